Background: an optimization exercise with open tools, aiming at small area and a short achievable clock period. Do not read the settings as production practice.
RTL that was checked went through simulation tests only; none was proved equivalent to the original.
Order is by start time. A run may have started before the one above it ended, and the first run may already hold edits.
Not every run is shown, and edits may drop behaviour that the tests do not exercise.
Only the layout flow was run in runs 12, 16, 18 to 20, 24 and 29; the RTL was not checked for function there.
No activity file was given, so power comes from the tool's default toggle rates.

==> flow/design.v <==
`default_nettype none
package mm_pkg;
  localparam int ARRAY_N = 3;
  localparam int ELEM_W = 8;
  localparam int ACC_W  = 16;
  typedef logic signed [ELEM_W-1:0] elem_t;
  typedef logic signed [ACC_W-1:0]  acc_t;
  typedef enum logic [1:0] {
    SEQ_IDLE = 2'd0,
    SEQ_RUN  = 2'd1,
    SEQ_DONE = 2'd2
  } seq_state_t;
endpackage
`default_nettype wire
`default_nettype none
package mm_regs_pkg;
  localparam int AXI_ADDR_W = 8;
  localparam int AXI_DATA_W = 32;
  localparam logic [AXI_ADDR_W-1:0] REG_CTRL   = 8'h00;
  localparam logic [AXI_ADDR_W-1:0] REG_STATUS = 8'h04;
  localparam logic [AXI_ADDR_W-1:0] OPND_BASE  = 8'h40;
  localparam logic [AXI_ADDR_W-1:0] RES_BASE   = 8'h80;
  localparam int CTRL_START = 0;
  localparam int CTRL_CLEAR = 1;
  localparam int STAT_BUSY = 0;
  localparam int STAT_DONE = 1;
  localparam int STAT_FULL = 2;
  typedef enum logic [1:0] {
    RESP_OKAY   = 2'b00,
    RESP_SLVERR = 2'b10
  } axi_resp_t;
endpackage
`default_nettype wire
`timescale 1ns/1ps
`default_nettype none
module mm_pe (
  input  logic          clk,
  input  logic          rst_n,
  input  logic          i_clear_acc,
  input  mm_pkg::elem_t i_a,
  input  mm_pkg::elem_t i_b,
  output mm_pkg::elem_t o_a,
  output mm_pkg::elem_t o_b,
  output mm_pkg::acc_t  o_acc
);
  mm_pkg::elem_t a_q;
  mm_pkg::elem_t b_q;
  mm_pkg::acc_t  acc_q;
  mm_pkg::acc_t  prod;
  assign prod = i_a * i_b;
  always_ff @(posedge clk or negedge rst_n) begin
    if (!rst_n) begin
      a_q   <= '0;
      b_q   <= '0;
      acc_q <= '0;
    end else begin
      a_q <= i_a;
      b_q <= i_b;
      if (i_clear_acc) begin
        acc_q <= '0;
      end else begin
        acc_q <= acc_q + prod;
      end
    end
  end
  assign o_a   = a_q;
  assign o_b   = b_q;
  assign o_acc = acc_q;
endmodule
`default_nettype wire
`timescale 1ns/1ps
`default_nettype none
module mm_systolic_array #(
  parameter int N = mm_pkg::ARRAY_N
) (
  input  logic                          clk,
  input  logic                          rst_n,
  input  logic                          i_clear_acc,
  input  mm_pkg::elem_t [N-1:0]         i_row_a,
  input  mm_pkg::elem_t [N-1:0]         i_col_b,
  output mm_pkg::acc_t  [N-1:0][N-1:0]  o_results
);
  mm_pkg::elem_t a_link [N][N+1];
  mm_pkg::elem_t b_link [N+1][N];
  for (genvar i = 0; i < N; i++) begin : g_edge
    assign a_link[i][0] = i_row_a[i];
    assign b_link[0][i] = i_col_b[i];
  end
  for (genvar i = 0; i < N; i++) begin : g_row
    for (genvar j = 0; j < N; j++) begin : g_col
      mm_pe u_pe (
        .clk         (clk),
        .rst_n       (rst_n),
        .i_clear_acc (i_clear_acc),
        .i_a         (a_link[i][j]),
        .i_b         (b_link[i][j]),
        .o_a         (a_link[i][j+1]),
        .o_b         (b_link[i+1][j]),
        .o_acc       (o_results[i][j])
      );
    end
  end
endmodule
`default_nettype wire
`timescale 1ns/1ps
`default_nettype none
module mm_operand_bank #(
  parameter int N = mm_pkg::ARRAY_N
) (
  input  logic                          clk,
  input  logic                          rst_n,
  input  logic                          i_opnd_we,
  input  logic [$clog2(2*N*N)-1:0]      i_opnd_idx,
  input  mm_pkg::elem_t                 i_opnd_data,
  input  logic                          i_clear_pulse,
  output logic                          o_full,
  output mm_pkg::elem_t [N-1:0][N-1:0]  o_a_mat,
  output mm_pkg::elem_t [N-1:0][N-1:0]  o_b_mat
);
  localparam int SLOTS = 2 * N * N;
  mm_pkg::elem_t    slot_q [SLOTS];
  logic [SLOTS-1:0] mask_q;
  always_ff @(posedge clk) begin
    if (i_opnd_we) begin
      slot_q[i_opnd_idx] <= i_opnd_data;
    end
  end
  always_ff @(posedge clk or negedge rst_n) begin
    if (!rst_n) begin
      mask_q <= '0;
    end else if (i_clear_pulse) begin
      mask_q <= '0;
    end else if (i_opnd_we) begin
      mask_q[i_opnd_idx] <= 1'b1;
    end
  end
  assign o_full = &mask_q;
  always_comb begin
    for (int r = 0; r < N; r++) begin
      for (int c = 0; c < N; c++) begin
        o_a_mat[r][c] = slot_q[r * N + c];
        o_b_mat[r][c] = slot_q[N * N + r * N + c];
      end
    end
  end
endmodule
`default_nettype wire
`timescale 1ns/1ps
`default_nettype none
module mm_skew_feeder #(
  parameter int N = mm_pkg::ARRAY_N
) (
  input  logic                          clk,
  input  logic                          rst_n,
  input  logic                          i_start_pulse,
  input  logic                          i_full,
  output logic                          o_busy,
  output logic                          o_done,
  input  mm_pkg::elem_t [N-1:0][N-1:0]  i_a_mat,
  input  mm_pkg::elem_t [N-1:0][N-1:0]  i_b_mat,
  output mm_pkg::elem_t [N-1:0]         o_row_a,
  output mm_pkg::elem_t [N-1:0]         o_col_b,
  output logic                          o_clear_acc
);
  localparam int LAST  = 3 * N - 2;
  localparam int CNT_W = $clog2(LAST + 1);
  mm_pkg::seq_state_t    state_q;
  logic [CNT_W-1:0]      cnt_q;
  logic                  accept;
  mm_pkg::elem_t [N-1:0] sel_a;
  mm_pkg::elem_t [N-1:0] sel_b;
  assign accept      = i_start_pulse && i_full && (state_q != mm_pkg::SEQ_RUN);
  assign o_clear_acc = accept;
  assign o_busy   = (state_q == mm_pkg::SEQ_RUN);
  assign o_done   = (state_q == mm_pkg::SEQ_DONE);
  always_ff @(posedge clk or negedge rst_n) begin
    if (!rst_n) begin
      state_q <= mm_pkg::SEQ_IDLE;
      cnt_q   <= '0;
    end else if (accept) begin
      state_q <= mm_pkg::SEQ_RUN;
      cnt_q   <= '0;
    end else if (state_q == mm_pkg::SEQ_RUN) begin
      if (cnt_q == CNT_W'(LAST)) begin
        state_q <= mm_pkg::SEQ_DONE;
      end else begin
        cnt_q <= cnt_q + 1'b1;
      end
    end
  end
  always_comb begin
    sel_a = '0;
    sel_b = '0;
    if (state_q == mm_pkg::SEQ_RUN) begin
      for (int k = 0; k < N; k++) begin
        if (cnt_q == k) begin
          for (int i = 0; i < N; i++) begin
            sel_a[i] = i_a_mat[i][k];
            sel_b[i] = i_b_mat[k][i];
          end
        end
      end
    end
  end
  for (genvar i = 0; i < N; i++) begin : g_lane
    if (i == 0) begin : g_direct
      assign o_row_a[i] = sel_a[i];
      assign o_col_b[i] = sel_b[i];
    end else begin : g_skew
      logic [2*mm_pkg::ELEM_W-1:0] pipe_q [i];
      always_ff @(posedge clk or negedge rst_n) begin
        if (!rst_n) begin
          for (int s = 0; s < i; s++) begin
            pipe_q[s] <= '0;
          end
        end else begin
          pipe_q[0] <= {sel_a[i], sel_b[i]};
          for (int s = 1; s < i; s++) begin
            pipe_q[s] <= pipe_q[s-1];
          end
        end
      end
      assign o_row_a[i] = pipe_q[i-1][2*mm_pkg::ELEM_W-1:mm_pkg::ELEM_W];
      assign o_col_b[i] = pipe_q[i-1][mm_pkg::ELEM_W-1:0];
    end
  end
endmodule
`default_nettype wire
`timescale 1ns/1ps
`default_nettype none
module mm_axil_slave #(
  parameter int N = mm_pkg::ARRAY_N
) (
  input  logic                                clk,
  input  logic                                rst_n,
  input  logic                                i_awvalid,
  output logic                                o_awready,
  input  logic [mm_regs_pkg::AXI_ADDR_W-1:0]  i_awaddr,
  input  logic                                i_wvalid,
  output logic                                o_wready,
  input  logic [mm_regs_pkg::AXI_DATA_W-1:0]  i_wdata,
  output logic                                o_bvalid,
  input  logic                                i_bready,
  output logic [1:0]                          o_bresp,
  input  logic                                i_arvalid,
  output logic                                o_arready,
  input  logic [mm_regs_pkg::AXI_ADDR_W-1:0]  i_araddr,
  output logic                                o_rvalid,
  input  logic                                i_rready,
  output logic [mm_regs_pkg::AXI_DATA_W-1:0]  o_rdata,
  output logic [1:0]                          o_rresp,
  output logic                                o_opnd_we,
  output logic [$clog2(2*N*N)-1:0]            o_opnd_idx,
  output mm_pkg::elem_t                       o_opnd_data,
  output logic                                o_start_pulse,
  output logic                                o_clear_pulse,
  input  logic                                i_full,
  input  logic                                i_busy,
  input  logic                                i_done,
  input  mm_pkg::acc_t [N-1:0][N-1:0]         i_results
);
  localparam int SLOTS   = 2 * N * N;
  localparam int RESULTS = N * N;
  localparam int IDX_W   = $clog2(SLOTS);
  logic                               wr_go;
  logic                               wr_is_ctrl;
  logic                               wr_is_opnd;
  logic [mm_regs_pkg::AXI_ADDR_W-1:0] wr_off;
  logic                               bvalid_q;
  mm_regs_pkg::axi_resp_t             bresp_q;
  logic                               start_q;
  logic                               clear_q;
  logic                               we_q;
  logic [IDX_W-1:0]                   idx_q;
  mm_pkg::elem_t                      data_q;
  logic                               ar_go;
  logic                               arready_q;
  logic                               rvalid_q;
  mm_regs_pkg::axi_resp_t             rresp_q;
  logic [mm_regs_pkg::AXI_DATA_W-1:0] rdata_q;
  logic [mm_regs_pkg::AXI_ADDR_W-1:0] rd_off;
  logic [mm_regs_pkg::AXI_DATA_W-1:0] rd_data;
  mm_regs_pkg::axi_resp_t             rd_resp;
  assign wr_go     = i_awvalid && i_wvalid && !bvalid_q;
  assign o_awready = wr_go;
  assign o_wready  = wr_go;
  assign wr_off     = i_awaddr - mm_regs_pkg::OPND_BASE;
  assign wr_is_ctrl = (i_awaddr == mm_regs_pkg::REG_CTRL);
  assign wr_is_opnd = (i_awaddr >= mm_regs_pkg::OPND_BASE) && (wr_off < 4 * SLOTS) &&
                      (i_awaddr[1:0] == 2'b00);
  always_ff @(posedge clk or negedge rst_n) begin
    if (!rst_n) begin
      bvalid_q <= 1'b0;
      bresp_q  <= mm_regs_pkg::RESP_OKAY;
      start_q  <= 1'b0;
      clear_q  <= 1'b0;
      we_q     <= 1'b0;
    end else begin
      start_q <= 1'b0;
      clear_q <= 1'b0;
      we_q    <= 1'b0;
      if (bvalid_q && i_bready) begin
        bvalid_q <= 1'b0;
      end
      if (wr_go) begin
        bvalid_q <= 1'b1;
        bresp_q  <= mm_regs_pkg::RESP_OKAY;
        if (wr_is_ctrl) begin
          start_q <= i_wdata[mm_regs_pkg::CTRL_START];
          clear_q <= i_wdata[mm_regs_pkg::CTRL_CLEAR];
        end else if (wr_is_opnd && !i_busy) begin
          we_q <= 1'b1;
        end else begin
          bresp_q <= mm_regs_pkg::RESP_SLVERR;
        end
      end
    end
  end
  always_ff @(posedge clk) begin
    if (wr_go) begin
      idx_q  <= IDX_W'(wr_off >> 2);
      data_q <= i_wdata[mm_pkg::ELEM_W-1:0];
    end
  end
  assign o_bvalid         = bvalid_q;
  assign o_bresp          = bresp_q;
  assign o_opnd_we     = we_q;
  assign o_opnd_idx    = idx_q;
  assign o_opnd_data   = data_q;
  assign o_start_pulse = start_q;
  assign o_clear_pulse = clear_q;
  assign rd_off = i_araddr - mm_regs_pkg::RES_BASE;
  always_comb begin
    rd_data = '0;
    rd_resp = mm_regs_pkg::RESP_SLVERR;
    if (i_araddr == mm_regs_pkg::REG_CTRL) begin
      rd_resp = mm_regs_pkg::RESP_OKAY;
    end else if (i_araddr == mm_regs_pkg::REG_STATUS) begin
      rd_resp = mm_regs_pkg::RESP_OKAY;
      rd_data[mm_regs_pkg::STAT_BUSY] = i_busy;
      rd_data[mm_regs_pkg::STAT_DONE] = i_done;
      rd_data[mm_regs_pkg::STAT_FULL] = i_full;
    end else if (i_araddr >= mm_regs_pkg::RES_BASE && i_araddr[1:0] == 2'b00) begin
      for (int k = 0; k < RESULTS; k++) begin
        if (rd_off == 4 * k) begin
          rd_resp = mm_regs_pkg::RESP_OKAY;
          rd_data = {{(mm_regs_pkg::AXI_DATA_W - mm_pkg::ACC_W){i_results[k / N][k % N][mm_pkg::ACC_W-1]}},
                     i_results[k / N][k % N]};
        end
      end
    end
  end
  assign ar_go     = i_arvalid && arready_q;
  assign o_arready = arready_q;
  always_ff @(posedge clk or negedge rst_n) begin
    if (!rst_n) begin
      arready_q <= 1'b0;
      rvalid_q  <= 1'b0;
      rresp_q   <= mm_regs_pkg::RESP_OKAY;
    end else if (ar_go) begin
      arready_q <= 1'b0;
      rvalid_q  <= 1'b1;
      rresp_q   <= rd_resp;
    end else begin
      if (rvalid_q && i_rready) begin
        rvalid_q <= 1'b0;
      end
      arready_q <= !rvalid_q || i_rready;
    end
  end
  always_ff @(posedge clk) begin
    if (ar_go) begin
      rdata_q <= rd_data;
    end
  end
  assign o_rvalid = rvalid_q;
  assign o_rdata  = rdata_q;
  assign o_rresp  = rresp_q;
endmodule
`default_nettype wire
`timescale 1ns/1ps
`default_nettype none
module mm_top #(
  parameter int N = mm_pkg::ARRAY_N
) (
  input  logic                                clk,
  input  logic                                rst_n,
  input  logic                                i_awvalid,
  output logic                                o_awready,
  input  logic [mm_regs_pkg::AXI_ADDR_W-1:0]  i_awaddr,
  input  logic                                i_wvalid,
  output logic                                o_wready,
  input  logic [mm_regs_pkg::AXI_DATA_W-1:0]  i_wdata,
  input  logic [mm_regs_pkg::AXI_DATA_W/8-1:0] i_wstrb,
  output logic                                o_bvalid,
  input  logic                                i_bready,
  output logic [1:0]                          o_bresp,
  input  logic                                i_arvalid,
  output logic                                o_arready,
  input  logic [mm_regs_pkg::AXI_ADDR_W-1:0]  i_araddr,
  output logic                                o_rvalid,
  input  logic                                i_rready,
  output logic [mm_regs_pkg::AXI_DATA_W-1:0]  o_rdata,
  output logic [1:0]                          o_rresp
);
  logic                         opnd_we;
  logic [$clog2(2*N*N)-1:0]     opnd_idx;
  mm_pkg::elem_t                opnd_data;
  logic                         start_pulse;
  logic                         clear_pulse;
  logic                         full;
  logic                         busy;
  logic                         done;
  mm_pkg::elem_t [N-1:0][N-1:0] a_mat;
  mm_pkg::elem_t [N-1:0][N-1:0] b_mat;
  mm_pkg::elem_t [N-1:0]        row_a;
  mm_pkg::elem_t [N-1:0]        col_b;
  logic                         clear_acc;
  mm_pkg::acc_t  [N-1:0][N-1:0] results;
  mm_axil_slave #(.N(N)) u_slave (
    .clk       (clk),
    .rst_n     (rst_n),
    .i_awvalid (i_awvalid),
    .o_awready (o_awready),
    .i_awaddr  (i_awaddr),
    .i_wvalid  (i_wvalid),
    .o_wready  (o_wready),
    .i_wdata   (i_wdata),
    .o_bvalid  (o_bvalid),
    .i_bready  (i_bready),
    .o_bresp   (o_bresp),
    .i_arvalid (i_arvalid),
    .o_arready (o_arready),
    .i_araddr  (i_araddr),
    .o_rvalid  (o_rvalid),
    .i_rready  (i_rready),
    .o_rdata   (o_rdata),
    .o_rresp   (o_rresp),
    .o_opnd_we     (opnd_we),
    .o_opnd_idx    (opnd_idx),
    .o_opnd_data   (opnd_data),
    .o_start_pulse (start_pulse),
    .o_clear_pulse (clear_pulse),
    .i_full        (full),
    .i_busy        (busy),
    .i_done        (done),
    .i_results (results)
  );
  mm_operand_bank #(.N(N)) u_bank (
    .clk     (clk),
    .rst_n   (rst_n),
    .i_opnd_we     (opnd_we),
    .i_opnd_idx    (opnd_idx),
    .i_opnd_data   (opnd_data),
    .i_clear_pulse (clear_pulse),
    .o_full        (full),
    .o_a_mat (a_mat),
    .o_b_mat (b_mat)
  );
  mm_skew_feeder #(.N(N)) u_feeder (
    .clk         (clk),
    .rst_n       (rst_n),
    .i_start_pulse (start_pulse),
    .i_full        (full),
    .o_busy        (busy),
    .o_done        (done),
    .i_a_mat     (a_mat),
    .i_b_mat     (b_mat),
    .o_row_a     (row_a),
    .o_col_b     (col_b),
    .o_clear_acc (clear_acc)
  );
  mm_systolic_array #(.N(N)) u_array (
    .clk         (clk),
    .rst_n       (rst_n),
    .i_clear_acc (clear_acc),
    .i_row_a     (row_a),
    .i_col_b     (col_b),
    .o_results   (results)
  );
endmodule
`default_nettype wire
==> flow/run.sh <==
#!/bin/bash
# synth_recipe.tcl (not shown) runs the flow's synth.tcl, then flattens the netlist and writes it again
# the make line also repeats each setting of config.mk as NAME=value (left out here)
make -C /OpenROAD-flow-scripts/flow DESIGN_CONFIG=/design/flow/config.mk WORK_HOME=/design/flow/orfs CLKGATE_MAP_FILE= SYNTH_SCRIPT=/design/flow/synth_recipe.tcl finish
==> flow/config.mk <==
export PLATFORM = sky130hd
export DESIGN_NAME = mm_top
export DESIGN_NICKNAME = mm_top
export VERILOG_FILES = /design/flow/design.v
export SDC_FILE = /design/flow/constraint.sdc
export NUM_CORES = 4
export LEC_CHECK = 0
export CAP_MARGIN = 20
export CORE_MARGIN = 2
export CORE_UTILIZATION = 40
export PLACE_DENSITY = 0.6
export SLEW_MARGIN = 20
==> flow/constraint.sdc <==
create_clock -name core_clock -period 8.0 [get_ports {clk}]
set_input_delay 1.6000 -clock core_clock [delete_from_list [all_inputs] [get_ports {clk}]]
set_output_delay 1.6000 -clock core_clock [all_outputs]
set_load 0.01 [all_outputs]
==> metrics.md, run 1 <==
| Metric | Value |
|---|---|
| Status | finished clean |
| Sequential area share after synthesis | 29.99% |
| Via count | 28110 |
| Most numerous cell in the Yosys netlist | inv_1 |
| EDFF count, synth | 173 |
| Number of antenna violations at the first check in global routing | 3 |
| Critical path's most frequent cell | fa_1 |
| Multiplexer share of the synthesized area | 1.056% |
| Clk root buf | clkbuf_16 |
| Yosys top cell area share | a little under 30% |
| Worst path cell trace | inv_1 > ha_1 > nand2_1 > a21oi_1 > a21oi_1 > nor2_1 > nand2_1 > fa_1 > inv_1 > fa_1 > inv_1 > fa_1 > inv_1 > fa_1 > fa_1 > ha_1 > o21a_1 > a2111oi_1 > nor3_1 > nor3_1 > xor2_1 > nor2_1 |
| Setup bufs post-CTS | 0 |
| Clock Power Share | 49.6% |
| Combinational share of power | 2.6% |
| Mean Syn Cell Area | 10.69 sq um |
| Layout Skew | around 67 ps |
| Post-route non-filler standard cell count | between 5000 and 6000 |
| Drt pass-1 iters | 5 |
| CP Depth | 22 |
| Crit path launch type | flip-flop |
| Cell area after synthesis | 0.04394 sq mm |
| CTS Buffer Depth | 3 |
| Clock sink count | 492 |
| Post_cts resized | 0 |
| Pleak | about 23 nW |
| Post-route setup slack | 1150 ps |
| Compound-Gate Fraction of Synth Area | 6.356% |
| Core area | 0.1089 sq mm |
| Finished Cell Area | 0.04808 sq mm |
| Worst slew pin tran | 977.4 ps |
| Max-slew violations | 0 |
| Vias per cell | 5.007 |
| RR Endpoint | u_array.g_row[0].g_col[0].u_pe.acc_q[13]$_DFF_PN0_ |
| Final core occ | between 40% and 50% |
| GRT Util Overall | 19.91% |
| Hold Vio Cnt, Final | 0 |
| Post-DP HPWL | about 84000 um |
| Dpl cells | 5511 |
| Fraction of registers with async set/reset | between 60% and 70% |
| Die W | 335.4 um |
| Reg2Reg Launch Point | u_feeder.cnt_q[1]$_DFFE_PN0P_ |
| CP top delay family | adder cells |
| Count of input and output buffers | 69 |
| Min Tclk post-route | 6850 ps |
| GPL Wtd Cong | 0.8673 |
| Max Fclk | 146.0 MHz |
| Share of cells above drive strength 1 | 3.357% |
| Crit path required time | 8500 ps |
| CTS clk-pin slew, worst paths | about 70 ps |
| Worst hold path depth | 0 |
| Placed instance area | 0.04610 sq mm |
| Rows | about 120 |
| Grt ovf | 0 |
| R2r setup slk | approximately 1200 ps |
| Synth area leaders | fa_1 29%, dfrtp_1 18%, edfxtp_1 12%, ha_1 9.8%, inv_1 7.0% |
| Hold buffers post-CTS | 0 |
| Unrepaired setup endpoints after global routing | false |
| Max Cap Violations | 0 |
| Yosys cell types | 64 |
| Post-synth top cells | 822 x inv_1, 639 x fa_1, 344 x ha_1, 342 x nand2_1, 319 x dfrtp_1 |
| WL/cell | 18.99 um |
| Setup CP Type | flip-flop to flip-flop |
| Total negative slack | 0 ps |
| Ant diodes | 0 |
| DRT antenna net count | 0 |
| First-pass GRT wire length | 173300 um |
| Net Sw Frac | between 20% and 30% |
| Synth warn | 11 |
| Max transition margin | 34.84% |
| CP Max Fanout | 32 |
| Worst hold path class | flip-flop to flip-flop |
| Xor and xnor area share after synthesis | under 10% |
| Ys flop type | dfrtp_1 |
| Sequential group share of total power | 47.8% |
| Vias in the first global route | 30230 |
| Largest area contributor in the netlist | fa_1 |
| Setup crit end kind | flip-flop |
| Crit path launch | u_feeder.cnt_q[1]$_DFFE_PN0P_ |
| # setup viols final | 0 |
| Synthesis-to-layout area growth | 9.423% |
| Adder-Cell Fraction of Synth Area | 38.91% |
| Clock latency on the worst-skew pair | 680 ps |
| Pwr dens | 115.3 mW/mm^2 |
| Fin crit share | 85.62% |
| Power Total | 5.546 mW |
| Simple-Gate Fraction of Synth Area | 12.44% |
| Number of standard cells after synthesis | slightly above 4000 |
| Arrival time at the worst endpoint | ~7400 ps |
| Worst setup path endpoint | u_array.g_row[0].g_col[0].u_pe.acc_q[13]$_DFF_PN0_ |
| Final net count | just over 5000 |
| FF-to-FF path depth | 22 |
| Clock buffer count from CTS | between 50 and 60 |
| Initial core utilization | 40.36% |
| Num ports | 100 |
| DR DRC count | 0 |
| DRC marker count from the first detailed-route iteration | 1575 |
| Fill cell count | 10220 |
| Critical path buffers and inverters | 4 |
| Internal cell power | between 4 and 5 mW |
| Critical path's largest stage delay | roughly 800 ps |
| Yosys reg bits | roughly 490 |
| Main combinational cell family by area after synthesis | adder cells |
| Drt total wl | 106600 um |
| Largest net degree at the start of global routing | 130 |
| DP Worst Slack | 1287 ps |
| H-tree levels | 2 |
| CTS tree | built |
| WHS | 348.1 ps |
| Slowest cell on crit path | ha_1 |
| IR drop worst, VDD | 0.1977 mV |
| Net load switching power | 1.281 mW |
| Die area | 0.1125 sq mm |
| Die H | about 340 um |
registers in the layout (all words and copies together), names as in the netlist:
register and count:
u_feeder.g_lane.g_skew.pipe_q 48, u_array.g_row.g_col.u_pe.acc_q 144, u_feeder.cnt_q 3, u_slave.start_q 1, u_slave.idx_q 5, u_slave.arready_q 1, u_bank.slot_q 144, u_slave.rvalid_q 1
u_slave.bresp_q 1, u_bank.mask_q 18, u_array.g_row.g_col.u_pe.a_q 48, u_slave.data_q 8, u_slave.we_q 1, u_slave.rdata_q 16, u_slave.clear_q 1, u_feeder.state_q 2
u_slave.bvalid_q 1, u_array.g_row.g_col.u_pe.b_q 48, u_slave.rresp_q 1
worst register-to-register path: stages, from the launching register on:
cell and delay (ps):
dfrtp_1 420, inv_1 100, ha_1 800, nand2_1 140, a21oi_1 180, a21oi_1 90, nor2_1 540, nand2_1 160
fa_1 510, inv_1 50, fa_1 500, inv_1 60, fa_1 530, inv_1 50, fa_1 390, fa_1 470
ha_1 320, o21a_1 130, a2111oi_1 600, nor3_1 170, nor3_1 240, xor2_1 170, nor2_1 60
area by class of cell:
| class | count | area, sq um | area share (%) |
|---|---|---|---|
| Multi-Input combinational cell | 2696 | 27230 | 56.64 |
| Sequential cell | 492 | 13180 | 27.41 |
| Inverter | 822 | 3085 | 6.418 |
| Tap cell | 1414 | 1769 | 3.680 |
| Clock buffer | 70 | 1515 | 3.152 |
| Timing Repair Buffer | 88 | 863.3 | 1.796 |
| Clock inverter | 32 | 435.4 | 0.9056 |
layer usage:
metal | part of all wire [%] | global-route usage (%) | up-vias
li1 | - | - | 12950
met4 | 2.6 | 5.143 | 2
met5 | 0.0066 | 0 | -
met3 | 4.8 | 2.662 | 110
met1 | 44 | 27.00 | 14490
met2 | 48 | 33.64 | 547
power by group through the flow:
stage	clock network (mW)	logic [mW]	registers [mW]
floorplan	0	0.0536	2.69
global placement	0	0.147	2.70
detailed placement	0	0.148	2.70
CTS	2.81	0.148	2.65
global route	2.91	0.160	2.65
finish	2.75	0.144	2.65
how the worst min path moves through the flow:
stage / to / from
after floorplan: u_feeder.g_lane[2].g_skew.pipe_q[1][0]$_DFF_PN0_ / u_feeder.g_lane[2].g_skew.pipe_q[0][0]$_DFF_PN0_
after global placement: u_feeder.g_lane[2].g_skew.pipe_q[1][15]$_DFF_PN0_ / u_feeder.g_lane[2].g_skew.pipe_q[0][15]$_DFF_PN0_
after detailed placement: u_feeder.g_lane[2].g_skew.pipe_q[1][1]$_DFF_PN0_ / u_feeder.g_lane[2].g_skew.pipe_q[0][1]$_DFF_PN0_
after CTS: u_feeder.g_lane[2].g_skew.pipe_q[1][1]$_DFF_PN0_ / u_feeder.g_lane[2].g_skew.pipe_q[0][1]$_DFF_PN0_
after global routing: u_feeder.g_lane[2].g_skew.pipe_q[1][0]$_DFF_PN0_ / u_feeder.g_lane[2].g_skew.pipe_q[0][0]$_DFF_PN0_
final: u_feeder.g_lane[2].g_skew.pipe_q[1][1]$_DFF_PN0_ / u_feeder.g_lane[2].g_skew.pipe_q[0][1]$_DFF_PN0_
cell families (layout without fill, tap and decap cells):
| group | count (synthesis) | in the layout |
|---|---|---|
| AOI/OAI and AO/OA | 416 | 416 |
| xor gates and xnor gates | 157 | 157 |
| adders and majority gates | 983 | 983 |
| buffers and inverters | 923 | 1012 |
| DFF | 492 | 492 |
| muxes | 31 | 31 |
| other | 1 | 2 |
| and+or+nand+nor | 1107 | 1107 |
cell usage in the layout (no fill, tap or decap), types with 81 or more instances in the layout:
cell	instances
fa_1	639
nor2_1	231
inv_1	822
and2_1	271
dfrtp_1	319
o21ai_0	81
xnor2_1	121
edfxtp_1	173
ha_1	344
nand2_1	342
a21oi_1	86
nand2b_1	86
==> run 2: changes to the inputs <==
==> flow/design.v (replaced) <==
`default_nettype none
package mm_pkg;
  localparam int ARRAY_N = 3;
  localparam int ELEM_W = 8;
  localparam int ACC_W  = 16;
  typedef logic signed [ELEM_W-1:0] elem_t;
  typedef logic signed [ACC_W-1:0]  acc_t;
  typedef enum logic [1:0] {
    SEQ_IDLE = 2'd0,
    SEQ_RUN  = 2'd1,
    SEQ_DONE = 2'd2
  } seq_state_t;
endpackage
`default_nettype wire
`default_nettype none
package mm_regs_pkg;
  localparam int AXI_ADDR_W = 8;
  localparam int AXI_DATA_W = 32;
  localparam logic [AXI_ADDR_W-1:0] REG_CTRL   = 8'h00;
  localparam logic [AXI_ADDR_W-1:0] REG_STATUS = 8'h04;
  localparam logic [AXI_ADDR_W-1:0] OPND_BASE  = 8'h40;
  localparam logic [AXI_ADDR_W-1:0] RES_BASE   = 8'h80;
  localparam int CTRL_START = 0;
  localparam int CTRL_CLEAR = 1;
  localparam int STAT_BUSY = 0;
  localparam int STAT_DONE = 1;
  localparam int STAT_FULL = 2;
  typedef enum logic [1:0] {
    RESP_OKAY   = 2'b00,
    RESP_SLVERR = 2'b10
  } axi_resp_t;
endpackage
`default_nettype wire
`timescale 1ns/1ps
`default_nettype none
module mm_top (
  input  logic        clk,
  input  logic        rst_n,
  input  logic        i_awvalid,
  output logic        o_awready,
  input  logic [7:0]  i_awaddr,
  input  logic        i_wvalid,
  output logic        o_wready,
  input  logic [31:0] i_wdata,
  input  logic [3:0]  i_wstrb,
  output logic        o_bvalid,
  input  logic        i_bready,
  output logic [1:0]  o_bresp,
  input  logic        i_arvalid,
  output logic        o_arready,
  input  logic [7:0]  i_araddr,
  output logic        o_rvalid,
  input  logic        i_rready,
  output logic [31:0] o_rdata,
  output logic [1:0]  o_rresp
);
  logic        bvalid_q;
  logic        bslverr_q;
  logic        start_q;
  logic        clear_q;
  logic        busy_q;
  logic        done_q;
  logic [2:0]  cnt_q;
  logic [17:0] mask_q;
  logic        newbit_q;
  logic        full;
  logic        accept;
  logic        wr_go;
  logic        wr_ctrl;
  logic        wr_opnd;
  logic [4:0]  wr_slot;
  logic        opnd_we;
  assign wr_go     = i_awvalid && i_wvalid && !bvalid_q;
  assign o_awready = wr_go;
  assign o_wready  = wr_go;
  assign wr_ctrl = (i_awaddr == 8'h00);
  assign wr_opnd = (i_awaddr[1:0] == 2'b00) &&
                   ((i_awaddr[7:6] == 2'b01) || (i_awaddr[7:3] == 5'b10000));
  assign wr_slot = i_awaddr[6:2] - 5'd16;
  assign opnd_we = wr_go && wr_opnd && !busy_q;
  always_ff @(posedge clk or negedge rst_n) begin
    if (!rst_n) begin
      bvalid_q <= 1'b0;
      start_q  <= 1'b0;
      clear_q  <= 1'b0;
    end else begin
      if (bvalid_q && i_bready) bvalid_q <= 1'b0;
      if (wr_go) bvalid_q <= 1'b1;
      start_q <= wr_go && wr_ctrl && i_wdata[0];
      clear_q <= wr_go && wr_ctrl && i_wdata[1];
    end
  end
  always_ff @(posedge clk) begin
    if (wr_go) bslverr_q <= !(wr_ctrl || (wr_opnd && !busy_q));
  end
  assign o_bvalid = bvalid_q;
  assign o_bresp  = {bslverr_q, 1'b0};
  logic signed [7:0] opnd_q [18];
  always_ff @(posedge clk) begin
    for (int s = 0; s < 18; s++) begin
      if (opnd_we && wr_slot == 5'(s)) opnd_q[s] <= i_wdata[7:0];
    end
  end
  always_ff @(posedge clk or negedge rst_n) begin
    if (!rst_n) begin
      mask_q   <= '0;
      newbit_q <= 1'b0;
    end else begin
      newbit_q <= 1'b0;
      if (clear_q) begin
        mask_q <= '0;
      end else if (opnd_we) begin
        mask_q[wr_slot] <= 1'b1;
        newbit_q        <= !mask_q[wr_slot];
      end
    end
  end
  assign full = (&mask_q) && !newbit_q;
  assign accept = start_q && full && !busy_q;
  always_ff @(posedge clk or negedge rst_n) begin
    if (!rst_n) begin
      busy_q <= 1'b0;
      done_q <= 1'b0;
    end else if (accept) begin
      busy_q <= 1'b1;
      done_q <= 1'b0;
    end else if (busy_q && cnt_q == 3'd7) begin
      busy_q <= 1'b0;
      done_q <= 1'b1;
    end
  end
  always_ff @(posedge clk) begin
    if (accept) cnt_q <= 3'd0;
    else if (busy_q) cnt_q <= cnt_q + 3'd1;
  end
  logic [2:0] ph_i_q;
  logic [2:0] ph_j_q;
  always_ff @(posedge clk or negedge rst_n) begin
    if (!rst_n) begin
      ph_i_q <= 3'b001;
      ph_j_q <= 3'b001;
    end else begin
      ph_j_q <= {ph_j_q[1:0], ph_j_q[2]};
      if (ph_j_q[2]) ph_i_q <= {ph_i_q[1:0], ph_i_q[2]};
    end
  end
  logic signed [7:0]  a_sel [3];
  logic signed [7:0]  b_sel [3];
  logic signed [15:0] prod_q [3];
  logic        [15:0] sum;
  logic               ring_we;
  logic        [15:0] ring_q [9];
  always_comb begin
    for (int k = 0; k < 3; k++) begin
      a_sel[k] = ({8{ph_i_q[0]}} & opnd_q[k])     |
                 ({8{ph_i_q[1]}} & opnd_q[3 + k]) |
                 ({8{ph_i_q[2]}} & opnd_q[6 + k]);
      b_sel[k] = ({8{ph_j_q[0]}} & opnd_q[9 + 3 * k])     |
                 ({8{ph_j_q[1]}} & opnd_q[9 + 3 * k + 1]) |
                 ({8{ph_j_q[2]}} & opnd_q[9 + 3 * k + 2]);
    end
  end
  always_ff @(posedge clk) begin
    for (int k = 0; k < 3; k++) prod_q[k] <= a_sel[k] * b_sel[k];
  end
  assign sum     = prod_q[0] + prod_q[1] + prod_q[2];
  assign ring_we = accept || busy_q;
  always_ff @(posedge clk) begin
    ring_q[0] <= ring_we ? sum : ring_q[8];
    for (int p = 1; p < 9; p++) ring_q[p] <= ring_q[p-1];
  end
  logic        arready_q;
  logic        rvalid_q;
  logic        rslverr_q;
  logic [15:0] rdata_q;
  logic        ar_go;
  logic        rd_ctrl;
  logic        rd_stat;
  logic        rd_res;
  logic [8:0]  rd_k;
  logic [8:0]  phase;
  logic [8:0]  rd_pos;
  logic [15:0] rd_val;
  logic [15:0] rd_data;
  assign ar_go   = i_arvalid && arready_q;
  assign rd_ctrl = (i_araddr == 8'h00);
  assign rd_stat = (i_araddr == 8'h04);
  assign rd_res  = (i_araddr[7] == 1'b1) && (i_araddr[1:0] == 2'b00) &&
                   (i_araddr[6:2] <= 5'd8);
  always_comb begin
    for (int f = 0; f < 9; f++) phase[f] = ph_i_q[f / 3] && ph_j_q[f % 3];
    for (int k = 0; k < 9; k++) rd_k[k] = (i_araddr[5:2] == 4'(k));
    for (int p = 0; p < 9; p++) begin
      rd_pos[p] = 1'b0;
      for (int k = 0; k < 9; k++) rd_pos[p] = rd_pos[p] | (rd_k[k] & phase[(p + k + 2) % 9]);
    end
    rd_val = '0;
    for (int p = 0; p < 9; p++) rd_val = rd_val | ({16{rd_pos[p]}} & ring_q[p]);
    rd_data = '0;
    if (rd_res) rd_data = rd_val;
    else if (rd_stat) rd_data = {13'd0, full, done_q, busy_q};
  end
  always_ff @(posedge clk or negedge rst_n) begin
    if (!rst_n) begin
      arready_q <= 1'b0;
      rvalid_q  <= 1'b0;
    end else if (ar_go) begin
      arready_q <= 1'b0;
      rvalid_q  <= 1'b1;
    end else begin
      if (rvalid_q && i_rready) rvalid_q <= 1'b0;
      arready_q <= !rvalid_q || i_rready;
    end
  end
  always_ff @(posedge clk) begin
    if (ar_go) begin
      rslverr_q <= !(rd_ctrl || rd_stat || rd_res);
      rdata_q   <= rd_data;
    end
  end
  assign o_arready = arready_q;
  assign o_rvalid  = rvalid_q;
  assign o_rresp   = {rslverr_q, 1'b0};
  assign o_rdata   = {{16{rdata_q[15]}}, rdata_q};
endmodule
`default_nettype wire
==> metrics.md, run 2 <==
| Metric | Value |
|---|---|
| Status | finished clean |
| Most common cell after layout, fill and taps aside | inv_1 |
| Hold buffers post-CTS | 0 (unchanged) |
| Min Tclk post-route | 6191 ps (-658.5 ps) |
| Reg2Reg Launch Point | ph_i_q[2]$_DFFE_PN0P_ |
| Vias per cell | 5.146 (+2.8%) |
| Via count | 14680 (-48%) |
| Synthesis-to-layout area growth | 12.96% |
| Yosys top cell area share | 21.92% (-7.2 points) |
| GRT Util Overall | 17.79% (-2.1 points) |
| Fill cell count | 5099 (-50%) |
| Crit path required time | 8400 ps (-100 ps) |
| DRC marker count from the first detailed-route iteration | 1062 (-33%) |
| Synth warn | 6 (-5) |
| Setup CP Type | flip-flop to flip-flop |
| Ys flop type | dfxtp_1 |
| Most frequent cells in the layout | 284 x inv_1, 198 x nor2_1, 195 x dfxtp_1, 181 x fa_1, 162 x edfxtp_1 |
| Sequential cell area | 0.009572 sq mm (-27%) |
| Yosys cell types | 92 (+44%) |
| Regs by FF count | opnd_q: 144 flops, ring_q: 144 flops, prod_q: 48 flops |
| Cell area after synthesis | 0.02219 sq mm (-49%) |
| Worst path cell trace | buf_12 > a222oi_1 > nor2_1 > fa_1 > inv_1 > fa_1 > inv_1 > fa_1 > inv_1 > fa_1 > inv_1 > ha_1 > nand2_1 > o21ai_0 > o311ai_0 > nand2_1 > nor2_1 > xnor2_1 |
| Sequential area share after synthesis | 43.13% (+13 points) |
| CP Max Fanout | 23 (-28%) |
| R2r setup slk | 1810 ps (+660 ps) |
| Largest net degree at the start of global routing | 51 (-61%) |
| Fin crit share | 77.39% (-8.2 points) |
| Share of cells above drive strength 1 | 9.748% (+6.4 points) |
| DP Worst Slack | 1762 ps (+474.7 ps) |
| CP Depth | 18 (-18%) |
| DR DRC count | 0 (unchanged) |
| Most numerous cell in the Yosys netlist | inv_1 |
| Worst hold path class | flip-flop to flip-flop |
| Setup crit end kind | flip-flop |
| Crit path launch type | flip-flop |
| Die H | 239.5 um (-29%) |
| Mean Syn Cell Area | 11.14 sq um (+4.2%) |
| Critical path buffers and inverters | 5 (+1) |
| Initial core utilization | 40.36% (about the same) |
| FF-to-FF path depth | 18 (-18%) |
| IR drop worst, VDD | 0.1607 mV (-19%) |
| Post_cts resized | 0 (unchanged) |
| CTS Buffer Depth | 3 (unchanged) |
| First-pass GRT wire length | 80890 um (-53%) |
| Pleak | 10.01 nW (-57%) |
| Number of antenna violations at the first check in global routing | 2 (-1) |
| Count of input and output buffers | 69 (unchanged) |
| CTS tree | built |
| Grt ovf | 0 (unchanged) |
| Placed instance area | 0.02363 sq mm (-49%) |
| H-tree levels | 2 (unchanged) |
| Unrepaired setup endpoints after global routing | false |
| Clock latency on the worst-skew pair | 540 ps (-140 ps) |
| Post-DP HPWL | 36190 um (-57%) |
| Num ports | 100 (unchanged) |
| Drt total wl | 49840 um (-53%) |
| Slowest cell on crit path | a222oi_1 |
| Critical path's largest stage delay | 1000 ps (+200 ps) |
| DRT antenna net count | 0 (unchanged) |
| Worst slew pin tran | 1184 ps (+206.3 ps) |
| Clock buffer count from CTS | 41 (-25%) |
| Post-route non-filler standard cell count | 2852 (-49%) |
| Pwr dens | 166.3 mW/mm^2 (+44%) |
| Number of standard cells after synthesis | 1992 (-52%) |
| Die W | 239.5 um (-29%) |
| Hold Vio Cnt, Final | 0 (unchanged) |
| Final core occ | 45.59% (+1.4 points) |
| Yosys reg bits | 389 (-21%) |
| Max Cap Violations | 0 (unchanged) |
| Post-route setup slack | 1809 ps (+658.5 ps) |
| Clk root buf | clkbuf_16 |
| EDFF count, synth | 162 (-6.4%) |
| Clock sink count | 389 (-21%) |
| Vias in the first global route | 15120 (-50%) |
| Final net count | 2419 (-53%) |
| Max transition margin | 21.09% (-14 points) |
| # setup viols final | 0 (unchanged) |
| Core area | 0.05499 sq mm (-49%) |
| GPL Wtd Cong | 0.8449 (-2.6%) |
| Rows | 86 (-29%) |
| Worst setup path endpoint | prod_q[1][13]$_DFF_P_ |
| Multi-input logic area | 0.01095 sq mm (-60%) |
| Dpl cells | 2771 (-50%) |
| Layout Skew | 18.27 ps (-48.69 ps) |
| Power Total | 4.169 mW (-25%) |
| Max-slew violations | 0 (unchanged) |
| WL/cell | 17.48 um (-8.0%) |
| CP top delay family | adder cells |
| WHS | 344.5 ps (-3.577 ps) |
| Largest area contributor in the netlist | edfxtp_1 |
| CTS clk-pin slew, worst paths | 70 ps (about the same) |
| Fraction of registers with async set/reset | 8.226% (-57 points) |
| Drt pass-1 iters | 6 (+1) |
| Max Fclk | 161.5 MHz (+11%) |
| Crit path launch | ph_i_q[2]$_DFFE_PN0P_ |
| Die area | 0.05738 sq mm (-49%) |
| Arrival time at the worst endpoint | 6590 ps (-760 ps) |
| Setup bufs post-CTS | 0 (unchanged) |
| RR Endpoint | prod_q[1][13]$_DFF_P_ |
| Finished Cell Area | 0.02507 sq mm (-48%) |
| Post-synth top cells | 284 x inv_1, 199 x nor2_1, 195 x dfxtp_1, 181 x fa_1, 162 x edfxtp_1 |
| Total negative slack | 0 ps (unchanged) |
| Synth area leaders | edfxtp_1 22%, dfxtp_1 18%, fa_1 16%, ha_1 6.1%, inv_1 4.8% |
run 2: cell count changes in the layout (fill, tap and decap cells not counted), sizes merged, moves of 43 or more:
cell and delta:
xnor2 -73, and2 -253, ha -235, nand2b -73, a222oi +50, fa -458, dfxtp +195, dfrtp -289
inv -541, nand2 -266, or2 +43
run 2: worst min path at each step:
stage                               start                     to  slack (ps)  depth (start not counted)
finish               ring_q[1][8]$_DFF_P_   ring_q[2][8]$_DFF_P_         340                          0
global route         ring_q[3][9]$_DFF_P_   ring_q[4][9]$_DFF_P_         350                          0
CTS                  ring_q[3][7]$_DFF_P_   ring_q[4][7]$_DFF_P_         340                          0
detailed placement  ring_q[1][14]$_DFF_P_  ring_q[2][14]$_DFF_P_         330                          0
global placement     ring_q[4][4]$_DFF_P_   ring_q[5][4]$_DFF_P_         330                          0
floorplan           ring_q[1][10]$_DFF_P_  ring_q[2][10]$_DFF_P_         320                          0
run 2: area by class of cell:
| cell class | count | area share, % |
|---|---|---|
| Sequential cell | 389 | 38.18 |
| Clock inverter | 21 | 0.9633 |
| Clock buffer | 55 | 4.672 |
| Timing Repair Buffer | 128 | 4.502 |
| Antenna cell | 1 | 0.009983 |
| Tap cell | 748 | 3.733 |
| Inverter | 284 | 4.253 |
| Multi-Input combinational cell | 1226 | 43.68 |
run 2: power breakdown:
part,internal (mW),switching (mW)
logic,0.0507,0.0726
registers,2.08,0.00553
clock network,1.17,0.793
total,3.30,0.871
run 2: routing by layer:
| metal | track usage, % | share of wire [%] |
|---|---|---|
| met3 | 2.293 | 4.3 |
| met1 | 23.68 | 45 |
| met5 | 0 | 0 |
| met4 | 4.091 | 1.9 |
| met2 | 30.84 | 49 |
run 2: cell families (layout without fill, tap and decap cells):
logic type | Yosys count | after routing | synth area share [%]
buf+inv | 378 | 488 | 7.583
mux | 19 | 19 | 1.314
compound gates | 315 | 315 | 10.47
xor+xnor | 60 | 60 | 2.368
fa+ha+maj | 290 | 290 | 22.47
flops | 389 | 389 | 43.13
other cells | 1 | 3 | 0.01690
simple gates | 540 | 540 | 12.65
==> run 3: changes to the inputs <==
--- a/flow/config.mk
+++ b/flow/config.mk
@@ -9,4 +9,5 @@
 export CORE_MARGIN = 2
 export CORE_UTILIZATION = 40
 export PLACE_DENSITY = 0.6
+export SETUP_SLACK_MARGIN = 3.5
 export SLEW_MARGIN = 20
==> metrics.md, run 3 <==
| Metric | Value |
|---|---|
| Max-slew violations | 0 (unchanged) |
| Status | finished clean |
| Max Fclk | 194.0 MHz (+20%) |
| Yosys cell types | 92 (unchanged) |
| Max Cap Violations | 0 (unchanged) |
| DR DRC count | 0 (unchanged) |
| FF-to-FF path depth | 19 (+1) |
| Worst hold path class | flip-flop to flip-flop |
| Initial core utilization | 40.36% (unchanged) |
| Ys flop type | dfxtp_1 |
| Critical path's most frequent cell | fa_1 |
| Crit path launch type | flip-flop |
| Max transition margin | 32.99% (+12 points) |
| Drt total wl | 54670 um (+9.7%) |
| Worst path cell trace | buf_12 > buf_4 > a222oi_1 > buf_4 > nand2_1 > fa_1 > fa_1 > inv_1 > fa_1 > inv_1 > fa_1 > inv_2 > ha_4 > nand2_4 > o21ai_4 > or4_4 > a31o_4 > o41ai_4 > xnor2_1 |
| Synthesis-to-layout area growth | 21.37% |
| Reg2Reg Launch Point | ph_i_q[0]$_DFFE_PN1P_ |
| Final core occ | 48.99% (+3.4 points) |
| Slowest cell on crit path | dfstp_4 |
| Min-delay src | ring_q[5][6]$_DFF_P_ |
| Worst hold path depth | 0 (unchanged) |
| Sequential area share after synthesis | 43.13% (unchanged) |
| GRT Util Overall | 19.21% (+1.4 points) |
| Hold Vio Cnt, Final | 0 (unchanged) |
| Arrival time at the worst endpoint | 5560 ps (-1030 ps) |
| Setup CP Type | flip-flop to flip-flop |
| Worst slew pin tran | 1002 ps (-181.6 ps) |
| Largest net degree at the start of global routing | 50 (-2.0%) |
| Largest area contributor in the netlist | edfxtp_1 |
| Clock buffer count from CTS | 39 (-4.9%) |
| Mean Syn Cell Area | 11.14 sq um (unchanged) |
| CTS clk-pin slew, worst paths | 60 ps (about the same) |
| Yosys reg bits | 389 (unchanged) |
| WL/cell | 18.48 um (+5.8%) |
| Total negative slack | 0 ps (unchanged) |
| Worst min-delay path endpoint | ring_q[6][6]$_DFF_P_ |
| Crit path required time | 8400 ps (about the same) |
| Number of standard cells after synthesis | 1992 (unchanged) |
| Setup crit end kind | flip-flop |
| Post-synth top cells | 284 x inv_1, 199 x nor2_1, 195 x dfxtp_1, 181 x fa_1, 162 x edfxtp_1 |
| Vias per cell | 5.148 (about the same) |
| Clock latency on the worst-skew pair | 550 ps (about the same) |
| Cell area after synthesis | 0.02219 sq mm (unchanged) |
| H-tree levels | 2 (unchanged) |
| GPL Wtd Cong | 0.8522 (+0.86%) |
| Most frequent cells in the layout | 261 x inv_1, 195 x dfxtp_1, 188 x nor2_1, 162 x fa_1, 162 x edfxtp_1 |
| R2r setup slk | 2850 ps (+1040 ps) |
| CTS tree | built |
| Synth area leaders | edfxtp_1 22%, dfxtp_1 18%, fa_1 16%, ha_1 6.1%, inv_1 4.8% |
| CTS Buffer Depth | 3 (unchanged) |
| Post-DP HPWL | 36750 um (+1.6%) |
| CP Max Fanout | 6 (-74%) |
| Fraction of registers with async set/reset | 8.226% (unchanged) |
| Pleak | 10.67 nW (+6.6%) |
| Critical path's largest stage delay | 530 ps (-470 ps) |
| Pwr dens | 149.5 mW/mm^2 (-10%) |
| Count of input and output buffers | 69 (unchanged) |
| Critical path buffers and inverters | 6 (+1) |
| Die area | 0.05738 sq mm (unchanged) |
| # setup viols final | 0 (unchanged) |
| Min Tclk post-route | 5155 ps (-1036 ps) |
| Rows | 86 (unchanged) |
| Clock sink count | 389 (unchanged) |
| Regs by FF count | opnd_q: 144 flops, ring_q: 144 flops, prod_q: 48 flops |
| Ant diodes | 0 (-1) |
| Post-route setup slack | 2845 ps (+1036 ps) |
| RR Endpoint | prod_q[2][15]$_DFF_P_ |
| CP top delay family | adder cells |
| IR drop worst, VDD | 0.1334 mV (-17%) |
| Yosys top cell area share | 21.92% (unchanged) |
| Layout Skew | 19.86 ps (+1.594 ps) |
| Via count | 15230 (+3.8%) |
| Unrepaired setup endpoints after global routing | true |
| Die H | 239.5 um (unchanged) |
| Most common cell after layout, fill and taps aside | inv_1 |
| DP Worst Slack | 1912 ps (+150.1 ps) |
| Most numerous cell in the Yosys netlist | inv_1 |
| Drt pass-1 iters | 5 (-1) |
| Hold buffers post-CTS | 0 (unchanged) |
| Vias in the first global route | 15650 (+3.5%) |
| DRC marker count from the first detailed-route iteration | 1063 (+0.094%) |
| Share of cells above drive strength 1 | 20.50% (+11 points) |
| Final net count | 2528 (+4.5%) |
| EDFF count, synth | 162 (unchanged) |
| First-pass GRT wire length | 86250 um (+6.6%) |
| Num ports | 100 (unchanged) |
| Core area | 0.05499 sq mm (unchanged) |
| Fin crit share | 64.44% (-13 points) |
| Synth warn | 6 (unchanged) |
| Die W | 239.5 um (unchanged) |
| Number of antenna violations at the first check in global routing | 0 (-2) |
| Grt ovf | 0 (unchanged) |
| Clk root buf | clkbuf_16 |
| DRT antenna net count | 0 (unchanged) |
-- run 3: worst max-delay path by stage --
stage / start / endpoint / depth (start not counted)
final: ph_i_q[0]$_DFFE_PN1P_ / prod_q[2][15]$_DFF_P_ / 19
after global routing: ph_i_q[0]$_DFFE_PN1P_ / prod_q[2][15]$_DFF_P_ / 19
after CTS: ph_i_q[0]$_DFFE_PN1P_ / prod_q[0][14]$_DFF_P_ / 17
after detailed placement: ph_j_q[2]$_DFF_PN0_ / prod_q[0][14]$_DFF_P_ / 17
after global placement: ph_j_q[1]$_DFF_PN0_ / prod_q[2][15]$_DFF_P_ / 17
after floorplan: ph_i_q[0]$_DFFE_PN1P_ / prod_q[2][15]$_DFF_P_ / 21
-- run 3: layer usage --
metal / vias up / part of all wire [%] / track usage (%)
li1: 7188 / - / -
met1: 7545 / 44 / 25.42
met2: 421 / 48 / 32.57
met3: 73 / 5.1 / 2.985
met4: 0 / 2.5 / 5.511
met5: - / 0 / 0
-- run 3: where the power goes --
part | internal, mW | switching (mW)
Sequential | 2.08 | 0.00555
Clock | 1.05 | 0.769
Combinational | 0.0507 | 0.0730
Total | 3.18 | 0.848
-- run 3: area by class of cell --
type / instances / area, sq um
Clock buffer: 53 / 1081
Clock inverter: 19 / 182.7
Fill cell: 4834 / 28050
Inverter: 284 / 1069
Multi-Input combinational cell: 1226 / 11890
Sequential cell: 389 / 9594
Tap cell: 748 / 935.9
Timing Repair Buffer: 239 / 2186
-- run 3: kinds of logic after synthesis --
family | count (synthesis) | synth area share, %
XOR/XNOR | 60 | 2.368
adder cells (fa/ha/maj) | 290 | 22.47
buffers and inverters | 378 | 7.583
multiplexers | 19 | 1.314
flip-flops | 389 | 43.13
AO/OA/AOI/OAI | 315 | 10.47
other | 1 | 0.01690
AND/OR/NAND/NOR | 540 | 12.65
-- run 3: metrics by stage --
stage	hold slack, ps	power, mW	instances	cell area, sq um
floorplan	324.9	2.190	1993	22470
global placement	327.2	2.247	2760	23750
detailed placement	330.3	2.250	2767	23800
CTS	344.1	4.065	2928	26270
global route	352.0	4.149	2958	26940
finish	342.1	4.027	2958	26940
-- run 3: what timing repair did --
action | CTS | global route
endpoints found under the setup margin | 36 | 36
setup buffers | 88 | 30
cloned | 1 | 0
pin swaps | 55 | 60
gates resized for setup | 93 | 105
==> run 4: changes to the inputs <==
--- a/flow/config.mk
+++ b/flow/config.mk
@@ -5,9 +5,10 @@
 export SDC_FILE = /design/flow/constraint.sdc
 export NUM_CORES = 4
 export LEC_CHECK = 0
+export ABC_CLOCK_PERIOD_IN_PS = 4000
 export CAP_MARGIN = 20
 export CORE_MARGIN = 2
-export CORE_UTILIZATION = 40
-export PLACE_DENSITY = 0.6
+export CORE_UTILIZATION = 60
+export PLACE_DENSITY = 0.7
 export SETUP_SLACK_MARGIN = 3.5
 export SLEW_MARGIN = 20
==> metrics.md, run 4 <==
| Metric | Value |
|---|---|
| WL/cell | 19.52 um (+5.6%) |
| Crit path required time | 8490 ps (+90 ps) |
| Grt ovf | 0 (unchanged) |
| Num ports | 100 (unchanged) |
| Main combinational cell family by area after synthesis | adder cells |
| Post-DP HPWL | 34910 um (-5.0%) |
| Hold buffers post-CTS | 0 (unchanged) |
| Yosys cell types | 92 (unchanged) |
| Worst slew pin tran | 896.1 ps (-105.9 ps) |
| Critical path's largest stage delay | 710 ps (+180 ps) |
| First-pass GRT wire length | 83160 um (-3.6%) |
| # setup viols final | 0 (unchanged) |
| Synth warn | 6 (unchanged) |
| Crit path launch type | flip-flop |
| Die area | 0.03854 sq mm (-33%) |
| DR DRC count | 0 (unchanged) |
| CP top delay family | adder cells |
| Pwr dens | 154.6 mW/mm^2 (+3.4%) |
| CTS tree | built |
| GPL Wtd Cong | 0.8630 (+1.3%) |
| Dpl cells | 2489 (-10%) |
| Sequential area share after synthesis | 43.13% (unchanged) |
| Multiplexer share of the synthesized area | 1.314% (unchanged) |
| Die H | 196.3 um (-18%) |
| Compound-Gate Fraction of Synth Area | 10.47% (unchanged) |
| Adder-Cell Fraction of Synth Area | 22.47% (unchanged) |
| Most common cell after layout, fill and taps aside | inv_1 |
| Vias per cell | 5.774 (+12%) |
| Critical path buffers and inverters | 5 (-1) |
| Xor and xnor area share after synthesis | 2.368% (unchanged) |
| IR drop worst, VDD | 0.1887 mV (+41%) |
| Clk root buf | clkbuf_16 |
| Rows | 70 (-19%) |
| Unrepaired setup endpoints after global routing | true |
| Mean Syn Cell Area | 11.14 sq um (unchanged) |
| Fraction of registers with async set/reset | 8.226% (unchanged) |
| Number of antenna violations at the first check in global routing | 0 (unchanged) |
| Max transition margin | 40.26% (+7.3 points) |
| Most numerous cell in the Yosys netlist | inv_1 |
| Min Tclk post-route | 5121 ps (-34.40 ps) |
| Cell area after synthesis | 0.02219 sq mm (unchanged) |
| Pleak | 10.54 nW (-1.2%) |
| DRT antenna net count | 0 (unchanged) |
| Largest area contributor in the netlist | edfxtp_1 |
| Yosys reg bits | 389 (unchanged) |
| CTS Buffer Depth | 3 (unchanged) |
| Fin crit share | 64.01% (-0.43 points) |
| Slowest cell on crit path | dfstp_4 |
| Post-route non-filler standard cell count | 2669 (-9.8%) |
| Ys flop type | dfxtp_1 |
| Number of standard cells after synthesis | 1992 (unchanged) |
| Simple-Gate Fraction of Synth Area | 12.65% (unchanged) |
| Setup crit end kind | flip-flop |
| Max Fclk | 195.3 MHz (+0.67%) |
| Max Cap Violations | 0 (unchanged) |
| EDFF count, synth | 162 (unchanged) |
| Clock buffer count from CTS | 40 (+2.6%) |
| Initial core utilization | 60.76% (+20 points) |
| Via count | 15410 (+1.2%) |
| Post-synth top cells | 284 x inv_1, 199 x nor2_1, 195 x dfxtp_1, 181 x fa_1, 162 x edfxtp_1 |
| Layout Skew | 35.71 ps (+15.85 ps) |
| Critical path's most frequent cell | fa_1 |
| Fill cell count | 2524 (-48%) |
| Most frequent cells in the layout | 270 x inv_1, 195 x dfxtp_1, 193 x nor2_1, 170 x fa_1, 162 x edfxtp_1 |
| Status | finished clean |
| Worst hold path class | flip-flop to flip-flop |
| Core area | 0.03652 sq mm (-34%) |
| Clock sink count | 389 (unchanged) |
| CP Max Fanout | 8 (+2) |
| CTS clk-pin slew, worst paths | 70 ps (about the same) |
| Synthesis-to-layout area growth | 17.74% |
| Count of input and output buffers | 69 (unchanged) |
| Clock latency on the worst-skew pair | 570 ps (+20 ps) |
| Total negative slack | 0 ps (unchanged) |
| Drt pass-1 iters | 7 (+2) |
| Die W | 196.3 um (-18%) |
| Setup CP Type | flip-flop to flip-flop |
| Drt total wl | 52100 um (-4.7%) |
| Max-slew violations | 0 (unchanged) |
| DRC marker count from the first detailed-route iteration | 1331 (+25%) |
| Final core occ | 71.54% (+23 points) |
| Hold Vio Cnt, Final | 0 (unchanged) |
| Worst path cell trace | buf_12 > a222oi_1 > buf_4 > or2_2 > fa_1 > fa_1 > inv_1 > fa_1 > inv_1 > fa_1 > inv_2 > ha_4 > nand2_2 > o21ai_2 > or4_4 > a31o_4 > o41ai_4 > xnor2_1 |
| Yosys top cell area share | 21.92% (unchanged) |
| Arrival time at the worst endpoint | 5610 ps (+50 ps) |
| Power Total | 4.041 mW (+0.34%) |
| Synth area leaders | edfxtp_1 22%, dfxtp_1 18%, fa_1 16%, ha_1 6.1%, inv_1 4.8% |
| Regs by FF count | opnd_q: 144 flops, ring_q: 144 flops, prod_q: 48 flops |
| Final net count | 2517 (-0.44%) |
| Share of cells above drive strength 1 | 18.27% (-2.2 points) |
| GRT Util Overall | 27.77% (+8.6 points) |
| H-tree levels | 2 (unchanged) |
| Largest net degree at the start of global routing | 51 (+2.0%) |
| Vias in the first global route | 15920 (+1.7%) |
## run 4: logic make-up after synthesis
| family | count (synthesis) |
|---|---|
| AO/OA/AOI/OAI | 315 |
| XOR/XNOR | 60 |
| adder cells (fa/ha/maj) | 290 |
| buffers and inverters | 378 |
| flip-flops | 389 |
| multiplexers | 19 |
| other | 1 |
| AND/OR/NAND/NOR | 540 |
## run 4: final cells by class
cell class / count / area (sq um) / area share (%)
clock inverters: 23 / 178.9 / 0.6848
repair buffers: 227 / 2046 / 7.829
well taps: 468 / 585.6 / 2.241
clock buffers: 51 / 1126 / 4.310
flip-flops and latches: 389 / 9592 / 36.71
diodes: 1 / 2.502 / 0.009577
multi-input cells: 1226 / 11530 / 44.14
inverters: 284 / 1066 / 4.080
## run 4: what timing repair did
action / in CTS / in global routing
pin swaps: 55 / 22
gates cloned: 1 / 1
gates resized for setup: 70 / 47
setup buffers: 91 / 12
setup endpoints to repair: 34 / 28
## run 4: where the power goes
| part | internal [mW] | leakage (nW) | switching [mW] |
|---|---|---|---|
| combinational | 0.0511 | 6.44 | 0.0728 |
| sequential | 2.08 | 3.46 | 0.00567 |
| clock | 1.04 | 0.640 | 0.793 |
| total | 3.17 | 10.5 | 0.871 |
## run 4: metal layers
| metal | wire (um) | track usage [%] | vias to the layer above |
|---|---|---|---|
| met5 | 0 | 0 | - |
| met4 | 1618 | 9.877 | 0 |
| met3 | 3212 | 3.713 | 106 |
| met2 | 25740 | 48.82 | 508 |
| met1 | 21530 | 35.36 | 7635 |
| li1 | - | - | 7163 |
## run 4: final timing paths
check                                   endpoint                  from  slack, ps  cells after the start
setup / recovery           prod_q[2][15]$_DFF_P_   ph_j_q[0]$_DFF_PN1_       2880                     18
max in group asynchronous    ph_j_q[1]$_DFF_PN0_                 rst_n       6190                      2
hold reg to reg             ring_q[6][0]$_DFF_P_  ring_q[5][0]$_DFF_P_        340                      0
hold / removal              ring_q[6][0]$_DFF_P_  ring_q[5][0]$_DFF_P_        340                      0
min in group asynchronous     busy_q$_DFFE_PN0P_                 rst_n       1440                      2
setup reg to reg           prod_q[2][15]$_DFF_P_   ph_j_q[0]$_DFF_PN1_       2880                     18
## run 4: worst register-to-register path: stages (launching register included)
cell      delay (ps)
dfstp_4          710
buf_12           140
a222oi_1         130
buf_4            210
or2_2            320
fa_1             490
fa_1             490
inv_1             50
fa_1             470
inv_1             40
fa_1             480
inv_2             40
ha_4             230
nand2_2           70
o21ai_2           70
or4_4            450
a31o_4           260
o41ai_4          230
xnor2_1          150
## run 4: stage by stage
stage / instance area (sq um) / worst slack, ps / hold slack [ps]
2_1_floorplan: 22470 / 2722 / 324.9
3_3_place_gp: 23400 / 2108 / 326.8
3_5_place_dp: 23450 / 2131 / 329.7
4_1_cts: 25840 / 2914 / 345.1
5_1_grt: 26130 / 2743 / 350.2
6_report: 26130 / 2879 / 343.6
==> run 5: changes to the inputs <==
--- a/flow/design.v
+++ b/flow/design.v
@@ -31,6 +31,923 @@
   } axi_resp_t;
 endpackage
 `default_nettype wire
+`default_nettype none
+module mm_dot3 (
+  input  wire [7:0]  i_a0, i_a1, i_a2,
+  input  wire [7:0]  i_b0, i_b1, i_b2,
+  output wire [15:0] o_n0,
+  output wire [15:0] o_n1
+);
+  wire pp1;
+  wire pp2;
+  wire pp3;
+  wire pp4;
+  wire pp5;
+  wire pp6;
+  wire pp7;
+  wire pp8;
+  wire pp9;
+  wire pp10;
+  wire pp11;
+  wire pp12;
+  wire pp13;
+  wire pp14;
+  wire pp15;
+  wire pp16;
+  wire pp17;
+  wire pp18;
+  wire pp19;
+  wire pp20;
+  wire pp21;
+  wire pp22;
+  wire pp23;
+  wire pp24;
+  wire pp25;
+  wire pp26;
+  wire pp27;
+  wire pp28;
+  wire pp29;
+  wire pp30;
+  wire pp31;
+  wire pp32;
+  wire pp33;
+  wire pp34;
+  wire pp35;
+  wire pp36;
+  wire pp37;
+  wire pp38;
+  wire pp39;
+  wire pp40;
+  wire pp41;
+  wire pp42;
+  wire pp43;
+  wire pp44;
+  wire pp45;
+  wire pp46;
+  wire pp47;
+  wire pp48;
+  wire pp49;
+  wire pp50;
+  wire pp51;
+  wire pp52;
+  wire pp53;
+  wire pp54;
+  wire pp55;
+  wire pp56;
+  wire pp57;
+  wire pp58;
+  wire pp59;
+  wire pp60;
+  wire pp61;
+  wire pp62;
+  wire pp63;
+  wire pp64;
+  wire pp65;
+  wire pp66;
+  wire pp67;
+  wire pp68;
+  wire pp69;
+  wire pp70;
+  wire pp71;
+  wire pp72;
+  wire pp73;
+  wire pp74;
+  wire pp75;
+  wire pp76;
+  wire pp77;
+  wire pp78;
+  wire pp79;
+  wire pp80;
+  wire pp81;
+  wire pp82;
+  wire pp83;
+  wire pp84;
+  wire pp85;
+  wire pp86;
+  wire pp87;
+  wire pp88;
+  wire pp89;
+  wire pp90;
+  wire pp91;
+  wire pp92;
+  wire pp93;
+  wire pp94;
+  wire pp95;
+  wire pp96;
+  wire pp97;
+  wire pp98;
+  wire pp99;
+  wire pp100;
+  wire pp101;
+  wire pp102;
+  wire pp103;
+  wire pp104;
+  wire pp105;
+  wire pp106;
+  wire pp107;
+  wire pp108;
+  wire pp109;
+  wire pp110;
+  wire pp111;
+  wire pp112;
+  wire pp113;
+  wire pp114;
+  wire pp115;
+  wire pp116;
+  wire pp117;
+  wire pp118;
+  wire pp119;
+  wire pp120;
+  wire pp121;
+  wire pp122;
+  wire pp123;
+  wire pp124;
+  wire pp125;
+  wire pp126;
+  wire pp127;
+  wire pp128;
+  wire pp129;
+  wire pp130;
+  wire pp131;
+  wire pp132;
+  wire pp133;
+  wire pp134;
+  wire pp135;
+  wire pp136;
+  wire pp137;
+  wire pp138;
+  wire pp139;
+  wire pp140;
+  wire pp141;
+  wire pp142;
+  wire pp143;
+  wire pp144;
+  wire pp145;
+  wire pp146;
+  wire pp147;
+  wire pp148;
+  wire pp149;
+  wire pp150;
+  wire pp151;
+  wire pp152;
+  wire pp153;
+  wire pp154;
+  wire pp155;
+  wire pp156;
+  wire pp157;
+  wire pp158;
+  wire pp159;
+  wire pp160;
+  wire pp161;
+  wire pp162;
+  wire pp163;
+  wire pp164;
+  wire pp165;
+  wire pp166;
+  wire pp167;
+  wire pp168;
+  wire pp169;
+  wire pp170;
+  wire pp171;
+  wire pp172;
+  wire pp173;
+  wire pp174;
+  wire pp175;
+  wire pp176;
+  wire pp177;
+  wire pp178;
+  wire pp179;
+  wire pp180;
+  wire pp181;
+  wire pp182;
+  wire pp183;
+  wire pp184;
+  wire pp185;
+  wire pp186;
+  wire pp187;
+  wire pp188;
+  wire pp189;
+  wire pp190;
+  wire pp191;
+  wire pp192;
+  wire s193;
+  wire c194;
+  wire s195;
+  wire c196;
+  wire s197;
+  wire c198;
+  wire s199;
+  wire c200;
+  wire s201;
+  wire c202;
+  wire s203;
+  wire c204;
+  wire s205;
+  wire c206;
+  wire s207;
+  wire c208;
+  wire s209;
+  wire c210;
+  wire s211;
+  wire c212;
+  wire s213;
+  wire c214;
+  wire s215;
+  wire c216;
+  wire s217;
+  wire c218;
+  wire s219;
+  wire c220;
+  wire s221;
+  wire c222;
+  wire s223;
+  wire c224;
+  wire s225;
+  wire c226;
+  wire s227;
+  wire c228;
+  wire s229;
+  wire c230;
+  wire s231;
+  wire c232;
+  wire s233;
+  wire c234;
+  wire s235;
+  wire c236;
+  wire s237;
+  wire c238;
+  wire s239;
+  wire c240;
+  wire s241;
+  wire c242;
+  wire s243;
+  wire c244;
+  wire s245;
+  wire c246;
+  wire s247;
+  wire c248;
+  wire s249;
+  wire c250;
+  wire s251;
+  wire c252;
+  wire s253;
+  wire c254;
+  wire s255;
+  wire c256;
+  wire s257;
+  wire c258;
+  wire s259;
+  wire c260;
+  wire s261;
+  wire c262;
+  wire s263;
+  wire c264;
+  wire s265;
+  wire c266;
+  wire s267;
+  wire c268;
+  wire s269;
+  wire c270;
+  wire s271;
+  wire c272;
+  wire s273;
+  wire c274;
+  wire s275;
+  wire c276;
+  wire s277;
+  wire c278;
+  wire s279;
+  wire c280;
+  wire s281;
+  wire c282;
+  wire s283;
+  wire c284;
+  wire s285;
+  wire c286;
+  wire s287;
+  wire c288;
+  wire s289;
+  wire c290;
+  wire s291;
+  wire c292;
+  wire s293;
+  wire c294;
+  wire s295;
+  wire c296;
+  wire s297;
+  wire c298;
+  wire s299;
+  wire c300;
+  wire s301;
+  wire c302;
+  wire s303;
+  wire c304;
+  wire s305;
+  wire c306;
+  wire s307;
+  wire c308;
+  wire s309;
+  wire c310;
+  wire s311;
+  wire c312;
+  wire s313;
+  wire c314;
+  wire s315;
+  wire c316;
+  wire s317;
+  wire c318;
+  wire s319;
+  wire c320;
+  wire s321;
+  wire c322;
+  wire s323;
+  wire c324;
+  wire s325;
+  wire c326;
+  wire s327;
+  wire c328;
+  wire s329;
+  wire c330;
+  wire s331;
+  wire c332;
+  wire s333;
+  wire c334;
+  wire s335;
+  wire c336;
+  wire s337;
+  wire c338;
+  wire s339;
+  wire c340;
+  wire s341;
+  wire c342;
+  wire s343;
+  wire c344;
+  wire s345;
+  wire c346;
+  wire s347;
+  wire c348;
+  wire s349;
+  wire c350;
+  wire s351;
+  wire c352;
+  wire s353;
+  wire c354;
+  wire s355;
+  wire c356;
+  wire s357;
+  wire c358;
+  wire s359;
+  wire c360;
+  wire s361;
+  wire c362;
+  wire s363;
+  wire c364;
+  wire s365;
+  wire c366;
+  wire s367;
+  wire c368;
+  wire s369;
+  wire c370;
+  wire s371;
+  wire c372;
+  wire s373;
+  wire c374;
+  wire s375;
+  wire c376;
+  wire s377;
+  wire c378;
+  wire s379;
+  wire c380;
+  wire s381;
+  wire c382;
+  wire s383;
+  wire c384;
+  wire s385;
+  wire c386;
+  wire s387;
+  wire c388;
+  wire s389;
+  wire c390;
+  wire s391;
+  wire c392;
+  wire s393;
+  wire c394;
+  wire s395;
+  wire c396;
+  wire s397;
+  wire c398;
+  wire s399;
+  wire c400;
+  wire s401;
+  wire c402;
+  wire s403;
+  wire c404;
+  wire s405;
+  wire c406;
+  wire s407;
+  wire c408;
+  wire s409;
+  wire c410;
+  wire s411;
+  wire c412;
+  wire s413;
+  wire c414;
+  wire s415;
+  wire c416;
+  wire s417;
+  wire c418;
+  wire s419;
+  wire c420;
+  wire s421;
+  wire c422;
+  wire s423;
+  wire c424;
+  wire s425;
+  wire c426;
+  wire s427;
+  wire c428;
+  wire s429;
+  wire c430;
+  wire s431;
+  wire c432;
+  wire s433;
+  wire c434;
+  wire s435;
+  wire c436;
+  wire s437;
+  wire c438;
+  wire s439;
+  wire c440;
+  wire s441;
+  wire c442;
+  wire s443;
+  wire c444;
+  wire s445;
+  wire c446;
+  wire s447;
+  wire c448;
+  wire s449;
+  wire c450;
+  wire s451;
+  wire c452;
+  wire s453;
+  wire c454;
+  wire s455;
+  wire c456;
+  wire s457;
+  wire c458;
+  wire s459;
+  wire c460;
+  wire s461;
+  wire c462;
+  wire s463;
+  wire c464;
+  wire s465;
+  wire c466;
+  wire s467;
+  wire c468;
+  wire s469;
+  wire c470;
+  wire s471;
+  wire c472;
+  wire s473;
+  wire c474;
+  wire s475;
+  wire c476;
+  wire s477;
+  wire c478;
+  wire s479;
+  wire c480;
+  wire s481;
+  wire c482;
+  wire s483;
+  wire c484;
+  wire s485;
+  wire c486;
+  wire s487;
+  wire c488;
+  wire s489;
+  wire c490;
+  wire s491;
+  wire c492;
+  wire s493;
+  wire c494;
+  wire s495;
+  wire c496;
+  wire s497;
+  wire c498;
+  wire s499;
+  wire c500;
+  wire s501;
+  wire c502;
+  wire s503;
+  wire s504;
+  wire c505;
+  wire s506;
+  wire c507;
+  wire s508;
+  wire c509;
+  wire s510;
+  wire c511;
+  wire s512;
+  wire c513;
+  wire s514;
+  wire c515;
+  wire s516;
+  wire c517;
+  wire s518;
+  wire c519;
+  wire s520;
+  wire c521;
+  wire s522;
+  wire c523;
+  wire s524;
+  wire c525;
+  wire s526;
+  wire c527;
+  wire s528;
+  wire c529;
+  wire s530;
+  wire c531;
+  wire s532;
+  wire c533;
+  wire s534;
+  assign pp1 = ~(i_a0[0] & i_b0[0]);
+  assign pp2 = ~(i_a0[0] & i_b0[1]);
+  assign pp3 = ~(i_a0[0] & i_b0[2]);
+  assign pp4 = ~(i_a0[0] & i_b0[3]);
+  assign pp5 = ~(i_a0[0] & i_b0[4]);
+  assign pp6 = ~(i_a0[0] & i_b0[5]);
+  assign pp7 = ~(i_a0[0] & i_b0[6]);
+  assign pp8 = i_a0[0] & i_b0[7];
+  assign pp9 = ~(i_a0[1] & i_b0[0]);
+  assign pp10 = ~(i_a0[1] & i_b0[1]);
+  assign pp11 = ~(i_a0[1] & i_b0[2]);
+  assign pp12 = ~(i_a0[1] & i_b0[3]);
+  assign pp13 = ~(i_a0[1] & i_b0[4]);
+  assign pp14 = ~(i_a0[1] & i_b0[5]);
+  assign pp15 = ~(i_a0[1] & i_b0[6]);
+  assign pp16 = i_a0[1] & i_b0[7];
+  assign pp17 = ~(i_a0[2] & i_b0[0]);
+  assign pp18 = ~(i_a0[2] & i_b0[1]);
+  assign pp19 = ~(i_a0[2] & i_b0[2]);
+  assign pp20 = ~(i_a0[2] & i_b0[3]);
+  assign pp21 = ~(i_a0[2] & i_b0[4]);
+  assign pp22 = ~(i_a0[2] & i_b0[5]);
+  assign pp23 = ~(i_a0[2] & i_b0[6]);
+  assign pp24 = i_a0[2] & i_b0[7];
+  assign pp25 = ~(i_a0[3] & i_b0[0]);
+  assign pp26 = ~(i_a0[3] & i_b0[1]);
+  assign pp27 = ~(i_a0[3] & i_b0[2]);
+  assign pp28 = ~(i_a0[3] & i_b0[3]);
+  assign pp29 = ~(i_a0[3] & i_b0[4]);
+  assign pp30 = ~(i_a0[3] & i_b0[5]);
+  assign pp31 = ~(i_a0[3] & i_b0[6]);
+  assign pp32 = i_a0[3] & i_b0[7];
+  assign pp33 = ~(i_a0[4] & i_b0[0]);
+  assign pp34 = ~(i_a0[4] & i_b0[1]);
+  assign pp35 = ~(i_a0[4] & i_b0[2]);
+  assign pp36 = ~(i_a0[4] & i_b0[3]);
+  assign pp37 = ~(i_a0[4] & i_b0[4]);
+  assign pp38 = ~(i_a0[4] & i_b0[5]);
+  assign pp39 = ~(i_a0[4] & i_b0[6]);
+  assign pp40 = i_a0[4] & i_b0[7];
+  assign pp41 = ~(i_a0[5] & i_b0[0]);
+  assign pp42 = ~(i_a0[5] & i_b0[1]);
+  assign pp43 = ~(i_a0[5] & i_b0[2]);
+  assign pp44 = ~(i_a0[5] & i_b0[3]);
+  assign pp45 = ~(i_a0[5] & i_b0[4]);
+  assign pp46 = ~(i_a0[5] & i_b0[5]);
+  assign pp47 = ~(i_a0[5] & i_b0[6]);
+  assign pp48 = i_a0[5] & i_b0[7];
+  assign pp49 = ~(i_a0[6] & i_b0[0]);
+  assign pp50 = ~(i_a0[6] & i_b0[1]);
+  assign pp51 = ~(i_a0[6] & i_b0[2]);
+  assign pp52 = ~(i_a0[6] & i_b0[3]);
+  assign pp53 = ~(i_a0[6] & i_b0[4]);
+  assign pp54 = ~(i_a0[6] & i_b0[5]);
+  assign pp55 = ~(i_a0[6] & i_b0[6]);
+  assign pp56 = i_a0[6] & i_b0[7];
+  assign pp57 = i_a0[7] & i_b0[0];
+  assign pp58 = i_a0[7] & i_b0[1];
+  assign pp59 = i_a0[7] & i_b0[2];
+  assign pp60 = i_a0[7] & i_b0[3];
+  assign pp61 = i_a0[7] & i_b0[4];
+  assign pp62 = i_a0[7] & i_b0[5];
+  assign pp63 = i_a0[7] & i_b0[6];
+  assign pp64 = ~(i_a0[7] & i_b0[7]);
+  assign pp65 = ~(i_a1[0] & i_b1[0]);
+  assign pp66 = ~(i_a1[0] & i_b1[1]);
+  assign pp67 = ~(i_a1[0] & i_b1[2]);
+  assign pp68 = ~(i_a1[0] & i_b1[3]);
+  assign pp69 = ~(i_a1[0] & i_b1[4]);
+  assign pp70 = ~(i_a1[0] & i_b1[5]);
+  assign pp71 = ~(i_a1[0] & i_b1[6]);
+  assign pp72 = i_a1[0] & i_b1[7];
+  assign pp73 = ~(i_a1[1] & i_b1[0]);
+  assign pp74 = ~(i_a1[1] & i_b1[1]);
+  assign pp75 = ~(i_a1[1] & i_b1[2]);
+  assign pp76 = ~(i_a1[1] & i_b1[3]);
+  assign pp77 = ~(i_a1[1] & i_b1[4]);
+  assign pp78 = ~(i_a1[1] & i_b1[5]);
+  assign pp79 = ~(i_a1[1] & i_b1[6]);
+  assign pp80 = i_a1[1] & i_b1[7];
+  assign pp81 = ~(i_a1[2] & i_b1[0]);
+  assign pp82 = ~(i_a1[2] & i_b1[1]);
+  assign pp83 = ~(i_a1[2] & i_b1[2]);
+  assign pp84 = ~(i_a1[2] & i_b1[3]);
+  assign pp85 = ~(i_a1[2] & i_b1[4]);
+  assign pp86 = ~(i_a1[2] & i_b1[5]);
+  assign pp87 = ~(i_a1[2] & i_b1[6]);
+  assign pp88 = i_a1[2] & i_b1[7];
+  assign pp89 = ~(i_a1[3] & i_b1[0]);
+  assign pp90 = ~(i_a1[3] & i_b1[1]);
+  assign pp91 = ~(i_a1[3] & i_b1[2]);
+  assign pp92 = ~(i_a1[3] & i_b1[3]);
+  assign pp93 = ~(i_a1[3] & i_b1[4]);
+  assign pp94 = ~(i_a1[3] & i_b1[5]);
+  assign pp95 = ~(i_a1[3] & i_b1[6]);
+  assign pp96 = i_a1[3] & i_b1[7];
+  assign pp97 = ~(i_a1[4] & i_b1[0]);
+  assign pp98 = ~(i_a1[4] & i_b1[1]);
+  assign pp99 = ~(i_a1[4] & i_b1[2]);
+  assign pp100 = ~(i_a1[4] & i_b1[3]);
+  assign pp101 = ~(i_a1[4] & i_b1[4]);
+  assign pp102 = ~(i_a1[4] & i_b1[5]);
+  assign pp103 = ~(i_a1[4] & i_b1[6]);
+  assign pp104 = i_a1[4] & i_b1[7];
+  assign pp105 = ~(i_a1[5] & i_b1[0]);
+  assign pp106 = ~(i_a1[5] & i_b1[1]);
+  assign pp107 = ~(i_a1[5] & i_b1[2]);
+  assign pp108 = ~(i_a1[5] & i_b1[3]);
+  assign pp109 = ~(i_a1[5] & i_b1[4]);
+  assign pp110 = ~(i_a1[5] & i_b1[5]);
+  assign pp111 = ~(i_a1[5] & i_b1[6]);
+  assign pp112 = i_a1[5] & i_b1[7];
+  assign pp113 = ~(i_a1[6] & i_b1[0]);
+  assign pp114 = ~(i_a1[6] & i_b1[1]);
+  assign pp115 = ~(i_a1[6] & i_b1[2]);
+  assign pp116 = ~(i_a1[6] & i_b1[3]);
+  assign pp117 = ~(i_a1[6] & i_b1[4]);
+  assign pp118 = ~(i_a1[6] & i_b1[5]);
+  assign pp119 = ~(i_a1[6] & i_b1[6]);
+  assign pp120 = i_a1[6] & i_b1[7];
+  assign pp121 = i_a1[7] & i_b1[0];
+  assign pp122 = i_a1[7] & i_b1[1];
+  assign pp123 = i_a1[7] & i_b1[2];
+  assign pp124 = i_a1[7] & i_b1[3];
+  assign pp125 = i_a1[7] & i_b1[4];
+  assign pp126 = i_a1[7] & i_b1[5];
+  assign pp127 = i_a1[7] & i_b1[6];
+  assign pp128 = ~(i_a1[7] & i_b1[7]);
+  assign pp129 = ~(i_a2[0] & i_b2[0]);
+  assign pp130 = ~(i_a2[0] & i_b2[1]);
+  assign pp131 = ~(i_a2[0] & i_b2[2]);
+  assign pp132 = ~(i_a2[0] & i_b2[3]);
+  assign pp133 = ~(i_a2[0] & i_b2[4]);
+  assign pp134 = ~(i_a2[0] & i_b2[5]);
+  assign pp135 = ~(i_a2[0] & i_b2[6]);
+  assign pp136 = i_a2[0] & i_b2[7];
+  assign pp137 = ~(i_a2[1] & i_b2[0]);
+  assign pp138 = ~(i_a2[1] & i_b2[1]);
+  assign pp139 = ~(i_a2[1] & i_b2[2]);
+  assign pp140 = ~(i_a2[1] & i_b2[3]);
+  assign pp141 = ~(i_a2[1] & i_b2[4]);
+  assign pp142 = ~(i_a2[1] & i_b2[5]);
+  assign pp143 = ~(i_a2[1] & i_b2[6]);
+  assign pp144 = i_a2[1] & i_b2[7];
+  assign pp145 = ~(i_a2[2] & i_b2[0]);
+  assign pp146 = ~(i_a2[2] & i_b2[1]);
+  assign pp147 = ~(i_a2[2] & i_b2[2]);
+  assign pp148 = ~(i_a2[2] & i_b2[3]);
+  assign pp149 = ~(i_a2[2] & i_b2[4]);
+  assign pp150 = ~(i_a2[2] & i_b2[5]);
+  assign pp151 = ~(i_a2[2] & i_b2[6]);
+  assign pp152 = i_a2[2] & i_b2[7];
+  assign pp153 = ~(i_a2[3] & i_b2[0]);
+  assign pp154 = ~(i_a2[3] & i_b2[1]);
+  assign pp155 = ~(i_a2[3] & i_b2[2]);
+  assign pp156 = ~(i_a2[3] & i_b2[3]);
+  assign pp157 = ~(i_a2[3] & i_b2[4]);
+  assign pp158 = ~(i_a2[3] & i_b2[5]);
+  assign pp159 = ~(i_a2[3] & i_b2[6]);
+  assign pp160 = i_a2[3] & i_b2[7];
+  assign pp161 = ~(i_a2[4] & i_b2[0]);
+  assign pp162 = ~(i_a2[4] & i_b2[1]);
+  assign pp163 = ~(i_a2[4] & i_b2[2]);
+  assign pp164 = ~(i_a2[4] & i_b2[3]);
+  assign pp165 = ~(i_a2[4] & i_b2[4]);
+  assign pp166 = ~(i_a2[4] & i_b2[5]);
+  assign pp167 = ~(i_a2[4] & i_b2[6]);
+  assign pp168 = i_a2[4] & i_b2[7];
+  assign pp169 = ~(i_a2[5] & i_b2[0]);
+  assign pp170 = ~(i_a2[5] & i_b2[1]);
+  assign pp171 = ~(i_a2[5] & i_b2[2]);
+  assign pp172 = ~(i_a2[5] & i_b2[3]);
+  assign pp173 = ~(i_a2[5] & i_b2[4]);
+  assign pp174 = ~(i_a2[5] & i_b2[5]);
+  assign pp175 = ~(i_a2[5] & i_b2[6]);
+  assign pp176 = i_a2[5] & i_b2[7];
+  assign pp177 = ~(i_a2[6] & i_b2[0]);
+  assign pp178 = ~(i_a2[6] & i_b2[1]);
+  assign pp179 = ~(i_a2[6] & i_b2[2]);
+  assign pp180 = ~(i_a2[6] & i_b2[3]);
+  assign pp181 = ~(i_a2[6] & i_b2[4]);
+  assign pp182 = ~(i_a2[6] & i_b2[5]);
+  assign pp183 = ~(i_a2[6] & i_b2[6]);
+  assign pp184 = i_a2[6] & i_b2[7];
+  assign pp185 = i_a2[7] & i_b2[0];
+  assign pp186 = i_a2[7] & i_b2[1];
+  assign pp187 = i_a2[7] & i_b2[2];
+  assign pp188 = i_a2[7] & i_b2[3];
+  assign pp189 = i_a2[7] & i_b2[4];
+  assign pp190 = i_a2[7] & i_b2[5];
+  assign pp191 = i_a2[7] & i_b2[6];
+  assign pp192 = ~(i_a2[7] & i_b2[7]);
+  mm_fa u_s193 (.i_a(pp106), .i_b(pp113), .i_c(pp135), .o_s(s193), .o_c(c194));
+  mm_fa u_s195 (.i_a(pp100), .i_b(pp107), .i_c(pp114), .o_s(s195), .o_c(c196));
+  mm_fa u_s197 (.i_a(pp121), .i_b(pp136), .i_c(pp143), .o_s(s197), .o_c(c198));
+  mm_fa u_s199 (.i_a(pp15), .i_b(pp150), .i_c(pp157), .o_s(s199), .o_c(c200));
+  mm_ha u_s201 (.i_a(pp101), .i_b(pp108), .o_s(s201), .o_c(c202));
+  mm_fa u_s203 (.i_a(pp115), .i_b(pp122), .i_c(pp144), .o_s(s203), .o_c(c204));
+  mm_fa u_s205 (.i_a(pp151), .i_b(pp158), .i_c(pp16), .o_s(s205), .o_c(c206));
+  mm_ha u_s207 (.i_a(pp102), .i_b(pp109), .o_s(s207), .o_c(c208));
+  mm_fa u_s209 (.i_a(pp116), .i_b(pp123), .i_c(1'b1), .o_s(s209), .o_c(c210));
+  mm_fa u_s211 (.i_a(pp12), .i_b(pp133), .i_c(pp140), .o_s(s211), .o_c(c212));
+  mm_fa u_s213 (.i_a(pp105), .i_b(pp13), .i_c(pp134), .o_s(s213), .o_c(c214));
+  mm_fa u_s215 (.i_a(pp141), .i_b(pp148), .i_c(pp155), .o_s(s215), .o_c(c216));
+  mm_fa u_s217 (.i_a(pp162), .i_b(pp169), .i_c(pp20), .o_s(s217), .o_c(c218));
+  mm_fa u_s219 (.i_a(pp14), .i_b(pp142), .i_c(pp149), .o_s(s219), .o_c(c220));
+  mm_fa u_s221 (.i_a(pp156), .i_b(pp163), .i_c(pp170), .o_s(s221), .o_c(c222));
+  mm_fa u_s223 (.i_a(pp177), .i_b(pp21), .i_c(pp28), .o_s(s223), .o_c(c224));
+  mm_fa u_s225 (.i_a(pp35), .i_b(pp42), .i_c(pp49), .o_s(s225), .o_c(c226));
+  mm_fa u_s227 (.i_a(pp7), .i_b(pp71), .i_c(1'b1), .o_s(s227), .o_c(c228));
+  mm_fa u_s229 (.i_a(pp164), .i_b(pp171), .i_c(pp178), .o_s(s229), .o_c(c230));
+  mm_fa u_s231 (.i_a(pp185), .i_b(pp22), .i_c(pp29), .o_s(s231), .o_c(c232));
+  mm_fa u_s233 (.i_a(pp36), .i_b(pp43), .i_c(pp50), .o_s(s233), .o_c(c234));
+  mm_fa u_s235 (.i_a(pp57), .i_b(pp72), .i_c(pp79), .o_s(s235), .o_c(c236));
+  mm_fa u_s237 (.i_a(pp8), .i_b(pp86), .i_c(pp93), .o_s(s237), .o_c(c238));
+  mm_fa u_s239 (.i_a(c194), .i_b(s195), .i_c(1'b1), .o_s(s239), .o_c(c240));
+  mm_fa u_s241 (.i_a(pp165), .i_b(pp172), .i_c(pp179), .o_s(s241), .o_c(c242));
+  mm_fa u_s243 (.i_a(pp186), .i_b(pp23), .i_c(pp30), .o_s(s243), .o_c(c244));
+  mm_fa u_s245 (.i_a(pp37), .i_b(pp44), .i_c(pp51), .o_s(s245), .o_c(c246));
+  mm_fa u_s247 (.i_a(pp58), .i_b(pp80), .i_c(pp87), .o_s(s247), .o_c(c248));
+  mm_fa u_s249 (.i_a(pp94), .i_b(c196), .i_c(c198), .o_s(s249), .o_c(c250));
+  mm_fa u_s251 (.i_a(c200), .i_b(s201), .i_c(s203), .o_s(s251), .o_c(c252));
+  mm_fa u_s253 (.i_a(pp152), .i_b(pp159), .i_c(pp166), .o_s(s253), .o_c(c254));
+  mm_fa u_s255 (.i_a(pp173), .i_b(pp180), .i_c(pp187), .o_s(s255), .o_c(c256));
+  mm_fa u_s257 (.i_a(pp24), .i_b(pp31), .i_c(pp38), .o_s(s257), .o_c(c258));
+  mm_fa u_s259 (.i_a(pp45), .i_b(pp52), .i_c(pp59), .o_s(s259), .o_c(c260));
+  mm_fa u_s261 (.i_a(pp88), .i_b(pp95), .i_c(s209), .o_s(s261), .o_c(c262));
+  mm_fa u_s263 (.i_a(c202), .i_b(c204), .i_c(c206), .o_s(s263), .o_c(c264));
+  mm_fa u_s265 (.i_a(pp103), .i_b(pp110), .i_c(pp117), .o_s(s265), .o_c(c266));
+  mm_fa u_s267 (.i_a(pp124), .i_b(pp160), .i_c(pp167), .o_s(s267), .o_c(c268));
+  mm_fa u_s269 (.i_a(pp174), .i_b(pp181), .i_c(pp188), .o_s(s269), .o_c(c270));
+  mm_fa u_s271 (.i_a(pp32), .i_b(pp39), .i_c(pp46), .o_s(s271), .o_c(c272));
+  mm_fa u_s273 (.i_a(pp53), .i_b(pp60), .i_c(pp96), .o_s(s273), .o_c(c274));
+  mm_fa u_s275 (.i_a(pp104), .i_b(pp111), .i_c(pp118), .o_s(s275), .o_c(c276));
+  mm_fa u_s277 (.i_a(pp125), .i_b(pp168), .i_c(pp175), .o_s(s277), .o_c(c278));
+  mm_fa u_s279 (.i_a(pp11), .i_b(pp132), .i_c(pp139), .o_s(s279), .o_c(c280));
+  mm_fa u_s281 (.i_a(pp146), .i_b(pp153), .i_c(1'b1), .o_s(s281), .o_c(c282));
+  mm_fa u_s283 (.i_a(pp147), .i_b(pp154), .i_c(pp161), .o_s(s283), .o_c(c284));
+  mm_fa u_s285 (.i_a(pp19), .i_b(pp26), .i_c(pp33), .o_s(s285), .o_c(c286));
+  mm_fa u_s287 (.i_a(pp5), .i_b(pp69), .i_c(pp76), .o_s(s287), .o_c(c288));
+  mm_fa u_s289 (.i_a(pp27), .i_b(pp34), .i_c(pp41), .o_s(s289), .o_c(c290));
+  mm_fa u_s291 (.i_a(pp6), .i_b(pp70), .i_c(pp77), .o_s(s291), .o_c(c292));
+  mm_fa u_s293 (.i_a(pp84), .i_b(pp91), .i_c(pp98), .o_s(s293), .o_c(c294));
+  mm_fa u_s295 (.i_a(c212), .i_b(s213), .i_c(1'b1), .o_s(s295), .o_c(c296));
+  mm_fa u_s297 (.i_a(pp78), .i_b(pp85), .i_c(pp92), .o_s(s297), .o_c(c298));
+  mm_fa u_s299 (.i_a(pp99), .i_b(s227), .i_c(c214), .o_s(s299), .o_c(c300));
+  mm_fa u_s301 (.i_a(c216), .i_b(c218), .i_c(s193), .o_s(s301), .o_c(c302));
+  mm_fa u_s303 (.i_a(s219), .i_b(s221), .i_c(s223), .o_s(s303), .o_c(c304));
+  mm_fa u_s305 (.i_a(c228), .i_b(c220), .i_c(c222), .o_s(s305), .o_c(c306));
+  mm_fa u_s307 (.i_a(c224), .i_b(c226), .i_c(s197), .o_s(s307), .o_c(c308));
+  mm_fa u_s309 (.i_a(s199), .i_b(s229), .i_c(s231), .o_s(s309), .o_c(c310));
+  mm_fa u_s311 (.i_a(s233), .i_b(s235), .i_c(s237), .o_s(s311), .o_c(c312));
+  mm_fa u_s313 (.i_a(c230), .i_b(c232), .i_c(c234), .o_s(s313), .o_c(c314));
+  mm_fa u_s315 (.i_a(c236), .i_b(c238), .i_c(s205), .o_s(s315), .o_c(c316));
+  mm_fa u_s317 (.i_a(s241), .i_b(s243), .i_c(s245), .o_s(s317), .o_c(c318));
+  mm_fa u_s319 (.i_a(s247), .i_b(c240), .i_c(s249), .o_s(s319), .o_c(c320));
+  mm_fa u_s321 (.i_a(c242), .i_b(c244), .i_c(c246), .o_s(s321), .o_c(c322));
+  mm_fa u_s323 (.i_a(c248), .i_b(s207), .i_c(s253), .o_s(s323), .o_c(c324));
+  mm_fa u_s325 (.i_a(s255), .i_b(s257), .i_c(s259), .o_s(s325), .o_c(c326));
+  mm_fa u_s327 (.i_a(s261), .i_b(c250), .i_c(c252), .o_s(s327), .o_c(c328));
+  mm_fa u_s329 (.i_a(c210), .i_b(c208), .i_c(c254), .o_s(s329), .o_c(c330));
+  mm_fa u_s331 (.i_a(c256), .i_b(c258), .i_c(c260), .o_s(s331), .o_c(c332));
+  mm_fa u_s333 (.i_a(s265), .i_b(s267), .i_c(s269), .o_s(s333), .o_c(c334));
+  mm_fa u_s335 (.i_a(s271), .i_b(s273), .i_c(c262), .o_s(s335), .o_c(c336));
+  mm_fa u_s337 (.i_a(pp182), .i_b(pp189), .i_c(pp40), .o_s(s337), .o_c(c338));
+  mm_fa u_s339 (.i_a(pp47), .i_b(pp54), .i_c(pp61), .o_s(s339), .o_c(c340));
+  mm_fa u_s341 (.i_a(c266), .i_b(c268), .i_c(c270), .o_s(s341), .o_c(c342));
+  mm_fa u_s343 (.i_a(c272), .i_b(c274), .i_c(s275), .o_s(s343), .o_c(c344));
+  mm_fa u_s345 (.i_a(pp112), .i_b(pp119), .i_c(pp126), .o_s(s345), .o_c(c346));
+  mm_fa u_s347 (.i_a(pp176), .i_b(pp183), .i_c(pp190), .o_s(s347), .o_c(c348));
+  mm_fa u_s349 (.i_a(pp48), .i_b(pp55), .i_c(pp62), .o_s(s349), .o_c(c350));
+  mm_fa u_s351 (.i_a(pp10), .i_b(pp131), .i_c(pp138), .o_s(s351), .o_c(c352));
+  mm_fa u_s353 (.i_a(pp145), .i_b(pp17), .i_c(1'b1), .o_s(s353), .o_c(c354));
+  mm_fa u_s355 (.i_a(pp18), .i_b(pp25), .i_c(pp4), .o_s(s355), .o_c(c356));
+  mm_fa u_s357 (.i_a(pp68), .i_b(pp75), .i_c(pp82), .o_s(s357), .o_c(c358));
+  mm_fa u_s359 (.i_a(pp89), .i_b(s281), .i_c(1'b1), .o_s(s359), .o_c(c360));
+  mm_fa u_s361 (.i_a(pp83), .i_b(pp90), .i_c(pp97), .o_s(s361), .o_c(c362));
+  mm_fa u_s363 (.i_a(c282), .i_b(c280), .i_c(s211), .o_s(s363), .o_c(c364));
+  mm_fa u_s365 (.i_a(s283), .i_b(s285), .i_c(s287), .o_s(s365), .o_c(c366));
+  mm_fa u_s367 (.i_a(c284), .i_b(c286), .i_c(c288), .o_s(s367), .o_c(c368));
+  mm_fa u_s369 (.i_a(s215), .i_b(s217), .i_c(s289), .o_s(s369), .o_c(c370));
+  mm_fa u_s371 (.i_a(s291), .i_b(s293), .i_c(s295), .o_s(s371), .o_c(c372));
+  mm_fa u_s373 (.i_a(c290), .i_b(c292), .i_c(c294), .o_s(s373), .o_c(c374));
+  mm_fa u_s375 (.i_a(s225), .i_b(s297), .i_c(c296), .o_s(s375), .o_c(c376));
+  mm_fa u_s377 (.i_a(s299), .i_b(s301), .i_c(s303), .o_s(s377), .o_c(c378));
+  mm_fa u_s379 (.i_a(c298), .i_b(c300), .i_c(s239), .o_s(s379), .o_c(c380));
+  mm_fa u_s381 (.i_a(c302), .i_b(c304), .i_c(s305), .o_s(s381), .o_c(c382));
+  mm_fa u_s383 (.i_a(s307), .i_b(s309), .i_c(s311), .o_s(s383), .o_c(c384));
+  mm_fa u_s385 (.i_a(c306), .i_b(c308), .i_c(c310), .o_s(s385), .o_c(c386));
+  mm_fa u_s387 (.i_a(c312), .i_b(s313), .i_c(s315), .o_s(s387), .o_c(c388));
+  mm_fa u_s389 (.i_a(s251), .i_b(s317), .i_c(s319), .o_s(s389), .o_c(c390));
+  mm_fa u_s391 (.i_a(c314), .i_b(c316), .i_c(c318), .o_s(s391), .o_c(c392));
+  mm_fa u_s393 (.i_a(s263), .i_b(s321), .i_c(s323), .o_s(s393), .o_c(c394));
+  mm_fa u_s395 (.i_a(s325), .i_b(c320), .i_c(s327), .o_s(s395), .o_c(c396));
+  mm_fa u_s397 (.i_a(c264), .i_b(c322), .i_c(c324), .o_s(s397), .o_c(c398));
+  mm_fa u_s399 (.i_a(c326), .i_b(s329), .i_c(s331), .o_s(s399), .o_c(c400));
+  mm_fa u_s401 (.i_a(s333), .i_b(s335), .i_c(c328), .o_s(s401), .o_c(c402));
+  mm_fa u_s403 (.i_a(s277), .i_b(s337), .i_c(s339), .o_s(s403), .o_c(c404));
+  mm_fa u_s405 (.i_a(c330), .i_b(c332), .i_c(c334), .o_s(s405), .o_c(c406));
+  mm_fa u_s407 (.i_a(s341), .i_b(s343), .i_c(c336), .o_s(s407), .o_c(c408));
+  mm_fa u_s409 (.i_a(c276), .i_b(c278), .i_c(c338), .o_s(s409), .o_c(c410));
+  mm_fa u_s411 (.i_a(c340), .i_b(s345), .i_c(s347), .o_s(s411), .o_c(c412));
+  mm_fa u_s413 (.i_a(s349), .i_b(c342), .i_c(c344), .o_s(s413), .o_c(c414));
+  mm_fa u_s415 (.i_a(pp120), .i_b(pp127), .i_c(pp184), .o_s(s415), .o_c(c416));
+  mm_fa u_s417 (.i_a(pp191), .i_b(pp56), .i_c(pp63), .o_s(s417), .o_c(c418));
+  mm_fa u_s419 (.i_a(c346), .i_b(c348), .i_c(c350), .o_s(s419), .o_c(c420));
+  mm_fa u_s421 (.i_a(pp130), .i_b(pp137), .i_c(pp2), .o_s(s421), .o_c(c422));
+  mm_fa u_s423 (.i_a(pp3), .i_b(pp67), .i_c(pp74), .o_s(s423), .o_c(c424));
+  mm_fa u_s425 (.i_a(pp81), .i_b(s353), .i_c(1'b1), .o_s(s425), .o_c(c426));
+  mm_fa u_s427 (.i_a(c354), .i_b(c352), .i_c(s279), .o_s(s427), .o_c(c428));
+  mm_fa u_s429 (.i_a(s355), .i_b(s357), .i_c(s359), .o_s(s429), .o_c(c430));
+  mm_fa u_s431 (.i_a(c356), .i_b(c358), .i_c(c360), .o_s(s431), .o_c(c432));
+  mm_fa u_s433 (.i_a(s361), .i_b(s363), .i_c(s365), .o_s(s433), .o_c(c434));
+  mm_fa u_s435 (.i_a(c362), .i_b(c364), .i_c(c366), .o_s(s435), .o_c(c436));
+  mm_fa u_s437 (.i_a(s367), .i_b(s369), .i_c(s371), .o_s(s437), .o_c(c438));
+  mm_fa u_s439 (.i_a(c368), .i_b(c370), .i_c(s373), .o_s(s439), .o_c(c440));
+  mm_fa u_s441 (.i_a(s375), .i_b(c372), .i_c(s377), .o_s(s441), .o_c(c442));
+  mm_fa u_s443 (.i_a(c374), .i_b(c376), .i_c(s379), .o_s(s443), .o_c(c444));
+  mm_fa u_s445 (.i_a(c378), .i_b(s381), .i_c(s383), .o_s(s445), .o_c(c446));
+  mm_fa u_s447 (.i_a(c380), .i_b(c382), .i_c(s385), .o_s(s447), .o_c(c448));
+  mm_fa u_s449 (.i_a(c384), .i_b(s387), .i_c(s389), .o_s(s449), .o_c(c450));
+  mm_fa u_s451 (.i_a(c386), .i_b(c388), .i_c(s391), .o_s(s451), .o_c(c452));
+  mm_fa u_s453 (.i_a(s393), .i_b(c390), .i_c(s395), .o_s(s453), .o_c(c454));
+  mm_fa u_s455 (.i_a(c392), .i_b(s397), .i_c(c394), .o_s(s455), .o_c(c456));
+  mm_fa u_s457 (.i_a(s399), .i_b(s401), .i_c(c396), .o_s(s457), .o_c(c458));
+  mm_fa u_s459 (.i_a(s403), .i_b(c398), .i_c(c400), .o_s(s459), .o_c(c460));
+  mm_fa u_s461 (.i_a(s405), .i_b(s407), .i_c(c402), .o_s(s461), .o_c(c462));
+  mm_fa u_s463 (.i_a(c404), .i_b(s409), .i_c(s411), .o_s(s463), .o_c(c464));
+  mm_fa u_s465 (.i_a(c406), .i_b(s413), .i_c(c408), .o_s(s465), .o_c(c466));
+  mm_fa u_s467 (.i_a(s415), .i_b(s417), .i_c(c410), .o_s(s467), .o_c(c468));
+  mm_fa u_s469 (.i_a(c412), .i_b(s419), .i_c(c414), .o_s(s469), .o_c(c470));
+  mm_fa u_s471 (.i_a(pp128), .i_b(pp192), .i_c(pp64), .o_s(s471), .o_c(c472));
+  mm_fa u_s473 (.i_a(c416), .i_b(c418), .i_c(c420), .o_s(s473), .o_c(c474));
+  mm_fa u_s475 (.i_a(pp66), .i_b(pp73), .i_c(1'b1), .o_s(s475), .o_c(c476));
+  mm_fa u_s477 (.i_a(c422), .i_b(s351), .i_c(s423), .o_s(s477), .o_c(c478));
+  mm_fa u_s479 (.i_a(c424), .i_b(c426), .i_c(s427), .o_s(s479), .o_c(c480));
+  mm_fa u_s481 (.i_a(c428), .i_b(s431), .i_c(c430), .o_s(s481), .o_c(c482));
+  mm_fa u_s483 (.i_a(c432), .i_b(c434), .i_c(s435), .o_s(s483), .o_c(c484));
+  mm_fa u_s485 (.i_a(c436), .i_b(s439), .i_c(c438), .o_s(s485), .o_c(c486));
+  mm_fa u_s487 (.i_a(c440), .i_b(s443), .i_c(c442), .o_s(s487), .o_c(c488));
+  mm_fa u_s489 (.i_a(c444), .i_b(s447), .i_c(c446), .o_s(s489), .o_c(c490));
+  mm_fa u_s491 (.i_a(c448), .i_b(s451), .i_c(c450), .o_s(s491), .o_c(c492));
+  mm_fa u_s493 (.i_a(c452), .i_b(s455), .i_c(c454), .o_s(s493), .o_c(c494));
+  mm_fa u_s495 (.i_a(c456), .i_b(s459), .i_c(s461), .o_s(s495), .o_c(c496));
+  mm_fa u_s497 (.i_a(s463), .i_b(c460), .i_c(s465), .o_s(s497), .o_c(c498));
+  mm_fa u_s499 (.i_a(s467), .i_b(c464), .i_c(s469), .o_s(s499), .o_c(c500));
+  mm_fa u_s501 (.i_a(s471), .i_b(c468), .i_c(s473), .o_s(s501), .o_c(c502));
+  assign s503 = ~(c472);
+  mm_fa u_s504 (.i_a(pp1), .i_b(pp129), .i_c(1'b1), .o_s(s504), .o_c(c505));
+  mm_fa u_s506 (.i_a(pp9), .i_b(s475), .i_c(s421), .o_s(s506), .o_c(c507));
+  mm_fa u_s508 (.i_a(c476), .i_b(s425), .i_c(s477), .o_s(s508), .o_c(c509));
+  mm_fa u_s510 (.i_a(c478), .i_b(s429), .i_c(s479), .o_s(s510), .o_c(c511));
+  mm_fa u_s512 (.i_a(c480), .i_b(s433), .i_c(s481), .o_s(s512), .o_c(c513));
+  mm_fa u_s514 (.i_a(c482), .i_b(s437), .i_c(s483), .o_s(s514), .o_c(c515));
+  mm_fa u_s516 (.i_a(c484), .i_b(s441), .i_c(s485), .o_s(s516), .o_c(c517));
+  mm_fa u_s518 (.i_a(s445), .i_b(c486), .i_c(s487), .o_s(s518), .o_c(c519));
+  mm_fa u_s520 (.i_a(c488), .i_b(s449), .i_c(s489), .o_s(s520), .o_c(c521));
+  mm_fa u_s522 (.i_a(s453), .i_b(c490), .i_c(s491), .o_s(s522), .o_c(c523));
+  mm_fa u_s524 (.i_a(s457), .i_b(c492), .i_c(s493), .o_s(s524), .o_c(c525));
+  mm_fa u_s526 (.i_a(c458), .i_b(s495), .i_c(c494), .o_s(s526), .o_c(c527));
+  mm_fa u_s528 (.i_a(c462), .i_b(s497), .i_c(c496), .o_s(s528), .o_c(c529));
+  mm_fa u_s530 (.i_a(c466), .i_b(s499), .i_c(c498), .o_s(s530), .o_c(c531));
+  mm_fa u_s532 (.i_a(c470), .i_b(s501), .i_c(c500), .o_s(s532), .o_c(c533));
+  assign s534 = s503 ^ c474 ^ c502;
+  assign o_n0 = {s534, s532, s530, s528, c525, c523, c521, c519, c517, c515, c513, c511, c509, c507, c505, pp65};
+  assign o_n1 = {c533, c531, c529, c527, s526, s524, s522, s520, s518, s516, s514, s512, s510, s508, s506, s504};
+endmodule
+module mm_fa (input wire i_a, i_b, i_c, output wire o_s, o_c);
+  assign o_s = i_a ^ i_b ^ i_c;
+  assign o_c = (i_a & i_b) | (i_a & i_c) | (i_b & i_c);
+endmodule
+module mm_ha (input wire i_a, i_b, output wire o_s, o_c);
+  assign o_s = i_a ^ i_b;
+  assign o_c = i_a & i_b;
+endmodule
+`default_nettype wire
 `timescale 1ns/1ps
 `default_nettype none
 module mm_top (
@@ -95,12 +1012,62 @@
   end
   assign o_bvalid = bvalid_q;
   assign o_bresp  = {bslverr_q, 1'b0};
-  logic signed [7:0] opnd_q [18];
+  logic [2:0] ph_i_q;
+  logic [2:0] ph_j_q;
+  logic [2:0] ph_j_next;
+  assign ph_j_next = ph_i_q[2] ? {ph_j_q[1:0], ph_j_q[2]} : ph_j_q;
+  always_ff @(posedge clk or negedge rst_n) begin
+    if (!rst_n) begin
+      ph_i_q <= 3'b001;
+      ph_j_q <= 3'b001;
+    end else begin
+      ph_i_q <= {ph_i_q[1:0], ph_i_q[2]};
+      ph_j_q <= ph_j_next;
+    end
+  end
+  logic [2:0]        wr_row;
+  logic [2:0]        wr_col;
+  logic              wr_a;
+  logic              wr_b;
+  logic [7:0]        a_q [3][3];
+  logic [7:0]        b_q [3][3];
+  logic [7:0]        bsel_q [3];
+  always_comb begin
+    wr_a = opnd_we && (wr_slot < 5'd9);
+    wr_b = opnd_we && (wr_slot >= 5'd9);
+    for (int r = 0; r < 3; r++) begin
+      wr_row[r] = 1'b0;
+      wr_col[r] = 1'b0;
+      for (int c = 0; c < 3; c++) begin
+        wr_row[r] = wr_row[r] | (wr_slot == 5'(3 * r + c)) | (wr_slot == 5'(9 + 3 * r + c));
+        wr_col[r] = wr_col[r] | (wr_slot == 5'(3 * c + r)) | (wr_slot == 5'(9 + 3 * c + r));
+      end
+    end
+  end
   always_ff @(posedge clk) begin
-    for (int s = 0; s < 18; s++) begin
-      if (opnd_we && wr_slot == 5'(s)) opnd_q[s] <= i_wdata[7:0];
+    for (int k = 0; k < 3; k++) begin
+      for (int g = 0; g < 3; g++) begin
+        if (wr_a && wr_col[k] &&
+            ((ph_i_q[0] && wr_row[(g + 1) % 3]) ||
+             (ph_i_q[1] && wr_row[(g + 2) % 3]) ||
+             (ph_i_q[2] && wr_row[g])))
+          a_q[k][g] <= i_wdata[7:0];
+        else
+          a_q[k][g] <= a_q[k][(g + 1) % 3];
+      end
     end
   end
+  always_ff @(posedge clk) begin
+    for (int r = 0; r < 3; r++)
+      for (int c = 0; c < 3; c++)
+        if (wr_b && wr_row[r] && wr_col[c]) b_q[r][c] <= i_wdata[7:0];
+  end
+  always_ff @(posedge clk) begin
+    for (int k = 0; k < 3; k++)
+      bsel_q[k] <= ({8{ph_j_next[0]}} & b_q[k][0]) |
+                   ({8{ph_j_next[1]}} & b_q[k][1]) |
+                   ({8{ph_j_next[2]}} & b_q[k][2]);
+  end
   always_ff @(posedge clk or negedge rst_n) begin
     if (!rst_n) begin
       mask_q   <= '0;
@@ -133,37 +1100,28 @@
     if (accept) cnt_q <= 3'd0;
     else if (busy_q) cnt_q <= cnt_q + 3'd1;
   end
-  logic [2:0] ph_i_q;
-  logic [2:0] ph_j_q;
-  always_ff @(posedge clk or negedge rst_n) begin
-    if (!rst_n) begin
-      ph_i_q <= 3'b001;
-      ph_j_q <= 3'b001;
-    end else begin
-      ph_j_q <= {ph_j_q[1:0], ph_j_q[2]};
-      if (ph_j_q[2]) ph_i_q <= {ph_i_q[1:0], ph_i_q[2]};
-    end
-  end
-  logic signed [7:0]  a_sel [3];
-  logic signed [7:0]  b_sel [3];
-  logic signed [15:0] prod_q [3];
-  logic        [15:0] sum;
-  logic               ring_we;
-  logic        [15:0] ring_q [9];
-  always_comb begin
-    for (int k = 0; k < 3; k++) begin
-      a_sel[k] = ({8{ph_i_q[0]}} & opnd_q[k])     |
-                 ({8{ph_i_q[1]}} & opnd_q[3 + k]) |
-                 ({8{ph_i_q[2]}} & opnd_q[6 + k]);
-      b_sel[k] = ({8{ph_j_q[0]}} & opnd_q[9 + 3 * k])     |
-                 ({8{ph_j_q[1]}} & opnd_q[9 + 3 * k + 1]) |
-                 ({8{ph_j_q[2]}} & opnd_q[9 + 3 * k + 2]);
-    end
-  end
+  logic [15:0] dot_n0;
+  logic [15:0] dot_n1;
+  logic [15:0] cs0_q;
+  logic [15:0] cs1_q;
+  logic [15:0] sum;
+  logic        ring_we;
+  logic [15:0] ring_q [9];
+  mm_dot3 u_dot (
+    .i_a0 (a_q[0][0]),
+    .i_a1 (a_q[1][0]),
+    .i_a2 (a_q[2][0]),
+    .i_b0 (bsel_q[0]),
+    .i_b1 (bsel_q[1]),
+    .i_b2 (bsel_q[2]),
+    .o_n0 (dot_n0),
+    .o_n1 (dot_n1)
+  );
   always_ff @(posedge clk) begin
-    for (int k = 0; k < 3; k++) prod_q[k] <= a_sel[k] * b_sel[k];
+    cs0_q <= dot_n0;
+    cs1_q <= dot_n1;
   end
-  assign sum     = prod_q[0] + prod_q[1] + prod_q[2];
+  assign sum     = ~(cs0_q + cs1_q + 16'd1);
   assign ring_we = accept || busy_q;
   always_ff @(posedge clk) begin
     ring_q[0] <= ring_we ? sum : ring_q[8];
@@ -188,11 +1146,11 @@
   assign rd_res  = (i_araddr[7] == 1'b1) && (i_araddr[1:0] == 2'b00) &&
                    (i_araddr[6:2] <= 5'd8);
   always_comb begin
-    for (int f = 0; f < 9; f++) phase[f] = ph_i_q[f / 3] && ph_j_q[f % 3];
+    for (int f = 0; f < 9; f++) phase[f] = ph_j_q[f / 3] && ph_i_q[f % 3];
     for (int k = 0; k < 9; k++) rd_k[k] = (i_araddr[5:2] == 4'(k));
     for (int p = 0; p < 9; p++) begin
       rd_pos[p] = 1'b0;
-      for (int k = 0; k < 9; k++) rd_pos[p] = rd_pos[p] | (rd_k[k] & phase[(p + k + 2) % 9]);
+      for (int k = 0; k < 9; k++) rd_pos[p] = rd_pos[p] | (rd_k[k] & phase[(p + 3 * (k % 3) + k / 3 + 2) % 9]);
     end
     rd_val = '0;
     for (int p = 0; p < 9; p++) rd_val = rd_val | ({16{rd_pos[p]}} & ring_q[p]);
==> flow/config.mk (replaced) <==
export PLATFORM = sky130hd
export DESIGN_NAME = mm_top
export DESIGN_NICKNAME = mm_top
export VERILOG_FILES = /design/flow/design.v
export SDC_FILE = /design/flow/constraint.sdc
export NUM_CORES = 4
export LEC_CHECK = 0
export CAP_MARGIN = 20
export CORE_MARGIN = 2
export CORE_UTILIZATION = 40
export PLACE_DENSITY = 0.6
export SLEW_MARGIN = 20
export SYNTH_HIERARCHICAL = 1
==> metrics.md, run 5 <==
| Metric | Value |
|---|---|
| Clk root buf | clkbuf_16 |
| Most numerous cell in the Yosys netlist | dfxtp_1 |
| Fin crit share | 57.74% (-6.3 points) |
| Most common cell after layout, fill and taps aside | dfxtp_1 |
| Pwr dens | 207.3 mW/mm^2 (+34%) |
| WL/cell | 20.22 um (+3.6%) |
| H-tree levels | 2 (unchanged) |
| First-pass GRT wire length | 70060 um (-16%) |
| Largest net degree at the start of global routing | 35 (-31%) |
| Grt ovf | 0 (unchanged) |
| Synth warn | 15 (+9) |
| Via count | 11880 (-23%) |
| Drt pass-1 iters | 7 (unchanged) |
| CP Max Fanout | 12 (+4) |
| Synthesis-to-layout area growth | 11.81% |
| Compound-Gate Fraction of Synth Area | 10.05% (-0.42 points) |
| Setup CP Type | input pin to flip-flop |
| Xor and xnor area share after synthesis | 0.6796% (-1.7 points) |
| Regs by FF count | ring_q: 144 flops, a_q: 72 flops, b_q: 72 flops |
| Crit path required time | 8430 ps (-60 ps) |
| Yosys top cell area share | 29.32% (+7.4 points) |
| EDFF count, synth | 90 (-44%) |
| Pleak | 7.435 nW (-29%) |
| Unrepaired setup endpoints after global routing | false |
| Hold Vio Cnt, Final | 0 (unchanged) |
| Post-synth top cells | 275 x dfxtp_1, 209 x nand2_1, 169 x fa_1, 90 x edfxtp_1, 72 x mux2_1 |
| Vias per cell | 5.439 (-5.8%) |
| Post_cts resized | 0 (-100%) |
| Rows | 79 (+13%) |
| Core area | 0.04646 sq mm (+27%) |
| Clock buffer count from CTS | 42 (+5.0%) |
| Max transition margin | 27.88% (-12 points) |
| Post-DP HPWL | 30370 um (-13%) |
| Layout Skew | 18.09 ps (-17.62 ps) |
| Max Cap Violations | 0 (unchanged) |
| Initial core utilization | 40.42% (-20 points) |
| Drt total wl | 44160 um (-15%) |
| Count of input and output buffers | 69 (unchanged) |
| # setup viols final | 0 (unchanged) |
| CTS tree | built |
| WHS | 346.2 ps (+2.598 ps) |
| Number of antenna violations at the first check in global routing | 0 (unchanged) |
| Post-route setup slack | 3381 ps (+501.3 ps) |
| Status | finished clean |
| DRC marker count from the first detailed-route iteration | 1017 (-24%) |
| Simple-Gate Fraction of Synth Area | 10.75% (-1.9 points) |
| Final net count | 1796 (-29%) |
| Synth area leaders | dfxtp_1 29%, fa_1 18%, edfxtp_1 14%, mux2_1 4.3%, nand2_1 4.2% |
| Setup crit end kind | flip-flop |
| Vias in the first global route | 12390 (-22%) |
| IR drop worst, VDD | 0.1597 mV (-15%) |
| Worst hold path class | flip-flop to flip-flop |
| Max-slew violations | 0 (unchanged) |
| Most flops, register | ring_q |
| Share of cells above drive strength 1 | 6.658% (-12 points) |
| Num ports | 100 (unchanged) |
| Hold buffers post-CTS | 0 (unchanged) |
| DR DRC count | 0 (unchanged) |
| Worst slew pin tran | 1082 ps (+185.8 ps) |
| Total negative slack | 0 ps (unchanged) |
| Crit path launch type | input pin |
| Fraction of registers with async set/reset | 8.060% (-0.17 points) |
| Die H | 220.7 um (+12%) |
| GRT Util Overall | 18.67% (-9.1 points) |
| Yosys reg bits | 397 (+2.1%) |
| Ys flop type | dfxtp_1 |
| DP Worst Slack | 2778 ps (+647.4 ps) |
| Setup bufs post-CTS | 0 (-100%) |
| Main combinational cell family by area after synthesis | adder cells |
| Die area | 0.04870 sq mm (+26%) |
| Clock sink count | 397 (+2.1%) |
| Number of standard cells after synthesis | 1549 (-22%) |
| GPL Wtd Cong | 0.8710 (+0.93%) |
| Die W | 220.7 um (+12%) |
| Clock latency on the worst-skew pair | 560 ps (about the same) |
| Max reg flops | 144 |
| Yosys cell types | 89 (-3.3%) |
| DRT antenna net count | 0 (unchanged) |
| CTS clk-pin slew, worst paths | 60 ps (about the same) |
| Multiplexer share of the synthesized area | 5.357% (+4.0 points) |
| Max Fclk | 216.5 MHz (+11%) |
| CTS Buffer Depth | 3 (unchanged) |
| Ant diodes | 0 (-1) |
| Largest area contributor in the netlist | dfxtp_1 |
| Most frequent cells in the layout | 275 x dfxtp_1, 209 x nand2_1, 169 x fa_1, 90 x edfxtp_1, 72 x mux2_1 |
| Adder-Cell Fraction of Synth Area | 19.68% (-2.8 points) |
| Mean Syn Cell Area | 12.12 sq um (+8.8%) |
| Cell area after synthesis | 0.01878 sq mm (-15%) |
| Min Tclk post-route | 4619 ps (-501.3 ps) |
| Arrival time at the worst endpoint | 5050 ps (-560 ps) |
| Sequential area share after synthesis | 47.98% (+4.9 points) |
[run 5: path summary, 6_finish.rpt]
path	startpoint	cells after the start	to	slack (ps)
max	i_awaddr[2]	7	a_q[7][7]$_DFF_P_	3380
max reg2reg	bsel_q[1][3]$_DFF_P_	8	cs1_q[10]$_DFF_P_	3740
min in group asynchronous	rst_n	2	bvalid_q$_DFFE_PN0P_	1450
min reg2reg	ring_q[2][4]$_DFF_P_	0	ring_q[3][4]$_DFF_P_	350
max in group asynchronous	rst_n	2	ph_j_q[0]$_DFF_PN1_	6210
min	ring_q[2][4]$_DFF_P_	0	ring_q[3][4]$_DFF_P_	350
[run 5: through the flow]
step / total power, mW / cells / utilization (%) / area [sq um]
after global routing: 4.501 / 2184 / 45.20 / 21000
after floorplan: 2.274 / 1559 / - / 18820
after CTS: 4.393 / 2184 / 45.21 / 21000
after detailed placement: 2.344 / 2106 / 42.01 / 19520
final: 4.353 / 2184 / 45.20 / 21000
after global placement: 2.340 / 2106 / 42.01 / 19520
[run 5: per-module statistics from Yosys (local to each module, per instance)]
module   cells  flops+latches  times used  area [sq um]
mm_top    1131            397           1         14190
mm_dot3    248              0           1          1202
mm_fa        1              0         168         20.02
mm_ha        1              0           2         12.51
[run 5: kinds of logic (layout without fill, tap and decap cells)]
logic type | Yosys count | in the layout
AO/OA/AOI/OAI | 241 | 241
XOR/XNOR | 13 | 13
adder cells (fa/ha/maj) | 194 | 194
buffers and inverters | 191 | 209
flip-flops | 397 | 397
multiplexers | 85 | 85
other | 2 | 12
AND/OR/NAND/NOR | 426 | 426
[run 5: where the power goes]
group / total, mW / leakage [nW] / switching [mW] / internal (mW)
Clock: 2.05 / 0.728 / 0.796 / 1.26
Sequential: 2.08 / 3.43 / 0.00859 / 2.07
Combinational: 0.221 / 3.28 / 0.126 / 0.0951
Total: 4.35 / 7.44 / 0.930 / 3.42
[run 5: worst max-delay path: stages]
cell and delay [ps]:
clkdlybuf4s50_1 840, ha_1 530, o22ai_1 160, o32a_1 410, nand4b_1 330, nor2b_1 780, mux2_1 390
[run 5: cell type report]
type / count / area [sq um]
inverter: 55 / 206.4
tap: 607 / 759.5
clock inverter: 12 / 181.4
clock buffer: 66 / 1305
timing repair buffer: 76 / 738.2
fill: 4266 / 25460
multi-input combinational: 971 / 8796
sequential: 397 / 9011
[run 5: per-layer routing]
metal / track usage [%] / vias up / wire length (um) / part of all wire, %
met4: 6.044 / 0 / 1135 / 2.6
met2: 30.83 / 391 / 21130 / 48
met5: 0 / - / 0 / 0
li1: - / 5389 / - / -
met1: 24.95 / 6014 / 19280 / 44
met3: 3.313 / 85 / 2610 / 5.9
==> run 6: changes to the inputs <==
--- a/flow/config.mk
+++ b/flow/config.mk
@@ -5,9 +5,11 @@
 export SDC_FILE = /design/flow/constraint.sdc
 export NUM_CORES = 4
 export LEC_CHECK = 0
+export ABC_CLOCK_PERIOD_IN_PS = 4000
 export CAP_MARGIN = 20
 export CORE_MARGIN = 2
-export CORE_UTILIZATION = 40
-export PLACE_DENSITY = 0.6
+export CORE_UTILIZATION = 60
+export PLACE_DENSITY = 0.7
+export SETUP_SLACK_MARGIN = 4.5
 export SLEW_MARGIN = 20
 export SYNTH_HIERARCHICAL = 1
==> metrics.md, run 6 <==
| Metric | Value |
|---|---|
| Share of cells above drive strength 1 | 24.64% (+18 points) |
| Setup crit end kind | flip-flop |
| H-tree levels | 2 (unchanged) |
| Die H | 180.9 um (-18%) |
| Worst hold path class | flip-flop to flip-flop |
| Core area | 0.03067 sq mm (-34%) |
| Crit path required time | 8400 ps (-30 ps) |
| Mean Syn Cell Area | 12.12 sq um (unchanged) |
| CTS Buffer Depth | 3 (unchanged) |
| Post-synth top cells | 275 x dfxtp_1, 209 x nand2_1, 169 x fa_1, 90 x edfxtp_1, 72 x mux2_1 |
| Regs by FF count | ring_q: 144 flops, a_q: 72 flops, b_q: 72 flops |
| EDFF count, synth | 90 (unchanged) |
| Most frequent cells in the layout | 227 x dfxtp_1, 202 x nand2_1, 128 x fa_1, 90 x edfxtp_1, 71 x mux2_4 |
| Unrepaired setup endpoints after global routing | true |
| Number of standard cells after synthesis | 1549 (unchanged) |
| Max Cap Violations | 0 (unchanged) |
| Worst slew pin tran | 858.3 ps (-223.5 ps) |
| CTS tree | built |
| Num ports | 100 (unchanged) |
| Yosys cell types | 89 (unchanged) |
| Placed instance area | 0.01963 sq mm (+0.58%) |
| Max-slew violations | 0 (unchanged) |
| Arrival time at the worst endpoint | 4300 ps (-750 ps) |
| Number of antenna violations at the first check in global routing | 0 (unchanged) |
| Clk root buf | clkbuf_16 |
| WL/cell | 22.38 um (+11%) |
| Main combinational cell family by area after synthesis | adder cells |
| Finished Cell Area | 0.02231 sq mm (+6.3%) |
| Die W | 180.9 um (-18%) |
| Drt total wl | 45920 um (+4.0%) |
| GRT Util Overall | 27.81% (+9.1 points) |
| Fill cell count | 1978 (-54%) |
| CTS clk-pin slew, worst paths | 60 ps (about the same) |
| Yosys top cell area share | 29.32% (unchanged) |
| First-pass GRT wire length | 71170 um (+1.6%) |
| Xor and xnor area share after synthesis | 0.6796% (unchanged) |
| Max transition margin | 42.78% (+15 points) |
| Pleak | 7.957 nW (+7.0%) |
| Most flops, register | ring_q |
| Min-delay src | ring_q[2][1]$_DFF_P_ |
| DRT antenna net count | 0 (unchanged) |
| Final net count | 1879 (+4.6%) |
| Clock buffer count from CTS | 40 (-4.8%) |
| Adder-Cell Fraction of Synth Area | 19.68% (unchanged) |
| Die area | 0.03273 sq mm (-33%) |
| Crit path launch type | flip-flop |
| Rows | 64 (-19%) |
| Synthesis-to-layout area growth | 18.82% |
| Largest area contributor in the netlist | dfxtp_1 |
| Max Fclk | 256.9 MHz (+19%) |
| Total negative slack | 0 ps (unchanged) |
| Drt pass-1 iters | 6 (-1) |
| Layout Skew | 22.92 ps (+4.824 ps) |
| Synth warn | 15 (unchanged) |
| Min Tclk post-route | 3893 ps (-726.5 ps) |
| Vias in the first global route | 12770 (+3.1%) |
| Fraction of registers with async set/reset | 8.060% (unchanged) |
| Ys flop type | dfxtp_1 |
| IR drop worst, VDD | 0.2027 mV (+27%) |
| Reg2Reg Launch Point | a_q[3][7]$_DFF_P_ |
| Clock sink count | 397 (unchanged) |
| Largest net degree at the start of global routing | 33 (-5.7%) |
| # setup viols final | 0 (unchanged) |
| Post-DP HPWL | 28740 um (-5.4%) |
| CP Max Fanout | 5 (-7) |
| Initial core utilization | 61.23% (+21 points) |
| DRC marker count from the first detailed-route iteration | 1489 (+46%) |
| Pwr dens | 185.3 mW/mm^2 (-11%) |
| Ant diodes | 0 (unchanged) |
| Crit path launch | a_q[3][7]$_DFF_P_ |
| Status | finished clean |
| Hold Vio Cnt, Final | 0 (unchanged) |
| Sequential area share after synthesis | 47.98% (unchanged) |
| Yosys reg bits | 397 (unchanged) |
| Most common cell after layout, fill and taps aside | dfxtp_1 |
| Simple-Gate Fraction of Synth Area | 10.75% (unchanged) |
| DR DRC count | 0 (unchanged) |
| Clock latency on the worst-skew pair | 540 ps (-20 ps) |
| Grt ovf | 0 (unchanged) |
| Count of input and output buffers | 69 (unchanged) |
| Cell area after synthesis | 0.01878 sq mm (unchanged) |
| GPL Wtd Cong | 0.8620 (-1.0%) |
| Compound-Gate Fraction of Synth Area | 10.05% (unchanged) |
| Vias per cell | 6.096 (+12%) |
| Max reg flops | 144 (unchanged) |
| Fin crit share | 48.66% (-9.1 points) |
| Via count | 12510 (+5.3%) |
| Most numerous cell in the Yosys netlist | dfxtp_1 |
| Setup CP Type | flip-flop to flip-flop |
| Synth area leaders | dfxtp_1 29%, fa_1 18%, edfxtp_1 14%, mux2_1 4.3%, nand2_1 4.2% |
| Multiplexer share of the synthesized area | 5.357% (unchanged) |
run 6: cell count changes in the layout (fill, tap and decap cells not counted), sizes merged:
cell / previous run / this run
bufbuf: 0 / 2
buf: 8 / 96
clkdlybuf4s50: 68 / 56
bufinv: 4 / 2
clkbuf: 66 / 58
clkinv: 4 / 12
clkinvlp: 0 / 1
a211o: 2 / 3
clkdlybuf4s18: 0 / 1
run 6: through the flow:
| step | cells | hold WS (ps) | setup WS (ps) | utilization (%) | power [mW] |
|---|---|---|---|---|---|
| 3_3_place_gp | 1899 | 330.6 | 2765 | 64.00 | 2.342 |
| 2_1_floorplan | 1559 | 326.2 | 4110 | - | 2.280 |
| 6_report | 2052 | 345.2 | 4107 | 72.75 | 4.135 |
| 3_5_place_dp | 1899 | 334.5 | 2649 | 64.00 | 2.348 |
| 4_1_cts | 2048 | 347.7 | 4131 | 72.26 | 4.142 |
| 5_1_grt | 2052 | 353.7 | 4033 | 72.75 | 4.260 |
run 6: critical path, stage by stage, from the launching register on:
cell,delay [ps]
dfxtp_4,360
and2_4,160
fa_1,460
fa_2,560
fa_1,450
fa_1,490
fa_2,350
fa_1,510
fa_1,430
run 6: routing by layer:
layer / global-route usage, % / up-vias / wire (um)
li1: - / 5542 / -
met1: 37.12 / 6236 / 18440
met2: 46.80 / 600 / 22410
met3: 4.273 / 130 / 3453
met4: 9.387 / 0 / 1606
met5: 0 / - / 0
run 6: area by class of cell:
type	count	area, sq um	share of cell area, %
inverters	55	216.5	0.9701
flip-flops and latches	397	9184	41.16
repair buffers	160	1592	7.133
clock buffers	53	1112	4.985
well taps	396	495.5	2.221
clock inverters	19	172.7	0.7738
multi-input cells	972	9540	42.76
run 6: modules after synthesis (local to each module, per instance):
module / cell area [sq um] / flip-flops and latches / times used / cells inside
mm_ha: 12.51 / 0 / 2 / 1
mm_fa: 20.02 / 0 / 168 / 1
mm_top: 14190 / 397 / 1 / 1131
mm_dot3: 1202 / 0 / 1 / 248
run 6: worst paths after layout:
check                                       end  slack [ps]  cells after the start
setup / recovery              cs1_q[10]$_DFF_P_        4110                      8
min in group asynchronous  bvalid_q$_DFFE_PN0P_        1450                      2
hold / removal             ring_q[3][1]$_DFF_P_         350                      0
max in group asynchronous   ph_j_q[0]$_DFF_PN1_        6180                      2
hold reg to reg            ring_q[3][1]$_DFF_P_         350                      0
setup reg to reg              cs1_q[10]$_DFF_P_        4110                      8
run 6: cell families (layout without fill, tap and decap cells):
group / after synthesis / count (layout)
buffers and inverters: 191 / 287
AND/OR/NAND/NOR: 426 / 426
adder cells (fa/ha/maj): 194 / 194
AO/OA/AOI/OAI: 241 / 242
flip-flops: 397 / 397
XOR/XNOR: 13 / 13
multiplexers: 85 / 85
other: 2 / 12
run 6: power breakdown:
part           switching [mW]  total [mW]  internal, mW  leakage (nW)
combinational           0.139       0.246         0.107          3.86
sequential            0.00854        2.06          2.05          3.47
clock                   0.772        1.82          1.05         0.627
total                   0.919        4.13          3.22          7.96
run 6: timing repair:
| action | CTS | global route |
|---|---|---|
| gates cloned | 2 | 1 |
| hold buffers | 0 | 0 |
| gates resized for setup | 210 | 54 |
| setup buffers | 75 | 3 |
| setup endpoints to repair | 180 | 179 |
| pin swaps | 35 | 29 |
==> run 7: changes to the inputs <==
--- a/flow/design.v
+++ b/flow/design.v
@@ -35,8 +35,7 @@
 module mm_dot3 (
   input  wire [7:0]  i_a0, i_a1, i_a2,
   input  wire [7:0]  i_b0, i_b1, i_b2,
-  output wire [15:0] o_n0,
-  output wire [15:0] o_n1
+  output wire [47:0] o_st
 );
   wire pp1;
   wire pp2;
@@ -541,37 +540,6 @@
   wire s501;
   wire c502;
   wire s503;
-  wire s504;
-  wire c505;
-  wire s506;
-  wire c507;
-  wire s508;
-  wire c509;
-  wire s510;
-  wire c511;
-  wire s512;
-  wire c513;
-  wire s514;
-  wire c515;
-  wire s516;
-  wire c517;
-  wire s518;
-  wire c519;
-  wire s520;
-  wire c521;
-  wire s522;
-  wire c523;
-  wire s524;
-  wire c525;
-  wire s526;
-  wire c527;
-  wire s528;
-  wire c529;
-  wire s530;
-  wire c531;
-  wire s532;
-  wire c533;
-  wire s534;
   assign pp1 = ~(i_a0[0] & i_b0[0]);
   assign pp2 = ~(i_a0[0] & i_b0[1]);
   assign pp3 = ~(i_a0[0] & i_b0[2]);
@@ -920,24 +888,62 @@
   mm_fa u_s499 (.i_a(s467), .i_b(c464), .i_c(s469), .o_s(s499), .o_c(c500));
   mm_fa u_s501 (.i_a(s471), .i_b(c468), .i_c(s473), .o_s(s501), .o_c(c502));
   assign s503 = ~(c472);
-  mm_fa u_s504 (.i_a(pp1), .i_b(pp129), .i_c(1'b1), .o_s(s504), .o_c(c505));
-  mm_fa u_s506 (.i_a(pp9), .i_b(s475), .i_c(s421), .o_s(s506), .o_c(c507));
-  mm_fa u_s508 (.i_a(c476), .i_b(s425), .i_c(s477), .o_s(s508), .o_c(c509));
-  mm_fa u_s510 (.i_a(c478), .i_b(s429), .i_c(s479), .o_s(s510), .o_c(c511));
-  mm_fa u_s512 (.i_a(c480), .i_b(s433), .i_c(s481), .o_s(s512), .o_c(c513));
-  mm_fa u_s514 (.i_a(c482), .i_b(s437), .i_c(s483), .o_s(s514), .o_c(c515));
-  mm_fa u_s516 (.i_a(c484), .i_b(s441), .i_c(s485), .o_s(s516), .o_c(c517));
-  mm_fa u_s518 (.i_a(s445), .i_b(c486), .i_c(s487), .o_s(s518), .o_c(c519));
-  mm_fa u_s520 (.i_a(c488), .i_b(s449), .i_c(s489), .o_s(s520), .o_c(c521));
-  mm_fa u_s522 (.i_a(s453), .i_b(c490), .i_c(s491), .o_s(s522), .o_c(c523));
-  mm_fa u_s524 (.i_a(s457), .i_b(c492), .i_c(s493), .o_s(s524), .o_c(c525));
-  mm_fa u_s526 (.i_a(c458), .i_b(s495), .i_c(c494), .o_s(s526), .o_c(c527));
-  mm_fa u_s528 (.i_a(c462), .i_b(s497), .i_c(c496), .o_s(s528), .o_c(c529));
-  mm_fa u_s530 (.i_a(c466), .i_b(s499), .i_c(c498), .o_s(s530), .o_c(c531));
-  mm_fa u_s532 (.i_a(c470), .i_b(s501), .i_c(c500), .o_s(s532), .o_c(c533));
-  assign s534 = s503 ^ c474 ^ c502;
-  assign o_n0 = {s534, s532, s530, s528, c525, c523, c521, c519, c517, c515, c513, c511, c509, c507, c505, pp65};
-  assign o_n1 = {c533, c531, c529, c527, s526, s524, s522, s520, s518, s516, s514, s512, s510, s508, s506, s504};
+  assign o_st = {c474, s503, c502, c470, s501, c500, c466, s499, c498, c462, s497, c496, c458, s495, c494, s457, s493, c492, s453, s491, c490, s449, s489, c488, s445, s487, c486, s441, s485, c484, s437, s483, c482, s433, s481, c480, s429, s479, c478, s425, s477, c476, s421, pp9, s475, pp65, pp129, pp1};
+endmodule
+module mm_dot3_fin (
+  input  wire [47:0] i_st,
+  output wire [15:0] o_n0,
+  output wire [15:0] o_n1
+);
+  wire s1;
+  wire c2;
+  wire s3;
+  wire c4;
+  wire s5;
+  wire c6;
+  wire s7;
+  wire c8;
+  wire s9;
+  wire c10;
+  wire s11;
+  wire c12;
+  wire s13;
+  wire c14;
+  wire s15;
+  wire c16;
+  wire s17;
+  wire c18;
+  wire s19;
+  wire c20;
+  wire s21;
+  wire c22;
+  wire s23;
+  wire c24;
+  wire s25;
+  wire c26;
+  wire s27;
+  wire c28;
+  wire s29;
+  wire c30;
+  wire s31;
+  mm_fa u_s1 (.i_a(i_st[0]), .i_b(i_st[1]), .i_c(1'b1), .o_s(s1), .o_c(c2));
+  mm_fa u_s3 (.i_a(i_st[3]), .i_b(i_st[4]), .i_c(i_st[5]), .o_s(s3), .o_c(c4));
+  mm_fa u_s5 (.i_a(i_st[6]), .i_b(i_st[7]), .i_c(i_st[8]), .o_s(s5), .o_c(c6));
+  mm_fa u_s7 (.i_a(i_st[10]), .i_b(i_st[11]), .i_c(i_st[9]), .o_s(s7), .o_c(c8));
+  mm_fa u_s9 (.i_a(i_st[12]), .i_b(i_st[13]), .i_c(i_st[14]), .o_s(s9), .o_c(c10));
+  mm_fa u_s11 (.i_a(i_st[15]), .i_b(i_st[16]), .i_c(i_st[17]), .o_s(s11), .o_c(c12));
+  mm_fa u_s13 (.i_a(i_st[18]), .i_b(i_st[19]), .i_c(i_st[20]), .o_s(s13), .o_c(c14));
+  mm_fa u_s15 (.i_a(i_st[21]), .i_b(i_st[22]), .i_c(i_st[23]), .o_s(s15), .o_c(c16));
+  mm_fa u_s17 (.i_a(i_st[24]), .i_b(i_st[25]), .i_c(i_st[26]), .o_s(s17), .o_c(c18));
+  mm_fa u_s19 (.i_a(i_st[27]), .i_b(i_st[28]), .i_c(i_st[29]), .o_s(s19), .o_c(c20));
+  mm_fa u_s21 (.i_a(i_st[30]), .i_b(i_st[31]), .i_c(i_st[32]), .o_s(s21), .o_c(c22));
+  mm_fa u_s23 (.i_a(i_st[33]), .i_b(i_st[34]), .i_c(i_st[35]), .o_s(s23), .o_c(c24));
+  mm_fa u_s25 (.i_a(i_st[36]), .i_b(i_st[37]), .i_c(i_st[38]), .o_s(s25), .o_c(c26));
+  mm_fa u_s27 (.i_a(i_st[39]), .i_b(i_st[40]), .i_c(i_st[41]), .o_s(s27), .o_c(c28));
+  mm_fa u_s29 (.i_a(i_st[42]), .i_b(i_st[43]), .i_c(i_st[44]), .o_s(s29), .o_c(c30));
+  assign s31 = i_st[45] ^ i_st[46] ^ i_st[47];
+  assign o_n0 = {c30, c28, c26, c24, c22, c20, c18, c16, c14, c12, c10, c8, c6, c4, c2, i_st[2]};
+  assign o_n1 = {s31, s29, s27, s25, s23, s21, s19, s17, s15, s13, s11, s9, s7, s5, s3, s1};
 endmodule
 module mm_fa (input wire i_a, i_b, i_c, output wire o_s, o_c);
   assign o_s = i_a ^ i_b ^ i_c;
@@ -1100,10 +1106,10 @@
     if (accept) cnt_q <= 3'd0;
     else if (busy_q) cnt_q <= cnt_q + 3'd1;
   end
-  logic [15:0] dot_n0;
-  logic [15:0] dot_n1;
-  logic [15:0] cs0_q;
-  logic [15:0] cs1_q;
+  logic [47:0] dot_st;
+  logic [47:0] st_q;
+  logic [15:0] fin_n0;
+  logic [15:0] fin_n1;
   logic [15:0] sum;
   logic        ring_we;
   logic [15:0] ring_q [9];
@@ -1114,14 +1120,15 @@
     .i_b0 (bsel_q[0]),
     .i_b1 (bsel_q[1]),
     .i_b2 (bsel_q[2]),
-    .o_n0 (dot_n0),
-    .o_n1 (dot_n1)
+    .o_st (dot_st)
   );
-  always_ff @(posedge clk) begin
-    cs0_q <= dot_n0;
-    cs1_q <= dot_n1;
-  end
-  assign sum     = ~(cs0_q + cs1_q + 16'd1);
+  always_ff @(posedge clk) st_q <= dot_st;
+  mm_dot3_fin u_fin (
+    .i_st (st_q),
+    .o_n0 (fin_n0),
+    .o_n1 (fin_n1)
+  );
+  assign sum     = ~(fin_n0 + fin_n1 + 16'd1);
   assign ring_we = accept || busy_q;
   always_ff @(posedge clk) begin
     ring_q[0] <= ring_we ? sum : ring_q[8];
==> flow/config.mk (replaced) <==
export PLATFORM = sky130hd
export DESIGN_NAME = mm_top
export DESIGN_NICKNAME = mm_top
export VERILOG_FILES = /design/flow/design.v
export SDC_FILE = /design/flow/constraint.sdc
export NUM_CORES = 4
export LEC_CHECK = 0
export ABC_CLOCK_PERIOD_IN_PS = 3500
export CAP_MARGIN = 20
export CORE_MARGIN = 2
export CORE_UTILIZATION = 60
export CTS_BUF_LIST = sky130_fd_sc_hd__clkbuf_4 sky130_fd_sc_hd__clkbuf_8
export PLACE_DENSITY = 0.7
export SETUP_SLACK_MARGIN = 5
export SLEW_MARGIN = 20
export SYNTH_HIERARCHICAL = 1
==> metrics.md, run 7 <==
| Metric | Value |
|---|---|
| Internal cell power | 3.289 mW (+2.3%) |
| Drt pass-1 iters | 9 (+3) |
| Die area | 0.03400 sq mm (+3.9%) |
| Worst path cell trace | buf_6 > nand3_4 > inv_4 > buf_6 |
| Min-delay src | ring_q[0][7]$_DFF_P_ |
| Slowest cell on crit path | buf_6 |
| Critical path's largest stage delay | 110 ps (-450 ps) |
| First-pass GRT wire length | 75220 um (+5.7%) |
| # setup viols final | 0 (unchanged) |
| CP top delay family | buffers and inverters |
| Status | finished clean |
| Net Sw Frac | 23.41% (+1.2 points) |
| Min Tclk post-route | 3529 ps (-363.9 ps) |
| Total negative slack | 0 ps (unchanged) |
| Share of cells above drive strength 1 | 34.88% (+10 points) |
| Crit path launch type | input pin |
| EDFF count, synth | 90 (unchanged) |
| Yosys top cell area share | 29.84% (+0.52 points) |
| Die W | 184.4 um (+1.9%) |
| Multi-input logic area | 0.009993 sq mm (+4.7%) |
| GRT Util Overall | 29.20% (+1.4 points) |
| Max Fclk | 283.4 MHz (+10%) |
| Most frequent cells in the layout | 243 x dfxtp_1, 194 x nand2_1, 131 x fa_1, 118 x buf_4, 90 x edfxtp_1 |
| Die H | 184.4 um (+1.9%) |
| Reg2Reg Launch Point | bsel_q[1][2]$_DFF_P_ |
| Fill cell count | 2014 (+1.8%) |
| Fin crit share | 44.11% (-4.5 points) |
| Vias per cell | 5.914 (-3.0%) |
| Worst slew pin tran | 1005 ps (+147.1 ps) |
| Unrepaired setup endpoints after global routing | true |
| Hold buffers post-CTS | 0 (unchanged) |
| Pleak | 8.963 nW (+13%) |
| RR Endpoint | st_q[31]$_DFF_P_ |
| Mean Syn Cell Area | 12.09 sq um (-0.28%) |
| Worst hold path depth | 0 (unchanged) |
| Worst hold path class | flip-flop to flip-flop |
| H-tree levels | 3 (+1) |
| Clk root buf | clkbuf_8 |
| Drt total wl | 49730 um (+8.3%) |
| Synthesis-to-layout area growth | 24.16% |
| Hold Vio Cnt, Final | 0 (unchanged) |
| Yosys reg bits | 413 (+4.0%) |
| Worst min-delay path endpoint | ring_q[1][7]$_DFF_P_ |
| Sequential cell area | 0.009512 sq mm (+3.6%) |
| Setup crit end kind | output pin |
| Critical path's most frequent cell | buf_6 |
| Crit path required time | 6400 ps (-2000 ps) |
| Number of standard cells after synthesis | 1615 (+4.3%) |
| Pwr dens | 177.2 mW/mm^2 (-4.4%) |
| Most numerous cell in the Yosys netlist | dfxtp_1 |
| Clock Power Share | 43.4% (-0.7 points) |
| Synth warn | 15 (unchanged) |
| Net load switching power | 1.005 mW (+9.4%) |
| R2r setup slk | 4580 ps (+470 ps) |
| Synth area leaders | dfxtp_1 30%, fa_1 17%, edfxtp_1 14%, buf_4 4.9%, mux2_1 4.2% |
| Max Cap Violations | 0 (unchanged) |
| Post-DP HPWL | 29120 um (+1.4%) |
| Arrival time at the worst endpoint | 1930 ps (-2370 ps) |
| Largest net degree at the start of global routing | 33 (unchanged) |
| Largest area contributor in the netlist | dfxtp_1 |
| Core area | 0.03229 sq mm (+5.3%) |
| Max reg flops | 144 (unchanged) |
| DR DRC count | 0 (unchanged) |
| CTS Buffer Depth | 3 (unchanged) |
| GPL Wtd Cong | 0.8944 (+3.8%) |
| Layout Skew | 25.21 ps (+2.296 ps) |
| Ys flop type | dfxtp_1 |
| FF-to-FF path depth | 7 (-1) |
| Max-slew violations | 0 (unchanged) |
| Post-synth top cells | 291 x dfxtp_1, 209 x nand2_1, 169 x fa_1, 128 x buf_4, 90 x edfxtp_1 |
| CP Max Fanout | 3 (-2) |
| Clock buffer count from CTS | 67 (+68%) |
| Setup CP Type | input pin to output pin |
| Count of input and output buffers | 69 (unchanged) |
| Critical path buffers and inverters | 3 (+3) |
| Grt ovf | 0 (unchanged) |
| DRT antenna net count | 0 (unchanged) |
| Sequential group share of total power | 49.8% (about the same) |
| Clock sink count | 413 (+4.0%) |
| IR drop worst, VDD | 0.1695 mV (-16%) |
| Most common cell after layout, fill and taps aside | dfxtp_1 |
| CTS clk-pin slew, worst paths | 60 ps (about the same) |
| WHS | 337.2 ps (-8.048 ps) |
| Num ports | 100 (unchanged) |
| Placed instance area | 0.01998 sq mm (+1.8%) |
| Vias in the first global route | 13810 (+8.2%) |
| WL/cell | 22.12 um (-1.1%) |
| Yosys cell types | 89 (unchanged) |
| Most flops, register | ring_q |
| Initial core utilization | 60.47% (-0.76 points) |
| Sequential area share after synthesis | 47.80% (-0.19 points) |
| Rows | 66 (+3.1%) |
| Fraction of registers with async set/reset | 7.748% (-0.31 points) |
| Final net count | 2008 (+6.9%) |
| Regs by FF count | ring_q: 144 flops, a_q: 72 flops, b_q: 72 flops |
| Combinational share of power | 6.8% (+0.8 points) |
| Cell area after synthesis | 0.01952 sq mm (+4.0%) |
| Finished Cell Area | 0.02424 sq mm (+8.6%) |
| Number of antenna violations at the first check in global routing | 0 (unchanged) |
| Ant diodes | 0 (unchanged) |
| CTS tree | built |
| Clock latency on the worst-skew pair | 620 ps (+80 ps) |
| Max transition margin | 32.97% (-9.8 points) |
| DRC marker count from the first detailed-route iteration | 1402 (-5.8%) |
| Via count | 13300 (+6.3%) |
-- run 7: Yosys stat by module (local to each module, per instance) --
module       cells inside  flops+latches
mm_top               1147            413
mm_dot3_fin            34              0
mm_fa                   1              0
mm_ha                   1              0
mm_dot3               264              0
-- run 7: layout make-up --
| class | instances | share of cell area, % |
|---|---|---|
| Multi-Input combinational cell | 973 | 41.23 |
| Sequential cell | 413 | 39.24 |
| Timing Repair Buffer | 244 | 10.61 |
| Clock buffer | 104 | 5.234 |
| Tap cell | 442 | 2.281 |
| Inverter | 56 | 0.9239 |
| Clock inverter | 16 | 0.4903 |
-- run 7: per-layer routing --
metal | GRT usage (%) | routed length [um] | vias to the layer above
met2 | 48.84 | 24150 | 694
met3 | 5.592 | 3979 | 155
met1 | 36.98 | 19520 | 6605
met5 | 0 | 0 | -
li1 | - | - | 5841
met4 | 13.34 | 2075 | 0
-- run 7: worst max path at each step --
stage	startpoint	end	cells after the start	slack [ps]
floorplan	i_awaddr[3]	a_q[4][0]$_DFF_P_	12	4400
global placement	i_awaddr[2]	a_q[8][7]$_DFF_P_	7	2760
detailed placement	i_awaddr[2]	a_q[8][6]$_DFF_P_	7	2670
CTS	i_wvalid	o_awready	4	4470
global route	i_awvalid	o_wready	4	4460
finish	i_awvalid	o_wready	4	4470
-- run 7: cells by family (layout without fill, tap and decap cells) --
kind of cell	count (synthesis)	in the layout	share of synthesized area [%]
AOI/OAI and AO/OA	241	243	9.664
xor gates and xnor gates	13	13	0.6601
adders and majority gates	194	194	18.93
buffers and inverters	240	420	7.395
DFF	413	413	47.80
muxes	85	85	5.153
other	3	12	0.05767
and+or+nand+nor	426	426	10.34
-- run 7: worst register-to-register path, delay by kind of cell (launching register included) --
kind / cells / cell delay, ps
flip-flops: 1 / 370
AND/OR/NAND/NOR: 1 / 170
adder cells (fa/ha/maj): 6 / 2830
-- run 7: power groups by stage --
stage	combinational [mW]	clock, mW	sequential, mW
2_1_floorplan	0.169	0	2.20
4_1_cts	0.268	1.89	2.14
5_1_grt	0.316	1.98	2.14
3_5_place_dp	0.225	0	2.20
6_report	0.292	1.86	2.14
3_3_place_gp	0.220	0	2.20
-- run 7: what timing repair did --
item,CTS,global route
endpoints found under the hold margin,0,0
gates cloned,7,0
setup buffers,114,44
resized for setup,437,108
setup endpoints to repair,242,201
pin swaps,57,55
-- run 7: through the flow --
stage | setup slack, ps | total power, mW | instances | util, %
finish | 4471 | 4.295 | 2248 | 75.08
detailed placement | 2667 | 2.427 | 1963 | 61.89
global route | 4457 | 4.440 | 2248 | 75.08
global placement | 2762 | 2.421 | 1963 | 61.89
CTS | 4474 | 4.296 | 2204 | 72.52
floorplan | 4398 | 2.372 | 1624 | -
==> run 8: changes to the inputs <==
==> flow/config.mk (replaced) <==
export PLATFORM = sky130hd
export DESIGN_NAME = mm_top
export DESIGN_NICKNAME = mm_top
export VERILOG_FILES = /design/flow/design.v
export SDC_FILE = /design/flow/constraint.sdc
export NUM_CORES = 4
export LEC_CHECK = 0
export ABC_CLOCK_PERIOD_IN_PS = 4000
export CAP_MARGIN = 20
export CORE_MARGIN = 2
export CORE_UTILIZATION = 60
export PLACE_DENSITY = 0.7
export SETUP_SLACK_MARGIN = 4.5
export SLEW_MARGIN = 20
export SYNTH_HIERARCHICAL = 1
==> metrics.md, run 8 <==
| Metric | Value |
|---|---|
| Share of cells above drive strength 1 | 15.70% (-19 points) |
| Pleak | 7.855 nW (-12%) |
| Vias in the first global route | 12710 (-8.0%) |
| DP Worst Slack | 2715 ps (+48.25 ps) |
| Internal cell power | 3.378 mW (+2.7%) |
| Multi-input logic area | 0.009270 sq mm (-7.2%) |
| Worst hold path class | flip-flop to flip-flop |
| CTS tree | built |
| Cell area after synthesis | 0.01952 sq mm (unchanged) |
| # setup viols final | 0 (unchanged) |
| Number of antenna violations at the first check in global routing | 0 (unchanged) |
| Sequential area share after synthesis | 47.80% (unchanged) |
| Regs by FF count | ring_q: 144 flops, a_q: 72 flops, b_q: 72 flops |
| Status | finished clean |
| Grt ovf | 0 (unchanged) |
| Hold Vio Cnt, Final | 0 (unchanged) |
| Pwr dens | 195.2 mW/mm^2 (+10%) |
| Ys flop type | dfxtp_1 |
| Crit path required time | 6400 ps (about the same) |
| Largest net degree at the start of global routing | 35 (+6.1%) |
| Max transition margin | 42.06% (+9.1 points) |
| Vias per cell | 5.948 (+0.57%) |
| Setup CP Type | input pin to output pin |
| Placed instance area | 0.01980 sq mm (-0.94%) |
| Max-slew violations | 0 (unchanged) |
| Clock sink count | 413 (unchanged) |
| CTS Buffer Depth | 3 (unchanged) |
| Via count | 12370 (-7.0%) |
| Net load switching power | 0.9302 mW (-7.5%) |
| Dpl cells | 1958 (-0.25%) |
| Yosys reg bits | 413 (unchanged) |
| Power Total | 4.308 mW (+0.32%) |
| Fill cell count | 2295 (+14%) |
| Most flops, register | ring_q |
| Post-route non-filler standard cell count | 2079 (-7.5%) |
| Synth area leaders | dfxtp_1 30%, fa_1 17%, edfxtp_1 14%, buf_4 4.9%, mux2_1 4.2% |
| Most common cell after layout, fill and taps aside | dfxtp_1 |
| Final core occ | 68.37% (-6.7 points) |
| Worst slew pin tran | 866.5 ps (-138.9 ps) |
| GRT Util Overall | 26.68% (-2.5 points) |
| Fraction of registers with async set/reset | 7.748% (unchanged) |
| First-pass GRT wire length | 69650 um (-7.4%) |
| Largest area contributor in the netlist | dfxtp_1 |
| Max Cap Violations | 0 (unchanged) |
| Most frequent cells in the layout | 270 x dfxtp_1, 209 x nand2_1, 168 x fa_1, 90 x edfxtp_1, 56 x clkdlybuf4s50_1 |
| Post-DP HPWL | 28780 um (-1.2%) |
| Hold buffers post-CTS | 0 (unchanged) |
| Layout Skew | 15.02 ps (-10.19 ps) |
| Die W | 184.4 um (unchanged) |
| GPL Wtd Cong | 0.8802 (-1.6%) |
| Core area | 0.03229 sq mm (unchanged) |
| Total negative slack | 0 ps (unchanged) |
| EDFF count, synth | 90 (unchanged) |
| Combinational share of power | 5.4% (-1.4 points) |
| Crit path launch type | input pin |
| Most numerous cell in the Yosys netlist | dfxtp_1 |
| Finished Cell Area | 0.02208 sq mm (-8.9%) |
| CTS clk-pin slew, worst paths | 60 ps (about the same) |
| IR drop worst, VDD | 0.2275 mV (+34%) |
| Post-route setup slack | 4468 ps (-3.280 ps) |
| Final net count | 1857 (-7.5%) |
| Clk root buf | clkbuf_16 |
| DRT antenna net count | 0 (unchanged) |
| Yosys cell types | 89 (unchanged) |
| Clock Power Share | 44.6% (+1.2 points) |
| WL/cell | 21.31 um (-3.7%) |
| Max reg flops | 144 (unchanged) |
| Die area | 0.03400 sq mm (unchanged) |
| Max Fclk | 283.1 MHz (about the same) |
| Net Sw Frac | 21.59% (-1.8 points) |
| Clock buffer count from CTS | 42 (-37%) |
| Drt pass-1 iters | 7 (-2) |
| Sequential cell area | 0.009385 sq mm (-1.3%) |
| Ant diodes | 0 (unchanged) |
| Mean Syn Cell Area | 12.09 sq um (unchanged) |
| Initial core utilization | 60.47% (unchanged) |
| H-tree levels | 2 (-1) |
| Setup crit end kind | output pin |
| CP Max Fanout | 3 (unchanged) |
| Synth warn | 15 (unchanged) |
| Drt total wl | 44310 um (-11%) |
| WHS | 343.7 ps (+6.541 ps) |
| Unrepaired setup endpoints after global routing | true |
| Post-synth top cells | 291 x dfxtp_1, 209 x nand2_1, 169 x fa_1, 128 x buf_4, 90 x edfxtp_1 |
| Number of standard cells after synthesis | 1615 (unchanged) |
| Count of input and output buffers | 69 (unchanged) |
| Rows | 66 (unchanged) |
| Num ports | 100 (unchanged) |
| Clock latency on the worst-skew pair | 540 ps (-80 ps) |
| Synthesis-to-layout area growth | 13.07% |
| DRC marker count from the first detailed-route iteration | 1323 (-5.6%) |
| Min Tclk post-route | 3532 ps (+3.280 ps) |
| Arrival time at the worst endpoint | 1930 ps (about the same) |
| Sequential group share of total power | 50.0% (+0.2 points) |
| Fin crit share | 44.15% (about the same) |
| Die H | 184.4 um (unchanged) |
| DR DRC count | 0 (unchanged) |
| Yosys top cell area share | 29.84% (unchanged) |
## run 8: final cells by class
| type | count | share of cell area, % |
|---|---|---|
| inverters | 56 | 0.9975 |
| well taps | 442 | 2.505 |
| clock inverters | 21 | 0.8672 |
| repair buffers | 119 | 5.804 |
| clock buffers | 56 | 5.322 |
| multi-input cells | 972 | 41.99 |
| flip-flops and latches | 413 | 42.51 |
## run 8: final timing paths
kind,from,to,slack (ps),depth (start not counted)
worst max-delay path,i_awvalid,o_wready,4470,4
worst min-delay path,ring_q[1][7]$_DFF_P_,ring_q[2][7]$_DFF_P_,340,0
worst max register to register,a_q[6][3]$_DFF_P_,st_q[31]$_DFF_P_,4550,7
worst min register to register,ring_q[1][7]$_DFF_P_,ring_q[2][7]$_DFF_P_,340,0
max in group asynchronous,rst_n,ph_j_q[0]$_DFF_PN1_,6180,2
min in group asynchronous,rst_n,bvalid_q$_DFFE_PN0P_,1450,2
## run 8: metal layers
metal / vias to the layer above / wire [um] / part of all wire [%] / track usage, %
met5: - / 0 / 0 / 0
met4: 0 / 1433 / 3.2 / 9.632
met3: 109 / 3486 / 7.9 / 5.434
met2: 553 / 21090 / 48 / 44.05
met1: 6177 / 18290 / 41 / 35.12
li1: 5526 / - / - / -
## run 8: cell families after synthesis
group | count (synthesis) | share of synthesized area [%]
flip-flops | 413 | 47.80
adder cells (fa/ha/maj) | 194 | 18.93
AO/OA/AOI/OAI | 241 | 9.664
XOR/XNOR | 13 | 0.6601
other | 3 | 0.05767
buffers and inverters | 240 | 7.395
AND/OR/NAND/NOR | 426 | 10.34
multiplexers | 85 | 5.153
## run 8: worst max-delay path, cell delays in order
cell     delay (ps)
buf_6           100
nand3_4          80
inv_4            40
buf_6           110
## run 8: per-module statistics from Yosys (local to each module, per instance)
module / flops+latches / times used / area (sq um)
mm_top: 413 / 1 / 14510
mm_dot3_fin: 0 / 1 / 267.8
mm_fa: 0 / 168 / 20.02
mm_ha: 0 / 2 / 12.51
mm_dot3: 0 / 1 / 1359
## run 8: power groups by stage
stage	sequential, mW	combinational, mW	clock (mW)
after floorplan	2.20	0.161	0
after global placement	2.20	0.214	0
after detailed placement	2.20	0.218	0
after CTS	2.16	0.229	1.95
after global routing	2.15	0.260	2.04
final	2.15	0.234	1.92
## run 8: repair_timing
action                                 4_1_cts  5_1_grt
pin swaps                                    8       11
setup endpoints to repair                  170      111
endpoints found under the hold margin        0        0
gates cloned                                 2        0
setup buffers                               30       12
resized for setup                          127       34
==> run 9: changes to the inputs <==
--- a/flow/config.mk
+++ b/flow/config.mk
@@ -9,7 +9,9 @@
 export CAP_MARGIN = 20
 export CORE_MARGIN = 2
 export CORE_UTILIZATION = 60
+export CTS_CLUSTER_DIAMETER = 100
+export CTS_CLUSTER_SIZE = 24
 export PLACE_DENSITY = 0.7
-export SETUP_SLACK_MARGIN = 4.5
+export SETUP_SLACK_MARGIN = 4.47
 export SLEW_MARGIN = 20
 export SYNTH_HIERARCHICAL = 1
==> metrics.md, run 9 <==
| Metric | Value |
|---|---|
| Max Fclk | 283.8 MHz (+0.24%) |
| Num ports | 100 (unchanged) |
| Hold buffers post-CTS | 0 (unchanged) |
| Count of input and output buffers | 69 (unchanged) |
| Fraction of registers with async set/reset | 7.748% (unchanged) |
| EDFF count, synth | 90 (unchanged) |
| Most common cell after layout, fill and taps aside | dfxtp_1 |
| Post-synth top cells | 291 x dfxtp_1, 209 x nand2_1, 169 x fa_1, 128 x buf_4, 90 x edfxtp_1 |
| Clock sink count | 413 (unchanged) |
| Yosys reg bits | 413 (unchanged) |
| # setup viols final | 0 (unchanged) |
| Clock buffer count from CTS | 21 (-50%) |
| Pleak | 7.383 nW (-6.0%) |
| Final net count | 1825 (-1.7%) |
| Share of cells above drive strength 1 | 12.44% (-3.3 points) |
| Setup CP Type | input pin to output pin |
| Crit path required time | 6400 ps (about the same) |
| Most numerous cell in the Yosys netlist | dfxtp_1 |
| Worst slew pin tran | 804.0 ps (-62.49 ps) |
| Grt ovf | 0 (unchanged) |
| Sequential area share after synthesis | 47.80% (unchanged) |
| Arrival time at the worst endpoint | 1920 ps (about the same) |
| Vias in the first global route | 12350 (-2.8%) |
| IR drop worst, VDD | 0.1623 mV (-29%) |
| Initial core utilization | 60.47% (unchanged) |
| Unrepaired setup endpoints after global routing | true |
| Post-DP HPWL | 29360 um (+2.0%) |
| Crit path launch type | input pin |
| H-tree levels | 1 (-1) |
| Total negative slack | 0 ps (unchanged) |
| WL/cell | 21.18 um (-0.63%) |
| Regs by FF count | ring_q: 144 flops, a_q: 72 flops, b_q: 72 flops |
| Synth warn | 15 (unchanged) |
| Most frequent cells in the layout | 272 x dfxtp_1, 209 x nand2_1, 168 x fa_1, 90 x edfxtp_1, 56 x clkdlybuf4s50_1 |
| Largest area contributor in the netlist | dfxtp_1 |
| Post-route non-filler standard cell count | 2025 (-2.6%) |
| Yosys cell types | 89 (unchanged) |
| Die W | 184.4 um (unchanged) |
| Synthesis-to-layout area growth | 7.831% |
| Ant diodes | 0 (unchanged) |
| Max-slew violations | 0 (unchanged) |
| Clock latency on the worst-skew pair | 530 ps (about the same) |
| Largest net degree at the start of global routing | 35 (unchanged) |
| Fin crit share | 44.04% (-0.11 points) |
| First-pass GRT wire length | 68000 um (-2.4%) |
| Setup crit end kind | output pin |
| Synth area leaders | dfxtp_1 30%, fa_1 17%, edfxtp_1 14%, buf_4 4.9%, mux2_1 4.2% |
| CTS tree | built |
| Max Cap Violations | 0 (unchanged) |
| Worst hold path class | flip-flop to flip-flop |
| CP Max Fanout | 3 (unchanged) |
| Via count | 12130 (-1.9%) |
| Sequential cell area | 0.009378 sq mm (about the same) |
| Mean Syn Cell Area | 12.09 sq um (unchanged) |
| Status | finished clean |
| Max transition margin | 46.40% (+4.3 points) |
| Layout Skew | 16.37 ps (+1.351 ps) |
| CTS clk-pin slew, worst paths | 90 ps (+30 ps) |
| DR DRC count | 0 (unchanged) |
| Yosys top cell area share | 29.84% (unchanged) |
| Dpl cells | 1958 (unchanged) |
| Max reg flops | 144 (unchanged) |
| Ys flop type | dfxtp_1 |
| Fill cell count | 2397 (+4.4%) |
| Die area | 0.03400 sq mm (unchanged) |
| Drt total wl | 42890 um (-3.2%) |
| GRT Util Overall | 25.85% (-0.83 points) |
| Vias per cell | 5.989 (+0.70%) |
| DRT antenna net count | 0 (unchanged) |
| Most flops, register | ring_q |
| Pwr dens | 166.9 mW/mm^2 (-14%) |
| DRC marker count from the first detailed-route iteration | 1291 (-2.4%) |
| Hold Vio Cnt, Final | 0 (unchanged) |
| GPL Wtd Cong | 0.8752 (-0.57%) |
| Clk root buf | clkbuf_16 |
| Die H | 184.4 um (unchanged) |
| Cell area after synthesis | 0.01952 sq mm (unchanged) |
| CTS Buffer Depth | 3 (unchanged) |
| Drt pass-1 iters | 7 (unchanged) |
| Number of antenna violations at the first check in global routing | 0 (unchanged) |
| Min Tclk post-route | 3524 ps (-8.550 ps) |
| Multi-input logic area | 0.009171 sq mm (-1.1%) |
| Rows | 66 (unchanged) |
| Number of standard cells after synthesis | 1615 (unchanged) |
| Core area | 0.03229 sq mm (unchanged) |
-- run 9: what timing repair did --
action                                  4_1_cts  5_1_grt
cloned                                        1        0
pin swaps                                     6       12
endpoints found under the setup margin      170      167
setup buffers                                27        5
resized for setup                           101       42
-- run 9: cell families after synthesis --
family / share of synthesized area, %
xor+xnor: 0.6601
fa+ha+maj: 18.93
other cells: 0.05767
simple gates: 10.34
buf+inv: 7.395
mux: 5.153
flops: 47.80
compound gates: 9.664
-- run 9: area by class of cell --
type                            instances  share of cell area [%]
Sequential cell                       413                   44.54
Multi-Input combinational cell        971                   43.56
Timing Repair Buffer                  109                   5.325
Clock buffer                           32                   2.787
Tap cell                              442                   2.627
Inverter                               56                   1.058
Clock inverter                          2                 0.09509
-- run 9: report_power, final --
part	switching (mW)	internal [mW]	total, mW
Sequential	0.00875	2.14	2.15
Clock	0.620	0.513	1.13
Combinational	0.130	0.101	0.231
-- run 9: per-stage QoR --
stage | power, mW | worst slack [ps] | area (sq um) | utilization [%] | hold WS, ps
2_1_floorplan | 2.365 | 4397 | 19790 | - | 326.2
3_3_place_gp | 2.415 | 2804 | 19790 | 61.30 | 328.2
3_5_place_dp | 2.420 | 2757 | 19800 | 61.32 | 335.8
4_1_cts | 3.541 | 4471 | 20930 | 64.83 | 354.3
5_1_grt | 3.639 | 4438 | 21050 | 65.20 | 357.6
6_report | 3.514 | 4476 | 21050 | 65.20 | 346.4
-- run 9: path summary, 6_finish.rpt --
path	startpoint	to	slack [ps]	cells past startpoint
worst max-delay path	i_awvalid	o_wready	4480	4
worst min-delay path	ring_q[2][5]$_DFF_P_	ring_q[3][5]$_DFF_P_	350	0
worst max register to register	bsel_q[2][5]$_DFF_P_	st_q[31]$_DFF_P_	4510	7
worst min register to register	ring_q[2][5]$_DFF_P_	ring_q[3][5]$_DFF_P_	350	0
max in group asynchronous	rst_n	ph_j_q[0]$_DFF_PN1_	6170	2
min in group asynchronous	rst_n	bvalid_q$_DFFE_PN0P_	1470	2
-- run 9: worst max-delay path, cell delays in order --
cell and delay (ps):
buf_6 100, nand3_4 80, inv_4 40, buf_6 110
-- run 9: modules after synthesis (local to each module, per instance) --
module | cell area, sq um | flops+latches | copies in the design
mm_dot3_fin | 267.8 | 0 | 1
mm_dot3 | 1359 | 0 | 1
mm_fa | 20.02 | 0 | 168
mm_top | 14510 | 413 | 1
mm_ha | 12.51 | 0 | 2
-- run 9: routing by layer --
metal / share of wire, % / GRT usage [%] / vias to the layer above / wire length [um]
li1: - / - / 5433 / -
met5: 0 / 0 / - / 0
met4: 2.5 / 7.136 / 0 / 1051
met2: 48 / 43.28 / 537 / 20630
met1: 42 / 35.60 / 6077 / 18130
met3: 7.2 / 3.537 / 81 / 3077
==> run 10: changes to the inputs <==
--- a/flow/config.mk
+++ b/flow/config.mk
@@ -9,8 +9,8 @@
 export CAP_MARGIN = 20
 export CORE_MARGIN = 2
 export CORE_UTILIZATION = 60
-export CTS_CLUSTER_DIAMETER = 100
-export CTS_CLUSTER_SIZE = 24
+export CTS_CLUSTER_DIAMETER = 70
+export CTS_CLUSTER_SIZE = 30
 export PLACE_DENSITY = 0.7
 export SETUP_SLACK_MARGIN = 4.47
 export SLEW_MARGIN = 20
==> metrics.md, run 10 <==
| Metric | Value |
|---|---|
| Status | finished clean |
| FF-to-FF path depth | 7 (unchanged) |
| Pwr dens | 174.7 mW/mm^2 (+4.7%) |
| Worst path cell trace | buf_6 > nand3_4 > buf_4 > buf_4 > buf_4 > buf_4 > buf_4 > nor3_1 > nand2_1 > a21oi_1 > nand2b_1 > nor2_2 |
| Max-slew violations | 0 (unchanged) |
| Ys flop type | dfxtp_1 |
| Core area | 0.03229 sq mm (unchanged) |
| Clock buffer count from CTS | 23 (+9.5%) |
| Max Cap Violations | 0 (unchanged) |
| GRT Util Overall | 26.56% (+0.71 points) |
| CTS Buffer Depth | 3 (unchanged) |
| DRT antenna net count | 0 (unchanged) |
| First-pass GRT wire length | 69380 um (+2.0%) |
| Total negative slack | 0 ps (unchanged) |
| Largest net degree at the start of global routing | 35 (unchanged) |
| Worst slew pin tran | 836.1 ps (+32.14 ps) |
| Most frequent cells in the layout | 271 x dfxtp_1, 209 x nand2_1, 168 x fa_1, 90 x edfxtp_1, 56 x clkdlybuf4s50_1 |
| Initial core utilization | 60.47% (unchanged) |
| Rows | 66 (unchanged) |
| Clock sink count | 413 (unchanged) |
| Post-synth top cells | 291 x dfxtp_1, 209 x nand2_1, 169 x fa_1, 128 x buf_4, 90 x edfxtp_1 |
| Clk root buf | clkbuf_16 |
| Critical path's most frequent cell | buf_4 |
| Max transition margin | 44.26% (-2.1 points) |
| Num ports | 100 (unchanged) |
| Fraction of registers with async set/reset | 7.748% (unchanged) |
| H-tree levels | 1 (unchanged) |
| Fin crit share | 44.96% (+0.92 points) |
| Via count | 12350 (+1.8%) |
| Cell area after synthesis | 0.01952 sq mm (unchanged) |
| Count of input and output buffers | 69 (unchanged) |
| Hold buffers post-CTS | 0 (unchanged) |
| RR Endpoint | st_q[31]$_DFF_P_ |
| Die area | 0.03400 sq mm (unchanged) |
| Critical path's largest stage delay | 410 ps (+300 ps) |
| # setup viols final | 0 (unchanged) |
| Adder-Cell Fraction of Synth Area | 18.93% (unchanged) |
| Most numerous cell in the Yosys netlist | dfxtp_1 |
| Hold Vio Cnt, Final | 0 (unchanged) |
| Most common cell after layout, fill and taps aside | dfxtp_1 |
| Grt ovf | 0 (unchanged) |
| Final net count | 1845 (+1.1%) |
| Vias per cell | 6.024 (+0.58%) |
| Crit path required time | 8220 ps (+1820 ps) |
| EDFF count, synth | 90 (unchanged) |
| Multiplexer share of the synthesized area | 5.153% (unchanged) |
| Drt total wl | 44180 um (+3.0%) |
| Mean Syn Cell Area | 12.09 sq um (unchanged) |
| Number of standard cells after synthesis | 1615 (unchanged) |
| Drt pass-1 iters | 8 (+1) |
| R2r setup slk | 4530 ps (+20 ps) |
| Number of antenna violations at the first check in global routing | 0 (unchanged) |
| Worst setup path endpoint | b_q[0][4]$_DFFE_PP_ |
| Clock latency on the worst-skew pair | 560 ps (+30 ps) |
| DR DRC count | 0 (unchanged) |
| Worst hold path class | flip-flop to flip-flop |
| WHS | 338.2 ps (-8.205 ps) |
| Setup CP Type | input pin to flip-flop |
| Ant diodes | 0 (unchanged) |
| Share of cells above drive strength 1 | 14.37% (+1.9 points) |
| Die W | 184.4 um (unchanged) |
| Synth area leaders | dfxtp_1 30%, fa_1 17%, edfxtp_1 14%, buf_4 4.9%, mux2_1 4.2% |
| Largest area contributor in the netlist | dfxtp_1 |
| Vias in the first global route | 12500 (+1.2%) |
| Compound-Gate Fraction of Synth Area | 9.664% (unchanged) |
| Max Fclk | 278.0 MHz (-2.0%) |
| DRC marker count from the first detailed-route iteration | 1382 (+7.0%) |
| Arrival time at the worst endpoint | 3820 ps (+1900 ps) |
| Unrepaired setup endpoints after global routing | true |
| Xor and xnor area share after synthesis | 0.6601% (unchanged) |
| GPL Wtd Cong | 0.8752 (unchanged) |
| Synthesis-to-layout area growth | 10.20% |
| CP Max Fanout | 8 (+5) |
| Reg2Reg Launch Point | a_q[6][1]$_DFF_P_ |
| Min Tclk post-route | 3597 ps (+73.53 ps) |
| CTS clk-pin slew, worst paths | 110 ps (+20 ps) |
| Slowest cell on crit path | nor2_2 |
| Synth warn | 15 (unchanged) |
| Sequential area share after synthesis | 47.80% (unchanged) |
| Main combinational cell family by area after synthesis | adder cells |
| WL/cell | 21.55 um (+1.8%) |
| Simple-Gate Fraction of Synth Area | 10.34% (unchanged) |
| Die H | 184.4 um (unchanged) |
| Final core occ | 66.64% (+1.4 points) |
| Max reg flops | 144 (unchanged) |
| Yosys cell types | 89 (unchanged) |
| Layout Skew | 32.83 ps (+16.46 ps) |
| Most flops, register | ring_q |
| IR drop worst, VDD | 0.1758 mV (+8.3%) |
| Regs by FF count | ring_q: 144 flops, a_q: 72 flops, b_q: 72 flops |
| CTS tree | built |
| Setup crit end kind | flip-flop |
| Post-DP HPWL | 29360 um (unchanged) |
| Pleak | 7.626 nW (+3.3%) |
| Yosys top cell area share | 29.84% (unchanged) |
| Crit path launch | i_wvalid |
| Crit path launch type | input pin |
| Yosys reg bits | 413 (unchanged) |
## run 10: cell counts after synthesis
No cell type changed its count.
## run 10: through the flow
step / area (sq um) / power [mW] / setup WS, ps / instances
6_report: 21520 / 3.759 / 4403 / 2050
4_1_cts: 21300 / 3.782 / 4470 / 2038
3_3_place_gp: 19790 / 2.415 / 2804 / 1958
2_1_floorplan: 19790 / 2.365 / 4397 / 1624
3_5_place_dp: 19800 / 2.420 / 2757 / 1958
5_1_grt: 21520 / 3.891 / 4346 / 2050
## run 10: worst min-delay path by stage
| stage | start | to | cells past startpoint |
|---|---|---|---|
| 2_1_floorplan | ring_q[5][12]$_DFF_P_ | ring_q[6][12]$_DFF_P_ | 0 |
| 3_3_place_gp | ring_q[5][12]$_DFF_P_ | ring_q[6][12]$_DFF_P_ | 0 |
| 3_5_place_dp | ring_q[5][12]$_DFF_P_ | ring_q[6][12]$_DFF_P_ | 0 |
| 4_1_cts | ring_q[2][5]$_DFF_P_ | ring_q[3][5]$_DFF_P_ | 0 |
| 5_1_grt | ring_q[4][15]$_DFF_P_ | ring_q[5][15]$_DFF_P_ | 0 |
| 6_report | ring_q[2][5]$_DFF_P_ | ring_q[3][5]$_DFF_P_ | 0 |
## run 10: logic make-up (layout without fill, tap and decap cells)
family,after synthesis,after routing
and+or+nand+nor,426,426
DFF,413,413
AOI/OAI and AO/OA,241,243
buffers and inverters,240,222
adders and majority gates,194,194
muxes,85,85
xor gates and xnor gates,13,13
other,3,12
## run 10: layout make-up
cell class | count | area (sq um)
clock buffers | 28 | 604.3
clock inverters | 13 | 249.0
fillers | 2348 | 10770
inverters | 56 | 217.7
multi-input cells | 973 | 9208
flip-flops and latches | 413 | 9384
well taps | 442 | 553.0
repair buffers | 125 | 1300
## run 10: repair_timing
| action | 4_1_cts | 5_1_grt |
|---|---|---|
| gates resized for setup | 105 | 45 |
| pin swaps | 7 | 3 |
| gates cloned | 2 | 1 |
| setup buffers | 37 | 11 |
| endpoints found under the setup margin | 170 | 183 |
## run 10: Yosys stat by module (local to each module, per instance)
module,area (sq um),times used,cells,flops+latches
mm_dot3,1359,1,264,0
mm_dot3_fin,267.8,1,34,0
mm_fa,20.02,168,1,0
mm_ha,12.51,2,1,0
mm_top,14510,1,1147,413
## run 10: power by group
part	total (mW)	leakage, nW	switching, mW	internal, mW
Combinational	0.234	3.62	0.132	0.103
Sequential	2.15	3.60	0.00788	2.14
Clock	1.38	0.407	0.760	0.616
## run 10: per-layer routing
layer	global-route usage (%)	share of wire [%]	vias to the layer above
met5	0	0	-
met4	7.776	2.6	0
met3	4.307	7.4	93
met2	44.63	49	560
met1	35.80	41	6214
li1	-	-	5482
## run 10: critical path, delay by kind of cell
| family | cells | cell delay [ps] |
|---|---|---|
| buffers and inverters | 6 | 700 |
| AOI/OAI and AO/OA | 1 | 270 |
| and+or+nand+nor | 5 | 1240 |
==> run 11: changes to the inputs <==
--- a/flow/config.mk
+++ b/flow/config.mk
@@ -9,8 +9,9 @@
 export CAP_MARGIN = 20
 export CORE_MARGIN = 2
 export CORE_UTILIZATION = 60
-export CTS_CLUSTER_DIAMETER = 70
-export CTS_CLUSTER_SIZE = 30
+export CTS_BUF_LIST = sky130_fd_sc_hd__clkbuf_8
+export CTS_CLUSTER_DIAMETER = 100
+export CTS_CLUSTER_SIZE = 20
 export PLACE_DENSITY = 0.7
 export SETUP_SLACK_MARGIN = 4.47
 export SLEW_MARGIN = 20
==> metrics.md, run 11 <==
| Metric | Value |
|---|---|
| Max Cap Violations | 0 (unchanged) |
| Worst hold path depth | 0 (unchanged) |
| Mean Syn Cell Area | 12.09 sq um (unchanged) |
| Arrival time at the worst endpoint | 1930 ps (-1890 ps) |
| Rows | 66 (unchanged) |
| CP Max Fanout | 3 (-5) |
| Largest area contributor in the netlist | dfxtp_1 |
| Adder-Cell Fraction of Synth Area | 18.93% (unchanged) |
| Finished Cell Area | 0.02100 sq mm (-2.4%) |
| CTS clk-pin slew, worst paths | 120 ps (about the same) |
| Status | finished clean |
| Grt ovf | 0 (unchanged) |
| EDFF count, synth | 90 (unchanged) |
| Final core occ | 65.03% (-1.6 points) |
| Regs by FF count | ring_q: 144 flops, a_q: 72 flops, b_q: 72 flops |
| Setup CP Type | input pin to output pin |
| Clock sink count | 413 (unchanged) |
| Largest net degree at the start of global routing | 35 (unchanged) |
| Simple-Gate Fraction of Synth Area | 10.34% (unchanged) |
| First-pass GRT wire length | 68270 um (-1.6%) |
| Xor and xnor area share after synthesis | 0.6601% (unchanged) |
| Drt pass-1 iters | 6 (-2) |
| Most numerous cell in the Yosys netlist | dfxtp_1 |
| Max transition margin | 44.12% (-0.14 points) |
| DP Worst Slack | 2757 ps (unchanged) |
| Compound-Gate Fraction of Synth Area | 9.664% (unchanged) |
| Number of standard cells after synthesis | 1615 (unchanged) |
| Max reg flops | 144 (unchanged) |
| Core area | 0.03229 sq mm (unchanged) |
| Sequential area share after synthesis | 47.80% (unchanged) |
| Fin crit share | 44.08% (-0.88 points) |
| FF-to-FF path depth | 7 (unchanged) |
| Setup crit end kind | output pin |
| Drt total wl | 43040 um (-2.6%) |
| CTS Buffer Depth | 3 (unchanged) |
| Total negative slack | 0 ps (unchanged) |
| Fraction of registers with async set/reset | 7.748% (unchanged) |
| Count of input and output buffers | 69 (unchanged) |
| Reg2Reg Launch Point | a_q[6][1]$_DFF_P_ |
| Crit path launch type | input pin |
| Main combinational cell family by area after synthesis | adder cells |
| Placed instance area | 0.01980 sq mm (unchanged) |
| DR DRC count | 0 (unchanged) |
| Max-slew violations | 0 (unchanged) |
| Post-synth top cells | 291 x dfxtp_1, 209 x nand2_1, 169 x fa_1, 128 x buf_4, 90 x edfxtp_1 |
| Hold buffers post-CTS | 0 (unchanged) |
| Die H | 184.4 um (unchanged) |
| DRC marker count from the first detailed-route iteration | 1193 (-14%) |
| Synth warn | 15 (unchanged) |
| Initial core utilization | 60.47% (unchanged) |
| H-tree levels | 1 (unchanged) |
| Worst min-delay path endpoint | ring_q[3][5]$_DFF_P_ |
| Ys flop type | dfxtp_1 |
| Max Fclk | 283.5 MHz (+2.0%) |
| Ant diodes | 0 (unchanged) |
| Die W | 184.4 um (unchanged) |
| Power Total | 3.370 mW (-10%) |
| Multiplexer share of the synthesized area | 5.153% (unchanged) |
| Critical path's largest stage delay | 110 ps (-300 ps) |
| Pleak | 7.425 nW (-2.6%) |
| CP top delay family | buffers and inverters |
| Layout Skew | 34.08 ps (+1.250 ps) |
| WHS | 344.4 ps (+6.150 ps) |
| DRT antenna net count | 0 (unchanged) |
| Most frequent cells in the layout | 271 x dfxtp_1, 209 x nand2_1, 168 x fa_1, 90 x edfxtp_1, 62 x inv_1 |
| Yosys top cell area share | 29.84% (unchanged) |
| Via count | 12180 (-1.3%) |
| Vias in the first global route | 12420 (-0.61%) |
| Clk root buf | clkbuf_8 |
| Min-delay src | ring_q[2][5]$_DFF_P_ |
| GPL Wtd Cong | 0.8752 (unchanged) |
| Dpl cells | 1958 (unchanged) |
| Synthesis-to-layout area growth | 7.549% |
| Post-route setup slack | 4473 ps (+70.35 ps) |
| Vias per cell | 5.970 (-0.90%) |
| Num ports | 100 (unchanged) |
| Cell area after synthesis | 0.01952 sq mm (unchanged) |
| CTS tree | built |
| Share of cells above drive strength 1 | 12.88% (-1.5 points) |
| Final net count | 1838 (-0.38%) |
| Post-route non-filler standard cell count | 2041 (-0.44%) |
| # setup viols final | 0 (unchanged) |
| Yosys reg bits | 413 (unchanged) |
| Worst slew pin tran | 835.6 ps (-0.4619 ps) |
| Hold Vio Cnt, Final | 0 (unchanged) |
| Most common cell after layout, fill and taps aside | dfxtp_1 |
| IR drop worst, VDD | 0.1777 mV (+1.1%) |
| Critical path's most frequent cell | buf_6 |
| Number of antenna violations at the first check in global routing | 0 (unchanged) |
| Pwr dens | 160.5 mW/mm^2 (-8.2%) |
| Clock buffer count from CTS | 25 (+8.7%) |
| Synth area leaders | dfxtp_1 30%, fa_1 17%, edfxtp_1 14%, buf_4 4.9%, mux2_1 4.2% |
| Crit path required time | 6400 ps (-1820 ps) |
| Unrepaired setup endpoints after global routing | true |
| Critical path buffers and inverters | 3 (-3) |
| Worst path cell trace | buf_6 > nand3_4 > inv_2 > buf_6 |
| RR Endpoint | st_q[31]$_DFF_P_ |
| Worst hold path class | flip-flop to flip-flop |
| Slowest cell on crit path | buf_6 |
| GRT Util Overall | 25.96% (-0.60 points) |
| Most flops, register | ring_q |
| Yosys cell types | 89 (unchanged) |
| WL/cell | 21.09 um (-2.2%) |
| R2r setup slk | 4550 ps (+20 ps) |
| Clock latency on the worst-skew pair | 610 ps (+50 ps) |
| Post-DP HPWL | 29360 um (unchanged) |
| Die area | 0.03400 sq mm (unchanged) |
| Min Tclk post-route | 3527 ps (-70.35 ps) |
run 11: cell counts after synthesis:
No cell type changed its count.
run 11: final cells by class:
type	count	area (sq um)
fillers	2407	11290
flip-flops and latches	413	9382
multi-input cells	971	9145
repair buffers	118	1230
well taps	442	553.0
clock buffers	25	344.1
inverters	56	217.7
clock inverters	16	126.4
run 11: timing repair:
action | 4_1_cts | 5_1_grt
gates resized for setup | 101 | 30
cloned | 1 | 0
pin swaps | 8 | 5
setup endpoints to repair | 187 | 142
hold endpoints to repair | 0 | 0
setup buffers | 40 | 1
run 11: how the worst max path moves through the flow:
stage	depth (start not counted)	start	endpoint	slack, ps
3_3_place_gp	7	i_awaddr[2]	a_q[8][7]$_DFF_P_	2800
3_5_place_dp	7	i_awaddr[2]	a_q[7][6]$_DFF_P_	2760
2_1_floorplan	12	i_awaddr[3]	a_q[4][0]$_DFF_P_	4400
6_report	4	i_wvalid	o_wready	4470
4_1_cts	4	i_wvalid	o_wready	4470
5_1_grt	12	i_wvalid	b_q[7][2]$_DFFE_PP_	4430
run 11: where the power goes:
part           internal, mW  switching [mW]
Combinational         0.103           0.130
Clock                 0.362           0.625
Sequential             2.14         0.00786
run 11: routing by layer:
metal | share of wire, % | GRT usage (%) | wire length (um)
met5 | 0 | 0 | 0
met4 | 2.2 | 6.656 | 939
met3 | 7.2 | 3.912 | 3082
met2 | 48 | 43.91 | 20870
met1 | 42 | 35.33 | 18150
run 11: cell families after synthesis:
| family | count (synthesis) |
|---|---|
| xor+xnor | 13 |
| other cells | 3 |
| buf+inv | 240 |
| simple gates | 426 |
| flops | 413 |
| mux | 85 |
| compound gates | 241 |
| fa+ha+maj | 194 |
run 11: per-module statistics from Yosys (local to each module, per instance):
module,area (sq um),cells inside,flops+latches
mm_dot3,1359,264,0
mm_dot3_fin,267.8,34,0
mm_ha,12.51,1,0
mm_fa,20.02,1,0
mm_top,14510,1147,413
==> run 12: changes to the inputs <==
--- a/flow/design.v
+++ b/flow/design.v
@@ -35,7 +35,7 @@
 module mm_dot3 (
   input  wire [7:0]  i_a0, i_a1, i_a2,
   input  wire [7:0]  i_b0, i_b1, i_b2,
-  output wire [47:0] o_st
+  output wire [34:0] o_st
 );
   wire pp1;
   wire pp2;
@@ -540,6 +540,31 @@
   wire s501;
   wire c502;
   wire s503;
+  wire s504;
+  wire c505;
+  wire s506;
+  wire c507;
+  wire s508;
+  wire c509;
+  wire s510;
+  wire c511;
+  wire s512;
+  wire c513;
+  wire s514;
+  wire c515;
+  wire s516;
+  wire c517;
+  wire s518;
+  wire c519;
+  wire s520;
+  wire c521;
+  wire s522;
+  wire c523;
+  wire s524;
+  wire c525;
+  wire s526;
+  wire c527;
+  wire s528;
   assign pp1 = ~(i_a0[0] & i_b0[0]);
   assign pp2 = ~(i_a0[0] & i_b0[1]);
   assign pp3 = ~(i_a0[0] & i_b0[2]);
@@ -888,10 +913,23 @@
   mm_fa u_s499 (.i_a(s467), .i_b(c464), .i_c(s469), .o_s(s499), .o_c(c500));
   mm_fa u_s501 (.i_a(s471), .i_b(c468), .i_c(s473), .o_s(s501), .o_c(c502));
   assign s503 = ~(c472);
-  assign o_st = {c474, s503, c502, c470, s501, c500, c466, s499, c498, c462, s497, c496, c458, s495, c494, s457, s493, c492, s453, s491, c490, s449, s489, c488, s445, s487, c486, s441, s485, c484, s437, s483, c482, s433, s481, c480, s429, s479, c478, s425, s477, c476, s421, pp9, s475, pp65, pp129, pp1};
+  mm_fa u_s504 (.i_a(pp1), .i_b(pp129), .i_c(pp65), .o_s(s504), .o_c(c505));
+  mm_fa u_s506 (.i_a(pp9), .i_b(s475), .i_c(c505), .o_s(s506), .o_c(c507));
+  mm_fa u_s508 (.i_a(s421), .i_b(s506), .i_c(1'b1), .o_s(s508), .o_c(c509));
+  mm_fa u_s510 (.i_a(c476), .i_b(s425), .i_c(c507), .o_s(s510), .o_c(c511));
+  mm_fa u_s512 (.i_a(s477), .i_b(c509), .i_c(s510), .o_s(s512), .o_c(c513));
+  mm_fa u_s514 (.i_a(c478), .i_b(s429), .i_c(c511), .o_s(s514), .o_c(c515));
+  mm_fa u_s516 (.i_a(s479), .i_b(c513), .i_c(s514), .o_s(s516), .o_c(c517));
+  mm_fa u_s518 (.i_a(c480), .i_b(s433), .i_c(s481), .o_s(s518), .o_c(c519));
+  mm_fa u_s520 (.i_a(c515), .i_b(c517), .i_c(s518), .o_s(s520), .o_c(c521));
+  mm_fa u_s522 (.i_a(c482), .i_b(s437), .i_c(c519), .o_s(s522), .o_c(c523));
+  mm_fa u_s524 (.i_a(c484), .i_b(s441), .i_c(s485), .o_s(s524), .o_c(c525));
+  mm_fa u_s526 (.i_a(c470), .i_b(s501), .i_c(c500), .o_s(s526), .o_c(c527));
+  assign s528 = s503 ^ c474 ^ c502;
+  assign o_st = {c527, s528, s526, c498, s499, c466, c496, s497, c462, c494, s495, c458, s493, c492, s457, s491, c490, s453, s489, s449, c488, c525, s487, c486, s445, s524, c523, c521, s522, s483, s520, s516, s512, s508, s504};
 endmodule
 module mm_dot3_fin (
-  input  wire [47:0] i_st,
+  input  wire [34:0] i_st,
   output wire [15:0] o_n0,
   output wire [15:0] o_n1
 );
@@ -926,24 +964,30 @@
   wire s29;
   wire c30;
   wire s31;
-  mm_fa u_s1 (.i_a(i_st[0]), .i_b(i_st[1]), .i_c(1'b1), .o_s(s1), .o_c(c2));
-  mm_fa u_s3 (.i_a(i_st[3]), .i_b(i_st[4]), .i_c(i_st[5]), .o_s(s3), .o_c(c4));
-  mm_fa u_s5 (.i_a(i_st[6]), .i_b(i_st[7]), .i_c(i_st[8]), .o_s(s5), .o_c(c6));
-  mm_fa u_s7 (.i_a(i_st[10]), .i_b(i_st[11]), .i_c(i_st[9]), .o_s(s7), .o_c(c8));
-  mm_fa u_s9 (.i_a(i_st[12]), .i_b(i_st[13]), .i_c(i_st[14]), .o_s(s9), .o_c(c10));
-  mm_fa u_s11 (.i_a(i_st[15]), .i_b(i_st[16]), .i_c(i_st[17]), .o_s(s11), .o_c(c12));
-  mm_fa u_s13 (.i_a(i_st[18]), .i_b(i_st[19]), .i_c(i_st[20]), .o_s(s13), .o_c(c14));
-  mm_fa u_s15 (.i_a(i_st[21]), .i_b(i_st[22]), .i_c(i_st[23]), .o_s(s15), .o_c(c16));
-  mm_fa u_s17 (.i_a(i_st[24]), .i_b(i_st[25]), .i_c(i_st[26]), .o_s(s17), .o_c(c18));
-  mm_fa u_s19 (.i_a(i_st[27]), .i_b(i_st[28]), .i_c(i_st[29]), .o_s(s19), .o_c(c20));
-  mm_fa u_s21 (.i_a(i_st[30]), .i_b(i_st[31]), .i_c(i_st[32]), .o_s(s21), .o_c(c22));
-  mm_fa u_s23 (.i_a(i_st[33]), .i_b(i_st[34]), .i_c(i_st[35]), .o_s(s23), .o_c(c24));
-  mm_fa u_s25 (.i_a(i_st[36]), .i_b(i_st[37]), .i_c(i_st[38]), .o_s(s25), .o_c(c26));
-  mm_fa u_s27 (.i_a(i_st[39]), .i_b(i_st[40]), .i_c(i_st[41]), .o_s(s27), .o_c(c28));
-  mm_fa u_s29 (.i_a(i_st[42]), .i_b(i_st[43]), .i_c(i_st[44]), .o_s(s29), .o_c(c30));
-  assign s31 = i_st[45] ^ i_st[46] ^ i_st[47];
-  assign o_n0 = {c30, c28, c26, c24, c22, c20, c18, c16, c14, c12, c10, c8, c6, c4, c2, i_st[2]};
-  assign o_n1 = {s31, s29, s27, s25, s23, s21, s19, s17, s15, s13, s11, s9, s7, s5, s3, s1};
+  wire c32;
+  wire s33;
+  wire c34;
+  wire s35;
+  mm_fa u_s1 (.i_a(i_st[10]), .i_b(i_st[11]), .i_c(1'b1), .o_s(s1), .o_c(c2));
+  mm_fa u_s3 (.i_a(i_st[14]), .i_b(i_st[15]), .i_c(1'b1), .o_s(s3), .o_c(c4));
+  mm_fa u_s5 (.i_a(i_st[17]), .i_b(i_st[18]), .i_c(1'b1), .o_s(s5), .o_c(c6));
+  mm_fa u_s7 (.i_a(i_st[20]), .i_b(i_st[21]), .i_c(1'b1), .o_s(s7), .o_c(c8));
+  mm_fa u_s9 (.i_a(i_st[23]), .i_b(i_st[24]), .i_c(1'b1), .o_s(s9), .o_c(c10));
+  mm_fa u_s11 (.i_a(i_st[26]), .i_b(i_st[27]), .i_c(1'b1), .o_s(s11), .o_c(c12));
+  mm_fa u_s13 (.i_a(i_st[29]), .i_b(i_st[30]), .i_c(1'b1), .o_s(s13), .o_c(c14));
+  mm_fa u_s15 (.i_a(i_st[5]), .i_b(i_st[6]), .i_c(1'b1), .o_s(s15), .o_c(c16));
+  mm_fa u_s17 (.i_a(i_st[8]), .i_b(i_st[9]), .i_c(1'b1), .o_s(s17), .o_c(c18));
+  mm_fa u_s19 (.i_a(i_st[12]), .i_b(i_st[13]), .i_c(s1), .o_s(s19), .o_c(c20));
+  mm_fa u_s21 (.i_a(i_st[16]), .i_b(c2), .i_c(s3), .o_s(s21), .o_c(c22));
+  mm_fa u_s23 (.i_a(i_st[19]), .i_b(c4), .i_c(s5), .o_s(s23), .o_c(c24));
+  mm_fa u_s25 (.i_a(i_st[22]), .i_b(c6), .i_c(s7), .o_s(s25), .o_c(c26));
+  mm_fa u_s27 (.i_a(i_st[25]), .i_b(c8), .i_c(s9), .o_s(s27), .o_c(c28));
+  mm_fa u_s29 (.i_a(i_st[28]), .i_b(c10), .i_c(s11), .o_s(s29), .o_c(c30));
+  mm_fa u_s31 (.i_a(i_st[31]), .i_b(c12), .i_c(s13), .o_s(s31), .o_c(c32));
+  mm_fa u_s33 (.i_a(i_st[32]), .i_b(c14), .i_c(1'b1), .o_s(s33), .o_c(c34));
+  assign s35 = ~(i_st[33] ^ i_st[34]);
+  assign o_n0 = {s35, s33, c30, c28, c26, c24, c22, c20, c18, c16, i_st[7], i_st[4], i_st[3], i_st[2], i_st[1], i_st[0]};
+  assign o_n1 = {c34, c32, s31, s29, s27, s25, s23, s21, s19, s17, s15, 1'b1, 1'b1, 1'b1, 1'b1, 1'b1};
 endmodule
 module mm_fa (input wire i_a, i_b, i_c, output wire o_s, o_c);
   assign o_s = i_a ^ i_b ^ i_c;
@@ -1106,8 +1150,8 @@
     if (accept) cnt_q <= 3'd0;
     else if (busy_q) cnt_q <= cnt_q + 3'd1;
   end
-  logic [47:0] dot_st;
-  logic [47:0] st_q;
+  logic [34:0] dot_st;
+  logic [34:0] st_q;
   logic [15:0] fin_n0;
   logic [15:0] fin_n1;
   logic [15:0] sum;
--- a/flow/config.mk
+++ b/flow/config.mk
@@ -9,9 +9,8 @@
 export CAP_MARGIN = 20
 export CORE_MARGIN = 2
 export CORE_UTILIZATION = 60
-export CTS_BUF_LIST = sky130_fd_sc_hd__clkbuf_8
 export CTS_CLUSTER_DIAMETER = 100
-export CTS_CLUSTER_SIZE = 20
+export CTS_CLUSTER_SIZE = 24
 export PLACE_DENSITY = 0.7
 export SETUP_SLACK_MARGIN = 4.47
 export SLEW_MARGIN = 20
==> metrics.md, run 12 <==
| Metric | Value |
|---|---|
| WL/cell | 21.42 um (+1.6%) |
| Share of cells above drive strength 1 | 15.35% (+2.5 points) |
| DP Worst Slack | 2687 ps (-69.68 ps) |
| Arrival time at the worst endpoint | 1930 ps (about the same) |
| Max Cap Violations | 0 (unchanged) |
| Initial core utilization | 61.15% (+0.68 points) |
| Drt total wl | 43360 um (+0.74%) |
| Min-delay src | ring_q[6][9]$_DFF_P_ |
| Most numerous cell in the Yosys netlist | dfxtp_1 |
| Final net count | 1878 (+2.2%) |
| WHS | 348.5 ps (+4.165 ps) |
| Vias in the first global route | 12660 (+1.9%) |
| Min Tclk post-route | 3531 ps (+3.900 ps) |
| Pleak | 7.633 nW (+2.8%) |
| Clock latency on the worst-skew pair | 540 ps (-70 ps) |
| Setup crit end kind | output pin |
| H-tree levels | 1 (unchanged) |
| Ys flop type | dfxtp_1 |
| Count of input and output buffers | 69 (unchanged) |
| CTS clk-pin slew, worst paths | 90 ps (-30 ps) |
| Status | finished clean |
| DR DRC count | 0 (unchanged) |
| Largest net degree at the start of global routing | 33 (-5.7%) |
| Worst slew pin tran | 829.6 ps (-6.075 ps) |
| EDFF count, synth | 90 (unchanged) |
| First-pass GRT wire length | 68860 um (+0.87%) |
| Regs by FF count | ring_q: 144 flops, a_q: 72 flops, b_q: 72 flops |
| Drt pass-1 iters | 9 (+3) |
| Unrepaired setup endpoints after global routing | true |
| Mean Syn Cell Area | 12.10 sq um (about the same) |
| Hold buffers post-CTS | 0 (unchanged) |
| Reg2Reg Launch Point | bsel_q[2][5]$_DFF_P_ |
| Synth warn | 15 (unchanged) |
| Die W | 183.8 um (-0.32%) |
| R2r setup slk | 4550 ps (about the same) |
| Layout Skew | 20.96 ps (-13.12 ps) |
| Hold Vio Cnt, Final | 0 (unchanged) |
| Synthesis-to-layout area growth | 11.26% |
| Num ports | 100 (unchanged) |
| GPL Wtd Cong | 0.8802 (+0.57%) |
| Combinational share of power | 9.1% (+2.2 points) |
| Grt ovf | 0 (unchanged) |
| CP Max Fanout | 3 (unchanged) |
| Sequential group share of total power | 58.3% (-5.5 points) |
| Synth area leaders | dfxtp_1 29%, fa_1 19%, edfxtp_1 14%, mux2_1 4.2%, nand2_1 4.0% |
| Yosys cell types | 89 (unchanged) |
| DRC marker count from the first detailed-route iteration | 1403 (+18%) |
| Die area | 0.03378 sq mm (-0.64%) |
| Largest area contributor in the netlist | dfxtp_1 |
| Sequential area share after synthesis | 46.77% (-1.0 points) |
| Finished Cell Area | 0.02158 sq mm (+2.8%) |
| Pwr dens | 165.7 mW/mm^2 (+3.2%) |
| Worst hold path class | flip-flop to flip-flop |
| Post-route setup slack | 4469 ps (-3.900 ps) |
| CTS Buffer Depth | 3 (unchanged) |
| Critical path's largest stage delay | 110 ps (about the same) |
| Crit path launch type | input pin |
| Clk root buf | clkbuf_16 |
| Fin crit share | 44.13% (+0.049 points) |
| Total negative slack | 0 ps (unchanged) |
| Placed instance area | 0.01984 sq mm (+0.21%) |
| Clock Power Share | 32.6% (+3.3 points) |
| Worst hold path depth | 0 (unchanged) |
| Max-slew violations | 0 (unchanged) |
| Worst min-delay path endpoint | ring_q[7][9]$_DFF_P_ |
| Net Sw Frac | 23.09% (+0.46 points) |
| Max transition margin | 44.70% (+0.58 points) |
| Cell area after synthesis | 0.01939 sq mm (-0.66%) |
| Net load switching power | 0.8254 mW (+8.2%) |
| Most flops, register | ring_q |
| Post-DP HPWL | 29050 um (-1.0%) |
| Via count | 12280 (+0.81%) |
| Post-synth top cells | 278 x dfxtp_1, 209 x nand2_1, 183 x fa_1, 93 x buf_4, 90 x edfxtp_1 |
| Fraction of registers with async set/reset | 8.000% (+0.25 points) |
| Number of antenna violations at the first check in global routing | 0 (unchanged) |
| CTS tree | built |
| RR Endpoint | st_q[9]$_DFF_P_ |
| Number of standard cells after synthesis | 1603 (-0.74%) |
| Setup CP Type | input pin to output pin |
| Internal cell power | 2.750 mW (+5.5%) |
| Max Fclk | 283.2 MHz (-0.11%) |
| Crit path required time | 6400 ps (about the same) |
| Yosys reg bits | 400 (-3.1%) |
| FF-to-FF path depth | 7 (unchanged) |
| Vias per cell | 6.069 (+1.7%) |
| IR drop worst, VDD | 0.1813 mV (+2.0%) |
| Most common cell after layout, fill and taps aside | dfxtp_1 |
| Most frequent cells in the layout | 240 x dfxtp_1, 209 x nand2_1, 178 x fa_1, 90 x edfxtp_1, 56 x clkdlybuf4s50_1 |
| # setup viols final | 0 (unchanged) |
| Yosys top cell area share | 28.69% (-1.1 points) |
| Max reg flops | 144 (unchanged) |
| Core area | 0.03172 sq mm (-1.8%) |
| Worst path cell trace | buf_6 > nand3_4 > inv_4 > buf_6 |
| Critical path's most frequent cell | buf_6 |
| Ant diodes | 0 (unchanged) |
| DRT antenna net count | 0 (unchanged) |
| Rows | 65 (-1.5%) |
| Slowest cell on crit path | buf_6 |
| Clock buffer count from CTS | 21 (-16%) |
| GRT Util Overall | 26.31% (+0.35 points) |
| Fill cell count | 2285 (-5.1%) |
| Die H | 183.8 um (-0.32%) |
| Clock sink count | 400 (-3.1%) |
-- run 12: changes by cell type in the layout (fill, tap and decap cells not counted), moves of 6 or more --
cell       delta
dfxtp_1      -31
clkbuf_8     -25
clkbuf_16    +21
conb_1       +15
dfxtp_4      +13
inv_1        -13
fa_1         +10
clkbuf_1      +9
buf_12        +7
nor2_2        -7
nor2_4        +7
buf_4         +6
-- run 12: how the worst max path moves through the flow --
stage               depth (start not counted)                  end  slack (ps)        start
finish                                      4             o_wready        4470    i_awvalid
global route                                8  b_q[6][2]$_DFFE_PP_        4400  i_awaddr[6]
global placement                            7    a_q[8][6]$_DFF_P_        2770  i_awaddr[2]
detailed placement                          7    a_q[8][3]$_DFF_P_        2690  i_awaddr[2]
floorplan                                  12    a_q[4][0]$_DFF_P_        4400  i_awaddr[3]
CTS                                         4             o_wready        4470     i_wvalid
-- run 12: layer usage --
metal | wire length (um) | track usage, % | vias up | part of all wire (%)
met3 | 2846 | 3.130 | 101 | 6.6
met1 | 18480 | 36.04 | 6172 | 43
met2 | 20690 | 44.39 | 516 | 48
li1 | - | - | 5494 | -
met5 | 0 | 0 | - | 0
met4 | 1341 | 7.968 | 0 | 3.1
-- run 12: logic make-up (layout without fill, tap and decap cells) --
family / count (synthesis) / after routing / synth area share (%)
simple gates: 426 / 426 / 10.41
flops: 400 / 400 / 46.77
compound gates: 241 / 241 / 9.729
buf+inv: 226 / 221 / 6.638
fa+ha+maj: 208 / 208 / 20.50
mux: 85 / 85 / 5.187
xor+xnor: 14 / 14 / 0.7032
other cells: 3 / 27 / 0.05806
-- run 12: power by group through the flow --
| stage | Sequential (mW) | Combinational (mW) | Clock [mW] |
|---|---|---|---|
| 2_1_floorplan | 2.14 | 0.246 | 0 |
| 3_3_place_gp | 2.14 | 0.301 | 0 |
| 3_5_place_dp | 2.14 | 0.307 | 0 |
| 4_1_cts | 2.09 | 0.324 | 1.19 |
| 5_1_grt | 2.09 | 0.363 | 1.26 |
| 6_report | 2.08 | 0.327 | 1.17 |
-- run 12: worst max-delay path, delay by kind of cell --
| family | cells | cell delay (ps) |
|---|---|---|
| buffers and inverters | 3 | 250 |
| AND/OR/NAND/NOR | 1 | 80 |
-- run 12: cell type report --
class                   count  area [sq um]  share of cell area, %
clock inverters             4         63.81                 0.2957
multi-input cells        1001          9610                  44.54
well taps                 402         503.0                  2.331
repair buffers            132          1449                  6.715
clock buffers              30         559.3                  2.592
inverters                  55         216.5                  1.003
flip-flops and latches    400          9176                  42.53
-- run 12: through the flow --
stage,power (mW),util [%],std cells
6_report,3.575,68.03,2024
5_1_grt,3.708,68.03,2024
4_1_cts,3.599,66.90,1999
3_5_place_dp,2.445,62.55,1936
3_3_place_gp,2.438,62.55,1936
2_1_floorplan,2.386,-,1627
-- run 12: what timing repair did --
| action | in CTS | in global routing |
|---|---|---|
| pin swaps | 7 | 12 |
| setup buffers | 27 | 25 |
| gates cloned | 2 | 0 |
| gates resized for setup | 141 | 49 |
| setup endpoints to repair | 177 | 160 |
-- run 12: Yosys stat by module (local to each module, per instance) --
module	cells inside	area (sq um)	flops+latches	times used
mm_top	1134	14250	400	1
mm_ha	1	12.51	0	2
mm_dot3_fin	34	252.7	0	1
mm_dot3	251	1225	0	1
mm_fa	1	20.02	0	182
==> run 13: changes to the inputs <==
==> flow/design.v: back to that of run 7 <==
==> flow/flow/run.sh (new file) <==
#!/bin/bash
# Layout flow: the standard ORFS flow (standard.sh, unchanged synthesis and
# scripts) with the port buffers that placement inserts made the smallest
# buffer instead of the one buffer_ports picks by default. Timing repair still
# resizes any port buffer on a critical path.
set -euo pipefail
export BUFFER_PORTS_ARGS="-buffer_cell sky130_fd_sc_hd__buf_1"
bash standard.sh > standard.log 2>&1
==> flow/standard.sh (new file) <==
#!/bin/bash
# synth_recipe.tcl (not shown) runs the flow's synth.tcl, then flattens the netlist and writes it again
# the make line also repeats each setting of config.mk as NAME=value (left out here)
make -C /OpenROAD-flow-scripts/flow DESIGN_CONFIG=/design/flow/config.mk WORK_HOME=/design/flow/orfs CLKGATE_MAP_FILE= SYNTH_SCRIPT=/design/flow/synth_recipe.tcl "${@:-finish}"
removed: flow/run.sh
==> metrics.md, run 13 <==
| Metric | Value |
|---|---|
| Share of cells above drive strength 1 | 11.75% (-3.6 points) |
| GRT Util Overall | 25.79% (-0.52 points) |
| DRT antenna net count | 0 (unchanged) |
| Crit path required time | 6400 ps (about the same) |
| Largest net degree at the start of global routing | 35 (+6.1%) |
| Met3 routed WL | 2862 um (+0.56%) |
| CTS tree | built |
| Max Fclk | 283.3 MHz (about the same) |
| DRC marker count from the first detailed-route iteration | 1414 (+0.78%) |
| Clock latency on the worst-skew pair | 540 ps (about the same) |
| EDFF count, synth | 90 (unchanged) |
| Total negative slack | 0 ps (unchanged) |
| Most common cell after layout, fill and taps aside | dfxtp_1 |
| Detailed-route wire length on metal 1 | 18490 um (about the same) |
| WL/cell | 21.26 um (-0.78%) |
| Drt pass-1 iters | 7 (-2) |
| Ant diodes | 0 (unchanged) |
| Crit path launch type | input pin |
| Arrival time at the worst endpoint | 1930 ps (about the same) |
| Fill cell count | 2377 (+4.0%) |
| Post-DP HPWL | 29190 um (+0.45%) |
| Max Cap Violations | 0 (unchanged) |
| Unrepaired setup endpoints after global routing | true |
| Synth area leaders | dfxtp_1 30%, fa_1 17%, edfxtp_1 14%, buf_4 4.9%, mux2_1 4.2% |
| Status | finished clean |
| Number of standard cells after synthesis | 1615 (+0.75%) |
| Mean Syn Cell Area | 12.09 sq um (about the same) |
| Yosys reg bits | 413 (+3.3%) |
| Worst slew pin tran | 1007 ps (+177.9 ps) |
| Most frequent cells in the layout | 273 x dfxtp_1, 209 x nand2_1, 167 x fa_1, 90 x edfxtp_1, 57 x buf_1 |
| R2r setup slk | 4530 ps (-20 ps) |
| DR DRC count | 0 (unchanged) |
| Vias per cell | 5.994 (-1.2%) |
| H-tree levels | 1 (unchanged) |
| Core area | 0.03229 sq mm (+1.8%) |
| Vias in the first global route | 12320 (-2.6%) |
| Ys flop type | dfxtp_1 |
| Worst setup path endpoint | o_wready |
| Die W | 184.4 um (+0.32%) |
| Post-synth top cells | 291 x dfxtp_1, 209 x nand2_1, 169 x fa_1, 128 x buf_4, 90 x edfxtp_1 |
| Max transition margin | 32.84% (-12 points) |
| Drt total wl | 42870 um (-1.1%) |
| Pwr dens | 170.4 mW/mm^2 (+2.9%) |
| RR Endpoint | st_q[31]$_DFF_P_ |
| Yosys top cell area share | 29.84% (+1.1 points) |
| Pleak | 7.183 nW (-5.9%) |
| Layout Skew | 20.95 ps (-0.01100 ps) |
| Largest area contributor in the netlist | dfxtp_1 |
| Max-slew violations | 0 (unchanged) |
| Final core occ | 63.93% (-4.1 points) |
| # setup viols final | 0 (unchanged) |
| Hold Vio Cnt, Final | 0 (unchanged) |
| Most flops, register | ring_q |
| Rows | 66 (+1.5%) |
| Crit path launch | i_awvalid |
| Reg2Reg Launch Point | a_q[6][4]$_DFF_P_ |
| Synthesis-to-layout area growth | 5.723% |
| IR drop worst, VDD | 0.1714 mV (-5.4%) |
| Number of antenna violations at the first check in global routing | 0 (unchanged) |
| Cell area after synthesis | 0.01952 sq mm (+0.66%) |
| Grt ovf | 0 (unchanged) |
| CTS Buffer Depth | 3 (unchanged) |
| Synth warn | 15 (unchanged) |
| Via count | 12090 (-1.6%) |
| Top Layer Used | met4 |
| Clk root buf | clkbuf_16 |
| Min Tclk post-route | 3529 ps (-1.370 ps) |
| Setup CP Type | input pin to output pin |
| Worst hold path class | flip-flop to flip-flop |
| Yosys cell types | 89 (unchanged) |
| Setup crit end kind | output pin |
| Fin crit share | 44.12% (about the same) |
| Regs by FF count | ring_q: 144 flops, a_q: 72 flops, b_q: 72 flops |
| Count of input and output buffers | 69 (unchanged) |
| Most numerous cell in the Yosys netlist | dfxtp_1 |
| Num ports | 100 (unchanged) |
| Clock buffer count from CTS | 21 (unchanged) |
| Final net count | 1817 (-3.2%) |
| CP Max Fanout | 3 (unchanged) |
| Die H | 184.4 um (+0.32%) |
| GPL Wtd Cong | 0.8952 (+1.7%) |
| Met2 WL | 20510 um (-0.86%) |
| Clock sink count | 413 (+3.3%) |
| FF-to-FF path depth | 6 (-1) |
| Initial core utilization | 60.47% (-0.68 points) |
| Die area | 0.03400 sq mm (+0.65%) |
| First-pass GRT wire length | 67940 um (-1.3%) |
| Sequential area share after synthesis | 47.80% (+1.0 points) |
| Fraction of registers with async set/reset | 7.748% (-0.25 points) |
| Hold buffers post-CTS | 0 (unchanged) |
| CTS clk-pin slew, worst paths | 90 ps (about the same) |
| Max reg flops | 144 (unchanged) |
## run 13: cells by family (layout without fill, tap and decap cells)
| kind of cell | Yosys count | in the layout | share of synthesized area [%] |
|---|---|---|---|
| AND/OR/NAND/NOR | 426 | 426 | 10.34 |
| flip-flops | 413 | 413 | 47.80 |
| AO/OA/AOI/OAI | 241 | 241 | 9.664 |
| buffers and inverters | 240 | 191 | 7.395 |
| adder cells (fa/ha/maj) | 194 | 194 | 18.93 |
| multiplexers | 85 | 85 | 5.153 |
| XOR/XNOR | 13 | 13 | 0.6601 |
| other | 3 | 12 | 0.05767 |
## run 13: what timing repair did
item	in CTS	in global routing
setup buffers	12	13
cloned	0	0
pin swaps	3	5
setup endpoints to repair	169	163
gates resized for setup	55	48
## run 13: worst min-delay path by stage
stage	start	endpoint	slack [ps]	cells past startpoint
after floorplan	ring_q[5][12]$_DFF_P_	ring_q[6][12]$_DFF_P_	330	0
after global placement	ring_q[4][12]$_DFF_P_	ring_q[5][12]$_DFF_P_	330	0
after detailed placement	ring_q[0][3]$_DFF_P_	ring_q[1][3]$_DFF_P_	340	0
after CTS	ring_q[2][10]$_DFF_P_	ring_q[3][10]$_DFF_P_	350	0
after global routing	ring_q[6][1]$_DFF_P_	ring_q[7][1]$_DFF_P_	360	0
final	ring_q[2][10]$_DFF_P_	ring_q[3][10]$_DFF_P_	350	0
## run 13: worst max-delay path, stage by stage
cell and delay [ps]:
buf_6 100, nand3_4 80, inv_4 40, buf_6 110
## run 13: final cells by class
cell class              instances  area (sq um)  area share (%)
repair buffers                101         730.7           3.540
inverters                      56         220.2           1.067
flip-flops and latches        413          9382           45.45
well taps                     442         553.0           2.679
clock buffers                  32         566.8           2.746
multi-input cells             971          9143           44.29
clock inverters                 2         46.29          0.2243
## run 13: per-module statistics from Yosys, one instance, submodules excluded
module	cells	cell area (sq um)	copies in the design
mm_ha	1	12.51	2
mm_fa	1	20.02	168
mm_dot3_fin	34	267.8	1
mm_dot3	264	1359	1
mm_top	1147	14510	1
## run 13: power breakdown
| group | internal (mW) | switching, mW | leakage (nW) |
|---|---|---|---|
| Clock | 0.530 | 0.634 | 0.293 |
| Combinational | 0.0756 | 0.128 | 3.29 |
| Sequential | 2.14 | 0.00890 | 3.60 |
## run 13: metal layers
metal | vias up | global-route usage [%]
li1 | 5406 | -
met1 | 6078 | 35.91
met2 | 512 | 42.98
met3 | 93 | 3.418
met4 | 0 | 6.784
met5 | - | 0
## run 13: stage by stage
stage	total power [mW]	std cells	cell area [sq um]	hold WS, ps	setup WS [ps]
6_report	3.518	2017	20640	346.5	4471
5_1_grt	3.641	2017	20640	358.1	4451
4_1_cts	3.539	2004	20300	352.0	4342
3_5_place_dp	2.394	1958	19360	336.7	3056
3_3_place_gp	2.389	1958	19360	330.4	3157
2_1_floorplan	2.365	1624	19790	326.2	4397
==> run 14: changes to the inputs <==
--- a/flow/config.mk
+++ b/flow/config.mk
@@ -8,10 +8,10 @@
 export ABC_CLOCK_PERIOD_IN_PS = 4000
 export CAP_MARGIN = 20
 export CORE_MARGIN = 2
-export CORE_UTILIZATION = 60
+export CORE_UTILIZATION = 70
 export CTS_CLUSTER_DIAMETER = 100
 export CTS_CLUSTER_SIZE = 24
-export PLACE_DENSITY = 0.7
+export PLACE_DENSITY = 0.8
 export SETUP_SLACK_MARGIN = 4.47
 export SLEW_MARGIN = 20
 export SYNTH_HIERARCHICAL = 1
==> metrics.md, run 14 <==
| Metric | Value |
|---|---|
| Fraction of registers with async set/reset | 7.748% (unchanged) |
| Layout Skew | 23.53 ps (+2.585 ps) |
| EDFF count, synth | 90 (unchanged) |
| Synthesis-to-layout area growth | 4.300% |
| Initial core utilization | 70.66% (+10 points) |
| Max Fclk | 279.1 MHz (-1.5%) |
| Most flops, register | ring_q |
| Ant diodes | 0 (unchanged) |
| Total negative slack | 0 ps (unchanged) |
| GRT Util Overall | 29.19% (+3.4 points) |
| Worst slew pin tran | 927.8 ps (-79.64 ps) |
| DRC marker count from the first detailed-route iteration | 1544 (+9.2%) |
| Yosys cell types | 89 (unchanged) |
| Worst hold path class | flip-flop to flip-flop |
| Clock sink count | 413 (unchanged) |
| Regs by FF count | ring_q: 144 flops, a_q: 72 flops, b_q: 72 flops |
| Grt ovf | 0 (unchanged) |
| CTS tree | built |
| Synth warn | 15 (unchanged) |
| Vias in the first global route | 12230 (-0.79%) |
| Clock buffer count from CTS | 21 (unchanged) |
| Final net count | 1813 (-0.22%) |
| Mean Syn Cell Area | 12.09 sq um (unchanged) |
| Rows | 61 (-7.6%) |
| Min Tclk post-route | 3582 ps (+53.04 ps) |
| WL/cell | 21.71 um (+2.1%) |
| Arrival time at the worst endpoint | 1980 ps (+50 ps) |
| DRT antenna net count | 0 (unchanged) |
| Unrepaired setup endpoints after global routing | true |
| Ys flop type | dfxtp_1 |
| Via count | 12360 (+2.2%) |
| Setup crit end kind | output pin |
| First-pass GRT wire length | 66030 um (-2.8%) |
| Pleak | 7.119 nW (-0.89%) |
| CP Max Fanout | 3 (unchanged) |
| CTS clk-pin slew, worst paths | 100 ps (about the same) |
| Fin crit share | 44.78% (+0.66 points) |
| Yosys top cell area share | 29.84% (unchanged) |
| Fill cell count | 1811 (-24%) |
| Hold Vio Cnt, Final | 0 (unchanged) |
| Hold buffers post-CTS | 0 (unchanged) |
| IR drop worst, VDD | 0.2250 mV (+31%) |
| Share of cells above drive strength 1 | 11.01% (-0.73 points) |
| Die H | 171.0 um (-7.3%) |
| Number of standard cells after synthesis | 1615 (unchanged) |
| # setup viols final | 0 (unchanged) |
| Post-synth top cells | 291 x dfxtp_1, 209 x nand2_1, 169 x fa_1, 128 x buf_4, 90 x edfxtp_1 |
| Synth area leaders | dfxtp_1 30%, fa_1 17%, edfxtp_1 14%, buf_4 4.9%, mux2_1 4.2% |
| Count of input and output buffers | 69 (unchanged) |
| Largest net degree at the start of global routing | 35 (unchanged) |
| Post-DP HPWL | 28650 um (-1.8%) |
| Most numerous cell in the Yosys netlist | dfxtp_1 |
| Largest area contributor in the netlist | dfxtp_1 |
| Max-slew violations | 0 (unchanged) |
| Most frequent cells in the layout | 273 x dfxtp_1, 209 x nand2_1, 168 x fa_1, 90 x edfxtp_1, 59 x buf_1 |
| Most common cell after layout, fill and taps aside | dfxtp_1 |
| Drt pass-1 iters | 9 (+2) |
| Sequential area share after synthesis | 47.80% (unchanged) |
| CTS Buffer Depth | 3 (unchanged) |
| Cell area after synthesis | 0.01952 sq mm (unchanged) |
| Die W | 171.0 um (-7.3%) |
| Clk root buf | clkbuf_16 |
| Num ports | 100 (unchanged) |
| Clock latency on the worst-skew pair | 540 ps (about the same) |
| Status | finished clean |
| DR DRC count | 0 (unchanged) |
| Final core occ | 73.70% (+9.8 points) |
| Vias per cell | 6.342 (+5.8%) |
| Core area | 0.02763 sq mm (-14%) |
| GPL Wtd Cong | 0.9263 (+3.5%) |
| Max transition margin | 38.15% (+5.3 points) |
| Pwr dens | 171.4 mW/mm^2 (+0.57%) |
| Crit path launch type | input pin |
| Power Total | 3.491 mW (-0.79%) |
| Max Cap Violations | 0 (unchanged) |
| Number of antenna violations at the first check in global routing | 0 (unchanged) |
| Crit path required time | 6400 ps (about the same) |
| H-tree levels | 1 (unchanged) |
| Yosys reg bits | 413 (unchanged) |
| Max reg flops | 144 (unchanged) |
| Drt total wl | 42310 um (-1.3%) |
| Die area | 0.02924 sq mm (-14%) |
| Setup CP Type | input pin to output pin |
run 14: cell counts after synthesis:
Identical to the previous run, type by type.
run 14: stage by stage:
step / setup WS (ps) / cells / hold slack (ps) / cell area [sq um]
CTS: 4368 / 1939 / 349.3 / 20160
global placement: 3142 / 1895 / 331.2 / 19280
floorplan: 4397 / 1624 / 326.2 / 19790
detailed placement: 3048 / 1895 / 332.6 / 19280
finish: 4418 / 1949 / 346.7 / 20360
global route: 4379 / 1949 / 359.2 / 20360
run 14: critical path, stage by stage:
cell     delay [ps]
buf_1            90
nand3_2         100
inv_2            90
buf_6           100
run 14: area by class of cell:
cell class	instances	area (sq um)	share of cell area, %
Clock buffer	32	566.8	2.783
Inverter	56	217.7	1.069
Sequential cell	413	9374	46.03
Timing Repair Buffer	97	616.8	3.029
Clock inverter	2	21.27	0.1045
Multi-Input combinational cell	971	9094	44.66
Tap cell	378	473.0	2.323
run 14: kinds of logic after synthesis:
group                      share of synthesized area (%)
AOI/OAI and AO/OA                                  9.664
xor gates and xnor gates                          0.6601
adders and majority gates                          18.93
buffers and inverters                              7.395
DFF                                                47.80
muxes                                              5.153
other                                            0.05767
and+or+nand+nor                                    10.34
run 14: Yosys stat by module (local to each module, per instance):
module       cells  times used
mm_dot3        264           1
mm_dot3_fin     34           1
mm_fa            1         168
mm_ha            1           2
mm_top        1147           1
run 14: final timing paths:
kind,from,endpoint,slack (ps),cells past startpoint
max,i_wvalid,o_awready,4420,4
min,ring_q[7][1]$_DFF_P_,ring_q[8][1]$_DFF_P_,350,0
max reg2reg,bsel_q[1][2]$_DFF_P_,st_q[31]$_DFF_P_,4500,7
min reg2reg,ring_q[7][1]$_DFF_P_,ring_q[8][1]$_DFF_P_,350,0
max in group asynchronous,rst_n,ph_j_q[1]$_DFF_PN0_,6320,1
min in group asynchronous,rst_n,bvalid_q$_DFFE_PN0P_,1130,1
run 14: what timing repair did:
| action | CTS | global route |
|---|---|---|
| pin swaps | 1 | 5 |
| setup endpoints to repair | 168 | 166 |
| setup buffers | 10 | 10 |
| gates resized for setup | 53 | 32 |
run 14: per-layer routing:
layer	wire (um)	vias to the layer above	part of all wire (%)	track usage, %
met5	0	-	0	0
met4	1417	0	3.3	9.027
met3	3439	128	8.1	4.326
met2	20470	684	48	48.91
met1	16990	6150	40	39.76
li1	-	5398	-	-
run 14: where the power goes:
group	internal, mW	switching, mW
logic	0.0745	0.130
clock network	0.498	0.638
registers	2.14	0.00865
==> run 15: changes to the inputs <==
--- a/flow/design.v
+++ b/flow/design.v
@@ -740,7 +740,8 @@
   mm_fa u_s203 (.i_a(pp115), .i_b(pp122), .i_c(pp144), .o_s(s203), .o_c(c204));
   mm_fa u_s205 (.i_a(pp151), .i_b(pp158), .i_c(pp16), .o_s(s205), .o_c(c206));
   mm_ha u_s207 (.i_a(pp102), .i_b(pp109), .o_s(s207), .o_c(c208));
-  mm_fa u_s209 (.i_a(pp116), .i_b(pp123), .i_c(1'b1), .o_s(s209), .o_c(c210));
+  mm_xnor u_s209 (.i_a(pp116), .i_b(pp123), .o_y(s209));
+  mm_or u_c210 (.i_a(pp116), .i_b(pp123), .o_y(c210));
   mm_fa u_s211 (.i_a(pp12), .i_b(pp133), .i_c(pp140), .o_s(s211), .o_c(c212));
   mm_fa u_s213 (.i_a(pp105), .i_b(pp13), .i_c(pp134), .o_s(s213), .o_c(c214));
   mm_fa u_s215 (.i_a(pp141), .i_b(pp148), .i_c(pp155), .o_s(s215), .o_c(c216));
@@ -749,13 +750,15 @@
   mm_fa u_s221 (.i_a(pp156), .i_b(pp163), .i_c(pp170), .o_s(s221), .o_c(c222));
   mm_fa u_s223 (.i_a(pp177), .i_b(pp21), .i_c(pp28), .o_s(s223), .o_c(c224));
   mm_fa u_s225 (.i_a(pp35), .i_b(pp42), .i_c(pp49), .o_s(s225), .o_c(c226));
-  mm_fa u_s227 (.i_a(pp7), .i_b(pp71), .i_c(1'b1), .o_s(s227), .o_c(c228));
+  mm_xnor u_s227 (.i_a(pp7), .i_b(pp71), .o_y(s227));
+  mm_or u_c228 (.i_a(pp7), .i_b(pp71), .o_y(c228));
   mm_fa u_s229 (.i_a(pp164), .i_b(pp171), .i_c(pp178), .o_s(s229), .o_c(c230));
   mm_fa u_s231 (.i_a(pp185), .i_b(pp22), .i_c(pp29), .o_s(s231), .o_c(c232));
   mm_fa u_s233 (.i_a(pp36), .i_b(pp43), .i_c(pp50), .o_s(s233), .o_c(c234));
   mm_fa u_s235 (.i_a(pp57), .i_b(pp72), .i_c(pp79), .o_s(s235), .o_c(c236));
   mm_fa u_s237 (.i_a(pp8), .i_b(pp86), .i_c(pp93), .o_s(s237), .o_c(c238));
-  mm_fa u_s239 (.i_a(c194), .i_b(s195), .i_c(1'b1), .o_s(s239), .o_c(c240));
+  mm_xnor u_s239 (.i_a(c194), .i_b(s195), .o_y(s239));
+  mm_or u_c240 (.i_a(c194), .i_b(s195), .o_y(c240));
   mm_fa u_s241 (.i_a(pp165), .i_b(pp172), .i_c(pp179), .o_s(s241), .o_c(c242));
   mm_fa u_s243 (.i_a(pp186), .i_b(pp23), .i_c(pp30), .o_s(s243), .o_c(c244));
   mm_fa u_s245 (.i_a(pp37), .i_b(pp44), .i_c(pp51), .o_s(s245), .o_c(c246));
@@ -776,14 +779,16 @@
   mm_fa u_s275 (.i_a(pp104), .i_b(pp111), .i_c(pp118), .o_s(s275), .o_c(c276));
   mm_fa u_s277 (.i_a(pp125), .i_b(pp168), .i_c(pp175), .o_s(s277), .o_c(c278));
   mm_fa u_s279 (.i_a(pp11), .i_b(pp132), .i_c(pp139), .o_s(s279), .o_c(c280));
-  mm_fa u_s281 (.i_a(pp146), .i_b(pp153), .i_c(1'b1), .o_s(s281), .o_c(c282));
+  mm_xnor u_s281 (.i_a(pp146), .i_b(pp153), .o_y(s281));
+  mm_or u_c282 (.i_a(pp146), .i_b(pp153), .o_y(c282));
   mm_fa u_s283 (.i_a(pp147), .i_b(pp154), .i_c(pp161), .o_s(s283), .o_c(c284));
   mm_fa u_s285 (.i_a(pp19), .i_b(pp26), .i_c(pp33), .o_s(s285), .o_c(c286));
   mm_fa u_s287 (.i_a(pp5), .i_b(pp69), .i_c(pp76), .o_s(s287), .o_c(c288));
   mm_fa u_s289 (.i_a(pp27), .i_b(pp34), .i_c(pp41), .o_s(s289), .o_c(c290));
   mm_fa u_s291 (.i_a(pp6), .i_b(pp70), .i_c(pp77), .o_s(s291), .o_c(c292));
   mm_fa u_s293 (.i_a(pp84), .i_b(pp91), .i_c(pp98), .o_s(s293), .o_c(c294));
-  mm_fa u_s295 (.i_a(c212), .i_b(s213), .i_c(1'b1), .o_s(s295), .o_c(c296));
+  mm_xnor u_s295 (.i_a(c212), .i_b(s213), .o_y(s295));
+  mm_or u_c296 (.i_a(c212), .i_b(s213), .o_y(c296));
   mm_fa u_s297 (.i_a(pp78), .i_b(pp85), .i_c(pp92), .o_s(s297), .o_c(c298));
   mm_fa u_s299 (.i_a(pp99), .i_b(s227), .i_c(c214), .o_s(s299), .o_c(c300));
   mm_fa u_s301 (.i_a(c216), .i_b(c218), .i_c(s193), .o_s(s301), .o_c(c302));
@@ -812,10 +817,12 @@
   mm_fa u_s347 (.i_a(pp176), .i_b(pp183), .i_c(pp190), .o_s(s347), .o_c(c348));
   mm_fa u_s349 (.i_a(pp48), .i_b(pp55), .i_c(pp62), .o_s(s349), .o_c(c350));
   mm_fa u_s351 (.i_a(pp10), .i_b(pp131), .i_c(pp138), .o_s(s351), .o_c(c352));
-  mm_fa u_s353 (.i_a(pp145), .i_b(pp17), .i_c(1'b1), .o_s(s353), .o_c(c354));
+  mm_xnor u_s353 (.i_a(pp145), .i_b(pp17), .o_y(s353));
+  mm_or u_c354 (.i_a(pp145), .i_b(pp17), .o_y(c354));
   mm_fa u_s355 (.i_a(pp18), .i_b(pp25), .i_c(pp4), .o_s(s355), .o_c(c356));
   mm_fa u_s357 (.i_a(pp68), .i_b(pp75), .i_c(pp82), .o_s(s357), .o_c(c358));
-  mm_fa u_s359 (.i_a(pp89), .i_b(s281), .i_c(1'b1), .o_s(s359), .o_c(c360));
+  mm_xnor u_s359 (.i_a(pp89), .i_b(s281), .o_y(s359));
+  mm_or u_c360 (.i_a(pp89), .i_b(s281), .o_y(c360));
   mm_fa u_s361 (.i_a(pp83), .i_b(pp90), .i_c(pp97), .o_s(s361), .o_c(c362));
   mm_fa u_s363 (.i_a(c282), .i_b(c280), .i_c(s211), .o_s(s363), .o_c(c364));
   mm_fa u_s365 (.i_a(s283), .i_b(s285), .i_c(s287), .o_s(s365), .o_c(c366));
@@ -848,7 +855,8 @@
   mm_fa u_s419 (.i_a(c346), .i_b(c348), .i_c(c350), .o_s(s419), .o_c(c420));
   mm_fa u_s421 (.i_a(pp130), .i_b(pp137), .i_c(pp2), .o_s(s421), .o_c(c422));
   mm_fa u_s423 (.i_a(pp3), .i_b(pp67), .i_c(pp74), .o_s(s423), .o_c(c424));
-  mm_fa u_s425 (.i_a(pp81), .i_b(s353), .i_c(1'b1), .o_s(s425), .o_c(c426));
+  mm_xnor u_s425 (.i_a(pp81), .i_b(s353), .o_y(s425));
+  mm_or u_c426 (.i_a(pp81), .i_b(s353), .o_y(c426));
   mm_fa u_s427 (.i_a(c354), .i_b(c352), .i_c(s279), .o_s(s427), .o_c(c428));
   mm_fa u_s429 (.i_a(s355), .i_b(s357), .i_c(s359), .o_s(s429), .o_c(c430));
   mm_fa u_s431 (.i_a(c356), .i_b(c358), .i_c(c360), .o_s(s431), .o_c(c432));
@@ -873,7 +881,8 @@
   mm_fa u_s469 (.i_a(c412), .i_b(s419), .i_c(c414), .o_s(s469), .o_c(c470));
   mm_fa u_s471 (.i_a(pp128), .i_b(pp192), .i_c(pp64), .o_s(s471), .o_c(c472));
   mm_fa u_s473 (.i_a(c416), .i_b(c418), .i_c(c420), .o_s(s473), .o_c(c474));
-  mm_fa u_s475 (.i_a(pp66), .i_b(pp73), .i_c(1'b1), .o_s(s475), .o_c(c476));
+  mm_xnor u_s475 (.i_a(pp66), .i_b(pp73), .o_y(s475));
+  mm_or u_c476 (.i_a(pp66), .i_b(pp73), .o_y(c476));
   mm_fa u_s477 (.i_a(c422), .i_b(s351), .i_c(s423), .o_s(s477), .o_c(c478));
   mm_fa u_s479 (.i_a(c424), .i_b(c426), .i_c(s427), .o_s(s479), .o_c(c480));
   mm_fa u_s481 (.i_a(c428), .i_b(s431), .i_c(c430), .o_s(s481), .o_c(c482));
@@ -926,7 +935,8 @@
   wire s29;
   wire c30;
   wire s31;
-  mm_fa u_s1 (.i_a(i_st[0]), .i_b(i_st[1]), .i_c(1'b1), .o_s(s1), .o_c(c2));
+  mm_xnor u_s1 (.i_a(i_st[0]), .i_b(i_st[1]), .o_y(s1));
+  mm_or u_c2 (.i_a(i_st[0]), .i_b(i_st[1]), .o_y(c2));
   mm_fa u_s3 (.i_a(i_st[3]), .i_b(i_st[4]), .i_c(i_st[5]), .o_s(s3), .o_c(c4));
   mm_fa u_s5 (.i_a(i_st[6]), .i_b(i_st[7]), .i_c(i_st[8]), .o_s(s5), .o_c(c6));
   mm_fa u_s7 (.i_a(i_st[10]), .i_b(i_st[11]), .i_c(i_st[9]), .o_s(s7), .o_c(c8));
@@ -953,6 +963,12 @@
   assign o_s = i_a ^ i_b;
   assign o_c = i_a & i_b;
 endmodule
+module mm_xnor (input wire i_a, i_b, output wire o_y);
+  assign o_y = ~(i_a ^ i_b);
+endmodule
+module mm_or (input wire i_a, i_b, output wire o_y);
+  assign o_y = i_a | i_b;
+endmodule
 `default_nettype wire
 `timescale 1ns/1ps
 `default_nettype none
--- a/flow/config.mk
+++ b/flow/config.mk
@@ -8,10 +8,10 @@
 export ABC_CLOCK_PERIOD_IN_PS = 4000
 export CAP_MARGIN = 20
 export CORE_MARGIN = 2
-export CORE_UTILIZATION = 70
+export CORE_UTILIZATION = 60
 export CTS_CLUSTER_DIAMETER = 100
 export CTS_CLUSTER_SIZE = 24
-export PLACE_DENSITY = 0.8
+export PLACE_DENSITY = 0.7
 export SETUP_SLACK_MARGIN = 4.47
 export SLEW_MARGIN = 20
 export SYNTH_HIERARCHICAL = 1
==> metrics.md, run 15 <==
| Metric | Value |
|---|---|
| CTS Buffer Depth | 3 (unchanged) |
| Critical path's largest stage delay | 110 ps (about the same) |
| Ys flop type | dfxtp_1 |
| H-tree levels | 1 (unchanged) |
| Reg2Reg Launch Point | bsel_q[1][5]$_DFF_P_ |
| Largest area contributor in the netlist | dfxtp_1 |
| WL/cell | 21.24 um (-2.1%) |
| Crit path required time | 6400 ps (about the same) |
| Final core occ | 64.15% (-9.5 points) |
| First-pass GRT wire length | 67190 um (+1.8%) |
| Largest net degree at the start of global routing | 35 (unchanged) |
| DRT antenna net count | 0 (unchanged) |
| Total negative slack | 0 ps (unchanged) |
| RR Endpoint | st_q[34]$_DFF_P_ |
| Min-delay src | ring_q[3][3]$_DFF_P_ |
| Synth warn | 15 (unchanged) |
| Clk root buf | clkbuf_16 |
| Die H | 184.1 um (+7.7%) |
| DRC marker count from the first detailed-route iteration | 1257 (-19%) |
| Crit path launch type | input pin |
| Most common cell after layout, fill and taps aside | dfxtp_1 |
| Num ports | 100 (unchanged) |
| CTS clk-pin slew, worst paths | 90 ps (about the same) |
| Dpl cells | 1917 (+1.2%) |
| Arrival time at the worst endpoint | 1970 ps (about the same) |
| Fraction of registers with async set/reset | 7.748% (unchanged) |
| Worst min-delay path endpoint | ring_q[4][3]$_DFF_P_ |
| Setup crit end kind | output pin |
| Number of standard cells after synthesis | 1623 (+0.50%) |
| Initial core utilization | 61.37% (-9.3 points) |
| Die W | 184.1 um (+7.7%) |
| Ant diodes | 0 (unchanged) |
| Cell area after synthesis | 0.01947 sq mm (-0.29%) |
| Clock buffer count from CTS | 21 (unchanged) |
| Max Cap Violations | 0 (unchanged) |
| Critical path buffers and inverters | 3 (unchanged) |
| CP Max Fanout | 3 (unchanged) |
| Finished Cell Area | 0.02035 sq mm (about the same) |
| Most numerous cell in the Yosys netlist | dfxtp_1 |
| GPL Wtd Cong | 0.8751 (-5.5%) |
| Most frequent cells in the layout | 272 x dfxtp_1, 209 x nand2_1, 159 x fa_1, 90 x edfxtp_1, 58 x buf_1 |
| Post-synth top cells | 291 x dfxtp_1, 209 x nand2_1, 159 x fa_1, 128 x buf_4, 90 x edfxtp_1 |
| Worst path cell trace | buf_1 > nand3_2 > inv_2 > buf_6 |
| Yosys cell types | 89 (unchanged) |
| Setup CP Type | input pin to output pin |
| Max-slew violations | 0 (unchanged) |
| Most flops, register | ring_q |
| Worst slew pin tran | 971.7 ps (+43.86 ps) |
| Worst hold path depth | 0 (unchanged) |
| Layout Skew | 22.14 ps (-1.395 ps) |
| Pwr dens | 167.1 mW/mm^2 (-2.5%) |
| Clock sink count | 413 (unchanged) |
| IR drop worst, VDD | 0.2062 mV (-8.4%) |
| FF-to-FF path depth | 6 (-1) |
| Min Tclk post-route | 3574 ps (-8.250 ps) |
| Hold buffers post-CTS | 0 (unchanged) |
| Pleak | 6.987 nW (-1.9%) |
| Regs by FF count | ring_q: 144 flops, a_q: 72 flops, b_q: 72 flops |
| Drt total wl | 41890 um (-0.99%) |
| CTS tree | built |
| GRT Util Overall | 25.62% (-3.6 points) |
| Final net count | 1801 (-0.66%) |
| Max Fclk | 279.8 MHz (+0.23%) |
| Sequential area share after synthesis | 47.94% (+0.14 points) |
| Status | finished clean |
| EDFF count, synth | 90 (unchanged) |
| Fin crit share | 44.68% (-0.10 points) |
| DR DRC count | 0 (unchanged) |
| Via count | 11870 (-4.0%) |
| Post-DP HPWL | 28600 um (-0.18%) |
| # setup viols final | 0 (unchanged) |
| Clock latency on the worst-skew pair | 530 ps (about the same) |
| Unrepaired setup endpoints after global routing | true |
| Drt pass-1 iters | 6 (-3) |
| Post-route non-filler standard cell count | 1972 (+1.2%) |
| Fill cell count | 2432 (+34%) |
| Die area | 0.03390 sq mm (+16%) |
| Vias per cell | 6.020 (-5.1%) |
| CP top delay family | buffers and inverters |
| Synth area leaders | dfxtp_1 30%, fa_1 16%, edfxtp_1 14%, buf_4 4.9%, mux2_1 4.2% |
| DP Worst Slack | 3065 ps (+17.60 ps) |
| Yosys reg bits | 413 (unchanged) |
| Worst hold path class | flip-flop to flip-flop |
| Slowest cell on crit path | buf_6 |
| Count of input and output buffers | 69 (unchanged) |
| Share of cells above drive strength 1 | 11.40% (+0.39 points) |
| Post-route setup slack | 4426 ps (+8.250 ps) |
| Mean Syn Cell Area | 11.99 sq um (-0.79%) |
| Hold Vio Cnt, Final | 0 (unchanged) |
| Rows | 65 (+6.6%) |
| Synthesis-to-layout area growth | 4.532% |
| Placed instance area | 0.01922 sq mm (-0.33%) |
| Max reg flops | 144 (unchanged) |
| WHS | 349.9 ps (+3.273 ps) |
| Core area | 0.03172 sq mm (+15%) |
| Power Total | 3.399 mW (-2.6%) |
| Number of antenna violations at the first check in global routing | 0 (unchanged) |
| Grt ovf | 0 (unchanged) |
| R2r setup slk | 4560 ps (+60 ps) |
| Vias in the first global route | 12220 (-0.090%) |
| Max transition margin | 35.22% (-2.9 points) |
| Yosys top cell area share | 29.93% (+0.088 points) |
run 15: changes by cell type after synthesis:
cell / before / now
fa_1: 169 / 159
conb_1: 3 / 1
or2_1: 1 / 11
xnor2_1: 10 / 20
run 15: worst max path at each step:
| stage | from | end | depth (start not counted) |
|---|---|---|---|
| after CTS | i_awaddr[6] | b_q[1][5]$_DFFE_PP_ | 8 |
| after detailed placement | i_awaddr[2] | a_q[7][4]$_DFF_P_ | 7 |
| after global routing | i_awvalid | o_awready | 4 |
| after floorplan | i_awaddr[3] | a_q[4][0]$_DFF_P_ | 12 |
| after global placement | i_awaddr[2] | a_q[8][3]$_DFF_P_ | 7 |
| final | i_awvalid | o_wready | 4 |
run 15: kinds of logic after synthesis:
family | after synthesis | synth area share (%)
simple gates | 436 | 10.70
flops | 413 | 47.94
compound gates | 241 | 9.693
buf+inv | 240 | 7.417
fa+ha+maj | 184 | 17.96
mux | 85 | 5.168
xor+xnor | 23 | 1.112
other cells | 1 | 0.01926
run 15: repair_timing:
item	in CTS	in global routing
gates cloned	0	0
setup endpoints to repair	167	165
setup buffers	15	5
resized for setup	56	34
pin swaps	4	2
run 15: Yosys stat by module, one instance, submodules excluded:
module       cell area (sq um)  cells  times used
mm_ha                    12.51      1           2
mm_xnor                  8.758      1          10
mm_or                    6.256      1          10
mm_dot3_fin              264.0     33           1
mm_dot3                   1355    263           1
mm_top                   14510   1147           1
mm_fa                    20.02      1         158
run 15: area by class of cell:
| type | instances | area [sq um] | area share (%) |
|---|---|---|---|
| flip-flops and latches | 413 | 9368 | 46.04 |
| multi-input cells | 971 | 9070 | 44.57 |
| clock buffers | 33 | 591.8 | 2.908 |
| repair buffers | 95 | 576.8 | 2.835 |
| well taps | 402 | 503.0 | 2.472 |
| inverters | 56 | 217.7 | 1.070 |
| clock inverters | 2 | 21.27 | 0.1045 |
run 15: routing by layer:
layer / share of wire, % / global-route usage (%) / up-vias
met2: 47 / 42.49 / 472
met3: 6.9 / 3.893 / 82
met4: 2.8 / 8.192 / 0
met1: 43 / 34.98 / 5899
li1: - / - / 5418
met5: 0 / 0 / -
run 15: power by group:
part | internal [mW] | leakage [nW] | switching (mW)
registers | 2.14 | 3.56 | 0.00512
clock network | 0.518 | 0.295 | 0.630
logic | 0.0340 | 3.13 | 0.0772
==> run 16: changes to the inputs <==
--- a/flow/design.v
+++ b/flow/design.v
@@ -35,7 +35,7 @@
 module mm_dot3 (
   input  wire [7:0]  i_a0, i_a1, i_a2,
   input  wire [7:0]  i_b0, i_b1, i_b2,
-  output wire [47:0] o_st
+  output wire [34:0] o_st
 );
   wire pp1;
   wire pp2;
@@ -540,6 +540,31 @@
   wire s501;
   wire c502;
   wire s503;
+  wire s504;
+  wire c505;
+  wire s506;
+  wire c507;
+  wire s508;
+  wire c509;
+  wire s510;
+  wire c511;
+  wire s512;
+  wire c513;
+  wire s514;
+  wire c515;
+  wire s516;
+  wire c517;
+  wire s518;
+  wire c519;
+  wire s520;
+  wire c521;
+  wire s522;
+  wire c523;
+  wire s524;
+  wire c525;
+  wire s526;
+  wire c527;
+  wire s528;
   assign pp1 = ~(i_a0[0] & i_b0[0]);
   assign pp2 = ~(i_a0[0] & i_b0[1]);
   assign pp3 = ~(i_a0[0] & i_b0[2]);
@@ -897,10 +922,24 @@
   mm_fa u_s499 (.i_a(s467), .i_b(c464), .i_c(s469), .o_s(s499), .o_c(c500));
   mm_fa u_s501 (.i_a(s471), .i_b(c468), .i_c(s473), .o_s(s501), .o_c(c502));
   assign s503 = ~(c472);
-  assign o_st = {c474, s503, c502, c470, s501, c500, c466, s499, c498, c462, s497, c496, c458, s495, c494, s457, s493, c492, s453, s491, c490, s449, s489, c488, s445, s487, c486, s441, s485, c484, s437, s483, c482, s433, s481, c480, s429, s479, c478, s425, s477, c476, s421, pp9, s475, pp65, pp129, pp1};
+  mm_fa u_s504 (.i_a(pp1), .i_b(pp129), .i_c(pp65), .o_s(s504), .o_c(c505));
+  mm_fa u_s506 (.i_a(pp9), .i_b(s475), .i_c(c505), .o_s(s506), .o_c(c507));
+  mm_xnor u_s508 (.i_a(s421), .i_b(s506), .o_y(s508));
+  mm_or u_c509 (.i_a(s421), .i_b(s506), .o_y(c509));
+  mm_fa u_s510 (.i_a(c476), .i_b(s425), .i_c(c507), .o_s(s510), .o_c(c511));
+  mm_fa u_s512 (.i_a(s477), .i_b(c509), .i_c(s510), .o_s(s512), .o_c(c513));
+  mm_fa u_s514 (.i_a(c478), .i_b(s429), .i_c(c511), .o_s(s514), .o_c(c515));
+  mm_fa u_s516 (.i_a(s479), .i_b(c513), .i_c(s514), .o_s(s516), .o_c(c517));
+  mm_fa u_s518 (.i_a(c480), .i_b(s433), .i_c(s481), .o_s(s518), .o_c(c519));
+  mm_fa u_s520 (.i_a(c515), .i_b(c517), .i_c(s518), .o_s(s520), .o_c(c521));
+  mm_fa u_s522 (.i_a(c482), .i_b(s437), .i_c(c519), .o_s(s522), .o_c(c523));
+  mm_fa u_s524 (.i_a(c484), .i_b(s441), .i_c(s485), .o_s(s524), .o_c(c525));
+  mm_fa u_s526 (.i_a(c470), .i_b(s501), .i_c(c500), .o_s(s526), .o_c(c527));
+  assign s528 = s503 ^ c474 ^ c502;
+  assign o_st = {c527, s528, s526, c498, s499, c466, c496, s497, c462, c494, s495, c458, s493, c492, s457, s491, c490, s453, s489, s449, c488, c525, s487, c486, s445, s524, c523, c521, s522, s483, s520, s516, s512, s508, s504};
 endmodule
 module mm_dot3_fin (
-  input  wire [47:0] i_st,
+  input  wire [34:0] i_st,
   output wire [15:0] o_n0,
   output wire [15:0] o_n1
 );
@@ -935,25 +974,40 @@
   wire s29;
   wire c30;
   wire s31;
-  mm_xnor u_s1 (.i_a(i_st[0]), .i_b(i_st[1]), .o_y(s1));
-  mm_or u_c2 (.i_a(i_st[0]), .i_b(i_st[1]), .o_y(c2));
-  mm_fa u_s3 (.i_a(i_st[3]), .i_b(i_st[4]), .i_c(i_st[5]), .o_s(s3), .o_c(c4));
-  mm_fa u_s5 (.i_a(i_st[6]), .i_b(i_st[7]), .i_c(i_st[8]), .o_s(s5), .o_c(c6));
-  mm_fa u_s7 (.i_a(i_st[10]), .i_b(i_st[11]), .i_c(i_st[9]), .o_s(s7), .o_c(c8));
-  mm_fa u_s9 (.i_a(i_st[12]), .i_b(i_st[13]), .i_c(i_st[14]), .o_s(s9), .o_c(c10));
-  mm_fa u_s11 (.i_a(i_st[15]), .i_b(i_st[16]), .i_c(i_st[17]), .o_s(s11), .o_c(c12));
-  mm_fa u_s13 (.i_a(i_st[18]), .i_b(i_st[19]), .i_c(i_st[20]), .o_s(s13), .o_c(c14));
-  mm_fa u_s15 (.i_a(i_st[21]), .i_b(i_st[22]), .i_c(i_st[23]), .o_s(s15), .o_c(c16));
-  mm_fa u_s17 (.i_a(i_st[24]), .i_b(i_st[25]), .i_c(i_st[26]), .o_s(s17), .o_c(c18));
-  mm_fa u_s19 (.i_a(i_st[27]), .i_b(i_st[28]), .i_c(i_st[29]), .o_s(s19), .o_c(c20));
-  mm_fa u_s21 (.i_a(i_st[30]), .i_b(i_st[31]), .i_c(i_st[32]), .o_s(s21), .o_c(c22));
-  mm_fa u_s23 (.i_a(i_st[33]), .i_b(i_st[34]), .i_c(i_st[35]), .o_s(s23), .o_c(c24));
-  mm_fa u_s25 (.i_a(i_st[36]), .i_b(i_st[37]), .i_c(i_st[38]), .o_s(s25), .o_c(c26));
-  mm_fa u_s27 (.i_a(i_st[39]), .i_b(i_st[40]), .i_c(i_st[41]), .o_s(s27), .o_c(c28));
-  mm_fa u_s29 (.i_a(i_st[42]), .i_b(i_st[43]), .i_c(i_st[44]), .o_s(s29), .o_c(c30));
-  assign s31 = i_st[45] ^ i_st[46] ^ i_st[47];
-  assign o_n0 = {c30, c28, c26, c24, c22, c20, c18, c16, c14, c12, c10, c8, c6, c4, c2, i_st[2]};
-  assign o_n1 = {s31, s29, s27, s25, s23, s21, s19, s17, s15, s13, s11, s9, s7, s5, s3, s1};
+  wire c32;
+  wire s33;
+  wire c34;
+  wire s35;
+  mm_xnor u_s1 (.i_a(i_st[10]), .i_b(i_st[11]), .o_y(s1));
+  mm_or u_c2 (.i_a(i_st[10]), .i_b(i_st[11]), .o_y(c2));
+  mm_xnor u_s3 (.i_a(i_st[14]), .i_b(i_st[15]), .o_y(s3));
+  mm_or u_c4 (.i_a(i_st[14]), .i_b(i_st[15]), .o_y(c4));
+  mm_xnor u_s5 (.i_a(i_st[17]), .i_b(i_st[18]), .o_y(s5));
+  mm_or u_c6 (.i_a(i_st[17]), .i_b(i_st[18]), .o_y(c6));
+  mm_xnor u_s7 (.i_a(i_st[20]), .i_b(i_st[21]), .o_y(s7));
+  mm_or u_c8 (.i_a(i_st[20]), .i_b(i_st[21]), .o_y(c8));
+  mm_xnor u_s9 (.i_a(i_st[23]), .i_b(i_st[24]), .o_y(s9));
+  mm_or u_c10 (.i_a(i_st[23]), .i_b(i_st[24]), .o_y(c10));
+  mm_xnor u_s11 (.i_a(i_st[26]), .i_b(i_st[27]), .o_y(s11));
+  mm_or u_c12 (.i_a(i_st[26]), .i_b(i_st[27]), .o_y(c12));
+  mm_xnor u_s13 (.i_a(i_st[29]), .i_b(i_st[30]), .o_y(s13));
+  mm_or u_c14 (.i_a(i_st[29]), .i_b(i_st[30]), .o_y(c14));
+  mm_xnor u_s15 (.i_a(i_st[5]), .i_b(i_st[6]), .o_y(s15));
+  mm_or u_c16 (.i_a(i_st[5]), .i_b(i_st[6]), .o_y(c16));
+  mm_xnor u_s17 (.i_a(i_st[8]), .i_b(i_st[9]), .o_y(s17));
+  mm_or u_c18 (.i_a(i_st[8]), .i_b(i_st[9]), .o_y(c18));
+  mm_fa u_s19 (.i_a(i_st[12]), .i_b(i_st[13]), .i_c(s1), .o_s(s19), .o_c(c20));
+  mm_fa u_s21 (.i_a(i_st[16]), .i_b(c2), .i_c(s3), .o_s(s21), .o_c(c22));
+  mm_fa u_s23 (.i_a(i_st[19]), .i_b(c4), .i_c(s5), .o_s(s23), .o_c(c24));
+  mm_fa u_s25 (.i_a(i_st[22]), .i_b(c6), .i_c(s7), .o_s(s25), .o_c(c26));
+  mm_fa u_s27 (.i_a(i_st[25]), .i_b(c8), .i_c(s9), .o_s(s27), .o_c(c28));
+  mm_fa u_s29 (.i_a(i_st[28]), .i_b(c10), .i_c(s11), .o_s(s29), .o_c(c30));
+  mm_fa u_s31 (.i_a(i_st[31]), .i_b(c12), .i_c(s13), .o_s(s31), .o_c(c32));
+  mm_xnor u_s33 (.i_a(i_st[32]), .i_b(c14), .o_y(s33));
+  mm_or u_c34 (.i_a(i_st[32]), .i_b(c14), .o_y(c34));
+  assign s35 = ~(i_st[33] ^ i_st[34]);
+  assign o_n0 = {s35, s33, c30, c28, c26, c24, c22, c20, c18, c16, i_st[7], i_st[4], i_st[3], i_st[2], i_st[1], i_st[0]};
+  assign o_n1 = {c34, c32, s31, s29, s27, s25, s23, s21, s19, s17, s15, 1'b1, 1'b1, 1'b1, 1'b1, 1'b1};
 endmodule
 module mm_fa (input wire i_a, i_b, i_c, output wire o_s, o_c);
   assign o_s = i_a ^ i_b ^ i_c;
@@ -1122,8 +1176,8 @@
     if (accept) cnt_q <= 3'd0;
     else if (busy_q) cnt_q <= cnt_q + 3'd1;
   end
-  logic [47:0] dot_st;
-  logic [47:0] st_q;
+  logic [34:0] dot_st;
+  logic [34:0] st_q;
   logic [15:0] fin_n0;
   logic [15:0] fin_n1;
   logic [15:0] sum;
==> metrics.md, run 16 <==
| Metric | Value |
|---|---|
| GPL Wtd Cong | 0.8922 (+2.0%) |
| Unrepaired setup endpoints after global routing | true |
| Die H | 183.3 um (-0.44%) |
| Post-route non-filler standard cell count | 1997 (+1.3%) |
| Total negative slack | 0 ps (unchanged) |
| Yosys reg bits | 400 (-3.1%) |
| Setup crit end kind | output pin |
| CP Max Fanout | 3 (unchanged) |
| Post-synth top cells | 278 x dfxtp_1, 209 x nand2_1, 163 x fa_1, 93 x buf_4, 90 x edfxtp_1 |
| Die W | 183.3 um (-0.44%) |
| Worst hold path class | flip-flop to flip-flop |
| Dpl cells | 1934 (+0.89%) |
| EDFF count, synth | 90 (unchanged) |
| H-tree levels | 1 (unchanged) |
| R2r setup slk | 4540 ps (-20 ps) |
| Initial core utilization | 60.98% (-0.40 points) |
| Layout Skew | 18.56 ps (-3.576 ps) |
| Clock latency on the worst-skew pair | 530 ps (about the same) |
| DRC marker count from the first detailed-route iteration | 1552 (+23%) |
| Multi-input logic area | 0.009379 sq mm (+3.4%) |
| Synthesis-to-layout area growth | 6.103% |
| Setup CP Type | input pin to output pin |
| CTS Buffer Depth | 3 (unchanged) |
| Fin crit share | 44.73% (+0.058 points) |
| First-pass GRT wire length | 65760 um (-2.1%) |
| Ys flop type | dfxtp_1 |
| Power Total | 3.330 mW (-2.0%) |
| Ant diodes | 0 (unchanged) |
| Grt ovf | 0 (unchanged) |
| Core area | 0.03164 sq mm (-0.26%) |
| Sequential cell area | 0.009123 sq mm (-2.6%) |
| Die area | 0.03360 sq mm (-0.88%) |
| Min Tclk post-route | 3579 ps (+4.620 ps) |
| Most flops, register | ring_q |
| Synth area leaders | dfxtp_1 29%, fa_1 17%, edfxtp_1 14%, mux2_1 4.2%, nand2_1 4.1% |
| Synth warn | 15 (unchanged) |
| Pwr dens | 162.7 mW/mm^2 (-2.6%) |
| Max Cap Violations | 0 (unchanged) |
| Yosys top cell area share | 28.85% (-1.1 points) |
| GRT Util Overall | 24.97% (-0.65 points) |
| Vias per cell | 6.126 (+1.8%) |
| Max transition margin | 35.15% (-0.070 points) |
| Most numerous cell in the Yosys netlist | dfxtp_1 |
| CTS tree | built |
| Slowest cell on crit path | buf_6 |
| Fill cell count | 2416 (-0.66%) |
| Final net count | 1829 (+1.6%) |
| Cell area after synthesis | 0.01929 sq mm (-0.90%) |
| Number of antenna violations at the first check in global routing | 0 (unchanged) |
| DRT antenna net count | 0 (unchanged) |
| Via count | 12230 (+3.1%) |
| Most frequent cells in the layout | 255 x dfxtp_1, 209 x nand2_1, 162 x fa_1, 90 x edfxtp_1, 59 x buf_1 |
| Crit path launch type | input pin |
| WL/cell | 21.07 um (-0.82%) |
| Yosys cell types | 89 (unchanged) |
| Max Fclk | 279.4 MHz (-0.13%) |
| DR DRC count | 0 (unchanged) |
| Num ports | 100 (unchanged) |
| Most common cell after layout, fill and taps aside | dfxtp_1 |
| Share of cells above drive strength 1 | 11.85% (+0.45 points) |
| CTS clk-pin slew, worst paths | 100 ps (about the same) |
| Max reg flops | 144 (unchanged) |
| Largest net degree at the start of global routing | 35 (unchanged) |
| Worst slew pin tran | 972.7 ps (+1.042 ps) |
| Largest area contributor in the netlist | dfxtp_1 |
| Pleak | 7.027 nW (+0.57%) |
| Clk root buf | clkbuf_16 |
| Critical path's largest stage delay | 100 ps (about the same) |
| # setup viols final | 0 (unchanged) |
| Mean Syn Cell Area | 11.89 sq um (-0.84%) |
| Drt pass-1 iters | 7 (+1) |
| Post-DP HPWL | 28400 um (-0.70%) |
| Clock buffer count from CTS | 20 (-4.8%) |
| Regs by FF count | ring_q: 144 flops, a_q: 72 flops, b_q: 72 flops |
| Vias in the first global route | 12160 (-0.47%) |
| Clock sink count | 400 (-3.1%) |
| Arrival time at the worst endpoint | 1980 ps (about the same) |
| IR drop worst, VDD | 0.1569 mV (-24%) |
| Rows | 65 (unchanged) |
| Count of input and output buffers | 69 (unchanged) |
| Fraction of registers with async set/reset | 8.000% (+0.25 points) |
| Hold Vio Cnt, Final | 0 (unchanged) |
| Max-slew violations | 0 (unchanged) |
| Worst path cell trace | buf_1 > nand3_2 > inv_2 > buf_6 |
| Number of standard cells after synthesis | 1622 (-0.062%) |
| Hold buffers post-CTS | 0 (unchanged) |
| Crit path required time | 6400 ps (about the same) |
| Drt total wl | 42080 um (+0.44%) |
| Sequential area share after synthesis | 47.02% (-0.91 points) |
| Status | finished clean |
## run 16: changes by cell type in the layout (fill, tap and decap cells not counted), moves of 3 or more
cell     delta
conb_1      +5
dfxtp_4     +4
buf_4       +5
nor2_4      +9
dfxtp_1    -17
nor2_2      -9
fa_1        +3
xnor2_1    +11
a31oi_2     +3
or2_1      +10
## run 16: per-module statistics from Yosys, one instance, submodules excluded
module,cells inside,area (sq um),flip-flops and latches,times used
mm_dot3,250,1221,0,1
mm_dot3_fin,34,252.7,0,1
mm_fa,1,20.02,0,162
mm_ha,1,12.51,0,2
mm_or,1,6.256,0,20
mm_top,1134,14250,400,1
mm_xnor,1,8.758,0,20
## run 16: logic make-up (layout without fill, tap and decap cells)
| family | count (synthesis) | after routing | share of synthesized area (%) |
|---|---|---|---|
| AOI/OAI and AO/OA | 241 | 243 | 9.781 |
| other | 2 | 7 | 0.03893 |
| xor gates and xnor gates | 34 | 34 | 1.615 |
| buffers and inverters | 226 | 192 | 6.674 |
| adders and majority gates | 188 | 188 | 18.54 |
| and+or+nand+nor | 446 | 446 | 11.12 |
| DFF | 400 | 400 | 47.02 |
| muxes | 85 | 85 | 5.215 |
## run 16: cell type report
| cell class | instances | share of cell area, % |
|---|---|---|
| Clock buffer | 33 | 2.787 |
| Clock inverter | 2 | 0.1284 |
| Inverter | 55 | 1.045 |
| Multi-Input combinational cell | 1003 | 45.82 |
| Sequential cell | 400 | 44.57 |
| Tap cell | 402 | 2.457 |
| Timing Repair Buffer | 102 | 3.191 |
## run 16: through the flow
stage | utilization, % | area [sq um] | worst slack (ps) | hold slack (ps)
4_1_cts | 63.51 | 20090 | 4293 | 344.5
5_1_grt | 64.70 | 20470 | 4396 | 352.4
3_5_place_dp | 60.73 | 19210 | 3046 | 335.3
6_report | 64.70 | 20470 | 4421 | 342.4
3_3_place_gp | 60.73 | 19210 | 3098 | 329.0
2_1_floorplan | - | 19540 | 4397 | 326.2
## run 16: worst max-delay path: cells and delay by family
family,cells,cell delay [ps]
and+or+nand+nor,1,90
buffers and inverters,3,280
## run 16: final timing paths
path                                            from  cells after the start                endpoint
worst max-delay path                       i_awvalid                      4                o_wready
worst min-delay path            ring_q[6][1]$_DFF_P_                      0    ring_q[7][1]$_DFF_P_
worst max register to register     a_q[6][1]$_DFF_P_                      7        st_q[22]$_DFF_P_
worst min register to register  ring_q[6][1]$_DFF_P_                      0    ring_q[7][1]$_DFF_P_
max in group asynchronous                      rst_n                      1       start_q$_DFF_PN0_
min in group asynchronous                      rst_n                      1  mask_q[12]$_DFFE_PN0P_
## run 16: per-layer routing
metal  vias up  share of wire, %  GRT usage (%)
li1       5484                 -              -
met1      6151                43          34.84
met2       510                48          41.68
met3        89               7.2          3.376
met4         0               2.7          6.336
met5         -                 0              0
## run 16: repair_timing
action / CTS / global route
gates cloned: 0 / 2
setup buffers: 10 / 16
pin swaps: 2 / 7
gates resized for setup: 57 / 54
setup endpoints to repair: 166 / 162
## run 16: power by group
part           internal, mW  total [mW]  switching, mW
Clock                 0.512        1.13          0.618
Combinational        0.0392       0.125         0.0856
Sequential             2.07        2.07        0.00514
Total                  2.62        3.33          0.709
==> run 17: changes to the inputs <==
==> flow/design.v: back to that of run 15 <==
--- a/flow/config.mk
+++ b/flow/config.mk
@@ -15,3 +15,4 @@
 export SETUP_SLACK_MARGIN = 4.47
 export SLEW_MARGIN = 20
 export SYNTH_HIERARCHICAL = 1
+export TNS_END_PERCENT = 10
==> metrics.md, run 17 <==
| Metric | Value |
|---|---|
| Arrival time at the worst endpoint | 2000 ps (+20 ps) |
| Initial core utilization | 61.37% (+0.40 points) |
| Adder-Cell Fraction of Synth Area | 17.96% (-0.58 points) |
| Via count | 11910 (-2.7%) |
| CTS Buffer Depth | 3 (unchanged) |
| Max reg flops | 144 (unchanged) |
| Simple-Gate Fraction of Synth Area | 10.70% (-0.42 points) |
| Net Sw Frac | 20.96% (-0.32 points) |
| Setup CP Type | input pin to output pin |
| Rows | 65 (unchanged) |
| Largest net degree at the start of global routing | 35 (unchanged) |
| Synthesis-to-layout area growth | 3.927% |
| Most common cell after layout, fill and taps aside | dfxtp_1 |
| Vias per cell | 6.047 (-1.3%) |
| Unrepaired setup endpoints after global routing | true |
| Yosys top cell area share | 29.93% (+1.1 points) |
| Total negative slack | 0 ps (unchanged) |
| Grt ovf | 0 (unchanged) |
| Min Tclk post-route | 3599 ps (+20.63 ps) |
| Core area | 0.03172 sq mm (+0.26%) |
| Sequential group share of total power | 63.5% (+1.2 points) |
| Drt pass-1 iters | 9 (+2) |
| Clock Power Share | 33.2% (-0.7 points) |
| Number of standard cells after synthesis | 1623 (+0.062%) |
| Most flops, register | ring_q |
| Max Fclk | 277.8 MHz (-0.57%) |
| Drt total wl | 40880 um (-2.8%) |
| Crit path required time | 6400 ps (about the same) |
| CTS tree | built |
| Pwr dens | 166.8 mW/mm^2 (+2.5%) |
| Largest area contributor in the netlist | dfxtp_1 |
| Ys flop type | dfxtp_1 |
| Combinational share of power | 3.3% (-0.4 points) |
| Dpl cells | 1919 (-0.78%) |
| Internal cell power | 2.667 mW (+1.7%) |
| Final net count | 1800 (-1.6%) |
| Post-synth top cells | 291 x dfxtp_1, 209 x nand2_1, 159 x fa_1, 128 x buf_4, 90 x edfxtp_1 |
| # setup viols final | 0 (unchanged) |
| First-pass GRT wire length | 66090 um (+0.49%) |
| Most frequent cells in the layout | 279 x dfxtp_1, 209 x nand2_1, 159 x fa_1, 90 x edfxtp_1, 61 x mux2_1 |
| Multiplexer share of the synthesized area | 5.168% (-0.047 points) |
| Most numerous cell in the Yosys netlist | dfxtp_1 |
| Sequential area share after synthesis | 47.94% (+0.91 points) |
| Synth warn | 15 (unchanged) |
| R2r setup slk | 4450 ps (-90 ps) |
| DR DRC count | 0 (unchanged) |
| CTS clk-pin slew, worst paths | 90 ps (about the same) |
| Worst hold path class | flip-flop to flip-flop |
| Hold Vio Cnt, Final | 0 (unchanged) |
| Max transition margin | 35.51% (+0.35 points) |
| Clock latency on the worst-skew pair | 530 ps (about the same) |
| IR drop worst, VDD | 0.1701 mV (+8.4%) |
| Clk root buf | clkbuf_16 |
| Num ports | 100 (unchanged) |
| Fin crit share | 44.99% (+0.26 points) |
| DRC marker count from the first detailed-route iteration | 1253 (-19%) |
| Number of antenna violations at the first check in global routing | 0 (unchanged) |
| EDFF count, synth | 90 (unchanged) |
| WL/cell | 20.76 um (-1.5%) |
| Ant diodes | 0 (unchanged) |
| Fraction of registers with async set/reset | 7.748% (-0.25 points) |
| Regs by FF count | ring_q: 144 flops, a_q: 72 flops, b_q: 72 flops |
| Max-slew violations | 0 (unchanged) |
| Compound-Gate Fraction of Synth Area | 9.693% (-0.088 points) |
| Count of input and output buffers | 69 (unchanged) |
| Cell area after synthesis | 0.01947 sq mm (+0.91%) |
| Pleak | 6.970 nW (-0.81%) |
| Vias in the first global route | 12180 (+0.16%) |
| Post-route non-filler standard cell count | 1969 (-1.4%) |
| CP Max Fanout | 3 (unchanged) |
| Mean Syn Cell Area | 11.99 sq um (+0.85%) |
| Status | finished clean |
| Xor and xnor area share after synthesis | 1.112% (-0.50 points) |
| Max Cap Violations | 0 (unchanged) |
| Die area | 0.03390 sq mm (+0.89%) |
| Worst hold path depth | 0 (unchanged) |
| Power Total | 3.374 mW (+1.3%) |
| FF-to-FF path depth | 7 (unchanged) |
| Worst slew pin tran | 967.4 ps (-5.302 ps) |
| Net load switching power | 0.7073 mW (-0.21%) |
| Clock sink count | 413 (+3.3%) |
| Post-DP HPWL | 28590 um (+0.66%) |
| Die H | 184.1 um (+0.44%) |
| Yosys cell types | 89 (unchanged) |
| Synth area leaders | dfxtp_1 30%, fa_1 16%, edfxtp_1 14%, buf_4 4.9%, mux2_1 4.2% |
| Yosys reg bits | 413 (+3.3%) |
| GRT Util Overall | 25.05% (+0.079 points) |
| Setup crit end kind | output pin |
| Die W | 184.1 um (+0.44%) |
| Crit path launch type | input pin |
| Main combinational cell family by area after synthesis | adder cells |
| Clock buffer count from CTS | 21 (+5.0%) |
| GPL Wtd Cong | 0.8701 (-2.5%) |
| Layout Skew | 17.69 ps (-0.8689 ps) |
| H-tree levels | 1 (unchanged) |
| DRT antenna net count | 0 (unchanged) |
| Share of cells above drive strength 1 | 9.126% (-2.7 points) |
-- run 17: final timing paths --
kind,end,start
worst max-delay path,o_wready,i_awvalid
worst min-delay path,ring_q[3][10]$_DFF_P_,ring_q[2][10]$_DFF_P_
worst max register to register,st_q[31]$_DFF_P_,bsel_q[2][7]$_DFF_P_
worst min register to register,ring_q[3][10]$_DFF_P_,ring_q[2][10]$_DFF_P_
max in group asynchronous,arready_q$_DFF_PN0_,rst_n
min in group asynchronous,bvalid_q$_DFFE_PN0P_,rst_n
-- run 17: layout make-up --
type / instances / area [sq um]
Clock buffer: 31 / 563.0
Clock inverter: 2 / 25.02
Fill cell: 2453 / 11490
Inverter: 56 / 217.7
Multi-Input combinational cell: 971 / 8995
Sequential cell: 413 / 9346
Tap cell: 402 / 503.0
Timing Repair Buffer: 94 / 580.6
-- run 17: logic make-up after synthesis --
logic type | count (synthesis)
and+or+nand+nor | 436
DFF | 413
xor gates and xnor gates | 23
muxes | 85
adders and majority gates | 184
other | 1
buffers and inverters | 240
AOI/OAI and AO/OA | 241
-- run 17: timing repair --
action,CTS,global route
pin swaps,0,7
setup buffers,2,15
endpoints found under the setup margin,167,168
resized for setup,29,52
hold buffers,0,0
-- run 17: metal layers --
layer  track usage (%)  routed length [um]  vias up
li1                  -                   -     5410
met1             35.09               17650     5940
met2             41.78               19670      474
met3             3.122                2679       83
met4             6.432                 889        0
met5                 0                   0        -
-- run 17: critical path, cell delays in order --
cell and delay [ps]:
buf_1 100, nand3_2 100, inv_2 100, buf_6 100
-- run 17: Yosys stat by module, one instance, submodules excluded --
module,flops+latches,cells inside,cell area [sq um]
mm_or,0,1,6.256
mm_xnor,0,1,8.758
mm_dot3_fin,0,33,264.0
mm_ha,0,1,12.51
mm_top,413,1147,14510
mm_dot3,0,263,1355
mm_fa,0,1,20.02
-- run 17: stage by stage --
step | area (sq um) | setup slack (ps) | util (%) | hold slack [ps]
after CTS | 19870 | 4355 | 62.64 | 353.3
after detailed placement | 19150 | 3055 | 60.37 | 334.4
after floorplan | 19620 | 4397 | - | 326.2
after global placement | 19150 | 3073 | 60.37 | 330.4
after global routing | 20230 | 4350 | 63.78 | 358.7
final | 20230 | 4401 | 63.78 | 350.1
-- run 17: power groups by stage --
| stage | registers [mW] | clock network, mW | logic (mW) |
|---|---|---|---|
| after floorplan | 2.19 | 0 | 0.0685 |
| after global placement | 2.19 | 0 | 0.102 |
| after detailed placement | 2.19 | 0 | 0.103 |
| after CTS | 2.14 | 1.15 | 0.105 |
| after global routing | 2.14 | 1.22 | 0.123 |
| final | 2.14 | 1.12 | 0.112 |
==> run 18: changes to the inputs <==
--- a/flow/design.v
+++ b/flow/design.v
@@ -1001,7 +1001,7 @@
   logic        done_q;
   logic [2:0]  cnt_q;
   logic [17:0] mask_q;
-  logic        newbit_q;
+  logic        full_q;
   logic        full;
   logic        accept;
   logic        wr_go;
@@ -1092,19 +1092,18 @@
   end
   always_ff @(posedge clk or negedge rst_n) begin
     if (!rst_n) begin
-      mask_q   <= '0;
-      newbit_q <= 1'b0;
+      mask_q <= '0;
+      full_q <= 1'b0;
     end else begin
-      newbit_q <= 1'b0;
+      full_q <= (&mask_q) && !clear_q;
       if (clear_q) begin
         mask_q <= '0;
       end else if (opnd_we) begin
         mask_q[wr_slot] <= 1'b1;
-        newbit_q        <= !mask_q[wr_slot];
       end
     end
   end
-  assign full = (&mask_q) && !newbit_q;
+  assign full = full_q;
   assign accept = start_q && full && !busy_q;
   always_ff @(posedge clk or negedge rst_n) begin
     if (!rst_n) begin
--- a/flow/config.mk
+++ b/flow/config.mk
@@ -12,7 +12,6 @@
 export CTS_CLUSTER_DIAMETER = 100
 export CTS_CLUSTER_SIZE = 24
 export PLACE_DENSITY = 0.7
-export SETUP_SLACK_MARGIN = 4.47
+export SETUP_SLACK_MARGIN = 4.55
 export SLEW_MARGIN = 20
 export SYNTH_HIERARCHICAL = 1
-export TNS_END_PERCENT = 10
==> metrics.md, run 18 <==
| Metric | Value |
|---|---|
| Hold Vio Cnt, Final | 0 (unchanged) |
| CTS clk-pin slew, worst paths | 90 ps (about the same) |
| Post-synth top cells | 291 x dfxtp_1, 198 x nand2_1, 159 x fa_1, 127 x buf_4, 90 x edfxtp_1 |
| Largest net degree at the start of global routing | 39 (+11%) |
| Placed instance area | 0.01921 sq mm (+0.34%) |
| IR drop worst, VDD | 0.1690 mV (-0.65%) |
| Crit path required time | 6400 ps (about the same) |
| Vias in the first global route | 12400 (+1.8%) |
| CTS Buffer Depth | 3 (unchanged) |
| Fraction of registers with async set/reset | 7.748% (unchanged) |
| Ys flop type | dfxtp_1 |
| GPL Wtd Cong | 0.8959 (+3.0%) |
| DR DRC count | 0 (unchanged) |
| Dpl cells | 1972 (+2.8%) |
| Worst path cell trace | buf_1 > and3b_2 > buf_6 |
| Clock buffer count from CTS | 21 (unchanged) |
| Die W | 184.7 um (+0.29%) |
| DRT antenna net count | 0 (unchanged) |
| First-pass GRT wire length | 66760 um (+1.0%) |
| Number of antenna violations at the first check in global routing | 0 (unchanged) |
| Pwr dens | 165.5 mW/mm^2 (-0.79%) |
| DP Worst Slack | 3316 ps (+261.2 ps) |
| Status | finished clean |
| Most common cell after layout, fill and taps aside | dfxtp_1 |
| Post-route non-filler standard cell count | 2025 (+2.8%) |
| Min Tclk post-route | 3656 ps (+56.83 ps) |
| Yosys top cell area share | 29.75% (-0.18 points) |
| DRC marker count from the first detailed-route iteration | 1239 (-1.1%) |
| Drt total wl | 41570 um (+1.7%) |
| Power Total | 3.373 mW (about the same) |
| GRT Util Overall | 25.07% (about the same) |
| Arrival time at the worst endpoint | 2060 ps (+60 ps) |
| Worst slew pin tran | 955.3 ps (-12.07 ps) |
| H-tree levels | 1 (unchanged) |
| Final net count | 1814 (+0.78%) |
| Count of input and output buffers | 69 (unchanged) |
| # setup viols final | 0 (unchanged) |
| Clk root buf | clkbuf_16 |
| Post-DP HPWL | 28370 um (-0.75%) |
| Worst hold path class | flip-flop to flip-flop |
| Unrepaired setup endpoints after global routing | true |
| Sequential area share after synthesis | 47.65% (-0.28 points) |
| Max transition margin | 36.31% (+0.80 points) |
| Most flops, register | ring_q |
| Max Fclk | 273.5 MHz (-1.6%) |
| Max-slew violations | 0 (unchanged) |
| Synth warn | 15 (unchanged) |
| Die H | 184.7 um (+0.29%) |
| R2r setup slk | 4550 ps (+100 ps) |
| Max Cap Violations | 0 (unchanged) |
| Reg2Reg Launch Point | a_q[6][4]$_DFF_P_ |
| Share of cells above drive strength 1 | 13.90% (+4.8 points) |
| Cell area after synthesis | 0.01958 sq mm (+0.60%) |
| Clock sink count | 413 (unchanged) |
| Finished Cell Area | 0.02039 sq mm (+0.77%) |
| Synth area leaders | dfxtp_1 30%, fa_1 16%, edfxtp_1 14%, buf_4 4.9%, mux2_2 4.3% |
| Core area | 0.03237 sq mm (+2.1%) |
| Slowest cell on crit path | and3b_2 |
| Most frequent cells in the layout | 269 x dfxtp_1, 197 x nand2_1, 159 x fa_1, 90 x edfxtp_1, 75 x mux2_2 |
| Synthesis-to-layout area growth | 4.102% |
| FF-to-FF path depth | 6 (-1) |
| Drt pass-1 iters | 9 (unchanged) |
| RR Endpoint | st_q[31]$_DFF_P_ |
| EDFF count, synth | 90 (unchanged) |
| Clock latency on the worst-skew pair | 520 ps (about the same) |
| Via count | 12030 (+1.1%) |
| Largest area contributor in the netlist | dfxtp_1 |
| CTS tree | built |
| Yosys cell types | 82 (-7.9%) |
| CP Max Fanout | 4 (+1) |
| Die area | 0.03410 sq mm (+0.59%) |
| Worst setup path endpoint | o_awready |
| Initial core utilization | 60.49% (-0.88 points) |
| Post-route setup slack | 4344 ps (-56.83 ps) |
| Most numerous cell in the Yosys netlist | dfxtp_1 |
| Vias per cell | 5.942 (-1.7%) |
| WL/cell | 20.53 um (-1.1%) |
| Ant diodes | 0 (unchanged) |
| Total negative slack | 0 ps (unchanged) |
| Regs by FF count | ring_q: 144 flops, a_q: 72 flops, b_q: 72 flops |
| Max reg flops | 144 (unchanged) |
| Crit path launch type | input pin |
| Crit path launch | i_awvalid |
| Rows | 66 (+1.5%) |
| Grt ovf | 0 (unchanged) |
| Mean Syn Cell Area | 11.96 sq um (-0.26%) |
| Layout Skew | 12.70 ps (-4.993 ps) |
| Setup crit end kind | output pin |
| Number of standard cells after synthesis | 1637 (+0.86%) |
| Num ports | 100 (unchanged) |
| Yosys reg bits | 413 (unchanged) |
| Fin crit share | 45.70% (+0.71 points) |
| Pleak | 7.000 nW (+0.43%) |
| Worst hold path depth | 0 (unchanged) |
| Critical path's largest stage delay | 250 ps (+150 ps) |
| Setup CP Type | input pin to output pin |
==> run 18: metal layers <==
metal / GRT usage (%) / up-vias / share of wire, %
met4: 6.254 / 0 / 2.0
met2: 42.74 / 446 / 49
li1: - / 5444 / -
met3: 2.984 / 80 / 5.5
met5: 0 / - / 0
met1: 34.41 / 6063 / 44
==> run 18: modules after synthesis (local to each module, per instance) <==
module	times used	cell area, sq um	flops+latches
mm_dot3	1	1355	0
mm_fa	158	20.02	0
mm_xnor	10	8.758	0
mm_top	1	14630	413
mm_or	10	6.256	0
mm_ha	2	12.51	0
mm_dot3_fin	1	264.0	0
==> run 18: repair_timing <==
action	4_1_cts	5_1_grt
hold buffers	0	0
cloned	0	1
setup buffers	7	10
gates resized for setup	61	45
endpoints found under the hold margin	0	0
endpoints found under the setup margin	169	172
pin swaps	3	4
==> run 18: layout make-up <==
type / count / area, sq um
clock buffer: 32 / 566.8
clock inverter: 3 / 23.77
fill: 2523 / 11990
inverter: 45 / 168.9
multi-input combinational: 994 / 9062
sequential: 413 / 9389
tap: 442 / 553.0
timing repair buffer: 96 / 621.8
==> run 18: logic make-up (layout without fill, tap and decap cells) <==
family | Yosys count | count (layout) | synth area share [%]
and+or+nand+nor | 464 | 464 | 11.93
DFF | 413 | 413 | 47.65
AOI/OAI and AO/OA | 241 | 241 | 9.444
buffers and inverters | 231 | 176 | 7.405
adders and majority gates | 184 | 184 | 17.85
muxes | 82 | 82 | 4.683
xor gates and xnor gates | 21 | 21 | 1.016
other | 1 | 2 | 0.01915
==> run 18: critical path, delay by kind of cell <==
kind | cells | cell delay, ps
buf+inv | 2 | 200
simple gates | 1 | 250
==> run 18: where the power goes <==
part / switching (mW) / total, mW / internal, mW
registers: 0.00494 / 2.14 / 2.13
clock network: 0.631 / 1.13 / 0.499
logic: 0.0715 / 0.104 / 0.0326
==> run 18: worst min-delay path by stage <==
stage | end | from
after floorplan | ring_q[6][0]$_DFF_P_ | ring_q[5][0]$_DFF_P_
after global placement | ring_q[6][12]$_DFF_P_ | ring_q[5][12]$_DFF_P_
after detailed placement | ring_q[6][15]$_DFF_P_ | ring_q[5][15]$_DFF_P_
after CTS | ring_q[6][15]$_DFF_P_ | ring_q[5][15]$_DFF_P_
after global routing | ring_q[2][5]$_DFF_P_ | ring_q[1][5]$_DFF_P_
final | ring_q[6][14]$_DFF_P_ | ring_q[5][14]$_DFF_P_
==> run 18: per-stage QoR <==
stage / utilization (%) / hold WS [ps]
finish: 62.98 / 346.2
global route: 62.98 / 356.5
CTS: 62.07 / 349.4
detailed placement: 59.36 / 327.5
global placement: 59.36 / 326.0
floorplan: - / 323.5
==> run 19: changes to the inputs <==
--- a/flow/config.mk
+++ b/flow/config.mk
@@ -12,6 +12,6 @@
 export CTS_CLUSTER_DIAMETER = 100
 export CTS_CLUSTER_SIZE = 24
 export PLACE_DENSITY = 0.7
-export SETUP_SLACK_MARGIN = 4.55
+export SETUP_SLACK_MARGIN = 4.62
 export SLEW_MARGIN = 20
 export SYNTH_HIERARCHICAL = 1
==> metrics.md, run 19 <==
| Metric | Value |
|---|---|
| Slowest cell on crit path | and3b_2 |
| IR drop worst, VDD | 0.1782 mV (+5.5%) |
| Most common cell after layout, fill and taps aside | dfxtp_1 |
| WL/cell | 21.01 um (+2.4%) |
| Die W | 184.7 um (unchanged) |
| Drt total wl | 43310 um (+4.2%) |
| Hold Vio Cnt, Final | 0 (unchanged) |
| Xor and xnor area share after synthesis | 1.016% (unchanged) |
| H-tree levels | 1 (unchanged) |
| Die H | 184.7 um (unchanged) |
| Multi-input logic area | 0.009194 sq mm (+1.4%) |
| FF-to-FF path depth | 7 (+1) |
| DRC marker count from the first detailed-route iteration | 1294 (+4.4%) |
| Fin crit share | 45.39% (-0.31 points) |
| Clock buffer count from CTS | 21 (unchanged) |
| DRT antenna net count | 0 (unchanged) |
| Clock sink count | 413 (unchanged) |
| Sequential area share after synthesis | 47.65% (unchanged) |
| Number of standard cells after synthesis | 1637 (unchanged) |
| Worst hold path depth | 0 (unchanged) |
| Count of input and output buffers | 69 (unchanged) |
| DP Worst Slack | 3357 ps (+40.39 ps) |
| Largest net degree at the start of global routing | 39 (unchanged) |
| Most numerous cell in the Yosys netlist | dfxtp_1 |
| Grt ovf | 0 (unchanged) |
| Post-DP HPWL | 28360 um (about the same) |
| Pwr dens | 162.6 mW/mm^2 (-1.7%) |
| Fraction of registers with async set/reset | 7.748% (unchanged) |
| Critical path's largest stage delay | 240 ps (about the same) |
| Synthesis-to-layout area growth | 6.689% |
| Multiplexer share of the synthesized area | 4.683% (unchanged) |
| Setup CP Type | input pin to output pin |
| Clock latency on the worst-skew pair | 530 ps (about the same) |
| CTS Buffer Depth | 3 (unchanged) |
| Most frequent cells in the layout | 260 x dfxtp_1, 197 x nand2_1, 153 x fa_1, 90 x edfxtp_1, 75 x mux2_2 |
| Setup crit end kind | output pin |
| Clk root buf | clkbuf_16 |
| Max Fclk | 275.4 MHz (+0.68%) |
| Crit path launch type | input pin |
| Final core occ | 64.54% (+1.6 points) |
| Post-route setup slack | 4369 ps (+24.81 ps) |
| Worst min-delay path endpoint | ring_q[6][5]$_DFF_P_ |
| Max reg flops | 144 (unchanged) |
| Most flops, register | ring_q |
| RR Endpoint | st_q[28]$_DFF_P_ |
| Via count | 12200 (+1.4%) |
| Core area | 0.03237 sq mm (unchanged) |
| GRT Util Overall | 24.75% (-0.32 points) |
| Largest area contributor in the netlist | dfxtp_1 |
| Number of antenna violations at the first check in global routing | 0 (unchanged) |
| Mean Syn Cell Area | 11.96 sq um (unchanged) |
| Sequential cell area | 0.009405 sq mm (+0.17%) |
| Ys flop type | dfxtp_1 |
| Unrepaired setup endpoints after global routing | true |
| Max transition margin | 34.99% (-1.3 points) |
| R2r setup slk | 4710 ps (+160 ps) |
| CTS clk-pin slew, worst paths | 90 ps (about the same) |
| Arrival time at the worst endpoint | 2030 ps (-30 ps) |
| Total negative slack | 0 ps (unchanged) |
| Regs by FF count | ring_q: 144 flops, a_q: 72 flops, b_q: 72 flops |
| Rows | 66 (unchanged) |
| Worst slew pin tran | 975.2 ps (+19.86 ps) |
| Synth warn | 15 (unchanged) |
| Min-delay src | ring_q[5][5]$_DFF_P_ |
| Fill cell count | 2456 (-2.7%) |
| Max Cap Violations | 0 (unchanged) |
| Power Total | 3.397 mW (+0.70%) |
| Reg2Reg Launch Point | bsel_q[1][3]$_DFF_P_ |
| Status | finished clean |
| Worst path cell trace | buf_1 > and3b_2 > buf_6 |
| Post-synth top cells | 291 x dfxtp_1, 198 x nand2_1, 159 x fa_1, 127 x buf_4, 90 x edfxtp_1 |
| Crit path required time | 6400 ps (about the same) |
| Cell area after synthesis | 0.01958 sq mm (unchanged) |
| CTS tree | built |
| Compound-Gate Fraction of Synth Area | 9.443% (unchanged) |
| Initial core utilization | 60.49% (unchanged) |
| Min Tclk post-route | 3631 ps (-24.81 ps) |
| CP Max Fanout | 3 (-1) |
| Layout Skew | 17.00 ps (+4.302 ps) |
| First-pass GRT wire length | 65760 um (-1.5%) |
| Adder-Cell Fraction of Synth Area | 17.85% (unchanged) |
| Final net count | 1850 (+2.0%) |
| Yosys reg bits | 413 (unchanged) |
| EDFF count, synth | 90 (unchanged) |
| Vias per cell | 5.919 (-0.39%) |
| Max-slew violations | 0 (unchanged) |
| Worst hold path class | flip-flop to flip-flop |
| GPL Wtd Cong | 0.8846 (-1.3%) |
| Pleak | 7.267 nW (+3.8%) |
| Die area | 0.03410 sq mm (unchanged) |
| # setup viols final | 0 (unchanged) |
| Ant diodes | 0 (unchanged) |
| Simple-Gate Fraction of Synth Area | 11.93% (unchanged) |
| Yosys cell types | 82 (unchanged) |
| Vias in the first global route | 12200 (-1.6%) |
| Num ports | 100 (unchanged) |
| Share of cells above drive strength 1 | 17.79% (+3.9 points) |
| Synth area leaders | dfxtp_1 30%, fa_1 16%, edfxtp_1 14%, buf_4 4.9%, mux2_2 4.3% |
| Yosys top cell area share | 29.75% (unchanged) |
| Main combinational cell family by area after synthesis | adder cells |
| Drt pass-1 iters | 6 (-3) |
| DR DRC count | 0 (unchanged) |
## run 19: metrics by stage
step / hold slack (ps) / cells / instance area [sq um]
detailed placement: 330.9 / 1972 / 19260
global route: 353.3 / 2061 / 20890
floorplan: 323.5 / 1638 / 19680
finish: 342.0 / 2061 / 20890
CTS: 348.2 / 2016 / 20140
global placement: 325.9 / 1972 / 19260
## run 19: routing by layer
| metal | up-vias | share of wire [%] | GRT usage (%) |
|---|---|---|---|
| met5 | - | 0 | 0 |
| met4 | 0 | 2.8 | 6.794 |
| li1 | 5517 | - | - |
| met3 | 82 | 6.8 | 3.142 |
| met2 | 529 | 48 | 42.30 |
| met1 | 6071 | 42 | 33.47 |
## run 19: cells by family after synthesis
logic type,after synthesis
XOR/XNOR,21
buffers and inverters,231
adder cells (fa/ha/maj),184
other,1
AO/OA/AOI/OAI,241
AND/OR/NAND/NOR,464
flip-flops,413
multiplexers,82
## run 19: layout make-up
type | instances | share of cell area (%)
Tap cell | 442 | 2.647
Multi-Input combinational cell | 996 | 44.01
Clock inverter | 2 | 0.1198
Clock buffer | 33 | 2.731
Inverter | 45 | 0.8085
Timing Repair Buffer | 130 | 4.671
Sequential cell | 413 | 45.02
## run 19: timing repair
action                                  in CTS  in global routing
endpoints found under the setup margin     168                179
pin swaps                                    3                 14
hold buffers                                 0                  0
gates resized for setup                     54                 99
setup buffers                                9                 37
endpoints found under the hold margin        0                  0
cloned                                       0                  8
## run 19: Yosys stat by module (local to each module, per instance)
module	area [sq um]	cells
mm_or	6.256	1
mm_top	14630	1161
mm_dot3	1355	263
mm_dot3_fin	264.0	33
mm_fa	20.02	1
mm_ha	12.51	1
mm_xnor	8.758	1
## run 19: worst max path at each step
stage                           start  cells after the start  slack [ps]                   endpoint
after floorplan           i_araddr[3]                     11        4390  rdata_q[14]$_SDFFCE_PN0P_
after global placement    i_araddr[3]                      9        3390       rdata_q[2]$_DFFE_PP_
after detailed placement  i_araddr[3]                      9        3360       rdata_q[2]$_DFFE_PP_
after CTS                    i_wvalid                      3        4370                  o_awready
after global routing        i_awvalid                      3        4340                   o_wready
final                       i_awvalid                      3        4370                  o_awready
## run 19: critical path: cells and delay by family
| kind | cells | cell delay [ps] |
|---|---|---|
| buf+inv | 2 | 200 |
| simple gates | 1 | 240 |
## run 19: power breakdown
part           internal (mW)  switching, mW  leakage [nW]
Combinational         0.0472         0.0785          3.37
Clock                  0.501          0.632         0.284
Sequential              2.13        0.00499          3.61
Total                   2.68          0.716          7.27
==> run 20: changes to the inputs <==
==> flow/flow/run.sh (replaced) <==
#!/bin/bash
# Layout flow: the standard ORFS flow (standard.sh: unchanged synthesis,
# scripts and settings from config.mk) with two layout changes:
#  - the port buffers that placement inserts are the smallest buffer instead of
#    the one buffer_ports picks by default (timing repair still resizes any on a
#    critical path);
#  - before the first resizing, split_ready.tcl puts the internal loads of the
#    gate that drives o_awready/o_wready behind a buffer of their own.
set -euo pipefail
here=$(pwd)
export BUFFER_PORTS_ARGS="-buffer_cell sky130_fd_sc_hd__buf_1"
export PRE_RESIZE_TCL="$here/flow/split_ready.tcl"
bash standard.sh > standard.log 2>&1
==> flow/flow/split_ready.tcl (new file) <==
# o_awready and o_wready are one gate of the write valids, which also drives
# the write logic inside. Move those inside loads behind a buffer of their
# own, so that the gate drives only the two port buffers and timing repair
# can make the port-to-port path short.
set obufs {}
set gnet ""
foreach port {o_awready o_wready} {
  foreach pin [get_pins -of_objects [get_nets $port]] {
    if {[get_property $pin direction] == "output"} {
      set inst [get_cells -of_objects $pin]
      lappend obufs [get_full_name $inst]
      foreach ipin [get_pins -of_objects $inst -filter "direction == input"] {
        set gnet [get_full_name [get_nets -of_objects $ipin]]
      }
    }
  }
}
set inside {}
foreach pin [get_pins -of_objects [get_nets $gnet]] {
  if {[get_property $pin direction] != "input"} { continue }
  if {[lsearch -exact $obufs [get_full_name [get_cells -of_objects $pin]]] >= 0} { continue }
  lappend inside [get_full_name $pin]
}
puts "split_ready: net $gnet, port buffers $obufs, [llength $inside] inside loads"
if {[llength $obufs] == 2 && [llength $inside] > 0} {
  insert_buffer -buffer_cell sky130_fd_sc_hd__buf_2 -net $gnet -load_pins $inside
}
--- a/flow/config.mk
+++ b/flow/config.mk
@@ -12,6 +12,6 @@
 export CTS_CLUSTER_DIAMETER = 100
 export CTS_CLUSTER_SIZE = 24
 export PLACE_DENSITY = 0.7
-export SETUP_SLACK_MARGIN = 4.62
+export SETUP_SLACK_MARGIN = 4.55
 export SLEW_MARGIN = 20
 export SYNTH_HIERARCHICAL = 1
==> metrics.md, run 20 <==
| Metric | Value |
|---|---|
| Setup crit end kind | output pin |
| Max-slew violations | 0 (unchanged) |
| Largest net degree at the start of global routing | 39 (unchanged) |
| Synth area leaders | dfxtp_1 30%, fa_1 16%, edfxtp_1 14%, buf_4 4.9%, mux2_2 4.3% |
| FF-to-FF path depth | 6 (-1) |
| DRT antenna net count | 0 (unchanged) |
| GPL Wtd Cong | 0.8959 (+1.3%) |
| Num ports | 100 (unchanged) |
| Min-delay src | ring_q[5][15]$_DFF_P_ |
| EDFF count, synth | 90 (unchanged) |
| Fin crit share | 45.55% (+0.15 points) |
| Via count | 11990 (-1.7%) |
| Share of cells above drive strength 1 | 14.01% (-3.8 points) |
| Max Cap Violations | 0 (unchanged) |
| Die W | 184.7 um (unchanged) |
| Initial core utilization | 60.49% (unchanged) |
| R2r setup slk | 4610 ps (-100 ps) |
| Synth warn | 15 (unchanged) |
| Finished Cell Area | 0.02035 sq mm (-2.6%) |
| Crit path launch type | input pin |
| Max reg flops | 144 (unchanged) |
| Vias in the first global route | 12380 (+1.5%) |
| CTS tree | built |
| Clock latency on the worst-skew pair | 530 ps (about the same) |
| Setup CP Type | input pin to output pin |
| Yosys reg bits | 413 (unchanged) |
| RR Endpoint | st_q[28]$_DFF_P_ |
| Drt pass-1 iters | 6 (unchanged) |
| Synthesis-to-layout area growth | 3.936% |
| WL/cell | 20.35 um (-3.2%) |
| CP Max Fanout | 3 (unchanged) |
| # setup viols final | 0 (unchanged) |
| Die area | 0.03410 sq mm (unchanged) |
| First-pass GRT wire length | 66380 um (+0.94%) |
| Max transition margin | 36.53% (+1.5 points) |
| Unrepaired setup endpoints after global routing | true |
| Worst hold path class | flip-flop to flip-flop |
| Clock buffer count from CTS | 21 (unchanged) |
| Worst hold path depth | 0 (unchanged) |
| Final net count | 1816 (-1.8%) |
| Regs by FF count | ring_q: 144 flops, a_q: 72 flops, b_q: 72 flops |
| DR DRC count | 0 (unchanged) |
| Pwr dens | 165.7 mW/mm^2 (+1.9%) |
| Mean Syn Cell Area | 11.96 sq um (unchanged) |
| Number of standard cells after synthesis | 1637 (unchanged) |
| Placed instance area | 0.01922 sq mm (-0.21%) |
| Layout Skew | 9.328 ps (-7.673 ps) |
| Most frequent cells in the layout | 268 x dfxtp_1, 197 x nand2_1, 159 x fa_1, 90 x edfxtp_1, 75 x mux2_2 |
| Yosys cell types | 82 (unchanged) |
| Most flops, register | ring_q |
| Crit path required time | 6400 ps (about the same) |
| Worst min-delay path endpoint | ring_q[6][15]$_DFF_P_ |
| Drt total wl | 41240 um (-4.8%) |
| Cell area after synthesis | 0.01958 sq mm (unchanged) |
| Most common cell after layout, fill and taps aside | dfxtp_1 |
| DP Worst Slack | 3298 ps (-58.24 ps) |
| Largest area contributor in the netlist | dfxtp_1 |
| Max Fclk | 274.4 MHz (-0.34%) |
| Min Tclk post-route | 3644 ps (+12.35 ps) |
| Reg2Reg Launch Point | bsel_q[0][3]$_DFF_P_ |
| Grt ovf | 0 (unchanged) |
| Pleak | 6.994 nW (-3.8%) |
| H-tree levels | 1 (unchanged) |
| Most numerous cell in the Yosys netlist | dfxtp_1 |
| GRT Util Overall | 24.95% (+0.20 points) |
| Clk root buf | clkbuf_16 |
| Rows | 66 (unchanged) |
| Number of antenna violations at the first check in global routing | 0 (unchanged) |
| Worst slew pin tran | 952.0 ps (-23.18 ps) |
| IR drop worst, VDD | 0.1667 mV (-6.5%) |
| Post-route setup slack | 4356 ps (-12.35 ps) |
| Post-synth top cells | 291 x dfxtp_1, 198 x nand2_1, 159 x fa_1, 127 x buf_4, 90 x edfxtp_1 |
| Clock sink count | 413 (unchanged) |
| Fraction of registers with async set/reset | 7.748% (unchanged) |
| DRC marker count from the first detailed-route iteration | 1055 (-18%) |
| CTS clk-pin slew, worst paths | 90 ps (about the same) |
| Die H | 184.7 um (unchanged) |
| WHS | 347.7 ps (+5.766 ps) |
| Core area | 0.03237 sq mm (unchanged) |
| Post-DP HPWL | 28400 um (+0.13%) |
| Count of input and output buffers | 69 (unchanged) |
| CTS Buffer Depth | 3 (unchanged) |
| Ant diodes | 0 (unchanged) |
| Arrival time at the worst endpoint | 2040 ps (about the same) |
| Yosys top cell area share | 29.75% (unchanged) |
| Sequential area share after synthesis | 47.65% (unchanged) |
| Hold Vio Cnt, Final | 0 (unchanged) |
| Total negative slack | 0 ps (unchanged) |
| Ys flop type | dfxtp_1 |
| Vias per cell | 5.916 (about the same) |
| Status | finished clean |
run 20: cell type report:
cell class,instances,area [sq um]
fill,2532,12020
sequential,413,9390
multi-input combinational,994,9047
timing repair buffer,98,603.1
clock buffer,32,566.8
tap,442,553.0
inverter,45,168.9
clock inverter,3,23.77
run 20: cell families (layout without fill, tap and decap cells):
family          count (synthesis)  after routing  synth area share, %
flops                         413            413                47.65
simple gates                  464            464                11.93
xor+xnor                       21             21                1.016
other cells                     1              2              0.01915
buf+inv                       231            178                7.405
mux                            82             82                4.683
fa+ha+maj                     184            184                17.85
compound gates                241            241                9.444
run 20: worst max-delay path by stage:
stage                startpoint                        end  cells after the start
global route          i_awvalid                  o_awready                      3
floorplan           i_araddr[3]  rdata_q[14]$_SDFFCE_PN0P_                     11
detailed placement  i_araddr[3]       rdata_q[2]$_DFFE_PP_                      9
CTS                    i_wvalid                  o_awready                      3
finish                i_awvalid                  o_awready                      3
global placement    i_araddr[3]       rdata_q[2]$_DFFE_PP_                      9
run 20: routing by layer:
| metal | share of wire, % | wire length [um] | global-route usage, % |
|---|---|---|---|
| met2 | 49 | 20000 | 42.66 |
| met4 | 2.2 | 910 | 6.063 |
| met5 | 0 | 0 | 0 |
| met3 | 5.9 | 2438 | 3.023 |
| met1 | 43 | 17890 | 34.17 |
run 20: modules after synthesis (local to each module, per instance):
| module | flops+latches | cells inside | cell area (sq um) |
|---|---|---|---|
| mm_top | 413 | 1161 | 14630 |
| mm_ha | 0 | 1 | 12.51 |
| mm_dot3 | 0 | 263 | 1355 |
| mm_xnor | 0 | 1 | 8.758 |
| mm_dot3_fin | 0 | 33 | 264.0 |
| mm_fa | 0 | 1 | 20.02 |
| mm_or | 0 | 1 | 6.256 |
run 20: per-stage QoR:
step	power (mW)	cells	utilization (%)
finish	3.372	2027	62.87
global route	3.487	2027	62.87
CTS	3.391	2012	61.98
detailed placement	2.283	1973	59.37
global placement	2.280	1972	59.36
floorplan	2.253	1638	-
run 20: power breakdown:
| part | switching (mW) | internal (mW) | total, mW |
|---|---|---|---|
| clock network | 0.632 | 0.499 | 1.13 |
| registers | 0.00499 | 2.13 | 2.14 |
| logic | 0.0707 | 0.0316 | 0.102 |
run 20: repair_timing:
item                       4_1_cts  5_1_grt
pin swaps                        2        3
setup buffers                    4       15
gates resized for setup         62       46
hold buffers                     0        0
setup endpoints to repair      168      171
run 20: worst max-delay path, stage by stage:
cell	delay [ps]
buf_1	70
and3b_2	240
buf_6	130
==> run 21: changes to the inputs <==
--- a/flow/design.v
+++ b/flow/design.v
@@ -1001,7 +1001,7 @@
   logic        done_q;
   logic [2:0]  cnt_q;
   logic [17:0] mask_q;
-  logic        full_q;
+  logic        newbit_q;
   logic        full;
   logic        accept;
   logic        wr_go;
@@ -1092,18 +1092,19 @@
   end
   always_ff @(posedge clk or negedge rst_n) begin
     if (!rst_n) begin
-      mask_q <= '0;
-      full_q <= 1'b0;
+      mask_q   <= '0;
+      newbit_q <= 1'b0;
     end else begin
-      full_q <= (&mask_q) && !clear_q;
+      newbit_q <= 1'b0;
       if (clear_q) begin
         mask_q <= '0;
       end else if (opnd_we) begin
         mask_q[wr_slot] <= 1'b1;
+        newbit_q        <= !mask_q[wr_slot];
       end
     end
   end
-  assign full = full_q;
+  assign full = (&mask_q) && !newbit_q;
   assign accept = start_q && full && !busy_q;
   always_ff @(posedge clk or negedge rst_n) begin
     if (!rst_n) begin
==> metrics.md, run 21 <==
| Metric | Value |
|---|---|
| Most numerous cell in the Yosys netlist | dfxtp_1 |
| Drt pass-1 iters | 8 (+2) |
| Max reg flops | 144 (unchanged) |
| Rows | 65 (-1.5%) |
| Min Tclk post-route | 3525 ps (-118.5 ps) |
| Min-delay src | ring_q[3][11]$_DFF_P_ |
| Fraction of registers with async set/reset | 7.748% (unchanged) |
| Setup crit end kind | output pin |
| # setup viols final | 0 (unchanged) |
| Reg2Reg Launch Point | bsel_q[2][4]$_DFF_P_ |
| Die H | 184.1 um (-0.29%) |
| Compound-Gate Fraction of Synth Area | 9.693% (+0.25 points) |
| GPL Wtd Cong | 0.8924 (-0.39%) |
| Count of input and output buffers | 69 (unchanged) |
| DRT antenna net count | 0 (unchanged) |
| Die W | 184.1 um (-0.29%) |
| EDFF count, synth | 90 (unchanged) |
| Yosys cell types | 89 (+8.5%) |
| Layout Skew | 19.82 ps (+10.50 ps) |
| Worst hold path class | flip-flop to flip-flop |
| IR drop worst, VDD | 0.1812 mV (+8.7%) |
| Post-synth top cells | 291 x dfxtp_1, 209 x nand2_1, 159 x fa_1, 128 x buf_4, 90 x edfxtp_1 |
| Total negative slack | 0 ps (unchanged) |
| Crit path launch | i_wvalid |
| DRC marker count from the first detailed-route iteration | 1107 (+4.9%) |
| Power Total | 3.387 mW (+0.45%) |
| Max transition margin | 34.84% (-1.7 points) |
| Number of antenna violations at the first check in global routing | 0 (unchanged) |
| Status | finished clean |
| Ys flop type | dfxtp_1 |
| CTS Buffer Depth | 3 (unchanged) |
| Xor and xnor area share after synthesis | 1.112% (+0.096 points) |
| Main combinational cell family by area after synthesis | adder cells |
| Crit path launch type | input pin |
| Sequential area share after synthesis | 47.94% (+0.28 points) |
| Final net count | 1804 (-0.66%) |
| Adder-Cell Fraction of Synth Area | 17.96% (+0.11 points) |
| DR DRC count | 0 (unchanged) |
| Clock buffer count from CTS | 21 (unchanged) |
| GRT Util Overall | 25.06% (+0.11 points) |
| Simple-Gate Fraction of Synth Area | 10.70% (-1.2 points) |
| Setup CP Type | input pin to output pin |
| Clock latency on the worst-skew pair | 530 ps (about the same) |
| Largest area contributor in the netlist | dfxtp_1 |
| Arrival time at the worst endpoint | 1930 ps (-110 ps) |
| Yosys top cell area share | 29.93% (+0.18 points) |
| Synth warn | 15 (unchanged) |
| Core area | 0.03172 sq mm (-2.0%) |
| Synth area leaders | dfxtp_1 30%, fa_1 16%, edfxtp_1 14%, buf_4 4.9%, mux2_1 4.2% |
| Initial core utilization | 61.37% (+0.88 points) |
| Clock sink count | 413 (unchanged) |
| CP Max Fanout | 3 (unchanged) |
| Grt ovf | 0 (unchanged) |
| Cell area after synthesis | 0.01947 sq mm (-0.59%) |
| Pwr dens | 165.0 mW/mm^2 (-0.40%) |
| H-tree levels | 1 (unchanged) |
| Max Fclk | 283.7 MHz (+3.4%) |
| Via count | 11870 (-1.0%) |
| CTS tree | built |
| Die area | 0.03390 sq mm (-0.58%) |
| Hold buffers post-CTS | 0 (unchanged) |
| Share of cells above drive strength 1 | 12.16% (-1.8 points) |
| Vias per cell | 6.016 (+1.7%) |
| Largest net degree at the start of global routing | 35 (-10%) |
| Most flops, register | ring_q |
| Hold Vio Cnt, Final | 0 (unchanged) |
| Vias in the first global route | 11960 (-3.4%) |
| Unrepaired setup endpoints after global routing | true |
| Regs by FF count | ring_q: 144 flops, a_q: 72 flops, b_q: 72 flops |
| Max-slew violations | 0 (unchanged) |
| First-pass GRT wire length | 66030 um (-0.52%) |
| Ant diodes | 0 (unchanged) |
| Post-DP HPWL | 28400 um (about the same) |
| Most frequent cells in the layout | 265 x dfxtp_1, 209 x nand2_1, 159 x fa_1, 90 x edfxtp_1, 58 x buf_1 |
| Yosys reg bits | 413 (unchanged) |
| Multiplexer share of the synthesized area | 5.168% (+0.48 points) |
| Drt total wl | 41540 um (+0.72%) |
| Number of standard cells after synthesis | 1623 (-0.86%) |
| Worst slew pin tran | 977.4 ps (+25.38 ps) |
| CTS clk-pin slew, worst paths | 90 ps (about the same) |
| Clk root buf | clkbuf_16 |
| Synthesis-to-layout area growth | 5.451% |
| Crit path required time | 6400 ps (about the same) |
| Fin crit share | 44.06% (-1.5 points) |
| Pleak | 7.025 nW (+0.44%) |
| Most common cell after layout, fill and taps aside | dfxtp_1 |
| Mean Syn Cell Area | 11.99 sq um (+0.26%) |
| WL/cell | 21.05 um (+3.5%) |
| Num ports | 100 (unchanged) |
| Max Cap Violations | 0 (unchanged) |
run 21: cell count changes in the layout (fill, tap and decap cells not counted), moves of 9 or more:
cell / previous run / this run
mux2_2: 75 / 2
nor2_1: 54 / 42
a221o_1: 21 / 3
a21oi_1: 28 / 19
a222oi_1: 24 / 49
mux2_4: 0 / 32
nand2_1: 197 / 209
a221oi_2: 13 / 1
mux2_1: 2 / 40
o21ai_0: 36 / 25
nor2b_1: 24 / 8
a22oi_1: 30 / 17
run 21: layout make-up:
type                            instances  area (sq um)
Clock buffer                           32         576.8
Clock inverter                          1         16.27
Fill cell                            2419         11190
Inverter                               56         220.2
Multi-Input combinational cell        971          9140
Sequential cell                       413          9384
Tap cell                              402         503.0
Timing Repair Buffer                   98         686.9
run 21: modules after synthesis, one instance, submodules excluded:
module,cells inside,cell area (sq um)
mm_dot3_fin,33,264.0
mm_dot3,263,1355
mm_fa,1,20.02
mm_top,1147,14510
mm_or,1,6.256
mm_ha,1,12.51
mm_xnor,1,8.758
run 21: critical path, stage by stage:
cell and delay [ps]:
buf_6 90, nand3_4 80, inv_4 40, buf_6 110
run 21: per-stage QoR:
stage | hold WS [ps] | cell area (sq um) | worst slack [ps] | instances | util [%]
3_3_place_gp | 331.2 | 19240 | 3131 | 1919 | 60.67
2_1_floorplan | 326.2 | 19720 | 4397 | 1624 | -
3_5_place_dp | 335.3 | 19260 | 3069 | 1920 | 60.71
6_report | 349.9 | 20530 | 4475 | 1973 | 64.72
5_1_grt | 356.7 | 20530 | 4458 | 1973 | 64.72
4_1_cts | 351.5 | 20210 | 4471 | 1966 | 63.71
run 21: cell families (layout without fill, tap and decap cells):
family / count (synthesis) / in the layout
buf+inv: 240 / 187
xor+xnor: 23 / 23
mux: 85 / 85
simple gates: 436 / 436
compound gates: 241 / 241
other cells: 1 / 2
flops: 413 / 413
fa+ha+maj: 184 / 184
run 21: where the power goes:
| group | internal, mW | switching [mW] | total, mW | leakage (nW) |
|---|---|---|---|---|
| combinational | 0.0369 | 0.0802 | 0.117 | 3.17 |
| clock | 0.506 | 0.625 | 1.13 | 0.285 |
| sequential | 2.13 | 0.00515 | 2.14 | 3.57 |
| total | 2.68 | 0.710 | 3.39 | 7.02 |
run 21: final timing paths:
check / cells past startpoint / end / slack [ps]
max: 4 / o_wready / 4470
min: 0 / ring_q[4][11]$_DFF_P_ / 350
max reg2reg: 7 / st_q[31]$_DFF_P_ / 4620
min reg2reg: 0 / ring_q[4][11]$_DFF_P_ / 350
max in group asynchronous: 1 / rvalid_q$_DFFE_PN0P_ / 6280
min in group asynchronous: 1 / bvalid_q$_DFFE_PN0P_ / 1170
run 21: per-layer routing:
| metal | global-route usage (%) | share of wire, % | up-vias |
|---|---|---|---|
| met3 | 4.288 | 7.4 | 66 |
| met1 | 35.17 | 44 | 5889 |
| met4 | 5.152 | 2.0 | 0 |
| li1 | - | - | 5434 |
| met5 | 0 | 0 | - |
| met2 | 41.40 | 47 | 481 |
run 21: what timing repair did:
item,in CTS,in global routing
endpoints found under the hold margin,0,0
pin swaps,4,2
endpoints found under the setup margin,168,167
resized for setup,68,50
setup buffers,13,7
==> run 22: changes to the inputs <==
==> flow/flow/run.sh (replaced) <==
#!/bin/bash
# Layout flow: the standard ORFS flow (standard.sh, unchanged synthesis and
# scripts) with the port buffers that placement inserts made the smallest
# buffer instead of the one buffer_ports picks by default. Timing repair still
# resizes any port buffer on a critical path.
set -euo pipefail
export BUFFER_PORTS_ARGS="-buffer_cell sky130_fd_sc_hd__buf_1"
bash standard.sh > standard.log 2>&1
removed: flow/flow/split_ready.tcl
==> metrics.md, run 22 <==
| Metric | Value |
|---|---|
| Adder-Cell Fraction of Synth Area | 17.96% (unchanged) |
| Max Cap Violations | 0 (unchanged) |
| WL/cell | 21.00 um (-0.26%) |
| EDFF count, synth | 90 (unchanged) |
| Rows | 65 (unchanged) |
| Clock Power Share | 33.5% (about the same) |
| Hold buffers post-CTS | 0 (unchanged) |
| Net load switching power | 0.7140 mW (+0.55%) |
| Die H | 184.1 um (unchanged) |
| Hold Vio Cnt, Final | 0 (unchanged) |
| Num ports | 100 (unchanged) |
| Max-slew violations | 0 (unchanged) |
| Status | finished clean |
| Regs by FF count | ring_q: 144 flops, a_q: 72 flops, b_q: 72 flops |
| Most common cell after layout, fill and taps aside | dfxtp_1 |
| Clock buffer count from CTS | 21 (unchanged) |
| Mean Syn Cell Area | 11.99 sq um (unchanged) |
| Die W | 184.1 um (unchanged) |
| Vias in the first global route | 12020 (+0.45%) |
| Xor and xnor area share after synthesis | 1.112% (unchanged) |
| Layout Skew | 20.79 ps (+0.9675 ps) |
| Multiplexer share of the synthesized area | 5.168% (unchanged) |
| Die area | 0.03390 sq mm (unchanged) |
| Dpl cells | 1919 (-0.052%) |
| Power Total | 3.390 mW (about the same) |
| Combinational share of power | 3.4% (about the same) |
| Post-route non-filler standard cell count | 1971 (-0.10%) |
| Setup crit end kind | output pin |
| Total negative slack | 0 ps (unchanged) |
| Crit path launch type | input pin |
| CTS clk-pin slew, worst paths | 90 ps (about the same) |
| GPL Wtd Cong | 0.8924 (unchanged) |
| Max reg flops | 144 (unchanged) |
| Worst slew pin tran | 992.5 ps (+15.07 ps) |
| Post-DP HPWL | 28420 um (about the same) |
| Fill cell count | 2408 (-0.45%) |
| Post-synth top cells | 291 x dfxtp_1, 209 x nand2_1, 159 x fa_1, 128 x buf_4, 90 x edfxtp_1 |
| Synth warn | 15 (unchanged) |
| Synthesis-to-layout area growth | 5.072% |
| Largest area contributor in the netlist | dfxtp_1 |
| Worst hold path depth | 0 (unchanged) |
| Fraction of registers with async set/reset | 7.748% (unchanged) |
| Ys flop type | dfxtp_1 |
| Max transition margin | 33.84% (-1.0 points) |
| Main combinational cell family by area after synthesis | adder cells |
| # setup viols final | 0 (unchanged) |
| DRC marker count from the first detailed-route iteration | 1054 (-4.8%) |
| Crit path required time | 6400 ps (about the same) |
| Worst hold path class | flip-flop to flip-flop |
| Pwr dens | 165.7 mW/mm^2 (+0.43%) |
| DR DRC count | 0 (unchanged) |
| Most frequent cells in the layout | 262 x dfxtp_1, 209 x nand2_1, 159 x fa_1, 90 x edfxtp_1, 58 x buf_1 |
| CP Max Fanout | 3 (unchanged) |
| CTS Buffer Depth | 3 (unchanged) |
| Number of standard cells after synthesis | 1623 (unchanged) |
| CTS tree | built |
| Compound-Gate Fraction of Synth Area | 9.693% (unchanged) |
| Internal cell power | 2.676 mW (about the same) |
| Final net count | 1802 (-0.11%) |
| Pleak | 6.997 nW (-0.39%) |
| Via count | 11900 (+0.28%) |
| Arrival time at the worst endpoint | 1930 ps (about the same) |
| Yosys top cell area share | 29.93% (unchanged) |
| Ant diodes | 0 (unchanged) |
| Simple-Gate Fraction of Synth Area | 10.70% (unchanged) |
| FF-to-FF path depth | 6 (-1) |
| Sequential area share after synthesis | 47.94% (unchanged) |
| Share of cells above drive strength 1 | 12.24% (+0.079 points) |
| Min Tclk post-route | 3527 ps (+1.640 ps) |
| Drt pass-1 iters | 5 (-3) |
| Count of input and output buffers | 69 (unchanged) |
| Clock sink count | 413 (unchanged) |
| Yosys reg bits | 413 (unchanged) |
| Yosys cell types | 89 (unchanged) |
| Initial core utilization | 61.37% (unchanged) |
| Cell area after synthesis | 0.01947 sq mm (unchanged) |
| Drt total wl | 41380 um (-0.37%) |
| Most flops, register | ring_q |
| IR drop worst, VDD | 0.1645 mV (-9.2%) |
| Setup CP Type | input pin to output pin |
| Clock latency on the worst-skew pair | 530 ps (about the same) |
| Most numerous cell in the Yosys netlist | dfxtp_1 |
| GRT Util Overall | 25.03% (-0.032 points) |
| Core area | 0.03172 sq mm (unchanged) |
| Max Fclk | 283.5 MHz (about the same) |
| Largest net degree at the start of global routing | 35 (unchanged) |
| Net Sw Frac | 21.06% (+0.10 points) |
| Clk root buf | clkbuf_16 |
| Vias per cell | 6.039 (+0.38%) |
| Number of antenna violations at the first check in global routing | 0 (unchanged) |
| Sequential group share of total power | 63.1% (about the same) |
| H-tree levels | 1 (unchanged) |
| Fin crit share | 44.08% (about the same) |
| Unrepaired setup endpoints after global routing | true |
| DRT antenna net count | 0 (unchanged) |
| Synth area leaders | dfxtp_1 30%, fa_1 16%, edfxtp_1 14%, buf_4 4.9%, mux2_1 4.2% |
| Grt ovf | 0 (unchanged) |
| First-pass GRT wire length | 65970 um (about the same) |
run 22: cell counts after synthesis:
No cell type changed its count.
run 22: critical path, cell delays in order:
cell and delay, ps:
buf_6 90, nand3_4 80, inv_4 40, buf_6 110
run 22: modules after synthesis (local to each module, per instance), excerpt:
module	copies in the design	flip-flops and latches
mm_xnor	10	0
mm_top	1	413
mm_dot3_fin	1	0
mm_or	10	0
mm_dot3	1	0
mm_ha	2	0
run 22: power by group through the flow:
stage | registers (mW) | clock network (mW) | logic, mW
2_1_floorplan | 2.19 | 0 | 0.0697
3_3_place_gp | 2.19 | 0 | 0.104
3_5_place_dp | 2.19 | 0 | 0.105
4_1_cts | 2.14 | 1.16 | 0.110
5_1_grt | 2.14 | 1.23 | 0.127
6_report | 2.14 | 1.13 | 0.116
run 22: timing repair:
item / 4_1_cts / 5_1_grt
setup buffers: 14 / 5
resized for setup: 69 / 53
pin swaps: 3 / 3
setup endpoints to repair: 168 / 165
run 22: layout make-up:
cell class,count,area (sq um),area share [%]
multi-input cells,971,9117,44.58
flip-flops and latches,413,9395,45.93
repair buffers,96,624.3,3.053
well taps,402,503.0,2.459
clock buffers,32,576.8,2.820
inverters,56,220.2,1.077
clock inverters,1,16.27,0.07953
run 22: logic make-up after synthesis:
kind of cell,count (synthesis)
mux,85
compound gates,241
flops,413
xor+xnor,23
other cells,1
fa+ha+maj,184
simple gates,436
buf+inv,240
run 22: metal layers:
metal | vias to the layer above | wire (um) | GRT usage (%)
met4 | 0 | 806 | 5.536
met2 | 460 | 19400 | 40.88
li1 | 5429 | - | -
met3 | 70 | 3026 | 4.386
met1 | 5944 | 18150 | 35.33
met5 | - | 0 | 0
run 22: final timing paths:
check	from	end	slack, ps
worst max-delay path	i_wvalid	o_awready	4470
worst min-delay path	ring_q[3][9]$_DFF_P_	ring_q[4][9]$_DFF_P_	350
worst max register to register	bsel_q[2][1]$_DFF_P_	st_q[31]$_DFF_P_	4580
worst min register to register	ring_q[3][9]$_DFF_P_	ring_q[4][9]$_DFF_P_	350
max in group asynchronous	rst_n	arready_q$_DFF_PN0_	6270
min in group asynchronous	rst_n	bvalid_q$_DFFE_PN0P_	1170
run 22: through the flow:
step / hold WS (ps) / util (%) / worst slack (ps) / cell area [sq um]
6_report: 346.1 / 64.49 / 4473 / 20450
3_5_place_dp: 335.3 / 60.69 / 3056 / 19250
4_1_cts: 344.0 / 63.76 / 4470 / 20220
5_1_grt: 356.7 / 64.49 / 4456 / 20450
3_3_place_gp: 331.2 / 60.67 / 3131 / 19240
2_1_floorplan: 326.2 / - / 4397 / 19720
==> run 23: changes to the inputs <==
--- a/flow/config.mk
+++ b/flow/config.mk
@@ -8,10 +8,10 @@
 export ABC_CLOCK_PERIOD_IN_PS = 4000
 export CAP_MARGIN = 20
 export CORE_MARGIN = 2
-export CORE_UTILIZATION = 60
+export CORE_UTILIZATION = 70
 export CTS_CLUSTER_DIAMETER = 100
 export CTS_CLUSTER_SIZE = 24
-export PLACE_DENSITY = 0.7
+export PLACE_DENSITY = 0.8
 export SETUP_SLACK_MARGIN = 4.55
 export SLEW_MARGIN = 20
 export SYNTH_HIERARCHICAL = 1
==> metrics.md, run 23 <==
| Metric | Value |
|---|---|
| Status | finished clean |
| Arrival time at the worst endpoint | 1930 ps (about the same) |
| Critical path's largest stage delay | 110 ps (about the same) |
| Core area | 0.02755 sq mm (-13%) |
| First-pass GRT wire length | 66470 um (+0.75%) |
| Crit path required time | 6400 ps (about the same) |
| Worst path cell trace | buf_6 > nand3_4 > inv_4 > buf_6 |
| DP Worst Slack | 3069 ps (+13.37 ps) |
| DR DRC count | 0 (unchanged) |
| H-tree levels | 1 (unchanged) |
| Max transition margin | 28.75% (-5.1 points) |
| Max Fclk | 283.0 MHz (-0.18%) |
| Most numerous cell in the Yosys netlist | dfxtp_1 |
| Slowest cell on crit path | buf_6 |
| Largest net degree at the start of global routing | 35 (unchanged) |
| Post-DP HPWL | 28400 um (about the same) |
| Yosys top cell area share | 29.93% (unchanged) |
| Drt pass-1 iters | 8 (+3) |
| Share of cells above drive strength 1 | 12.07% (-0.17 points) |
| Mean Syn Cell Area | 11.99 sq um (unchanged) |
| Hold Vio Cnt, Final | 0 (unchanged) |
| Power Total | 3.379 mW (-0.30%) |
| EDFF count, synth | 90 (unchanged) |
| Pwr dens | 165.3 mW/mm^2 (-0.28%) |
| DRT antenna net count | 0 (unchanged) |
| Clock sink count | 413 (unchanged) |
| RR Endpoint | st_q[28]$_DFF_P_ |
| Dpl cells | 1895 (-1.3%) |
| R2r setup slk | 4600 ps (+20 ps) |
| Reg2Reg Launch Point | bsel_q[2][6]$_DFF_P_ |
| Yosys cell types | 89 (unchanged) |
| Clock buffer count from CTS | 21 (unchanged) |
| Initial core utilization | 70.65% (+9.3 points) |
| Total negative slack | 0 ps (unchanged) |
| Post-route non-filler standard cell count | 1953 (-0.91%) |
| Fin crit share | 44.16% (+0.079 points) |
| Number of standard cells after synthesis | 1623 (unchanged) |
| Worst hold path depth | 0 (unchanged) |
| Xor and xnor area share after synthesis | 1.112% (unchanged) |
| CP Max Fanout | 3 (unchanged) |
| Grt ovf | 0 (unchanged) |
| Finished Cell Area | 0.02045 sq mm (about the same) |
| Regs by FF count | ring_q: 144 flops, a_q: 72 flops, b_q: 72 flops |
| Max reg flops | 144 (unchanged) |
| WL/cell | 21.44 um (+2.1%) |
| WHS | 349.4 ps (+3.255 ps) |
| Max-slew violations | 0 (unchanged) |
| Rows | 61 (-6.2%) |
| Vias per cell | 6.313 (+4.5%) |
| Compound-Gate Fraction of Synth Area | 9.693% (unchanged) |
| DRC marker count from the first detailed-route iteration | 1362 (+29%) |
| Setup CP Type | input pin to output pin |
| Synth area leaders | dfxtp_1 30%, fa_1 16%, edfxtp_1 14%, buf_4 4.9%, mux2_1 4.2% |
| GRT Util Overall | 29.38% (+4.4 points) |
| Most frequent cells in the layout | 269 x dfxtp_1, 209 x nand2_1, 157 x fa_1, 90 x edfxtp_1, 57 x buf_1 |
| Number of antenna violations at the first check in global routing | 0 (unchanged) |
| CTS clk-pin slew, worst paths | 90 ps (about the same) |
| Adder-Cell Fraction of Synth Area | 17.96% (unchanged) |
| # setup viols final | 0 (unchanged) |
| Max Cap Violations | 0 (unchanged) |
| Fraction of registers with async set/reset | 7.748% (unchanged) |
| Die H | 170.8 um (-7.3%) |
| Count of input and output buffers | 69 (unchanged) |
| Worst min-delay path endpoint | ring_q[4][15]$_DFF_P_ |
| Multiplexer share of the synthesized area | 5.168% (unchanged) |
| Min-delay src | ring_q[3][15]$_DFF_P_ |
| Placed instance area | 0.01921 sq mm (-0.21%) |
| Drt total wl | 41870 um (+1.2%) |
| Critical path's most frequent cell | buf_6 |
| Yosys reg bits | 413 (unchanged) |
| Die W | 170.8 um (-7.3%) |
| IR drop worst, VDD | 0.2003 mV (+22%) |
| Die area | 0.02916 sq mm (-14%) |
| Clock latency on the worst-skew pair | 530 ps (about the same) |
| Post-route setup slack | 4467 ps (-6.340 ps) |
| Layout Skew | 16.68 ps (-4.115 ps) |
| Synthesis-to-layout area growth | 5.046% (about the same) |
| FF-to-FF path depth | 7 (+1) |
| Largest area contributor in the netlist | dfxtp_1 |
| Min Tclk post-route | 3533 ps (+6.340 ps) |
| Pleak | 7.018 nW (+0.30%) |
| CTS tree | built |
| Simple-Gate Fraction of Synth Area | 10.70% (unchanged) |
| Worst hold path class | flip-flop to flip-flop |
| Worst slew pin tran | 1069 ps (+76.21 ps) |
| Final net count | 1806 (+0.22%) |
| Num ports | 100 (unchanged) |
| Cell area after synthesis | 0.01947 sq mm (unchanged) |
| Final core occ | 74.22% (+9.7 points) |
| Unrepaired setup endpoints after global routing | true |
| Most flops, register | ring_q |
| Vias in the first global route | 12580 (+4.7%) |
| Via count | 12330 (+3.6%) |
| Setup crit end kind | output pin |
| Ys flop type | dfxtp_1 |
| Synth warn | 15 (unchanged) |
| Post-synth top cells | 291 x dfxtp_1, 209 x nand2_1, 159 x fa_1, 128 x buf_4, 90 x edfxtp_1 |
| Sequential area share after synthesis | 47.94% (unchanged) |
| Crit path launch type | input pin |
| Most common cell after layout, fill and taps aside | dfxtp_1 |
| Main combinational cell family by area after synthesis | adder cells |
| GPL Wtd Cong | 0.9157 (+2.6%) |
| Clk root buf | clkbuf_16 |
| CTS Buffer Depth | 3 (unchanged) |
run 23: cell counts after synthesis:
No cell type changed its count.
run 23: per-layer routing:
layer	GRT usage, %	routed length, um
met1	39.03	16750
met2	50.64	20660
met3	4.256	3364
met4	8.621	1103
met5	0	0
run 23: final cells by class:
| cell class | instances | area, sq um |
|---|---|---|
| clock inverters | 2 | 25.02 |
| diodes | 1 | 2.502 |
| well taps | 378 | 473.0 |
| fillers | 1754 | 7104 |
| multi-input cells | 971 | 9109 |
| flip-flops and latches | 413 | 9402 |
| repair buffers | 100 | 650.6 |
| clock buffers | 32 | 566.8 |
| inverters | 56 | 220.2 |
run 23: kinds of logic after synthesis:
group           after synthesis
compound gates              241
xor+xnor                     23
fa+ha+maj                   184
buf+inv                     240
flops                       413
mux                          85
other cells                   1
simple gates                436
run 23: how the worst max path moves through the flow:
stage | from | end | cells past startpoint
floorplan | i_awaddr[3] | a_q[4][0]$_DFF_P_ | 12
global placement | i_awaddr[2] | a_q[6][6]$_DFF_P_ | 7
global route | i_awvalid | o_wready | 4
detailed placement | i_awaddr[2] | a_q[7][6]$_DFF_P_ | 7
CTS | i_wvalid | o_awready | 4
finish | i_awvalid | o_wready | 4
run 23: Yosys stat by module, one instance, submodules excluded:
module       cell area (sq um)  copies in the design  cells
mm_xnor                  8.758                    10      1
mm_or                    6.256                    10      1
mm_dot3                   1355                     1    263
mm_top                   14510                     1   1147
mm_ha                    12.51                     2      1
mm_dot3_fin              264.0                     1     33
mm_fa                    20.02                   158      1
run 23: power breakdown:
part / internal [mW] / leakage [nW] / switching [mW]
registers: 2.13 / 3.57 / 0.00527
logic: 0.0364 / 3.16 / 0.0809
clock network: 0.498 / 0.283 / 0.627
run 23: worst max-delay path, delay by kind of cell:
kind | cells | cell delay (ps)
simple gates | 1 | 80
buf+inv | 3 | 260
run 23: timing repair:
item,4_1_cts,5_1_grt
gates resized for setup,76,49
pin swaps,3,8
setup endpoints to repair,168,158
setup buffers,11,12
hold buffers,0,0
==> run 24: changes to the inputs <==
--- a/flow/design.v
+++ b/flow/design.v
@@ -1001,7 +1001,7 @@
   logic        done_q;
   logic [2:0]  cnt_q;
   logic [17:0] mask_q;
-  logic        newbit_q;
+  logic        full_q;
   logic        full;
   logic        accept;
   logic        wr_go;
@@ -1092,19 +1092,18 @@
   end
   always_ff @(posedge clk or negedge rst_n) begin
     if (!rst_n) begin
-      mask_q   <= '0;
-      newbit_q <= 1'b0;
+      mask_q <= '0;
+      full_q <= 1'b0;
     end else begin
-      newbit_q <= 1'b0;
+      full_q <= (&mask_q) && !clear_q;
       if (clear_q) begin
         mask_q <= '0;
       end else if (opnd_we) begin
         mask_q[wr_slot] <= 1'b1;
-        newbit_q        <= !mask_q[wr_slot];
       end
     end
   end
-  assign full = (&mask_q) && !newbit_q;
+  assign full = full_q;
   assign accept = start_q && full && !busy_q;
   always_ff @(posedge clk or negedge rst_n) begin
     if (!rst_n) begin
==> flow/flow/run.sh (replaced) <==
#!/bin/bash
# Layout flow: the standard ORFS flow (standard.sh: unchanged synthesis,
# scripts and settings from config.mk) with two layout changes:
#  - the port buffers that placement inserts are the smallest buffer instead of
#    the one buffer_ports picks by default (timing repair still resizes any on a
#    critical path);
#  - before the first resizing, split_ready.tcl makes the gate that drives
#    o_awready/o_wready two fast stages if synthesis left it one AND gate, and
#    puts its internal loads behind a buffer of their own.
set -euo pipefail
here=$(pwd)
export BUFFER_PORTS_ARGS="-buffer_cell sky130_fd_sc_hd__buf_1"
export PRE_RESIZE_TCL="$here/flow/split_ready.tcl"
bash standard.sh > standard.log 2>&1
==> flow/flow/split_ready.tcl (new file) <==
# o_awready and o_wready come from one gate of the write valids, which also
# drives the write logic inside. Before the first resizing:
#  - a single AND3 / AND3B gate there becomes the NAND3 / NAND3B of the same
#    inputs and an inverter (the same function in two faster stages);
#  - the inside loads move behind a buffer of their own, so the gate drives
#    only the two port buffers.
set block [ord::get_db_block]
set obufs {}
set gnet ""
foreach port {o_awready o_wready} {
  foreach pin [get_pins -of_objects [get_nets $port]] {
    if {[get_property $pin direction] == "output"} {
      set inst [get_cells -of_objects $pin]
      lappend obufs [get_full_name $inst]
      foreach ipin [get_pins -of_objects $inst -filter "direction == input"] {
        set gnet [get_full_name [get_nets -of_objects $ipin]]
      }
    }
  }
}
set drv ""
foreach pin [get_pins -of_objects [get_nets $gnet]] {
  if {[get_property $pin direction] == "output"} { set drv [get_cells -of_objects $pin] }
}
set ref [get_property $drv ref_name]
puts "split_ready: net $gnet driven by [get_full_name $drv] ($ref), port buffers $obufs"
set nand ""
if {[string match "sky130_fd_sc_hd__and3b_*" $ref]} {
  set nand sky130_fd_sc_hd__nand3b_4
} elseif {[string match "sky130_fd_sc_hd__and3_*" $ref]} {
  set nand sky130_fd_sc_hd__nand3_4
}
if {$nand ne ""} {
  set db [ord::get_db]
  set old [get_full_name $drv]
  set oi [$block findInst $old]
  set loc [$oi getLocation]
  set conns {}
  foreach it [$oi getITerms] {
    set n [$it getNet]
    if {$n eq "NULL" || [[$it getMTerm] getSigType] ne "SIGNAL"} { continue }
    lappend conns [[$it getMTerm] getName] $n
  }
  odb::dbInst_destroy $oi
  set mid [odb::dbNet_create $block ${old}_n]
  set ni [odb::dbInst_create $block [$db findMaster $nand] ${old}_nand]
  set vi [odb::dbInst_create $block [$db findMaster sky130_fd_sc_hd__inv_4] ${old}_inv]
  foreach {pn n} $conns {
    if {$pn eq "X"} {
      [$vi findITerm Y] connect $n
    } else {
      [$ni findITerm $pn] connect $n
    }
  }
  [$ni findITerm Y] connect $mid
  [$vi findITerm A] connect $mid
  foreach i [list $ni $vi] {
    $i setLocation [lindex $loc 0] [lindex $loc 1]
    $i setPlacementStatus PLACED
  }
  puts "split_ready: $old ($ref) -> ${old}_nand ($nand) + ${old}_inv"
}
set inside {}
foreach pin [get_pins -of_objects [get_nets $gnet]] {
  if {[get_property $pin direction] != "input"} { continue }
  if {[lsearch -exact $obufs [get_full_name [get_cells -of_objects $pin]]] >= 0} { continue }
  lappend inside [get_full_name $pin]
}
puts "split_ready: [llength $inside] inside loads"
if {[llength $obufs] == 2 && [llength $inside] > 0} {
  insert_buffer -buffer_cell sky130_fd_sc_hd__buf_2 -net $gnet -load_pins $inside
}
--- a/flow/config.mk
+++ b/flow/config.mk
@@ -8,10 +8,10 @@
 export ABC_CLOCK_PERIOD_IN_PS = 4000
 export CAP_MARGIN = 20
 export CORE_MARGIN = 2
-export CORE_UTILIZATION = 70
+export CORE_UTILIZATION = 60
 export CTS_CLUSTER_DIAMETER = 100
 export CTS_CLUSTER_SIZE = 24
-export PLACE_DENSITY = 0.8
+export PLACE_DENSITY = 0.7
 export SETUP_SLACK_MARGIN = 4.55
 export SLEW_MARGIN = 20
 export SYNTH_HIERARCHICAL = 1
==> metrics.md, run 24 <==
| Metric | Value |
|---|---|
| IR drop worst, VDD | 0.1550 mV (-23%) |
| Largest net degree at the start of global routing | 39 (+11%) |
| Worst path cell trace | buf_8 > nand3b_4 > inv_4 > buf_6 |
| DP Worst Slack | 3338 ps (+269.0 ps) |
| Critical path buffers and inverters | 3 (unchanged) |
| Yosys cell types | 82 (-7.9%) |
| Crit path launch type | input pin |
| Clock sink count | 413 (unchanged) |
| Most frequent cells in the layout | 270 x dfxtp_1, 197 x nand2_1, 159 x fa_1, 90 x edfxtp_1, 75 x mux2_2 |
| CP top delay family | buffers and inverters |
| Number of standard cells after synthesis | 1637 (+0.86%) |
| Layout Skew | 21.71 ps (+5.030 ps) |
| Largest area contributor in the netlist | dfxtp_1 |
| WL/cell | 20.90 um (-2.5%) |
| Pwr dens | 165.3 mW/mm^2 (about the same) |
| Max-slew violations | 0 (unchanged) |
| CTS tree | built |
| Fraction of registers with async set/reset | 7.748% (unchanged) |
| GRT Util Overall | 25.00% (-4.4 points) |
| Clock buffer count from CTS | 21 (unchanged) |
| Power Total | 3.400 mW (+0.60%) |
| Ys flop type | dfxtp_1 |
| GPL Wtd Cong | 0.8959 (-2.2%) |
| Clk root buf | clkbuf_16 |
| Synthesis-to-layout area growth | 5.028% (about the same) |
| Drt total wl | 42570 um (+1.7%) |
| Crit path launch | i_awvalid |
| Synth area leaders | dfxtp_1 30%, fa_1 16%, edfxtp_1 14%, buf_4 4.9%, mux2_2 4.3% |
| Share of cells above drive strength 1 | 15.11% (+3.0 points) |
| Most numerous cell in the Yosys netlist | dfxtp_1 |
| Die area | 0.03410 sq mm (+17%) |
| Max Fclk | 283.6 MHz (+0.21%) |
| Drt pass-1 iters | 5 (-3) |
| First-pass GRT wire length | 66330 um (-0.21%) |
| Unrepaired setup endpoints after global routing | true |
| Fin crit share | 44.07% (-0.091 points) |
| Initial core utilization | 60.49% (-10 points) |
| Reg2Reg Launch Point | bsel_q[0][2]$_DFF_P_ |
| CTS Buffer Depth | 3 (unchanged) |
| Max Cap Violations | 0 (unchanged) |
| Most flops, register | ring_q |
| Hold buffers post-CTS | 0 (unchanged) |
| Crit path required time | 6400 ps (about the same) |
| DR DRC count | 0 (unchanged) |
| Yosys top cell area share | 29.75% (-0.18 points) |
| Fill cell count | 2534 (+44%) |
| Mean Syn Cell Area | 11.96 sq um (-0.26%) |
| Die W | 184.7 um (+8.1%) |
| Max transition margin | 34.19% (+5.4 points) |
| Via count | 12020 (-2.5%) |
| Arrival time at the worst endpoint | 1930 ps (about the same) |
| Die H | 184.7 um (+8.1%) |
| DRT antenna net count | 0 (unchanged) |
| FF-to-FF path depth | 6 (-1) |
| Rows | 66 (+8.2%) |
| Number of antenna violations at the first check in global routing | 0 (unchanged) |
| R2r setup slk | 4620 ps (+20 ps) |
| Clock latency on the worst-skew pair | 530 ps (about the same) |
| # setup viols final | 0 (unchanged) |
| Worst hold path class | flip-flop to flip-flop |
| Gr busiest metal | met2 |
| Vias in the first global route | 12300 (-2.2%) |
| Ant diodes | 0 (-1) |
| Max reg flops | 144 (unchanged) |
| Final net count | 1827 (+1.2%) |
| Pleak | 7.116 nW (+1.4%) |
| Min-delay src | ring_q[5][10]$_DFF_P_ |
| Num ports | 100 (unchanged) |
| Setup CP Type | input pin to output pin |
| Grt ovf | 0 (unchanged) |
| Sequential area share after synthesis | 47.65% (-0.28 points) |
| CP Max Fanout | 3 (unchanged) |
| Vias per cell | 5.903 (-6.5%) |
| Worst min-delay path endpoint | ring_q[6][10]$_DFF_P_ |
| Post-DP HPWL | 28490 um (+0.33%) |
| Core area | 0.03237 sq mm (+17%) |
| Post-synth top cells | 291 x dfxtp_1, 198 x nand2_1, 159 x fa_1, 127 x buf_4, 90 x edfxtp_1 |
| Most common cell after layout, fill and taps aside | dfxtp_1 |
| Setup crit end kind | output pin |
| Cell area after synthesis | 0.01958 sq mm (+0.60%) |
| Synth warn | 15 (unchanged) |
| Regs by FF count | ring_q: 144 flops, a_q: 72 flops, b_q: 72 flops |
| WHS | 347.4 ps (-1.983 ps) |
| RR Endpoint | st_q[28]$_DFF_P_ |
| Total negative slack | 0 ps (unchanged) |
| Yosys reg bits | 413 (unchanged) |
| Worst hold path depth | 0 (unchanged) |
| Hold Vio Cnt, Final | 0 (unchanged) |
| DRC marker count from the first detailed-route iteration | 1161 (-15%) |
| Slowest cell on crit path | buf_6 |
| M1 GR Usage | 34.20% (-4.8 points) |
| Critical path's largest stage delay | 110 ps (about the same) |
| CTS clk-pin slew, worst paths | 90 ps (about the same) |
| Count of input and output buffers | 69 (unchanged) |
| Met2 GRT Util | 42.96% (-7.7 points) |
| Global routing usage on met3 | 2.648% (-1.6 points) |
| Worst slew pin tran | 987.1 ps (-81.60 ps) |
| EDFF count, synth | 90 (unchanged) |
| H-tree levels | 1 (unchanged) |
| Post-route setup slack | 4474 ps (+7.270 ps) |
| Status | finished clean |
| Min Tclk post-route | 3526 ps (-7.270 ps) |
==> run 24: changes by cell type in the layout (fill, tap and decap cells not counted), moves of 16 or more <==
cell	previous run	this run
mux2_2	2	75
mux2_1	40	2
mux2_4	32	0
a222oi_1	49	24
a221o_1	3	21
nor2b_1	8	24
==> run 24: repair_timing <==
item	CTS	global route
gates resized for setup	54	73
gates cloned	0	3
pin swaps	2	11
setup buffers	5	21
setup endpoints to repair	168	171
==> run 24: cells by family (layout without fill, tap and decap cells) <==
group | Yosys count | count (layout) | synth area share (%)
other | 1 | 2 | 0.01915
multiplexers | 82 | 82 | 4.683
AO/OA/AOI/OAI | 241 | 242 | 9.444
AND/OR/NAND/NOR | 464 | 464 | 11.93
buffers and inverters | 231 | 187 | 7.405
flip-flops | 413 | 413 | 47.65
XOR/XNOR | 21 | 21 | 1.016
adder cells (fa/ha/maj) | 184 | 184 | 17.85
==> run 24: worst reg2reg max path, cell delays in order (launching register included) <==
cell     delay [ps]
dfxtp_1         630
nand2_1         180
fa_1            510
fa_1            470
fa_1            470
fa_1            590
fa_1            430
==> run 24: cell type report <==
type	count	area [sq um]	share of cell area (%)
flip-flops and latches	413	9383	45.62
repair buffers	107	725.7	3.528
clock inverters	2	20.02	0.09734
inverters	46	175.2	0.8517
multi-input cells	995	9123	44.35
well taps	442	553.0	2.689
clock buffers	32	588.1	2.859
==> run 24: metrics by stage <==
step	utilization, %	instance area [sq um]	cells
floorplan	-	19620	1638
global placement	59.36	19210	1972
detailed placement	59.42	19240	1974
CTS	62.04	20080	2013
global route	63.54	20570	2037
finish	63.54	20570	2037
==> run 24: worst max path at each step <==
stage,endpoint,slack [ps],depth (start not counted)
final,o_awready,4470,4
after global routing,o_awready,4460,4
after CTS,a_q[0][7]$_DFF_P_,4430,8
after detailed placement,rdata_q[2]$_DFFE_PP_,3340,9
after global placement,rdata_q[2]$_DFFE_PP_,3410,9
after floorplan,rdata_q[14]$_SDFFCE_PN0P_,4390,11
==> run 24: per-layer routing <==
metal,routed length (um),share of wire (%)
met3,2483,5.8
met1,18230,43
met4,972,2.3
met2,20890,49
met5,0,0
==> run 24: Yosys stat by module (local to each module, per instance) <==
module / copies in the design / flops+latches / cells inside / area [sq um]
mm_top: 1 / 413 / 1161 / 14630
mm_dot3: 1 / 0 / 263 / 1355
mm_dot3_fin: 1 / 0 / 33 / 264.0
mm_ha: 2 / 0 / 1 / 12.51
mm_xnor: 10 / 0 / 1 / 8.758
mm_fa: 158 / 0 / 1 / 20.02
mm_or: 10 / 0 / 1 / 6.256
==> run 24: where the power goes <==
group,switching [mW],internal (mW)
registers,0.00515,2.13
logic,0.0727,0.0368
clock network,0.634,0.516
==> run 25: changes to the inputs <==
--- a/flow/design.v
+++ b/flow/design.v
@@ -1001,7 +1001,7 @@
   logic        done_q;
   logic [2:0]  cnt_q;
   logic [17:0] mask_q;
-  logic        full_q;
+  logic        newbit_q;
   logic        full;
   logic        accept;
   logic        wr_go;
@@ -1092,18 +1092,19 @@
   end
   always_ff @(posedge clk or negedge rst_n) begin
     if (!rst_n) begin
-      mask_q <= '0;
-      full_q <= 1'b0;
+      mask_q   <= '0;
+      newbit_q <= 1'b0;
     end else begin
-      full_q <= (&mask_q) && !clear_q;
+      newbit_q <= 1'b0;
       if (clear_q) begin
         mask_q <= '0;
       end else if (opnd_we) begin
         mask_q[wr_slot] <= 1'b1;
+        newbit_q        <= !mask_q[wr_slot];
       end
     end
   end
-  assign full = full_q;
+  assign full = (&mask_q) && !newbit_q;
   assign accept = start_q && full && !busy_q;
   always_ff @(posedge clk or negedge rst_n) begin
     if (!rst_n) begin
==> flow/flow/run.sh (replaced) <==
#!/bin/bash
# Layout flow: the standard ORFS flow (standard.sh, unchanged synthesis and
# scripts) with the port buffers that placement inserts made the smallest
# buffer instead of the one buffer_ports picks by default. Timing repair still
# resizes any port buffer on a critical path.
set -euo pipefail
export BUFFER_PORTS_ARGS="-buffer_cell sky130_fd_sc_hd__buf_1"
bash standard.sh > standard.log 2>&1
--- a/flow/config.mk
+++ b/flow/config.mk
@@ -9,6 +9,7 @@
 export CAP_MARGIN = 20
 export CORE_MARGIN = 2
 export CORE_UTILIZATION = 60
+export CTS_BUF_LIST = sky130_fd_sc_hd__clkbuf_8 sky130_fd_sc_hd__clkbuf_16
 export CTS_CLUSTER_DIAMETER = 100
 export CTS_CLUSTER_SIZE = 24
 export PLACE_DENSITY = 0.7
removed: flow/flow/split_ready.tcl
==> metrics.md, run 25 <==
| Metric | Value |
|---|---|
| Ys flop type | dfxtp_1 |
| Placed instance area | 0.01925 sq mm (about the same) |
| Pwr dens | 165.2 mW/mm^2 (about the same) |
| Largest area contributor in the netlist | dfxtp_1 |
| Crit path launch type | input pin |
| Number of antenna violations at the first check in global routing | 0 (unchanged) |
| Clock sink count | 413 (unchanged) |
| Fraction of registers with async set/reset | 7.748% (unchanged) |
| Clock buffer count from CTS | 21 (unchanged) |
| CTS tree | built |
| DRT antenna net count | 0 (unchanged) |
| Post-DP HPWL | 28420 um (-0.24%) |
| CTS Buffer Depth | 3 (unchanged) |
| Setup CP Type | input pin to output pin |
| Die W | 184.1 um (-0.29%) |
| Fill cell count | 2408 (-5.0%) |
| Max Fclk | 283.5 MHz (about the same) |
| Sequential cell area | 0.009395 sq mm (+0.13%) |
| Initial core utilization | 61.37% (+0.88 points) |
| Fin crit share | 44.08% (about the same) |
| Synthesis-to-layout area growth | 5.072% (about the same) |
| Setup crit end kind | output pin |
| Synth area leaders | dfxtp_1 30%, fa_1 16%, edfxtp_1 14%, buf_4 4.9%, mux2_1 4.2% |
| Yosys reg bits | 413 (unchanged) |
| H-tree levels | 1 (unchanged) |
| Max-slew violations | 0 (unchanged) |
| GPL Wtd Cong | 0.8924 (-0.39%) |
| Ant diodes | 0 (unchanged) |
| DRC marker count from the first detailed-route iteration | 1027 (-12%) |
| Reg2Reg Launch Point | bsel_q[2][1]$_DFF_P_ |
| Die area | 0.03390 sq mm (-0.58%) |
| Xor and xnor area share after synthesis | 1.112% (+0.096 points) |
| Post-synth top cells | 291 x dfxtp_1, 209 x nand2_1, 159 x fa_1, 128 x buf_4, 90 x edfxtp_1 |
| Clock latency on the worst-skew pair | 530 ps (about the same) |
| Final core occ | 64.49% (+0.95 points) |
| Rows | 65 (-1.5%) |
| Mean Syn Cell Area | 11.99 sq um (+0.26%) |
| # setup viols final | 0 (unchanged) |
| Regs by FF count | ring_q: 144 flops, a_q: 72 flops, b_q: 72 flops |
| First-pass GRT wire length | 65970 um (-0.54%) |
| Grt ovf | 0 (unchanged) |
| Simple-Gate Fraction of Synth Area | 10.70% (-1.2 points) |
| EDFF count, synth | 90 (unchanged) |
| Yosys cell types | 89 (+8.5%) |
| Worst hold path class | flip-flop to flip-flop |
| FF-to-FF path depth | 6 (unchanged) |
| Hold Vio Cnt, Final | 0 (unchanged) |
| Sequential area share after synthesis | 47.94% (+0.28 points) |
| Multi-input logic area | 0.009117 sq mm (about the same) |
| Min Tclk post-route | 3527 ps (+0.9300 ps) |
| Most numerous cell in the Yosys netlist | dfxtp_1 |
| Adder-Cell Fraction of Synth Area | 17.96% (+0.11 points) |
| Hold buffers post-CTS | 0 (unchanged) |
| Worst setup path endpoint | o_awready |
| WL/cell | 21.00 um (+0.49%) |
| CP Max Fanout | 3 (unchanged) |
| Number of standard cells after synthesis | 1623 (-0.86%) |
| Num ports | 100 (unchanged) |
| Vias in the first global route | 12020 (-2.3%) |
| GRT Util Overall | 25.03% (+0.032 points) |
| Most flops, register | ring_q |
| Yosys top cell area share | 29.93% (+0.18 points) |
| Cell area after synthesis | 0.01947 sq mm (-0.59%) |
| RR Endpoint | st_q[31]$_DFF_P_ |
| Largest net degree at the start of global routing | 35 (-10%) |
| Die H | 184.1 um (-0.29%) |
| Layout Skew | 21.18 ps (-0.5291 ps) |
| IR drop worst, VDD | 0.1628 mV (+5.0%) |
| R2r setup slk | 4580 ps (-40 ps) |
| Max transition margin | 33.04% (-1.2 points) |
| Main combinational cell family by area after synthesis | adder cells |
| Final net count | 1802 (-1.4%) |
| DR DRC count | 0 (unchanged) |
| Crit path required time | 6400 ps (about the same) |
| Most frequent cells in the layout | 262 x dfxtp_1, 209 x nand2_1, 159 x fa_1, 90 x edfxtp_1, 60 x inv_1 |
| Multiplexer share of the synthesized area | 5.168% (+0.48 points) |
| Min-delay src | ring_q[3][9]$_DFF_P_ |
| Share of cells above drive strength 1 | 12.24% (-2.9 points) |
| Count of input and output buffers | 69 (unchanged) |
| CTS clk-pin slew, worst paths | 90 ps (about the same) |
| Pleak | 7.038 nW (-1.1%) |
| Max Cap Violations | 0 (unchanged) |
| Unrepaired setup endpoints after global routing | true |
| Total negative slack | 0 ps (unchanged) |
| Compound-Gate Fraction of Synth Area | 9.693% (+0.25 points) |
| Finished Cell Area | 0.02045 sq mm (-0.55%) |
| Worst slew pin tran | 1004 ps (+17.33 ps) |
| Drt pass-1 iters | 8 (+3) |
| Vias per cell | 6.038 (+2.3%) |
| Synth warn | 15 (unchanged) |
| Via count | 11900 (-1.0%) |
| Most common cell after layout, fill and taps aside | dfxtp_1 |
| Drt total wl | 41390 um (-2.8%) |
| Status | finished clean |
| Clk root buf | clkbuf_16 |
| Power Total | 3.378 mW (-0.64%) |
| Crit path launch | i_wvalid |
| Max reg flops | 144 (unchanged) |
| Core area | 0.03172 sq mm (-2.0%) |
| Arrival time at the worst endpoint | 1930 ps (about the same) |
[run 25: cell count changes in the layout (fill, tap and decap cells not counted), moves of 12 or more]
cell,change
a221o_1,-18
a221oi_2,-12
a222oi_1,+25
a22oi_1,-12
inv_1,+16
mux2_1,+38
mux2_2,-73
mux2_4,+32
nand2_1,+12
nor2_1,-12
nor2b_1,-16
[run 25: cell type report]
type / instances / area share (%)
repair buffers: 96 / 3.053
well taps: 402 / 2.459
inverters: 56 / 1.077
flip-flops and latches: 413 / 45.93
multi-input cells: 971 / 44.58
clock inverters: 11 / 0.2630
clock buffers: 22 / 2.637
[run 25: cells by family (layout without fill, tap and decap cells)]
group | count (synthesis) | in the layout
compound gates | 241 | 241
xor+xnor | 23 | 23
fa+ha+maj | 184 | 184
buf+inv | 240 | 185
flops | 413 | 413
mux | 85 | 85
other cells | 1 | 2
simple gates | 436 | 436
[run 25: power breakdown]
| group | internal (mW) | switching, mW | leakage, nW |
|---|---|---|---|
| logic | 0.0362 | 0.0798 | 3.14 |
| clock network | 0.493 | 0.630 | 0.327 |
| registers | 2.13 | 0.00509 | 3.57 |
[run 25: repair_timing]
item	in CTS	in global routing
setup endpoints to repair	168	165
resized for setup	69	53
setup buffers	14	5
pin swaps	3	3
[run 25: worst min-delay path by stage]
stage	to	slack (ps)	depth (start not counted)
finish	ring_q[4][9]$_DFF_P_	350	0
global route	ring_q[4][9]$_DFF_P_	360	0
CTS	ring_q[4][9]$_DFF_P_	340	0
detailed placement	ring_q[6][12]$_DFF_P_	340	0
global placement	ring_q[3][1]$_DFF_P_	330	0
floorplan	ring_q[6][12]$_DFF_P_	330	0
[run 25: modules after synthesis, one instance, submodules excluded]
module	cells inside	cell area, sq um	copies in the design
mm_dot3	263	1355	1
mm_ha	1	12.51	2
mm_xnor	1	8.758	10
mm_or	1	6.256	10
mm_top	1147	14510	1
mm_dot3_fin	33	264.0	1
mm_fa	1	20.02	158
[run 25: per-stage QoR]
stage          worst slack [ps]  std cells  hold slack, ps
6_report                   4473       1971           346.5
3_5_place_dp               3056       1919           335.3
3_3_place_gp               3131       1919           331.2
2_1_floorplan              4397       1624           326.2
4_1_cts                    4470       1966           344.0
5_1_grt                    4456       1971           356.7
[run 25: worst max-delay path, stage by stage]
cell and delay (ps):
buf_6 90, nand3_4 80, inv_4 40, buf_6 110
[run 25: layer usage]
metal	track usage (%)	wire length (um)
met3	4.386	3091
met1	35.33	18130
met2	40.88	19440
met4	5.536	729
met5	0	0
==> run 26: changes to the inputs <==
--- a/flow/config.mk
+++ b/flow/config.mk
@@ -5,11 +5,10 @@
 export SDC_FILE = /design/flow/constraint.sdc
 export NUM_CORES = 4
 export LEC_CHECK = 0
-export ABC_CLOCK_PERIOD_IN_PS = 4000
+export ABC_CLOCK_PERIOD_IN_PS = 6000
 export CAP_MARGIN = 20
 export CORE_MARGIN = 2
 export CORE_UTILIZATION = 60
-export CTS_BUF_LIST = sky130_fd_sc_hd__clkbuf_8 sky130_fd_sc_hd__clkbuf_16
 export CTS_CLUSTER_DIAMETER = 100
 export CTS_CLUSTER_SIZE = 24
 export PLACE_DENSITY = 0.7
==> metrics.md, run 26 <==
| Metric | Value |
|---|---|
| Status | finished clean |
| Ys flop type | dfxtp_1 |
| WL/cell | 21.00 um (about the same) |
| Rows | 65 (unchanged) |
| Clock Power Share | 33.5% (+0.2 points) |
| Clk root buf | clkbuf_16 |
| Met3 routed WL | 3026 um (-2.1%) |
| Hold Vio Cnt, Final | 0 (unchanged) |
| Sequential group share of total power | 63.1% (-0.2 points) |
| DP Worst Slack | 3056 ps (unchanged) |
| Layout Skew | 20.79 ps (-0.3864 ps) |
| Yosys cell types | 89 (unchanged) |
| Main combinational cell family by area after synthesis | adder cells |
| Largest net degree at the start of global routing | 35 (unchanged) |
| Met2 WL | 19400 um (-0.22%) |
| Post-DP HPWL | 28420 um (unchanged) |
| Post-route setup slack | 4473 ps (unchanged) |
| Yosys top cell area share | 29.93% (unchanged) |
| Most flops, register | ring_q |
| Adder-Cell Fraction of Synth Area | 17.96% (unchanged) |
| Unrepaired setup endpoints after global routing | true |
| Mean Syn Cell Area | 11.99 sq um (unchanged) |
| Max transition margin | 33.84% (+0.80 points) |
| Core area | 0.03172 sq mm (unchanged) |
| Number of standard cells after synthesis | 1623 (unchanged) |
| Internal cell power | 2.676 mW (+0.47%) |
| Fin crit share | 44.08% (unchanged) |
| Largest area contributor in the netlist | dfxtp_1 |
| Sequential area share after synthesis | 47.94% (unchanged) |
| Max Cap Violations | 0 (unchanged) |
| Top Layer Used | met4 |
| Synthesis-to-layout area growth | 5.072% (unchanged) |
| Clock latency on the worst-skew pair | 530 ps (about the same) |
| DRT antenna net count | 0 (unchanged) |
| CTS Buffer Depth | 3 (unchanged) |
| Net load switching power | 0.7140 mW (-0.14%) |
| Regs by FF count | ring_q: 144 flops, a_q: 72 flops, b_q: 72 flops |
| CTS clk-pin slew, worst paths | 90 ps (about the same) |
| Simple-Gate Fraction of Synth Area | 10.70% (unchanged) |
| Synth warn | 15 (unchanged) |
| Drt pass-1 iters | 5 (-3) |
| Via count | 11900 (+0.017%) |
| Synth area leaders | dfxtp_1 30%, fa_1 16%, edfxtp_1 14%, buf_4 4.9%, mux2_1 4.2% |
| Crit path required time | 6400 ps (about the same) |
| Initial core utilization | 61.37% (unchanged) |
| Setup CP Type | input pin to output pin |
| Max-slew violations | 0 (unchanged) |
| Vias per cell | 6.039 (about the same) |
| Post-synth top cells | 291 x dfxtp_1, 209 x nand2_1, 159 x fa_1, 128 x buf_4, 90 x edfxtp_1 |
| Setup crit end kind | output pin |
| Detailed-route wire length on metal 1 | 18150 um (+0.14%) |
| Grt ovf | 0 (unchanged) |
| Arrival time at the worst endpoint | 1930 ps (about the same) |
| Worst slew pin tran | 992.5 ps (-11.94 ps) |
| Most numerous cell in the Yosys netlist | dfxtp_1 |
| Pleak | 6.997 nW (-0.59%) |
| Compound-Gate Fraction of Synth Area | 9.693% (unchanged) |
| Max Fclk | 283.5 MHz (unchanged) |
| Most common cell after layout, fill and taps aside | dfxtp_1 |
| H-tree levels | 1 (unchanged) |
| Min Tclk post-route | 3527 ps (unchanged) |
| Count of input and output buffers | 69 (unchanged) |
| Die H | 184.1 um (unchanged) |
| Pwr dens | 165.7 mW/mm^2 (+0.34%) |
| DRC marker count from the first detailed-route iteration | 1054 (+2.6%) |
| First-pass GRT wire length | 65970 um (unchanged) |
| Yosys reg bits | 413 (unchanged) |
| Worst hold path class | flip-flop to flip-flop |
| Combinational share of power | 3.4% (about the same) |
| Share of cells above drive strength 1 | 12.24% (unchanged) |
| Clock sink count | 413 (unchanged) |
| GRT Util Overall | 25.03% (unchanged) |
| CTS tree | built |
| Number of antenna violations at the first check in global routing | 0 (unchanged) |
| Ant diodes | 0 (unchanged) |
| Total negative slack | 0 ps (unchanged) |
| IR drop worst, VDD | 0.1645 mV (+1.0%) |
| # setup viols final | 0 (unchanged) |
| Drt total wl | 41380 um (about the same) |
| GPL Wtd Cong | 0.8924 (unchanged) |
| Net Sw Frac | 21.06% (-0.10 points) |
| Crit path launch type | input pin |
| EDFF count, synth | 90 (unchanged) |
| Num ports | 100 (unchanged) |
| Xor and xnor area share after synthesis | 1.112% (unchanged) |
| Die W | 184.1 um (unchanged) |
| CP Max Fanout | 3 (unchanged) |
| Die area | 0.03390 sq mm (unchanged) |
| Most frequent cells in the layout | 262 x dfxtp_1, 209 x nand2_1, 159 x fa_1, 90 x edfxtp_1, 58 x buf_1 |
| Max reg flops | 144 (unchanged) |
| Final net count | 1802 (unchanged) |
| Cell area after synthesis | 0.01947 sq mm (unchanged) |
| Vias in the first global route | 12020 (unchanged) |
| Fraction of registers with async set/reset | 7.748% (unchanged) |
| Clock buffer count from CTS | 21 (unchanged) |
| DR DRC count | 0 (unchanged) |
| Multiplexer share of the synthesized area | 5.168% (unchanged) |
-- run 26: cell counts after synthesis --
No cell type changed its count.
-- run 26: cell families after synthesis --
group | after synthesis
multiplexers | 85
buffers and inverters | 240
flip-flops | 413
XOR/XNOR | 23
AO/OA/AOI/OAI | 241
adder cells (fa/ha/maj) | 184
AND/OR/NAND/NOR | 436
other | 1
-- run 26: repair_timing --
action,CTS,global route
resized for setup,69,53
hold endpoints to repair,0,0
hold buffers,0,0
pin swaps,3,3
endpoints found under the setup margin,168,165
setup buffers,14,5
cloned,0,0
-- run 26: modules after synthesis (local to each module, per instance) --
module       flip-flops and latches  cells  times used
mm_top                          413   1147           1
mm_dot3                           0    263           1
mm_dot3_fin                       0     33           1
mm_fa                             0      1         158
mm_ha                             0      1           2
mm_xnor                           0      1          10
mm_or                             0      1          10
-- run 26: worst paths after layout --
kind                                      start              endpoint  slack, ps  depth (start not counted)
max in group asynchronous                 rst_n   arready_q$_DFF_PN0_       6270                          1
min reg2reg                ring_q[3][9]$_DFF_P_  ring_q[4][9]$_DFF_P_        350                          0
max reg2reg                bsel_q[2][1]$_DFF_P_      st_q[31]$_DFF_P_       4580                          6
max                                    i_wvalid             o_awready       4470                          4
min in group asynchronous                 rst_n  bvalid_q$_DFFE_PN0P_       1170                          1
min                        ring_q[3][9]$_DFF_P_  ring_q[4][9]$_DFF_P_        350                          0
-- run 26: per-layer routing --
metal	up-vias	track usage [%]
met5	-	0
li1	5429	-
met4	0	5.536
met3	70	4.386
met1	5944	35.33
met2	460	40.88
-- run 26: layout make-up --
cell class                 instances  area (sq um)
fill                            2408         11260
sequential                       413          9395
multi-input combinational        971          9117
timing repair buffer              96         624.3
clock buffer                      32         576.8
tap                              402         503.0
inverter                          56         220.2
clock inverter                     1         16.27
-- run 26: through the flow --
| stage | area [sq um] | util, % | hold slack [ps] | std cells | total power, mW |
|---|---|---|---|---|---|
| 6_report | 20450 | 64.49 | 346.1 | 1971 | 3.390 |
| 5_1_grt | 20450 | 64.49 | 356.7 | 1971 | 3.499 |
| 4_1_cts | 20220 | 63.76 | 344.0 | 1966 | 3.413 |
| 3_5_place_dp | 19250 | 60.69 | 335.3 | 1919 | 2.296 |
| 3_3_place_gp | 19240 | 60.67 | 331.2 | 1919 | 2.294 |
| 2_1_floorplan | 19720 | - | 326.2 | 1624 | 2.264 |
-- run 26: power groups by stage --
| stage | registers, mW | clock network, mW | logic [mW] |
|---|---|---|---|
| after floorplan | 2.19 | 0 | 0.0697 |
| after global placement | 2.19 | 0 | 0.104 |
| after detailed placement | 2.19 | 0 | 0.105 |
| after CTS | 2.14 | 1.16 | 0.110 |
| after global routing | 2.14 | 1.23 | 0.127 |
| final | 2.14 | 1.13 | 0.116 |
-- run 26: worst max-delay path, cell delays in order --
cell and delay [ps]:
buf_6 90, nand3_4 80, inv_4 40, buf_6 110
==> run 27: changes to the inputs <==
--- a/flow/config.mk
+++ b/flow/config.mk
@@ -5,12 +5,12 @@
 export SDC_FILE = /design/flow/constraint.sdc
 export NUM_CORES = 4
 export LEC_CHECK = 0
-export ABC_CLOCK_PERIOD_IN_PS = 6000
+export ABC_CLOCK_PERIOD_IN_PS = 4000
 export CAP_MARGIN = 20
 export CORE_MARGIN = 2
 export CORE_UTILIZATION = 60
 export CTS_CLUSTER_DIAMETER = 100
-export CTS_CLUSTER_SIZE = 24
+export CTS_CLUSTER_SIZE = 30
 export PLACE_DENSITY = 0.7
 export SETUP_SLACK_MARGIN = 4.55
 export SLEW_MARGIN = 20
==> metrics.md, run 27 <==
| Metric | Value |
|---|---|
| Number of antenna violations at the first check in global routing | 0 (unchanged) |
| Fill cell count | 2416 (+0.33%) |
| Max Fclk | 283.5 MHz (about the same) |
| Clock buffer count from CTS | 18 (-14%) |
| Unrepaired setup endpoints after global routing | true |
| Rows | 65 (unchanged) |
| CTS clk-pin slew, worst paths | 110 ps (+20 ps) |
| GRT Util Overall | 24.99% (-0.041 points) |
| Dpl cells | 1919 (unchanged) |
| Clk root buf | clkbuf_16 |
| Most numerous cell in the Yosys netlist | dfxtp_1 |
| Vias per cell | 6.047 (+0.14%) |
| Core area | 0.03172 sq mm (unchanged) |
| Hold Vio Cnt, Final | 0 (unchanged) |
| First-pass GRT wire length | 66010 um (about the same) |
| Crit path launch type | input pin |
| Grt ovf | 0 (unchanged) |
| Post-route setup slack | 4473 ps (+0.05000 ps) |
| IR drop worst, VDD | 0.1899 mV (+15%) |
| Clock sink count | 413 (unchanged) |
| Synth warn | 15 (unchanged) |
| Number of standard cells after synthesis | 1623 (unchanged) |
| WL/cell | 21.04 um (+0.22%) |
| H-tree levels | 1 (unchanged) |
| Die W | 184.1 um (unchanged) |
| DRC marker count from the first detailed-route iteration | 1031 (-2.2%) |
| Layout Skew | 19.13 ps (-1.663 ps) |
| DRT antenna net count | 0 (unchanged) |
| Die H | 184.1 um (unchanged) |
| Sequential group share of total power | 64.0% (+0.9 points) |
| Vias in the first global route | 12070 (+0.43%) |
| Drt pass-1 iters | 6 (+1) |
| Internal cell power | 2.630 mW (-1.7%) |
| Most frequent cells in the layout | 267 x dfxtp_1, 209 x nand2_1, 159 x fa_1, 90 x edfxtp_1, 58 x buf_1 |
| Arrival time at the worst endpoint | 1930 ps (about the same) |
| Net load switching power | 0.7157 mW (+0.24%) |
| Regs by FF count | ring_q: 144 flops, a_q: 72 flops, b_q: 72 flops |
| Num ports | 100 (unchanged) |
| DP Worst Slack | 3056 ps (unchanged) |
| Worst hold path class | flip-flop to flip-flop |
| Synthesis-to-layout area growth | 4.840% |
| Sequential area share after synthesis | 47.94% (unchanged) |
| Yosys cell types | 89 (unchanged) |
| Most flops, register | ring_q |
| Die area | 0.03390 sq mm (unchanged) |
| Largest area contributor in the netlist | dfxtp_1 |
| Ys flop type | dfxtp_1 |
| Cell area after synthesis | 0.01947 sq mm (unchanged) |
| Clock latency on the worst-skew pair | 530 ps (about the same) |
| Worst slew pin tran | 1003 ps (+10.84 ps) |
| Post-route non-filler standard cell count | 1967 (-0.20%) |
| Ant diodes | 0 (unchanged) |
| Max Cap Violations | 0 (unchanged) |
| Initial core utilization | 61.37% (unchanged) |
| Setup crit end kind | output pin |
| Combinational share of power | 3.5% (about the same) |
| Pleak | 6.972 nW (-0.36%) |
| CP Max Fanout | 3 (unchanged) |
| Count of input and output buffers | 69 (unchanged) |
| DR DRC count | 0 (unchanged) |
| Clock Power Share | 32.5% (-1.0 points) |
| Yosys reg bits | 413 (unchanged) |
| Post-DP HPWL | 28420 um (unchanged) |
| Largest net degree at the start of global routing | 35 (unchanged) |
| Max transition margin | 33.11% (-0.72 points) |
| GPL Wtd Cong | 0.8924 (unchanged) |
| Via count | 11900 (-0.067%) |
| Crit path required time | 6400 ps (about the same) |
| Setup CP Type | input pin to output pin |
| Drt total wl | 41390 um (about the same) |
| Mean Syn Cell Area | 11.99 sq um (unchanged) |
| Max reg flops | 144 (unchanged) |
| Post-synth top cells | 291 x dfxtp_1, 209 x nand2_1, 159 x fa_1, 128 x buf_4, 90 x edfxtp_1 |
| Most common cell after layout, fill and taps aside | dfxtp_1 |
| Min Tclk post-route | 3527 ps (-0.05000 ps) |
| # setup viols final | 0 (unchanged) |
| Share of cells above drive strength 1 | 11.88% (-0.35 points) |
| Total negative slack | 0 ps (unchanged) |
| Pwr dens | 163.9 mW/mm^2 (-1.1%) |
| Fraction of registers with async set/reset | 7.748% (unchanged) |
| CTS tree | built |
| Max-slew violations | 0 (unchanged) |
| Final net count | 1798 (-0.22%) |
| Status | finished clean |
| Fin crit share | 44.08% (about the same) |
| CTS Buffer Depth | 3 (unchanged) |
| EDFF count, synth | 90 (unchanged) |
| Synth area leaders | dfxtp_1 30%, fa_1 16%, edfxtp_1 14%, buf_4 4.9%, mux2_1 4.2% |
| Net Sw Frac | 21.39% (+0.33 points) |
| Yosys top cell area share | 29.93% (unchanged) |
| Hold buffers post-CTS | 0 (unchanged) |
==> run 27: changes by cell type in the layout (fill, tap and decap cells not counted), sizes merged <==
cell,previous run,this run
clkbuf,36,30
inv,57,59
==> run 27: modules after synthesis, one instance, submodules excluded <==
module	cells inside	copies in the design	area, sq um	flip-flops and latches
mm_ha	1	2	12.51	0
mm_top	1147	1	14510	413
mm_or	1	10	6.256	0
mm_dot3	263	1	1355	0
mm_xnor	1	10	8.758	0
mm_fa	1	158	20.02	0
mm_dot3_fin	33	1	264.0	0
==> run 27: stage by stage <==
stage | power (mW) | area (sq um) | hold slack (ps) | utilization (%)
final | 3.346 | 20410 | 352.7 | 64.34
after global routing | 3.451 | 20410 | 358.3 | 64.34
after CTS | 3.368 | 20190 | 354.6 | 63.66
after detailed placement | 2.296 | 19250 | 335.3 | 60.69
after global placement | 2.294 | 19240 | 331.2 | 60.67
after floorplan | 2.264 | 19720 | 326.2 | -
==> run 27: cell families after synthesis <==
group | after synthesis | share of synthesized area, %
buf+inv | 240 | 7.417
simple gates | 436 | 10.70
fa+ha+maj | 184 | 17.96
mux | 85 | 5.168
xor+xnor | 23 | 1.112
other cells | 1 | 0.01926
compound gates | 241 | 9.693
flops | 413 | 47.94
==> run 27: area by class of cell <==
cell class / instances / area (sq um) / share of cell area, %
tap: 402 / 503.0 / 2.465
inverter: 56 / 220.2 / 1.079
multi-input combinational: 971 / 9129 / 44.73
clock inverter: 3 / 41.29 / 0.2023
sequential: 413 / 9382 / 45.97
clock buffer: 27 / 505.5 / 2.477
timing repair buffer: 95 / 628.1 / 3.078
==> run 27: path summary, 6_finish.rpt <==
kind	startpoint	endpoint	slack, ps	cells after the start
setup reg to reg	bsel_q[2][5]$_DFF_P_	st_q[31]$_DFF_P_	4590	7
min in group asynchronous	rst_n	mask_q[14]$_DFFE_PN0P_	1180	1
hold reg to reg	ring_q[3][12]$_DFF_P_	ring_q[4][12]$_DFF_P_	350	0
max in group asynchronous	rst_n	rvalid_q$_DFFE_PN0P_	6260	1
setup / recovery	i_wvalid	o_awready	4470	4
hold / removal	ring_q[3][12]$_DFF_P_	ring_q[4][12]$_DFF_P_	350	0
==> run 27: critical path, cell delays in order <==
cell and delay, ps:
buf_6 90, nand3_4 80, inv_4 40, buf_6 110
==> run 27: routing by layer <==
metal  wire [um]  up-vias  track usage, %  part of all wire, %
met2       19340      503           40.86                   47
li1            -     5418               -                    -
met3        2950       81           3.991                  7.1
met1       18130     5893           35.22                   44
met4         965        0           6.176                  2.3
met5           0        -               0                    0
==> run 27: what timing repair did <==
action                     CTS  global route
setup endpoints to repair  168           164
pin swaps                    4             4
gates resized for setup     66            51
setup buffers               15             3
==> run 27: power by group through the flow <==
| stage | combinational [mW] | sequential, mW | clock (mW) |
|---|---|---|---|
| CTS | 0.110 | 2.14 | 1.11 |
| global route | 0.128 | 2.14 | 1.18 |
| finish | 0.117 | 2.14 | 1.09 |
| detailed placement | 0.105 | 2.19 | 0 |
| floorplan | 0.0697 | 2.19 | 0 |
| global placement | 0.104 | 2.19 | 0 |
==> run 28: changes to the inputs <==
--- a/flow/config.mk
+++ b/flow/config.mk
@@ -9,8 +9,8 @@
 export CAP_MARGIN = 20
 export CORE_MARGIN = 2
 export CORE_UTILIZATION = 60
-export CTS_CLUSTER_DIAMETER = 100
-export CTS_CLUSTER_SIZE = 30
+export CTS_CLUSTER_DIAMETER = 120
+export CTS_CLUSTER_SIZE = 28
 export PLACE_DENSITY = 0.7
 export SETUP_SLACK_MARGIN = 4.55
 export SLEW_MARGIN = 20
==> metrics.md, run 28 <==
| Metric | Value |
|---|---|
| Status | finished clean |
| Max Cap Violations | 0 (unchanged) |
| IR drop worst, VDD | 0.2043 mV (+7.6%) |
| WHS | 344.7 ps (-8.030 ps) |
| Arrival time at the worst endpoint | 1930 ps (about the same) |
| Drt pass-1 iters | 6 (unchanged) |
| Number of standard cells after synthesis | 1623 (unchanged) |
| Most common cell after layout, fill and taps aside | dfxtp_1 |
| Min Tclk post-route | 3527 ps (+0.06000 ps) |
| Count of input and output buffers | 69 (unchanged) |
| DRT antenna net count | 0 (unchanged) |
| Synth area leaders | dfxtp_1 30%, fa_1 16%, edfxtp_1 14%, buf_4 4.9%, mux2_1 4.2% |
| Clock sink count | 413 (unchanged) |
| Final core occ | 64.30% (about the same) |
| Post-DP HPWL | 28420 um (unchanged) |
| R2r setup slk | 4590 ps (about the same) |
| Drt total wl | 41230 um (-0.38%) |
| Critical path buffers and inverters | 3 (unchanged) |
| GPL Wtd Cong | 0.8924 (unchanged) |
| Clk root buf | clkbuf_16 |
| Grt ovf | 0 (unchanged) |
| Power Total | 3.310 mW (-1.1%) |
| Yosys reg bits | 413 (unchanged) |
| Min-delay src | ring_q[2][3]$_DFF_P_ |
| Hold buffers post-CTS | 0 (unchanged) |
| Mean Syn Cell Area | 11.99 sq um (unchanged) |
| Clock buffer count from CTS | 18 (unchanged) |
| Worst hold path depth | 0 (unchanged) |
| Die H | 184.1 um (unchanged) |
| Critical path's most frequent cell | buf_6 |
| Rows | 65 (unchanged) |
| Crit path launch type | input pin |
| Critical path's largest stage delay | 110 ps (about the same) |
| Yosys top cell area share | 29.93% (unchanged) |
| Worst slew pin tran | 1003 ps (-0.4869 ps) |
| # setup viols final | 0 (unchanged) |
| Number of antenna violations at the first check in global routing | 0 (unchanged) |
| Fill cell count | 2402 (-0.58%) |
| Max Fclk | 283.5 MHz (about the same) |
| Share of cells above drive strength 1 | 11.81% (-0.071 points) |
| WL/cell | 20.95 um (-0.43%) |
| Pwr dens | 162.3 mW/mm^2 (-1.0%) |
| Fin crit share | 44.09% (about the same) |
| DRC marker count from the first detailed-route iteration | 1008 (-2.2%) |
| Total negative slack | 0 ps (unchanged) |
| Final net count | 1799 (+0.056%) |
| Yosys cell types | 89 (unchanged) |
| Num ports | 100 (unchanged) |
| Hold Vio Cnt, Final | 0 (unchanged) |
| Vias per cell | 6.046 (about the same) |
| Via count | 11900 (+0.034%) |
| H-tree levels | 1 (unchanged) |
| Most flops, register | ring_q |
| Max reg flops | 144 (unchanged) |
| Largest area contributor in the netlist | dfxtp_1 |
| Vias in the first global route | 12000 (-0.56%) |
| Max transition margin | 33.14% (about the same) |
| CP top delay family | buffers and inverters |
| Ant diodes | 0 (unchanged) |
| Unrepaired setup endpoints after global routing | true |
| Cell area after synthesis | 0.01947 sq mm (unchanged) |
| Initial core utilization | 61.37% (unchanged) |
| Regs by FF count | ring_q: 144 flops, a_q: 72 flops, b_q: 72 flops |
| Sequential area share after synthesis | 47.94% (unchanged) |
| Die W | 184.1 um (unchanged) |
| Core area | 0.03172 sq mm (unchanged) |
| Fraction of registers with async set/reset | 7.748% (unchanged) |
| Max-slew violations | 0 (unchanged) |
| DR DRC count | 0 (unchanged) |
| Crit path required time | 6400 ps (about the same) |
| RR Endpoint | st_q[31]$_DFF_P_ |
| DP Worst Slack | 3056 ps (unchanged) |
| Clock latency on the worst-skew pair | 520 ps (about the same) |
| Ys flop type | dfxtp_1 |
| GRT Util Overall | 24.96% (-0.032 points) |
| Worst hold path class | flip-flop to flip-flop |
| Synthesis-to-layout area growth | 4.763% (about the same) |
| CTS tree | built |
| Worst min-delay path endpoint | ring_q[3][3]$_DFF_P_ |
| Post-synth top cells | 291 x dfxtp_1, 209 x nand2_1, 159 x fa_1, 128 x buf_4, 90 x edfxtp_1 |
| CTS clk-pin slew, worst paths | 110 ps (about the same) |
| First-pass GRT wire length | 65820 um (-0.29%) |
| Most numerous cell in the Yosys netlist | dfxtp_1 |
| EDFF count, synth | 90 (unchanged) |
| Synth warn | 15 (unchanged) |
| Pleak | 6.969 nW (about the same) |
| Most frequent cells in the layout | 266 x dfxtp_1, 209 x nand2_1, 159 x fa_1, 90 x edfxtp_1, 58 x buf_1 |
| Die area | 0.03390 sq mm (unchanged) |
| Post-route setup slack | 4473 ps (-0.06000 ps) |
| CTS Buffer Depth | 3 (unchanged) |
| Reg2Reg Launch Point | bsel_q[2][2]$_DFF_P_ |
| Slowest cell on crit path | buf_6 |
| CP Max Fanout | 3 (unchanged) |
| Worst path cell trace | buf_6 > nand3_4 > inv_4 > buf_6 |
| Setup CP Type | input pin to output pin |
| Setup crit end kind | output pin |
| FF-to-FF path depth | 6 (-1) |
| Layout Skew | 16.52 ps (-2.611 ps) |
| Largest net degree at the start of global routing | 35 (unchanged) |
-- run 28: cell count changes in the layout (fill, tap and decap cells not counted), sizes merged --
cell / previous run / this run
inv: 59 / 57
clkinvlp: 0 / 1
clkbuf: 30 / 31
buf: 92 / 93
-- run 28: modules after synthesis (local to each module, per instance) --
module	times used	cells inside	area, sq um	flip-flops and latches
mm_or	10	1	6.256	0
mm_top	1	1147	14510	413
mm_fa	158	1	20.02	0
mm_xnor	10	1	8.758	0
mm_dot3_fin	1	33	264.0	0
mm_ha	2	1	12.51	0
mm_dot3	1	263	1355	0
-- run 28: worst max path at each step --
stage                     slack [ps]                end   startpoint  cells past startpoint
after floorplan                 4400  a_q[4][0]$_DFF_P_  i_awaddr[3]                     12
after global placement          3130  a_q[8][4]$_DFF_P_  i_awaddr[2]                      7
after detailed placement        3060  a_q[7][6]$_DFF_P_  i_awaddr[2]                      7
after CTS                       4470          o_awready     i_wvalid                      4
after global routing            4460          o_awready     i_wvalid                      4
final                           4470          o_awready     i_wvalid                      4
-- run 28: worst reg2reg max path: cells and delay by family, from the launching register on --
family                   cells  cell delay, ps
AND/OR/NAND/NOR              1             160
adder cells (fa/ha/maj)      5            2460
flip-flops                   1             680
-- run 28: cell families (layout without fill, tap and decap cells) --
family / after synthesis / in the layout / share of synthesized area (%)
flops: 413 / 413 / 47.94
simple gates: 436 / 436 / 10.70
fa+ha+maj: 184 / 184 / 17.96
xor+xnor: 23 / 23 / 1.112
other cells: 1 / 2 / 0.01926
buf+inv: 240 / 182 / 7.417
compound gates: 241 / 241 / 9.693
mux: 85 / 85 / 5.168
-- run 28: what timing repair did --
action	in CTS	in global routing
pin swaps	6	2
setup buffers	17	2
resized for setup	66	52
endpoints found under the setup margin	168	164
-- run 28: power by group --
part           switching [mW]  internal (mW)
Clock                   0.604          0.448
Combinational          0.0805         0.0373
Sequential            0.00504           2.13
-- run 28: cell type report --
class / count / area [sq um] / share of cell area [%]
inverters: 56 / 220.2 / 1.080
flip-flops and latches: 413 / 9385 / 46.02
clock buffers: 28 / 509.2 / 2.497
well taps: 402 / 503.0 / 2.466
multi-input cells: 971 / 9124 / 44.74
clock inverters: 2 / 11.26 / 0.05522
repair buffers: 96 / 640.6 / 3.141
-- run 28: metrics by stage --
step	area, sq um	instances
2_1_floorplan	19720	1624
3_3_place_gp	19240	1919
3_5_place_dp	19250	1919
4_1_cts	20190	1966
5_1_grt	20390	1968
6_report	20390	1968
-- run 28: routing by layer --
metal	vias up	track usage [%]	part of all wire (%)
li1	5417	-	-
met1	5940	35.09	44
met2	478	41.12	47
met3	64	3.813	6.8
met4	0	5.984	2.1
met5	-	0	0
==> run 29: changes to the inputs <==
--- a/flow/design.v
+++ b/flow/design.v
@@ -1001,7 +1001,7 @@
   logic        done_q;
   logic [2:0]  cnt_q;
   logic [17:0] mask_q;
-  logic        newbit_q;
+  logic        full_q;
   logic        full;
   logic        accept;
   logic        wr_go;
@@ -1092,19 +1092,18 @@
   end
   always_ff @(posedge clk or negedge rst_n) begin
     if (!rst_n) begin
-      mask_q   <= '0;
-      newbit_q <= 1'b0;
+      mask_q <= '0;
+      full_q <= 1'b0;
     end else begin
-      newbit_q <= 1'b0;
+      full_q <= (&mask_q) && !clear_q;
       if (clear_q) begin
         mask_q <= '0;
       end else if (opnd_we) begin
         mask_q[wr_slot] <= 1'b1;
-        newbit_q        <= !mask_q[wr_slot];
       end
     end
   end
-  assign full = (&mask_q) && !newbit_q;
+  assign full = full_q;
   assign accept = start_q && full && !busy_q;
   always_ff @(posedge clk or negedge rst_n) begin
     if (!rst_n) begin
==> flow/flow/run.sh (replaced) <==
#!/bin/bash
# Layout flow: the standard ORFS flow (standard.sh: unchanged synthesis,
# scripts and settings from config.mk) with two layout changes:
#  - the port buffers that placement inserts are the smallest buffer instead of
#    the one buffer_ports picks by default (timing repair still resizes any on a
#    critical path);
#  - before the first resizing, split_ready.tcl makes the gate that drives
#    o_awready/o_wready two fast stages if synthesis left it one AND gate, and
#    puts its internal loads behind a buffer of their own.
set -euo pipefail
here=$(pwd)
export BUFFER_PORTS_ARGS="-buffer_cell sky130_fd_sc_hd__buf_1"
export PRE_RESIZE_TCL="$here/flow/split_ready.tcl"
bash standard.sh > standard.log 2>&1
==> flow/flow/split_ready.tcl: back to that of run 24 <==
==> metrics.md, run 29 <==
| Metric | Value |
|---|---|
| Most common cell after layout, fill and taps aside | dfxtp_1 |
| Critical path's largest stage delay | 110 ps (about the same) |
| GPL Wtd Cong | 0.8959 (+0.39%) |
| Setup CP Type | input pin to output pin |
| Num ports | 100 (unchanged) |
| Max transition margin | 33.65% (+0.50 points) |
| Synth area leaders | dfxtp_1 30%, fa_1 16%, edfxtp_1 14%, buf_4 4.9%, mux2_2 4.3% |
| Drt total wl | 42720 um (+3.6%) |
| Pleak | 7.116 nW (+2.1%) |
| Vias in the first global route | 12270 (+2.2%) |
| Die area | 0.03410 sq mm (+0.59%) |
| Ys flop type | dfxtp_1 |
| Arrival time at the worst endpoint | 1930 ps (about the same) |
| Worst slew pin tran | 995.3 ps (-7.530 ps) |
| Max Fclk | 283.6 MHz (about the same) |
| Layout Skew | 21.04 ps (+4.518 ps) |
| Main combinational cell family by area after synthesis | adder cells |
| IR drop worst, VDD | 0.1448 mV (-29%) |
| Final core occ | 63.43% (-0.86 points) |
| Sequential area share after synthesis | 47.65% (-0.28 points) |
| Cell area after synthesis | 0.01958 sq mm (+0.60%) |
| Clock latency on the worst-skew pair | 530 ps (about the same) |
| R2r setup slk | 4610 ps (+20 ps) |
| EDFF count, synth | 90 (unchanged) |
| # setup viols final | 0 (unchanged) |
| First-pass GRT wire length | 65850 um (about the same) |
| Mean Syn Cell Area | 11.96 sq um (-0.26%) |
| WL/cell | 20.96 um (about the same) |
| Yosys top cell area share | 29.75% (-0.18 points) |
| DRT antenna net count | 0 (unchanged) |
| Count of input and output buffers | 69 (unchanged) |
| Share of cells above drive strength 1 | 14.97% (+3.2 points) |
| Min Tclk post-route | 3526 ps (-0.3400 ps) |
| Synth warn | 15 (unchanged) |
| Pwr dens | 161.5 mW/mm^2 (-0.50%) |
| Placed instance area | 0.01924 sq mm (about the same) |
| Initial core utilization | 60.49% (-0.88 points) |
| Rows | 66 (+1.5%) |
| Simple-Gate Fraction of Synth Area | 11.93% (+1.2 points) |
| Fraction of registers with async set/reset | 7.748% (unchanged) |
| Crit path launch type | input pin |
| Power Total | 3.316 mW (+0.18%) |
| Post-route setup slack | 4474 ps (+0.3400 ps) |
| CTS Buffer Depth | 3 (unchanged) |
| Via count | 12150 (+2.1%) |
| Worst hold path class | flip-flop to flip-flop |
| Total negative slack | 0 ps (unchanged) |
| Adder-Cell Fraction of Synth Area | 17.85% (-0.11 points) |
| Status | finished clean |
| Multiplexer share of the synthesized area | 4.683% (-0.48 points) |
| Vias per cell | 5.960 (-1.4%) |
| CTS tree | built |
| DRC marker count from the first detailed-route iteration | 1318 (+31%) |
| Core area | 0.03237 sq mm (+2.1%) |
| Most flops, register | ring_q |
| Setup crit end kind | output pin |
| Max-slew violations | 0 (unchanged) |
| GRT Util Overall | 24.79% (-0.16 points) |
| Worst path cell trace | buf_8 > nand3b_4 > inv_4 > buf_6 |
| Hold Vio Cnt, Final | 0 (unchanged) |
| Unrepaired setup endpoints after global routing | true |
| Ant diodes | 0 (unchanged) |
| CP top delay family | buffers and inverters |
| Post-route non-filler standard cell count | 2038 (+3.6%) |
| Post-synth top cells | 291 x dfxtp_1, 198 x nand2_1, 159 x fa_1, 127 x buf_4, 90 x edfxtp_1 |
| Max Cap Violations | 0 (unchanged) |
| Largest net degree at the start of global routing | 39 (+11%) |
| WHS | 341.5 ps (-3.174 ps) |
| Fin crit share | 44.08% (about the same) |
| Die H | 184.7 um (+0.29%) |
| Dpl cells | 1974 (+2.9%) |
| Most frequent cells in the layout | 269 x dfxtp_1, 197 x nand2_1, 159 x fa_1, 90 x edfxtp_1, 75 x mux2_2 |
| CTS clk-pin slew, worst paths | 110 ps (about the same) |
| Slowest cell on crit path | buf_6 |
| Yosys cell types | 82 (-7.9%) |
| DR DRC count | 0 (unchanged) |
| Number of antenna violations at the first check in global routing | 0 (unchanged) |
| Final net count | 1828 (+1.6%) |
| CP Max Fanout | 3 (unchanged) |
| Clock buffer count from CTS | 18 (unchanged) |
| Crit path required time | 6400 ps (about the same) |
| Most numerous cell in the Yosys netlist | dfxtp_1 |
| Max reg flops | 144 (unchanged) |
| Critical path buffers and inverters | 3 (unchanged) |
| Yosys reg bits | 413 (unchanged) |
| Clk root buf | clkbuf_16 |
| Finished Cell Area | 0.02053 sq mm (+0.69%) |
| Compound-Gate Fraction of Synth Area | 9.443% (-0.25 points) |
| DP Worst Slack | 3338 ps (+282.3 ps) |
| Post-DP HPWL | 28490 um (+0.24%) |
| Die W | 184.7 um (+0.29%) |
| Drt pass-1 iters | 8 (+2) |
| Clock sink count | 413 (unchanged) |
| Number of standard cells after synthesis | 1637 (+0.86%) |
| H-tree levels | 1 (unchanged) |
| Largest area contributor in the netlist | dfxtp_1 |
| Fill cell count | 2549 (+6.1%) |
| Xor and xnor area share after synthesis | 1.016% (-0.096 points) |
| Hold buffers post-CTS | 0 (unchanged) |
| Grt ovf | 0 (unchanged) |
| Regs by FF count | ring_q: 144 flops, a_q: 72 flops, b_q: 72 flops |
| Synthesis-to-layout area growth | 4.856% (about the same) |
run 29: cell count changes in the layout (fill, tap and decap cells not counted), moves of 13 or more:
cell,previous run,this run
a221o_1,3,21
a222oi_1,49,24
a22oi_1,17,30
mux2_1,40,2
mux2_2,2,75
mux2_4,32,0
nor2b_1,8,24
run 29: worst paths after layout:
kind | from | endpoint | depth (start not counted)
max | i_awvalid | o_awready | 4
min | ring_q[5][10]$_DFF_P_ | ring_q[6][10]$_DFF_P_ | 0
max reg2reg | a_q[6][3]$_DFF_P_ | st_q[31]$_DFF_P_ | 7
min reg2reg | ring_q[5][10]$_DFF_P_ | ring_q[6][10]$_DFF_P_ | 0
max in group asynchronous | rst_n | mask_q[6]$_DFFE_PN0P_ | 1
min in group asynchronous | rst_n | mask_q[14]$_DFFE_PN0P_ | 1
run 29: Yosys stat by module, one instance, submodules excluded:
module	times used	cell area, sq um	flops+latches
mm_dot3	1	1355	0
mm_ha	2	12.51	0
mm_or	10	6.256	0
mm_fa	158	20.02	0
mm_dot3_fin	1	264.0	0
mm_top	1	14630	413
mm_xnor	10	8.758	0
run 29: layer usage:
layer	global-route usage (%)	part of all wire, %
met3	2.687	6.0
met2	42.51	49
met5	0	0
met1	34.04	43
met4	6.095	2.5
run 29: power by group:
| part | switching [mW] | internal, mW |
|---|---|---|
| combinational | 0.0738 | 0.0405 |
| clock | 0.612 | 0.449 |
| sequential | 0.00512 | 2.13 |
run 29: area by class of cell:
cell class	instances	area (sq um)	share of cell area, %
inverters	46	175.2	0.8531
well taps	442	553.0	2.693
clock buffers	29	513.0	2.498
clock inverters	2	10.01	0.04875
flip-flops and latches	413	9384	45.70
multi-input cells	996	9109	44.36
repair buffers	110	789.5	3.845
run 29: logic make-up (layout without fill, tap and decap cells):
family / Yosys count / after routing
simple gates: 464 / 464
flops: 413 / 413
compound gates: 241 / 243
buf+inv: 231 / 187
fa+ha+maj: 184 / 184
mux: 82 / 82
xor+xnor: 21 / 21
other cells: 1 / 2
run 29: what timing repair did:
action | in CTS | in global routing
setup endpoints to repair | 168 | 171
cloned | 0 | 5
hold endpoints to repair | 0 | 0
resized for setup | 62 | 66
setup buffers | 9 | 19
pin swaps | 3 | 17
==> run 30: changes to the inputs <==
--- a/flow/design.v
+++ b/flow/design.v
@@ -1001,7 +1001,7 @@
   logic        done_q;
   logic [2:0]  cnt_q;
   logic [17:0] mask_q;
-  logic        full_q;
+  logic        newbit_q;
   logic        full;
   logic        accept;
   logic        wr_go;
@@ -1092,18 +1092,19 @@
   end
   always_ff @(posedge clk or negedge rst_n) begin
     if (!rst_n) begin
-      mask_q <= '0;
-      full_q <= 1'b0;
+      mask_q   <= '0;
+      newbit_q <= 1'b0;
     end else begin
-      full_q <= (&mask_q) && !clear_q;
+      newbit_q <= 1'b0;
       if (clear_q) begin
         mask_q <= '0;
       end else if (opnd_we) begin
         mask_q[wr_slot] <= 1'b1;
+        newbit_q        <= !mask_q[wr_slot];
       end
     end
   end
-  assign full = full_q;
+  assign full = (&mask_q) && !newbit_q;
   assign accept = start_q && full && !busy_q;
   always_ff @(posedge clk or negedge rst_n) begin
     if (!rst_n) begin
==> flow/flow/run.sh (replaced) <==
#!/bin/bash
# Layout flow: the standard ORFS flow (standard.sh, unchanged synthesis and
# scripts) with the port buffers that placement inserts made the smallest
# buffer instead of the one buffer_ports picks by default. Timing repair still
# resizes any port buffer on a critical path.
set -euo pipefail
export BUFFER_PORTS_ARGS="-buffer_cell sky130_fd_sc_hd__buf_1"
bash standard.sh > standard.log 2>&1
--- a/flow/config.mk
+++ b/flow/config.mk
@@ -11,6 +11,7 @@
 export CORE_UTILIZATION = 60
 export CTS_CLUSTER_DIAMETER = 120
 export CTS_CLUSTER_SIZE = 28
+export GPL_TIMING_DRIVEN = 0
 export PLACE_DENSITY = 0.7
 export SETUP_SLACK_MARGIN = 4.55
 export SLEW_MARGIN = 20
removed: flow/flow/split_ready.tcl
==> metrics.md, run 30 <==
| Metric | Value |
|---|---|
| Status | finished clean |
| Worst slew pin tran | 976.4 ps (-18.92 ps) |
| Vias in the first global route | 12890 (+5.0%) |
| Grt ovf | 0 (unchanged) |
| Ys flop type | dfxtp_1 |
| Clock buffer count from CTS | 19 (+1) |
| Synth area leaders | dfxtp_1 30%, fa_1 16%, edfxtp_1 14%, buf_4 4.9%, mux2_1 4.2% |
| First-pass GRT wire length | 70460 um (+7.0%) |
| Setup crit end kind | output pin |
| CTS Buffer Depth | 3 (unchanged) |
| Min Tclk post-route | 3629 ps (+102.6 ps) |
| Largest net degree at the start of global routing | 31 (-21%) |
| Max reg flops | 144 (unchanged) |
| Total negative slack | 0 ps (unchanged) |
| # setup viols final | 0 (unchanged) |
| Fraction of registers with async set/reset | 7.748% (unchanged) |
| CTS tree | built |
| Multiplexer share of the synthesized area | 5.168% (+0.48 points) |
| WL/cell | 20.79 um (-0.82%) |
| Pleak | 7.748 nW (+8.9%) |
| DRT antenna net count | 0 (unchanged) |
| Max transition margin | 34.91% (+1.3 points) |
| Yosys reg bits | 413 (unchanged) |
| Fill cell count | 2390 (-6.2%) |
| Pwr dens | 156.4 mW/mm^2 (-3.2%) |
| Max Fclk | 275.6 MHz (-2.8%) |
| Hold buffers post-CTS | 0 (unchanged) |
| Largest area contributor in the netlist | dfxtp_1 |
| CTS clk-pin slew, worst paths | 100 ps (about the same) |
| Compound-Gate Fraction of Synth Area | 9.693% (+0.25 points) |
| Simple-Gate Fraction of Synth Area | 10.70% (-1.2 points) |
| IR drop worst, VDD | 0.1851 mV (+28%) |
| Die H | 184.1 um (-0.29%) |
| Yosys top cell area share | 29.93% (+0.18 points) |
| Layout Skew | 23.88 ps (+2.840 ps) |
| Adder-Cell Fraction of Synth Area | 17.96% (+0.11 points) |
| Die W | 184.1 um (-0.29%) |
| Vias per cell | 5.934 (-0.44%) |
| Mean Syn Cell Area | 11.99 sq um (+0.26%) |
| Via count | 12710 (+4.6%) |
| Count of input and output buffers | 68 (-1.4%) |
| Main combinational cell family by area after synthesis | adder cells |
| Number of standard cells after synthesis | 1623 (-0.86%) |
| Synth warn | 15 (unchanged) |
| H-tree levels | 1 (unchanged) |
| Die area | 0.03390 sq mm (-0.58%) |
| Setup CP Type | input pin to output pin |
| Crit path launch type | input pin |
| Arrival time at the worst endpoint | 2030 ps (+100 ps) |
| Num ports | 100 (unchanged) |
| Post-synth top cells | 291 x dfxtp_1, 209 x nand2_1, 159 x fa_1, 128 x buf_4, 90 x edfxtp_1 |
| Synthesis-to-layout area growth | 10.92% |
| Most frequent cells in the layout | 268 x dfxtp_1, 208 x nand2_1, 148 x fa_1, 138 x buf_4, 90 x edfxtp_1 |
| Share of cells above drive strength 1 | 20.18% (+5.2 points) |
| CP Max Fanout | 3 (unchanged) |
| Clk root buf | clkbuf_16 |
| Most flops, register | ring_q |
| Clock latency on the worst-skew pair | 540 ps (about the same) |
| Most common cell after layout, fill and taps aside | dfxtp_1 |
| Cell area after synthesis | 0.01947 sq mm (-0.59%) |
| Sequential area share after synthesis | 47.94% (+0.28 points) |
| Xor and xnor area share after synthesis | 1.112% (+0.096 points) |
| DP Worst Slack | 3742 ps (+403.8 ps) |
| Worst hold path class | flip-flop to flip-flop |
| Final net count | 1973 (+7.9%) |
| Unrepaired setup endpoints after global routing | true |
| Fin crit share | 45.36% (+1.3 points) |
| Crit path required time | 6400 ps (about the same) |
| Max Cap Violations | 0 (unchanged) |
| GRT Util Overall | 26.92% (+2.1 points) |
| EDFF count, synth | 90 (unchanged) |
| Sequential cell area | 0.009370 sq mm (-0.15%) |
| Post-DP HPWL | 31930 um (+12%) |
| Initial core utilization | 61.37% (+0.88 points) |
| DR DRC count | 0 (unchanged) |
| Ant diodes | 0 (unchanged) |
| Core area | 0.03172 sq mm (-2.0%) |
| Clock sink count | 413 (unchanged) |
| DRC marker count from the first detailed-route iteration | 1172 (-11%) |
| Rows | 65 (-1.5%) |
| GPL Wtd Cong | 0.9160 (+2.2%) |
| Drt pass-1 iters | 6 (-2) |
| Post-route setup slack | 4371 ps (-102.6 ps) |
| Max-slew violations | 0 (unchanged) |
| Multi-input logic area | 0.009124 sq mm (+0.16%) |
| Number of antenna violations at the first check in global routing | 0 (unchanged) |
| Most numerous cell in the Yosys netlist | dfxtp_1 |
| Hold Vio Cnt, Final | 0 (unchanged) |
| Drt total wl | 44510 um (+4.2%) |
| Regs by FF count | ring_q: 144 flops, a_q: 72 flops, b_q: 72 flops |
| Yosys cell types | 89 (+8.5%) |
-- run 30: cell count changes in the layout (fill, tap and decap cells not counted), sizes merged, moves of 7 or more --
cell    delta
buf      +141
inv       +13
a21oi      -9
nor2b     -17
nor2       -8
a222oi    +25
nand2     +11
a22oi     -12
a221o     -17
o22ai      +7
clkbuf    +16
-- run 30: final cells by class --
| type | instances | share of cell area (%) |
|---|---|---|
| plain buffers | 184 | 6.484 |
| clock buffers | 27 | 2.341 |
| clock inverters | 3 | 0.1854 |
| inverters | 56 | 1.020 |
| multi-input cells | 971 | 42.26 |
| flip-flops and latches | 413 | 43.40 |
| well taps | 402 | 2.329 |
| repair buffers | 85 | 1.988 |
-- run 30: logic make-up after synthesis --
| kind of cell | count (synthesis) |
|---|---|
| xor+xnor | 23 |
| buf+inv | 240 |
| mux | 85 |
| flops | 413 |
| simple gates | 436 |
| compound gates | 241 |
| other cells | 1 |
| fa+ha+maj | 184 |
-- run 30: worst paths after layout --
check | depth (start not counted) | slack, ps | endpoint | start
min reg2reg | 0 | 350 | ring_q[4][9]$_DFF_P_ | ring_q[3][9]$_DFF_P_
min | 0 | 350 | ring_q[4][9]$_DFF_P_ | ring_q[3][9]$_DFF_P_
max | 5 | 4370 | o_wready | i_awvalid
min in group asynchronous | 1 | 850 | bvalid_q$_DFFE_PN0P_ | rst_n
max reg2reg | 9 | 4460 | st_q[31]$_DFF_P_ | bsel_q[1][1]$_DFF_P_
max in group asynchronous | 2 | 6710 | ph_j_q[0]$_DFF_PN1_ | rst_n
-- run 30: metal layers --
layer | routed length, um | vias to the layer above | GRT usage [%] | share of wire, %
met3 | 3052 | 107 | 4.169 | 6.9
met5 | 0 | - | 0 | 0
met1 | 18890 | 6327 | 35.99 | 42
met4 | 1290 | 0 | 7.648 | 2.9
met2 | 21270 | 504 | 45.86 | 48
li1 | - | 5767 | - | -
-- run 30: repair_timing --
action | CTS | global route
endpoints found under the hold margin | 0 | 0
resized for setup | 67 | 72
setup endpoints to repair | 146 | 169
pin swaps | 12 | 20
setup buffers | 3 | 13
-- run 30: metrics by stage --
stage          instance area [sq um]  utilization, %  total power [mW]  instances  hold slack [ps]
2_1_floorplan                  19720               -             2.264       1624            326.2
3_3_place_gp                   20480           64.57             2.312       2094            331.9
3_5_place_dp                   20500           64.64             2.315       2095            335.6
4_1_cts                        21260           67.03             3.398       2128            355.6
5_1_grt                        21590           68.08             3.488       2141            357.5
6_report                       21590           68.08             3.377       2141            351.3
-- run 30: per-module statistics from Yosys (local to each module, per instance) --
module / cells inside / area [sq um] / flops+latches
mm_top: 1147 / 14510 / 413
mm_dot3: 263 / 1355 / 0
mm_dot3_fin: 33 / 264.0 / 0
mm_fa: 1 / 20.02 / 0
mm_ha: 1 / 12.51 / 0
mm_xnor: 1 / 8.758 / 0
mm_or: 1 / 6.256 / 0
-- run 30: critical path, stage by stage --
cell and delay (ps):
buf_6 100, nand3_4 80, inv_4 40, buf_6 100, buf_6 110
-- run 30: where the power goes --
| group | switching [mW] | leakage, nW | internal [mW] | total (mW) |
|---|---|---|---|---|
| Clock | 0.636 | 0.264 | 0.457 | 1.09 |
| Combinational | 0.0882 | 3.92 | 0.0535 | 0.142 |
| Sequential | 0.00558 | 3.57 | 2.14 | 2.14 |
| Total | 0.729 | 7.75 | 2.65 | 3.38 |
==> run 31: changes to the inputs <==
--- a/flow/config.mk
+++ b/flow/config.mk
@@ -11,7 +11,7 @@
 export CORE_UTILIZATION = 60
 export CTS_CLUSTER_DIAMETER = 120
 export CTS_CLUSTER_SIZE = 28
-export GPL_TIMING_DRIVEN = 0
+export GPL_ROUTABILITY_DRIVEN = 0
 export PLACE_DENSITY = 0.7
 export SETUP_SLACK_MARGIN = 4.55
 export SLEW_MARGIN = 20
==> metrics.md, run 31 <==
| Metric | Value |
|---|---|
| Worst slew pin tran | 996.1 ps (+19.76 ps) |
| Cell area after synthesis | 0.01947 sq mm (unchanged) |
| Net load switching power | 0.6946 mW (-4.8%) |
| Pwr dens | 162.6 mW/mm^2 (+4.0%) |
| IR drop worst, VDD | 0.1940 mV (+4.8%) |
| Critical path's largest stage delay | 110 ps (about the same) |
| Sequential area share after synthesis | 47.94% (unchanged) |
| Regs by FF count | ring_q: 144 flops, a_q: 72 flops, b_q: 72 flops |
| Total negative slack | 0 ps (unchanged) |
| Ys flop type | dfxtp_1 |
| Die H | 184.1 um (unchanged) |
| Hold Vio Cnt, Final | 0 (unchanged) |
| Reg2Reg Launch Point | bsel_q[0][6]$_DFF_P_ |
| Layout Skew | 16.26 ps (-7.614 ps) |
| Max-slew violations | 0 (unchanged) |
| Vias per cell | 6.050 (+2.0%) |
| CTS tree | built |
| Count of input and output buffers | 69 (+1.5%) |
| Clock sink count | 413 (unchanged) |
| Most frequent cells in the layout | 272 x dfxtp_1, 209 x nand2_1, 159 x fa_1, 90 x edfxtp_1, 57 x buf_1 |
| Rows | 65 (unchanged) |
| WL/cell | 21.04 um (+1.2%) |
| Clock Power Share | 31.9% (-0.5 points) |
| DRT antenna net count | 0 (unchanged) |
| EDFF count, synth | 90 (unchanged) |
| Crit path launch | i_wvalid |
| Share of cells above drive strength 1 | 11.65% (-8.5 points) |
| Max Cap Violations | 0 (unchanged) |
| Max transition margin | 33.59% (-1.3 points) |
| Grt ovf | 0 (unchanged) |
| Yosys reg bits | 413 (unchanged) |
| Worst setup path endpoint | o_wready |
| Global routing usage on met3 | 3.339% (-0.83 points) |
| WHS | 355.0 ps (+3.670 ps) |
| Yosys cell types | 89 (unchanged) |
| Arrival time at the worst endpoint | 1920 ps (-110 ps) |
| Critical path buffers and inverters | 3 (-1) |
| Critical path's most frequent cell | buf_6 |
| CP top delay family | buffers and inverters |
| Clock buffer count from CTS | 18 (-1) |
| Gr busiest metal | met2 |
| DRC marker count from the first detailed-route iteration | 1009 (-14%) |
| M1 GR Usage | 35.56% (-0.43 points) |
| Synthesis-to-layout area growth | 4.763% |
| Unrepaired setup endpoints after global routing | true |
| R2r setup slk | 4600 ps (+140 ps) |
| Crit path launch type | input pin |
| Slowest cell on crit path | buf_6 |
| Worst path cell trace | buf_6 > nand3_4 > inv_4 > buf_6 |
| Max reg flops | 144 (unchanged) |
| CTS clk-pin slew, worst paths | 110 ps (about the same) |
| Yosys top cell area share | 29.93% (unchanged) |
| Min Tclk post-route | 3524 ps (-105.1 ps) |
| Die W | 184.1 um (unchanged) |
| Combinational share of power | 3.5% (-0.7 points) |
| Sequential group share of total power | 64.6% (+1.2 points) |
| Fill cell count | 2399 (+0.38%) |
| Initial core utilization | 61.37% (unchanged) |
| Clock latency on the worst-skew pair | 530 ps (about the same) |
| Num ports | 100 (unchanged) |
| Net Sw Frac | 20.95% (-0.65 points) |
| Max Fclk | 283.8 MHz (+3.0%) |
| Post-DP HPWL | 28640 um (-10%) |
| Most common cell after layout, fill and taps aside | dfxtp_1 |
| First-pass GRT wire length | 66900 um (-5.1%) |
| Pleak | 6.989 nW (-9.8%) |
| Largest area contributor in the netlist | dfxtp_1 |
| Core area | 0.03172 sq mm (unchanged) |
| Fin crit share | 44.05% (-1.3 points) |
| Most numerous cell in the Yosys netlist | dfxtp_1 |
| Setup CP Type | input pin to output pin |
| CP Depth | 4 (-1) |
| Post-synth top cells | 291 x dfxtp_1, 209 x nand2_1, 159 x fa_1, 128 x buf_4, 90 x edfxtp_1 |
| H-tree levels | 1 (unchanged) |
| Most flops, register | ring_q |
| Fraction of registers with async set/reset | 7.748% (unchanged) |
| Synth warn | 15 (unchanged) |
| FF-to-FF path depth | 7 (-2) |
| GRT Util Overall | 25.28% (-1.6 points) |
| Ant diodes | 0 (unchanged) |
| Drt pass-1 iters | 9 (+3) |
| Via count | 11940 (-6.0%) |
| Number of standard cells after synthesis | 1623 (unchanged) |
| Sequential cell area | 0.009375 sq mm (about the same) |
| DR DRC count | 0 (unchanged) |
| Internal cell power | 2.621 mW (-1.0%) |
| Setup crit end kind | output pin |
| Number of antenna violations at the first check in global routing | 0 (unchanged) |
| Power Total | 3.316 mW (-1.8%) |
| Status | finished clean |
| # setup viols final | 0 (unchanged) |
| CTS Buffer Depth | 3 (unchanged) |
| Synth area leaders | dfxtp_1 30%, fa_1 16%, edfxtp_1 14%, buf_4 4.9%, mux2_1 4.2% |
| Die area | 0.03390 sq mm (unchanged) |
| Vias in the first global route | 12230 (-5.2%) |
| RR Endpoint | st_q[31]$_DFF_P_ |
| Drt total wl | 41520 um (-6.7%) |
| Crit path required time | 6400 ps (about the same) |
| Hold buffers post-CTS | 0 (unchanged) |
| Worst hold path class | flip-flop to flip-flop |
| Final net count | 1804 (-8.6%) |
| Multi-input logic area | 0.009117 sq mm (about the same) |
| Largest net degree at the start of global routing | 35 (+13%) |
| Mean Syn Cell Area | 11.99 sq um (unchanged) |
| CP Max Fanout | 3 (unchanged) |
| Met2 GRT Util | 41.90% (-4.0 points) |
| Clk root buf | clkbuf_16 |
[run 31: worst min-delay path by stage]
stage,from,endpoint,slack (ps),cells past startpoint
floorplan,ring_q[5][12]$_DFF_P_,ring_q[6][12]$_DFF_P_,330,0
global placement,ring_q[5][12]$_DFF_P_,ring_q[6][12]$_DFF_P_,330,0
detailed placement,ring_q[0][3]$_DFF_P_,ring_q[1][3]$_DFF_P_,340,0
CTS,ring_q[0][3]$_DFF_P_,ring_q[1][3]$_DFF_P_,350,0
global route,ring_q[1][11]$_DFF_P_,ring_q[2][11]$_DFF_P_,360,0
finish,ring_q[0][0]$_DFF_P_,ring_q[1][0]$_DFF_P_,350,0
[run 31: power groups by stage]
| stage | clock [mW] | combinational (mW) | sequential (mW) |
|---|---|---|---|
| after detailed placement | 0 | 0.105 | 2.19 |
| after global placement | 0 | 0.103 | 2.19 |
| after global routing | 1.15 | 0.128 | 2.14 |
| final | 1.06 | 0.118 | 2.14 |
| after CTS | 1.08 | 0.111 | 2.14 |
| after floorplan | 0 | 0.0697 | 2.19 |
[run 31: timing repair]
| action | 4_1_cts | 5_1_grt |
|---|---|---|
| setup endpoints to repair | 168 | 163 |
| pin swaps | 4 | 5 |
| setup buffers | 17 | 8 |
| gates resized for setup | 69 | 43 |
[run 31: logic make-up (layout without fill, tap and decap cells)]
kind of cell | Yosys count | count (layout) | synth area share [%]
muxes | 85 | 85 | 5.168
adders and majority gates | 184 | 184 | 17.96
other | 1 | 2 | 0.01926
xor gates and xnor gates | 23 | 23 | 1.112
buffers and inverters | 240 | 187 | 7.417
AOI/OAI and AO/OA | 241 | 241 | 9.693
DFF | 413 | 413 | 47.94
and+or+nand+nor | 436 | 436 | 10.70
[run 31: through the flow]
step,cells,utilization [%],worst slack [ps],cell area [sq um]
after floorplan,1624,-,4397,19720
after global placement,1918,60.65,3127,19240
after detailed placement,1918,60.65,3069,19240
after CTS,1965,63.55,4356,20160
after global routing,1973,64.30,4462,20390
final,1973,64.30,4476,20390
[run 31: final cells by class]
type / count / area share, %
inverters: 56 / 1.080
clock buffers: 29 / 2.515
multi-input cells: 971 / 44.71
flip-flops and latches: 413 / 45.97
clock inverters: 1 / 0.04295
repair buffers: 101 / 3.215
well taps: 402 / 2.466
[run 31: per-layer routing]
layer | share of wire [%] | up-vias
met5 | 0 | -
met4 | 2.2 | 0
met3 | 6.8 | 61
met2 | 47 | 475
met1 | 44 | 5971
li1 | - | 5430
[run 31: per-module statistics from Yosys (local to each module, per instance)]
module,cell area [sq um],flops+latches,copies in the design
mm_xnor,8.758,0,10
mm_top,14510,413,1
mm_dot3,1355,0,1
mm_dot3_fin,264.0,0,1
mm_ha,12.51,0,2
mm_or,6.256,0,10
mm_fa,20.02,0,158
==> run 32: changes to the inputs <==
--- a/flow/config.mk
+++ b/flow/config.mk
@@ -10,8 +10,7 @@
 export CORE_MARGIN = 2
 export CORE_UTILIZATION = 60
 export CTS_CLUSTER_DIAMETER = 120
-export CTS_CLUSTER_SIZE = 28
-export GPL_ROUTABILITY_DRIVEN = 0
+export CTS_CLUSTER_SIZE = 32
 export PLACE_DENSITY = 0.7
 export SETUP_SLACK_MARGIN = 4.55
 export SLEW_MARGIN = 20
==> metrics.md, run 32 <==
| Metric | Value |
|---|---|
| Largest area contributor in the netlist | dfxtp_1 |
| Post-synth top cells | 291 x dfxtp_1, 209 x nand2_1, 159 x fa_1, 128 x buf_4, 90 x edfxtp_1 |
| Hold Vio Cnt, Final | 0 (unchanged) |
| Mean Syn Cell Area | 11.99 sq um (unchanged) |
| Combinational share of power | 3.5% (about the same) |
| Net load switching power | 0.6780 mW (-2.4%) |
| Die W | 184.1 um (unchanged) |
| DP Worst Slack | 3056 ps (-12.99 ps) |
| Power Total | 3.284 mW (-0.96%) |
| Max-slew violations | 0 (unchanged) |
| Core area | 0.03172 sq mm (unchanged) |
| R2r setup slk | 4600 ps (about the same) |
| Clk root buf | clkbuf_16 |
| CP Depth | 4 (unchanged) |
| Clock latency on the worst-skew pair | 520 ps (about the same) |
| Most numerous cell in the Yosys netlist | dfxtp_1 |
| Grt ovf | 0 (unchanged) |
| CP Max Fanout | 3 (unchanged) |
| DRT antenna net count | 0 (unchanged) |
| Num ports | 100 (unchanged) |
| CTS Buffer Depth | 3 (unchanged) |
| Slowest cell on crit path | buf_6 |
| Number of standard cells after synthesis | 1623 (unchanged) |
| Ant diodes | 0 (unchanged) |
| WL/cell | 21.10 um (+0.24%) |
| Max reg flops | 144 (unchanged) |
| Pwr dens | 161.4 mW/mm^2 (-0.75%) |
| GRT Util Overall | 24.92% (-0.36 points) |
| Critical path's most frequent cell | buf_6 |
| Fin crit share | 44.08% (about the same) |
| Setup CP Type | input pin to output pin |
| Clock buffer count from CTS | 16 (-2) |
| Ys flop type | dfxtp_1 |
| Reg2Reg Launch Point | bsel_q[2][1]$_DFF_P_ |
| Final net count | 1798 (-0.33%) |
| FF-to-FF path depth | 6 (-1) |
| Fraction of registers with async set/reset | 7.748% (unchanged) |
| Critical path's largest stage delay | 110 ps (about the same) |
| Max Fclk | 283.5 MHz (about the same) |
| Status | finished clean |
| DR DRC count | 0 (unchanged) |
| Total negative slack | 0 ps (unchanged) |
| Synth area leaders | dfxtp_1 30%, fa_1 16%, edfxtp_1 14%, buf_4 4.9%, mux2_1 4.2% |
| Yosys top cell area share | 29.93% (unchanged) |
| DRC marker count from the first detailed-route iteration | 1084 (+7.4%) |
| Die area | 0.03390 sq mm (unchanged) |
| Cell area after synthesis | 0.01947 sq mm (unchanged) |
| Clock sink count | 413 (unchanged) |
| Crit path required time | 6400 ps (about the same) |
| H-tree levels | 1 (unchanged) |
| Net Sw Frac | 20.65% (-0.30 points) |
| CP top delay family | buffers and inverters |
| Regs by FF count | ring_q: 144 flops, a_q: 72 flops, b_q: 72 flops |
| Count of input and output buffers | 69 (unchanged) |
| Post-DP HPWL | 28420 um (-0.77%) |
| Internal cell power | 2.606 mW (-0.58%) |
| Clock Power Share | 31.3% (-0.6 points) |
| First-pass GRT wire length | 65700 um (-1.8%) |
| Yosys cell types | 89 (unchanged) |
| Most common cell after layout, fill and taps aside | dfxtp_1 |
| Min Tclk post-route | 3527 ps (+2.740 ps) |
| Crit path launch type | input pin |
| Post-route non-filler standard cell count | 1965 (-0.41%) |
| Max transition margin | 31.67% (-1.9 points) |
| Via count | 11860 (-0.65%) |
| Drt total wl | 41450 um (-0.16%) |
| CTS clk-pin slew, worst paths | 110 ps (about the same) |
| Sequential group share of total power | 65.2% (+0.6 points) |
| Vias per cell | 6.035 (-0.25%) |
| Die H | 184.1 um (unchanged) |
| WHS | 347.0 ps (-7.959 ps) |
| Dpl cells | 1919 (+0.052%) |
| Most flops, register | ring_q |
| Worst hold path class | flip-flop to flip-flop |
| Arrival time at the worst endpoint | 1930 ps (about the same) |
| Share of cells above drive strength 1 | 11.71% (+0.060 points) |
| RR Endpoint | st_q[31]$_DFF_P_ |
| Initial core utilization | 61.37% (unchanged) |
| Number of antenna violations at the first check in global routing | 0 (unchanged) |
| # setup viols final | 0 (unchanged) |
| Rows | 65 (unchanged) |
| EDFF count, synth | 90 (unchanged) |
| Crit path launch | i_wvalid |
| Largest net degree at the start of global routing | 35 (unchanged) |
| Synth warn | 15 (unchanged) |
| CTS tree | built |
| Drt pass-1 iters | 8 (-1) |
| Critical path buffers and inverters | 3 (unchanged) |
| Vias in the first global route | 11960 (-2.1%) |
| Post-route setup slack | 4473 ps (-2.740 ps) |
| Yosys reg bits | 413 (unchanged) |
| Synthesis-to-layout area growth | 4.544% |
| Unrepaired setup endpoints after global routing | true |
| Pleak | 6.950 nW (-0.55%) |
| Max Cap Violations | 0 (unchanged) |
| Worst slew pin tran | 1025 ps (+28.83 ps) |
| IR drop worst, VDD | 0.1358 mV (-30%) |
| Layout Skew | 15.26 ps (-1.004 ps) |
| Sequential area share after synthesis | 47.94% (unchanged) |
| Worst path cell trace | buf_6 > nand3_4 > inv_4 > buf_6 |
| Most frequent cells in the layout | 266 x dfxtp_1, 209 x nand2_1, 159 x fa_1, 90 x edfxtp_1, 58 x buf_1 |
| GPL Wtd Cong | 0.8924 |
| Worst setup path endpoint | o_awready |
| Setup crit end kind | output pin |
## run 32: power groups by stage
stage	Clock (mW)	Combinational, mW	Sequential, mW
6_report	1.03	0.116	2.14
5_1_grt	1.11	0.127	2.14
4_1_cts	1.04	0.110	2.14
3_5_place_dp	0	0.105	2.19
3_3_place_gp	0	0.104	2.19
2_1_floorplan	0	0.0697	2.19
## run 32: worst min path at each step
stage	cells after the start	from	endpoint	slack [ps]
6_report	0	ring_q[5][6]$_DFF_P_	ring_q[6][6]$_DFF_P_	350
4_1_cts	0	ring_q[5][6]$_DFF_P_	ring_q[6][6]$_DFF_P_	350
3_5_place_dp	0	ring_q[5][12]$_DFF_P_	ring_q[6][12]$_DFF_P_	340
5_1_grt	0	ring_q[5][6]$_DFF_P_	ring_q[6][6]$_DFF_P_	360
2_1_floorplan	0	ring_q[5][12]$_DFF_P_	ring_q[6][12]$_DFF_P_	330
3_3_place_gp	0	ring_q[2][1]$_DFF_P_	ring_q[3][1]$_DFF_P_	330
## run 32: repair_timing
| action | CTS | global route |
|---|---|---|
| setup endpoints to repair | 168 | 165 |
| pin swaps | 4 | 3 |
| hold buffers | 0 | 0 |
| resized for setup | 65 | 49 |
| hold endpoints to repair | 0 | 0 |
| setup buffers | 15 | 5 |
## run 32: cells by family (layout without fill, tap and decap cells)
logic type               after synthesis  in the layout  share of synthesized area, %
AND/OR/NAND/NOR                      436            436                         10.70
flip-flops                           413            413                         47.94
AO/OA/AOI/OAI                        241            241                         9.693
buffers and inverters                240            179                         7.417
adder cells (fa/ha/maj)              184            184                         17.96
multiplexers                          85             85                         5.168
XOR/XNOR                              23             23                         1.112
other                                  1              2                       0.01926
## run 32: stage by stage
stage | instance area (sq um) | utilization, %
2_1_floorplan | 19720 | -
3_3_place_gp | 19240 | 60.67
3_5_place_dp | 19250 | 60.69
4_1_cts | 20130 | 63.47
5_1_grt | 20350 | 64.16
6_report | 20350 | 64.16
## run 32: area by class of cell
type,count,area (sq um)
Timing Repair Buffer,97,644.4
Clock inverter,1,30.03
Fill cell,2421,11370
Clock buffer,25,455.4
Tap cell,402,503.0
Multi-Input combinational cell,971,9115
Sequential cell,413,9383
Inverter,56,220.2
## run 32: metal layers
layer | global-route usage, % | routed length (um)
met1 | 35.07 | 18080
met5 | 0 | 0
met4 | 6.080 | 921
met2 | 40.94 | 19550
met3 | 3.873 | 2900
## run 32: modules after synthesis, one instance, submodules excluded
module,area [sq um],cells inside,copies in the design,flip-flops and latches
mm_fa,20.02,1,158,0
mm_dot3,1355,263,1,0
mm_ha,12.51,1,2,0
mm_top,14510,1147,1,413
mm_xnor,8.758,1,10,0
mm_dot3_fin,264.0,33,1,0
mm_or,6.256,1,10,0
## run 32: worst register-to-register path: stages, from the launching register on
cell and delay [ps]:
dfxtp_1 690, nand2_1 160, fa_1 430, fa_1 460, fa_1 550, fa_1 590, fa_1 420
==> run 33: changes to the inputs <==
--- a/flow/config.mk
+++ b/flow/config.mk
@@ -11,7 +11,7 @@
 export CORE_UTILIZATION = 60
 export CTS_CLUSTER_DIAMETER = 120
 export CTS_CLUSTER_SIZE = 32
-export PLACE_DENSITY = 0.7
+export PLACE_DENSITY = 0.62
 export SETUP_SLACK_MARGIN = 4.55
 export SLEW_MARGIN = 20
 export SYNTH_HIERARCHICAL = 1
==> metrics.md, run 33 <==
| Metric | Value |
|---|---|
| Most frequent cells in the layout | 270 x dfxtp_1, 209 x nand2_1, 158 x fa_1, 90 x edfxtp_1, 57 x buf_1 |
| Dpl cells | 1927 (+0.42%) |
| Crit path required time | 6400 ps (about the same) |
| Number of standard cells after synthesis | 1623 (unchanged) |
| Clock latency on the worst-skew pair | 530 ps (about the same) |
| # setup viols final | 0 (unchanged) |
| First-pass GRT wire length | 66880 um (+1.8%) |
| EDFF count, synth | 90 (unchanged) |
| Pwr dens | 162.4 mW/mm^2 (+0.63%) |
| DP Worst Slack | 3055 ps (-0.2300 ps) |
| Num ports | 100 (unchanged) |
| Via count | 11880 (+0.15%) |
| Most common cell after layout, fill and taps aside | dfxtp_1 |
| Worst slew pin tran | 932.0 ps (-92.94 ps) |
| Post-synth top cells | 291 x dfxtp_1, 209 x nand2_1, 159 x fa_1, 128 x buf_4, 90 x edfxtp_1 |
| Die H | 184.1 um (unchanged) |
| Regs by FF count | ring_q: 144 flops, a_q: 72 flops, b_q: 72 flops |
| Fin crit share | 44.05% (about the same) |
| Min Tclk post-route | 3524 ps (-2.820 ps) |
| Max Fclk | 283.8 MHz (about the same) |
| Initial core utilization | 61.37% (unchanged) |
| Count of input and output buffers | 69 (unchanged) |
| Vias in the first global route | 12150 (+1.6%) |
| Worst hold path class | flip-flop to flip-flop |
| Max Cap Violations | 0 (unchanged) |
| Crit path launch type | input pin |
| Layout Skew | 28.93 ps (+13.67 ps) |
| GPL Wtd Cong | 0.9116 (+2.2%) |
| Rows | 65 (unchanged) |
| Finished Cell Area | 0.02027 sq mm (-0.39%) |
| Most flops, register | ring_q |
| Yosys reg bits | 413 (unchanged) |
| Grt ovf | 0 (unchanged) |
| Most numerous cell in the Yosys netlist | dfxtp_1 |
| Status | finished clean |
| GRT Util Overall | 25.37% (+0.45 points) |
| Synth area leaders | dfxtp_1 30%, fa_1 16%, edfxtp_1 14%, buf_4 4.9%, mux2_1 4.2% |
| Total negative slack | 0 ps (unchanged) |
| Final net count | 1802 (+0.22%) |
| Synthesis-to-layout area growth | 4.139% |
| Number of antenna violations at the first check in global routing | 0 (unchanged) |
| Drt total wl | 41860 um (+0.99%) |
| Yosys cell types | 89 (unchanged) |
| Sequential area share after synthesis | 47.94% (unchanged) |
| CTS clk-pin slew, worst paths | 110 ps (about the same) |
| CTS Buffer Depth | 3 (unchanged) |
| Pleak | 6.985 nW (+0.50%) |
| Cell area after synthesis | 0.01947 sq mm (unchanged) |
| DRT antenna net count | 0 (unchanged) |
| Largest area contributor in the netlist | dfxtp_1 |
| Fill cell count | 2482 (+2.5%) |
| Fraction of registers with async set/reset | 7.748% (unchanged) |
| Yosys top cell area share | 29.93% (unchanged) |
| Setup crit end kind | output pin |
| CP Max Fanout | 3 (unchanged) |
| Core area | 0.03172 sq mm (unchanged) |
| Share of cells above drive strength 1 | 11.61% (-0.10 points) |
| WHS | 349.4 ps (+2.369 ps) |
| Max transition margin | 37.87% (+6.2 points) |
| Vias per cell | 6.029 (-0.10%) |
| Clock buffer count from CTS | 17 (+1) |
| Post-route non-filler standard cell count | 1970 (+0.25%) |
| Ant diodes | 0 (unchanged) |
| R2r setup slk | 4600 ps (about the same) |
| IR drop worst, VDD | 0.1708 mV (+26%) |
| Ys flop type | dfxtp_1 |
| Arrival time at the worst endpoint | 1920 ps (about the same) |
| Max reg flops | 144 (unchanged) |
| Mean Syn Cell Area | 11.99 sq um (unchanged) |
| Die W | 184.1 um (unchanged) |
| Setup CP Type | input pin to output pin |
| CTS tree | built |
| Hold Vio Cnt, Final | 0 (unchanged) |
| Max-slew violations | 0 (unchanged) |
| WL/cell | 21.25 um (+0.73%) |
| Post-route setup slack | 4476 ps (+2.820 ps) |
| Die area | 0.03390 sq mm (unchanged) |
| Post-DP HPWL | 29710 um (+4.5%) |
| Unrepaired setup endpoints after global routing | true |
| Largest net degree at the start of global routing | 35 (unchanged) |
| DR DRC count | 0 (unchanged) |
| Clk root buf | clkbuf_16 |
| Drt pass-1 iters | 7 (-1) |
| Synth warn | 15 (unchanged) |
| DRC marker count from the first detailed-route iteration | 1175 (+8.4%) |
| Clock sink count | 413 (unchanged) |
| H-tree levels | 1 (unchanged) |
| Placed instance area | 0.01930 sq mm (+0.25%) |
==> run 33: cells by family after synthesis <==
group	after synthesis	share of synthesized area (%)
AO/OA/AOI/OAI	241	9.693
XOR/XNOR	23	1.112
adder cells (fa/ha/maj)	184	17.96
buffers and inverters	240	7.417
flip-flops	413	47.94
multiplexers	85	5.168
other	1	0.01926
AND/OR/NAND/NOR	436	10.70
==> run 33: path summary, 6_finish.rpt <==
path                                       from  cells after the start                      to
max in group asynchronous                 rst_n                      1     arready_q$_DFF_PN0_
min reg2reg                ring_q[1][0]$_DFF_P_                      0    ring_q[2][0]$_DFF_P_
max                                   i_awvalid                      4                o_wready
max reg2reg                   a_q[0][4]$_DFF_P_                      6        st_q[28]$_DFF_P_
min in group asynchronous                 rst_n                      1  mask_q[13]$_DFFE_PN0P_
min                        ring_q[1][0]$_DFF_P_                      0    ring_q[2][0]$_DFF_P_
==> run 33: critical path, cell delays in order <==
cell and delay [ps]:
buf_6 90, nand3_4 80, inv_4 40, buf_6 110
==> run 33: layout make-up <==
class	count	area, sq um	share of cell area (%)
clock buffers	25	455.4	2.247
clock inverters	3	40.04	0.1975
inverters	56	220.2	1.086
multi-input cells	971	9009	44.44
flip-flops and latches	413	9383	46.28
well taps	402	503.0	2.481
repair buffers	100	661.9	3.265
==> run 33: stage by stage <==
stage / utilization (%) / total power [mW]
2_1_floorplan: - / 2.264
3_3_place_gp: 60.85 / 2.295
3_5_place_dp: 60.85 / 2.296
4_1_cts: 63.28 / 3.320
5_1_grt: 63.91 / 3.406
6_report: 63.91 / 3.292
==> run 33: power breakdown <==
part           internal (mW)  total, mW  leakage (nW)  switching (mW)
logic                 0.0368      0.114          3.18          0.0768
clock network          0.415       1.04         0.239           0.622
registers               2.14       2.14          3.57         0.00525
==> run 33: modules after synthesis (local to each module, per instance) <==
| module | area [sq um] | flops+latches |
|---|---|---|
| mm_dot3 | 1355 | 0 |
| mm_top | 14510 | 413 |
| mm_dot3_fin | 264.0 | 0 |
| mm_or | 6.256 | 0 |
| mm_fa | 20.02 | 0 |
| mm_xnor | 8.758 | 0 |
| mm_ha | 12.51 | 0 |
==> run 33: per-layer routing <==
layer	vias up	GRT usage (%)	wire, um
li1	5422	-	-
met1	5958	35.10	18280
met2	436	42.57	19910
met3	61	4.189	2853
met4	0	5.408	820
met5	-	0	0
==> run 33: repair_timing <==
item | CTS | global route
hold endpoints to repair | 0 | 0
cloned | 0 | 1
pin swaps | 2 | 5
setup endpoints to repair | 166 | 161
hold buffers | 0 | 0
setup buffers | 9 | 5
resized for setup | 59 | 33
==> run 34: changes to the inputs <==
--- a/flow/config.mk
+++ b/flow/config.mk
@@ -10,8 +10,8 @@
 export CORE_MARGIN = 2
 export CORE_UTILIZATION = 60
 export CTS_CLUSTER_DIAMETER = 120
-export CTS_CLUSTER_SIZE = 32
-export PLACE_DENSITY = 0.62
+export CTS_CLUSTER_SIZE = 28
+export PLACE_DENSITY = 0.55
 export SETUP_SLACK_MARGIN = 4.55
 export SLEW_MARGIN = 20
 export SYNTH_HIERARCHICAL = 1
==> metrics.md, run 34 <==
| Metric | Value |
|---|---|
| Cell area after synthesis | 0.01947 sq mm (unchanged) |
| Most frequent cells in the layout | 267 x dfxtp_1, 209 x nand2_1, 158 x fa_1, 90 x edfxtp_1, 57 x buf_1 |
| DP Worst Slack | 3055 ps (unchanged) |
| Hold buffers post-CTS | 0 (unchanged) |
| Grt ovf | 0 (unchanged) |
| Worst slew pin tran | 964.1 ps (+32.08 ps) |
| Max Fclk | 283.8 MHz (about the same) |
| Max reg flops | 144 (unchanged) |
| Crit path required time | 6400 ps (about the same) |
| Post-DP HPWL | 29710 um (unchanged) |
| Most numerous cell in the Yosys netlist | dfxtp_1 |
| Die W | 184.1 um (unchanged) |
| Number of standard cells after synthesis | 1623 (unchanged) |
| Met2 WL | 20110 um (+1.0%) |
| Most common cell after layout, fill and taps aside | dfxtp_1 |
| IR drop worst, VDD | 0.2083 mV (+22%) |
| R2r setup slk | 4620 ps (+20 ps) |
| Setup CP Type | input pin to output pin |
| Ant diodes | 0 (unchanged) |
| Drt total wl | 41960 um (+0.23%) |
| Pwr dens | 162.6 mW/mm^2 (+0.14%) |
| Status | finished clean |
| Ys flop type | dfxtp_1 |
| RR Endpoint | st_q[31]$_DFF_P_ |
| Max-slew violations | 0 (unchanged) |
| Clock latency on the worst-skew pair | 530 ps (about the same) |
| Max Cap Violations | 0 (unchanged) |
| CTS clk-pin slew, worst paths | 100 ps (about the same) |
| Multi-input logic area | 0.009009 sq mm (unchanged) |
| Vias in the first global route | 12190 (+0.30%) |
| Reg2Reg Launch Point | bsel_q[1][4]$_DFF_P_ |
| Initial core utilization | 61.37% (unchanged) |
| Clk root buf | clkbuf_16 |
| Mean Syn Cell Area | 11.99 sq um (unchanged) |
| Fill cell count | 2478 (-0.16%) |
| GPL Wtd Cong | 0.9116 (unchanged) |
| Synth area leaders | dfxtp_1 30%, fa_1 16%, edfxtp_1 14%, buf_4 4.9%, mux2_1 4.2% |
| Core area | 0.03172 sq mm (unchanged) |
| Synth warn | 15 (unchanged) |
| Worst min-delay path endpoint | ring_q[2][2]$_DFF_P_ |
| DRC marker count from the first detailed-route iteration | 1076 (-8.4%) |
| Fin crit share | 44.05% (about the same) |
| EDFF count, synth | 90 (unchanged) |
| Setup crit end kind | output pin |
| Largest net degree at the start of global routing | 35 (unchanged) |
| FF-to-FF path depth | 7 (+1) |
| H-tree levels | 1 (unchanged) |
| Unrepaired setup endpoints after global routing | true |
| Detailed-route wire length on metal 1 | 18570 um (+1.6%) |
| Num ports | 100 (unchanged) |
| Via count | 11900 (+0.15%) |
| Sequential cell area | 0.009389 sq mm (about the same) |
| Vias per cell | 6.014 (-0.25%) |
| Worst hold path class | flip-flop to flip-flop |
| Die area | 0.03390 sq mm (unchanged) |
| DR DRC count | 0 (unchanged) |
| WL/cell | 21.21 um (-0.17%) |
| Max transition margin | 35.73% (-2.1 points) |
| Share of cells above drive strength 1 | 11.99% (+0.39 points) |
| Pleak | 7.022 nW (+0.53%) |
| Crit path launch | i_awvalid |
| First-pass GRT wire length | 66690 um (-0.29%) |
| # setup viols final | 0 (unchanged) |
| Number of antenna violations at the first check in global routing | 0 (unchanged) |
| Regs by FF count | ring_q: 144 flops, a_q: 72 flops, b_q: 72 flops |
| DRT antenna net count | 0 (unchanged) |
| Yosys reg bits | 413 (unchanged) |
| Clock sink count | 413 (unchanged) |
| Post-route setup slack | 4476 ps (+0.1600 ps) |
| Post-synth top cells | 291 x dfxtp_1, 209 x nand2_1, 159 x fa_1, 128 x buf_4, 90 x edfxtp_1 |
| Sequential area share after synthesis | 47.94% (unchanged) |
| Drt pass-1 iters | 7 (unchanged) |
| Most flops, register | ring_q |
| Met3 routed WL | 2553 um (-11%) |
| CTS tree | built |
| Largest area contributor in the netlist | dfxtp_1 |
| Arrival time at the worst endpoint | 1920 ps (about the same) |
| Rows | 65 (unchanged) |
| Crit path launch type | input pin |
| Synthesis-to-layout area growth | 4.499% |
| Min Tclk post-route | 3524 ps (-0.1600 ps) |
| CTS Buffer Depth | 3 (unchanged) |
| Worst hold path depth | 0 (unchanged) |
| Yosys cell types | 89 (unchanged) |
| Fraction of registers with async set/reset | 7.748% (unchanged) |
| Min-delay src | ring_q[1][2]$_DFF_P_ |
| Die H | 184.1 um (unchanged) |
| Count of input and output buffers | 69 (unchanged) |
| GRT Util Overall | 25.26% (-0.11 points) |
| Layout Skew | 25.33 ps (-3.602 ps) |
| Clock buffer count from CTS | 18 (+1) |
| CP Max Fanout | 3 (unchanged) |
| Final net count | 1807 (+0.28%) |
| Total negative slack | 0 ps (unchanged) |
| Top Layer Used | met4 |
| Yosys top cell area share | 29.93% (unchanged) |
| Hold Vio Cnt, Final | 0 (unchanged) |
## run 34: cell counts after synthesis
Identical to the previous run, type by type.
## run 34: final cells by class
class / count / area share, %
inverter: 56 / 1.083
sequential: 413 / 46.16
timing repair buffer: 104 / 3.401
clock buffer: 31 / 2.559
clock inverter: 1 / 0.04306
multi-input combinational: 971 / 44.29
tap: 402 / 2.473
## run 34: critical path, stage by stage
cell and delay [ps]:
buf_6 90, nand3_4 80, inv_4 40, buf_6 110
## run 34: cells by family after synthesis
group	after synthesis	synth area share (%)
AO/OA/AOI/OAI	241	9.693
XOR/XNOR	23	1.112
adder cells (fa/ha/maj)	184	17.96
buffers and inverters	240	7.417
flip-flops	413	47.94
multiplexers	85	5.168
other	1	0.01926
AND/OR/NAND/NOR	436	10.70
## run 34: routing by layer
| metal | GRT usage [%] | vias to the layer above |
|---|---|---|
| li1 | - | 5428 |
| met1 | 34.86 | 5998 |
| met2 | 42.81 | 416 |
| met3 | 3.774 | 53 |
| met4 | 5.344 | 0 |
| met5 | 0 | - |
## run 34: what timing repair did
item / CTS / global route
endpoints found under the setup margin: 167 / 161
setup buffers: 9 / 9
gates resized for setup: 61 / 36
pin swaps: 2 / 7
cloned: 0 / 1
## run 34: through the flow
stage	utilization, %	hold WS, ps	cells	power, mW	cell area [sq um]
CTS	63.39	355.7	1968	3.336	20110
finish	64.13	355.6	1978	3.308	20340
global route	64.13	356.4	1978	3.421	20340
detailed placement	60.85	336.8	1927	2.296	19300
floorplan	-	326.2	1624	2.264	19720
global placement	60.85	331.7	1927	2.295	19300
## run 34: worst max path at each step
stage / end / slack (ps) / cells after the start
floorplan: a_q[4][0]$_DFF_P_ / 4400 / 12
global placement: a_q[7][7]$_DFF_P_ / 3150 / 7
detailed placement: a_q[7][3]$_DFF_P_ / 3060 / 7
CTS: b_q[5][6]$_DFFE_PP_ / 4370 / 8
global route: o_awready / 4460 / 4
finish: o_wready / 4480 / 4
## run 34: where the power goes
| part | leakage, nW | internal (mW) | switching, mW |
|---|---|---|---|
| logic | 3.20 | 0.0368 | 0.0770 |
| registers | 3.57 | 2.13 | 0.00522 |
| clock network | 0.252 | 0.453 | 0.602 |
| total | 7.02 | 2.62 | 0.684 |
## run 34: per-module statistics from Yosys, one instance, submodules excluded
module / cells inside / times used / area (sq um)
mm_dot3: 263 / 1 / 1355
mm_dot3_fin: 33 / 1 / 264.0
mm_fa: 1 / 158 / 20.02
mm_ha: 1 / 2 / 12.51
mm_or: 1 / 10 / 6.256
mm_top: 1147 / 1 / 14510
mm_xnor: 1 / 10 / 8.758
==> run 35: changes to the inputs <==
--- a/flow/config.mk
+++ b/flow/config.mk
@@ -11,7 +11,7 @@
 export CORE_UTILIZATION = 60
 export CTS_CLUSTER_DIAMETER = 120
 export CTS_CLUSTER_SIZE = 28
-export PLACE_DENSITY = 0.55
+export PLACE_DENSITY = 0.62
 export SETUP_SLACK_MARGIN = 4.55
 export SLEW_MARGIN = 20
 export SYNTH_HIERARCHICAL = 1
==> metrics.md, run 35 <==
| Metric | Value |
|---|---|
| Total negative slack | 0 ps (unchanged) |
| Pwr dens | 162.6 mW/mm^2 (unchanged) |
| Unrepaired setup endpoints after global routing | true |
| Max transition margin | 35.73% (unchanged) |
| Drt pass-1 iters | 7 (unchanged) |
| DR DRC count | 0 (unchanged) |
| Multi-input logic area | 0.009009 sq mm (unchanged) |
| Critical path's most frequent cell | buf_6 |
| Clk root buf | clkbuf_16 |
| GRT Util Overall | 25.26% (unchanged) |
| Count of input and output buffers | 69 (unchanged) |
| CTS clk-pin slew, worst paths | 100 ps (about the same) |
| Sequential area share after synthesis | 47.94% (unchanged) |
| Hold buffers post-CTS | 0 (unchanged) |
| Post-synth top cells | 291 x dfxtp_1, 209 x nand2_1, 159 x fa_1, 128 x buf_4, 90 x edfxtp_1 |
| Rows | 65 (unchanged) |
| Vias in the first global route | 12190 (unchanged) |
| Setup CP Type | input pin to output pin |
| First-pass GRT wire length | 66690 um (unchanged) |
| Arrival time at the worst endpoint | 1920 ps (about the same) |
| Clock sink count | 413 (unchanged) |
| Worst slew pin tran | 964.1 ps (unchanged) |
| Most frequent cells in the layout | 267 x dfxtp_1, 209 x nand2_1, 158 x fa_1, 90 x edfxtp_1, 57 x buf_1 |
| Final net count | 1807 (unchanged) |
| Ys flop type | dfxtp_1 |
| Mean Syn Cell Area | 11.99 sq um (unchanged) |
| Fraction of registers with async set/reset | 7.748% (unchanged) |
| Max-slew violations | 0 (unchanged) |
| Layout Skew | 25.33 ps (unchanged) |
| Via count | 11900 (unchanged) |
| Drt total wl | 41960 um (unchanged) |
| Crit path launch type | input pin |
| Post-DP HPWL | 29710 um (unchanged) |
| Ant diodes | 0 (unchanged) |
| Share of cells above drive strength 1 | 11.99% (unchanged) |
| Setup crit end kind | output pin |
| Critical path's largest stage delay | 110 ps (about the same) |
| Clock latency on the worst-skew pair | 530 ps (about the same) |
| Crit path required time | 6400 ps (about the same) |
| Largest net degree at the start of global routing | 35 (unchanged) |
| Critical path buffers and inverters | 3 (unchanged) |
| Core area | 0.03172 sq mm (unchanged) |
| Slowest cell on crit path | buf_6 |
| EDFF count, synth | 90 (unchanged) |
| Post-route setup slack | 4476 ps (unchanged) |
| Vias per cell | 6.014 (unchanged) |
| Pleak | 7.022 nW (unchanged) |
| Yosys cell types | 89 (unchanged) |
| Status | finished clean |
| Min Tclk post-route | 3524 ps (unchanged) |
| Die area | 0.03390 sq mm (unchanged) |
| IR drop worst, VDD | 0.2083 mV (unchanged) |
| Max reg flops | 144 (unchanged) |
| Die H | 184.1 um (unchanged) |
| WL/cell | 21.21 um (unchanged) |
| Fin crit share | 44.05% (unchanged) |
| DP Worst Slack | 3055 ps (unchanged) |
| Number of standard cells after synthesis | 1623 (unchanged) |
| Most numerous cell in the Yosys netlist | dfxtp_1 |
| Initial core utilization | 61.37% (unchanged) |
| H-tree levels | 1 (unchanged) |
| Fill cell count | 2478 (unchanged) |
| Max Fclk | 283.8 MHz (unchanged) |
| Largest area contributor in the netlist | dfxtp_1 |
| CTS Buffer Depth | 3 (unchanged) |
| Die W | 184.1 um (unchanged) |
| Most common cell after layout, fill and taps aside | dfxtp_1 |
| Grt ovf | 0 (unchanged) |
| Most flops, register | ring_q |
| Worst path cell trace | buf_6 > nand3_4 > inv_4 > buf_6 |
| Yosys top cell area share | 29.93% (unchanged) |
| Cell area after synthesis | 0.01947 sq mm (unchanged) |
| Max Cap Violations | 0 (unchanged) |
| Sequential cell area | 0.009389 sq mm (unchanged) |
| DRT antenna net count | 0 (unchanged) |
| Hold Vio Cnt, Final | 0 (unchanged) |
| CTS tree | built |
| Synth warn | 15 (unchanged) |
| Num ports | 100 (unchanged) |
| # setup viols final | 0 (unchanged) |
| DRC marker count from the first detailed-route iteration | 1076 (unchanged) |
| CP top delay family | buffers and inverters |
| Number of antenna violations at the first check in global routing | 0 (unchanged) |
| Regs by FF count | ring_q: 144 flops, a_q: 72 flops, b_q: 72 flops |
| Worst hold path class | flip-flop to flip-flop |
| Synthesis-to-layout area growth | 4.499% (unchanged) |
| Clock buffer count from CTS | 18 (unchanged) |
| GPL Wtd Cong | 0.9116 (unchanged) |
| Synth area leaders | dfxtp_1 30%, fa_1 16%, edfxtp_1 14%, buf_4 4.9%, mux2_1 4.2% |
| CP Max Fanout | 3 (unchanged) |
| Yosys reg bits | 413 (unchanged) |
[run 35: final timing paths]
kind,to,slack [ps],from,cells after the start
worst max-delay path,o_wready,4480,i_awvalid,4
worst min-delay path,ring_q[2][2]$_DFF_P_,360,ring_q[1][2]$_DFF_P_,0
worst max register to register,st_q[31]$_DFF_P_,4620,bsel_q[1][4]$_DFF_P_,7
worst min register to register,ring_q[2][2]$_DFF_P_,360,ring_q[1][2]$_DFF_P_,0
max in group asynchronous,rvalid_q$_DFFE_PN0P_,6330,rst_n,1
min in group asynchronous,mask_q[12]$_DFFE_PN0P_,1140,rst_n,1
[run 35: where the power goes]
| part | switching [mW] | total [mW] | internal [mW] |
|---|---|---|---|
| Combinational | 0.0770 | 0.114 | 0.0368 |
| Clock | 0.602 | 1.05 | 0.453 |
| Sequential | 0.00522 | 2.14 | 2.13 |
[run 35: Yosys stat by module (local to each module, per instance)]
| module | cells inside | cell area (sq um) | flops+latches | copies in the design |
|---|---|---|---|---|
| mm_dot3 | 263 | 1355 | 0 | 1 |
| mm_dot3_fin | 33 | 264.0 | 0 | 1 |
| mm_fa | 1 | 20.02 | 0 | 158 |
| mm_ha | 1 | 12.51 | 0 | 2 |
| mm_or | 1 | 6.256 | 0 | 10 |
| mm_top | 1147 | 14510 | 413 | 1 |
| mm_xnor | 1 | 8.758 | 0 | 10 |
[run 35: logic make-up after synthesis]
kind of cell             after synthesis  share of synthesized area, %
AO/OA/AOI/OAI                        241                         9.693
XOR/XNOR                              23                         1.112
adder cells (fa/ha/maj)              184                         17.96
buffers and inverters                240                         7.417
flip-flops                           413                         47.94
multiplexers                          85                         5.168
other                                  1                       0.01926
AND/OR/NAND/NOR                      436                         10.70
[run 35: area by class of cell]
cell class              instances  area share (%)
clock inverters                 1         0.04306
inverters                      56           1.083
multi-input cells             971           44.29
repair buffers                104           3.401
well taps                     402           2.473
clock buffers                  31           2.559
flip-flops and latches        413           46.16
[run 35: what timing repair did]
| action | 4_1_cts | 5_1_grt |
|---|---|---|
| gates resized for setup | 61 | 36 |
| pin swaps | 2 | 7 |
| setup endpoints to repair | 167 | 161 |
| gates cloned | 0 | 1 |
| setup buffers | 9 | 9 |
[run 35: per-layer routing]
metal	wire, um	track usage (%)	up-vias
met4	726	5.344	0
met2	20110	42.81	416
met3	2553	3.774	53
met1	18570	34.86	5998
li1	-	-	5428
met5	0	0	-
[run 35: worst reg2reg max path: cells and delay by family, from the launching register on]
family,cells,cell delay (ps)
simple gates,1,110
flops,1,630
fa+ha+maj,6,2520
[run 35: stage by stage]
stage                     utilization (%)  power [mW]  area, sq um  cells  hold WS, ps
after global routing                64.13       3.421        20340   1978        356.4
after detailed placement            60.85       2.296        19300   1927        336.8
final                               64.13       3.308        20340   1978        355.6
after CTS                           63.39       3.336        20110   1968        355.7
after global placement              60.85       2.295        19300   1927        331.7
after floorplan                         -       2.264        19720   1624        326.2
==> run 36: changes to the inputs <==
--- a/flow/config.mk
+++ b/flow/config.mk
@@ -9,8 +9,9 @@
 export CAP_MARGIN = 20
 export CORE_MARGIN = 2
 export CORE_UTILIZATION = 60
-export CTS_CLUSTER_DIAMETER = 120
-export CTS_CLUSTER_SIZE = 28
+export CTS_CLUSTER_DIAMETER = 110
+export CTS_CLUSTER_SIZE = 30
+export GPL_ROUTABILITY_DRIVEN = 0
 export PLACE_DENSITY = 0.62
 export SETUP_SLACK_MARGIN = 4.55
 export SLEW_MARGIN = 20
==> metrics.md, run 36 <==
| Metric | Value |
|---|---|
| Synth area leaders | dfxtp_1 30%, fa_1 16%, edfxtp_1 14%, buf_4 4.9%, mux2_1 4.2% |
| Most numerous cell in the Yosys netlist | dfxtp_1 |
| Finished Cell Area | 0.02028 sq mm (-0.32%) |
| Hold Vio Cnt, Final | 0 (unchanged) |
| CTS clk-pin slew, worst paths | 100 ps (about the same) |
| Compound-Gate Fraction of Synth Area | 9.693% (unchanged) |
| Share of cells above drive strength 1 | 11.79% (-0.20 points) |
| Total negative slack | 0 ps (unchanged) |
| Die area | 0.03390 sq mm (unchanged) |
| Fill cell count | 2478 (unchanged) |
| Vias in the first global route | 12190 (-0.0082%) |
| Clock buffer count from CTS | 17 (-1) |
| Unrepaired setup endpoints after global routing | true |
| Fraction of registers with async set/reset | 7.748% (unchanged) |
| Number of antenna violations at the first check in global routing | 0 (unchanged) |
| Max reg flops | 144 (unchanged) |
| Xor and xnor area share after synthesis | 1.112% (unchanged) |
| Min Tclk post-route | 3523 ps (-0.2800 ps) |
| Cell area after synthesis | 0.01947 sq mm (unchanged) |
| Setup crit end kind | output pin |
| Worst path cell trace | buf_6 > nand3_4 > inv_4 > buf_6 |
| GRT Util Overall | 25.36% (+0.094 points) |
| Adder-Cell Fraction of Synth Area | 17.96% (unchanged) |
| Worst hold path depth | 0 (unchanged) |
| Post-route non-filler standard cell count | 1971 (-0.35%) |
| Drt total wl | 41950 um (about the same) |
| Initial core utilization | 61.37% (unchanged) |
| Clock latency on the worst-skew pair | 520 ps (about the same) |
| Clk root buf | clkbuf_16 |
| Vias per cell | 6.057 (+0.72%) |
| Rows | 65 (unchanged) |
| Max transition margin | 35.24% (-0.49 points) |
| Core area | 0.03172 sq mm (unchanged) |
| Reg2Reg Launch Point | a_q[0][1]$_DFF_P_ |
| DP Worst Slack | 3055 ps (unchanged) |
| Layout Skew | 17.90 ps (-7.427 ps) |
| Post-route setup slack | 4477 ps (+0.2800 ps) |
| Mean Syn Cell Area | 11.99 sq um (unchanged) |
| Post-synth top cells | 291 x dfxtp_1, 209 x nand2_1, 159 x fa_1, 128 x buf_4, 90 x edfxtp_1 |
| CTS Buffer Depth | 3 (unchanged) |
| Count of input and output buffers | 69 (unchanged) |
| Crit path required time | 6400 ps (about the same) |
| Ys flop type | dfxtp_1 |
| Critical path's most frequent cell | buf_6 |
| Most flops, register | ring_q |
| Max-slew violations | 0 (unchanged) |
| Simple-Gate Fraction of Synth Area | 10.70% (unchanged) |
| Most common cell after layout, fill and taps aside | dfxtp_1 |
| Clock sink count | 413 (unchanged) |
| Ant diodes | 0 (unchanged) |
| DR DRC count | 0 (unchanged) |
| CP top delay family | buffers and inverters |
| Dpl cells | 1927 (unchanged) |
| EDFF count, synth | 90 (unchanged) |
| Grt ovf | 0 (unchanged) |
| Placed instance area | 0.01930 sq mm (unchanged) |
| RR Endpoint | st_q[31]$_DFF_P_ |
| DRT antenna net count | 0 (unchanged) |
| Max Fclk | 283.8 MHz (about the same) |
| Critical path buffers and inverters | 3 (unchanged) |
| Pwr dens | 160.8 mW/mm^2 (-1.1%) |
| CP Max Fanout | 3 (unchanged) |
| FF-to-FF path depth | 7 (unchanged) |
| Synth warn | 15 (unchanged) |
| Die H | 184.1 um (unchanged) |
| Setup CP Type | input pin to output pin |
| Multiplexer share of the synthesized area | 5.168% (unchanged) |
| Yosys reg bits | 413 (unchanged) |
| Min-delay src | ring_q[2][2]$_DFF_P_ |
| Post-DP HPWL | 29710 um (unchanged) |
| Main combinational cell family by area after synthesis | adder cells |
| R2r setup slk | 4630 ps (about the same) |
| Yosys top cell area share | 29.93% (unchanged) |
| Hold buffers post-CTS | 0 (unchanged) |
| DRC marker count from the first detailed-route iteration | 1140 (+5.9%) |
| Max Cap Violations | 0 (unchanged) |
| Most frequent cells in the layout | 269 x dfxtp_1, 209 x nand2_1, 158 x fa_1, 90 x edfxtp_1, 57 x buf_1 |
| Fin crit share | 44.04% (about the same) |
| First-pass GRT wire length | 66710 um (about the same) |
| Crit path launch | i_awvalid |
| Arrival time at the worst endpoint | 1920 ps (about the same) |
| CTS tree | built |
| IR drop worst, VDD | 0.1647 mV (-21%) |
| Number of standard cells after synthesis | 1623 (unchanged) |
| Worst slew pin tran | 971.5 ps (+7.350 ps) |
| Largest area contributor in the netlist | dfxtp_1 |
| WL/cell | 21.28 um (+0.33%) |
| H-tree levels | 1 (unchanged) |
| Status | finished clean |
| Worst min-delay path endpoint | ring_q[3][2]$_DFF_P_ |
| Sequential area share after synthesis | 47.94% (unchanged) |
| Crit path launch type | input pin |
| Num ports | 100 (unchanged) |
| # setup viols final | 0 (unchanged) |
| Pleak | 6.983 nW (-0.56%) |
| Die W | 184.1 um (unchanged) |
| Via count | 11940 (+0.36%) |
| Worst hold path class | flip-flop to flip-flop |
| Final net count | 1803 (-0.22%) |
| Drt pass-1 iters | 9 (+2) |
| Yosys cell types | 89 (unchanged) |
| Slowest cell on crit path | buf_6 |
| Critical path's largest stage delay | 110 ps (about the same) |
| Largest net degree at the start of global routing | 35 (unchanged) |
| Regs by FF count | ring_q: 144 flops, a_q: 72 flops, b_q: 72 flops |
| Synthesis-to-layout area growth | 4.165% |
## run 36: how the worst max path moves through the flow
stage	endpoint	cells after the start
finish	o_wready	4
CTS	b_q[5][6]$_DFFE_PP_	8
floorplan	a_q[4][0]$_DFF_P_	12
detailed placement	a_q[7][3]$_DFF_P_	7
global route	o_awready	4
global placement	a_q[7][7]$_DFF_P_	7
## run 36: cells by family after synthesis
| group | Yosys count |
|---|---|
| multiplexers | 85 |
| other | 1 |
| AND/OR/NAND/NOR | 436 |
| adder cells (fa/ha/maj) | 184 |
| flip-flops | 413 |
| buffers and inverters | 240 |
| XOR/XNOR | 23 |
| AO/OA/AOI/OAI | 241 |
## run 36: per-stage QoR
step | hold slack, ps | power [mW] | util (%)
final | 353.3 | 3.261 | 63.93
after global routing | 358.8 | 3.374 | 63.93
after CTS | 356.2 | 3.292 | 63.31
after detailed placement | 336.8 | 2.296 | 60.85
after global placement | 331.7 | 2.295 | 60.85
after floorplan | 326.2 | 2.264 | -
## run 36: power by group
group / switching (mW) / internal (mW)
Clock: 0.591 / 0.415
Sequential: 0.00527 / 2.13
Combinational: 0.0774 / 0.0377
Total: 0.674 / 2.59
## run 36: routing by layer
metal,vias up,part of all wire (%),wire [um],track usage [%]
li1,5432,-,-,-
met4,0,2.0,842,5.792
met5,-,0,0,0
met2,481,48,20050,42.70
met1,5966,43,18110,34.79
met3,59,7.0,2951,4.149
## run 36: Yosys stat by module (local to each module, per instance)
module / times used / cells / flip-flops and latches / area (sq um)
mm_fa: 158 / 1 / 0 / 20.02
mm_ha: 2 / 1 / 0 / 12.51
mm_dot3: 1 / 263 / 0 / 1355
mm_or: 10 / 1 / 0 / 6.256
mm_top: 1 / 1147 / 413 / 14510
mm_xnor: 10 / 1 / 0 / 8.758
mm_dot3_fin: 1 / 33 / 0 / 264.0
## run 36: repair_timing
item	CTS	global route
gates cloned	0	1
setup buffers	11	4
pin swaps	3	9
setup endpoints to repair	168	162
gates resized for setup	58	43
## run 36: layout make-up
type | count | area, sq um | share of cell area (%)
Sequential cell | 413 | 9387 | 46.29
Multi-Input combinational cell | 971 | 9035 | 44.56
Timing Repair Buffer | 101 | 651.9 | 3.215
Tap cell | 402 | 503.0 | 2.481
Clock buffer | 27 | 473.0 | 2.332
Inverter | 56 | 220.2 | 1.086
Clock inverter | 1 | 7.507 | 0.03702
## run 36: worst register-to-register path, delay by kind of cell (launching register included)
family	cells	cell delay, ps
adders and majority gates	6	2700
DFF	1	450
and+or+nand+nor	1	110

==> port drivers added, routing unchanged <==
The flow's constraints put no driver on any port. The routed layouts listed below were extracted and timed again, unchanged, in two steps.
Step 1 (the two cells are an assumption about what drives the block):
set clk [get_ports {clk}]
set_driving_cell -lib_cell sky130_fd_sc_hd__clkbuf_16 $clk
set_driving_cell -lib_cell sky130_fd_sc_hd__buf_2 [delete_from_list [all_inputs] $clk]
Step 2 times the ports against the registers' clock, not the clock port: input delays grow and output delays shrink by t, the midpoint of the rising clock arrivals with the driver on.
a / b / c = ideal ports / drivers / drivers and shift; a / b = the first two.
| run | shift t [ns] | setup slack, ns | worst hold slack (ns) | clock arrival spread, ns | cell pins on the clock port's net |
|---|---|---|---|---|---|
| run 1 | 0.708 | 1.150 / 1.150 / 1.150 | 0.348 / 0.348 / 0.348 | 0.067 / 0.067 | 1 |
| run 2 | 0.593 | 1.809 / 1.809 / 1.809 | 0.345 / 0.345 / 0.345 | 0.023 / 0.023 | 1 |
| run 3 | 0.589 | 2.845 / 2.845 / 2.845 | 0.342 / 0.342 / 0.342 | 0.020 / 0.019 | 1 |
| run 4 | 0.603 | 2.879 / 2.879 / 2.879 | 0.344 / 0.344 / 0.344 | 0.036 / 0.035 | 1 |
| run 5 | 0.605 | 3.381 / 3.406 / 2.801 | 0.346 / 0.346 / 0.346 | 0.024 / 0.023 | 1 |
| run 6 | 0.577 | 4.107 / 4.107 / 4.045 | 0.345 / 0.345 / 0.345 | 0.023 / 0.023 | 1 |
| run 7 | 0.657 | 4.471 / 4.438 / 4.149 | 0.337 / 0.337 / 0.337 | 0.027 / 0.028 | 1 |
| run 8 | 0.593 | 4.468 / 4.435 / 3.968 | 0.344 / 0.344 / 0.344 | 0.016 / 0.015 | 1 |
| run 9 | 0.574 | 4.476 / 4.446 / 3.977 | 0.346 / 0.346 / 0.346 | 0.018 / 0.018 | 1 |
| run 10 | 0.600 | 4.403 / 4.410 / 3.810 | 0.338 / 0.338 / 0.338 | 0.034 / 0.034 | 1 |
| run 11 | 0.642 | 4.473 / 4.432 / 3.883 | 0.344 / 0.344 / 0.344 | 0.034 / 0.034 | 1 |
| run 12 | 0.579 | 4.469 / 4.437 / 3.955 | 0.349 / 0.349 / 0.349 | 0.021 / 0.021 | 1 |
| run 13 | 0.577 | 4.471 / 4.436 / 4.026 | 0.347 / 0.347 / 0.347 | 0.022 / 0.021 | 1 |
| run 14 | 0.577 | 4.418 / 4.385 / 3.957 | 0.347 / 0.347 / 0.347 | 0.025 / 0.024 | 1 |
| run 15 | 0.573 | 4.426 / 4.400 / 4.040 | 0.350 / 0.350 / 0.350 | 0.024 / 0.024 | 1 |
| run 16 | 0.575 | 4.421 / 4.394 / 3.935 | 0.342 / 0.342 / 0.342 | 0.021 / 0.021 | 1 |
| run 17 | 0.573 | 4.401 / 4.376 / 3.910 | 0.350 / 0.350 / 0.350 | 0.018 / 0.017 | 1 |
| run 18 | 0.566 | 4.344 / 4.315 / 4.086 | 0.346 / 0.346 / 0.346 | 0.014 / 0.014 | 1 |
| run 19 | 0.576 | 4.369 / 4.349 / 4.113 | 0.342 / 0.342 / 0.342 | 0.020 / 0.020 | 1 |
| run 20 | 0.572 | 4.356 / 4.325 / 3.981 | 0.348 / 0.348 / 0.348 | 0.012 / 0.012 | 1 |
| run 21 | 0.569 | 4.475 / 4.443 / 4.025 | 0.350 / 0.350 / 0.350 | 0.022 / 0.021 | 1 |
| run 22 | 0.570 | 4.473 / 4.441 / 4.078 | 0.346 / 0.346 / 0.346 | 0.022 / 0.021 | 1 |
| run 23 | 0.576 | 4.467 / 4.435 / 4.022 | 0.349 / 0.349 / 0.349 | 0.017 / 0.016 | 1 |
| run 24 | 0.569 | 4.474 / 4.426 / 4.035 | 0.347 / 0.347 / 0.347 | 0.023 / 0.023 | 1 |
| run 25 | 0.571 | 4.473 / 4.441 / 4.081 | 0.347 / 0.347 / 0.347 | 0.021 / 0.021 | 1 |
| run 26 | 0.570 | 4.473 / 4.441 / 4.078 | 0.346 / 0.346 / 0.346 | 0.022 / 0.021 | 1 |
| run 27 | 0.567 | 4.473 / 4.441 / 4.096 | 0.353 / 0.353 / 0.353 | 0.020 / 0.020 | 1 |
| run 28 | 0.564 | 4.473 / 4.441 / 4.108 | 0.345 / 0.345 / 0.345 | 0.017 / 0.017 | 1 |
| run 29 | 0.567 | 4.474 / 4.426 / 4.001 | 0.341 / 0.341 / 0.341 | 0.023 / 0.024 | 1 |
| run 30 | 0.579 | 4.371 / 4.333 / 3.968 | 0.351 / 0.351 / 0.351 | 0.024 / 0.024 | 1 |
| run 31 | 0.571 | 4.476 / 4.439 / 4.058 | 0.355 / 0.355 / 0.355 | 0.019 / 0.018 | 1 |
| run 32 | 0.564 | 4.473 / 4.441 / 4.017 | 0.347 / 0.347 / 0.347 | 0.015 / 0.015 | 1 |
| run 33 | 0.567 | 4.476 / 4.445 / 4.085 | 0.349 / 0.349 / 0.349 | 0.030 / 0.030 | 1 |
| run 34 | 0.570 | 4.476 / 4.445 / 4.053 | 0.356 / 0.356 / 0.356 | 0.028 / 0.027 | 1 |
| run 35 | 0.570 | 4.476 / 4.445 / 4.053 | 0.356 / 0.356 / 0.356 | 0.028 / 0.027 | 1 |
| run 36 | 0.563 | 4.477 / 4.445 / 4.070 | 0.353 / 0.353 / 0.353 | 0.020 / 0.020 | 1 |
After both steps every run listed still meets setup and hold. The setup slack of run 10, which loses most, moves by +0.007 ns with the drivers and by -0.593 ns with both steps.
